From an optimization exercise on the open Yosys and OpenROAD flow, aimed at small area, a short achievable clock period and few clock cycles; shortcuts taken in it are not production practice.
RTL that was checked went through simulation tests only; none was proved equivalent to the original.
The runs stand in the order in which they began. Some may have run side by side, so a run need not build on the results above it, and the first need not be the original design.
Not every run is shown, and edits may drop behaviour that the tests do not exercise.
No functional check of the RTL was part of runs 3 to 9 and 12 to 17.

==> flow/design.v <==
package sdi_pkg;
  localparam int POS_W    = 24;
  localparam int PRS_W    = 17;
  localparam int SIZE_W   = 14;
  localparam int VAL_W    = 25;
  localparam int MAG_W    = 24;
  localparam int MUL_W    = 32;
  localparam int PROD_W   = 64;
  localparam int D2_W     = 50;
  localparam int R2_W     = 60;
  localparam int RECIP_SH = 31;
  localparam int FLD_W    = 2;
  localparam int ADDR_W   = 3;
  localparam int DATA_W   = 32;
  localparam logic [FLD_W-1:0] FLD_X    = 2'd0;
  localparam logic [FLD_W-1:0] FLD_Y    = 2'd1;
  localparam logic [FLD_W-1:0] FLD_P    = 2'd2;
  localparam logic [FLD_W-1:0] FLD_LAST = FLD_P;
  localparam logic [PRS_W-1:0]  P_ONE      = 17'h10000;
  localparam logic [SIZE_W-1:0] SIZE_RESET = 14'd160;
  localparam logic              REG_SIZE   = 1'b0;
  localparam logic [MUL_W-1:0] RECIP_ONE   = 32'h8000_0000;
  localparam logic [MUL_W-1:0] RECIP_EIGHT = 32'h1000_0000;
  typedef enum logic [3:0] {
    ST_IDLE,
    ST_DX,
    ST_DY,
    ST_RAD,
    ST_RSQ,
    ST_CMP,
    ST_QUO,
    ST_MULN,
    ST_FIX,
    ST_EMIT
  } phase_e;
  typedef struct packed {
    logic             in_ready;
    phase_e           phase;
    logic [FLD_W-1:0] fld;
    logic             emit;
  } ctrl_t;
  typedef struct packed {
    logic out_free;
    logic last_dab;
  } status_t;
endpackage
import sdi_pkg::*;
module sdi_cfg
(
  input  logic              clk_i,
  input  logic              rst_ni,
  input  logic              psel,
  input  logic              penable,
  input  logic              pwrite,
  input  logic [ADDR_W-1:0] paddr,
  input  logic [DATA_W-1:0] pwdata,
  output logic [DATA_W-1:0] prdata,
  output logic              pready,
  output logic [SIZE_W-1:0] brush_size_o
);
  logic [SIZE_W-1:0] size_q;
  logic [SIZE_W-1:0] size_d;
  logic              wr_en;
  assign pready = 1'b1;
  assign wr_en  = psel && penable && pwrite && (paddr[2] == REG_SIZE);
  always_comb begin
    size_d = size_q;
    if (wr_en) begin
      size_d = pwdata[SIZE_W-1:0];
    end
  end
  always_ff @(posedge clk_i or negedge rst_ni) begin
    if (!rst_ni) begin
      size_q <= SIZE_RESET;
    end else begin
      size_q <= size_d;
    end
  end
  assign prdata       = (paddr[2] == REG_SIZE) ? DATA_W'(size_q) : '0;
  assign brush_size_o = size_q;
endmodule
import sdi_pkg::*;
module sdi_ctrl
(
  input  logic    clk_i,
  input  logic    rst_ni,
  input  logic    in_valid_i,
  input  sdi_pkg::status_t sts_i,
  output sdi_pkg::ctrl_t   ctrl_o
);
  sdi_pkg::phase_e           state_q;
  sdi_pkg::phase_e           state_d;
  logic [FLD_W-1:0] fld_q;
  logic [FLD_W-1:0] fld_d;
  always_comb begin
    state_d = state_q;
    unique case (state_q)
      ST_IDLE: begin
        if (in_valid_i) begin
          state_d = ST_DX;
        end
      end
      ST_DX:   state_d = ST_DY;
      ST_DY:   state_d = ST_RAD;
      ST_RAD:  state_d = ST_RSQ;
      ST_RSQ:  state_d = ST_CMP;
      ST_CMP:  state_d = ST_QUO;
      ST_QUO:  state_d = ST_MULN;
      ST_MULN: state_d = ST_FIX;
      ST_FIX: begin
        state_d = (fld_q == FLD_LAST) ? ST_EMIT : ST_QUO;
      end
      ST_EMIT: begin
        if (sts_i.out_free && sts_i.last_dab) begin
          state_d = ST_IDLE;
        end
      end
      default: state_d = ST_IDLE;
    endcase
  end
  always_comb begin
    fld_d = fld_q;
    if (state_q == ST_FIX) begin
      fld_d = (fld_q == FLD_LAST) ? FLD_X : fld_q + 2'd1;
    end
  end
  always_ff @(posedge clk_i or negedge rst_ni) begin
    if (!rst_ni) begin
      state_q <= ST_IDLE;
      fld_q   <= FLD_X;
    end else begin
      state_q <= state_d;
      fld_q   <= fld_d;
    end
  end
  always_comb begin
    ctrl_o.in_ready = (state_q == ST_IDLE);
    ctrl_o.phase    = state_q;
    ctrl_o.fld      = fld_q;
    ctrl_o.emit     = (state_q == ST_EMIT) && sts_i.out_free;
  end
endmodule
import sdi_pkg::*;
module sdi_mul
(
  input  logic [MUL_W-1:0]  a_i,
  input  logic [MUL_W-1:0]  b_i,
  output logic [PROD_W-1:0] p_o
);
  assign p_o = PROD_W'(a_i) * PROD_W'(b_i);
endmodule
import sdi_pkg::*;
module stroke_dab_interpolator_top
#(
  parameter int MAX_DABS = 16
) (
  input  logic                     clk_i,
  input  logic                     rst_ni,
  input  logic                     psel,
  input  logic                     penable,
  input  logic                     pwrite,
  input  logic [ADDR_W-1:0]        paddr,
  input  logic [DATA_W-1:0]        pwdata,
  output logic [DATA_W-1:0]        prdata,
  output logic                     pready,
  input  logic                     in_valid_i,
  output logic                     in_ready_o,
  input  logic                     has_previous_i,
  input  logic signed [POS_W-1:0]  start_x_i,
  input  logic signed [POS_W-1:0]  start_y_i,
  input  logic [PRS_W-1:0]         start_pressure_i,
  input  logic signed [POS_W-1:0]  end_x_i,
  input  logic signed [POS_W-1:0]  end_y_i,
  input  logic [PRS_W-1:0]         end_pressure_i,
  output logic                     out_valid_o,
  input  logic                     out_ready_i,
  output logic signed [POS_W-1:0]  dab_x_o,
  output logic signed [POS_W-1:0]  dab_y_o,
  output logic [PRS_W-1:0]         dab_pressure_o,
  output logic [SIZE_W-1:0]        dab_radius_o,
  output logic                     last_o
);
  localparam int NW = $clog2(MAX_DABS + 1);
  localparam logic [NW-1:0]    N_ONE     = NW'(1);
  localparam logic [NW-1:0]    N_EIGHT   = NW'(8);
  localparam logic [NW-1:0]    N_MAX     = NW'(MAX_DABS);
  localparam logic [MUL_W-1:0] RECIP_MAX =
    MUL_W'(((64'd1 << RECIP_SH) + 64'(MAX_DABS) - 64'd1) / 64'(MAX_DABS));
  sdi_pkg::ctrl_t             ctrl;
  sdi_pkg::status_t           sts;
  logic [SIZE_W-1:0] brush_size;
  logic [MUL_W-1:0]  mul_a;
  logic [MUL_W-1:0]  mul_b;
  logic [PROD_W-1:0] mul_p;
  logic [VAL_W-1:0]  s_q [3];
  logic [VAL_W-1:0]  e_q [3];
  logic              hp_q;
  logic [PROD_W-1:0] prod_q;
  logic [D2_W-1:0]   d2_q;
  logic              rz_q;
  logic [NW-1:0]     n_q;
  logic [MUL_W-1:0]  recip_q;
  logic [MAG_W-1:0]  quo_q;
  logic [VAL_W-1:0]  step_q  [3];
  logic [NW-1:0]     stepr_q [3];
  logic [VAL_W-1:0]  val_q   [3];
  logic [NW-1:0]     accr_q  [3];
  logic [NW-1:0]     cnt_q;
  logic                    out_valid_q;
  logic [POS_W-1:0]        out_x_q;
  logic [POS_W-1:0]        out_y_q;
  logic [PRS_W-1:0]        out_p_q;
  logic [SIZE_W-1:0]       out_r_q;
  logic                    out_last_q;
  logic                    accept;
  logic [PRS_W-1:0]        sp_sat;
  logic [PRS_W-1:0]        ep_sat;
  logic [PRS_W-1:0]        minp;
  logic [FLD_W-1:0]        sel;
  logic [VAL_W:0]          diff;
  logic [VAL_W:0]          diff_abs;
  logic                    neg;
  logic [MAG_W-1:0]        mag;
  logic [MAG_W-1:0]        quo_next;
  logic [PROD_W-1:0]       r2;
  logic [PROD_W-1:0]       th_max;
  logic [PROD_W-1:0]       th_eight;
  logic [PROD_W-1:0]       d2_ext;
  logic [NW-1:0]           n_sel;
  logic [MUL_W-1:0]        recip_sel;
  logic [NW-1:0]           rem;
  logic [VAL_W-1:0]        quo_ext;
  logic [VAL_W-1:0]        step_new;
  logic [NW-1:0]           stepr_new;
  logic [NW:0]             rsum   [3];
  logic                    carry  [3];
  logic [VAL_W-1:0]        vnext  [3];
  logic [NW-1:0]           rnext  [3];
  logic [PROD_W-1:0]       rad_sum;
  sdi_cfg u_cfg (
    .clk_i        (clk_i),
    .rst_ni       (rst_ni),
    .psel         (psel),
    .penable      (penable),
    .pwrite       (pwrite),
    .paddr        (paddr),
    .pwdata       (pwdata),
    .prdata       (prdata),
    .pready       (pready),
    .brush_size_o (brush_size)
  );
  sdi_ctrl u_ctrl (
    .clk_i      (clk_i),
    .rst_ni     (rst_ni),
    .in_valid_i (in_valid_i),
    .sts_i      (sts),
    .ctrl_o     (ctrl)
  );
  sdi_mul u_mul (
    .a_i (mul_a),
    .b_i (mul_b),
    .p_o (mul_p)
  );
  assign in_ready_o   = ctrl.in_ready;
  assign accept       = ctrl.in_ready && in_valid_i;
  assign sts.out_free = !out_valid_q || out_ready_i;
  assign sts.last_dab = (cnt_q == NW'(n_q - N_ONE));
  assign sp_sat = (start_pressure_i > P_ONE) ? P_ONE : start_pressure_i;
  assign ep_sat = (end_pressure_i > P_ONE) ? P_ONE : end_pressure_i;
  assign minp   = (s_q[FLD_P][PRS_W-1:0] < e_q[FLD_P][PRS_W-1:0]) ?
                  s_q[FLD_P][PRS_W-1:0] : e_q[FLD_P][PRS_W-1:0];
  always_comb begin
    unique case (ctrl.phase)
      ST_DX:   sel = FLD_X;
      ST_DY:   sel = FLD_Y;
      default: sel = ctrl.fld;
    endcase
  end
  assign diff     = {e_q[sel][VAL_W-1], e_q[sel]} - {s_q[sel][VAL_W-1], s_q[sel]};
  assign neg      = diff[VAL_W];
  assign diff_abs = neg ? (~diff + 1'b1) : diff;
  assign mag      = diff_abs[MAG_W-1:0];
  assign quo_next = prod_q[RECIP_SH +: MAG_W];
  always_comb begin
    unique case (ctrl.phase)
      ST_DX, ST_DY: begin
        mul_a = MUL_W'(mag);
        mul_b = MUL_W'(mag);
      end
      ST_RAD: begin
        mul_a = MUL_W'(brush_size);
        mul_b = MUL_W'(minp);
      end
      ST_RSQ: begin
        mul_a = prod_q[MUL_W-1:0];
        mul_b = prod_q[MUL_W-1:0];
      end
      ST_QUO: begin
        mul_a = MUL_W'(mag);
        mul_b = recip_q;
      end
      ST_MULN: begin
        mul_a = MUL_W'(quo_next);
        mul_b = MUL_W'(n_q);
      end
      ST_EMIT: begin
        mul_a = MUL_W'(brush_size);
        mul_b = MUL_W'(vnext[FLD_P][PRS_W-1:0]);
      end
      default: begin
        mul_a = '0;
        mul_b = '0;
      end
    endcase
  end
  assign r2       = PROD_W'(prod_q[R2_W-1:0]);
  assign th_max   = ((r2 << 2) + 64'hFF_FFFF) >> 24;
  assign th_eight = (r2 + 64'hFF_FFFF) >> 24;
  assign d2_ext   = PROD_W'(d2_q);
  always_comb begin
    priority if (!hp_q) begin
      n_sel = N_ONE;
    end else if (rz_q) begin
      n_sel = (d2_q != '0) ? N_MAX : N_ONE;
    end else if (d2_ext >= th_max) begin
      n_sel = N_MAX;
    end else if (d2_ext >= th_eight) begin
      n_sel = N_EIGHT;
    end else begin
      n_sel = N_ONE;
    end
  end
  always_comb begin
    priority case (n_sel)
      N_MAX:   recip_sel = RECIP_MAX;
      N_EIGHT: recip_sel = RECIP_EIGHT;
      default: recip_sel = RECIP_ONE;
    endcase
  end
  assign rem     = mag[NW-1:0] - prod_q[NW-1:0];
  assign quo_ext = VAL_W'(quo_q);
  always_comb begin
    priority if (neg && (rem != '0)) begin
      step_new  = ~quo_ext;
      stepr_new = n_q - rem;
    end else if (neg) begin
      step_new  = ~quo_ext + 1'b1;
      stepr_new = '0;
    end else begin
      step_new  = quo_ext;
      stepr_new = rem;
    end
  end
  always_comb begin
    for (int k = 0; k < 3; k++) begin
      rsum[k]  = {1'b0, accr_q[k]} + {1'b0, stepr_q[k]};
      carry[k] = (rsum[k] >= {1'b0, n_q});
      vnext[k] = val_q[k] + step_q[k] + VAL_W'(carry[k]);
      rnext[k] = carry[k] ? NW'(rsum[k] - {1'b0, n_q}) : rsum[k][NW-1:0];
    end
  end
  assign rad_sum = mul_p + 64'd32768;
  always_ff @(posedge clk_i) begin
    prod_q <= mul_p;
    if (accept) begin
      hp_q         <= has_previous_i;
      e_q[FLD_X]   <= {end_x_i[POS_W-1], end_x_i};
      e_q[FLD_Y]   <= {end_y_i[POS_W-1], end_y_i};
      e_q[FLD_P]   <= VAL_W'(ep_sat);
      s_q[FLD_X]   <= has_previous_i ? {start_x_i[POS_W-1], start_x_i}
                                     : {end_x_i[POS_W-1], end_x_i};
      s_q[FLD_Y]   <= has_previous_i ? {start_y_i[POS_W-1], start_y_i}
                                     : {end_y_i[POS_W-1], end_y_i};
      s_q[FLD_P]   <= has_previous_i ? VAL_W'(sp_sat) : VAL_W'(ep_sat);
    end
    unique case (ctrl.phase)
      ST_DY:   d2_q <= prod_q[D2_W-1:0];
      ST_RAD:  d2_q <= d2_q + prod_q[D2_W-1:0];
      ST_RSQ:  rz_q <= (prod_q[MUL_W-1:0] == '0);
      ST_CMP: begin
        n_q     <= n_sel;
        recip_q <= recip_sel;
      end
      ST_MULN: quo_q <= quo_next;
      ST_FIX: begin
        step_q[ctrl.fld]  <= step_new;
        stepr_q[ctrl.fld] <= stepr_new;
        val_q[ctrl.fld]   <= s_q[ctrl.fld];
        accr_q[ctrl.fld]  <= n_q >> 1;
      end
      default: ;
    endcase
    if (ctrl.emit) begin
      for (int k = 0; k < 3; k++) begin
        val_q[k]  <= vnext[k];
        accr_q[k] <= rnext[k];
      end
      out_x_q    <= vnext[FLD_X][POS_W-1:0];
      out_y_q    <= vnext[FLD_Y][POS_W-1:0];
      out_p_q    <= vnext[FLD_P][PRS_W-1:0];
      out_r_q    <= rad_sum[16 +: SIZE_W];
      out_last_q <= sts.last_dab;
    end
  end
  always_ff @(posedge clk_i or negedge rst_ni) begin
    if (!rst_ni) begin
      out_valid_q <= 1'b0;
      cnt_q       <= '0;
    end else begin
      if (accept) begin
        cnt_q <= '0;
      end else if (ctrl.emit) begin
        cnt_q <= cnt_q + 1'b1;
      end
      if (ctrl.emit) begin
        out_valid_q <= 1'b1;
      end else if (out_ready_i) begin
        out_valid_q <= 1'b0;
      end
    end
  end
  assign out_valid_o    = out_valid_q;
  assign dab_x_o        = out_x_q;
  assign dab_y_o        = out_y_q;
  assign dab_pressure_o = out_p_q;
  assign dab_radius_o   = out_r_q;
  assign last_o         = out_last_q;
endmodule
==> flow/run.sh <==
#!/bin/bash
# synth_recipe.tcl (not shown) runs the flow's synth.tcl, then flattens the netlist and writes it again
# the make line also repeats each setting of config.mk as NAME=value (left out here)
make -C /OpenROAD-flow-scripts/flow DESIGN_CONFIG=/design/flow/config.mk WORK_HOME=/design/flow/orfs CLKGATE_MAP_FILE= SYNTH_SCRIPT=/design/flow/synth_recipe.tcl finish
==> flow/config.mk <==
export PLATFORM = sky130hd
export DESIGN_NAME = stroke_dab_interpolator_top
export DESIGN_NICKNAME = stroke_dab_interpolator_top
export VERILOG_FILES = /design/flow/design.v
export SDC_FILE = /design/flow/constraint.sdc
export NUM_CORES = 4
export LEC_CHECK = 0
export CAP_MARGIN = 20
export CORE_MARGIN = 2
export CORE_UTILIZATION = 40
export SLEW_MARGIN = 20
==> flow/constraint.sdc <==
create_clock -name core_clock -period 15.0 [get_ports {clk_i}]
set_input_delay 3.0000 -clock core_clock [delete_from_list [all_inputs] [get_ports {clk_i}]]
set_output_delay 3.0000 -clock core_clock [all_outputs]
set_load 0.01 [all_outputs]
==> results.sh, run 1 <==
export IMPL_worst_setup_path_type="reg2reg"
export IMPL_synth_top_area_cell="fa_1"
export IMPL_die_height_um=409
export IMPL_ant_nets=0
export IMPL_drive_gt1_share_pct=6.84
export IMPL_postCtsSetupRepairBufs=0
export IMPL_rsz0062_at_grt="false"
export IMPL_dieWidth_um=409
export IMPL_syn_cell_area_um2=65600
export IMPL_fmax_mhz=69.3
export IMPL_cts_hold_buf=0
export IMPL_viasPerCell=5.52
export IMPL_gp_congestion=0.973
export IMPL_fp_row_count=148
export IMPL_fin_skew_ns=0.0885
export IMPL_clock_sinks=538
export IMPL_hold_violations=0
export IMPL_tns_ns=0
export IMPL_relSlewSlack_pct=20.8
export IMPL_final_min_clock_period_ns=14.43
export IMPL_routedWlPerCell_um=24.7
export IMPL_grt_pass1_wl_um=343000
export IMPL_cts_tree="built"
export IMPL_synth_ff_type="edfxtp_1"
export IMPL_wl_um=230000
export IMPL_ys_types=99
export IMPL_cts_buffers=54
export IMPL_drv_cap=0
export IMPL_ys_top_cells_by_area="fa_1 (28%), edfxtp_1 (21%), ha_1 (9.6%)"
export IMPL_grt_max_degree=108
export IMPL_maxSlewViolCount=0
export IMPL_dr_pass1_iters=7
export IMPL_status="finished clean"
export IMPL_cts_root_buf="clkbuf_16"
export IMPL_grt_pass1_vias=52900
export IMPL_worstSkewPairLatency_ns=0.68
export IMPL_coreArea_um2=163000
export IMPL_async_flop_share_pct=4.83
export IMPL_remaining_drc_errors=0
export IMPL_io_pins=288
export IMPL_io_buffers=248
export IMPL_ys_ff_latch=538
export IMPL_cts_resized=0
export IMPL_areaGrowthSynthToFinish_pct=11.7
export IMPL_postSynthAreaPerCell_um2=9.53
export IMPL_critPathLaunchType="flip-flop"
export IMPL_synth_enable_flop_cells=452
export IMPL_grt_overflow=0
export IMPL_critPathMaxStageDelay_ns=0.78
export IMPL_h_tree_depth=2
export IMPL_ys_seq_area_share_pct=23.5
export IMPL_yosysTopAreaCellShare_pct=27.6
export IMPL_timing_critical_path_mode_cell="fa_1"
export IMPL_vias=51300
export IMPL_slowest_stage="o221a_2"
export IMPL_ys_warn_count=9
export IMPL_drtIter0Drc=4686
export IMPL_arrival_ns=14.98
export IMPL_cp_required_ns=15.56
export IMPL_track_usage_pct=27.4
export IMPL_crit_fanout=26
export IMPL_fin_crit_sh_pct=96.2
export IMPL_dpl_hpwl_um=179000
export IMPL_grt_antenna_before_repair=9
export IMPL_path_clk_slew_ns=0.07
export IMPL_initial_core_util_pct=40.3
export IMPL_min_path_type="reg2reg"
export IMPL_final_nets=8664
export IMPL_clockBufferDepth=3
export IMPL_die_area_um2=167000
export IMPL_end_kind="flip-flop"
export IMPL_setup_viol=0
export IMPL_worst_pin_slew_ns=1.18
export IMPL_syn_instance_count=6882
-- cells in the final DEF, fill, tap and decap left out, types with 27 or more instances in the layout --
cell and instances:
nor4_1 39, fa_1 903, dfxtp_1 60, nand2b_1 84
nand4_1 41, a21o_1 180, buf_4 186, inv_1 1185
edfxtp_1 452, and2_1 55, ha_1 503, nor3_1 51
a22oi_1 64, mux2_2 70, xnor2_1 228, and3_1 34
a211oi_1 45, o21a_1 48, nor2_1 679, o21ai_0 218
clkdlybuf4s50_1 246, nor2b_1 67, nand2_1 644, or2_2 36
nand3_1 74, a31oi_1 27, xor2_1 110, a21oi_1 251
clkbuf_16 55
-- synth_stat cells (30+ instances only) --
master / number
o21a_1: 50
nor3_1: 53
nor2_1: 681
or2_2: 36
xor2_1: 110
nand2_1: 644
nor2b_1: 67
and2_1: 58
and3_1: 34
o21ai_0: 224
nand3_1: 75
fa_1: 903
a21oi_1: 251
mux2_2: 70
edfxtp_1: 452
buf_4: 30
xnor2_1: 229
a22oi_1: 65
buf_2: 65
ha_1: 504
nand2b_1: 84
inv_1: 1186
dfxtp_1: 60
a21o_1: 180
nand4_1: 41
nor4_1: 40
a211oi_1: 47
clkbuf_1: 200
-- final cells by class --
| class | count | area [um2] |
|---|---|---|
| antenna | 3 | 7.51 |
| clock buffer | 61 | 1400 |
| clock inverter | 41 | 507 |
| fill | 15600 | 89500 |
| inverter | 1189 | 4470 |
| multi-input combinational | 4848 | 44500 |
| sequential | 538 | 15400 |
| tap | 2175 | 2720 |
| timing repair buffer | 453 | 4230 |
-- layer usage --
| layer | wire [um] | GRT usage, % |
|---|---|---|
| met1 | 90400 | 35.3 |
| met2 | 104000 | 43.8 |
| met3 | 21400 | 5.70 |
| met4 | 14000 | 13.9 |
| met5 | 57 | 0 |
-- final timing paths --
path / start / endpoint / slack (ns) / cells past startpoint
worst max-delay path: u_ctrl.state_q[3]$_DFFE_PN0P_ / prod_q[57]$_DFF_P_ / 0.57 / 46
worst min-delay path: u_cfg.size_q[4]$_DFFE_PN0P_ / u_cfg.size_q[4]$_DFFE_PN0P_ / 0.54 / 1
worst max register to register: u_ctrl.state_q[3]$_DFFE_PN0P_ / prod_q[57]$_DFF_P_ / 0.57 / 46
worst min register to register: u_cfg.size_q[4]$_DFFE_PN0P_ / u_cfg.size_q[4]$_DFFE_PN0P_ / 0.54 / 1
max in group asynchronous: rst_ni / u_ctrl.state_q[1]$_DFFE_PN0P_ / 11.99 / 1
min in group asynchronous: rst_ni / u_cfg.size_q[12]$_DFFE_PN0P_ / 2.40 / 1
-- per-stage QoR --
step	setup slack (ns)	hold slack (ns)	cells	instance area (um2)	util, %
after floorplan	1.49	0.406	6899	65700	-
final	0.575	0.541	9308	73300	45.0
after detailed placement	0.312	0.526	9203	71300	43.8
after global placement	0.458	0.519	9201	71300	43.8
after global routing	0.0403	0.579	9305	73300	45.0
after CTS	0.286	0.540	9305	73300	45.0
-- flip-flops by register name (all words and copies together), names as in the netlist, 2 cells and up --
name	flops
accr_q	15
cnt_q	5
d2_q	50
e_q	65
n_q	3
out_p_q	17
out_r_q	14
out_x_q	24
out_y_q	24
prod_q	60
quo_q	24
recip_q	3
s_q	65
step_q	65
stepr_q	15
u_cfg.size_q	14
u_ctrl.fld_q	2
u_ctrl.state_q	4
val_q	65
-- worst max-delay path, delay by kind of cell, from the launching register on --
family	cells	cell delay (ns)
flip-flops	1	0.49
adder cells (fa/ha/maj)	11	5.31
AO/OA/AOI/OAI	17	5.13
buffers and inverters	7	0.78
XOR/XNOR	2	0.73
AND/OR/NAND/NOR	9	1.81
-- logic make-up after synthesis --
| logic type | share of synthesized area, % |
|---|---|
| flops | 23.5 |
| buf+inv | 8.95 |
| fa+ha+maj | 37.2 |
| other cells | 0.0114 |
| simple gates | 12.7 |
| xor+xnor | 4.56 |
| mux | 1.58 |
| compound gates | 11.5 |
Testbench counts, summed over its fixed seeds: cycles 12,185.
Power of run 1 is not shown: default switching activity piles up to over one toggle a cycle in this logic, so the estimate is an artifact.
==> run 2, diff against run 1 <==
==> flow/design.v (replaced) <==
package sdi_pkg;
  localparam int POS_W  = 24;
  localparam int PRS_W  = 17;
  localparam int SIZE_W = 14;
  localparam int ADDR_W = 3;
  localparam int DATA_W = 32;
  localparam logic [PRS_W-1:0]  P_ONE      = 17'h10000;
  localparam logic [SIZE_W-1:0] SIZE_RESET = 14'd160;
  localparam logic              REG_SIZE   = 1'b0;
endpackage
import sdi_pkg::*;
module sdi_cfg
(
  input  logic              clk_i,
  input  logic              rst_ni,
  input  logic              psel,
  input  logic              penable,
  input  logic              pwrite,
  input  logic [ADDR_W-1:0] paddr,
  input  logic [DATA_W-1:0] pwdata,
  output logic [DATA_W-1:0] prdata,
  output logic              pready,
  output logic [SIZE_W-1:0] brush_size_o,
  output logic              wr_o
);
  logic [SIZE_W-1:0] size_q;
  logic              wr_en;
  assign pready = 1'b1;
  assign wr_en  = psel && penable && pwrite && (paddr[2] == REG_SIZE);
  assign wr_o   = wr_en;
  always_ff @(posedge clk_i or negedge rst_ni) begin
    if (!rst_ni) begin
      size_q <= SIZE_RESET;
    end else if (wr_en) begin
      size_q <= pwdata[SIZE_W-1:0];
    end
  end
  assign prdata       = (paddr[2] == REG_SIZE) ? DATA_W'(size_q) : '0;
  assign brush_size_o = size_q;
endmodule
module sdi_log #(
  parameter int W = 19
) (
  input  logic [W-1:0] x_i,
  output logic [12:0]  l_o
);
  logic [4:0]   e;
  logic [W+6:0] xs;
  logic [6:0]   m;
  logic [7:0]   t;
  always_comb begin
    e = '0;
    for (int i = 0; i < W; i++) begin
      if (x_i[i]) e = 5'(i);
    end
  end
  assign xs = {x_i, 7'b0} << (5'(W - 1) - e);
  assign m  = xs[W+5 -: 7];
  always_comb begin
    unique case (m)
      7'd0: t = 8'd0;
      7'd1: t = 8'd2;
      7'd2: t = 8'd5;
      7'd3: t = 8'd8;
      7'd4: t = 8'd11;
      7'd5: t = 8'd14;
      7'd6: t = 8'd16;
      7'd7: t = 8'd19;
      7'd8: t = 8'd22;
      7'd9: t = 8'd25;
      7'd10: t = 8'd27;
      7'd11: t = 8'd30;
      7'd12: t = 8'd33;
      7'd13: t = 8'd35;
      7'd14: t = 8'd38;
      7'd15: t = 8'd40;
      7'd16: t = 8'd43;
      7'd17: t = 8'd46;
      7'd18: t = 8'd48;
      7'd19: t = 8'd51;
      7'd20: t = 8'd53;
      7'd21: t = 8'd56;
      7'd22: t = 8'd58;
      7'd23: t = 8'd61;
      7'd24: t = 8'd63;
      7'd25: t = 8'd65;
      7'd26: t = 8'd68;
      7'd27: t = 8'd70;
      7'd28: t = 8'd73;
      7'd29: t = 8'd75;
      7'd30: t = 8'd77;
      7'd31: t = 8'd80;
      7'd32: t = 8'd82;
      7'd33: t = 8'd84;
      7'd34: t = 8'd87;
      7'd35: t = 8'd89;
      7'd36: t = 8'd91;
      7'd37: t = 8'd93;
      7'd38: t = 8'd96;
      7'd39: t = 8'd98;
      7'd40: t = 8'd100;
      7'd41: t = 8'd102;
      7'd42: t = 8'd104;
      7'd43: t = 8'd106;
      7'd44: t = 8'd109;
      7'd45: t = 8'd111;
      7'd46: t = 8'd113;
      7'd47: t = 8'd115;
      7'd48: t = 8'd117;
      7'd49: t = 8'd119;
      7'd50: t = 8'd121;
      7'd51: t = 8'd123;
      7'd52: t = 8'd125;
      7'd53: t = 8'd127;
      7'd54: t = 8'd129;
      7'd55: t = 8'd132;
      7'd56: t = 8'd134;
      7'd57: t = 8'd136;
      7'd58: t = 8'd138;
      7'd59: t = 8'd140;
      7'd60: t = 8'd141;
      7'd61: t = 8'd143;
      7'd62: t = 8'd145;
      7'd63: t = 8'd147;
      7'd64: t = 8'd149;
      7'd65: t = 8'd151;
      7'd66: t = 8'd153;
      7'd67: t = 8'd155;
      7'd68: t = 8'd157;
      7'd69: t = 8'd159;
      7'd70: t = 8'd161;
      7'd71: t = 8'd162;
      7'd72: t = 8'd164;
      7'd73: t = 8'd166;
      7'd74: t = 8'd168;
      7'd75: t = 8'd170;
      7'd76: t = 8'd172;
      7'd77: t = 8'd173;
      7'd78: t = 8'd175;
      7'd79: t = 8'd177;
      7'd80: t = 8'd179;
      7'd81: t = 8'd181;
      7'd82: t = 8'd182;
      7'd83: t = 8'd184;
      7'd84: t = 8'd186;
      7'd85: t = 8'd188;
      7'd86: t = 8'd189;
      7'd87: t = 8'd191;
      7'd88: t = 8'd193;
      7'd89: t = 8'd194;
      7'd90: t = 8'd196;
      7'd91: t = 8'd198;
      7'd92: t = 8'd200;
      7'd93: t = 8'd201;
      7'd94: t = 8'd203;
      7'd95: t = 8'd205;
      7'd96: t = 8'd206;
      7'd97: t = 8'd208;
      7'd98: t = 8'd209;
      7'd99: t = 8'd211;
      7'd100: t = 8'd213;
      7'd101: t = 8'd214;
      7'd102: t = 8'd216;
      7'd103: t = 8'd218;
      7'd104: t = 8'd219;
      7'd105: t = 8'd221;
      7'd106: t = 8'd222;
      7'd107: t = 8'd224;
      7'd108: t = 8'd225;
      7'd109: t = 8'd227;
      7'd110: t = 8'd229;
      7'd111: t = 8'd230;
      7'd112: t = 8'd232;
      7'd113: t = 8'd233;
      7'd114: t = 8'd235;
      7'd115: t = 8'd236;
      7'd116: t = 8'd238;
      7'd117: t = 8'd239;
      7'd118: t = 8'd241;
      7'd119: t = 8'd242;
      7'd120: t = 8'd244;
      7'd121: t = 8'd245;
      7'd122: t = 8'd247;
      7'd123: t = 8'd248;
      7'd124: t = 8'd250;
      7'd125: t = 8'd251;
      7'd126: t = 8'd253;
      7'd127: t = 8'd254;
      default: t = 8'd0;
    endcase
  end
  assign l_o = {e, t};
endmodule
module sdi_gtab (
  input  logic [6:0] i_i,
  output logic [7:0] g_o
);
  always_comb begin
    unique case (i_i)
      7'd0: g_o = 8'd252;
      7'd1: g_o = 8'd244;
      7'd2: g_o = 8'd237;
      7'd3: g_o = 8'd229;
      7'd4: g_o = 8'd222;
      7'd5: g_o = 8'd215;
      7'd6: g_o = 8'd208;
      7'd7: g_o = 8'd201;
      7'd8: g_o = 8'd194;
      7'd9: g_o = 8'd188;
      7'd10: g_o = 8'd181;
      7'd11: g_o = 8'd175;
      7'd12: g_o = 8'd169;
      7'd13: g_o = 8'd164;
      7'd14: g_o = 8'd158;
      7'd15: g_o = 8'd152;
      7'd16: g_o = 8'd147;
      7'd17: g_o = 8'd142;
      7'd18: g_o = 8'd137;
      7'd19: g_o = 8'd132;
      7'd20: g_o = 8'd127;
      7'd21: g_o = 8'd123;
      7'd22: g_o = 8'd118;
      7'd23: g_o = 8'd114;
      7'd24: g_o = 8'd110;
      7'd25: g_o = 8'd106;
      7'd26: g_o = 8'd102;
      7'd27: g_o = 8'd98;
      7'd28: g_o = 8'd94;
      7'd29: g_o = 8'd91;
      7'd30: g_o = 8'd87;
      7'd31: g_o = 8'd84;
      7'd32: g_o = 8'd81;
      7'd33: g_o = 8'd78;
      7'd34: g_o = 8'd75;
      7'd35: g_o = 8'd72;
      7'd36: g_o = 8'd69;
      7'd37: g_o = 8'd66;
      7'd38: g_o = 8'd64;
      7'd39: g_o = 8'd61;
      7'd40: g_o = 8'd59;
      7'd41: g_o = 8'd57;
      7'd42: g_o = 8'd54;
      7'd43: g_o = 8'd52;
      7'd44: g_o = 8'd50;
      7'd45: g_o = 8'd48;
      7'd46: g_o = 8'd46;
      7'd47: g_o = 8'd44;
      7'd48: g_o = 8'd43;
      7'd49: g_o = 8'd41;
      7'd50: g_o = 8'd39;
      7'd51: g_o = 8'd38;
      7'd52: g_o = 8'd36;
      7'd53: g_o = 8'd35;
      7'd54: g_o = 8'd33;
      7'd55: g_o = 8'd32;
      7'd56: g_o = 8'd31;
      7'd57: g_o = 8'd29;
      7'd58: g_o = 8'd28;
      7'd59: g_o = 8'd27;
      7'd60: g_o = 8'd26;
      7'd61: g_o = 8'd25;
      7'd62: g_o = 8'd24;
      7'd63: g_o = 8'd23;
      7'd64: g_o = 8'd22;
      7'd65: g_o = 8'd21;
      7'd66: g_o = 8'd20;
      7'd67: g_o = 8'd19;
      7'd68: g_o = 8'd19;
      7'd69: g_o = 8'd18;
      7'd70: g_o = 8'd17;
      7'd71: g_o = 8'd16;
      7'd72: g_o = 8'd16;
      7'd73: g_o = 8'd15;
      7'd74: g_o = 8'd14;
      7'd75: g_o = 8'd14;
      7'd76: g_o = 8'd13;
      7'd77: g_o = 8'd13;
      7'd78: g_o = 8'd12;
      7'd79: g_o = 8'd12;
      7'd80: g_o = 8'd11;
      7'd81: g_o = 8'd11;
      7'd82: g_o = 8'd10;
      7'd83: g_o = 8'd10;
      7'd84: g_o = 8'd9;
      7'd85: g_o = 8'd9;
      7'd86: g_o = 8'd9;
      7'd87: g_o = 8'd8;
      7'd88: g_o = 8'd8;
      7'd89: g_o = 8'd8;
      7'd90: g_o = 8'd7;
      7'd91: g_o = 8'd7;
      7'd92: g_o = 8'd7;
      7'd93: g_o = 8'd6;
      7'd94: g_o = 8'd6;
      7'd95: g_o = 8'd6;
      7'd96: g_o = 8'd6;
      7'd97: g_o = 8'd5;
      7'd98: g_o = 8'd5;
      7'd99: g_o = 8'd5;
      7'd100: g_o = 8'd5;
      7'd101: g_o = 8'd5;
      7'd102: g_o = 8'd4;
      7'd103: g_o = 8'd4;
      7'd104: g_o = 8'd4;
      7'd105: g_o = 8'd4;
      7'd106: g_o = 8'd4;
      7'd107: g_o = 8'd3;
      7'd108: g_o = 8'd3;
      7'd109: g_o = 8'd3;
      7'd110: g_o = 8'd3;
      7'd111: g_o = 8'd3;
      7'd112: g_o = 8'd3;
      7'd113: g_o = 8'd3;
      7'd114: g_o = 8'd3;
      7'd115: g_o = 8'd2;
      7'd116: g_o = 8'd2;
      7'd117: g_o = 8'd2;
      7'd118: g_o = 8'd2;
      7'd119: g_o = 8'd2;
      7'd120: g_o = 8'd2;
      7'd121: g_o = 8'd2;
      7'd122: g_o = 8'd2;
      7'd123: g_o = 8'd2;
      7'd124: g_o = 8'd2;
      7'd125: g_o = 8'd2;
      7'd126: g_o = 8'd2;
      7'd127: g_o = 8'd1;
      default: g_o = 8'd0;
    endcase
  end
endmodule
import sdi_pkg::*;
module sdi_mul
(
  input  logic [SIZE_W-1:0] size_i,
  input  logic [PRS_W-1:0]  p_i,
  output logic [SIZE_W-1:0] r_o
);
  logic [31:0] prod;
  assign prod = 32'(size_i) * 32'(p_i) + 32'd32768;
  assign r_o  = prod[16 +: SIZE_W];
endmodule
import sdi_pkg::*;
module stroke_dab_interpolator_top
#(
  parameter int MAX_DABS = 16
) (
  input  logic                     clk_i,
  input  logic                     rst_ni,
  input  logic                     psel,
  input  logic                     penable,
  input  logic                     pwrite,
  input  logic [ADDR_W-1:0]        paddr,
  input  logic [DATA_W-1:0]        pwdata,
  output logic [DATA_W-1:0]        prdata,
  output logic                     pready,
  input  logic                     in_valid_i,
  output logic                     in_ready_o,
  input  logic                     has_previous_i,
  input  logic signed [POS_W-1:0]  start_x_i,
  input  logic signed [POS_W-1:0]  start_y_i,
  input  logic [PRS_W-1:0]         start_pressure_i,
  input  logic signed [POS_W-1:0]  end_x_i,
  input  logic signed [POS_W-1:0]  end_y_i,
  input  logic [PRS_W-1:0]         end_pressure_i,
  output logic                     out_valid_o,
  input  logic                     out_ready_i,
  output logic signed [POS_W-1:0]  dab_x_o,
  output logic signed [POS_W-1:0]  dab_y_o,
  output logic [PRS_W-1:0]         dab_pressure_o,
  output logic [SIZE_W-1:0]        dab_radius_o,
  output logic                     last_o
);
  localparam logic [2:0] ST_IDLE = 3'd0;
  localparam logic [2:0] ST_S1   = 3'd1;
  localparam logic [2:0] ST_S2   = 3'd2;
  localparam logic [2:0] ST_DONE = 3'd3;
  localparam logic [2:0] ST_SR   = 3'd4;
  localparam logic [2:0] ST_SC   = 3'd5;
  localparam logic [2:0] ST_SW   = 3'd6;
  localparam logic [1:0] N1  = 2'd0;
  localparam logic [1:0] N8  = 2'd1;
  localparam logic [1:0] N16 = 2'd2;
  logic [SIZE_W-1:0] size;
  logic              wr;
  sdi_cfg u_cfg (
    .clk_i        (clk_i),
    .rst_ni       (rst_ni),
    .psel         (psel),
    .penable      (penable),
    .pwrite       (pwrite),
    .paddr        (paddr),
    .pwdata       (pwdata),
    .prdata       (prdata),
    .pready       (pready),
    .brush_size_o (size),
    .wr_o         (wr)
  );
  logic [PRS_W-1:0] sp_sat, ep_sat, sps_c, minp_c;
  logic [PRS_W:0]   dp_c;
  logic [POS_W:0]   dx_c, dy_c;
  logic [POS_W:0]   ndx_c, ndy_c;
  logic [POS_W-1:0] ax_c, ay_c;
  assign sp_sat = (start_pressure_i > P_ONE) ? P_ONE : start_pressure_i;
  assign ep_sat = (end_pressure_i > P_ONE) ? P_ONE : end_pressure_i;
  assign sps_c  = has_previous_i ? sp_sat : ep_sat;
  assign dp_c   = {1'b0, ep_sat} - {1'b0, sps_c};
  assign minp_c = dp_c[PRS_W] ? ep_sat : sps_c;
  assign dx_c   = {end_x_i[POS_W-1], end_x_i} - {start_x_i[POS_W-1], start_x_i};
  assign dy_c   = {end_y_i[POS_W-1], end_y_i} - {start_y_i[POS_W-1], start_y_i};
  assign ndx_c  = -dx_c;
  assign ndy_c  = -dy_c;
  assign ax_c   = dx_c[POS_W] ? ndx_c[POS_W-1:0] : dx_c[POS_W-1:0];
  assign ay_c   = dy_c[POS_W] ? ndy_c[POS_W-1:0] : dy_c[POS_W-1:0];
  logic             hp1;
  logic             big1;
  logic [18:0]      u1, v1;
  logic [PRS_W-1:0] minp1, sps1;
  logic [PRS_W:0]   dp1;
  always_ff @(posedge clk_i) begin
    hp1   <= has_previous_i;
    big1  <= (|ax_c[POS_W-1:19]) | (|ay_c[POS_W-1:19]);
    u1    <= ax_c[18:0];
    v1    <= ay_c[18:0];
    minp1 <= minp_c;
    sps1  <= sps_c;
    dp1   <= dp_c;
  end
  logic [12:0] lu, lv, lm, ls;
  logic [12:0] lu2, lv2;
  logic [13:0] lr2;
  logic        uz2, vz2;
  sdi_log #(.W(19))     u_lu (.x_i(u1),    .l_o(lu));
  sdi_log #(.W(19))     u_lv (.x_i(v1),    .l_o(lv));
  sdi_log #(.W(PRS_W))  u_lm (.x_i(minp1), .l_o(lm));
  sdi_log #(.W(SIZE_W)) u_ls (.x_i(size),  .l_o(ls));
  always_ff @(posedge clk_i) begin
    lu2 <= lu;
    lv2 <= lv;
    lr2 <= 14'(lm) + 14'(ls);
    uz2 <= (u1 == '0);
    vz2 <= (v1 == '0);
  end
  logic signed [13:0] ld;
  logic [12:0]        lmax, lad;
  logic [7:0]         gt, gv;
  logic signed [16:0] ee, f16, f8;
  logic               c16_t, c16_f, c8_t, c8_f;
  assign ld   = 14'(lu2) - 14'(lv2);
  assign lmax = ld[13] ? lv2 : lu2;
  assign lad  = ld[13] ? 13'(-ld) : ld[12:0];
  sdi_gtab u_gt (.i_i(lad[9:3]), .g_o(gt));
  assign gv    = (uz2 || vz2 || (|lad[12:10])) ? 8'd0 : gt;
  assign ee    = 17'({lmax, 1'b0}) + 17'(gv) - 17'({lr2, 1'b0});
  assign f16   = ee + 17'sd5632;
  assign f8    = ee + 17'sd6144;
  assign c16_t = (f16 >= 17'sd25);
  assign c16_f = (f16 <= -17'sd17);
  assign c8_t  = (f8 >= 17'sd25);
  assign c8_f  = (f8 <= -17'sd17);
  logic [2:0]         st_q;
  logic [1:0]         n_q;
  logic signed [34:0] h_q;
  logic [29:0]        r_q;
  logic [4:0]         j_q;
  logic [1:0]         sub_q;
  logic               sticky_q;
  logic               k_q;       
  logic [31:0]        a_full, b_full;
  logic               opbit;
  logic [34:0]        opval;
  logic               opsub;
  logic [34:0]        opa, opb, hsum;
  logic signed [34:0] hsum_s;
  logic signed [34:0] hnext;
  logic               c_exact;
  assign a_full = k_q ? {1'b0, u1, 12'b0} : {2'b0, u1, 11'b0};
  assign b_full = k_q ? {1'b0, v1, 12'b0} : {2'b0, v1, 11'b0};
  always_comb begin
    opbit = 1'b0;
    opval = '0;
    opsub = 1'b0;
    if (st_q == ST_SR) begin
      opbit = size[j_q[3:0]];
      opval = 35'(minp1);
    end else begin
      unique case (sub_q)
        2'd0: begin
          opbit = (j_q < 5'd30) ? r_q[j_q] : 1'b0;
          opval = 35'(r_q);
        end
        2'd1: begin
          opbit = a_full[j_q];
          opval = 35'(a_full);
          opsub = 1'b1;
        end
        default: begin
          opbit = b_full[j_q];
          opval = 35'(b_full);
          opsub = 1'b1;
        end
      endcase
    end
  end
  assign opa     = (st_q == ST_SR) ? {h_q[33:0], 1'b0} : h_q;
  assign opb     = opbit ? (opsub ? ~opval : opval) : (opsub ? '1 : '0);
  assign hsum    = opa + opb + 35'(opsub);
  assign hsum_s  = hsum;
  assign hnext   = hsum_s >>> 1;
  assign c_exact = hnext[34] || ((hnext == '0) && !(sticky_q || hsum[0]));
  logic                ov_q, last_q;
  logic [3:0]          cnt_q;
  logic [27:0]         ax_q, ay_q;
  logic [25:0]         dxs_q, dys_q;
  logic [20:0]         ap_q;
  logic [18:0]         dps_q;
  logic [SIZE_W-1:0]   rad_q;
  logic                done, lsel, accept, take, step;
  logic                n1, n8, n16;
  logic [20:0]         pa, pb, psum;
  logic [SIZE_W-1:0]   rad_n;
  logic [27:0]         xsum, ysum;
  assign done = (st_q == ST_DONE);
  assign lsel = done && (!ov_q || last_q);
  assign in_ready_o = done && (!ov_q || (last_q && out_ready_i));
  assign accept = in_valid_i && in_ready_o;
  assign take   = ov_q && out_ready_i;
  assign step   = take && !last_q;
  assign n1     = (n_q == N1);
  assign n8     = (n_q == N8);
  assign n16    = (n_q == N16);
  always_comb begin
    if (lsel) begin
      pa = {sps1, n1 ? 4'b0000 : 4'b1000};
      if (n16)     pb = {{3{dp1[PRS_W]}}, dp1};
      else if (n8) pb = {{2{dp1[PRS_W]}}, dp1, 1'b0};
      else         pb = {dp1[16:0], 4'b0000};
    end else begin
      pa = ap_q;
      pb = {{2{dps_q[18]}}, dps_q};
    end
  end
  assign psum = pa + pb;
  sdi_mul u_mul (
    .size_i (size),
    .p_i    (psum[20:4]),
    .r_o    (rad_n)
  );
  assign xsum = ax_q + {{2{dxs_q[25]}}, dxs_q};
  assign ysum = ay_q + {{2{dys_q[25]}}, dys_q};
  always_ff @(posedge clk_i) begin
    if (accept) begin
      ax_q  <= n1 ? {end_x_i, 4'b0000} : {start_x_i, 4'b1000};
      ay_q  <= n1 ? {end_y_i, 4'b0000} : {start_y_i, 4'b1000};
      dxs_q <= n16 ? {dx_c[POS_W], dx_c} : (n8 ? {dx_c, 1'b0} : '0);
      dys_q <= n16 ? {dy_c[POS_W], dy_c} : (n8 ? {dy_c, 1'b0} : '0);
      dps_q <= n16 ? {dp1[PRS_W], dp1} : (n8 ? {dp1, 1'b0} : '0);
      ap_q  <= psum;
      rad_q <= rad_n;
      cnt_q <= n16 ? 4'd15 : (n8 ? 4'd7 : 4'd0);
      last_q <= n1;
    end else if (step) begin
      ax_q  <= xsum;
      ay_q  <= ysum;
      ap_q  <= psum;
      rad_q <= rad_n;
      cnt_q <= cnt_q - 4'd1;
      last_q <= (cnt_q == 4'd1);
    end
  end
  always_ff @(posedge clk_i or negedge rst_ni) begin
    if (!rst_ni) begin
      ov_q <= 1'b0;
    end else if (accept) begin
      ov_q <= 1'b1;
    end else if (take && last_q) begin
      ov_q <= 1'b0;
    end
  end
  always_ff @(posedge clk_i or negedge rst_ni) begin
    if (!rst_ni) begin
      st_q <= ST_IDLE;
    end else if (!in_valid_i || accept || wr) begin
      st_q <= ST_IDLE;
    end else begin
      unique case (st_q)
        ST_IDLE: st_q <= ST_S1;
        ST_S1: begin
          if (!hp1 || big1 || (u1 == '0 && v1 == '0) || size == '0 || minp1 == '0) begin
            st_q <= ST_DONE;
          end else begin
            st_q <= ST_S2;
          end
        end
        ST_S2: begin
          if (c16_t || c16_f && c8_t || c8_f) st_q <= ST_DONE;
          else                                st_q <= ST_SR;
        end
        ST_SR:   if (j_q == 5'd0) st_q <= ST_SC;
        ST_SC:   st_q <= ST_SW;
        ST_SW:   if (sub_q == 2'd2 && j_q == 5'd31) st_q <= ST_DONE;
        default: ;
      endcase
    end
  end
  always_ff @(posedge clk_i) begin
    unique case (st_q)
      ST_S1: begin
        if (!hp1 || (!big1 && u1 == '0 && v1 == '0)) n_q <= N1;
        else                                          n_q <= N16;
      end
      ST_S2: begin
        if (c16_t)              n_q <= N16;
        else if (c16_f && c8_t) n_q <= N8;
        else                    n_q <= N1;
        k_q   <= !c16_t && c16_f;
        h_q   <= '0;
        j_q   <= 5'd13;
      end
      ST_SR: begin
        h_q <= hsum;
        j_q <= j_q - 5'd1;
      end
      ST_SC: begin
        r_q      <= h_q[29:0];
        h_q      <= '0;
        j_q      <= 5'd0;
        sub_q    <= 2'd0;
        sticky_q <= 1'b0;
      end
      ST_SW: begin
        if (sub_q == 2'd2) begin
          h_q      <= hnext;
          sticky_q <= sticky_q || hsum[0];
          j_q      <= j_q + 5'd1;
          sub_q    <= 2'd0;
          if (j_q == 5'd31) begin
            n_q <= k_q ? (c_exact ? N8 : N1) : (c_exact ? N16 : N8);
          end
        end else begin
          h_q   <= hsum;
          sub_q <= sub_q + 2'd1;
        end
      end
      default: ;
    endcase
  end
  assign out_valid_o    = ov_q;
  assign dab_x_o        = xsum[27:4];
  assign dab_y_o        = ysum[27:4];
  assign dab_pressure_o = ap_q[20:4];
  assign dab_radius_o   = rad_q;
  assign last_o         = last_q;
endmodule
==> run 2 against run 1 <==
  * Final cell count shrank 22%
  * Core utilization fell by 0.46 points
  * Non-clock buffer count fell by 111
  * Wire length decreased by 38%
  * Sequential share of layout area is 0.83 points lower
  * Clock skew decreased by 0.054 ns
  * Sequential cell count down 143
  * Highest routed layer unchanged
==> results.sh, run 2 <==
export IMPL_io_buffers=248
export IMPL_viasPerCell=5.76
export IMPL_worst_pin_slew_ns=1.10
export IMPL_largestRegisters="h_q x35, r_q x30"
export IMPL_setup_viol=0
export IMPL_netlist_top_cells_count="nand2_1 (765), inv_1 (459), ha_1 (399)"
export IMPL_drv_cap=0
export IMPL_synth_top_area_cell="edfxtp_1"
export IMPL_num_antenna_cells=0
export IMPL_areaGrowthSynthToFinish_pct=11.1
export IMPL_routedWlPerCell_um=19.6
export IMPL_ys_ff_latch=395
export IMPL_io_pins=288
export IMPL_ant_nets=0
export IMPL_die_height_um=345
export IMPL_postSynthAreaPerCell_um2=8.19
export IMPL_drt_met1_wl_um=64900
export IMPL_tns_ns=0
export IMPL_critPathMaxStageDelay_ns=0.72
export IMPL_synth_most_common_cell="nand2_1"
export IMPL_layout_common_cells="nand2_1 (763), inv_1 (458), nor2_1 (398), ha_1 (396), o21ai_0 (358)"
export IMPL_async_flop_share_pct=4.56
export IMPL_crit_fanout=42
export IMPL_grt_pass1_vias=40200
export IMPL_cts_root_buf="clkbuf_16"
export IMPL_wl_um=142000
export IMPL_wl_met2_um=66500
export IMPL_cts_resized=0
export IMPL_drive_gt1_share_pct=6.10
export IMPL_postCtsSetupRepairBufs=0
export IMPL_clock_sinks=395
export IMPL_path_clk_slew_ns=0.07
export IMPL_dieWidth_um=345
export IMPL_clockBufferDepth=3
export IMPL_syn_instance_count=5674
export IMPL_ys_warn_count=6
export IMPL_status="finished clean"
export IMPL_grt_max_degree=72
export IMPL_fp_row_count=125
export IMPL_fill_cells=11500
export IMPL_fin_skew_ns=0.0348
export IMPL_vias=41800
export IMPL_coreArea_um2=116000
export IMPL_h_tree_depth=2
export IMPL_grt_antenna_before_repair=2
export IMPL_relSlewSlack_pct=25.5
export IMPL_critPathLaunchType="flip-flop"
export IMPL_gp_congestion=0.940
export IMPL_ys_top_cells_by_area="edfxtp_1 (16%), ha_1 (11%), fa_1 (8.4%)"
export IMPL_cts_tree="built"
export IMPL_dpl_hpwl_um=107000
export IMPL_synth_enable_flop_cells=243
export IMPL_regMostFlops="h_q"
export IMPL_grt_overflow=0
export IMPL_grt_pass1_wl_um=226000
export IMPL_rsz0062_at_grt="false"
export IMPL_fmax_mhz=76.9
export IMPL_initial_core_util_pct=40.1
export IMPL_route_top_layer_used="met5"
export IMPL_yosysTopAreaCellShare_pct=15.7
export IMPL_end_kind="flip-flop"
export IMPL_slowest_stage="xnor2_1"
export IMPL_largest_register_ffs=35
export IMPL_worstSkewPairLatency_ns=0.63
export IMPL_hold_violations=0
export IMPL_cts_buffers=50
export IMPL_cts_hold_buf=0
export IMPL_maxSlewViolCount=0
export IMPL_die_area_um2=119000
export IMPL_remaining_drc_errors=0
export IMPL_track_usage_pct=23.5
export IMPL_drtIter0Drc=3768
export IMPL_wl_met3_um=7700
export IMPL_ys_seq_area_share_pct=22.5
export IMPL_min_path_type="reg2reg"
export IMPL_cp_required_ns=15.34
export IMPL_placed_cell_area_um2=49900
export IMPL_final_min_clock_period_ns=13.01
export IMPL_cp_top_family="compound AO/OA/AOI/OAI gates"
export IMPL_fin_crit_sh_pct=86.7
export IMPL_stdcell_area_um2=51600
export IMPL_layout_cells_most_common="nand2_1"
export IMPL_ys_types=95
export IMPL_timing_critical_path_mode_cell="fa_1"
export IMPL_synth_ff_type="edfxtp_1"
export IMPL_path_buf_inv=8
export IMPL_worst_setup_path_type="reg2reg"
export IMPL_syn_cell_area_um2=46500
export IMPL_final_nets=6460
export IMPL_arrival_ns=13.35
export IMPL_dr_pass1_iters=6
-- run 2: changes by cell type after synthesis, moves of 102 or more --
cell,change
a21o_1,-107
nand2_1,+121
inv_1,-727
edfxtp_1,-209
a21oi_1,+102
mux2i_1,+114
fa_1,-708
o21ai_0,+137
nor2_1,-283
ha_1,-105
-- run 2: per-stage QoR --
step / hold slack (ns) / util (%) / worst slack [ns] / instances
6_report: 0.460 / 44.6 / 1.99 / 7259
5_1_grt: 0.471 / 44.6 / 1.13 / 7259
4_1_cts: 0.452 / 44.5 / 1.57 / 7257
3_5_place_dp: 0.463 / 43.1 / 1.68 / 7163
3_3_place_gp: 0.464 / 43.1 / 1.77 / 7163
2_1_floorplan: 0.450 / - / 3.56 / 5691
-- run 2: worst paths after layout --
| check | slack (ns) | start | to | depth (start not counted) |
|---|---|---|---|---|
| max | 1.99 | n_q[0]$_DFFE_PP_ | rad_q[13]$_DFFE_PP_ | 44 |
| min | 0.46 | h_q[7]$_DFFE_PP_ | r_q[7]$_DFFE_PP_ | 0 |
| max reg2reg | 1.99 | n_q[0]$_DFFE_PP_ | rad_q[13]$_DFFE_PP_ | 44 |
| min reg2reg | 0.46 | h_q[7]$_DFFE_PP_ | r_q[7]$_DFFE_PP_ | 0 |
| max in group asynchronous | 11.97 | rst_ni | u_cfg.size_q[7]$_DFFE_PN1P_ | 2 |
| min in group asynchronous | 2.74 | rst_ni | u_cfg.size_q[0]$_DFFE_PN0P_ | 2 |
-- run 2: kinds of logic (layout without fill, tap and decap cells) --
logic type	count (synthesis)	count (layout)	share of synthesized area, %
multiplexers	235	235	6.36
buffers and inverters	857	901	7.62
XOR/XNOR	239	239	4.54
adder cells (fa/ha/maj)	594	594	19.2
flip-flops	395	395	22.5
AND/OR/NAND/NOR	1819	1819	17.9
AO/OA/AOI/OAI	1533	1533	22.0
other	2	19	0.0162
-- run 2: cell type report --
class	count	area (um2)	share of cell area [%]
Clock buffer	68	1400	2.72
Clock inverter	26	230	0.446
Inverter	465	1750	3.39
Multi-Input combinational cell	4439	32700	63.3
Sequential cell	395	10400	20.2
Tap cell	1524	1910	3.70
Timing Repair Buffer	342	3200	6.20
-- run 2: worst reg2reg max path: cells and delay by family (launching register included) --
family                   cells  cell delay (ns)
buffers and inverters        8             1.59
adder cells (fa/ha/maj)      9             4.22
XOR/XNOR                     2             1.09
AO/OA/AOI/OAI               18             4.43
AND/OR/NAND/NOR              7             0.98
flip-flops                   1             0.40
-- run 2: layer usage --
metal	vias up	GRT usage, %
met5	-	0
met4	2	5.18
met3	166	2.69
met2	1267	39.1
met1	20200	32.6
li1	20200	-
Testbench counts for the RTL of run 2, summed over its fixed seeds: cycles 4,997.
Power of run 2 is left out for the same reason.
==> run 3, diff against run 2 <==
==> flow/design.v (replaced) <==
package sdi_pkg;
  localparam int POS_W  = 24;
  localparam int PRS_W  = 17;
  localparam int SIZE_W = 14;
  localparam int ADDR_W = 3;
  localparam int DATA_W = 32;
  localparam logic [PRS_W-1:0]  P_ONE      = 17'h10000;
  localparam logic [SIZE_W-1:0] SIZE_RESET = 14'd160;
  localparam logic              REG_SIZE   = 1'b0;
endpackage
import sdi_pkg::*;
module sdi_cfg
(
  input  logic              clk_i,
  input  logic              rst_ni,
  input  logic              psel,
  input  logic              penable,
  input  logic              pwrite,
  input  logic [ADDR_W-1:0] paddr,
  input  logic [DATA_W-1:0] pwdata,
  output logic [DATA_W-1:0] prdata,
  output logic              pready,
  output logic [SIZE_W-1:0] brush_size_o,
  output logic              wr_o
);
  logic [SIZE_W-1:0] size_q;
  logic              wr_en;
  assign pready = 1'b1;
  assign wr_en  = psel && penable && pwrite && (paddr[2] == REG_SIZE);
  assign wr_o   = wr_en;
  always_ff @(posedge clk_i or negedge rst_ni) begin
    if (!rst_ni) begin
      size_q <= SIZE_RESET;
    end else if (wr_en) begin
      size_q <= pwdata[SIZE_W-1:0];
    end
  end
  assign prdata       = (paddr[2] == REG_SIZE) ? DATA_W'(size_q) : '0;
  assign brush_size_o = size_q;
endmodule
module sdi_log #(
  parameter int W = 19
) (
  input  logic [W-1:0] x_i,
  output logic [12:0]  l_o
);
  logic [4:0]    e;
  logic [W+5:0] xs;
  logic [5:0]    m;
  logic [7:0]    t;
  always_comb begin
    e = '0;
    for (int i = 0; i < W; i++) begin
      if (x_i[i]) e = 5'(i);
    end
  end
  assign xs = {x_i, 6'b0} << (5'(W - 1) - e);
  assign m  = xs[W+4 -: 6];
  always_comb begin
    unique case (m)
      6'd0: t = 8'd0;
      6'd1: t = 8'd5;
      6'd2: t = 8'd11;
      6'd3: t = 8'd16;
      6'd4: t = 8'd22;
      6'd5: t = 8'd27;
      6'd6: t = 8'd33;
      6'd7: t = 8'd38;
      6'd8: t = 8'd43;
      6'd9: t = 8'd48;
      6'd10: t = 8'd53;
      6'd11: t = 8'd58;
      6'd12: t = 8'd63;
      6'd13: t = 8'd68;
      6'd14: t = 8'd73;
      6'd15: t = 8'd77;
      6'd16: t = 8'd82;
      6'd17: t = 8'd87;
      6'd18: t = 8'd91;
      6'd19: t = 8'd96;
      6'd20: t = 8'd100;
      6'd21: t = 8'd104;
      6'd22: t = 8'd109;
      6'd23: t = 8'd113;
      6'd24: t = 8'd117;
      6'd25: t = 8'd121;
      6'd26: t = 8'd125;
      6'd27: t = 8'd129;
      6'd28: t = 8'd134;
      6'd29: t = 8'd138;
      6'd30: t = 8'd141;
      6'd31: t = 8'd145;
      6'd32: t = 8'd149;
      6'd33: t = 8'd153;
      6'd34: t = 8'd157;
      6'd35: t = 8'd161;
      6'd36: t = 8'd164;
      6'd37: t = 8'd168;
      6'd38: t = 8'd172;
      6'd39: t = 8'd175;
      6'd40: t = 8'd179;
      6'd41: t = 8'd182;
      6'd42: t = 8'd186;
      6'd43: t = 8'd189;
      6'd44: t = 8'd193;
      6'd45: t = 8'd196;
      6'd46: t = 8'd200;
      6'd47: t = 8'd203;
      6'd48: t = 8'd206;
      6'd49: t = 8'd209;
      6'd50: t = 8'd213;
      6'd51: t = 8'd216;
      6'd52: t = 8'd219;
      6'd53: t = 8'd222;
      6'd54: t = 8'd225;
      6'd55: t = 8'd229;
      6'd56: t = 8'd232;
      6'd57: t = 8'd235;
      6'd58: t = 8'd238;
      6'd59: t = 8'd241;
      6'd60: t = 8'd244;
      6'd61: t = 8'd247;
      6'd62: t = 8'd250;
      6'd63: t = 8'd253;
      default: t = 8'd0;
    endcase
  end
  assign l_o = {e, t};
endmodule
module sdi_gtab (
  input  logic [5:0] i_i,
  output logic [7:0] g_o
);
  always_comb begin
    unique case (i_i)
      6'd0: g_o = 8'd248;
      6'd1: g_o = 8'd233;
      6'd2: g_o = 8'd218;
      6'd3: g_o = 8'd204;
      6'd4: g_o = 8'd191;
      6'd5: g_o = 8'd178;
      6'd6: g_o = 8'd166;
      6'd7: g_o = 8'd155;
      6'd8: g_o = 8'd144;
      6'd9: g_o = 8'd134;
      6'd10: g_o = 8'd125;
      6'd11: g_o = 8'd116;
      6'd12: g_o = 8'd108;
      6'd13: g_o = 8'd100;
      6'd14: g_o = 8'd93;
      6'd15: g_o = 8'd86;
      6'd16: g_o = 8'd79;
      6'd17: g_o = 8'd73;
      6'd18: g_o = 8'd68;
      6'd19: g_o = 8'd63;
      6'd20: g_o = 8'd58;
      6'd21: g_o = 8'd53;
      6'd22: g_o = 8'd49;
      6'd23: g_o = 8'd45;
      6'd24: g_o = 8'd42;
      6'd25: g_o = 8'd38;
      6'd26: g_o = 8'd35;
      6'd27: g_o = 8'd33;
      6'd28: g_o = 8'd30;
      6'd29: g_o = 8'd28;
      6'd30: g_o = 8'd25;
      6'd31: g_o = 8'd23;
      6'd32: g_o = 8'd21;
      6'd33: g_o = 8'd20;
      6'd34: g_o = 8'd18;
      6'd35: g_o = 8'd17;
      6'd36: g_o = 8'd15;
      6'd37: g_o = 8'd14;
      6'd38: g_o = 8'd13;
      6'd39: g_o = 8'd12;
      6'd40: g_o = 8'd11;
      6'd41: g_o = 8'd10;
      6'd42: g_o = 8'd9;
      6'd43: g_o = 8'd8;
      6'd44: g_o = 8'd8;
      6'd45: g_o = 8'd7;
      6'd46: g_o = 8'd7;
      6'd47: g_o = 8'd6;
      6'd48: g_o = 8'd5;
      6'd49: g_o = 8'd5;
      6'd50: g_o = 8'd5;
      6'd51: g_o = 8'd4;
      6'd52: g_o = 8'd4;
      6'd53: g_o = 8'd4;
      6'd54: g_o = 8'd3;
      6'd55: g_o = 8'd3;
      6'd56: g_o = 8'd3;
      6'd57: g_o = 8'd3;
      6'd58: g_o = 8'd2;
      6'd59: g_o = 8'd2;
      6'd60: g_o = 8'd2;
      6'd61: g_o = 8'd2;
      6'd62: g_o = 8'd2;
      6'd63: g_o = 8'd2;
      default: g_o = 8'd0;
    endcase
  end
endmodule
import sdi_pkg::*;
module sdi_mul
(
  input  logic [SIZE_W-1:0] size_i,
  input  logic [PRS_W-1:0]  p_i,
  output logic [SIZE_W-1:0] r_o
);
  logic [31:0] prod;
  assign prod = 32'(size_i) * 32'(p_i) + 32'd32768;
  assign r_o  = prod[16 +: SIZE_W];
endmodule
import sdi_pkg::*;
module stroke_dab_interpolator_top
#(
  parameter int MAX_DABS = 16
) (
  input  logic                     clk_i,
  input  logic                     rst_ni,
  input  logic                     psel,
  input  logic                     penable,
  input  logic                     pwrite,
  input  logic [ADDR_W-1:0]        paddr,
  input  logic [DATA_W-1:0]        pwdata,
  output logic [DATA_W-1:0]        prdata,
  output logic                     pready,
  input  logic                     in_valid_i,
  output logic                     in_ready_o,
  input  logic                     has_previous_i,
  input  logic signed [POS_W-1:0]  start_x_i,
  input  logic signed [POS_W-1:0]  start_y_i,
  input  logic [PRS_W-1:0]         start_pressure_i,
  input  logic signed [POS_W-1:0]  end_x_i,
  input  logic signed [POS_W-1:0]  end_y_i,
  input  logic [PRS_W-1:0]         end_pressure_i,
  output logic                     out_valid_o,
  input  logic                     out_ready_i,
  output logic signed [POS_W-1:0]  dab_x_o,
  output logic signed [POS_W-1:0]  dab_y_o,
  output logic [PRS_W-1:0]         dab_pressure_o,
  output logic [SIZE_W-1:0]        dab_radius_o,
  output logic                     last_o
);
  localparam logic [2:0] ST_IDLE = 3'd0;
  localparam logic [2:0] ST_S1   = 3'd1;
  localparam logic [2:0] ST_S2   = 3'd2;
  localparam logic [2:0] ST_DONE = 3'd3;
  localparam logic [2:0] ST_SR   = 3'd4;
  localparam logic [2:0] ST_SC   = 3'd5;
  localparam logic [2:0] ST_SW   = 3'd6;
  localparam logic [2:0] ST_SP   = 3'd7;
  localparam logic [1:0] N1  = 2'd0;
  localparam logic [1:0] N8  = 2'd1;
  localparam logic [1:0] N16 = 2'd2;
  logic [SIZE_W-1:0] size;
  logic              wr;
  sdi_cfg u_cfg (
    .clk_i        (clk_i),
    .rst_ni       (rst_ni),
    .psel         (psel),
    .penable      (penable),
    .pwrite       (pwrite),
    .paddr        (paddr),
    .pwdata       (pwdata),
    .prdata       (prdata),
    .pready       (pready),
    .brush_size_o (size),
    .wr_o         (wr)
  );
  logic [PRS_W-1:0] sp_sat, ep_sat, sps_c, minp_c;
  logic [PRS_W:0]   dp_c;
  logic [POS_W:0]   dx_c, dy_c;
  logic [POS_W:0]   ndx_c, ndy_c;
  logic [POS_W-1:0] ax_c, ay_c;
  assign sp_sat = (start_pressure_i > P_ONE) ? P_ONE : start_pressure_i;
  assign ep_sat = (end_pressure_i > P_ONE) ? P_ONE : end_pressure_i;
  assign sps_c  = has_previous_i ? sp_sat : ep_sat;
  assign dp_c   = {1'b0, ep_sat} - {1'b0, sps_c};
  assign minp_c = dp_c[PRS_W] ? ep_sat : sps_c;
  assign dx_c   = {end_x_i[POS_W-1], end_x_i} - {start_x_i[POS_W-1], start_x_i};
  assign dy_c   = {end_y_i[POS_W-1], end_y_i} - {start_y_i[POS_W-1], start_y_i};
  assign ndx_c  = -dx_c;
  assign ndy_c  = -dy_c;
  assign ax_c   = dx_c[POS_W] ? ndx_c[POS_W-1:0] : dx_c[POS_W-1:0];
  assign ay_c   = dy_c[POS_W] ? ndy_c[POS_W-1:0] : dy_c[POS_W-1:0];
  logic             hp1;
  logic             big1;
  logic [18:0]      u1, v1;
  logic [PRS_W-1:0] minp1, sps1;
  logic [PRS_W:0]   dp1;
  always_ff @(posedge clk_i) begin
    hp1   <= has_previous_i;
    big1  <= (|ax_c[POS_W-1:19]) | (|ay_c[POS_W-1:19]);
    u1    <= ax_c[18:0];
    v1    <= ay_c[18:0];
    minp1 <= minp_c;
    sps1  <= sps_c;
    dp1   <= dp_c;
  end
  logic [2:0]         st_q;
  logic [12:0]        lu, lv, lm;
  logic [12:0]        ls_q;
  logic [PRS_W-1:0]   lmx;
  logic signed [14:0] ld, eu, ev;
  logic [12:0]        lad;
  assign lmx = (st_q == ST_IDLE) ? PRS_W'(size) : minp1;
  sdi_log #(.W(19))    u_lu (.x_i(u1),  .l_o(lu));
  sdi_log #(.W(19))    u_lv (.x_i(v1),  .l_o(lv));
  sdi_log #(.W(PRS_W)) u_lm (.x_i(lmx), .l_o(lm));
  always_ff @(posedge clk_i) begin
    if (st_q == ST_IDLE) ls_q <= lm;
  end
  assign ld  = 15'(lu) - 15'(lv);
  assign eu  = 15'(lu) - 15'(lm) - 15'(ls_q);
  assign ev  = 15'(lv) - 15'(lm) - 15'(ls_q);
  assign lad = ld[14] ? 13'(-ld) : ld[12:0];
  logic signed [14:0] e2;
  logic [6:0]         gi2;
  logic               gz2;
  logic               tv2;
  logic [1:0]         tn2;
  always_ff @(posedge clk_i) begin
    e2  <= ld[14] ? ev : eu;
    gi2 <= lad[10:4];
    gz2 <= (u1 == '0) || (v1 == '0) || (|lad[12:11]);
    tv2 <= !hp1 || big1 || (u1 == '0 && v1 == '0) || size == '0 || minp1 == '0;
    tn2 <= (!hp1 || (!big1 && u1 == '0 && v1 == '0)) ? N1 : N16;
  end
  logic [7:0]         gt, gv;
  logic signed [16:0] eg;
  logic               c16_t, c16_f, c8_t, c8_f;
  logic               fast_ok;
  logic [1:0]         n_fast;
  sdi_gtab u_gt (.i_i(gi2[5:0]), .g_o(gt));
  assign gv    = (gz2 || gi2[6]) ? 8'd0 : gt;
  assign eg    = {e2[14], e2, 1'b0} + 17'(gv);
  assign c16_t = (eg >= -17'sd5588);    
  assign c16_f = (eg <= -17'sd5662);    
  assign c8_t  = (eg >= -17'sd6100);    
  assign c8_f  = (eg <= -17'sd6174);    
  always_comb begin
    fast_ok = 1'b1;
    if (tv2)                n_fast = tn2;
    else if (c16_t)         n_fast = N16;
    else if (c16_f && c8_t) n_fast = N8;
    else if (c8_f)          n_fast = N1;
    else begin
      n_fast  = N1;
      fast_ok = 1'b0;
    end
  end
  logic [1:0]         n_q;
  logic signed [34:0] h_q;
  logic [29:0]        r_q;
  logic [4:0]         j_q;
  logic [1:0]         sub_q;
  logic               sticky_q;
  logic               k_q;       
  logic [31:0]        a_full, b_full;
  logic               opbit;
  logic [34:0]        opval;
  logic               opsub;
  logic [34:0]        opa, opb, hsum;
  logic signed [34:0] hsum_s;
  logic signed [34:0] hnext;
  logic               c_exact;
  assign a_full = k_q ? {1'b0, u1, 12'b0} : {2'b0, u1, 11'b0};
  assign b_full = k_q ? {1'b0, v1, 12'b0} : {2'b0, v1, 11'b0};
  always_comb begin
    opbit = 1'b0;
    opval = '0;
    opsub = 1'b0;
    if (st_q == ST_SR) begin
      opbit = size[j_q[3:0]];
      opval = 35'(minp1);
    end else begin
      unique case (sub_q)
        2'd0: begin
          opbit = (j_q < 5'd30) ? r_q[j_q] : 1'b0;
          opval = 35'(r_q);
        end
        2'd1: begin
          opbit = a_full[j_q];
          opval = 35'(a_full);
          opsub = 1'b1;
        end
        default: begin
          opbit = b_full[j_q];
          opval = 35'(b_full);
          opsub = 1'b1;
        end
      endcase
    end
  end
  assign opa     = (st_q == ST_SR) ? {h_q[33:0], 1'b0} : h_q;
  assign opb     = opbit ? (opsub ? ~opval : opval) : (opsub ? '1 : '0);
  assign hsum    = opa + opb + 35'(opsub);
  assign hsum_s  = hsum;
  assign hnext   = hsum_s >>> 1;
  assign c_exact = hnext[34] || ((hnext == '0) && !(sticky_q || hsum[0]));
  logic [1:0]  n_p1;
  logic [20:0] p1_n;
  logic [20:0] p1_q;
  assign n_p1 = (st_q == ST_S2) ? n_fast : n_q;
  always_comb begin
    unique case (n_p1)
      N16:     p1_n = {sps1, 4'b1000} + {{3{dp1[PRS_W]}}, dp1};
      N8:      p1_n = {sps1, 4'b1000} + {{2{dp1[PRS_W]}}, dp1, 1'b0};
      default: p1_n = {sps1, 4'b0000} + {dp1[16:0], 4'b0000};
    endcase
  end
  logic                ov_q, last_q;
  logic [3:0]          cnt_q;
  logic [27:0]         ax_q, ay_q;
  logic [25:0]         dxs_q, dys_q;
  logic [PRS_W-1:0]    ap_q;
  logic [20:0]         pn_q;
  logic [18:0]         dps_q;
  logic [SIZE_W-1:0]   rad_q;
  logic                done, lsel, accept, take, step;
  logic                n1, n8, n16;
  logic [18:0]         dps_n;
  logic [20:0]         pa, pb, psum;
  logic [SIZE_W-1:0]   rad_n;
  logic [27:0]         xsum, ysum;
  assign done = (st_q == ST_DONE);
  assign lsel = done && (!ov_q || last_q);
  assign in_ready_o = done && (!ov_q || (last_q && out_ready_i));
  assign accept = in_valid_i && in_ready_o;
  assign take   = ov_q && out_ready_i;
  assign step   = take && !last_q;
  assign n1     = (n_q == N1);
  assign n8     = (n_q == N8);
  assign n16    = (n_q == N16);
  assign dps_n = n16 ? {dp1[PRS_W], dp1} : (n8 ? {dp1, 1'b0} : '0);
  assign pa    = lsel ? p1_q : pn_q;
  assign pb    = lsel ? {{2{dps_n[18]}}, dps_n} : {{2{dps_q[18]}}, dps_q};
  assign psum  = pa + pb;
  sdi_mul u_mul (
    .size_i (size),
    .p_i    (pa[20:4]),
    .r_o    (rad_n)
  );
  assign xsum = ax_q + {{2{dxs_q[25]}}, dxs_q};
  assign ysum = ay_q + {{2{dys_q[25]}}, dys_q};
  always_ff @(posedge clk_i) begin
    if (accept) begin
      ax_q  <= n1 ? {end_x_i, 4'b0000} : {start_x_i, 4'b1000};
      ay_q  <= n1 ? {end_y_i, 4'b0000} : {start_y_i, 4'b1000};
      dxs_q <= n16 ? {dx_c[POS_W], dx_c} : (n8 ? {dx_c, 1'b0} : '0);
      dys_q <= n16 ? {dy_c[POS_W], dy_c} : (n8 ? {dy_c, 1'b0} : '0);
      dps_q <= dps_n;
      cnt_q <= n16 ? 4'd15 : (n8 ? 4'd7 : 4'd0);
      last_q <= n1;
    end else if (step) begin
      ax_q  <= xsum;
      ay_q  <= ysum;
      cnt_q <= cnt_q - 4'd1;
      last_q <= (cnt_q == 4'd1);
    end
    if (accept || step) begin
      ap_q  <= pa[20:4];
      pn_q  <= psum;
      rad_q <= rad_n;
    end
  end
  always_ff @(posedge clk_i or negedge rst_ni) begin
    if (!rst_ni) begin
      ov_q <= 1'b0;
    end else if (accept) begin
      ov_q <= 1'b1;
    end else if (take && last_q) begin
      ov_q <= 1'b0;
    end
  end
  always_ff @(posedge clk_i or negedge rst_ni) begin
    if (!rst_ni) begin
      st_q <= ST_IDLE;
    end else if (!in_valid_i || accept || wr) begin
      st_q <= ST_IDLE;
    end else begin
      unique case (st_q)
        ST_IDLE: st_q <= ST_S1;
        ST_S1:   st_q <= ST_S2;
        ST_S2:   st_q <= fast_ok ? ST_DONE : ST_SR;
        ST_SR:   if (j_q == 5'd0) st_q <= ST_SC;
        ST_SC:   st_q <= ST_SW;
        ST_SW:   if (sub_q == 2'd2 && j_q == 5'd31) st_q <= ST_SP;
        ST_SP:   st_q <= ST_DONE;
        default: ;
      endcase
    end
  end
  always_ff @(posedge clk_i) begin
    unique case (st_q)
      ST_S2: begin
        n_q   <= n_fast;
        p1_q  <= p1_n;
        k_q   <= !c16_t && c16_f;
        h_q   <= '0;
        j_q   <= 5'd13;
      end
      ST_SR: begin
        h_q <= hsum;
        j_q <= j_q - 5'd1;
      end
      ST_SC: begin
        r_q      <= h_q[29:0];
        h_q      <= '0;
        j_q      <= 5'd0;
        sub_q    <= 2'd0;
        sticky_q <= 1'b0;
      end
      ST_SW: begin
        if (sub_q == 2'd2) begin
          h_q      <= hnext;
          sticky_q <= sticky_q || hsum[0];
          j_q      <= j_q + 5'd1;
          sub_q    <= 2'd0;
          if (j_q == 5'd31) begin
            n_q <= k_q ? (c_exact ? N8 : N1) : (c_exact ? N16 : N8);
          end
        end else begin
          h_q   <= hsum;
          sub_q <= sub_q + 2'd1;
        end
      end
      ST_SP: p1_q <= p1_n;
      default: ;
    endcase
  end
  assign out_valid_o    = ov_q;
  assign dab_x_o        = xsum[27:4];
  assign dab_y_o        = ysum[27:4];
  assign dab_pressure_o = ap_q;
  assign dab_radius_o   = rad_q;
  assign last_o         = last_q;
endmodule
--- a/flow/config.mk
+++ b/flow/config.mk
@@ -7,2 +7,3 @@
 export LEC_CHECK = 0
+export ABC_CLOCK_PERIOD_IN_PS = 5000
 export CAP_MARGIN = 20
@@ -10,2 +11,3 @@
 export CORE_UTILIZATION = 40
+export SETUP_SLACK_MARGIN = 5
 export SLEW_MARGIN = 20
==> run 3 against run 2 <==
  * Still clean on timing, DRC and antenna
  * Sequential cell count increased by 36
  * Critical path depth shrank 1
  * Maximum frequency rose by 36%
  * Core utilization grew 0.91 points
  * Clock-buffer cell count up 8
  * Sequential share of layout area grew 2.3 points
  * Critical endpoint is now e2[14]$_DFF_P_
==> results.sh, run 3 <==
export IMPL_areaGrowthSynthToFinish_pct=13.0
export IMPL_cp_required_ns=15.59
export IMPL_ys_seq_area_share_pct=25.4
export IMPL_synth_ff_type="edfxtp_1"
export IMPL_cp_startpoint="v1[8]$_DFF_P_"
export IMPL_r2r_slack_ns=5.47
export IMPL_status="finished clean"
export IMPL_track_usage_pct=23.6
export IMPL_rsz0062_at_grt="true"
export IMPL_cts_root_buf="clkbuf_16"
export IMPL_worst_setup_path_type="reg2reg"
export IMPL_r2r_end="e2[14]$_DFF_P_"
export IMPL_clock_sinks=431
export IMPL_async_flop_share_pct=4.18
export IMPL_worst_pin_slew_ns=1.03
export IMPL_crit_end="e2[14]$_DFF_P_"
export IMPL_wl_um=141000
export IMPL_routedWlPerCell_um=20.2
export IMPL_cts_hold_buf=0
export IMPL_critPathMaxStageDelay_ns=0.57
export IMPL_fmax_mhz=105
export IMPL_layout_common_cells="nand2_1 (640), inv_1 (454), ha_1 (401), nor2_1 (337), o21ai_0 (306)"
export IMPL_min_from="h_q[11]$_DFFE_PP_"
export IMPL_min_path_type="reg2reg"
export IMPL_slowest_stage="dfxtp_1"
export IMPL_die_area_um2=118000
export IMPL_synthSimpleGateAreaFrac_pct=16.9
export IMPL_gp_congestion=0.903
export IMPL_syn_instance_count=5314
export IMPL_reg2reg_depth=43
export IMPL_synth_top_area_cell="edfxtp_1"
export IMPL_fin_skew_ns=0.0246
export IMPL_relSlewSlack_pct=31.5
export IMPL_cts_buffers=54
export IMPL_dr_pass1_iters=6
export IMPL_yosysTopAreaCellShare_pct=19.2
export IMPL_netlist_top_cells_count="nand2_1 (646), inv_1 (454), ha_1 (408)"
export IMPL_end_kind="flip-flop"
export IMPL_path_clk_slew_ns=0.07
export IMPL_remaining_drc_errors=0
export IMPL_drv_cap=0
export IMPL_grt_antenna_before_repair=3
export IMPL_finalHoldWorstSlack_ns=0.479
export IMPL_tns_ns=0
export IMPL_vias=39600
export IMPL_largestRegisters="h_q x35, r_q x30"
export IMPL_clockBufferDepth=3
export IMPL_dieWidth_um=343
export IMPL_syn_cell_area_um2=45900
export IMPL_ant_nets=0
export IMPL_worstSkewPairLatency_ns=0.67
export IMPL_synth_enable_flop_cells=294
export IMPL_synth_compound_area_share_pct=18.6
export IMPL_io_pins=288
export IMPL_largest_register_ffs=35
export IMPL_io_buffers=248
export IMPL_regMostFlops="h_q"
export IMPL_drive_gt1_share_pct=8.89
export IMPL_final_min_clock_period_ns=9.53
export IMPL_grt_pass1_wl_um=220000
export IMPL_grt_overflow=0
export IMPL_cts_tree="built"
export IMPL_ys_ff_latch=431
export IMPL_ys_top_cells_by_area="edfxtp_1 (19%), ha_1 (11%), fa_1 (8.3%)"
export IMPL_ys_types=111
export IMPL_fp_row_count=124
export IMPL_yosys_area_share_adder_pct=19.4
export IMPL_initial_core_util_pct=40.3
export IMPL_grt_pass1_vias=38700
export IMPL_crit_fanout=18
export IMPL_maxSlewViolCount=0
export IMPL_postSynthAreaPerCell_um2=8.64
export IMPL_coreArea_um2=114000
export IMPL_die_height_um=343
export IMPL_layout_cells_most_common="nand2_1"
export IMPL_viasPerCell=5.68
export IMPL_r2r_start="v1[8]$_DFF_P_"
export IMPL_final_nets=6184
export IMPL_ys_warn_count=5
export IMPL_grt_max_degree=72
export IMPL_hold_violations=0
export IMPL_drtIter0Drc=2618
export IMPL_fin_crit_sh_pct=63.6
export IMPL_critPathLaunchType="flip-flop"
export IMPL_synth_most_common_cell="nand2_1"
export IMPL_arrival_ns=10.12
export IMPL_h_tree_depth=2
export IMPL_yosys_mux_area_fraction_pct=7.25
export IMPL_setup_viol=0
export IMPL_synth_xor_xnor_area_share_pct=5.38
export IMPL_dpl_hpwl_um=105000
export IMPL_synth_comb_area_leader="adder cells"
-- run 3: changes by cell type after synthesis, moves of 51 or more --
cell	before	now
nand2_1	765	646
clkbuf_1	271	196
a21oi_1	353	286
mux2_2	53	113
nor2_1	398	338
edfxtp_1	243	294
-- run 3: metal layers --
layer	GRT usage [%]	vias to the layer above	routed length (um)
li1	-	19000	-
met1	30.4	19200	60300
met2	40.1	1206	67100
met3	2.80	242	8070
met4	9.31	0	5630
met5	0	-	0
-- run 3: critical path: cells and delay by family, from the launching register on --
kind            cells  cell delay [ns]
mux                 3             1.09
fa+ha+maj           5             1.64
buf+inv             3             0.31
flops               1             0.57
compound gates     24             4.75
simple gates        8             1.09
-- run 3: repair_timing --
item                       CTS  global route
cloned                       1             0
pin swaps                    5            17
setup buffers                5            21
setup endpoints to repair   20             8
resized for setup           57            67
-- run 3: cell type report --
type / instances / area [um2]
diodes: 3 / 7.51
clock buffers: 76 / 1650
clock inverters: 26 / 220
fillers: 11100 / 62200
inverters: 469 / 1780
multi-input cells: 4124 / 31500
flip-flops and latches: 431 / 11700
well taps: 1512 / 1890
repair buffers: 332 / 3110
-- run 3: per-stage QoR --
step | setup WS [ns] | util, % | std cells | instance area, um2
global placement | 3.06 | 43.3 | 6841 | 49400
detailed placement | 3.00 | 43.3 | 6841 | 49400
CTS | 5.00 | 45.2 | 6949 | 51500
global route | 4.91 | 45.5 | 6970 | 51900
finish | 5.47 | 45.5 | 6973 | 51900
floorplan | 5.32 | - | 5331 | 46000
-- run 3: cells by family (layout without fill, tap and decap cells) --
| logic type | count (synthesis) | after routing |
|---|---|---|
| AND/OR/NAND/NOR | 1641 | 1642 |
| AO/OA/AOI/OAI | 1301 | 1301 |
| buffers and inverters | 777 | 903 |
| adder cells (fa/ha/maj) | 599 | 599 |
| flip-flops | 431 | 431 |
| XOR/XNOR | 282 | 282 |
| multiplexers | 281 | 281 |
| other | 2 | 22 |
-- run 3: worst min path at each step --
stage                             end  slack (ns)  cells past startpoint
global route        r_q[18]$_DFFE_PP_        0.49                      0
finish              r_q[11]$_DFFE_PP_        0.48                      0
floorplan              tn2[1]$_DFF_P_        0.42                      2
detailed placement   r_q[0]$_DFFE_PP_        0.46                      0
global placement     r_q[0]$_DFFE_PP_        0.46                      0
CTS                 r_q[11]$_DFFE_PP_        0.48                      0
Power of run 3 is left out for the same reason.
==> run 4, diff against run 3 <==
--- a/flow/config.mk
+++ b/flow/config.mk
@@ -7,3 +7,2 @@
 export LEC_CHECK = 0
-export ABC_CLOCK_PERIOD_IN_PS = 5000
 export CAP_MARGIN = 20
==> run 4 against run 3 <==
  * Global-route usage is the same
  * Maximum frequency is the same
  * Setup slack is the same
  * Highest routed layer unchanged
  * Area after synthesis is the same
==> results.sh, run 4 <==
export IMPL_hold_violations=0
export IMPL_postSynthAreaPerCell_um2=8.64
export IMPL_status="finished clean"
export IMPL_stdcell_area_um2=51900
export IMPL_dieWidth_um=343
export IMPL_netlist_top_cells_count="nand2_1 (646), inv_1 (454), ha_1 (408)"
export IMPL_routedWlPerCell_um=20.2
export IMPL_async_flop_share_pct=4.18
export IMPL_rsz0062_at_grt="true"
export IMPL_grt_pass1_vias=38700
export IMPL_syn_cell_area_um2=45900
export IMPL_yosysTopAreaCellShare_pct=19.2
export IMPL_ys_warn_count=5
export IMPL_wl_um=141000
export IMPL_clock_sinks=431
export IMPL_fin_skew_ns=0.0246
export IMPL_arrival_ns=10.12
export IMPL_track_usage_pct=23.6
export IMPL_clockBufferDepth=3
export IMPL_coreArea_um2=114000
export IMPL_dr_pass1_iters=6
export IMPL_synth_most_common_cell="nand2_1"
export IMPL_io_buffers=248
export IMPL_drive_gt1_share_pct=8.89
export IMPL_worst_setup_path_type="reg2reg"
export IMPL_drtIter0Drc=2618
export IMPL_areaGrowthSynthToFinish_pct=13.0
export IMPL_final_nets=6184
export IMPL_critPathMaxStageDelay_ns=0.57
export IMPL_gp_congestion=0.903
export IMPL_ys_ff_latch=431
export IMPL_reg2reg_depth=43
export IMPL_min_path_type="reg2reg"
export IMPL_layout_cells_most_common="nand2_1"
export IMPL_remaining_drc_errors=0
export IMPL_cts_buffers=54
export IMPL_final_min_clock_period_ns=9.53
export IMPL_worstSkewPairLatency_ns=0.67
export IMPL_relSlewSlack_pct=31.5
export IMPL_fin_crit_sh_pct=63.6
export IMPL_maxSlewViolCount=0
export IMPL_vias=39600
export IMPL_dpl_hpwl_um=105000
export IMPL_cts_tree="built"
export IMPL_fmax_mhz=105
export IMPL_largestRegisters="h_q x35, r_q x30"
export IMPL_h_tree_depth=2
export IMPL_synth_enable_flop_cells=294
export IMPL_min_path_cells=0
export IMPL_io_pins=288
export IMPL_grt_max_degree=72
export IMPL_cp_required_ns=15.59
export IMPL_r2r_start="v1[8]$_DFF_P_"
export IMPL_slowest_stage="dfxtp_1"
export IMPL_regMostFlops="h_q"
export IMPL_cts_root_buf="clkbuf_16"
export IMPL_min_to="r_q[11]$_DFFE_PP_"
export IMPL_grt_antenna_before_repair=3
export IMPL_tns_ns=0
export IMPL_die_area_um2=118000
export IMPL_ys_top_cells_by_area="edfxtp_1 (19%), ha_1 (11%), fa_1 (8.3%)"
export IMPL_critPathLaunchType="flip-flop"
export IMPL_cp_startpoint="v1[8]$_DFF_P_"
export IMPL_path_clk_slew_ns=0.07
export IMPL_ant_nets=0
export IMPL_drv_cap=0
export IMPL_synth_ff_type="edfxtp_1"
export IMPL_largest_register_ffs=35
export IMPL_worst_pin_slew_ns=1.03
export IMPL_initial_core_util_pct=40.3
export IMPL_die_height_um=343
export IMPL_fp_row_count=124
export IMPL_syn_instance_count=5314
export IMPL_min_from="h_q[11]$_DFFE_PP_"
export IMPL_placed_cell_area_um2=49400
export IMPL_grt_pass1_wl_um=220000
export IMPL_crit_fanout=18
export IMPL_layout_common_cells="nand2_1 (640), inv_1 (454), ha_1 (401), nor2_1 (337), o21ai_0 (306)"
export IMPL_r2r_end="e2[14]$_DFF_P_"
export IMPL_synth_top_area_cell="edfxtp_1"
export IMPL_end_kind="flip-flop"
export IMPL_ys_types=111
export IMPL_cts_hold_buf=0
export IMPL_grt_overflow=0
export IMPL_setup_viol=0
export IMPL_ys_seq_area_share_pct=25.4
export IMPL_viasPerCell=5.68
export IMPL_r2r_slack_ns=5.47
run 4: cell counts after synthesis:
Identical to the previous run, type by type.
run 4: kinds of logic (layout without fill, tap and decap cells):
group                    after synthesis  count (layout)  share of synthesized area, %
flip-flops                           431             431                          25.4
other                                  2              22                        0.0164
multiplexers                         281             281                          7.25
XOR/XNOR                             282             282                          5.38
adder cells (fa/ha/maj)              599             599                          19.4
buffers and inverters                777             903                          7.04
AO/OA/AOI/OAI                       1301            1301                          18.6
AND/OR/NAND/NOR                     1641            1642                          16.9
run 4: final cells by class:
class                      instances  area [um2]
sequential                       431       11700
fill                           11100       62200
tap                             1512        1890
clock buffer                      76        1650
antenna                            3        7.51
timing repair buffer             332        3110
clock inverter                    26         220
inverter                         469        1780
multi-input combinational       4124       31500
run 4: worst max-delay path, delay by kind of cell (launching register included):
kind	cells	cell delay, ns
multiplexers	3	1.09
flip-flops	1	0.57
adder cells (fa/ha/maj)	5	1.64
AND/OR/NAND/NOR	8	1.09
buffers and inverters	3	0.31
AO/OA/AOI/OAI	24	4.75
run 4: what timing repair did:
action | 4_1_cts | 5_1_grt
gates cloned | 1 | 0
resized for setup | 57 | 67
setup endpoints to repair | 20 | 8
setup buffers | 5 | 21
pin swaps | 5 | 17
run 4: worst max-delay path by stage:
| stage | end |
|---|---|
| after global placement | e2[13]$_DFF_P_ |
| after CTS | e2[13]$_DFF_P_ |
| after detailed placement | e2[13]$_DFF_P_ |
| after floorplan | e2[13]$_DFF_P_ |
| final | e2[14]$_DFF_P_ |
| after global routing | e2[13]$_DFF_P_ |
run 4: through the flow:
stage / setup WS (ns) / hold slack [ns] / instances / util (%)
floorplan: 5.32 / 0.417 / 5331 / -
CTS: 5.00 / 0.480 / 6949 / 45.2
detailed placement: 3.00 / 0.463 / 6841 / 43.3
global route: 4.91 / 0.490 / 6970 / 45.5
global placement: 3.06 / 0.458 / 6841 / 43.3
finish: 5.47 / 0.479 / 6973 / 45.5
run 4: layer usage:
metal / wire, um / part of all wire [%] / GRT usage [%] / up-vias
met1: 60300 / 43 / 30.4 / 19200
met2: 67100 / 48 / 40.1 / 1206
met3: 8070 / 5.7 / 2.80 / 242
met4: 5630 / 4.0 / 9.31 / 0
li1: - / - / - / 19000
met5: 0 / 0 / 0 / -
Power of run 4 is left out for the same reason.
==> run 5, diff against run 4 <==
==> flow/flow/run.sh (new file) <==
#!/bin/bash
# Standard layout (standard.sh: the standard synthesis and ORFS flow, unchanged),
# with repair_timing asked for setup slack margin against the design's clock so that the
# resizer keeps working on the critical paths. Make's output goes to standard.log.
set -euo pipefail
bash standard.sh SETUP_SLACK_MARGIN=8.6 TNS_END_PERCENT=100 finish > standard.log 2>&1
==> flow/standard.sh (new file) <==
#!/bin/bash
# synth_recipe.tcl (not shown) runs the flow's synth.tcl, then flattens the netlist and writes it again
# the make line also repeats each setting of config.mk as NAME=value (left out here)
make -C /OpenROAD-flow-scripts/flow DESIGN_CONFIG=/design/flow/config.mk WORK_HOME=/design/flow/orfs CLKGATE_MAP_FILE= SYNTH_SCRIPT=/design/flow/synth_recipe.tcl "${@:-finish}"
--- a/flow/config.mk
+++ b/flow/config.mk
@@ -10,3 +10,2 @@
 export CORE_UTILIZATION = 40
-export SETUP_SLACK_MARGIN = 5
 export SLEW_MARGIN = 20
removed: flow/run.sh
==> run 5 against run 4 <==
  * Core utilization grew 7.4 points
  * Via count increased by 7.5%
  * Setup slack improved by 0.63 ns
  * Non-clock buffer count increased by 491
  * Die area is the same
  * Final cell count grew 7.2%
  * Maximum frequency grew 7.1%
  * Clock-buffer cell count did not move
  * Wire length increased by 11%
  * First-iteration DRC count up 12%
  * Area after synthesis did not move
==> results.sh, run 5 <==
export IMPL_crit_fanout=6
export IMPL_grt_max_degree=65
export IMPL_syn_instance_count=5314
export IMPL_final_min_clock_period_ns=8.90
export IMPL_synth_comb_area_leader="adder cells"
export IMPL_dieWidth_um=343
export IMPL_vias=42600
export IMPL_regMostFlops="h_q"
export IMPL_slowest_stage="fa_2"
export IMPL_fin_skew_ns=0.0335
export IMPL_crit_end="e2[13]$_DFF_P_"
export IMPL_drv_cap=0
export IMPL_wl_um=157000
export IMPL_clockBufferDepth=3
export IMPL_cts_hold_buf=0
export IMPL_grt_antenna_before_repair=3
export IMPL_cp_startpoint="v1[6]$_DFF_P_"
export IMPL_io_buffers=248
export IMPL_stdcell_count=7472
export IMPL_layout_common_cells="nand2_1 (598), buf_4 (454), inv_1 (398), ha_1 (339), nor2_1 (308)"
export IMPL_yosys_area_share_adder_pct=19.4
export IMPL_critPathLaunchType="flip-flop"
export IMPL_hold_violations=0
export IMPL_syn_cell_area_um2=45900
export IMPL_remaining_drc_errors=0
export IMPL_netlist_top_cells_count="nand2_1 (646), inv_1 (454), ha_1 (408)"
export IMPL_clock_sinks=431
export IMPL_fp_row_count=124
export IMPL_io_pins=288
export IMPL_path_clk_slew_ns=0.07
export IMPL_die_height_um=343
export IMPL_synth_ff_type="edfxtp_1"
export IMPL_die_area_um2=118000
export IMPL_gp_congestion=0.932
export IMPL_synthSimpleGateAreaFrac_pct=16.9
export IMPL_largest_register_ffs=35
export IMPL_synth_top_area_cell="edfxtp_1"
export IMPL_maxSlewViolCount=0
export IMPL_cts_root_buf="clkbuf_16"
export IMPL_timing_critical_path_mode_cell="buf_6"
export IMPL_critPathMaxStageDelay_ns=0.45
export IMPL_end_kind="flip-flop"
export IMPL_status="finished clean"
export IMPL_dp_cells=6837
export IMPL_final_nets=6682
export IMPL_rsz0062_at_grt="true"
export IMPL_grt_pass1_vias=41300
export IMPL_setup_ws_ns=6.10
export IMPL_worst_pin_slew_ns=1.00
export IMPL_dpl_worst_slack_ns=3.64
export IMPL_ys_seq_area_share_pct=25.4
export IMPL_reg2reg_depth=50
export IMPL_grt_pass1_wl_um=237000
export IMPL_synth_xor_xnor_area_share_pct=5.38
export IMPL_path_buf_inv=9
export IMPL_r2r_start="v1[6]$_DFF_P_"
export IMPL_ys_top_cells_by_area="edfxtp_1 (19%), ha_1 (11%), fa_1 (8.3%)"
export IMPL_cp_top_family="compound AO/OA/AOI/OAI gates"
export IMPL_synth_most_common_cell="nand2_1"
export IMPL_fin_crit_sh_pct=59.3
export IMPL_cts_tree="built"
export IMPL_yosys_mux_area_fraction_pct=7.25
export IMPL_fmax_mhz=112
export IMPL_r2r_end="e2[13]$_DFF_P_"
export IMPL_viasPerCell=5.70
export IMPL_r2r_slack_ns=6.10
export IMPL_synth_compound_area_share_pct=18.6
export IMPL_min_path_type="reg2reg"
export IMPL_drive_gt1_share_pct=27.9
export IMPL_dr_pass1_iters=5
export IMPL_initial_core_util_pct=40.3
export IMPL_cts_buffers=56
export IMPL_routedWlPerCell_um=21.0
export IMPL_track_usage_pct=25.4
export IMPL_ant_nets=0
export IMPL_post_route_util_pct=52.8
export IMPL_largestRegisters="h_q x35, r_q x30"
export IMPL_drtIter0Drc=2923
export IMPL_ys_types=111
export IMPL_ys_ff_latch=431
export IMPL_relSlewSlack_pct=32.4
export IMPL_arrival_ns=9.44
export IMPL_tns_ns=0
export IMPL_synth_enable_flop_cells=294
export IMPL_coreArea_um2=114000
export IMPL_cp_depth=50
export IMPL_areaGrowthSynthToFinish_pct=31.3
export IMPL_dpl_hpwl_um=105000
export IMPL_grt_overflow=0
export IMPL_setup_viol=0
export IMPL_layout_cells_most_common="nand2_1"
export IMPL_worstSkewPairLatency_ns=0.67
export IMPL_worst_setup_path_type="reg2reg"
export IMPL_yosysTopAreaCellShare_pct=19.2
export IMPL_cp_required_ns=15.54
export IMPL_postSynthAreaPerCell_um2=8.64
export IMPL_h_tree_depth=2
export IMPL_ys_warn_count=5
export IMPL_async_flop_share_pct=4.18
[run 5: cell count changes in the layout (fill, tap and decap cells not counted), sizes merged, moves of 6 or more]
cell / delta
buf: +556
dlygate4sd2: +19
dlymetal6s2s: +7
clkinv: +11
clkinvlp: +6
clkbuf: +7
clkdlybuf4s50: -111
clkdlybuf4s15: +12
inv: -14
[run 5: timing repair]
item,in CTS,in global routing
gates cloned,12,3
setup buffers,372,140
endpoints found under the setup margin,174,113
pin swaps,344,272
resized for setup,1004,396
[run 5: worst min-delay path by stage]
| stage | depth (start not counted) | endpoint | slack [ns] | startpoint |
|---|---|---|---|---|
| 2_1_floorplan | 2 | tn2[1]$_DFF_P_ | 0.42 | hp1$_DFF_P_ |
| 3_3_place_gp | 0 | r_q[27]$_DFFE_PP_ | 0.46 | h_q[27]$_DFFE_PP_ |
| 3_5_place_dp | 0 | r_q[0]$_DFFE_PP_ | 0.46 | h_q[0]$_DFFE_PP_ |
| 4_1_cts | 0 | r_q[0]$_DFFE_PP_ | 0.48 | h_q[0]$_DFFE_PP_ |
| 5_1_grt | 0 | r_q[6]$_DFFE_PP_ | 0.48 | h_q[6]$_DFFE_PP_ |
| 6_report | 0 | r_q[6]$_DFFE_PP_ | 0.48 | h_q[6]$_DFFE_PP_ |
[run 5: cell families after synthesis]
group / after synthesis
simple gates: 1641
compound gates: 1301
buf+inv: 777
fa+ha+maj: 599
flops: 431
xor+xnor: 282
mux: 281
other cells: 2
[run 5: worst register-to-register path, delay by kind of cell, from the launching register on]
family	cells	cell delay, ns
adders and majority gates	5	1.44
AOI/OAI and AO/OA	25	4.38
xor gates and xnor gates	1	0.14
muxes	2	0.47
buffers and inverters	9	1.10
DFF	1	0.38
and+or+nand+nor	8	0.89
[run 5: layer usage]
metal	part of all wire [%]	global-route usage, %	vias to the layer above
met5	0	0	-
li1	-	-	20000
met1	41	32.3	20700
met4	5.0	11.3	0
met2	48	43.3	1539
met3	6.1	3.07	343
[run 5: final cells by class]
class | count | area, um2
sequential | 431 | 11800
tap | 1512 | 1890
fill | 10200 | 53800
timing repair inverter | 1 | 3.75
inverter | 469 | 1850
timing repair buffer | 823 | 7300
clock buffer | 76 | 1640
antenna | 2 | 5.00
multi-input combinational | 4128 | 35600
clock inverter | 30 | 262
[run 5: stage by stage]
stage | instance area, um2 | hold WS [ns]
after floorplan | 46800 | 0.417
final | 60300 | 0.477
after detailed placement | 49900 | 0.462
after global placement | 49900 | 0.464
after global routing | 60300 | 0.483
after CTS | 57400 | 0.477
Power of run 5 is left out for the same reason.
==> run 6, diff against run 5 <==
--- a/flow/design.v
+++ b/flow/design.v
@@ -46,14 +46,20 @@
 );
+  logic [31:0]   s0, s1, s2, s3, s4, s5;
+  logic [4:0]    z;
   logic [4:0]    e;
-  logic [W+5:0] xs;
   logic [5:0]    m;
   logic [7:0]    t;
-  always_comb begin
-    e = '0;
-    for (int i = 0; i < W; i++) begin
-      if (x_i[i]) e = 5'(i);
-    end
-  end
-  assign xs = {x_i, 6'b0} << (5'(W - 1) - e);
-  assign m  = xs[W+4 -: 6];
+  assign s0   = {x_i, {(32-W){1'b0}}};
+  assign z[4] = (s0[31:16] == '0);
+  assign s1   = z[4] ? {s0[15:0], 16'b0} : s0;
+  assign z[3] = (s1[31:24] == '0);
+  assign s2   = z[3] ? {s1[23:0], 8'b0} : s1;
+  assign z[2] = (s2[31:28] == '0);
+  assign s3   = z[2] ? {s2[27:0], 4'b0} : s2;
+  assign z[1] = (s3[31:30] == '0);
+  assign s4   = z[1] ? {s3[29:0], 2'b0} : s3;
+  assign z[0] = !s4[31];
+  assign s5   = z[0] ? {s4[30:0], 1'b0} : s4;
+  assign e    = 5'(W - 1) - z;
+  assign m    = s5[30 -: 6];
   always_comb begin
@@ -127,3 +133,3 @@
   end
-  assign l_o = {e, t};
+  assign l_o = (x_i == '0) ? 13'd0 : {e, t};
 endmodule
@@ -252,3 +258,2 @@
   localparam logic [2:0] ST_SW   = 3'd6;
-  localparam logic [2:0] ST_SP   = 3'd7;
   localparam logic [1:0] N1  = 2'd0;
@@ -404,3 +409,2 @@
   logic [20:0] p1_n;
-  logic [20:0] p1_q;
   assign n_p1 = (st_q == ST_S2) ? n_fast : n_q;
@@ -422,2 +426,3 @@
   logic                done, lsel, accept, take, step;
+  logic                pnp_q, p1_av, pn_free;
   logic                n1, n8, n16;
@@ -429,3 +434,3 @@
   assign lsel = done && (!ov_q || last_q);
-  assign in_ready_o = done && (!ov_q || (last_q && out_ready_i));
+  assign in_ready_o = done && pnp_q && (!ov_q || (last_q && out_ready_i));
   assign accept = in_valid_i && in_ready_o;
@@ -437,3 +442,3 @@
   assign dps_n = n16 ? {dp1[PRS_W], dp1} : (n8 ? {dp1, 1'b0} : '0);
-  assign pa    = lsel ? p1_q : pn_q;
+  assign pa    = pn_q;
   assign pb    = lsel ? {{2{dps_n[18]}}, dps_n} : {{2{dps_q[18]}}, dps_q};
@@ -463,4 +468,3 @@
     if (accept || step) begin
-      ap_q  <= pa[20:4];
-      pn_q  <= psum;
+      ap_q  <= pn_q[20:4];
       rad_q <= rad_n;
@@ -468,2 +472,20 @@
   end
+  assign p1_av   = done || (st_q == ST_S2 && fast_ok);
+  assign pn_free = !ov_q || last_q || (step && cnt_q == 4'd1);
+  always_ff @(posedge clk_i) begin
+    if (accept || (step && !(cnt_q == 4'd1 && p1_av))) begin
+      pn_q <= psum;
+    end else if (pn_free && p1_av) begin
+      pn_q <= p1_n;
+    end
+  end
+  always_ff @(posedge clk_i or negedge rst_ni) begin
+    if (!rst_ni) begin
+      pnp_q <= 1'b0;
+    end else if (accept || st_q != ST_DONE && !(st_q == ST_S2 && fast_ok)) begin
+      pnp_q <= 1'b0;
+    end else if (pn_free && p1_av) begin
+      pnp_q <= 1'b1;
+    end
+  end
   always_ff @(posedge clk_i or negedge rst_ni) begin
@@ -489,4 +511,3 @@
         ST_SC:   st_q <= ST_SW;
-        ST_SW:   if (sub_q == 2'd2 && j_q == 5'd31) st_q <= ST_SP;
-        ST_SP:   st_q <= ST_DONE;
+        ST_SW:   if (sub_q == 2'd2 && j_q == 5'd31) st_q <= ST_DONE;
         default: ;
@@ -499,3 +520,2 @@
         n_q   <= n_fast;
-        p1_q  <= p1_n;
         k_q   <= !c16_t && c16_f;
@@ -529,3 +549,2 @@
       end
-      ST_SP: p1_q <= p1_n;
       default: ;
==> run 6 against run 5 <==
  * Via count down 1.9%
  * Critical path type unchanged
  * Sequential share of layout area down 0.14 points
  * Clock skew up 0.041 ns
  * Register-to-register slack worse by 0.06 ns
  * Synthesized cell count down 1.1%
  * Sequential cell count down 20
  * Wire length down 3.7%
  * Final cell count down 3.0%
  * Final area down 5.2%
==> results.sh, run 6 <==
export IMPL_synth_most_common_cell="nand2_1"
export IMPL_track_usage_pct=25.1
export IMPL_hold_violations=0
export IMPL_maxSlewViolCount=0
export IMPL_end_kind="flip-flop"
export IMPL_grt_busiest_layer="met2"
export IMPL_stdcell_area_um2=57200
export IMPL_fin_crit_sh_pct=59.7
export IMPL_ys_types=112
export IMPL_grt_max_degree=65
export IMPL_largestRegisters="h_q x35, r_q x30"
export IMPL_gp_congestion=0.931
export IMPL_initial_core_util_pct=40.4
export IMPL_critPathLaunchType="flip-flop"
export IMPL_cp_required_ns=15.59
export IMPL_final_nets=6470
export IMPL_clock_sinks=411
export IMPL_worst_pin_slew_ns=1.15
export IMPL_io_pins=288
export IMPL_clockBufferDepth=3
export IMPL_die_height_um=339
export IMPL_slowest_stage="or4_4"
export IMPL_synth_ff_type="edfxtp_1"
export IMPL_largest_register_ffs=35
export IMPL_dieWidth_um=339
export IMPL_routedWlPerCell_um=20.8
export IMPL_async_flop_share_pct=4.62
export IMPL_fin_skew_ns=0.0741
export IMPL_status="finished clean"
export IMPL_drv_cap=0
export IMPL_dp_cells=6781
export IMPL_ys_ff_latch=411
export IMPL_use_met3_pct=4.06
export IMPL_netlist_top_cells_count="nand2_1 (664), inv_1 (435), ha_1 (396)"
export IMPL_io_buffers=248
export IMPL_areaGrowthSynthToFinish_pct=27.6
export IMPL_met1_usage_pct=32.6
export IMPL_fmax_mhz=112
export IMPL_h_tree_depth=2
export IMPL_setup_viol=0
export IMPL_cts_buffers=56
export IMPL_syn_instance_count=5256
export IMPL_cts_root_buf="clkbuf_16"
export IMPL_synth_enable_flop_cells=273
export IMPL_relSlewSlack_pct=22.9
export IMPL_arrival_ns=9.55
export IMPL_wl_um=151000
export IMPL_ys_seq_area_share_pct=24.7
export IMPL_fp_row_count=122
export IMPL_layout_common_cells="nand2_1 (642), inv_1 (410), buf_4 (339), ha_1 (332), nor2_1 (303)"
export IMPL_critPathMaxStageDelay_ns=0.50
export IMPL_worstSkewPairLatency_ns=0.71
export IMPL_yosysTopAreaCellShare_pct=18.3
export IMPL_drive_gt1_share_pct=22.8
export IMPL_path_clk_slew_ns=0.06
export IMPL_regMostFlops="h_q"
export IMPL_final_min_clock_period_ns=8.96
export IMPL_use_met2_pct=41.3
export IMPL_cts_tree="built"
export IMPL_worst_setup_path_type="reg2reg"
export IMPL_synth_top_area_cell="edfxtp_1"
export IMPL_ant_nets=0
export IMPL_num_antenna_cells=0
export IMPL_grt_pass1_vias=41000
export IMPL_postSynthAreaPerCell_um2=8.52
export IMPL_tns_ns=0
export IMPL_timing_critical_path_mode_cell="buf_6"
export IMPL_coreArea_um2=111000
export IMPL_cts_hold_buf=0
export IMPL_drtIter0Drc=3244
export IMPL_viasPerCell=5.77
export IMPL_dpl_hpwl_um=105000
export IMPL_min_path_type="reg2reg"
export IMPL_ys_warn_count=5
export IMPL_grt_pass1_wl_um=231000
export IMPL_die_area_um2=115000
export IMPL_rsz0062_at_grt="true"
export IMPL_stdcell_count=7246
export IMPL_dr_pass1_iters=7
export IMPL_vias=41800
export IMPL_placed_cell_area_um2=48600
export IMPL_layout_cells_most_common="nand2_1"
export IMPL_grt_antenna_before_repair=1
export IMPL_ys_top_cells_by_area="edfxtp_1 (18%), ha_1 (11%), fa_1 (8.5%)"
export IMPL_syn_cell_area_um2=44800
export IMPL_grt_overflow=0
export IMPL_remaining_drc_errors=0
export IMPL_crit_fanout=12
run 6: cells by family after synthesis:
group | Yosys count | synth area share, %
AO/OA/AOI/OAI | 1376 | 20.4
XOR/XNOR | 246 | 4.81
adder cells (fa/ha/maj) | 588 | 19.6
buffers and inverters | 723 | 6.75
flip-flops | 411 | 24.7
multiplexers | 224 | 5.87
other | 2 | 0.0168
AND/OR/NAND/NOR | 1686 | 17.8
run 6: critical path: cells and delay by family, from the launching register on:
kind | cells | cell delay, ns
xor+xnor | 1 | 0.15
simple gates | 6 | 1.52
buf+inv | 14 | 1.62
mux | 3 | 0.89
flops | 1 | 0.37
compound gates | 15 | 3.16
fa+ha+maj | 4 | 1.10
run 6: cell type report:
cell class	count	area, um2
fillers	10300	53700
multi-input cells	4142	34800
flip-flops and latches	411	11100
repair buffers	653	5670
well taps	1488	1860
inverters	446	1720
clock buffers	71	1590
clock inverters	35	399
run 6: final timing paths:
check	start	end	slack, ns	cells after the start
setup / recovery	u1[15]$_DFF_P_	e2[6]$_DFF_P_	6.04	43
hold / removal	hp1$_DFF_P_	tn2[1]$_DFF_P_	0.44	1
setup reg to reg	u1[15]$_DFF_P_	e2[6]$_DFF_P_	6.04	43
hold reg to reg	hp1$_DFF_P_	tn2[1]$_DFF_P_	0.44	1
max in group asynchronous	rst_ni	u_cfg.size_q[7]$_DFFE_PN1P_	11.96	2
min in group asynchronous	rst_ni	pnp_q$_DFFE_PN0P_	2.68	2
run 6: routing by layer:
layer | vias up | wire length, um
li1 | 19700 | -
met1 | 20300 | 64300
met2 | 1468 | 69900
met3 | 349 | 9860
met4 | 2 | 6920
met5 | - | 17
run 6: repair_timing:
item / in CTS / in global routing
gates resized for setup: 775 / 368
pin swaps: 225 / 267
setup buffers: 249 / 101
gates cloned: 7 / 2
setup endpoints to repair: 166 / 106
run 6: per-stage QoR:
| step | setup slack (ns) | util (%) | hold WS, ns |
|---|---|---|---|
| after floorplan | 6.53 | - | 0.419 |
| after global placement | 4.74 | 43.8 | 0.428 |
| after detailed placement | 4.81 | 43.8 | 0.440 |
| after CTS | 6.35 | 49.3 | 0.448 |
| after global routing | 5.73 | 51.6 | 0.474 |
| final | 6.04 | 51.6 | 0.445 |
Power of run 6 is left out for the same reason.
==> run 7, diff against run 6 <==
--- a/flow/design.v
+++ b/flow/design.v
@@ -254,6 +254,7 @@
   localparam logic [2:0] ST_S2   = 3'd2;
-  localparam logic [2:0] ST_DONE = 3'd3;
-  localparam logic [2:0] ST_SR   = 3'd4;
-  localparam logic [2:0] ST_SC   = 3'd5;
-  localparam logic [2:0] ST_SW   = 3'd6;
+  localparam logic [2:0] ST_S3   = 3'd3;
+  localparam logic [2:0] ST_DONE = 3'd4;
+  localparam logic [2:0] ST_SR   = 3'd5;
+  localparam logic [2:0] ST_SC   = 3'd6;
+  localparam logic [2:0] ST_SW   = 3'd7;
   localparam logic [1:0] N1  = 2'd0;
@@ -276,41 +277,39 @@
   );
-  logic [PRS_W-1:0] sp_sat, ep_sat, sps_c, minp_c;
-  logic [PRS_W:0]   dp_c;
+  logic [PRS_W-1:0] sp_sat, ep_sat;
   logic [POS_W:0]   dx_c, dy_c;
-  logic [POS_W:0]   ndx_c, ndy_c;
-  logic [POS_W-1:0] ax_c, ay_c;
   assign sp_sat = (start_pressure_i > P_ONE) ? P_ONE : start_pressure_i;
   assign ep_sat = (end_pressure_i > P_ONE) ? P_ONE : end_pressure_i;
-  assign sps_c  = has_previous_i ? sp_sat : ep_sat;
-  assign dp_c   = {1'b0, ep_sat} - {1'b0, sps_c};
-  assign minp_c = dp_c[PRS_W] ? ep_sat : sps_c;
   assign dx_c   = {end_x_i[POS_W-1], end_x_i} - {start_x_i[POS_W-1], start_x_i};
   assign dy_c   = {end_y_i[POS_W-1], end_y_i} - {start_y_i[POS_W-1], start_y_i};
-  assign ndx_c  = -dx_c;
-  assign ndy_c  = -dy_c;
-  assign ax_c   = dx_c[POS_W] ? ndx_c[POS_W-1:0] : dx_c[POS_W-1:0];
-  assign ay_c   = dy_c[POS_W] ? ndy_c[POS_W-1:0] : dy_c[POS_W-1:0];
   logic             hp1;
-  logic             big1;
-  logic [18:0]      u1, v1;
-  logic [PRS_W-1:0] minp1, sps1;
-  logic [PRS_W:0]   dp1;
+  logic [POS_W:0]   dx1, dy1;
+  logic [PRS_W-1:0] sps1, eps1;
   always_ff @(posedge clk_i) begin
-    hp1   <= has_previous_i;
-    big1  <= (|ax_c[POS_W-1:19]) | (|ay_c[POS_W-1:19]);
-    u1    <= ax_c[18:0];
-    v1    <= ay_c[18:0];
-    minp1 <= minp_c;
-    sps1  <= sps_c;
-    dp1   <= dp_c;
-  end
-  logic [2:0]         st_q;
-  logic [12:0]        lu, lv, lm;
-  logic [12:0]        ls_q;
-  logic [PRS_W-1:0]   lmx;
-  logic signed [14:0] ld, eu, ev;
-  logic [12:0]        lad;
-  assign lmx = (st_q == ST_IDLE) ? PRS_W'(size) : minp1;
-  sdi_log #(.W(19))    u_lu (.x_i(u1),  .l_o(lu));
-  sdi_log #(.W(19))    u_lv (.x_i(v1),  .l_o(lv));
+    hp1  <= has_previous_i;
+    dx1  <= dx_c;
+    dy1  <= dy_c;
+    sps1 <= has_previous_i ? sp_sat : ep_sat;
+    eps1 <= ep_sat;
+  end
+  logic [2:0]       st_q;
+  logic [PRS_W:0]   dp_c;
+  logic [PRS_W-1:0] minp_c, lmx;
+  logic [POS_W:0]   ndx_c, ndy_c;
+  logic [POS_W-1:0] ax_c, ay_c;
+  logic [18:0]      u_c, v_c;
+  logic             big_c;
+  logic [12:0]      lu, lv, lm;
+  logic [12:0]      ls_q;
+  assign dp_c   = {1'b0, eps1} - {1'b0, sps1};
+  assign minp_c = dp_c[PRS_W] ? eps1 : sps1;
+  assign ndx_c  = -dx1;
+  assign ndy_c  = -dy1;
+  assign ax_c   = dx1[POS_W] ? ndx_c[POS_W-1:0] : dx1[POS_W-1:0];
+  assign ay_c   = dy1[POS_W] ? ndy_c[POS_W-1:0] : dy1[POS_W-1:0];
+  assign u_c    = ax_c[18:0];
+  assign v_c    = ay_c[18:0];
+  assign big_c  = (|ax_c[POS_W-1:19]) | (|ay_c[POS_W-1:19]);
+  assign lmx    = (st_q == ST_IDLE) ? PRS_W'(size) : minp_c;
+  sdi_log #(.W(19))    u_lu (.x_i(u_c), .l_o(lu));
+  sdi_log #(.W(19))    u_lv (.x_i(v_c), .l_o(lv));
   sdi_log #(.W(PRS_W)) u_lm (.x_i(lmx), .l_o(lm));
@@ -319,19 +318,43 @@
   end
-  assign ld  = 15'(lu) - 15'(lv);
-  assign eu  = 15'(lu) - 15'(lm) - 15'(ls_q);
-  assign ev  = 15'(lv) - 15'(lm) - 15'(ls_q);
+  logic [12:0]    lu2, lv2, lm2;
+  logic           uz2, vz2, tv2;
+  logic [1:0]     tn2;
+  logic [PRS_W:0] dp2;
+  always_ff @(posedge clk_i) begin
+    lu2 <= lu;
+    lv2 <= lv;
+    lm2 <= lm;
+    uz2 <= (u_c == '0);
+    vz2 <= (v_c == '0);
+    dp2 <= dp_c;
+    tv2 <= !hp1 || big_c || (u_c == '0 && v_c == '0) || size == '0 || minp_c == '0;
+    tn2 <= (!hp1 || (!big_c && u_c == '0 && v_c == '0)) ? N1 : N16;
+  end
+  logic signed [14:0] ld, eu, ev;
+  logic [12:0]        lad;
+  logic [14:0]        su, cu, sv, cv;
+  logic [15:0]        eu_w, ev_w;
+  logic [7:0]         gt;
+  assign ld  = 15'(lu2) - 15'(lv2);
   assign lad = ld[14] ? 13'(-ld) : ld[12:0];
-  logic signed [14:0] e2;
-  logic [6:0]         gi2;
-  logic               gz2;
-  logic               tv2;
-  logic [1:0]         tn2;
+  logic [14:0] xu, xv, xm, xs;
+  assign xu = {2'b00, lu2};
+  assign xv = {2'b00, lv2};
+  assign xm = ~{2'b00, lm2};
+  assign xs = ~{2'b00, ls_q};
+  assign su = xu ^ xm ^ xs;
+  assign sv = xv ^ xm ^ xs;
+  assign cu = {(xu[13:0] & xm[13:0]) | (xu[13:0] & xs[13:0]) | (xm[13:0] & xs[13:0]), 1'b1};
+  assign cv = {(xv[13:0] & xm[13:0]) | (xv[13:0] & xs[13:0]) | (xm[13:0] & xs[13:0]), 1'b1};
+  assign eu_w = {su, 1'b1} + {cu, 1'b1};
+  assign ev_w = {sv, 1'b1} + {cv, 1'b1};
+  assign eu   = eu_w[15:1];
+  assign ev   = ev_w[15:1];
+  sdi_gtab u_gt (.i_i(lad[9:4]), .g_o(gt));
+  logic signed [14:0] e3;
+  logic [7:0]         g3;
   always_ff @(posedge clk_i) begin
-    e2  <= ld[14] ? ev : eu;
-    gi2 <= lad[10:4];
-    gz2 <= (u1 == '0) || (v1 == '0) || (|lad[12:11]);
-    tv2 <= !hp1 || big1 || (u1 == '0 && v1 == '0) || size == '0 || minp1 == '0;
-    tn2 <= (!hp1 || (!big1 && u1 == '0 && v1 == '0)) ? N1 : N16;
+    e3 <= ld[14] ? ev : eu;
+    g3 <= (uz2 || vz2 || (|lad[12:10])) ? 8'd0 : gt;
   end
-  logic [7:0]         gt, gv;
   logic signed [16:0] eg;
@@ -340,5 +363,3 @@
   logic [1:0]         n_fast;
-  sdi_gtab u_gt (.i_i(gi2[5:0]), .g_o(gt));
-  assign gv    = (gz2 || gi2[6]) ? 8'd0 : gt;
-  assign eg    = {e2[14], e2, 1'b0} + 17'(gv);
+  assign eg    = {e3[14], e3, 1'b0} + 17'(g3);
   assign c16_t = (eg >= -17'sd5588);    
@@ -370,2 +391,3 @@
   logic [34:0]        opa, opb, hsum;
+  logic [35:0]        hsum_w;
   logic signed [34:0] hsum_s;
@@ -373,4 +395,4 @@
   logic               c_exact;
-  assign a_full = k_q ? {1'b0, u1, 12'b0} : {2'b0, u1, 11'b0};
-  assign b_full = k_q ? {1'b0, v1, 12'b0} : {2'b0, v1, 11'b0};
+  assign a_full = k_q ? {1'b0, u_c, 12'b0} : {2'b0, u_c, 11'b0};
+  assign b_full = k_q ? {1'b0, v_c, 12'b0} : {2'b0, v_c, 11'b0};
   always_comb begin
@@ -381,3 +403,3 @@
       opbit = size[j_q[3:0]];
-      opval = 35'(minp1);
+      opval = 35'(minp_c);
     end else begin
@@ -403,3 +425,4 @@
   assign opb     = opbit ? (opsub ? ~opval : opval) : (opsub ? '1 : '0);
-  assign hsum    = opa + opb + 35'(opsub);
+  assign hsum_w  = {opa, 1'b1} + {opb, opsub};
+  assign hsum    = hsum_w[35:1];
   assign hsum_s  = hsum;
@@ -409,8 +432,8 @@
   logic [20:0] p1_n;
-  assign n_p1 = (st_q == ST_S2) ? n_fast : n_q;
+  assign n_p1 = (st_q == ST_S3) ? n_fast : n_q;
   always_comb begin
     unique case (n_p1)
-      N16:     p1_n = {sps1, 4'b1000} + {{3{dp1[PRS_W]}}, dp1};
-      N8:      p1_n = {sps1, 4'b1000} + {{2{dp1[PRS_W]}}, dp1, 1'b0};
-      default: p1_n = {sps1, 4'b0000} + {dp1[16:0], 4'b0000};
+      N16:     p1_n = {sps1, 4'b1000} + {{3{dp2[PRS_W]}}, dp2};
+      N8:      p1_n = {sps1, 4'b1000} + {{2{dp2[PRS_W]}}, dp2, 1'b0};
+      default: p1_n = {sps1, 4'b0000} + {dp2[16:0], 4'b0000};
     endcase
@@ -425,12 +448,15 @@
   logic [SIZE_W-1:0]   rad_q;
+  logic                pnp_q;
+  logic                ir0_q, ir1_q;
   logic                done, lsel, accept, take, step;
-  logic                pnp_q, p1_av, pn_free;
+  logic                p1_av, pn_free;
   logic                n1, n8, n16;
+  logic [27:0]         dxs_n, dys_n;
   logic [18:0]         dps_n;
-  logic [20:0]         pa, pb, psum;
+  logic [27:0]         xa, xb, ya, yb, xsum, ysum;
+  logic [20:0]         pb, psum;
   logic [SIZE_W-1:0]   rad_n;
-  logic [27:0]         xsum, ysum;
-  assign done = (st_q == ST_DONE);
-  assign lsel = done && (!ov_q || last_q);
-  assign in_ready_o = done && pnp_q && (!ov_q || (last_q && out_ready_i));
+  assign done   = (st_q == ST_DONE);
+  assign lsel   = done && (!ov_q || last_q);
+  assign in_ready_o = ir0_q || (ir1_q && out_ready_i);
   assign accept = in_valid_i && in_ready_o;
@@ -441,26 +467,27 @@
   assign n16    = (n_q == N16);
-  assign dps_n = n16 ? {dp1[PRS_W], dp1} : (n8 ? {dp1, 1'b0} : '0);
-  assign pa    = pn_q;
-  assign pb    = lsel ? {{2{dps_n[18]}}, dps_n} : {{2{dps_q[18]}}, dps_q};
-  assign psum  = pa + pb;
+  assign dxs_n = n16 ? {{3{dx1[POS_W]}}, dx1} : (n8 ? {{2{dx1[POS_W]}}, dx1, 1'b0} : {dx1[23:0], 4'b0000});
+  assign dys_n = n16 ? {{3{dy1[POS_W]}}, dy1} : (n8 ? {{2{dy1[POS_W]}}, dy1, 1'b0} : {dy1[23:0], 4'b0000});
+  assign dps_n = n16 ? {dp2[PRS_W], dp2} : (n8 ? {dp2, 1'b0} : '0);
+  assign xa   = lsel ? {start_x_i, n1 ? 4'b0000 : 4'b1000} : ax_q;
+  assign xb   = lsel ? dxs_n : {{2{dxs_q[25]}}, dxs_q};
+  assign ya   = lsel ? {start_y_i, n1 ? 4'b0000 : 4'b1000} : ay_q;
+  assign yb   = lsel ? dys_n : {{2{dys_q[25]}}, dys_q};
+  assign xsum = xa + xb;
+  assign ysum = ya + yb;
+  assign pb   = lsel ? {{2{dps_n[18]}}, dps_n} : {{2{dps_q[18]}}, dps_q};
+  assign psum = pn_q + pb;
   sdi_mul u_mul (
     .size_i (size),
-    .p_i    (pa[20:4]),
+    .p_i    (pn_q[20:4]),
     .r_o    (rad_n)
   );
-  assign xsum = ax_q + {{2{dxs_q[25]}}, dxs_q};
-  assign ysum = ay_q + {{2{dys_q[25]}}, dys_q};
   always_ff @(posedge clk_i) begin
     if (accept) begin
-      ax_q  <= n1 ? {end_x_i, 4'b0000} : {start_x_i, 4'b1000};
-      ay_q  <= n1 ? {end_y_i, 4'b0000} : {start_y_i, 4'b1000};
-      dxs_q <= n16 ? {dx_c[POS_W], dx_c} : (n8 ? {dx_c, 1'b0} : '0);
-      dys_q <= n16 ? {dy_c[POS_W], dy_c} : (n8 ? {dy_c, 1'b0} : '0);
-      dps_q <= dps_n;
-      cnt_q <= n16 ? 4'd15 : (n8 ? 4'd7 : 4'd0);
+      dxs_q  <= dxs_n[25:0];
+      dys_q  <= dys_n[25:0];
+      dps_q  <= dps_n;
+      cnt_q  <= n16 ? 4'd15 : (n8 ? 4'd7 : 4'd0);
       last_q <= n1;
     end else if (step) begin
-      ax_q  <= xsum;
-      ay_q  <= ysum;
-      cnt_q <= cnt_q - 4'd1;
+      cnt_q  <= cnt_q - 4'd1;
       last_q <= (cnt_q == 4'd1);
@@ -468,2 +495,4 @@
     if (accept || step) begin
+      ax_q  <= xsum;
+      ay_q  <= ysum;
       ap_q  <= pn_q[20:4];
@@ -472,3 +501,3 @@
   end
-  assign p1_av   = done || (st_q == ST_S2 && fast_ok);
+  assign p1_av   = done || (st_q == ST_S3 && fast_ok);
   assign pn_free = !ov_q || last_q || (step && cnt_q == 4'd1);
@@ -481,18 +510,23 @@
   end
-  always_ff @(posedge clk_i or negedge rst_ni) begin
-    if (!rst_ni) begin
-      pnp_q <= 1'b0;
-    end else if (accept || st_q != ST_DONE && !(st_q == ST_S2 && fast_ok)) begin
-      pnp_q <= 1'b0;
-    end else if (pn_free && p1_av) begin
-      pnp_q <= 1'b1;
-    end
-  end
-  always_ff @(posedge clk_i or negedge rst_ni) begin
-    if (!rst_ni) begin
-      ov_q <= 1'b0;
-    end else if (accept) begin
-      ov_q <= 1'b1;
-    end else if (take && last_q) begin
-      ov_q <= 1'b0;
+  logic [2:0] st_n;
+  logic       ov_n, last_n, pnp_n;
+  assign ov_n   = accept ? 1'b1 : ((take && last_q) ? 1'b0 : ov_q);
+  assign last_n = accept ? n1 : (step ? (cnt_q == 4'd1) : last_q);
+  assign pnp_n  = (accept || (st_q != ST_DONE && !(st_q == ST_S3 && fast_ok))) ? 1'b0
+                : ((pn_free && p1_av) ? 1'b1 : pnp_q);
+  always_comb begin
+    st_n = st_q;
+    if (!in_valid_i || accept || wr) begin
+      st_n = ST_IDLE;
+    end else begin
+      unique case (st_q)
+        ST_IDLE: st_n = ST_S1;
+        ST_S1:   st_n = ST_S2;
+        ST_S2:   st_n = ST_S3;
+        ST_S3:   st_n = fast_ok ? ST_DONE : ST_SR;
+        ST_SR:   if (j_q == 5'd0) st_n = ST_SC;
+        ST_SC:   st_n = ST_SW;
+        ST_SW:   if (sub_q == 2'd2 && j_q == 5'd31) st_n = ST_DONE;
+        default: ;
+      endcase
     end
@@ -501,15 +535,13 @@
     if (!rst_ni) begin
-      st_q <= ST_IDLE;
-    end else if (!in_valid_i || accept || wr) begin
-      st_q <= ST_IDLE;
+      st_q  <= ST_IDLE;
+      ov_q  <= 1'b0;
+      pnp_q <= 1'b0;
+      ir0_q <= 1'b0;
+      ir1_q <= 1'b0;
     end else begin
-      unique case (st_q)
-        ST_IDLE: st_q <= ST_S1;
-        ST_S1:   st_q <= ST_S2;
-        ST_S2:   st_q <= fast_ok ? ST_DONE : ST_SR;
-        ST_SR:   if (j_q == 5'd0) st_q <= ST_SC;
-        ST_SC:   st_q <= ST_SW;
-        ST_SW:   if (sub_q == 2'd2 && j_q == 5'd31) st_q <= ST_DONE;
-        default: ;
-      endcase
+      st_q  <= st_n;
+      ov_q  <= ov_n;
+      pnp_q <= pnp_n;
+      ir0_q <= (st_n == ST_DONE) && pnp_n && !ov_n;
+      ir1_q <= (st_n == ST_DONE) && pnp_n && last_n;
     end
@@ -518,3 +550,3 @@
     unique case (st_q)
-      ST_S2: begin
+      ST_S3: begin
         n_q   <= n_fast;
@@ -553,4 +585,4 @@
   assign out_valid_o    = ov_q;
-  assign dab_x_o        = xsum[27:4];
-  assign dab_y_o        = ysum[27:4];
+  assign dab_x_o        = ax_q[27:4];
+  assign dab_y_o        = ay_q[27:4];
   assign dab_pressure_o = ap_q;
==> run 7 against run 6 <==
  * Still clean on timing, DRC and antenna
  * Area after synthesis grew 1.7%
  * Clock skew shrank 0.012 ns
  * Maximum frequency grew 23%
  * Register-to-register slack gained 1.6 ns
  * Wire length shrank 6.5%
  * Setup slack gained 1.6 ns
  * Sequential cell count grew 52
  * First-iteration DRC count shrank 4.7%
  * Final area shrank 3.7%
  * Critical path depth shrank 11
  * Final cell count shrank 0.52%
  * Synthesized cell count grew 1.4%
  * Critical path type unchanged
  * Largest cell class unchanged
  * Highest routed layer unchanged
==> results.sh, run 7 <==
export IMPL_grt_antenna_before_repair=4
export IMPL_io_buffers=248
export IMPL_worst_pin_slew_ns=1.01
export IMPL_final_nets=6456
export IMPL_layout_common_cells="nand2_1 (814), inv_1 (438), ha_1 (387), o21ai_0 (329), nor2_1 (304)"
export IMPL_synth_ff_type="edfxtp_1"
export IMPL_relSlewSlack_pct=32.5
export IMPL_syn_cell_area_um2=45600
export IMPL_arrival_ns=7.73
export IMPL_grt_max_degree=144
export IMPL_rsz0062_at_grt="true"
export IMPL_layout_cells_most_common="nand2_1"
export IMPL_slowest_stage="or4_4"
export IMPL_fin_crit_sh_pct=48.7
export IMPL_die_area_um2=117000
export IMPL_use_met2_pct=40.6
export IMPL_crit_fanout=9
export IMPL_cts_tree="built"
export IMPL_largest_register_ffs=35
export IMPL_dpl_worst_slack_ns=6.55
export IMPL_dpl_hpwl_um=103000
export IMPL_io_pins=288
export IMPL_syn_instance_count=5327
export IMPL_dr_pass1_iters=8
export IMPL_cts_root_buf="clkbuf_16"
export IMPL_min_path_type="reg2reg"
export IMPL_synth_top_area_cell="edfxtp_1"
export IMPL_postSynthAreaPerCell_um2=8.55
export IMPL_grt_overflow=0
export IMPL_critPathMaxStageDelay_ns=0.56
export IMPL_fin_skew_ns=0.0621
export IMPL_netlist_top_cells_count="nand2_1 (819), inv_1 (448), ha_1 (409)"
export IMPL_min_from="h_q[4]$_DFFE_PP_"
export IMPL_ys_top_cells_by_area="edfxtp_1 (18%), ha_1 (11%), fa_1 (9.5%)"
export IMPL_track_usage_pct=23.6
export IMPL_r2r_start="dy1[5]$_DFF_P_"
export IMPL_async_flop_share_pct=4.54
export IMPL_vias=40300
export IMPL_yosysTopAreaCellShare_pct=17.9
export IMPL_path_clk_slew_ns=0.06
export IMPL_status="finished clean"
export IMPL_hold_violations=0
export IMPL_clockBufferDepth=3
export IMPL_grt_pass1_vias=39200
export IMPL_ant_nets=0
export IMPL_end_kind="flip-flop"
export IMPL_timing_critical_path_mode_cell="a21o_1"
export IMPL_die_height_um=342
export IMPL_fmax_mhz=137
export IMPL_initial_core_util_pct=40.4
export IMPL_stdcell_area_um2=55000
export IMPL_areaGrowthSynthToFinish_pct=20.8
export IMPL_ys_ff_latch=463
export IMPL_dieWidth_um=342
export IMPL_grt_busiest_layer="met2"
export IMPL_regMostFlops="h_q"
export IMPL_fp_row_count=123
export IMPL_cp_startpoint="dy1[5]$_DFF_P_"
export IMPL_maxSlewViolCount=0
export IMPL_drv_cap=0
export IMPL_worst_setup_path_type="reg2reg"
export IMPL_ys_seq_area_share_pct=26.6
export IMPL_setup_viol=0
export IMPL_remaining_drc_errors=0
export IMPL_drtIter0Drc=3092
export IMPL_largestRegisters="h_q x35, r_q x30"
export IMPL_clock_sinks=463
export IMPL_path_buf_inv=1
export IMPL_drive_gt1_share_pct=14.7
export IMPL_stdcell_count=7208
export IMPL_grt_pass1_wl_um=220000
export IMPL_met1_usage_pct=30.6
export IMPL_viasPerCell=5.59
export IMPL_worstSkewPairLatency_ns=0.70
export IMPL_setup_ws_ns=7.69
export IMPL_synth_enable_flop_cells=272
export IMPL_final_min_clock_period_ns=7.31
export IMPL_cp_top_family="compound AO/OA/AOI/OAI gates"
export IMPL_tns_ns=0
export IMPL_cts_buffers=57
export IMPL_coreArea_um2=113000
export IMPL_dp_cells=6844
export IMPL_cp_required_ns=15.42
export IMPL_gp_congestion=0.906
export IMPL_ys_warn_count=5
export IMPL_placed_cell_area_um2=49200
export IMPL_h_tree_depth=2
export IMPL_use_met3_pct=3.48
export IMPL_ys_types=103
export IMPL_cts_hold_buf=0
export IMPL_wl_um=141000
export IMPL_critPathLaunchType="flip-flop"
export IMPL_synth_most_common_cell="nand2_1"
export IMPL_routedWlPerCell_um=19.6
run 7: cell families (layout without fill, tap and decap cells):
| family | Yosys count | count (layout) | share of synthesized area [%] |
|---|---|---|---|
| AND/OR/NAND/NOR | 1705 | 1705 | 17.0 |
| AO/OA/AOI/OAI | 1294 | 1294 | 18.5 |
| buffers and inverters | 768 | 1130 | 7.00 |
| adder cells (fa/ha/maj) | 625 | 625 | 20.7 |
| flip-flops | 463 | 463 | 26.6 |
| XOR/XNOR | 269 | 269 | 5.17 |
| multiplexers | 201 | 201 | 5.06 |
| other | 2 | 21 | 0.0165 |
run 7: stage by stage:
stage          util [%]  hold WS [ns]
3_3_place_gp       43.6         0.458
2_1_floorplan         -         0.406
3_5_place_dp       43.6         0.461
5_1_grt            48.8         0.491
4_1_cts            47.8         0.475
6_report           48.8         0.473
run 7: worst paths after layout:
kind | end | slack [ns] | cells past startpoint
worst max-delay path | n_q[0]$_DFFE_PP_ | 7.69 | 32
worst min-delay path | r_q[4]$_DFFE_PP_ | 0.47 | 0
worst max register to register | n_q[0]$_DFFE_PP_ | 7.69 | 32
worst min register to register | r_q[4]$_DFFE_PP_ | 0.47 | 0
max in group asynchronous | u_cfg.size_q[13]$_DFFE_PN0P_ | 11.93 | 2
min in group asynchronous | u_cfg.size_q[1]$_DFFE_PN0P_ | 2.72 | 2
run 7: layer usage:
layer / up-vias / wire length (um) / share of wire [%]
met5: - / 10 / 0.0071
met2: 1203 / 68400 / 48
li1: 19300 / - / -
met1: 19600 / 60500 / 43
met4: 2 / 4150 / 2.9
met3: 276 / 8090 / 5.7
run 7: cell type report:
type | count | area, um2
Clock inverter | 26 | 265
Timing Repair Buffer | 566 | 5120
Sequential cell | 463 | 12200
Inverter | 456 | 1730
Timing Repair inverter | 1 | 5.00
Tap cell | 1500 | 1880
Multi-Input combinational cell | 4113 | 32100
Clock buffer | 81 | 1820
Fill cell | 10600 | 57800
Antenna cell | 2 | 5.00
run 7: timing repair:
item | in CTS | in global routing
setup buffers | 213 | 40
cloned | 1 | 1
pin swaps | 121 | 80
setup endpoints to repair | 84 | 88
gates resized for setup | 277 | 175
Power of run 7 is not shown: the default activity estimate is doubtful for this run.
==> run 8, diff against run 7 <==
==> flow/run.sh (new file) <==
#!/bin/bash
# synth_recipe.tcl (not shown) runs the flow's synth.tcl, then flattens the netlist and writes it again
# the make line also repeats each setting of config.mk as NAME=value (left out here)
make -C /OpenROAD-flow-scripts/flow DESIGN_CONFIG=/design/flow/config.mk WORK_HOME=/design/flow/orfs CLKGATE_MAP_FILE= SYNTH_SCRIPT=/design/flow/synth_recipe.tcl finish
removed: flow/flow/run.sh
removed: flow/standard.sh
==> run 8 against run 7 <==
  * Still clean
  * First-iteration DRC count rose by 2.9%
  * Core utilization fell by 3.4 points
  * Hold slack got worse by 0.0045 ns
  * Area after synthesis did not move
  * Synthesized cell count did not move
  * Final area fell by 6.9%
  * Die area did not move
  * Via count fell by 4.1%
  * Setup slack got worse by 1.7 ns
  * Sequential share of layout area rose by 1.5 points
  * Non-clock buffer count fell by 249
  * Sequential cell count did not move
  * Critical path type unchanged
  * Highest routed layer is now met4
==> results.sh, run 8 <==
export IMPL_initial_core_util_pct=40.4
export IMPL_coreArea_um2=113000
export IMPL_ys_ff_latch=463
export IMPL_fin_crit_sh_pct=60.4
export IMPL_fmax_mhz=110
export IMPL_synth_top_area_cell="edfxtp_1"
export IMPL_drtIter0Drc=3183
export IMPL_netlist_top_cells_count="nand2_1 (819), inv_1 (448), ha_1 (409)"
export IMPL_status="finished clean"
export IMPL_viasPerCell=5.56
export IMPL_cts_tree="built"
export IMPL_synth_enable_flop_cells=272
export IMPL_remaining_drc_errors=0
export IMPL_dpl_hpwl_um=103000
export IMPL_maxSlewViolCount=0
export IMPL_worst_setup_path_type="reg2reg"
export IMPL_cp_required_ns=15.41
export IMPL_gp_congestion=0.916
export IMPL_stdcell_area_um2=51200
export IMPL_ys_seq_area_share_pct=26.6
export IMPL_placed_cell_area_um2=49100
export IMPL_worst_pin_slew_ns=1.17
export IMPL_clock_sinks=463
export IMPL_tns_ns=0
export IMPL_dpl_worst_slack_ns=6.18
export IMPL_drv_cap=0
export IMPL_setup_ws_ns=5.94
export IMPL_synth_most_common_cell="nand2_1"
export IMPL_grt_overflow=0
export IMPL_ant_nets=0
export IMPL_drive_gt1_share_pct=6.15
export IMPL_areaGrowthSynthToFinish_pct=12.4
export IMPL_cts_hold_buf=0
export IMPL_dieWidth_um=342
export IMPL_fill_cells=11000
export IMPL_finalHoldWorstSlack_ns=0.469
export IMPL_io_pins=288
export IMPL_dr_pass1_iters=5
export IMPL_ys_top_cells_by_area="edfxtp_1 (18%), ha_1 (11%), fa_1 (9.5%)"
export IMPL_cts_resized=0
export IMPL_end_kind="flip-flop"
export IMPL_crit_fanout=9
export IMPL_grt_pass1_vias=37600
export IMPL_fin_skew_ns=0.0621
export IMPL_routedWlPerCell_um=19.4
export IMPL_die_area_um2=117000
export IMPL_grt_max_degree=133
export IMPL_clockBufferDepth=3
export IMPL_relSlewSlack_pct=21.1
export IMPL_critPathMaxStageDelay_ns=0.95
export IMPL_async_flop_share_pct=4.54
export IMPL_track_usage_pct=22.6
export IMPL_synth_ff_type="edfxtp_1"
export IMPL_die_height_um=342
export IMPL_largest_register_ffs=35
export IMPL_syn_cell_area_um2=45600
export IMPL_vias=38700
export IMPL_postSynthAreaPerCell_um2=8.55
export IMPL_timing_critical_path_mode_cell="a21o_1"
export IMPL_hold_violations=0
export IMPL_cts_buffers=59
export IMPL_rsz0062_at_grt="false"
export IMPL_postCtsSetupRepairBufs=0
export IMPL_largestRegisters="h_q x35, r_q x30"
export IMPL_cts_root_buf="clkbuf_16"
export IMPL_min_path_type="reg2reg"
export IMPL_layout_cells_most_common="nand2_1"
export IMPL_wl_um=135000
export IMPL_ys_types=103
export IMPL_arrival_ns=9.47
export IMPL_io_buffers=248
export IMPL_layout_common_cells="nand2_1 (818), inv_1 (447), ha_1 (406), o21ai_0 (366), nor2_1 (313)"
export IMPL_final_min_clock_period_ns=9.06
export IMPL_grt_antenna_before_repair=7
export IMPL_h_tree_depth=2
export IMPL_syn_instance_count=5327
export IMPL_slowest_stage="nor4b_1"
export IMPL_grt_pass1_wl_um=211000
export IMPL_final_nets=6208
export IMPL_critPathLaunchType="flip-flop"
export IMPL_yosysTopAreaCellShare_pct=17.9
export IMPL_worstSkewPairLatency_ns=0.70
export IMPL_regMostFlops="h_q"
export IMPL_setup_viol=0
export IMPL_fp_row_count=123
export IMPL_path_clk_slew_ns=0.06
export IMPL_ys_warn_count=5
run 8: cell counts after synthesis:
No cell type changed its count.
run 8: final cells by class:
cell class / instances / area (um2) / share of cell area, %
inverter: 456 / 1710 / 3.34
sequential: 463 / 12100 / 23.6
clock buffer: 78 / 1780 / 3.47
tap: 1500 / 1880 / 3.66
clock inverter: 33 / 315 / 0.615
antenna: 2 / 5.00 / 0.00977
timing repair buffer: 317 / 3020 / 5.90
multi-input combinational: 4113 / 30400 / 59.4
run 8: final timing paths:
kind,from,to,slack (ns),cells past startpoint
worst min register to register,h_q[0]$_DFFE_PP_,r_q[0]$_DFFE_PP_,0.47,0
worst max-delay path,dx1[0]$_DFF_P_,n_q[0]$_DFFE_PP_,5.94,33
min in group asynchronous,rst_ni,u_cfg.size_q[2]$_DFFE_PN0P_,2.70,2
worst max register to register,dx1[0]$_DFF_P_,n_q[0]$_DFFE_PP_,5.94,33
worst min-delay path,h_q[0]$_DFFE_PP_,r_q[0]$_DFFE_PP_,0.47,0
max in group asynchronous,rst_ni,ir1_q$_DFF_PN0_,11.95,2
run 8: cells by family after synthesis:
kind of cell / Yosys count / share of synthesized area (%)
and+or+nand+nor: 1705 / 17.0
AOI/OAI and AO/OA: 1294 / 18.5
buffers and inverters: 768 / 7.00
adders and majority gates: 625 / 20.7
DFF: 463 / 26.6
xor gates and xnor gates: 269 / 5.17
muxes: 201 / 5.06
other: 2 / 0.0165
run 8: routing by layer:
layer | vias up | share of wire (%) | GRT usage (%)
met3 | 183 | 5.2 | 2.56
met5 | - | 0 | 0
met1 | 18700 | 44 | 30.3
li1 | 18800 | - | -
met2 | 1021 | 48 | 39.1
met4 | 0 | 2.1 | 4.96
run 8: metrics by stage:
stage	util [%]	instances
floorplan	-	5344
detailed placement	43.5	6848
finish	45.4	6962
global placement	43.5	6848
global route	45.4	6960
CTS	45.4	6959
run 8: critical path, delay by kind of cell (launching register included):
family / cells / cell delay (ns)
AO/OA/AOI/OAI: 20 / 4.66
AND/OR/NAND/NOR: 5 / 1.74
adder cells (fa/ha/maj): 3 / 1.00
flip-flops: 1 / 0.47
buffers and inverters: 2 / 0.42
XOR/XNOR: 2 / 0.38
multiplexers: 1 / 0.15
Power of run 8 is not shown: the default activity estimate is doubtful for this run.
==> run 9, diff against run 8 <==
--- a/flow/design.v
+++ b/flow/design.v
@@ -251,10 +251,11 @@
 );
-  localparam logic [2:0] ST_IDLE = 3'd0;
-  localparam logic [2:0] ST_S1   = 3'd1;
-  localparam logic [2:0] ST_S2   = 3'd2;
-  localparam logic [2:0] ST_S3   = 3'd3;
-  localparam logic [2:0] ST_DONE = 3'd4;
-  localparam logic [2:0] ST_SR   = 3'd5;
-  localparam logic [2:0] ST_SC   = 3'd6;
-  localparam logic [2:0] ST_SW   = 3'd7;
+  localparam logic [3:0] ST_IDLE = 4'd0;
+  localparam logic [3:0] ST_S1   = 4'd1;
+  localparam logic [3:0] ST_S2   = 4'd2;
+  localparam logic [3:0] ST_S3   = 4'd3;
+  localparam logic [3:0] ST_DONE = 4'd4;
+  localparam logic [3:0] ST_SR   = 4'd5;
+  localparam logic [3:0] ST_SC   = 4'd6;
+  localparam logic [3:0] ST_SW   = 4'd7;
+  localparam logic [3:0] ST_SF   = 4'd8;
   localparam logic [1:0] N1  = 2'd0;
@@ -293,3 +294,3 @@
   end
-  logic [2:0]       st_q;
+  logic [3:0]       st_q;
   logic [PRS_W:0]   dp_c;
@@ -332,38 +333,23 @@
   end
-  logic signed [14:0] ld, eu, ev;
+  logic signed [14:0] ld, lr, lmax, e;
   logic [12:0]        lad;
-  logic [14:0]        su, cu, sv, cv;
-  logic [15:0]        eu_w, ev_w;
-  logic [7:0]         gt;
-  assign ld  = 15'(lu2) - 15'(lv2);
-  assign lad = ld[14] ? 13'(-ld) : ld[12:0];
-  logic [14:0] xu, xv, xm, xs;
-  assign xu = {2'b00, lu2};
-  assign xv = {2'b00, lv2};
-  assign xm = ~{2'b00, lm2};
-  assign xs = ~{2'b00, ls_q};
-  assign su = xu ^ xm ^ xs;
-  assign sv = xv ^ xm ^ xs;
-  assign cu = {(xu[13:0] & xm[13:0]) | (xu[13:0] & xs[13:0]) | (xm[13:0] & xs[13:0]), 1'b1};
-  assign cv = {(xv[13:0] & xm[13:0]) | (xv[13:0] & xs[13:0]) | (xm[13:0] & xs[13:0]), 1'b1};
-  assign eu_w = {su, 1'b1} + {cu, 1'b1};
-  assign ev_w = {sv, 1'b1} + {cv, 1'b1};
-  assign eu   = eu_w[15:1];
-  assign ev   = ev_w[15:1];
+  logic [7:0]         gt, gv;
+  logic signed [16:0] eg;
+  assign ld   = 15'(lu2) - 15'(lv2);
+  assign lr   = 15'(lm2) + 15'(ls_q);
+  assign lmax = ld[14] ? 15'(lv2) : 15'(lu2);
+  assign e    = lmax - lr;
+  assign lad  = ld[14] ? 13'(-ld) : ld[12:0];
   sdi_gtab u_gt (.i_i(lad[9:4]), .g_o(gt));
-  logic signed [14:0] e3;
-  logic [7:0]         g3;
+  assign gv = (uz2 || vz2 || (|lad[12:10])) ? 8'd0 : gt;
+  assign eg = {e[14], e, 1'b0} + 17'(gv);
+  logic c16_t, c16_f, c8_t, c8_f;
   always_ff @(posedge clk_i) begin
-    e3 <= ld[14] ? ev : eu;
-    g3 <= (uz2 || vz2 || (|lad[12:10])) ? 8'd0 : gt;
+    c16_t <= (eg >= -17'sd5588);    
+    c16_f <= (eg <= -17'sd5662);    
+    c8_t  <= (eg >= -17'sd6100);    
+    c8_f  <= (eg <= -17'sd6174);    
   end
-  logic signed [16:0] eg;
-  logic               c16_t, c16_f, c8_t, c8_f;
   logic               fast_ok;
   logic [1:0]         n_fast;
-  assign eg    = {e3[14], e3, 1'b0} + 17'(g3);
-  assign c16_t = (eg >= -17'sd5588);    
-  assign c16_f = (eg <= -17'sd5662);    
-  assign c8_t  = (eg >= -17'sd6100);    
-  assign c8_f  = (eg <= -17'sd6174);    
   always_comb begin
@@ -386,3 +372,2 @@
   logic               k_q;       
-  logic [31:0]        a_full, b_full;
   logic               opbit;
@@ -395,4 +380,7 @@
   logic               c_exact;
-  assign a_full = k_q ? {1'b0, u_c, 12'b0} : {2'b0, u_c, 11'b0};
-  assign b_full = k_q ? {1'b0, v_c, 12'b0} : {2'b0, v_c, 11'b0};
+  logic [34:0]        a_full, b_full;
+  logic [4:0]         jk;
+  assign a_full = k_q ? {{3{dx1[19]}}, dx1[19:0], 12'b0} : {{4{dx1[19]}}, dx1[19:0], 11'b0};
+  assign b_full = k_q ? {{3{dy1[19]}}, dy1[19:0], 12'b0} : {{4{dy1[19]}}, dy1[19:0], 11'b0};
+  assign jk     = j_q - (k_q ? 5'd12 : 5'd11);
   always_comb begin
@@ -411,10 +399,10 @@
         2'd1: begin
-          opbit = a_full[j_q];
-          opval = 35'(a_full);
-          opsub = 1'b1;
+          opbit = a_full[j_q] && (jk <= 5'd19);
+          opval = a_full;
+          opsub = (jk != 5'd19);
         end
         default: begin
-          opbit = b_full[j_q];
-          opval = 35'(b_full);
-          opsub = 1'b1;
+          opbit = b_full[j_q] && (jk <= 5'd19);
+          opval = b_full;
+          opsub = (jk != 5'd19);
         end
@@ -429,3 +417,3 @@
   assign hnext   = hsum_s >>> 1;
-  assign c_exact = hnext[34] || ((hnext == '0) && !(sticky_q || hsum[0]));
+  assign c_exact = h_q[34] || ((h_q == '0) && !sticky_q);
   logic [1:0]  n_p1;
@@ -510,3 +498,3 @@
   end
-  logic [2:0] st_n;
+  logic [3:0] st_n;
   logic       ov_n, last_n, pnp_n;
@@ -528,3 +516,4 @@
         ST_SC:   st_n = ST_SW;
-        ST_SW:   if (sub_q == 2'd2 && j_q == 5'd31) st_n = ST_DONE;
+        ST_SW:   if (sub_q == 2'd2 && j_q == 5'd31) st_n = ST_SF;
+        ST_SF:   st_n = ST_DONE;
         default: ;
@@ -573,5 +562,2 @@
           sub_q    <= 2'd0;
-          if (j_q == 5'd31) begin
-            n_q <= k_q ? (c_exact ? N8 : N1) : (c_exact ? N16 : N8);
-          end
         end else begin
@@ -581,2 +567,3 @@
       end
+      ST_SF: n_q <= k_q ? (c_exact ? N8 : N1) : (c_exact ? N16 : N8);
       default: ;
==> flow/flow/run.sh (new file) <==
#!/bin/bash
# Standard layout (standard.sh: the standard synthesis and ORFS flow, unchanged),
# with repair_timing asked for setup slack margin against the design's clock so that the
# resizer keeps working on the critical paths. Make's output goes to standard.log.
set -euo pipefail
bash standard.sh SETUP_SLACK_MARGIN=8.6 TNS_END_PERCENT=100 finish > standard.log 2>&1
==> flow/standard.sh (new file) <==
#!/bin/bash
# synth_recipe.tcl (not shown) runs the flow's synth.tcl, then flattens the netlist and writes it again
# the make line also repeats each setting of config.mk as NAME=value (left out here)
make -C /OpenROAD-flow-scripts/flow DESIGN_CONFIG=/design/flow/config.mk WORK_HOME=/design/flow/orfs CLKGATE_MAP_FILE= SYNTH_SCRIPT=/design/flow/synth_recipe.tcl "${@:-finish}"
removed: flow/run.sh
==> run 9 against run 8 <==
  * Sequential share of layout area decreased by 2.2 points
  * Core utilization is 2.7 points higher
  * Non-clock buffer count increased by 193
  * Global-route usage down 0.11 points
  * Final cell count grew 3.2%
  * Clock-buffer cell count rose by 5
  * Final area up 7.2%
  * Register-to-register slack improved by 2.4 ns
  * Highest routed layer unchanged
==> results.sh, run 9 <==
export IMPL_status="finished clean"
export IMPL_regMostFlops="h_q"
export IMPL_final_min_clock_period_ns=6.62
export IMPL_ys_top_cells_by_area="edfxtp_1 (18%), ha_1 (11%), fa_1 (8.8%)"
export IMPL_reg2reg_depth=26
export IMPL_critPathLaunchType="flip-flop"
export IMPL_cts_tree="built"
export IMPL_cts_root_buf="clkbuf_16"
export IMPL_grt_pass1_vias=38800
export IMPL_cts_hold_buf=0
export IMPL_min_to="r_q[0]$_DFFE_PP_"
export IMPL_grt_max_degree=77
export IMPL_grt_overflow=0
export IMPL_cp_required_ns=15.41
export IMPL_fp_row_count=124
export IMPL_drtIter0Drc=2814
export IMPL_netlist_top_cells_count="nand2_1 (710), inv_1 (441), ha_1 (401)"
export IMPL_setup_ws_ns=8.38
export IMPL_r2r_slack_ns=8.38
export IMPL_drv_cap=0
export IMPL_fin_crit_sh_pct=44.2
export IMPL_stdcell_count=7188
export IMPL_min_from="h_q[0]$_DFFE_PP_"
export IMPL_h_tree_depth=2
export IMPL_ant_nets=0
export IMPL_layout_common_cells="nand2_1 (700), inv_1 (421), ha_1 (378), nor2_1 (369), o21ai_0 (275)"
export IMPL_dpl_worst_slack_ns=7.19
export IMPL_fin_skew_ns=0.0201
export IMPL_synth_enable_flop_cells=272
export IMPL_synth_most_common_cell="nand2_1"
export IMPL_die_height_um=343
export IMPL_cts_buffers=58
export IMPL_gp_congestion=0.932
export IMPL_syn_instance_count=5364
export IMPL_io_pins=288
export IMPL_finalHoldWorstSlack_ns=0.513
export IMPL_ys_warn_count=5
export IMPL_worst_setup_path_type="reg2reg"
export IMPL_min_path_type="reg2reg"
export IMPL_ys_ff_latch=445
export IMPL_synth_ff_type="edfxtp_1"
export IMPL_areaGrowthSynthToFinish_pct=19.2
export IMPL_io_buffers=248
export IMPL_clockBufferDepth=3
export IMPL_rsz0062_at_grt="true"
export IMPL_tns_ns=0
export IMPL_remaining_drc_errors=0
export IMPL_dr_pass1_iters=7
export IMPL_viasPerCell=5.59
export IMPL_layout_cells_most_common="nand2_1"
export IMPL_wl_um=138000
export IMPL_num_antenna_cells=0
export IMPL_coreArea_um2=114000
export IMPL_worstSkewPairLatency_ns=0.66
export IMPL_r2r_end="rad_q[13]$_DFFE_PP_"
export IMPL_fmax_mhz=151
export IMPL_worst_pin_slew_ns=1.11
export IMPL_dpl_hpwl_um=99500
export IMPL_crit_fanout=5
export IMPL_largestRegisters="h_q x35, r_q x30"
export IMPL_synth_top_area_cell="edfxtp_1"
export IMPL_grt_pass1_wl_um=214000
export IMPL_path_clk_slew_ns=0.06
export IMPL_multi_input_area_um2=32700
export IMPL_dp_cells=6877
export IMPL_track_usage_pct=22.5
export IMPL_maxSlewViolCount=0
export IMPL_grt_antenna_before_repair=1
export IMPL_syn_cell_area_um2=46100
export IMPL_r2r_start="u_cfg.size_q[5]$_DFFE_PN1P_"
export IMPL_drive_gt1_share_pct=16.1
export IMPL_min_path_cells=0
export IMPL_fill_cells=10900
export IMPL_die_area_um2=118000
export IMPL_routedWlPerCell_um=19.3
export IMPL_final_nets=6402
export IMPL_yosysTopAreaCellShare_pct=17.7
export IMPL_ys_types=133
export IMPL_arrival_ns=7.03
export IMPL_initial_core_util_pct=40.3
export IMPL_postSynthAreaPerCell_um2=8.59
export IMPL_final_seq_area_um2=11800
export IMPL_hold_violations=0
export IMPL_dieWidth_um=343
export IMPL_clock_sinks=445
export IMPL_largest_register_ffs=35
export IMPL_async_flop_share_pct=4.94
export IMPL_vias=40200
export IMPL_setup_viol=0
export IMPL_end_kind="flip-flop"
export IMPL_ys_seq_area_share_pct=25.5
export IMPL_relSlewSlack_pct=25.8
-- run 9: logic make-up after synthesis --
| logic type | synth area share [%] |
|---|---|
| buffers and inverters | 7.13 |
| AO/OA/AOI/OAI | 18.7 |
| multiplexers | 6.81 |
| flip-flops | 25.5 |
| XOR/XNOR | 4.94 |
| AND/OR/NAND/NOR | 17.2 |
| other | 0.0163 |
| adder cells (fa/ha/maj) | 19.7 |
-- run 9: final cells by class --
cell class,instances,share of cell area [%]
multi-input cells,4161,59.6
flip-flops and latches,445,21.5
repair buffers,510,8.67
well taps,1512,3.45
clock buffers,83,3.29
inverters,447,3.11
clock inverters,27,0.387
repair inverters,3,0.0410
-- run 9: through the flow --
step	utilization [%]	area, um2
5_1_grt	48.1	54900
2_1_floorplan	-	46200
6_report	48.1	54900
3_5_place_dp	43.3	49500
3_3_place_gp	43.3	49500
4_1_cts	46.5	53100
-- run 9: how the worst max path moves through the flow --
stage               cells after the start                          from                  end  slack (ns)
global route                           27  u_cfg.size_q[11]$_DFFE_PN0P_  rad_q[13]$_DFFE_PP_        8.17
detailed placement                     19                  start_y_i[0]   ay_q[26]$_DFFE_PP_        7.19
finish                                 26   u_cfg.size_q[5]$_DFFE_PN1P_  rad_q[13]$_DFFE_PP_        8.38
global placement                       19                  start_y_i[0]   ay_q[26]$_DFFE_PP_        7.25
CTS                                     4                   out_ready_i           in_ready_o        8.48
floorplan                               2                      paddr[2]           prdata[10]        8.62
-- run 9: repair_timing --
action | in CTS | in global routing
gates resized for setup | 256 | 271
gates cloned | 6 | 3
pin swaps | 96 | 143
setup buffers | 105 | 87
setup endpoints to repair | 88 | 70
-- run 9: layer usage --
layer | global-route usage, % | vias up | share of wire (%) | wire length [um]
met5 | 0 | - | 0 | 0
met4 | 7.51 | 0 | 3.0 | 4190
met3 | 2.73 | 215 | 5.0 | 6980
met2 | 39.4 | 1094 | 49 | 68400
met1 | 28.7 | 19500 | 43 | 58900
li1 | - | 19300 | - | -
-- run 9: worst max-delay path, cell delays in order (launching register included) --
cell	delay [ns]
dfstp_4	0.69
buf_6	0.13
nand2_4	0.04
fa_2	0.52
inv_2	0.04
fa_2	0.57
inv_2	0.04
fa_2	0.52
inv_2	0.04
fa_2	0.53
fa_2	0.43
fa_1	0.46
ha_1	0.31
nand3_1	0.08
nand2_1	0.07
a21oi_2	0.19
nand2_1	0.11
a21oi_4	0.18
o31ai_1	0.08
buf_4	0.15
o211ai_1	0.24
nand3_1	0.12
o2111a_2	0.18
o21a_1	0.20
o21a_1	0.20
o21ai_2	0.15
a31oi_1	0.10
Power of run 9 is not shown: the default activity estimate is doubtful for this run.
==> run 10, diff against run 9 <==
--- a/flow/design.v
+++ b/flow/design.v
@@ -438,2 +438,3 @@
   logic                ir0_q, ir1_q;
+  logic                lsel_q;
   logic                done, lsel, accept, take, step;
@@ -447,3 +448,3 @@
   assign done   = (st_q == ST_DONE);
-  assign lsel   = done && (!ov_q || last_q);
+  assign lsel   = lsel_q;
   assign in_ready_o = ir0_q || (ir1_q && out_ready_i);
@@ -529,2 +530,3 @@
       ir1_q <= 1'b0;
+      lsel_q <= 1'b0;
     end else begin
@@ -535,2 +537,3 @@
       ir1_q <= (st_n == ST_DONE) && pnp_n && last_n;
+      lsel_q <= (st_n == ST_DONE) && (!ov_n || last_n);
     end
==> run 10 against run 9 <==
  * Synthesized cell count down 3.6%
  * Critical path type is now in2out
  * Wire length down 1.9%
  * Area after synthesis down 0.21%
  * Hold slack worse by 0.0063 ns
  * Core utilization down 0.12 points
  * Global-route usage down 0.18 points
  * Final area down 0.24%
  * First-iteration DRC count up 10%
  * Clock skew up 0.0089 ns
==> results.sh, run 10 <==
export IMPL_arrival_ns=3.42
export IMPL_min_path_type="reg2reg"
export IMPL_end_kind="primary output"
export IMPL_grt_pass1_wl_um=213000
export IMPL_critPathLaunchType="primary input"
export IMPL_dieWidth_um=343
export IMPL_relSlewSlack_pct=27.0
export IMPL_grt_pass1_vias=38200
export IMPL_netlist_top_cells_count="nand2_1 (475), inv_1 (452), ha_1 (401)"
export IMPL_stdcell_area_um2=54800
export IMPL_fin_crit_sh_pct=42.8
export IMPL_synth_most_common_cell="nand2_1"
export IMPL_post_route_util_pct=48.0
export IMPL_async_flop_share_pct=5.16
export IMPL_fin_skew_ns=0.0290
export IMPL_ys_ff_latch=446
export IMPL_rsz0062_at_grt="true"
export IMPL_ant_nets=0
export IMPL_fmax_mhz=156
export IMPL_yosysTopAreaCellShare_pct=17.8
export IMPL_h_tree_depth=2
export IMPL_syn_instance_count=5173
export IMPL_initial_core_util_pct=40.2
export IMPL_vias=39300
export IMPL_dp_cells=6686
export IMPL_largest_register_ffs=35
export IMPL_stdcell_count=6986
export IMPL_dpl_hpwl_um=98100
export IMPL_die_height_um=343
export IMPL_ys_seq_area_share_pct=25.6
export IMPL_track_usage_pct=22.3
export IMPL_worstSkewPairLatency_ns=0.65
export IMPL_remaining_drc_errors=0
export IMPL_ys_types=115
export IMPL_synth_top_area_cell="edfxtp_1"
export IMPL_ys_warn_count=5
export IMPL_final_min_clock_period_ns=6.42
export IMPL_coreArea_um2=114000
export IMPL_status="finished clean"
export IMPL_areaGrowthSynthToFinish_pct=19.2
export IMPL_layout_common_cells="nand2_1 (466), inv_1 (439), ha_1 (383), nor2_1 (334), edfxtp_1 (272)"
export IMPL_die_area_um2=118000
export IMPL_largestRegisters="h_q x35, r_q x30"
export IMPL_grt_max_degree=100
export IMPL_worst_setup_path_type="in2out"
export IMPL_regMostFlops="h_q"
export IMPL_min_path_cells=0
export IMPL_grt_overflow=0
export IMPL_cts_root_buf="clkbuf_16"
export IMPL_placed_cell_area_um2=49500
export IMPL_postSynthAreaPerCell_um2=8.88
export IMPL_setup_viol=0
export IMPL_drive_gt1_share_pct=17.4
export IMPL_io_buffers=248
export IMPL_hold_violations=0
export IMPL_fp_row_count=124
export IMPL_grt_antenna_before_repair=3
export IMPL_crit_fanout=2
export IMPL_layout_cells_most_common="nand2_1"
export IMPL_maxSlewViolCount=0
export IMPL_reg2reg_depth=24
export IMPL_viasPerCell=5.62
export IMPL_syn_cell_area_um2=46000
export IMPL_ys_top_cells_by_area="edfxtp_1 (18%), ha_1 (11%), fa_1 (8.8%)"
export IMPL_wl_um=136000
export IMPL_drtIter0Drc=3104
export IMPL_tns_ns=0
export IMPL_cts_tree="built"
export IMPL_path_clk_slew_ns=0.06
export IMPL_io_pins=288
export IMPL_cp_required_ns=12.00
export IMPL_synth_enable_flop_cells=272
export IMPL_worst_pin_slew_ns=1.09
export IMPL_routedWlPerCell_um=19.4
export IMPL_dr_pass1_iters=6
export IMPL_synth_ff_type="edfxtp_1"
export IMPL_clock_sinks=446
export IMPL_clockBufferDepth=3
export IMPL_gp_congestion=0.902
export IMPL_final_nets=6202
export IMPL_cts_buffers=55
export IMPL_drv_cap=0
==> run 10: layer usage <==
metal	global-route usage [%]	up-vias	part of all wire (%)	wire, um
li1	-	18800	-	-
met1	31.5	19200	45	61700
met2	36.3	1146	46	62700
met3	2.80	187	5.8	7930
met4	5.56	0	2.6	3530
met5	0	-	0	0
==> run 10: logic make-up after synthesis <==
| kind of cell | synth area share [%] |
|---|---|
| AND/OR/NAND/NOR | 15.3 |
| XOR/XNOR | 5.15 |
| multiplexers | 9.15 |
| other | 0.0163 |
| buffers and inverters | 7.20 |
| adder cells (fa/ha/maj) | 19.7 |
| flip-flops | 25.6 |
| AO/OA/AOI/OAI | 17.8 |
==> run 10: final timing paths <==
| path | startpoint | endpoint | slack [ns] |
|---|---|---|---|
| setup reg to reg | u_cfg.size_q[7]$_DFFE_PN1P_ | rad_q[10]$_DFFE_PP_ | 8.58 |
| hold reg to reg | h_q[2]$_DFFE_PP_ | r_q[2]$_DFFE_PP_ | 0.51 |
| hold / removal | h_q[2]$_DFFE_PP_ | r_q[2]$_DFFE_PP_ | 0.51 |
| min in group asynchronous | rst_ni | ov_q$_DFF_PN0_ | 2.76 |
| setup / recovery | out_ready_i | in_ready_o | 8.58 |
| max in group asynchronous | rst_ni | u_cfg.size_q[5]$_DFFE_PN1P_ | 11.89 |
==> run 10: timing repair <==
action	4_1_cts	5_1_grt
endpoints found under the setup margin	103	83
pin swaps	54	121
setup buffers	108	73
hold buffers	0	0
gates resized for setup	262	225
gates cloned	9	4
==> run 10: cell type report <==
class | count | area [um2]
fillers | 10800 | 59400
well taps | 1512 | 1890
inverters | 458 | 1750
diodes | 2 | 5.00
repair buffers | 505 | 4820
repair inverters | 1 | 5.00
clock inverters | 19 | 169
flip-flops and latches | 446 | 11800
multi-input cells | 3959 | 32500
clock buffers | 84 | 1800
==> run 10: per-stage QoR <==
step | hold slack (ns) | setup slack (ns)
final | 0.507 | 8.58
after global routing | 0.514 | 8.32
after CTS | 0.503 | 8.41
after detailed placement | 0.491 | 6.26
after global placement | 0.483 | 6.31
after floorplan | 0.424 | 8.61
==> run 10: worst max-delay path: stages <==
cell and delay [ns]:
buf_8 0.10, a21oi_4 0.13, inv_2 0.07, buf_6 0.12
Testbench counts for the RTL of run 10, summed over its fixed seeds: cycles 5,173.
Power of run 10 is not shown: the default activity estimate is doubtful for this run.
==> run 11, diff against run 10 <==
--- a/flow/flow/run.sh
+++ b/flow/flow/run.sh
@@ -5,2 +5,2 @@
 set -euo pipefail
-bash standard.sh SETUP_SLACK_MARGIN=8.6 TNS_END_PERCENT=100 finish > standard.log 2>&1
+bash standard.sh SETUP_SLACK_MARGIN=8.0 TNS_END_PERCENT=100 finish > standard.log 2>&1
==> run 11 against run 10 <==
  * Non-clock buffer count shrank 108
  * Die area is the same
  * Maximum frequency shrank 6.9%
==> results.sh, run 11 <==
export IMPL_grt_pass1_wl_um=205000
export IMPL_areaGrowthSynthToFinish_pct=14.4
export IMPL_fmax_mhz=145
export IMPL_cts_tree="built"
export IMPL_remaining_drc_errors=0
export IMPL_layout_common_cells="nand2_1 (473), inv_1 (445), ha_1 (396), nor2_1 (341), o21ai_0 (276)"
export IMPL_ys_warn_count=5
export IMPL_critPathLaunchType="primary input"
export IMPL_path_clk_slew_ns=0.06
export IMPL_postSynthAreaPerCell_um2=8.88
export IMPL_yosysTopAreaCellShare_pct=17.8
export IMPL_regMostFlops="h_q"
export IMPL_num_antenna_cells=0
export IMPL_end_kind="primary output"
export IMPL_synth_most_common_cell="nand2_1"
export IMPL_initial_core_util_pct=40.2
export IMPL_worst_setup_path_type="in2out"
export IMPL_h_tree_depth=2
export IMPL_drtIter0Drc=2672
export IMPL_clockBufferDepth=3
export IMPL_dr_pass1_iters=5
export IMPL_grt_overflow=0
export IMPL_cp_top_family="buffers and inverters"
export IMPL_min_to="r_q[8]$_DFFE_PP_"
export IMPL_setup_viol=0
export IMPL_dpl_worst_slack_ns=6.44
export IMPL_synth_enable_flop_cells=272
export IMPL_cp_required_ns=12.00
export IMPL_min_path_type="reg2reg"
export IMPL_drive_gt1_share_pct=12.6
export IMPL_vias=38100
export IMPL_ant_nets=0
export IMPL_maxSlewViolCount=0
export IMPL_coreArea_um2=114000
export IMPL_cts_buffers=55
export IMPL_min_path_cells=0
export IMPL_finalHoldWorstSlack_ns=0.491
export IMPL_largestRegisters="h_q x35, r_q x30"
export IMPL_die_height_um=343
export IMPL_io_pins=288
export IMPL_slowest_stage="clkdlybuf4s50_1"
export IMPL_setup_ws_ns=8.10
export IMPL_reg2reg_depth=20
export IMPL_dpl_hpwl_um=96900
export IMPL_cp_startpoint="paddr[2]"
export IMPL_wl_um=130000
export IMPL_status="finished clean"
export IMPL_fp_row_count=124
export IMPL_io_buffers=248
export IMPL_r2r_start="sps1[8]$_DFF_P_"
export IMPL_grt_pass1_vias=36900
export IMPL_path_cells="buf_2, nor2b_1, clkdlybuf4s50_1"
export IMPL_grt_antenna_before_repair=4
export IMPL_tns_ns=0
export IMPL_path_buf_inv=2
export IMPL_netlist_top_cells_count="nand2_1 (475), inv_1 (452), ha_1 (401)"
export IMPL_clock_sinks=446
export IMPL_min_from="h_q[8]$_DFFE_PP_"
export IMPL_relSlewSlack_pct=30.2
export IMPL_crit_fanout=15
export IMPL_fin_skew_ns=0.0394
export IMPL_dieWidth_um=343
export IMPL_layout_cells_most_common="nand2_1"
export IMPL_ys_types=115
export IMPL_synth_ff_type="edfxtp_1"
export IMPL_die_area_um2=118000
export IMPL_routedWlPerCell_um=18.8
export IMPL_gp_congestion=0.882
export IMPL_track_usage_pct=21.5
export IMPL_ys_ff_latch=446
export IMPL_critPathMaxStageDelay_ns=0.56
export IMPL_cts_root_buf="clkbuf_16"
export IMPL_fin_crit_sh_pct=46.0
export IMPL_r2r_end="ls_q[0]$_DFFE_PP_"
export IMPL_grt_max_degree=74
export IMPL_hold_violations=0
export IMPL_syn_cell_area_um2=46000
export IMPL_async_flop_share_pct=5.16
export IMPL_drv_cap=0
export IMPL_r2r_slack_ns=8.15
export IMPL_rsz0062_at_grt="true"
export IMPL_synth_top_area_cell="edfxtp_1"
export IMPL_worstSkewPairLatency_ns=0.65
export IMPL_viasPerCell=5.55
export IMPL_arrival_ns=3.90
export IMPL_final_nets=6094
export IMPL_largest_register_ffs=35
export IMPL_ys_top_cells_by_area="edfxtp_1 (18%), ha_1 (11%), fa_1 (8.8%)"
export IMPL_syn_instance_count=5173
export IMPL_ys_seq_area_share_pct=25.6
export IMPL_fill_cells=11000
export IMPL_final_min_clock_period_ns=6.90
export IMPL_worst_pin_slew_ns=1.05
run 11: cell counts after synthesis:
No cell type changed its count.
run 11: what timing repair did:
| action | in CTS | in global routing |
|---|---|---|
| hold buffers | 0 | 0 |
| gates cloned | 2 | 4 |
| resized for setup | 60 | 81 |
| endpoints found under the setup margin | 61 | 43 |
| setup buffers | 36 | 40 |
| pin swaps | 10 | 28 |
run 11: layout make-up:
class	count	area, um2	share of cell area, %
clock buffers	71	1540	2.92
well taps	1512	1890	3.60
repair buffers	397	3770	7.16
flip-flops and latches	446	11800	22.4
multi-input cells	3959	31500	59.9
clock inverters	32	359	0.683
inverters	458	1730	3.30
repair inverters	1	5.00	0.00952
run 11: how the worst max path moves through the flow:
stage,end,depth (start not counted)
2_1_floorplan,h_q[32]$_DFFE_PP_,34
3_3_place_gp,h_q[31]$_DFFE_PP_,30
3_5_place_dp,h_q[31]$_DFFE_PP_,29
4_1_cts,c8_t$_DFF_P_,33
5_1_grt,h_q[32]$_DFFE_PP_,31
6_report,prdata[5],3
run 11: cells by family (layout without fill, tap and decap cells):
| logic type | after synthesis | after routing | synth area share [%] |
|---|---|---|---|
| and+or+nand+nor | 1470 | 1470 | 15.3 |
| AOI/OAI and AO/OA | 1233 | 1236 | 17.8 |
| buffers and inverters | 788 | 959 | 7.20 |
| adders and majority gates | 603 | 603 | 19.7 |
| DFF | 446 | 446 | 25.6 |
| muxes | 361 | 361 | 9.15 |
| xor gates and xnor gates | 270 | 270 | 5.15 |
| other | 2 | 19 | 0.0163 |
run 11: through the flow:
step	util (%)	instance area, um2	instances
3_3_place_gp	43.3	49400	6689
5_1_grt	46.0	52600	6876
6_report	46.0	52600	6876
4_1_cts	45.4	51900	6831
3_5_place_dp	43.3	49400	6690
2_1_floorplan	-	46000	5190
run 11: per-layer routing:
metal / track usage (%) / vias up / wire length, um
met5: 0 / - / 44
met4: 5.10 / 8 / 2850
met3: 2.81 / 162 / 7300
met2: 34.8 / 962 / 59000
met1: 30.5 / 18500 / 60300
li1: - / 18600 / -
Power of run 11 is not shown: the default activity estimate is doubtful for this run.
==> run 12, diff against run 11 <==
--- a/flow/design.v
+++ b/flow/design.v
@@ -216,5 +216,5 @@
 );
-  logic [31:0] prod;
-  assign prod = 32'(size_i) * 32'(p_i) + 32'd32768;
-  assign r_o  = prod[16 +: SIZE_W];
+  logic [29:0] prod;
+  assign prod = 30'(size_i) * 30'(p_i[15:0]) + 30'd32768;
+  assign r_o  = p_i[16] ? size_i : prod[16 +: SIZE_W];
 endmodule
@@ -297,6 +297,5 @@
   logic [PRS_W-1:0] minp_c, lmx;
-  logic [POS_W:0]   ndx_c, ndy_c;
   logic [POS_W-1:0] ax_c, ay_c;
   logic [18:0]      u_c, v_c;
-  logic             big_c;
+  logic             big_c, uz_c, vz_c;
   logic [12:0]      lu, lv, lm;
@@ -305,8 +304,8 @@
   assign minp_c = dp_c[PRS_W] ? eps1 : sps1;
-  assign ndx_c  = -dx1;
-  assign ndy_c  = -dy1;
-  assign ax_c   = dx1[POS_W] ? ndx_c[POS_W-1:0] : dx1[POS_W-1:0];
-  assign ay_c   = dy1[POS_W] ? ndy_c[POS_W-1:0] : dy1[POS_W-1:0];
-  assign u_c    = ax_c[18:0];
-  assign v_c    = ay_c[18:0];
+  assign ax_c   = dx1[POS_W-1:0] ^ {POS_W{dx1[POS_W]}};
+  assign ay_c   = dy1[POS_W-1:0] ^ {POS_W{dy1[POS_W]}};
+  assign u_c    = (ax_c[18:6] == '0) ? 19'(ax_c[5:0] + 6'(dx1[POS_W])) : ax_c[18:0];
+  assign v_c    = (ay_c[18:6] == '0) ? 19'(ay_c[5:0] + 6'(dy1[POS_W])) : ay_c[18:0];
+  assign uz_c   = (dx1 == '0);
+  assign vz_c   = (dy1 == '0);
   assign big_c  = (|ax_c[POS_W-1:19]) | (|ay_c[POS_W-1:19]);
@@ -322,3 +321,2 @@
   logic [1:0]     tn2;
-  logic [PRS_W:0] dp2;
   always_ff @(posedge clk_i) begin
@@ -327,7 +325,6 @@
     lm2 <= lm;
-    uz2 <= (u_c == '0);
-    vz2 <= (v_c == '0);
-    dp2 <= dp_c;
-    tv2 <= !hp1 || big_c || (u_c == '0 && v_c == '0) || size == '0 || minp_c == '0;
-    tn2 <= (!hp1 || (!big_c && u_c == '0 && v_c == '0)) ? N1 : N16;
+    uz2 <= uz_c;
+    vz2 <= vz_c;
+    tv2 <= !hp1 || big_c || (uz_c && vz_c) || size == '0 || minp_c == '0;
+    tn2 <= (!hp1 || (!big_c && uz_c && vz_c)) ? N1 : N16;
   end
@@ -347,6 +344,6 @@
   always_ff @(posedge clk_i) begin
-    c16_t <= (eg >= -17'sd5588);    
-    c16_f <= (eg <= -17'sd5662);    
-    c8_t  <= (eg >= -17'sd6100);    
-    c8_f  <= (eg <= -17'sd6174);    
+    c16_t <= (eg >= -17'sd5582);    
+    c16_f <= (eg <= -17'sd5679);    
+    c8_t  <= (eg >= -17'sd6094);    
+    c8_f  <= (eg <= -17'sd6191);    
   end
@@ -423,5 +420,5 @@
     unique case (n_p1)
-      N16:     p1_n = {sps1, 4'b1000} + {{3{dp2[PRS_W]}}, dp2};
-      N8:      p1_n = {sps1, 4'b1000} + {{2{dp2[PRS_W]}}, dp2, 1'b0};
-      default: p1_n = {sps1, 4'b0000} + {dp2[16:0], 4'b0000};
+      N16:     p1_n = {sps1, 4'b1000} + {{3{dp_c[PRS_W]}}, dp_c};
+      N8:      p1_n = {sps1, 4'b1000} + {{2{dp_c[PRS_W]}}, dp_c, 1'b0};
+      default: p1_n = {sps1, 4'b0000} + {dp_c[16:0], 4'b0000};
     endcase
@@ -458,3 +455,3 @@
   assign dys_n = n16 ? {{3{dy1[POS_W]}}, dy1} : (n8 ? {{2{dy1[POS_W]}}, dy1, 1'b0} : {dy1[23:0], 4'b0000});
-  assign dps_n = n16 ? {dp2[PRS_W], dp2} : (n8 ? {dp2, 1'b0} : '0);
+  assign dps_n = n16 ? {dp_c[PRS_W], dp_c} : (n8 ? {dp_c, 1'b0} : '0);
   assign xa   = lsel ? {start_x_i, n1 ? 4'b0000 : 4'b1000} : ax_q;
--- a/flow/flow/run.sh
+++ b/flow/flow/run.sh
@@ -5,2 +5,2 @@
 set -euo pipefail
-bash standard.sh SETUP_SLACK_MARGIN=8.0 TNS_END_PERCENT=100 finish > standard.log 2>&1
+bash standard.sh SETUP_SLACK_MARGIN=8.6 TNS_END_PERCENT=100 finish > standard.log 2>&1
--- a/flow/config.mk
+++ b/flow/config.mk
@@ -9,3 +9,3 @@
 export CORE_MARGIN = 2
-export CORE_UTILIZATION = 40
+export CORE_UTILIZATION = 60
 export SLEW_MARGIN = 20
==> run 12 against run 11 <==
  * Hold slack improved by 0.023 ns
  * Critical path depth grew 27
  * Die area is 33% lower
  * Global-route usage rose by 11 points
  * Core utilization rose by 25 points
  * Largest cell class unchanged
  * Final area is 1.9% higher
  * Critical path type is now reg2reg
  * Critical endpoint is now h_q[32]$_DFFE_PP_
  * Via count grew 5.1%
  * Non-clock buffer count up 100
  * Clock skew decreased by 0.015 ns
  * Maximum frequency up 2.6%
==> results.sh, run 12 <==
export IMPL_status="finished clean"
export IMPL_stdcell_area_um2=53600
export IMPL_cts_hold_buf=0
export IMPL_postSynthAreaPerCell_um2=8.72
export IMPL_synth_top_area_cell="edfxtp_1"
export IMPL_arrival_ns=7.09
export IMPL_fin_skew_ns=0.0241
export IMPL_vias=40100
export IMPL_grt_pass1_vias=38300
export IMPL_syn_instance_count=5243
export IMPL_fp_row_count=101
export IMPL_initial_core_util_pct=60.4
export IMPL_syn_cell_area_um2=45700
export IMPL_die_area_um2=78400
export IMPL_end_kind="flip-flop"
export IMPL_stdcell_count=6508
export IMPL_maxSlewViolCount=0
export IMPL_viasPerCell=6.16
export IMPL_cts_tree="built"
export IMPL_io_buffers=248
export IMPL_synthSimpleGateAreaFrac_pct=16.8
export IMPL_wl_um=134000
export IMPL_drtIter0Drc=3140
export IMPL_gp_congestion=0.965
export IMPL_dr_pass1_iters=6
export IMPL_grt_antenna_before_repair=0
export IMPL_fill_cells=5938
export IMPL_worst_pin_slew_ns=1.04
export IMPL_timing_critical_path_mode_cell="buf_4"
export IMPL_drive_gt1_share_pct=16.3
export IMPL_synth_xor_xnor_area_share_pct=5.27
export IMPL_slowest_stage="mux4_2"
export IMPL_final_seq_area_um2=11400
export IMPL_tns_ns=0
export IMPL_num_antenna_cells=0
export IMPL_final_nets=6257
export IMPL_ant_nets=0
export IMPL_yosys_area_share_adder_pct=19.4
export IMPL_track_usage_pct=32.8
export IMPL_drv_cap=0
export IMPL_rsz0062_at_grt="true"
export IMPL_ys_seq_area_share_pct=24.9
export IMPL_io_pins=288
export IMPL_ys_types=127
export IMPL_remaining_drc_errors=0
export IMPL_fin_crit_sh_pct=44.9
export IMPL_dpl_hpwl_um=95800
export IMPL_areaGrowthSynthToFinish_pct=17.1
export IMPL_cp_startpoint="k_q$_DFFE_PP_"
export IMPL_ys_ff_latch=428
export IMPL_multi_input_area_um2=32800
export IMPL_clockBufferDepth=3
export IMPL_yosys_mux_area_fraction_pct=8.07
export IMPL_critPathLaunchType="flip-flop"
export IMPL_grt_overflow=0
export IMPL_path_clk_slew_ns=0.06
export IMPL_crit_fanout=4
export IMPL_regMostFlops="h_q"
export IMPL_grt_pass1_wl_um=207000
export IMPL_clock_sinks=428
export IMPL_min_path_type="reg2reg"
export IMPL_ys_top_cells_by_area="edfxtp_1 (18%), ha_1 (11%), fa_1 (8.4%)"
export IMPL_synth_comb_area_leader="adder cells"
export IMPL_ys_warn_count=5
export IMPL_fmax_mhz=149
export IMPL_setup_viol=0
export IMPL_h_tree_depth=2
export IMPL_synth_compound_area_share_pct=18.5
export IMPL_yosysTopAreaCellShare_pct=17.9
export IMPL_synth_ff_type="edfxtp_1"
export IMPL_dieWidth_um=280
export IMPL_hold_violations=0
export IMPL_cts_buffers=50
export IMPL_relSlewSlack_pct=30.4
export IMPL_worst_setup_path_type="reg2reg"
export IMPL_r2r_start="k_q$_DFFE_PP_"
export IMPL_synth_most_common_cell="nand2_1"
export IMPL_placed_cell_area_um2=48600
export IMPL_critPathMaxStageDelay_ns=0.46
export IMPL_final_min_clock_period_ns=6.73
export IMPL_cts_root_buf="clkbuf_16"
export IMPL_routedWlPerCell_um=20.6
export IMPL_netlist_top_cells_count="nand2_1 (645), inv_1 (430), ha_1 (404)"
export IMPL_grt_max_degree=74
export IMPL_coreArea_um2=75700
export IMPL_worstSkewPairLatency_ns=0.61
export IMPL_die_height_um=280
export IMPL_layout_cells_most_common="nand2_1"
export IMPL_dp_cells=6231
export IMPL_synth_enable_flop_cells=272
export IMPL_largest_register_ffs=35
export IMPL_min_from="h_q[3]$_DFFE_PP_"
export IMPL_largestRegisters="h_q x35, r_q x30"
export IMPL_cp_required_ns=15.36
export IMPL_async_flop_share_pct=5.37
export IMPL_layout_common_cells="nand2_1 (637), inv_1 (416), ha_1 (383), nor2_1 (340), edfxtp_1 (272)"
==> run 12: cell types whose count changed in the layout (fill, tap and decap cells not counted), moves of 25 or more <==
cell and delta:
nand2_1 +164, inv_1 -29, buf_4 +72, mux2_2 -53
o21ai_0 -47, dfxtp_1 -25
==> run 12: cells by family after synthesis <==
family,after synthesis
xor+xnor,275
compound gates,1241
flops,428
fa+ha+maj,595
buf+inv,759
other cells,2
simple gates,1630
mux,313
==> run 12: final cells by class <==
class | instances | area share (%)
repair buffers | 497 | 8.89
flip-flops and latches | 428 | 21.4
repair inverters | 1 | 0.0140
multi-input cells | 4074 | 61.2
clock buffers | 69 | 2.83
inverters | 437 | 3.10
well taps | 978 | 2.28
clock inverters | 24 | 0.327
==> run 12: timing repair <==
action / in CTS / in global routing
gates cloned: 2 / 7
resized for setup: 230 / 227
setup endpoints to repair: 98 / 119
pin swaps: 62 / 122
setup buffers: 107 / 67
==> run 12: final timing paths <==
kind,endpoint,depth (start not counted),slack [ns]
min in group asynchronous,lsel_q$_DFF_PN0_,2,2.81
worst max register to register,h_q[32]$_DFFE_PP_,30,8.27
worst min-delay path,r_q[3]$_DFFE_PP_,0,0.51
worst max-delay path,h_q[32]$_DFFE_PP_,30,8.27
worst min register to register,r_q[3]$_DFFE_PP_,0,0.51
max in group asynchronous,u_cfg.size_q[7]$_DFFE_PN1P_,2,11.88
==> run 12: per-layer routing <==
layer / track usage (%) / share of wire [%]
met2: 55.0 / 47
met3: 3.95 / 6.4
met5: 0 / 0
met1: 43.9 / 42
met4: 11.1 / 3.7
==> run 12: per-stage QoR <==
step	util, %	hold WS (ns)	setup slack, ns
detailed placement	64.2	0.502	6.84
finish	70.8	0.513	8.27
global placement	64.2	0.493	6.92
floorplan	-	0.421	8.39
global route	70.8	0.531	8.04
CTS	68.5	0.513	8.33
==> run 12: critical path, delay by kind of cell (launching register included) <==
kind | cells | cell delay (ns)
and+or+nand+nor | 3 | 0.49
AOI/OAI and AO/OA | 19 | 3.58
xor gates and xnor gates | 1 | 0.17
buffers and inverters | 4 | 0.65
muxes | 2 | 0.86
DFF | 1 | 0.37
adders and majority gates | 1 | 0.35
Power of run 12 is not shown: the default activity estimate is doubtful for this run.
==> run 13, diff against run 12 <==
--- a/flow/design.v
+++ b/flow/design.v
@@ -362,55 +362,42 @@
   end
-  logic [1:0]         n_q;
-  logic signed [34:0] h_q;
-  logic [29:0]        r_q;
-  logic [4:0]         j_q;
-  logic [1:0]         sub_q;
-  logic               sticky_q;
-  logic               k_q;       
-  logic               opbit;
-  logic [34:0]        opval;
-  logic               opsub;
-  logic [34:0]        opa, opb, hsum;
-  logic [35:0]        hsum_w;
-  logic signed [34:0] hsum_s;
-  logic signed [34:0] hnext;
-  logic               c_exact;
-  logic [34:0]        a_full, b_full;
-  logic [4:0]         jk;
-  assign a_full = k_q ? {{3{dx1[19]}}, dx1[19:0], 12'b0} : {{4{dx1[19]}}, dx1[19:0], 11'b0};
-  assign b_full = k_q ? {{3{dy1[19]}}, dy1[19:0], 12'b0} : {{4{dy1[19]}}, dy1[19:0], 11'b0};
-  assign jk     = j_q - (k_q ? 5'd12 : 5'd11);
+  logic [1:0]   n_q;
+  logic [35:0]  h_q;
+  logic [29:0]  r_q;
+  logic [5:0]   i_q;
+  logic [4:0]   j_q;
+  logic [1:0]   cy_q;
+  logic         prev_q;
+  logic         first_q;
+  logic         sticky_q;
+  logic         k_q;       
+  logic [4:0]   kk;
+  logic [4:0]   ik, jk;
+  logic         ri, rj, ai, aj, bi, bj;
+  logic         asub, bsub;
+  logic         hb;
+  logic [2:0]   v;
+  logic         last_i;
+  logic         c_exact;
+  assign kk = k_q ? 5'd12 : 5'd11;
+  assign ik = 5'(i_q) - kk;
+  assign jk = j_q - kk;
+  assign ri   = (i_q < 6'd30) ? r_q[i_q[4:0]] : 1'b0;
+  assign rj   = (j_q < 5'd30) ? r_q[j_q] : 1'b0;
+  assign ai   = (i_q < 6'(kk)) ? 1'b0 : ((ik >= 5'd19) ? dx1[19] : dx1[ik]);
+  assign bi   = (i_q < 6'(kk)) ? 1'b0 : ((ik >= 5'd19) ? dy1[19] : dy1[ik]);
+  assign aj   = (j_q >= kk) && (jk <= 5'd19) && dx1[jk];
+  assign bj   = (j_q >= kk) && (jk <= 5'd19) && dy1[jk];
+  assign asub = (jk != 5'd19);
+  assign bsub = (jk != 5'd19);
+  assign hb = first_q ? 1'b0 : ((st_q == ST_SR) ? prev_q : h_q[0]);
   always_comb begin
-    opbit = 1'b0;
-    opval = '0;
-    opsub = 1'b0;
     if (st_q == ST_SR) begin
-      opbit = size[j_q[3:0]];
-      opval = 35'(minp_c);
+      v = 3'(hb) + 3'(size[j_q[3:0]] && (i_q < 6'd17) && minp_c[i_q[4:0]]) + 3'(cy_q[0]);
     end else begin
-      unique case (sub_q)
-        2'd0: begin
-          opbit = (j_q < 5'd30) ? r_q[j_q] : 1'b0;
-          opval = 35'(r_q);
-        end
-        2'd1: begin
-          opbit = a_full[j_q] && (jk <= 5'd19);
-          opval = a_full;
-          opsub = (jk != 5'd19);
-        end
-        default: begin
-          opbit = b_full[j_q] && (jk <= 5'd19);
-          opval = b_full;
-          opsub = (jk != 5'd19);
-        end
-      endcase
+      v = 3'(hb) + 3'(rj && ri) + 3'(aj && (ai ^ asub)) + 3'(bj && (bi ^ bsub)) + 3'(cy_q)
+        + ((i_q == '0) ? 3'(aj && asub) + 3'(bj && bsub) : 3'd0);
     end
   end
-  assign opa     = (st_q == ST_SR) ? {h_q[33:0], 1'b0} : h_q;
-  assign opb     = opbit ? (opsub ? ~opval : opval) : (opsub ? '1 : '0);
-  assign hsum_w  = {opa, 1'b1} + {opb, opsub};
-  assign hsum    = hsum_w[35:1];
-  assign hsum_s  = hsum;
-  assign hnext   = hsum_s >>> 1;
-  assign c_exact = h_q[34] || ((h_q == '0) && !sticky_q);
+  assign last_i  = (st_q == ST_SR) ? (i_q == 6'd35) : (i_q == 6'd36);
+  assign c_exact = h_q[35] || ((h_q == '0) && !sticky_q);
   logic [1:0]  n_p1;
@@ -512,5 +499,5 @@
         ST_S3:   st_n = fast_ok ? ST_DONE : ST_SR;
-        ST_SR:   if (j_q == 5'd0) st_n = ST_SC;
+        ST_SR:   if (last_i && j_q == 5'd0) st_n = ST_SC;
         ST_SC:   st_n = ST_SW;
-        ST_SW:   if (sub_q == 2'd2 && j_q == 5'd31) st_n = ST_SF;
+        ST_SW:   if (last_i && j_q == 5'd31) st_n = ST_SF;
         ST_SF:   st_n = ST_DONE;
@@ -538,12 +525,25 @@
   always_ff @(posedge clk_i) begin
+    h_q <= {(st_q == ST_SW && i_q == 6'd36) ? h_q[35] : v[0], h_q[35:1]};
     unique case (st_q)
       ST_S3: begin
-        n_q   <= n_fast;
-        k_q   <= !c16_t && c16_f;
-        h_q   <= '0;
-        j_q   <= 5'd13;
+        n_q     <= n_fast;
+        k_q     <= !c16_t && c16_f;
+        i_q     <= '0;
+        j_q     <= 5'd13;
+        cy_q    <= '0;
+        prev_q  <= 1'b0;
+        first_q <= 1'b1;
       end
       ST_SR: begin
-        h_q <= hsum;
-        j_q <= j_q - 5'd1;
+        prev_q <= h_q[0];
+        cy_q   <= {1'b0, v[1]};
+        if (last_i) begin
+          i_q     <= '0;
+          j_q     <= j_q - 5'd1;
+          cy_q    <= '0;
+          prev_q  <= 1'b0;
+          first_q <= 1'b0;
+        end else begin
+          i_q <= i_q + 6'd1;
+        end
       end
@@ -551,16 +551,18 @@
         r_q      <= h_q[29:0];
-        h_q      <= '0;
-        j_q      <= 5'd0;
-        sub_q    <= 2'd0;
+        i_q      <= '0;
+        j_q      <= '0;
+        first_q  <= 1'b1;
         sticky_q <= 1'b0;
+        cy_q     <= '0;
       end
       ST_SW: begin
-        if (sub_q == 2'd2) begin
-          h_q      <= hnext;
-          sticky_q <= sticky_q || hsum[0];
+        if (i_q == 6'd36) begin
+          sticky_q <= sticky_q || h_q[0];
+          i_q      <= '0;
           j_q      <= j_q + 5'd1;
-          sub_q    <= 2'd0;
+          cy_q     <= '0;
+          first_q  <= 1'b0;
         end else begin
-          h_q   <= hsum;
-          sub_q <= sub_q + 2'd1;
+          i_q  <= i_q + 6'd1;
+          cy_q <= v[2:1];
         end
--- a/flow/config.mk
+++ b/flow/config.mk
@@ -9,3 +9,3 @@
 export CORE_MARGIN = 2
-export CORE_UTILIZATION = 60
+export CORE_UTILIZATION = 40
 export SLEW_MARGIN = 20
==> run 13 against run 12 <==
  * Still clean on timing, DRC and antenna
  * Final cell count decreased by 1.6%
  * Hold slack got worse by 0.17 ns
  * Via count shrank 11%
  * Register-to-register slack worse by 0.28 ns
  * Maximum frequency is 4.0% lower
  * Core utilization is 24 points lower
==> results.sh, run 13 <==
export IMPL_die_height_um=332
export IMPL_final_nets=5704
export IMPL_cts_tree="built"
export IMPL_cp_top_family="adder cells"
export IMPL_ant_nets=0
export IMPL_critPathMaxStageDelay_ns=0.56
export IMPL_fin_skew_ns=0.0260
export IMPL_min_to="h_q[30]$_DFF_P_"
export IMPL_ys_types=122
export IMPL_finalHoldWorstSlack_ns=0.345
export IMPL_syn_cell_area_um2=43100
export IMPL_dpl_worst_slack_ns=6.95
export IMPL_viasPerCell=5.60
export IMPL_worst_setup_path_type="reg2reg"
export IMPL_worstSkewPairLatency_ns=0.66
export IMPL_synth_top_area_cell="edfxtp_1"
export IMPL_layout_common_cells="nand2_1 (427), inv_1 (407), ha_1 (366), nor2_1 (321), edfxtp_1 (246)"
export IMPL_final_min_clock_period_ns=7.01
export IMPL_synth_enable_flop_cells=246
export IMPL_yosysTopAreaCellShare_pct=17.1
export IMPL_drive_gt1_share_pct=15.4
export IMPL_wl_um=127000
export IMPL_fp_row_count=120
export IMPL_grt_max_degree=60
export IMPL_status="finished clean"
export IMPL_path_buf_inv=7
export IMPL_r2r_slack_ns=7.99
export IMPL_ys_seq_area_share_pct=26.3
export IMPL_r2r_end="rad_q[13]$_DFFE_PP_"
export IMPL_path_clk_slew_ns=0.07
export IMPL_ys_warn_count=5
export IMPL_netlist_top_cells_count="nand2_1 (438), inv_1 (411), ha_1 (375)"
export IMPL_grt_pass1_wl_um=198000
export IMPL_min_from="h_q[31]$_DFF_P_"
export IMPL_slowest_stage="fa_1"
export IMPL_grt_antenna_before_repair=8
export IMPL_ys_top_cells_by_area="edfxtp_1 (17%), ha_1 (11%), fa_1 (9.1%)"
export IMPL_remaining_drc_errors=0
export IMPL_largestRegisters="h_q x36, r_q x30"
export IMPL_drtIter0Drc=2656
export IMPL_regMostFlops="h_q"
export IMPL_hold_violations=0
export IMPL_critPathLaunchType="flip-flop"
export IMPL_io_pins=288
export IMPL_maxSlewViolCount=0
export IMPL_arrival_ns=7.41
export IMPL_clock_sinks=437
export IMPL_initial_core_util_pct=40.3
export IMPL_cp_required_ns=15.40
export IMPL_die_area_um2=110000
export IMPL_rsz0062_at_grt="true"
export IMPL_min_path_type="reg2reg"
export IMPL_r2r_start="pn_q[10]$_DFFE_PP_"
export IMPL_min_path_cells=0
export IMPL_ys_ff_latch=437
export IMPL_coreArea_um2=107000
export IMPL_relSlewSlack_pct=28.2
export IMPL_vias=35900
export IMPL_clockBufferDepth=3
export IMPL_end_kind="flip-flop"
export IMPL_tns_ns=0
export IMPL_gp_congestion=0.925
export IMPL_setup_ws_ns=7.99
export IMPL_track_usage_pct=22.4
export IMPL_synth_ff_type="edfxtp_1"
export IMPL_dpl_hpwl_um=91600
export IMPL_crit_fanout=4
export IMPL_areaGrowthSynthToFinish_pct=17.1
export IMPL_syn_instance_count=4734
export IMPL_routedWlPerCell_um=19.9
export IMPL_setup_viol=0
export IMPL_timing_critical_path_mode_cell="fa_1"
export IMPL_worst_pin_slew_ns=1.07
export IMPL_grt_pass1_vias=35000
export IMPL_fin_crit_sh_pct=46.7
export IMPL_async_flop_share_pct=5.26
export IMPL_fmax_mhz=143
export IMPL_postSynthAreaPerCell_um2=9.11
export IMPL_cts_buffers=52
export IMPL_grt_overflow=0
export IMPL_io_buffers=248
export IMPL_layout_cells_most_common="nand2_1"
export IMPL_synth_most_common_cell="nand2_1"
export IMPL_dr_pass1_iters=6
export IMPL_largest_register_ffs=36
export IMPL_cts_root_buf="clkbuf_16"
export IMPL_drv_cap=0
export IMPL_reg2reg_depth=26
export IMPL_h_tree_depth=2
export IMPL_post_route_util_pct=47.2
export IMPL_dieWidth_um=332
run 13: changes by cell type in the layout (fill, tap and decap cells not counted), sizes merged, moves of 29 or more:
cell   change
ha        -29
buf       -53
a21oi     -53
nand2    -210
a22o      -38
dfxtp     +35
run 13: routing by layer:
metal	wire [um]	global-route usage [%]	up-vias
li1	-	-	17200
met1	56300	30.1	17300
met2	58600	36.9	1074
met3	8620	3.95	204
met4	3610	6.35	8
met5	49	0	-
run 13: kinds of logic after synthesis:
| kind of cell | synth area share, % |
|---|---|
| compound gates | 17.1 |
| xor+xnor | 4.87 |
| fa+ha+maj | 20.0 |
| buf+inv | 6.95 |
| flops | 26.3 |
| mux | 9.42 |
| other cells | 0.0174 |
| simple gates | 15.4 |
run 13: final cells by class:
type / count / area, um2
clock inverter: 27 / 248
tap: 1403 / 1760
antenna: 1 / 2.50
timing repair buffer: 445 / 4260
multi-input combinational: 3604 / 29800
inverter: 420 / 1580
clock buffer: 70 / 1490
sequential: 437 / 11400
fill: 10200 / 56600
run 13: worst reg2reg max path, stage by stage, from the launching register on:
cell	delay, ns
edfxtp_1	0.46
buf_6	0.17
and2_1	0.16
fa_1	0.53
fa_1	0.46
fa_1	0.54
inv_1	0.05
fa_1	0.49
inv_2	0.04
fa_1	0.48
fa_1	0.56
ha_4	0.21
a21o_1	0.16
a21oi_2	0.16
buf_4	0.13
buf_4	0.09
buf_4	0.10
a21oi_4	0.06
a311o_1	0.41
a2111oi_4	0.47
o31ai_4	0.10
o41ai_2	0.22
buf_4	0.19
o21ai_4	0.06
a21oi_2	0.14
xnor2_1	0.07
mux2_2	0.26
run 13: how the worst max path moves through the flow:
stage / start / depth (start not counted) / slack (ns) / end
CTS: u_cfg.size_q[7]$_DFFE_PN1P_ / 25 / 8.04 / rad_q[13]$_DFFE_PP_
global placement: sps1[8]$_DFF_P_ / 22 / 7.01 / ls_q[0]$_DFFE_PP_
finish: pn_q[10]$_DFFE_PP_ / 26 / 7.99 / rad_q[13]$_DFFE_PP_
detailed placement: sps1[8]$_DFF_P_ / 22 / 6.95 / ls_q[0]$_DFFE_PP_
global route: pn_q[10]$_DFFE_PP_ / 25 / 7.71 / rad_q[13]$_DFFE_PP_
floorplan: u_cfg.size_q[5]$_DFFE_PN1P_ / 25 / 8.20 / rad_q[13]$_DFFE_PP_
run 13: metrics by stage:
| stage | std cells | area [um2] |
|---|---|---|
| 4_1_cts | 6350 | 49500 |
| 5_1_grt | 6406 | 50500 |
| 6_report | 6407 | 50500 |
| 3_3_place_gp | 6176 | 46600 |
| 2_1_floorplan | 4751 | 43400 |
| 3_5_place_dp | 6176 | 46600 |
run 13: repair_timing:
action                                 4_1_cts  5_1_grt
hold buffers                                 0        0
setup endpoints to repair                   60       81
pin swaps                                   23       48
gates cloned                                 5        2
endpoints found under the hold margin        0        0
setup buffers                               72       53
gates resized for setup                    194      150
Power of run 13 is not shown: the default activity estimate is doubtful for this run.
==> run 14, diff against run 13 <==
--- a/flow/design.v
+++ b/flow/design.v
@@ -216,5 +216,5 @@
 );
-  logic [29:0] prod;
-  assign prod = 30'(size_i) * 30'(p_i[15:0]) + 30'd32768;
-  assign r_o  = p_i[16] ? size_i : prod[16 +: SIZE_W];
+  logic [31:0] prod;
+  assign prod = 32'(size_i) * 32'(p_i) + 32'd32768;
+  assign r_o  = prod[16 +: SIZE_W];
 endmodule
@@ -301,3 +301,3 @@
   logic [12:0]      lu, lv, lm;
-  logic [12:0]      ls_q;
+  logic [14:0]      cs_q;
   assign dp_c   = {1'b0, eps1} - {1'b0, sps1};
@@ -316,3 +316,3 @@
   always_ff @(posedge clk_i) begin
-    if (st_q == ST_IDLE) ls_q <= lm;
+    if (st_q == ST_IDLE) cs_q <= 15'd5632 - {1'b0, lm, 1'b0};
   end
@@ -330,20 +330,27 @@
   end
-  logic signed [14:0] ld, lr, lmax, e;
+  logic signed [14:0] ld, lmax, t;
   logic [12:0]        lad;
   logic [7:0]         gt, gv;
-  logic signed [16:0] eg;
+  logic [16:0]        fa, fb, fc, fs, fcy;
+  logic [17:0]        fw;
+  logic signed [16:0] f;
   assign ld   = 15'(lu2) - 15'(lv2);
-  assign lr   = 15'(lm2) + 15'(ls_q);
   assign lmax = ld[14] ? 15'(lv2) : 15'(lu2);
-  assign e    = lmax - lr;
-  assign lad  = ld[14] ? 13'(-ld) : ld[12:0];
+  assign t    = lmax - 15'(lm2);
+  assign lad  = ld[14] ? ~ld[12:0] : ld[12:0];
   sdi_gtab u_gt (.i_i(lad[9:4]), .g_o(gt));
-  assign gv = (uz2 || vz2 || (|lad[12:10])) ? 8'd0 : gt;
-  assign eg = {e[14], e, 1'b0} + 17'(gv);
+  assign gv  = (uz2 || vz2 || (|lad[12:10])) ? 8'd0 : gt;
+  assign fa  = {t[14], t, 1'b0};
+  assign fb  = 17'(gv);
+  assign fc  = {{2{cs_q[14]}}, cs_q};
+  assign fs  = fa ^ fb ^ fc;
+  assign fcy = {(fa[15:0] & fb[15:0]) | (fa[15:0] & fc[15:0]) | (fb[15:0] & fc[15:0]), 1'b0};
+  assign fw  = {fs, 1'b0} + {fcy, 1'b0};
+  assign f   = fw[17:1];
   logic c16_t, c16_f, c8_t, c8_f;
   always_ff @(posedge clk_i) begin
-    c16_t <= (eg >= -17'sd5582);    
-    c16_f <= (eg <= -17'sd5679);    
-    c8_t  <= (eg >= -17'sd6094);    
-    c8_f  <= (eg <= -17'sd6191);    
+    c16_t <= (f >= 17'sd51);        
+    c16_f <= (f <= -17'sd48);       
+    c8_t  <= (f >= -17'sd461);      
+    c8_f  <= (f <= -17'sd560);      
   end
==> run 14 against run 13 <==
  * Still clean on timing, DRC and antenna
  * Global-route usage rose by 0.73 points
  * Core utilization is 1.3 points higher
  * Hold slack improved by 0.0035 ns
  * Area after synthesis increased by 0.55%
==> results.sh, run 14 <==
export IMPL_status="finished clean"
export IMPL_drtIter0Drc=2879
export IMPL_layout_cells_most_common="nand2_1"
export IMPL_yosysTopAreaCellShare_pct=17.1
export IMPL_end_kind="flip-flop"
export IMPL_timing_critical_path_mode_cell="buf_4"
export IMPL_final_nets=5894
export IMPL_fmax_mhz=138
export IMPL_r2r_start="lv2[1]$_SDFF_PN0_"
export IMPL_critPathMaxStageDelay_ns=0.46
export IMPL_grt_overflow=0
export IMPL_ys_warn_count=5
export IMPL_gp_congestion=0.905
export IMPL_initial_core_util_pct=40.4
export IMPL_cts_tree="built"
export IMPL_ys_seq_area_share_pct=26.2
export IMPL_die_area_um2=111000
export IMPL_min_path_cells=0
export IMPL_arrival_ns=7.74
export IMPL_hold_violations=0
export IMPL_fin_crit_sh_pct=48.2
export IMPL_ant_nets=0
export IMPL_ys_types=102
export IMPL_synth_ff_type="edfxtp_1"
export IMPL_viasPerCell=5.65
export IMPL_min_path_type="reg2reg"
export IMPL_coreArea_um2=107000
export IMPL_wl_um=133000
export IMPL_fp_row_count=120
export IMPL_crit_fanout=6
export IMPL_drv_cap=0
export IMPL_die_height_um=333
export IMPL_grt_pass1_vias=36300
export IMPL_ys_ff_latch=438
export IMPL_regMostFlops="h_q"
export IMPL_vias=37200
export IMPL_min_from="h_q[30]$_DFF_P_"
export IMPL_remaining_drc_errors=0
export IMPL_worst_pin_slew_ns=1.14
export IMPL_ys_top_cells_by_area="edfxtp_1 (17%), ha_1 (11%), fa_1 (9.3%)"
export IMPL_maxSlewViolCount=0
export IMPL_worstSkewPairLatency_ns=0.65
export IMPL_tns_ns=0
export IMPL_areaGrowthSynthToFinish_pct=19.8
export IMPL_synth_most_common_cell="nand2_1"
export IMPL_drive_gt1_share_pct=17.4
export IMPL_critPathLaunchType="flip-flop"
export IMPL_async_flop_share_pct=5.25
export IMPL_r2r_end="c16_t$_DFF_P_"
export IMPL_dpl_hpwl_um=95100
export IMPL_track_usage_pct=23.1
export IMPL_fin_skew_ns=0.0208
export IMPL_largestRegisters="h_q x36, r_q x30"
export IMPL_final_min_clock_period_ns=7.23
export IMPL_path_clk_slew_ns=0.06
export IMPL_synth_top_area_cell="edfxtp_1"
export IMPL_relSlewSlack_pct=24.1
export IMPL_slowest_stage="fa_1"
export IMPL_io_buffers=248
export IMPL_rsz0062_at_grt="true"
export IMPL_min_to="h_q[29]$_DFF_P_"
export IMPL_clockBufferDepth=3
export IMPL_dieWidth_um=333
export IMPL_grt_max_degree=65
export IMPL_worst_setup_path_type="reg2reg"
export IMPL_syn_instance_count=4869
export IMPL_grt_pass1_wl_um=205000
export IMPL_cts_root_buf="clkbuf_16"
export IMPL_io_pins=288
export IMPL_setup_viol=0
export IMPL_reg2reg_depth=42
export IMPL_cp_required_ns=15.51
export IMPL_largest_register_ffs=36
export IMPL_cts_buffers=52
export IMPL_syn_cell_area_um2=43300
export IMPL_dr_pass1_iters=6
export IMPL_grt_antenna_before_repair=11
export IMPL_routedWlPerCell_um=20.2
export IMPL_clock_sinks=438
export IMPL_r2r_slack_ns=7.77
export IMPL_netlist_top_cells_count="nand2_1 (468), inv_1 (464), ha_1 (384)"
export IMPL_layout_common_cells="nand2_1 (462), inv_1 (448), ha_1 (355), nor2_1 (324), a21oi_1 (248)"
export IMPL_cts_hold_buf=0
export IMPL_postSynthAreaPerCell_um2=8.90
export IMPL_h_tree_depth=2
export IMPL_synth_enable_flop_cells=247
run 14: cell types whose count changed after synthesis, sizes merged, moves of 19 or more:
cell,before,now
and2,111,143
nand2,438,469
inv,416,466
a21oi,234,286
clkbuf,169,193
o21bai,42,62
a221oi,29,10
mux2,176,153
run 14: cells by family after synthesis:
kind of cell,share of synthesized area (%)
AO/OA/AOI/OAI,17.5
XOR/XNOR,4.63
adder cells (fa/ha/maj),20.4
buffers and inverters,7.38
flip-flops,26.2
multiplexers,8.47
other,0.0173
AND/OR/NAND/NOR,15.4
run 14: worst max path at each step:
stage                               to               from  slack (ns)  cells past startpoint
floorplan                 c8_t$_DFF_P_  lv2[1]$_SDFF_PN0_        8.38                     42
global placement    cs_q[11]$_DFFE_PP_    sps1[1]$_DFF_P_        6.50                     26
detailed placement  cs_q[11]$_DFFE_PP_    sps1[1]$_DFF_P_        6.45                     26
CTS                       c8_t$_DFF_P_  lv2[1]$_SDFF_PN0_        7.96                     42
global route              c8_t$_DFF_P_  lv2[1]$_SDFF_PN0_        7.42                     42
finish                   c16_t$_DFF_P_  lv2[1]$_SDFF_PN0_        7.77                     42
run 14: cell type report:
class,count,area (um2)
Antenna cell,4,10.0
Clock buffer,73,1560
Clock inverter,25,259
Fill cell,10100,55300
Inverter,468,1780
Multi-Input combinational cell,3676,30600
Sequential cell,438,11400
Tap cell,1403,1760
Timing Repair Buffer,500,4550
run 14: worst max-delay path, delay by kind of cell (launching register included):
family,cells,cell delay [ns]
flip-flops,1,0.32
AO/OA/AOI/OAI,17,2.93
buffers and inverters,14,1.51
adder cells (fa/ha/maj),5,1.23
AND/OR/NAND/NOR,5,0.98
XOR/XNOR,1,0.14
run 14: metal layers:
metal | wire length (um) | GRT usage [%]
met4 | 3300 | 5.73
met1 | 58000 | 30.9
met3 | 8400 | 3.79
met2 | 63100 | 38.9
met5 | 59 | 0
run 14: what timing repair did:
action	4_1_cts	5_1_grt
endpoints found under the hold margin	0	0
resized for setup	304	183
setup buffers	120	80
gates cloned	4	1
pin swaps	115	118
setup endpoints to repair	89	82
run 14: through the flow:
| stage | instances | area (um2) | utilization, % | hold WS, ns | setup WS [ns] |
|---|---|---|---|---|---|
| final | 6587 | 51900 | 48.4 | 0.348 | 7.77 |
| after global routing | 6584 | 51900 | 48.4 | 0.352 | 7.42 |
| after CTS | 6502 | 50500 | 47.1 | 0.349 | 7.96 |
| after detailed placement | 6280 | 46800 | 43.7 | 0.336 | 6.45 |
| after global placement | 6280 | 46800 | 43.7 | 0.334 | 6.50 |
| after floorplan | 4886 | 43700 | - | 0.332 | 8.38 |
Power of run 14 is left out: the tool's default activity adds up to more than one toggle a clock period on the data nets, which glitch-free logic cannot reach.
==> run 15, diff against run 14 <==
--- a/flow/config.mk
+++ b/flow/config.mk
@@ -7,5 +7,5 @@
 export LEC_CHECK = 0
-export CAP_MARGIN = 20
+export CAP_MARGIN = 0
 export CORE_MARGIN = 2
 export CORE_UTILIZATION = 40
-export SLEW_MARGIN = 20
+export SLEW_MARGIN = 0
==> run 15 against run 14 <==
  * Clock-buffer cell count down 8
  * Synthesized cell count unchanged
  * First-iteration DRC count down 8.4%
  * Critical path depth unchanged
  * Area after synthesis unchanged
  * Largest cell class unchanged
  * Setup slack worse by 0.016 ns
  * Maximum frequency down 0.21%
  * Via count up 1.2%
  * Non-clock buffer count up 30
  * Register-to-register slack worse by 0.02 ns
  * Highest routed layer unchanged
  * Global-route usage about the same
==> results.sh, run 15 <==
export IMPL_cts_tree="built"
export IMPL_drive_gt1_share_pct=18.0
export IMPL_coreArea_um2=107000
export IMPL_viasPerCell=5.70
export IMPL_routedWlPerCell_um=20.2
export IMPL_synth_ff_type="edfxtp_1"
export IMPL_cp_startpoint="lv2[1]$_SDFF_PN0_"
export IMPL_worst_pin_slew_ns=1.24
export IMPL_min_path_type="reg2reg"
export IMPL_regMostFlops="h_q"
export IMPL_min_path_cells=0
export IMPL_io_pins=288
export IMPL_grt_pass1_vias=36400
export IMPL_syn_instance_count=4869
export IMPL_critPathMaxStageDelay_ns=0.51
export IMPL_relSlewSlack_pct=16.8
export IMPL_areaGrowthSynthToFinish_pct=20.6
export IMPL_min_to="h_q[29]$_DFF_P_"
export IMPL_fin_skew_ns=0.0489
export IMPL_arrival_ns=7.84
export IMPL_r2r_end="c8_t$_DFF_P_"
export IMPL_synth_enable_flop_cells=247
export IMPL_postSynthAreaPerCell_um2=8.90
export IMPL_cts_root_buf="clkbuf_16"
export IMPL_initial_core_util_pct=40.4
export IMPL_layout_cells_most_common="nand2_1"
export IMPL_maxSlewViolCount=0
export IMPL_netlist_top_cells_count="nand2_1 (468), inv_1 (464), ha_1 (384)"
export IMPL_async_flop_share_pct=5.25
export IMPL_stdcell_count=6616
export IMPL_cp_required_ns=15.59
export IMPL_track_usage_pct=23.2
export IMPL_grt_antenna_before_repair=17
export IMPL_min_from="h_q[30]$_DFF_P_"
export IMPL_ant_nets=0
export IMPL_slowest_stage="fa_1"
export IMPL_remaining_drc_errors=0
export IMPL_layout_common_cells="nand2_1 (463), inv_1 (443), ha_1 (356), nor2_1 (324), edfxtp_1 (247)"
export IMPL_r2r_start="lv2[1]$_SDFF_PN0_"
export IMPL_tns_ns=0
export IMPL_timing_critical_path_mode_cell="o21bai_1"
export IMPL_largest_register_ffs=36
export IMPL_gp_congestion=0.905
export IMPL_end_kind="flip-flop"
export IMPL_worstSkewPairLatency_ns=0.68
export IMPL_clockBufferDepth=3
export IMPL_yosysTopAreaCellShare_pct=17.1
export IMPL_cts_buffers=52
export IMPL_ys_seq_area_share_pct=26.2
export IMPL_crit_fanout=5
export IMPL_grt_overflow=0
export IMPL_dr_pass1_iters=6
export IMPL_cts_hold_buf=0
export IMPL_path_clk_slew_ns=0.06
export IMPL_fill_cells=10200
export IMPL_h_tree_depth=2
export IMPL_syn_cell_area_um2=43300
export IMPL_hold_violations=0
export IMPL_wl_um=134000
export IMPL_rsz0062_at_grt="true"
export IMPL_ys_top_cells_by_area="edfxtp_1 (17%), ha_1 (11%), fa_1 (9.3%)"
export IMPL_ys_types=102
export IMPL_setup_ws_ns=7.75
export IMPL_dieWidth_um=333
export IMPL_final_nets=5926
export IMPL_synth_most_common_cell="nand2_1"
export IMPL_dpl_hpwl_um=95200
export IMPL_largestRegisters="h_q x36, r_q x30"
export IMPL_fin_crit_sh_pct=48.3
export IMPL_fmax_mhz=138
export IMPL_critPathLaunchType="flip-flop"
export IMPL_ys_warn_count=5
export IMPL_setup_viol=0
export IMPL_vias=37700
export IMPL_fp_row_count=120
export IMPL_dp_cells=6280
export IMPL_status="finished clean"
export IMPL_synth_top_area_cell="edfxtp_1"
export IMPL_die_area_um2=111000
export IMPL_grt_max_degree=65
export IMPL_reg2reg_depth=42
export IMPL_ys_ff_latch=438
export IMPL_die_height_um=333
export IMPL_grt_pass1_wl_um=206000
export IMPL_io_buffers=248
export IMPL_r2r_slack_ns=7.75
export IMPL_worst_setup_path_type="reg2reg"
export IMPL_drv_cap=0
export IMPL_dpl_worst_slack_ns=6.42
export IMPL_drtIter0Drc=2638
export IMPL_final_min_clock_period_ns=7.25
export IMPL_clock_sinks=438
run 15: cell count changes in the layout (fill, tap and decap cells not counted), moves of 4 or more:
cell	delta
nor2b_4	-4
buf_12	+5
buf_4	+23
bufinv_16	+5
inv_1	-5
clkbuf_16	-5
clkinv_4	+4
inv_2	+5
run 15: final cells by class:
type	count	area [um2]	area share [%]
timing repair inverter	1	6.26	0.0120
timing repair buffer	530	4850	9.27
clock buffer	65	1390	2.66
sequential	438	11400	21.8
tap	1403	1760	3.36
clock inverter	33	438	0.838
antenna	1	2.50	0.00479
multi-input combinational	3677	30600	58.6
inverter	468	1780	3.41
run 15: metal layers:
layer  GRT usage (%)  share of wire [%]  wire length, um
met1            30.7                 43            57700
met2            39.1                 48            63600
met3            4.17                6.8             9080
met4            5.64                2.4             3280
met5               0               0.12              162
run 15: metrics by stage:
step	hold slack [ns]	instance area (um2)	util [%]
after floorplan	0.332	43700	-
after global placement	0.334	46800	43.7
after detailed placement	0.336	46800	43.7
after CTS	0.349	50700	47.3
after global routing	0.352	52300	48.8
final	0.349	52300	48.8
run 15: critical path, delay by kind of cell, from the launching register on:
| kind | cells | cell delay [ns] |
|---|---|---|
| flip-flops | 1 | 0.32 |
| adder cells (fa/ha/maj) | 5 | 1.43 |
| AO/OA/AOI/OAI | 25 | 4.00 |
| buffers and inverters | 4 | 0.26 |
| XOR/XNOR | 2 | 0.48 |
| AND/OR/NAND/NOR | 6 | 0.67 |
run 15: worst max path at each step:
stage                              end  slack, ns  cells after the start
finish                    c8_t$_DFF_P_       7.75                     42
global route              c8_t$_DFF_P_       7.19                     38
CTS                       c8_t$_DFF_P_       7.99                     42
detailed placement  cs_q[11]$_DFFE_PP_       6.42                     26
global placement    cs_q[11]$_DFFE_PP_       6.50                     26
floorplan                 c8_t$_DFF_P_       8.38                     42
run 15: cells by family after synthesis:
group	share of synthesized area, %
AO/OA/AOI/OAI	17.5
flip-flops	26.2
adder cells (fa/ha/maj)	20.4
buffers and inverters	7.38
other	0.0173
AND/OR/NAND/NOR	15.4
multiplexers	8.47
XOR/XNOR	4.63
run 15: what timing repair did:
item	4_1_cts	5_1_grt
hold endpoints to repair	0	0
pin swaps	115	144
gates resized for setup	315	194
setup buffers	135	93
setup endpoints to repair	88	81
cloned	5	4
Power of run 15 is left out for the same reason.
==> run 16, diff against run 15 <==
--- a/flow/design.v
+++ b/flow/design.v
@@ -301,3 +301,3 @@
   logic [12:0]      lu, lv, lm;
-  logic [14:0]      cs_q;
+  logic [12:0]      ls_q;
   assign dp_c   = {1'b0, eps1} - {1'b0, sps1};
@@ -316,3 +316,3 @@
   always_ff @(posedge clk_i) begin
-    if (st_q == ST_IDLE) cs_q <= 15'd5632 - {1'b0, lm, 1'b0};
+    if (st_q == ST_IDLE) ls_q <= lm;
   end
@@ -330,27 +330,20 @@
   end
-  logic signed [14:0] ld, lmax, t;
+  logic signed [14:0] ld, lr, lmax, e;
   logic [12:0]        lad;
   logic [7:0]         gt, gv;
-  logic [16:0]        fa, fb, fc, fs, fcy;
-  logic [17:0]        fw;
-  logic signed [16:0] f;
+  logic signed [16:0] eg;
   assign ld   = 15'(lu2) - 15'(lv2);
+  assign lr   = 15'(lm2) + 15'(ls_q);
   assign lmax = ld[14] ? 15'(lv2) : 15'(lu2);
-  assign t    = lmax - 15'(lm2);
-  assign lad  = ld[14] ? ~ld[12:0] : ld[12:0];
+  assign e    = lmax - lr;
+  assign lad  = ld[14] ? 13'(-ld) : ld[12:0];
   sdi_gtab u_gt (.i_i(lad[9:4]), .g_o(gt));
-  assign gv  = (uz2 || vz2 || (|lad[12:10])) ? 8'd0 : gt;
-  assign fa  = {t[14], t, 1'b0};
-  assign fb  = 17'(gv);
-  assign fc  = {{2{cs_q[14]}}, cs_q};
-  assign fs  = fa ^ fb ^ fc;
-  assign fcy = {(fa[15:0] & fb[15:0]) | (fa[15:0] & fc[15:0]) | (fb[15:0] & fc[15:0]), 1'b0};
-  assign fw  = {fs, 1'b0} + {fcy, 1'b0};
-  assign f   = fw[17:1];
+  assign gv = (uz2 || vz2 || (|lad[12:10])) ? 8'd0 : gt;
+  assign eg = {e[14], e, 1'b0} + 17'(gv);
   logic c16_t, c16_f, c8_t, c8_f;
   always_ff @(posedge clk_i) begin
-    c16_t <= (f >= 17'sd51);        
-    c16_f <= (f <= -17'sd48);       
-    c8_t  <= (f >= -17'sd461);      
-    c8_f  <= (f <= -17'sd560);      
+    c16_t <= (eg >= -17'sd5582);    
+    c16_f <= (eg <= -17'sd5679);    
+    c8_t  <= (eg >= -17'sd6094);    
+    c8_f  <= (eg <= -17'sd6191);    
   end
--- a/flow/config.mk
+++ b/flow/config.mk
@@ -7,5 +7,5 @@
 export LEC_CHECK = 0
-export CAP_MARGIN = 0
+export CAP_MARGIN = 20
 export CORE_MARGIN = 2
 export CORE_UTILIZATION = 40
-export SLEW_MARGIN = 0
+export SLEW_MARGIN = 20
==> run 16 against run 15 <==
  * Final area decreased by 5.1%
  * Setup slack improved by 0.39 ns
  * Global-route usage decreased by 2.0 points
  * Sequential cell count decreased by 1
  * Final cell count decreased by 5.1%
  * Synthesized cell count decreased by 4.9%
  * Die area decreased by 2.3%
  * Core utilization decreased by 1.5 points
  * Critical path depth decreased by 18
  * Highest routed layer is now met4
==> results.sh, run 16 <==
export IMPL_end_kind="flip-flop"
export IMPL_worst_pin_slew_ns=1.08
export IMPL_track_usage_pct=21.2
export IMPL_worstSkewPairLatency_ns=0.66
export IMPL_worst_setup_path_type="reg2reg"
export IMPL_ys_ff_latch=437
export IMPL_path_buf_inv=4
export IMPL_regMostFlops="h_q"
export IMPL_relSlewSlack_pct=27.7
export IMPL_postSynthAreaPerCell_um2=9.14
export IMPL_clockBufferDepth=3
export IMPL_setup_viol=0
export IMPL_largestRegisters="h_q x36, r_q x30"
export IMPL_ys_types=115
export IMPL_ys_warn_count=5
export IMPL_fill_cells=9983
export IMPL_fin_crit_sh_pct=45.7
export IMPL_syn_instance_count=4632
export IMPL_coreArea_um2=105000
export IMPL_clock_sinks=437
export IMPL_cts_root_buf="clkbuf_16"
export IMPL_async_flop_share_pct=5.26
export IMPL_fmax_mhz=146
export IMPL_final_seq_area_um2=11400
export IMPL_cp_required_ns=15.47
export IMPL_rsz0062_at_grt="true"
export IMPL_routedWlPerCell_um=18.7
export IMPL_synth_enable_flop_cells=246
export IMPL_largest_register_ffs=36
export IMPL_multi_input_area_um2=29000
export IMPL_ys_top_cells_by_area="edfxtp_1 (17%), ha_1 (11%), fa_1 (9.8%)"
export IMPL_timing_critical_path_mode_cell="fa_1"
export IMPL_dieWidth_um=329
export IMPL_path_cells="nand2_4, fa_1, fa_1, inv_2, fa_1, inv_1, fa_1, inv_1, fa_1, fa_1, ha_4, a21o_1, a21o_1, a2111oi_4, o41ai_4, buf_4, o41ai_4, o211a_1, a2111oi_4, o21a_1, o21a_1, o21ai_2, a21oi_1, a31oi_1"
export IMPL_layout_cells_most_common="nand2_1"
export IMPL_io_pins=288
export IMPL_path_clk_slew_ns=0.06
export IMPL_initial_core_util_pct=40.3
export IMPL_fp_row_count=119
export IMPL_viasPerCell=5.49
export IMPL_grt_antenna_before_repair=0
export IMPL_cts_tree="built"
export IMPL_critPathMaxStageDelay_ns=0.70
export IMPL_netlist_top_cells_count="nand2_1 (443), inv_1 (440), ha_1 (373)"
export IMPL_cts_buffers=53
export IMPL_drive_gt1_share_pct=15.6
export IMPL_status="finished clean"
export IMPL_synth_most_common_cell="nand2_1"
export IMPL_h_tree_depth=2
export IMPL_gp_congestion=0.886
export IMPL_maxSlewViolCount=0
export IMPL_r2r_slack_ns=8.15
export IMPL_grt_pass1_vias=33800
export IMPL_final_min_clock_period_ns=6.85
export IMPL_slowest_stage="dfstp_4"
export IMPL_wl_um=118000
export IMPL_yosysTopAreaCellShare_pct=17.5
export IMPL_hold_violations=0
export IMPL_die_area_um2=108000
export IMPL_dpl_hpwl_um=86500
export IMPL_drv_cap=0
export IMPL_fin_skew_ns=0.0340
export IMPL_ys_seq_area_share_pct=26.8
export IMPL_grt_pass1_wl_um=186000
export IMPL_min_path_type="reg2reg"
export IMPL_grt_overflow=0
export IMPL_drtIter0Drc=2062
export IMPL_cp_top_family="adder cells"
export IMPL_cts_hold_buf=0
export IMPL_crit_fanout=7
export IMPL_die_height_um=329
export IMPL_synth_top_area_cell="edfxtp_1"
export IMPL_areaGrowthSynthToFinish_pct=17.3
export IMPL_synth_ff_type="edfxtp_1"
export IMPL_grt_max_degree=68
export IMPL_final_nets=5594
export IMPL_critPathLaunchType="flip-flop"
export IMPL_syn_cell_area_um2=42300
export IMPL_io_buffers=248
export IMPL_layout_common_cells="nand2_1 (439), inv_1 (433), ha_1 (355), nor2_1 (301), edfxtp_1 (246)"
export IMPL_tns_ns=0
export IMPL_vias=34500
export IMPL_arrival_ns=7.33
export IMPL_remaining_drc_errors=0
export IMPL_ant_nets=0
export IMPL_dr_pass1_iters=5
[run 16: changes by cell type in the layout (fill, tap and decap cells not counted), moves of 14 or more]
cell	change
nand2_1	-24
buf_4	-95
ha_4	-14
a21oi_1	-33
and2_1	-17
nor2_1	-23
a211o_1	-14
[run 16: per-layer routing]
layer	GRT usage (%)	routed length [um]
met1	27.0	50100
met2	37.4	58000
met3	2.55	5650
met4	6.78	3940
met5	0	0
[run 16: cells by family (layout without fill, tap and decap cells)]
| group | count (synthesis) | after routing | synth area share [%] |
|---|---|---|---|
| adders and majority gates | 580 | 580 | 20.8 |
| AOI/OAI and AO/OA | 1014 | 1014 | 16.0 |
| buffers and inverters | 729 | 966 | 7.25 |
| xor gates and xnor gates | 228 | 228 | 4.72 |
| other | 2 | 20 | 0.0177 |
| muxes | 303 | 303 | 9.10 |
| and+or+nand+nor | 1339 | 1339 | 15.3 |
| DFF | 437 | 437 | 26.8 |
[run 16: path summary, 6_finish.rpt]
check,startpoint,endpoint,cells past startpoint
min,h_q[31]$_DFF_P_,h_q[30]$_DFF_P_,0
max reg2reg,u_cfg.size_q[7]$_DFFE_PN1P_,rad_q[13]$_DFFE_PP_,24
min in group asynchronous,rst_ni,ov_q$_DFF_PN0_,2
max in group asynchronous,rst_ni,u_cfg.size_q[5]$_DFFE_PN1P_,2
max,u_cfg.size_q[7]$_DFFE_PN1P_,rad_q[13]$_DFFE_PP_,24
min reg2reg,h_q[31]$_DFF_P_,h_q[30]$_DFF_P_,0
[run 16: through the flow]
stage	worst slack [ns]	cell area (um2)	hold slack (ns)	util (%)	instances
final	8.15	49600	0.343	47.2	6278
after detailed placement	7.14	45700	0.340	43.4	6043
after global routing	7.96	49600	0.363	47.2	6277
after global placement	7.25	45700	0.338	43.4	6042
after CTS	8.17	48700	0.344	46.4	6230
after floorplan	8.56	42600	0.332	-	4649
[run 16: repair_timing]
action / CTS / global route
gates cloned: 0 / 1
setup buffers: 87 / 46
setup endpoints to repair: 84 / 65
hold endpoints to repair: 0 / 0
resized for setup: 220 / 147
pin swaps: 52 / 76
[run 16: area by class of cell]
| class | instances | share of cell area (%) |
|---|---|---|
| Antenna cell | 1 | 0.00504 |
| Clock buffer | 62 | 2.89 |
| Clock inverter | 38 | 1.09 |
| Inverter | 443 | 3.37 |
| Multi-Input combinational cell | 3483 | 58.4 |
| Sequential cell | 437 | 22.9 |
| Tap cell | 1391 | 3.51 |
| Timing Repair Buffer | 423 | 7.79 |
[run 16: worst register-to-register path, cell delays in order, from the launching register on]
cell	delay, ns
dfstp_4	0.70
nand2_4	0.07
fa_1	0.50
fa_1	0.53
inv_2	0.05
fa_1	0.56
inv_1	0.06
fa_1	0.48
inv_1	0.05
fa_1	0.46
fa_1	0.56
ha_4	0.21
a21o_1	0.15
a21o_1	0.19
a2111oi_4	0.33
o41ai_4	0.13
buf_4	0.17
o41ai_4	0.26
o211a_1	0.28
a2111oi_4	0.09
o21a_1	0.20
o21a_1	0.22
o21ai_2	0.14
a21oi_1	0.08
a31oi_1	0.22
Power of run 16 is not shown: the default activity estimate is doubtful for this run.
==> run 17, diff against run 16 <==
--- a/flow/config.mk
+++ b/flow/config.mk
@@ -10,2 +10,3 @@
 export CORE_UTILIZATION = 40
+export PLACE_DENSITY = 0.8
 export SLEW_MARGIN = 20
==> run 17 against run 16 <==
  * Still clean on timing, DRC and antenna
  * First-iteration DRC count up 42%
  * Final cell count up 0.84%
  * Core utilization up 0.36 points
  * Critical path type unchanged
  * Critical endpoint unchanged
  * Largest cell class unchanged
==> results.sh, run 17 <==
export IMPL_setup_viol=0
export IMPL_relSlewSlack_pct=30.2
export IMPL_status="finished clean"
export IMPL_arrival_ns=7.05
export IMPL_yosysTopAreaCellShare_pct=17.5
export IMPL_multi_input_area_um2=29100
export IMPL_viasPerCell=5.77
export IMPL_layout_cells_most_common="nand2_1"
export IMPL_ys_ff_latch=437
export IMPL_synth_ff_type="edfxtp_1"
export IMPL_finalHoldWorstSlack_ns=0.349
export IMPL_die_height_um=329
export IMPL_critPathLaunchType="flip-flop"
export IMPL_io_pins=288
export IMPL_path_buf_inv=5
export IMPL_areaGrowthSynthToFinish_pct=18.2
export IMPL_layout_common_cells="nand2_1 (438), inv_1 (422), ha_1 (354), nor2_1 (300), edfxtp_1 (246)"
export IMPL_ys_warn_count=5
export IMPL_post_route_util_pct=47.6
export IMPL_grt_max_degree=72
export IMPL_fin_skew_ns=0.0227
export IMPL_drtIter0Drc=2920
export IMPL_rsz0062_at_grt="true"
export IMPL_grt_antenna_before_repair=6
export IMPL_h_tree_depth=2
export IMPL_critPathMaxStageDelay_ns=0.58
export IMPL_die_area_um2=108000
export IMPL_timing_critical_path_mode_cell="fa_1"
export IMPL_dieWidth_um=329
export IMPL_fp_row_count=119
export IMPL_drive_gt1_share_pct=16.6
export IMPL_largest_register_ffs=36
export IMPL_grt_pass1_vias=35700
export IMPL_regMostFlops="h_q"
export IMPL_grt_overflow=0
export IMPL_ys_types=115
export IMPL_netlist_top_cells_count="nand2_1 (443), inv_1 (440), ha_1 (373)"
export IMPL_largestRegisters="h_q x36, r_q x30"
export IMPL_crit_fanout=6
export IMPL_path_clk_slew_ns=0.06
export IMPL_syn_instance_count=4632
export IMPL_final_min_clock_period_ns=6.68
export IMPL_hold_violations=0
export IMPL_dr_pass1_iters=6
export IMPL_slowest_stage="fa_1"
export IMPL_cp_required_ns=15.37
export IMPL_worst_pin_slew_ns=1.04
export IMPL_cts_root_buf="clkbuf_16"
export IMPL_clockBufferDepth=3
export IMPL_tns_ns=0
export IMPL_end_kind="flip-flop"
export IMPL_final_nets=5649
export IMPL_synth_top_area_cell="edfxtp_1"
export IMPL_final_seq_area_um2=11400
export IMPL_worst_setup_path_type="reg2reg"
export IMPL_syn_cell_area_um2=42300
export IMPL_initial_core_util_pct=40.3
export IMPL_clock_sinks=437
export IMPL_vias=36500
export IMPL_stdcell_area_um2=50000
export IMPL_drv_cap=0
export IMPL_io_buffers=248
export IMPL_maxSlewViolCount=0
export IMPL_wl_um=125000
export IMPL_ys_seq_area_share_pct=26.8
export IMPL_dpl_hpwl_um=86600
export IMPL_gp_congestion=0.937
export IMPL_remaining_drc_errors=0
export IMPL_synth_most_common_cell="nand2_1"
export IMPL_cts_buffers=50
export IMPL_grt_pass1_wl_um=192000
export IMPL_synth_enable_flop_cells=246
export IMPL_min_path_type="reg2reg"
export IMPL_fmax_mhz=150
export IMPL_fin_crit_sh_pct=44.6
export IMPL_ys_top_cells_by_area="edfxtp_1 (17%), ha_1 (11%), fa_1 (9.8%)"
export IMPL_fill_cells=9388
export IMPL_async_flop_share_pct=5.26
export IMPL_placed_cell_area_um2=45600
export IMPL_postSynthAreaPerCell_um2=9.14
export IMPL_cp_top_family="adder cells"
export IMPL_ant_nets=0
export IMPL_cts_tree="built"
export IMPL_track_usage_pct=22.0
export IMPL_coreArea_um2=105000
export IMPL_worstSkewPairLatency_ns=0.64
export IMPL_routedWlPerCell_um=19.8
## run 17: cell types whose count changed in the layout (fill, tap and decap cells not counted), sizes merged
cell           previous run  this run
inv                     447       444
bufbuf                    0         2
dlymetal6s2s              0        11
clkbuf                   65        77
clkinv                   18        15
clkdlybuf4s50           226       217
dlygate4sd2               2         0
buf                     191       248
clkinvlp                  6         4
clkdlybuf4s15             1         0
bufinv                   10         0
diode                     1         2
## run 17: area by class of cell
| type | count | area share, % |
|---|---|---|
| Multi-Input combinational cell | 3483 | 58.3 |
| Sequential cell | 437 | 22.7 |
| Timing Repair Buffer | 481 | 8.72 |
| Tap cell | 1391 | 3.48 |
| Inverter | 443 | 3.36 |
| Clock buffer | 74 | 3.06 |
| Clock inverter | 20 | 0.363 |
| Antenna cell | 2 | 0.0100 |
## run 17: timing repair
item | in CTS | in global routing
setup buffers | 143 | 52
pin swaps | 55 | 78
gates cloned | 2 | 0
resized for setup | 216 | 188
setup endpoints to repair | 81 | 67
hold buffers | 0 | 0
## run 17: final timing paths
path,endpoint,slack (ns),startpoint,cells past startpoint
max,rad_q[13]$_DFFE_PP_,8.32,pn_q[10]$_DFFE_PP_,25
min,h_q[29]$_DFF_P_,0.35,h_q[30]$_DFF_P_,0
max reg2reg,rad_q[13]$_DFFE_PP_,8.32,pn_q[10]$_DFFE_PP_,25
min reg2reg,h_q[29]$_DFF_P_,0.35,h_q[30]$_DFF_P_,0
max in group asynchronous,u_cfg.size_q[5]$_DFFE_PN1P_,11.92,rst_ni,2
min in group asynchronous,u_cfg.size_q[12]$_DFFE_PN0P_,2.77,rst_ni,2
## run 17: per-stage QoR
stage          instances  setup slack [ns]
6_report            6331              8.32
5_1_grt             6330              8.15
4_1_cts             6276              8.37
3_5_place_dp        6037              7.29
3_3_place_gp        6036              7.41
2_1_floorplan       4649              8.56
## run 17: worst reg2reg max path: cells and delay by family (launching register included)
kind            cells  cell delay, ns
flops               1            0.52
buf+inv             5            0.45
simple gates        1            0.04
compound gates     12            2.06
fa+ha+maj           7            3.38
## run 17: kinds of logic after synthesis
| kind of cell | Yosys count | synth area share (%) |
|---|---|---|
| buffers and inverters | 729 | 7.25 |
| flip-flops | 437 | 26.8 |
| AO/OA/AOI/OAI | 1014 | 16.0 |
| multiplexers | 303 | 9.10 |
| other | 2 | 0.0177 |
| AND/OR/NAND/NOR | 1339 | 15.3 |
| adder cells (fa/ha/maj) | 580 | 20.8 |
| XOR/XNOR | 228 | 4.72 |
## run 17: per-layer routing
layer | part of all wire [%] | track usage [%] | wire length [um]
met1 | 39 | 27.4 | 48800
met2 | 48 | 37.8 | 60200
met3 | 8.2 | 3.70 | 10300
met4 | 4.6 | 9.11 | 5760
met5 | 0.031 | 0 | 39
Power of run 17 is not shown: the default activity estimate is doubtful for this run.
==> run 18, diff against run 17 <==
--- a/flow/design.v
+++ b/flow/design.v
@@ -212,3 +212,5 @@
 (
-  input  logic [SIZE_W-1:0] size_i,
+  input  logic [7:0]        neg_i,
+  input  logic [7:0]        one_i,
+  input  logic [7:0]        two_i,
   input  logic [PRS_W-1:0]  p_i,
@@ -216,5 +218,18 @@
 );
-  logic [31:0] prod;
-  assign prod = 32'(size_i) * 32'(p_i) + 32'd32768;
-  assign r_o  = prod[16 +: SIZE_W];
+  localparam logic [31:0] K = 32'h8000 - 32'h40000 - 32'h100000 - 32'h400000 - 32'h1000000
+                            - 32'h4000000 - 32'h10000000 - 32'h40000000;
+  logic [18:0] row [8];
+  logic [31:0] acc;
+  always_comb begin
+    for (int i = 0; i < 8; i++) begin
+      row[i] = {~neg_i[i], ((one_i[i] ? {1'b0, p_i} : 18'd0) | (two_i[i] ? {p_i, 1'b0} : 18'd0))
+                           ^ {18{neg_i[i]}}};
+    end
+  end
+  assign acc = K
+             + 32'(row[0]) + (32'(row[1]) << 2) + (32'(row[2]) << 4) + (32'(row[3]) << 6)
+             + (32'(row[4]) << 8) + (32'(row[5]) << 10) + (32'(row[6]) << 12) + (32'(row[7]) << 14)
+             + 32'(neg_i[0]) + (32'(neg_i[1]) << 2) + (32'(neg_i[2]) << 4) + (32'(neg_i[3]) << 6)
+             + (32'(neg_i[4]) << 8) + (32'(neg_i[5]) << 10) + (32'(neg_i[6]) << 12) + (32'(neg_i[7]) << 14);
+  assign r_o = acc[16 +: SIZE_W];
 endmodule
@@ -451,6 +466,19 @@
   assign psum = pn_q + pb;
+  logic [15:0] sz;
+  logic [7:0]  bneg_q, bone_q, btwo_q;
+  assign sz = {2'b00, size};
+  always_ff @(posedge clk_i) begin
+    for (int i = 0; i < 8; i++) begin
+      bneg_q[i] <= sz[2*i+1] && !(sz[2*i] && ((i == 0) ? 1'b0 : sz[2*i-1]));
+      bone_q[i] <= sz[2*i] ^ ((i == 0) ? 1'b0 : sz[2*i-1]);
+      btwo_q[i] <= (sz[2*i+1] && !sz[2*i] && !((i == 0) ? 1'b0 : sz[2*i-1]))
+                || (!sz[2*i+1] && sz[2*i] && ((i == 0) ? 1'b0 : sz[2*i-1]));
+    end
+  end
   sdi_mul u_mul (
-    .size_i (size),
-    .p_i    (pn_q[20:4]),
-    .r_o    (rad_n)
+    .neg_i (bneg_q),
+    .one_i (bone_q),
+    .two_i (btwo_q),
+    .p_i   (pn_q[20:4]),
+    .r_o   (rad_n)
   );
==> run 18 against run 17 <==
  * Clock-buffer cell count decreased by 9
  * Setup slack improved by 0.25 ns
  * Die area is 0.68% lower
  * Critical path depth shrank 21
  * Sequential share of layout area is 1.3 points higher
  * Global-route usage shrank 0.22 points
  * Final cell count down 1.8%
  * Core utilization decreased by 0.36 points
  * Register-to-register slack improved by 0.34 ns
  * Wire length is 1.8% lower
==> results.sh, run 18 <==
export IMPL_async_flop_share_pct=5.01
export IMPL_setup_viol=0
export IMPL_synth_most_common_cell="inv_1"
export IMPL_final_min_clock_period_ns=6.43
export IMPL_hold_violations=0
export IMPL_arrival_ns=3.43
export IMPL_cp_top_family="buffers and inverters"
export IMPL_io_pins=288
export IMPL_largest_register_ffs=36
export IMPL_viasPerCell=5.82
export IMPL_path_buf_inv=3
export IMPL_ys_seq_area_share_pct=28.0
export IMPL_fin_skew_ns=0.0117
export IMPL_regMostFlops="h_q"
export IMPL_multi_input_area_um2=28500
export IMPL_dieWidth_um=328
export IMPL_cts_hold_buf=0
export IMPL_r2r_slack_ns=8.66
export IMPL_min_to="h_q[31]$_DFF_P_"
export IMPL_final_seq_area_um2=11800
export IMPL_worstSkewPairLatency_ns=0.64
export IMPL_coreArea_um2=104000
export IMPL_remaining_drc_errors=0
export IMPL_io_buffers=248
export IMPL_end_kind="primary output"
export IMPL_ys_types=110
export IMPL_cts_root_buf="clkbuf_16"
export IMPL_vias=36200
export IMPL_status="finished clean"
export IMPL_num_antenna_cells=0
export IMPL_routedWlPerCell_um=19.8
export IMPL_grt_overflow=0
export IMPL_cts_buffers=51
export IMPL_dp_cells=5981
export IMPL_die_area_um2=108000
export IMPL_min_path_type="reg2reg"
export IMPL_postSynthAreaPerCell_um2=9.13
export IMPL_path_cells="buf_8, a21oi_4, inv_2, buf_6"
export IMPL_maxSlewViolCount=0
export IMPL_ant_nets=0
export IMPL_worst_setup_path_type="in2out"
export IMPL_clock_sinks=459
export IMPL_critPathMaxStageDelay_ns=0.14
export IMPL_min_path_cells=0
export IMPL_largestRegisters="h_q x36, r_q x30"
export IMPL_ys_ff_latch=459
export IMPL_h_tree_depth=2
export IMPL_drive_gt1_share_pct=15.3
export IMPL_wl_um=123000
export IMPL_r2r_end="c16_f$_DFF_P_"
export IMPL_path_clk_slew_ns=0.06
export IMPL_gp_congestion=0.944
export IMPL_worst_pin_slew_ns=0.912
export IMPL_crit_fanout=2
export IMPL_dr_pass1_iters=8
export IMPL_layout_cells_most_common="inv_1"
export IMPL_dpl_worst_slack_ns=7.00
export IMPL_dpl_hpwl_um=89000
export IMPL_critPathLaunchType="primary input"
export IMPL_tns_ns=0
export IMPL_post_route_util_pct=47.2
export IMPL_drtIter0Drc=3015
export IMPL_fin_crit_sh_pct=42.9
export IMPL_fp_row_count=118
export IMPL_yosysTopAreaCellShare_pct=17.6
export IMPL_fmax_mhz=155
export IMPL_grt_pass1_vias=35000
export IMPL_die_height_um=328
export IMPL_drv_cap=0
export IMPL_cts_tree="built"
export IMPL_clockBufferDepth=3
export IMPL_reg2reg_depth=27
export IMPL_synth_ff_type="edfxtp_1"
export IMPL_areaGrowthSynthToFinish_pct=16.6
export IMPL_grt_pass1_wl_um=190000
export IMPL_layout_common_cells="inv_1 (348), nand2_1 (335), ha_1 (334), nor2_1 (287), edfxtp_1 (246)"
export IMPL_synth_enable_flop_cells=246
export IMPL_ys_top_cells_by_area="edfxtp_1 (18%), ha_1 (10%), dfxtp_1 (9.1%)"
export IMPL_rsz0062_at_grt="true"
export IMPL_setup_ws_ns=8.57
export IMPL_grt_max_degree=67
export IMPL_grt_antenna_before_repair=6
export IMPL_min_from="h_q[32]$_DFF_P_"
export IMPL_final_nets=5431
export IMPL_synth_top_area_cell="edfxtp_1"
export IMPL_r2r_start="lv2[0]$_SDFF_PN0_"
export IMPL_netlist_top_cells_count="inv_1 (356), ha_1 (344), nand2_1 (338)"
export IMPL_cp_startpoint="out_ready_i"
export IMPL_syn_cell_area_um2=42000
export IMPL_relSlewSlack_pct=37.5
export IMPL_cp_required_ns=12.00
export IMPL_initial_core_util_pct=40.5
export IMPL_syn_instance_count=4603
export IMPL_track_usage_pct=21.8
export IMPL_fill_cells=9402
export IMPL_ys_warn_count=7
export IMPL_slowest_stage="a21oi_4"
export IMPL_stdcell_count=6216
run 18: cell count changes in the layout (fill, tap and decap cells not counted), sizes merged, moves of 51 or more:
cell   delta
xnor2    +79
inv      -78
fa       -86
nand2   -104
a22oi   +113
xor2     +55
and2     -92
buf      -51
run 18: final cells by class:
class,instances,area share [%]
clock buffers,65,3.01
clock inverters,31,0.620
inverters,362,2.82
multi-input cells,3489,58.2
flip-flops and latches,459,24.1
well taps,1380,3.52
repair buffers,428,7.78
repair inverters,2,0.0255
run 18: logic make-up after synthesis:
logic type	synth area share, %
and+or+nand+nor	13.0
muxes	9.87
adders and majority gates	16.0
xor gates and xnor gates	7.54
DFF	28.0
AOI/OAI and AO/OA	18.8
other	0.0179
buffers and inverters	6.73
run 18: metal layers:
metal	track usage [%]	vias up	routed length [um]
li1	-	16900	-
met1	29.2	17400	51000
met2	35.6	1572	57400
met3	3.95	253	10700
met4	6.72	8	3540
met5	0	-	52
run 18: through the flow:
step | cell area [um2] | hold WS [ns]
detailed placement | 45200 | 0.339
floorplan | 42100 | 0.332
global route | 49000 | 0.363
global placement | 45200 | 0.336
CTS | 48000 | 0.355
finish | 49000 | 0.354
run 18: worst max-delay path by stage:
| stage | slack, ns | cells past startpoint | endpoint |
|---|---|---|---|
| 4_1_cts | 8.51 | 27 | c16_f$_DFF_P_ |
| 5_1_grt | 8.43 | 34 | c16_f$_DFF_P_ |
| 3_5_place_dp | 7.00 | 31 | c16_f$_DFF_P_ |
| 6_report | 8.57 | 4 | in_ready_o |
| 2_1_floorplan | 8.62 | 2 | prdata[10] |
| 3_3_place_gp | 7.24 | 30 | c16_f$_DFF_P_ |
run 18: repair_timing:
| item | 4_1_cts | 5_1_grt |
|---|---|---|
| setup endpoints to repair | 62 | 61 |
| gates resized for setup | 177 | 142 |
| pin swaps | 24 | 56 |
| setup buffers | 87 | 48 |
| cloned | 2 | 2 |
run 18: worst register-to-register path, delay by kind of cell (launching register included):
| family | cells | cell delay (ns) |
|---|---|---|
| DFF | 1 | 0.37 |
| buffers and inverters | 1 | 0.06 |
| and+or+nand+nor | 7 | 1.96 |
| xor gates and xnor gates | 1 | 0.12 |
| muxes | 1 | 0.28 |
| adders and majority gates | 3 | 0.81 |
| AOI/OAI and AO/OA | 14 | 2.62 |
Testbench counts for the RTL of run 18, summed over its fixed seeds: cycles 5,173.
Power of run 18 is left out: the tool's default activity adds up to more than one toggle a clock period on the data nets, which glitch-free logic cannot reach.
==> run 19, diff against run 18 <==
--- a/flow/config.mk
+++ b/flow/config.mk
@@ -10,3 +10,2 @@
 export CORE_UTILIZATION = 40
-export PLACE_DENSITY = 0.8
 export SLEW_MARGIN = 20
==> run 19 against run 18 <==
  * Maximum frequency is 0.11% higher
  * Critical endpoint unchanged
  * Clock-buffer cell count is 7 higher
  * Global-route usage is 0.096 points lower
  * Still clean
  * Largest cell class unchanged
==> results.sh, run 19 <==
export IMPL_ys_top_cells_by_area="edfxtp_1 (18%), ha_1 (10%), dfxtp_1 (9.1%)"
export IMPL_synth_top_area_cell="edfxtp_1"
export IMPL_multi_input_area_um2=28500
export IMPL_synth_compound_area_share_pct=18.8
export IMPL_synth_ff_type="edfxtp_1"
export IMPL_status="finished clean"
export IMPL_hold_violations=0
export IMPL_r2r_slack_ns=8.81
export IMPL_clockBufferDepth=3
export IMPL_arrival_ns=3.43
export IMPL_drv_cap=0
export IMPL_die_height_um=328
export IMPL_dr_pass1_iters=7
export IMPL_track_usage_pct=21.7
export IMPL_end_kind="primary output"
export IMPL_syn_instance_count=4603
export IMPL_io_buffers=248
export IMPL_largest_register_ffs=36
export IMPL_ant_nets=0
export IMPL_h_tree_depth=2
export IMPL_cts_buffers=56
export IMPL_synth_most_common_cell="inv_1"
export IMPL_cts_tree="built"
export IMPL_drive_gt1_share_pct=15.3
export IMPL_remaining_drc_errors=0
export IMPL_worst_setup_path_type="in2out"
export IMPL_initial_core_util_pct=40.5
export IMPL_grt_max_degree=62
export IMPL_tns_ns=0
export IMPL_routedWlPerCell_um=19.5
export IMPL_netlist_top_cells_count="inv_1 (356), ha_1 (344), nand2_1 (338)"
export IMPL_ys_types=110
export IMPL_drtIter0Drc=2435
export IMPL_wl_um=121000
export IMPL_synthSimpleGateAreaFrac_pct=13.0
export IMPL_clock_sinks=459
export IMPL_fin_crit_sh_pct=42.8
export IMPL_path_clk_slew_ns=0.06
export IMPL_yosysTopAreaCellShare_pct=17.6
export IMPL_cp_required_ns=12.00
export IMPL_layout_cells_most_common="inv_1"
export IMPL_path_cells="buf_8, a21oi_4, inv_2, buf_6"
export IMPL_grt_overflow=0
export IMPL_areaGrowthSynthToFinish_pct=17.3
export IMPL_gp_congestion=0.935
export IMPL_setup_viol=0
export IMPL_crit_fanout=2
export IMPL_critPathMaxStageDelay_ns=0.13
export IMPL_vias=35200
export IMPL_synth_comb_area_leader="compound AO/OA/AOI/OAI gates"
export IMPL_fp_row_count=118
export IMPL_min_path_type="reg2reg"
export IMPL_die_area_um2=108000
export IMPL_coreArea_um2=104000
export IMPL_relSlewSlack_pct=35.1
export IMPL_maxSlewViolCount=0
export IMPL_worstSkewPairLatency_ns=0.68
export IMPL_regMostFlops="h_q"
export IMPL_dpl_hpwl_um=89100
export IMPL_cts_root_buf="clkbuf_16"
export IMPL_async_flop_share_pct=5.01
export IMPL_yosys_area_share_adder_pct=16.0
export IMPL_ys_warn_count=7
export IMPL_syn_cell_area_um2=42000
export IMPL_grt_antenna_before_repair=0
export IMPL_grt_pass1_wl_um=189000
export IMPL_slowest_stage="a21oi_4"
export IMPL_layout_common_cells="inv_1 (347), ha_1 (335), nand2_1 (334), nor2_1 (285), edfxtp_1 (246)"
export IMPL_final_min_clock_period_ns=6.43
export IMPL_worst_pin_slew_ns=0.974
export IMPL_viasPerCell=5.65
export IMPL_synth_xor_xnor_area_share_pct=7.54
export IMPL_final_seq_area_um2=11800
export IMPL_cts_hold_buf=0
export IMPL_io_pins=288
export IMPL_rsz0062_at_grt="true"
export IMPL_final_nets=5428
export IMPL_critPathLaunchType="primary input"
export IMPL_fill_cells=9795
export IMPL_fin_skew_ns=0.0361
export IMPL_ys_ff_latch=459
export IMPL_fmax_mhz=156
export IMPL_yosys_mux_area_fraction_pct=9.87
export IMPL_ys_seq_area_share_pct=28.0
export IMPL_grt_pass1_vias=34200
export IMPL_postSynthAreaPerCell_um2=9.13
export IMPL_largestRegisters="h_q x36, r_q x30"
export IMPL_synth_enable_flop_cells=246
export IMPL_dieWidth_um=328
-- run 19: cell counts after synthesis --
No cell type changed its count.
-- run 19: cell families after synthesis --
| kind of cell | Yosys count |
|---|---|
| xor+xnor | 362 |
| other cells | 2 |
| mux | 326 |
| flops | 459 |
| fa+ha+maj | 465 |
| simple gates | 1141 |
| compound gates | 1174 |
| buf+inv | 674 |
-- run 19: repair_timing --
| action | in CTS | in global routing |
|---|---|---|
| gates cloned | 2 | 3 |
| setup buffers | 87 | 32 |
| pin swaps | 17 | 47 |
| gates resized for setup | 173 | 149 |
| endpoints found under the setup margin | 65 | 114 |
-- run 19: critical path, delay by kind of cell --
kind | cells | cell delay, ns
buffers and inverters | 3 | 0.30
AO/OA/AOI/OAI | 1 | 0.13
-- run 19: path summary, 6_finish.rpt --
kind / startpoint / end / cells after the start
max: out_ready_i / in_ready_o / 4
min: h_q[34]$_DFF_P_ / h_q[33]$_DFF_P_ / 0
max reg2reg: lv2[1]$_SDFF_PN0_ / c16_f$_DFF_P_ / 27
min reg2reg: h_q[34]$_DFF_P_ / h_q[33]$_DFF_P_ / 0
max in group asynchronous: rst_ni / lsel_q$_DFF_PN0_ / 2
min in group asynchronous: rst_ni / u_cfg.size_q[4]$_DFFE_PN0P_ / 2
-- run 19: area by class of cell --
class / instances / share of cell area (%)
multi-input combinational: 3489 / 57.7
sequential: 459 / 23.9
timing repair buffer: 420 / 7.89
tap: 1380 / 3.50
clock buffer: 72 / 3.35
inverter: 362 / 2.81
clock inverter: 33 / 0.739
timing repair inverter: 2 / 0.0254
antenna: 1 / 0.00508
-- run 19: layer usage --
layer  vias to the layer above  wire [um]  track usage (%)  share of wire [%]
met4                         0       3250             6.38                2.7
met3                       184       6620             3.05                5.5
met1                     17000      53400             28.9                 44
met5                         -          0                0                  0
li1                      16900          -                -                  -
met2                      1010      57700             36.5                 48
-- run 19: metrics by stage --
stage	worst slack (ns)	util, %	area (um2)	instances	hold WS [ns]
after floorplan	8.62	-	42100	4620	0.332
after CTS	8.56	46.6	48400	6181	0.354
after global routing	8.43	47.5	49300	6217	0.362
after detailed placement	7.11	43.6	45300	5987	0.339
after global placement	7.18	43.6	45300	5986	0.336
final	8.57	47.5	49300	6218	0.354
Power of run 19 is left out for the same reason.
==> run 20, diff against run 19 <==
--- a/flow/config.mk
+++ b/flow/config.mk
@@ -9,3 +9,4 @@
 export CORE_MARGIN = 2
-export CORE_UTILIZATION = 40
+export CORE_UTILIZATION = 55
+export PLACE_DENSITY = 0.8
 export SLEW_MARGIN = 20
==> run 20 against run 19 <==
  * Sequential share of layout area rose by 0.44 points
  * Final area fell by 1.8%
  * Final cell count fell by 6.9%
  * Non-clock buffer count fell by 18
  * Critical endpoint unchanged
  * Highest routed layer is now met5
==> results.sh, run 20 <==
export IMPL_arrival_ns=3.41
export IMPL_synth_top_area_cell="edfxtp_1"
export IMPL_coreArea_um2=75800
export IMPL_dpl_worst_slack_ns=7.13
export IMPL_grt_pass1_wl_um=183000
export IMPL_cp_depth=4
export IMPL_drtIter0Drc=3275
export IMPL_fp_row_count=101
export IMPL_cts_root_buf="clkbuf_16"
export IMPL_fill_cells=6052
export IMPL_initial_core_util_pct=55.4
export IMPL_syn_instance_count=4603
export IMPL_grt_max_degree=78
export IMPL_end_kind="primary output"
export IMPL_path_clk_slew_ns=0.06
export IMPL_min_path_type="reg2reg"
export IMPL_cts_tree="built"
export IMPL_min_path_cells=0
export IMPL_track_usage_pct=28.6
export IMPL_fin_crit_sh_pct=42.7
export IMPL_areaGrowthSynthToFinish_pct=15.1
export IMPL_synth_most_common_cell="inv_1"
export IMPL_cts_buffers=52
export IMPL_layout_common_cells="inv_1 (348), ha_1 (337), nand2_1 (336), nor2_1 (284), edfxtp_1 (246)"
export IMPL_ys_top_cells_by_area="edfxtp_1 (18%), ha_1 (10%), dfxtp_1 (9.1%)"
export IMPL_drt_met1_wl_um=48600
export IMPL_regMostFlops="h_q"
export IMPL_io_buffers=248
export IMPL_slowest_stage="a21oi_4"
export IMPL_grt_pass1_vias=34400
export IMPL_synth_ff_type="edfxtp_1"
export IMPL_remaining_drc_errors=0
export IMPL_final_seq_area_um2=11800
export IMPL_netlist_top_cells_count="inv_1 (356), ha_1 (344), nand2_1 (338)"
export IMPL_final_nets=5407
export IMPL_dpl_hpwl_um=84000
export IMPL_critPathMaxStageDelay_ns=0.12
export IMPL_multi_input_area_um2=28400
export IMPL_relSlewSlack_pct=21.9
export IMPL_maxSlewViolCount=0
export IMPL_tns_ns=0
export IMPL_h_tree_depth=2
export IMPL_grt_antenna_before_repair=3
export IMPL_wl_um=117000
export IMPL_wl_met2_um=54700
export IMPL_worstSkewPairLatency_ns=0.62
export IMPL_largest_register_ffs=36
export IMPL_critPathLaunchType="primary input"
export IMPL_path_buf_inv=3
export IMPL_drive_gt1_share_pct=14.8
export IMPL_async_flop_share_pct=5.01
export IMPL_fmax_mhz=156
export IMPL_postSynthAreaPerCell_um2=9.13
export IMPL_gp_congestion=0.982
export IMPL_syn_cell_area_um2=42000
export IMPL_route_top_layer_used="met5"
export IMPL_clockBufferDepth=3
export IMPL_setup_viol=0
export IMPL_cp_top_family="buffers and inverters"
export IMPL_rsz0062_at_grt="true"
export IMPL_ys_warn_count=7
export IMPL_wl_met3_um=8830
export IMPL_drv_cap=0
export IMPL_final_min_clock_period_ns=6.41
export IMPL_dr_pass1_iters=6
export IMPL_cp_required_ns=12.00
export IMPL_grt_overflow=0
export IMPL_die_height_um=280
export IMPL_clock_sinks=459
export IMPL_dieWidth_um=280
export IMPL_largestRegisters="h_q x36, r_q x30"
export IMPL_viasPerCell=6.26
export IMPL_ys_ff_latch=459
export IMPL_cts_hold_buf=0
export IMPL_layout_cells_most_common="inv_1"
export IMPL_ys_types=110
export IMPL_yosysTopAreaCellShare_pct=17.6
export IMPL_path_cells="buf_8, a21oi_4, inv_2, buf_6"
export IMPL_setup_ws_ns=8.59
export IMPL_reg2reg_depth=29
export IMPL_fin_skew_ns=0.0213
export IMPL_routedWlPerCell_um=20.2
export IMPL_crit_fanout=2
export IMPL_worst_setup_path_type="in2out"
export IMPL_ys_seq_area_share_pct=28.0
export IMPL_die_area_um2=78600
export IMPL_synth_enable_flop_cells=246
export IMPL_ant_nets=0
export IMPL_hold_violations=0
export IMPL_worst_pin_slew_ns=1.17
export IMPL_vias=36300
export IMPL_io_pins=288
export IMPL_status="finished clean"
## run 20: worst paths after layout
path	startpoint	end	slack, ns
worst min-delay path	h_q[30]$_DFF_P_	h_q[29]$_DFF_P_	0.35
max in group asynchronous	rst_ni	lsel_q$_DFF_PN0_	11.90
worst max register to register	lv2[1]$_SDFF_PN0_	c16_f$_DFF_P_	8.67
min in group asynchronous	rst_ni	u_cfg.size_q[11]$_DFFE_PN0P_	2.78
worst min register to register	h_q[30]$_DFF_P_	h_q[29]$_DFF_P_	0.35
worst max-delay path	out_ready_i	in_ready_o	8.59
## run 20: metrics by stage
step / area (um2) / hold slack (ns) / cells / utilization [%]
finish: 48400 / 0.351 / 5791 / 63.8
detailed placement: 44700 / 0.342 / 5575 / 58.9
global placement: 44700 / 0.336 / 5575 / 58.9
floorplan: 42100 / 0.332 / 4620 / -
CTS: 47400 / 0.353 / 5741 / 62.5
global route: 48400 / 0.360 / 5791 / 63.8
## run 20: repair_timing
item	in CTS	in global routing
pin swaps	17	47
endpoints found under the setup margin	60	68
setup buffers	65	47
resized for setup	177	136
gates cloned	4	2
## run 20: per-layer routing
metal | up-vias | global-route usage (%)
met3 | 324 | 3.87
met1 | 17400 | 38.2
met5 | - | 0
met4 | 2 | 11.4
met2 | 1615 | 46.8
li1 | 16900 | -
## run 20: layout make-up
type,instances,area share [%]
Clock inverter,19,0.429
Inverter,362,2.86
Clock buffer,78,3.34
Sequential cell,459,24.4
Antenna cell,1,0.00517
Timing Repair Buffer,402,7.62
Tap cell,978,2.53
Timing Repair inverter,3,0.0362
Multi-Input combinational cell,3489,58.8
## run 20: logic make-up (layout without fill, tap and decap cells)
family	after synthesis	in the layout	share of synthesized area [%]
adder cells (fa/ha/maj)	465	465	16.0
flip-flops	459	459	28.0
buffers and inverters	674	864	6.73
AND/OR/NAND/NOR	1141	1143	13.0
other	2	20	0.0179
XOR/XNOR	362	362	7.54
multiplexers	326	326	9.87
AO/OA/AOI/OAI	1174	1174	18.8
Power of run 20 is left out for the same reason.
==> run 21, diff against run 20 <==
--- a/flow/design.v
+++ b/flow/design.v
@@ -418,9 +418,10 @@
   logic [1:0]  n_p1;
-  logic [20:0] p1_n;
+  logic [20:0] p1_a, p1_b;
   assign n_p1 = (st_q == ST_S3) ? n_fast : n_q;
+  assign p1_a = {sps1, (n_p1 == N1) ? 4'b0000 : 4'b1000};
   always_comb begin
     unique case (n_p1)
-      N16:     p1_n = {sps1, 4'b1000} + {{3{dp_c[PRS_W]}}, dp_c};
-      N8:      p1_n = {sps1, 4'b1000} + {{2{dp_c[PRS_W]}}, dp_c, 1'b0};
-      default: p1_n = {sps1, 4'b0000} + {dp_c[16:0], 4'b0000};
+      N16:     p1_b = {{3{dp_c[PRS_W]}}, dp_c};
+      N8:      p1_b = {{2{dp_c[PRS_W]}}, dp_c, 1'b0};
+      default: p1_b = {dp_c[16:0], 4'b0000};
     endcase
@@ -444,3 +445,4 @@
   logic [27:0]         xa, xb, ya, yb, xsum, ysum;
-  logic [20:0]         pb, psum;
+  logic [20:0]         pa, pb, psum;
+  logic                psel_p1;
   logic [SIZE_W-1:0]   rad_n;
@@ -464,4 +466,6 @@
   assign ysum = ya + yb;
-  assign pb   = lsel ? {{2{dps_n[18]}}, dps_n} : {{2{dps_q[18]}}, dps_q};
-  assign psum = pn_q + pb;
+  assign psel_p1 = p1_av && pn_free && !accept;
+  assign pa   = psel_p1 ? p1_a : pn_q;
+  assign pb   = psel_p1 ? p1_b : (lsel ? {{2{dps_n[18]}}, dps_n} : {{2{dps_q[18]}}, dps_q});
+  assign psum = pa + pb;
   logic [15:0] sz;
@@ -505,6 +509,4 @@
   always_ff @(posedge clk_i) begin
-    if (accept || (step && !(cnt_q == 4'd1 && p1_av))) begin
+    if (accept || step || (pn_free && p1_av)) begin
       pn_q <= psum;
-    end else if (pn_free && p1_av) begin
-      pn_q <= p1_n;
     end
--- a/flow/config.mk
+++ b/flow/config.mk
@@ -9,4 +9,3 @@
 export CORE_MARGIN = 2
-export CORE_UTILIZATION = 55
-export PLACE_DENSITY = 0.8
+export CORE_UTILIZATION = 40
 export SLEW_MARGIN = 20
==> run 21 against run 20 <==
  * Critical path type is now in2reg
  * Wire length increased by 3.8%
  * Hold slack worse by 0.00068 ns
  * Final cell count rose by 5.2%
  * Largest cell class unchanged
  * First-iteration DRC count down 25%
  * Synthesized cell count is 2.5% lower
  * Die area grew 35%
  * Area after synthesis is 1.4% lower
  * Still clean on timing, DRC and antenna
==> results.sh, run 21 <==
export IMPL_status="finished clean"
export IMPL_layout_common_cells="nand2_1 (320), inv_1 (314), ha_1 (302), nor2_1 (274), edfxtp_1 (246)"
export IMPL_critPathMaxStageDelay_ns=0.40
export IMPL_syn_instance_count=4487
export IMPL_setup_viol=0
export IMPL_arrival_ns=6.92
export IMPL_drv_cap=0
export IMPL_postSynthAreaPerCell_um2=9.23
export IMPL_initial_core_util_pct=40.2
export IMPL_rsz0062_at_grt="true"
export IMPL_track_usage_pct=21.9
export IMPL_dieWidth_um=326
export IMPL_ys_warn_count=7
export IMPL_h_tree_depth=2
export IMPL_min_path_type="reg2reg"
export IMPL_clockBufferDepth=3
export IMPL_syn_cell_area_um2=41400
export IMPL_cts_root_buf="clkbuf_16"
export IMPL_fmax_mhz=154
export IMPL_worst_setup_path_type="in2reg"
export IMPL_num_antenna_cells=0
export IMPL_path_clk_slew_ns=0.07
export IMPL_grt_overflow=0
export IMPL_finalHoldWorstSlack_ns=0.351
export IMPL_slowest_stage="fa_2"
export IMPL_regMostFlops="h_q"
export IMPL_grt_max_degree=62
export IMPL_routedWlPerCell_um=19.9
export IMPL_stdcell_count=6090
export IMPL_grt_antenna_before_repair=3
export IMPL_fin_skew_ns=0.0189
export IMPL_viasPerCell=5.69
export IMPL_worst_pin_slew_ns=1.01
export IMPL_fill_cells=9839
export IMPL_maxSlewViolCount=0
export IMPL_fp_row_count=118
export IMPL_ys_types=133
export IMPL_critPathLaunchType="primary input"
export IMPL_relSlewSlack_pct=32.4
export IMPL_async_flop_share_pct=5.01
export IMPL_largest_register_ffs=36
export IMPL_synth_enable_flop_cells=246
export IMPL_tns_ns=0
export IMPL_grt_pass1_wl_um=188000
export IMPL_grt_pass1_vias=33800
export IMPL_cts_buffers=56
export IMPL_final_seq_area_um2=11800
export IMPL_vias=34600
export IMPL_crit_fanout=6
export IMPL_netlist_top_cells_count="nand2_1 (324), inv_1 (323), ha_1 (314)"
export IMPL_ant_nets=0
export IMPL_gp_congestion=0.924
export IMPL_synth_top_area_cell="edfxtp_1"
export IMPL_dr_pass1_iters=8
export IMPL_remaining_drc_errors=0
export IMPL_timing_critical_path_mode_cell="a21oi_2"
export IMPL_cts_tree="built"
export IMPL_io_pins=288
export IMPL_coreArea_um2=103000
export IMPL_final_min_clock_period_ns=6.51
export IMPL_die_area_um2=106000
export IMPL_wl_um=121000
export IMPL_layout_cells_most_common="nand2_1"
export IMPL_path_buf_inv=2
export IMPL_drtIter0Drc=2449
export IMPL_cts_hold_buf=0
export IMPL_dp_cells=5847
export IMPL_io_buffers=248
export IMPL_dpl_hpwl_um=87200
export IMPL_cp_required_ns=15.40
export IMPL_ys_ff_latch=459
export IMPL_drive_gt1_share_pct=16.0
export IMPL_multi_input_area_um2=27700
export IMPL_largestRegisters="h_q x36, r_q x30"
export IMPL_final_nets=5268
export IMPL_cp_top_family="compound AO/OA/AOI/OAI gates"
export IMPL_synth_ff_type="edfxtp_1"
export IMPL_worstSkewPairLatency_ns=0.66
export IMPL_synth_most_common_cell="nand2_1"
export IMPL_hold_violations=0
export IMPL_yosysTopAreaCellShare_pct=17.8
export IMPL_die_height_um=326
export IMPL_ys_seq_area_share_pct=28.4
export IMPL_fin_crit_sh_pct=43.4
export IMPL_areaGrowthSynthToFinish_pct=16.8
export IMPL_end_kind="flip-flop"
export IMPL_post_route_util_pct=46.9
export IMPL_ys_top_cells_by_area="edfxtp_1 (18%), ha_1 (9.5%), dfxtp_1 (9.2%)"
export IMPL_clock_sinks=459
==> run 21: layout make-up <==
type	count	area share [%]
Tap cell	1380	3.57
Clock inverter	27	0.517
Sequential cell	459	24.4
Timing Repair Buffer	423	8.06
Clock buffer	79	3.51
Timing Repair inverter	1	0.0103
Multi-Input combinational cell	3387	57.3
Inverter	334	2.64
==> run 21: logic make-up after synthesis <==
family                     synth area share, %
other                                   0.0181
muxes                                     9.39
buffers and inverters                     7.00
adders and majority gates                 15.3
and+or+nand+nor                           13.9
DFF                                       28.4
xor gates and xnor gates                  7.27
AOI/OAI and AO/OA                         18.7
==> run 21: repair_timing <==
item                       4_1_cts  5_1_grt
pin swaps                       20       83
setup endpoints to repair       75       57
gates resized for setup        153      152
setup buffers                   67       61
gates cloned                     5        4
==> run 21: final timing paths <==
kind	from	to	slack, ns	depth (start not counted)
setup / recovery	out_ready_i	pn_q[20]$_DFFE_PP_	8.49	26
hold / removal	h_q[33]$_DFF_P_	h_q[32]$_DFF_P_	0.35	0
setup reg to reg	lu2[0]$_SDFF_PN0_	c16_t$_DFF_P_	8.68	30
hold reg to reg	h_q[33]$_DFF_P_	h_q[32]$_DFF_P_	0.35	0
max in group asynchronous	rst_ni	u_cfg.size_q[5]$_DFFE_PN1P_	11.99	2
min in group asynchronous	rst_ni	u_cfg.size_q[11]$_DFFE_PN0P_	2.71	2
==> run 21: per-layer routing <==
| metal | GRT usage, % | part of all wire, % | vias to the layer above |
|---|---|---|---|
| li1 | - | - | 16500 |
| met1 | 28.2 | 43 | 16700 |
| met2 | 37.9 | 49 | 1117 |
| met3 | 3.18 | 5.6 | 228 |
| met4 | 6.82 | 3.2 | 2 |
| met5 | 0 | 0.0091 | - |
==> run 21: worst register-to-register path, delay by kind of cell (launching register included) <==
kind | cells | cell delay [ns]
AOI/OAI and AO/OA | 14 | 2.42
xor gates and xnor gates | 1 | 0.15
adders and majority gates | 3 | 0.82
buffers and inverters | 2 | 0.10
DFF | 1 | 0.34
and+or+nand+nor | 10 | 2.38
==> run 21: through the flow <==
step / cell area, um2 / setup slack, ns
after floorplan: 41600 / 7.42
after global placement: 44500 / 6.40
after detailed placement: 44500 / 6.39
after CTS: 47300 / 8.53
after global routing: 48400 / 8.32
final: 48400 / 8.49
Testbench counts for the RTL of run 21, summed over its fixed seeds: cycles 5,173.
Power of run 21 is left out for the same reason.
==> run 22, diff against run 21 <==
--- a/flow/config.mk
+++ b/flow/config.mk
@@ -7,2 +7,3 @@
 export LEC_CHECK = 0
+export ABC_AREA = 1
 export CAP_MARGIN = 20
==> run 22 against run 21 <==
  * Via count increased by 6.0%
  * First-iteration DRC count increased by 26%
  * Still clean
  * Clock-buffer cell count increased by 1
  * Critical path type is now in2out
  * Final area decreased by 3.6%
  * Final cell count increased by 13%
  * Non-clock buffer count decreased by 1
  * Clock skew increased by 0.021 ns
  * Area after synthesis decreased by 3.1%
  * Setup slack improved by 0.079 ns
==> results.sh, run 22 <==
export IMPL_status="finished clean"
export IMPL_critPathLaunchType="primary input"
export IMPL_stdcell_count=6871
export IMPL_path_buf_inv=3
export IMPL_cts_root_buf="clkbuf_16"
export IMPL_clockBufferDepth=3
export IMPL_yosysTopAreaCellShare_pct=18.4
export IMPL_drv_cap=0
export IMPL_layout_common_cells="nand2_1 (1120), inv_1 (644), a21oi_1 (329), o21ai_0 (317), nand3_1 (315)"
export IMPL_grt_overflow=0
export IMPL_ys_ff_latch=459
export IMPL_fin_skew_ns=0.0396
export IMPL_dp_cells=6621
export IMPL_ys_top_cells_by_area="edfxtp_1 (18%), nand2_1 (11%), ha_1 (9.8%)"
export IMPL_path_clk_slew_ns=0.06
export IMPL_cp_startpoint="out_ready_i"
export IMPL_track_usage_pct=23.3
export IMPL_ys_types=78
export IMPL_die_area_um2=103000
export IMPL_largest_register_ffs=36
export IMPL_wl_um=124000
export IMPL_drtIter0Drc=3080
export IMPL_layout_cells_most_common="nand2_1"
export IMPL_relSlewSlack_pct=33.0
export IMPL_ant_nets=0
export IMPL_grt_pass1_wl_um=192000
export IMPL_worstSkewPairLatency_ns=0.66
export IMPL_syn_cell_area_um2=40100
export IMPL_synth_most_common_cell="nand2_1"
export IMPL_grt_pass1_vias=34700
export IMPL_fmax_mhz=155
export IMPL_postSynthAreaPerCell_um2=7.61
export IMPL_setup_viol=0
export IMPL_fin_crit_sh_pct=42.9
export IMPL_worst_setup_path_type="in2out"
export IMPL_vias=36700
export IMPL_worst_pin_slew_ns=0.998
export IMPL_tns_ns=0
export IMPL_io_pins=288
export IMPL_cp_required_ns=12.00
export IMPL_syn_instance_count=5279
export IMPL_initial_core_util_pct=40.2
export IMPL_grt_antenna_before_repair=1
export IMPL_arrival_ns=3.43
export IMPL_hold_violations=0
export IMPL_synth_top_area_cell="edfxtp_1"
export IMPL_r2r_start="i_q[0]$_DFFE_PP_"
export IMPL_cts_tree="built"
export IMPL_coreArea_um2=99900
export IMPL_dr_pass1_iters=6
export IMPL_regMostFlops="h_q"
export IMPL_slowest_stage="a21oi_4"
export IMPL_clock_sinks=459
export IMPL_io_buffers=248
export IMPL_remaining_drc_errors=0
export IMPL_viasPerCell=5.34
export IMPL_num_antenna_cells=0
export IMPL_async_flop_share_pct=5.01
export IMPL_final_nets=6135
export IMPL_drive_gt1_share_pct=9.31
export IMPL_netlist_top_cells_count="nand2_1 (1125), inv_1 (675), a21oi_1 (342)"
export IMPL_areaGrowthSynthToFinish_pct=16.1
export IMPL_path_cells="buf_12, a21oi_4, inv_2, buf_6"
export IMPL_crit_fanout=2
export IMPL_synth_ff_type="edfxtp_1"
export IMPL_critPathMaxStageDelay_ns=0.13
export IMPL_dieWidth_um=321
export IMPL_end_kind="primary output"
export IMPL_ys_warn_count=7
export IMPL_final_min_clock_period_ns=6.43
export IMPL_post_route_util_pct=46.7
export IMPL_min_path_type="reg2reg"
export IMPL_cts_buffers=53
export IMPL_fp_row_count=116
export IMPL_ys_seq_area_share_pct=29.3
export IMPL_maxSlewViolCount=0
export IMPL_h_tree_depth=2
export IMPL_min_from="h_q[30]$_DFF_P_"
export IMPL_gp_congestion=0.935
export IMPL_cp_top_family="buffers and inverters"
export IMPL_synth_enable_flop_cells=246
export IMPL_rsz0062_at_grt="true"
export IMPL_routedWlPerCell_um=18.1
export IMPL_largestRegisters="h_q x36, r_q x30"
export IMPL_die_height_um=321
export IMPL_dpl_hpwl_um=93000
export IMPL_grt_max_degree=69
## run 22: cell type report
cell class                 count  area, um2
fill                        9922      53200
multi-input combinational   3893      24700
sequential                   459      11800
timing repair buffer         422       3890
inverter                     694       2730
clock buffer                  80       1690
tap                         1298       1620
clock inverter                19        146
timing repair inverter         6       36.3
## run 22: worst register-to-register path, delay by kind of cell, from the launching register on
family / cells / cell delay (ns)
fa+ha+maj: 6 / 2.45
simple gates: 3 / 0.66
xor+xnor: 1 / 0.80
flops: 1 / 0.50
compound gates: 5 / 0.79
buf+inv: 3 / 0.71
## run 22: logic make-up after synthesis
family	after synthesis	share of synthesized area, %
flops	459	29.3
other cells	2	0.0187
mux	6	0.162
simple gates	2030	22.1
buf+inv	945	9.92
compound gates	1040	14.7
fa+ha+maj	433	15.7
xor+xnor	364	8.05
## run 22: metrics by stage
step                setup WS (ns)  area [um2]  hold slack, ns
global route                 8.53       46600           0.360
detailed placement           6.50       43300           0.342
floorplan                    8.27       40300           0.331
global placement             6.45       43300           0.338
finish                       8.57       46600           0.351
CTS                          8.51       45400           0.353
## run 22: routing by layer
| metal | part of all wire [%] | GRT usage, % |
|---|---|---|
| met5 | 0 | 0 |
| met4 | 3.3 | 7.74 |
| met3 | 7.1 | 2.86 |
| met2 | 44 | 37.5 |
| met1 | 45 | 32.5 |
## run 22: repair_timing
item,in CTS,in global routing
hold buffers,0,0
setup endpoints to repair,39,43
setup buffers,13,126
cloned,6,6
pin swaps,5,28
resized for setup,104,68
## run 22: path summary, 6_finish.rpt
kind | to | slack, ns | cells past startpoint
worst max register to register | cy_q[0]$_DFFE_PP_ | 8.93 | 18
worst max-delay path | in_ready_o | 8.57 | 4
worst min-delay path | h_q[29]$_DFF_P_ | 0.35 | 0
worst min register to register | h_q[29]$_DFF_P_ | 0.35 | 0
max in group asynchronous | lsel_q$_DFF_PN0_ | 12.26 | 1
min in group asynchronous | pnp_q$_DFF_PN0_ | 2.32 | 1
Power of run 22 is left out for the same reason.
==> run 23, diff against run 22 <==
--- a/flow/design.v
+++ b/flow/design.v
@@ -466,3 +466,3 @@
   assign ysum = ya + yb;
-  assign psel_p1 = p1_av && pn_free && !accept;
+  assign psel_p1 = p1_av && !pnp_q && (!ov_q || last_q || cnt_q == 4'd1);
   assign pa   = psel_p1 ? p1_a : pn_q;
@@ -509,3 +509,3 @@
   always_ff @(posedge clk_i) begin
-    if (accept || step || (pn_free && p1_av)) begin
+    if (accept || step || (pn_free && p1_av && !pnp_q)) begin
       pn_q <= psum;
--- a/flow/flow/run.sh
+++ b/flow/flow/run.sh
@@ -5,2 +5,2 @@
 set -euo pipefail
-bash standard.sh SETUP_SLACK_MARGIN=8.6 TNS_END_PERCENT=100 finish > standard.log 2>&1
+bash standard.sh SETUP_SLACK_MARGIN=8.45 TNS_END_PERCENT=100 finish > standard.log 2>&1
==> run 23 against run 22 <==
  * Still clean
  * Clock skew fell by 0.015 ns
  * Sequential share of layout area up 0.61 points
  * First-iteration DRC count is 0.81% higher
  * Critical path type unchanged
  * Critical endpoint unchanged
  * Highest routed layer unchanged
==> results.sh, run 23 <==
export IMPL_relSlewSlack_pct=31.9
export IMPL_grt_overflow=0
export IMPL_status="finished clean"
export IMPL_rsz0062_at_grt="false"
export IMPL_synth_xor_xnor_area_share_pct=7.69
export IMPL_io_buffers=248
export IMPL_final_min_clock_period_ns=6.52
export IMPL_netlist_top_cells_count="nand2_1 (1151), inv_1 (687), o21ai_0 (337)"
export IMPL_cts_root_buf="clkbuf_16"
export IMPL_min_from="h_q[34]$_DFF_P_"
export IMPL_die_area_um2=103000
export IMPL_dr_pass1_iters=8
export IMPL_syn_instance_count=5304
export IMPL_r2r_slack_ns=8.79
export IMPL_fmax_mhz=153
export IMPL_tns_ns=0
export IMPL_fin_crit_sh_pct=43.5
export IMPL_cp_startpoint="out_ready_i"
export IMPL_r2r_end="cy_q[0]$_DFFE_PP_"
export IMPL_yosys_area_share_adder_pct=15.7
export IMPL_crit_fanout=3
export IMPL_reg2reg_depth=18
export IMPL_viasPerCell=5.33
export IMPL_wl_um=121000
export IMPL_min_path_cells=0
export IMPL_dieWidth_um=321
export IMPL_r2r_start="i_q[1]$_DFFE_PP_"
export IMPL_coreArea_um2=99700
export IMPL_syn_cell_area_um2=40100
export IMPL_clockBufferDepth=3
export IMPL_grt_max_degree=106
export IMPL_path_clk_slew_ns=0.06
export IMPL_min_path_type="reg2reg"
export IMPL_track_usage_pct=22.8
export IMPL_largest_register_ffs=36
export IMPL_synth_top_area_cell="edfxtp_1"
export IMPL_ys_seq_area_share_pct=29.3
export IMPL_initial_core_util_pct=40.2
export IMPL_ys_top_cells_by_area="edfxtp_1 (18%), nand2_1 (11%), ha_1 (9.8%)"
export IMPL_yosysTopAreaCellShare_pct=18.4
export IMPL_ys_types=81
export IMPL_worst_setup_path_type="in2out"
export IMPL_io_pins=288
export IMPL_cts_hold_buf=0
export IMPL_remaining_drc_errors=0
export IMPL_worst_pin_slew_ns=1.02
export IMPL_h_tree_depth=2
export IMPL_areaGrowthSynthToFinish_pct=13.5
export IMPL_synth_compound_area_share_pct=14.7
export IMPL_synthSimpleGateAreaFrac_pct=22.4
export IMPL_hold_violations=0
export IMPL_synth_most_common_cell="nand2_1"
export IMPL_drv_cap=0
export IMPL_vias=36200
export IMPL_synth_enable_flop_cells=246
export IMPL_grt_pass1_vias=34200
export IMPL_routedWlPerCell_um=17.7
export IMPL_yosys_mux_area_fraction_pct=0.162
export IMPL_grt_pass1_wl_um=189000
export IMPL_final_nets=6061
export IMPL_cp_required_ns=12.00
export IMPL_die_height_um=321
export IMPL_clock_sinks=459
export IMPL_drive_gt1_share_pct=6.78
export IMPL_synth_ff_type="edfxtp_1"
export IMPL_ys_ff_latch=459
export IMPL_gp_congestion=0.927
export IMPL_critPathLaunchType="primary input"
export IMPL_fin_skew_ns=0.0245
export IMPL_ant_nets=0
export IMPL_dpl_hpwl_um=91300
export IMPL_ys_warn_count=7
export IMPL_regMostFlops="h_q"
export IMPL_drtIter0Drc=3105
export IMPL_fp_row_count=116
export IMPL_async_flop_share_pct=5.01
export IMPL_arrival_ns=3.52
export IMPL_layout_common_cells="nand2_1 (1147), inv_1 (669), a21oi_1 (330), o21ai_0 (329), nor2_1 (317)"
export IMPL_postSynthAreaPerCell_um2=7.57
export IMPL_synth_comb_area_leader="simple AND/OR/NAND/NOR gates"
export IMPL_maxSlewViolCount=0
export IMPL_end_kind="primary output"
export IMPL_grt_antenna_before_repair=1
export IMPL_largestRegisters="h_q x36, r_q x30"
export IMPL_setup_viol=0
export IMPL_cts_tree="built"
export IMPL_worstSkewPairLatency_ns=0.63
export IMPL_layout_cells_most_common="nand2_1"
export IMPL_cts_buffers=53
export IMPL_min_to="h_q[33]$_DFF_P_"
==> run 23: cell types whose count changed in the layout (fill, tap and decap cells not counted), sizes merged, moves of 8 or more <==
cell,previous run,this run
nand3,332,320
inv,674,697
xnor2,90,72
a21oi,347,336
clkinvlp,29,19
nand2,1169,1205
nor3,36,48
nand4,58,66
buf,186,81
o211ai,9,17
==> run 23: layer usage <==
layer | vias to the layer above | share of wire [%] | GRT usage (%)
li1 | 17900 | - | -
met2 | 1240 | 45 | 37.2
met3 | 169 | 7.0 | 3.18
met1 | 16900 | 46 | 31.7
met4 | 0 | 2.2 | 5.64
met5 | - | 0 | 0
==> run 23: what timing repair did <==
item	4_1_cts	5_1_grt
endpoints found under the setup margin	21	36
cloned	0	1
setup buffers	3	50
gates resized for setup	39	56
pin swaps	1	2
==> run 23: worst max-delay path: stages <==
cell and delay, ns:
buf_2 0.14, a21oi_2 0.17, inv_2 0.06, buf_2 0.14
==> run 23: cell type report <==
class                           instances  area, um2
Fill cell                            9896      54200
Multi-Input combinational cell       3907      24500
Sequential cell                       459      11800
Timing Repair Buffer                  326       3030
Inverter                              707       2730
Tap cell                             1298       1620
Clock buffer                           75       1590
Clock inverter                         24        277
Timing Repair inverter                  1       5.00
Antenna cell                            2       5.00
==> run 23: logic make-up after synthesis <==
group / after synthesis
AO/OA/AOI/OAI: 1037
XOR/XNOR: 349
adder cells (fa/ha/maj): 433
buffers and inverters: 955
flip-flops: 459
multiplexers: 6
other: 2
AND/OR/NAND/NOR: 2063
==> run 23: through the flow <==
step | cells | cell area (um2) | hold WS, ns | utilization (%) | setup WS [ns]
after floorplan | 5321 | 40200 | 0.331 | - | 8.51
after global placement | 6644 | 43200 | 0.340 | 43.3 | 7.52
after detailed placement | 6644 | 43200 | 0.344 | 43.3 | 7.53
after CTS | 6746 | 45100 | 0.346 | 45.2 | 8.45
after global routing | 6797 | 45500 | 0.355 | 45.7 | 8.42
final | 6799 | 45500 | 0.345 | 45.7 | 8.48
==> run 23: worst max path at each step <==
stage,end,cells past startpoint
2_1_floorplan,pn_q[0]$_DFFE_PP_,5
3_5_place_dp,in_ready_o,4
3_3_place_gp,in_ready_o,4
6_report,in_ready_o,4
4_1_cts,prdata[9],3
5_1_grt,rad_q[12]$_DFFE_PP_,23
Testbench counts for the RTL of run 23, summed over its fixed seeds: cycles 5,173.
Power of run 23 is left out for the same reason.
==> run 24, diff against run 23 <==
--- a/flow/flow/run.sh
+++ b/flow/flow/run.sh
@@ -5,2 +5,2 @@
 set -euo pipefail
-bash standard.sh SETUP_SLACK_MARGIN=8.45 TNS_END_PERCENT=100 finish > standard.log 2>&1
+bash standard.sh SETUP_SLACK_MARGIN=8.6 TNS_END_PERCENT=100 finish > standard.log 2>&1
--- a/flow/config.mk
+++ b/flow/config.mk
@@ -11,2 +11,3 @@
 export CORE_UTILIZATION = 40
+export CTS_BUF_LIST = sky130_fd_sc_hd__clkbuf_4 sky130_fd_sc_hd__clkbuf_8
 export SLEW_MARGIN = 20
==> run 24 against run 23 <==
  * Area after synthesis did not move
  * Die area did not move
  * Critical endpoint unchanged
  * Non-clock buffer count rose by 40
  * Global-route usage rose by 0.22 points
  * Register-to-register slack improved by 0.19 ns
==> results.sh, run 24 <==
export IMPL_gp_congestion=0.920
export IMPL_fmax_mhz=155
export IMPL_r2r_slack_ns=8.98
export IMPL_io_buffers=248
export IMPL_die_area_um2=103000
export IMPL_netlist_top_cells_count="nand2_1 (1151), inv_1 (687), o21ai_0 (337)"
export IMPL_critPathMaxStageDelay_ns=0.17
export IMPL_largest_register_ffs=36
export IMPL_routedWlPerCell_um=17.7
export IMPL_drv_cap=0
export IMPL_drive_gt1_share_pct=8.81
export IMPL_hold_violations=0
export IMPL_ys_types=81
export IMPL_r2r_start="pn_q[7]$_DFFE_PP_"
export IMPL_ys_warn_count=7
export IMPL_async_flop_share_pct=5.01
export IMPL_areaGrowthSynthToFinish_pct=14.4
export IMPL_io_pins=288
export IMPL_synth_most_common_cell="nand2_1"
export IMPL_remaining_drc_errors=0
export IMPL_path_clk_slew_ns=0.06
export IMPL_rsz0062_at_grt="true"
export IMPL_layout_common_cells="nand2_1 (1147), inv_1 (665), o21ai_0 (331), a21oi_1 (328), ha_1 (312)"
export IMPL_cts_root_buf="clkbuf_8"
export IMPL_min_to="h_q[32]$_DFF_P_"
export IMPL_final_min_clock_period_ns=6.47
export IMPL_h_tree_depth=3
export IMPL_grt_overflow=0
export IMPL_grt_max_degree=66
export IMPL_min_from="h_q[33]$_DFF_P_"
export IMPL_grt_pass1_vias=34800
export IMPL_status="finished clean"
export IMPL_dpl_hpwl_um=91800
export IMPL_final_nets=6134
export IMPL_ys_top_cells_by_area="edfxtp_1 (18%), nand2_1 (11%), ha_1 (9.8%)"
export IMPL_drtIter0Drc=3023
export IMPL_viasPerCell=5.32
export IMPL_end_kind="primary output"
export IMPL_min_path_cells=0
export IMPL_min_path_type="reg2reg"
export IMPL_cts_buffers=83
export IMPL_synth_top_area_cell="edfxtp_1"
export IMPL_fp_row_count=116
export IMPL_reg2reg_depth=26
export IMPL_postSynthAreaPerCell_um2=7.57
export IMPL_yosysTopAreaCellShare_pct=18.4
export IMPL_ant_nets=0
export IMPL_largestRegisters="h_q x36, r_q x30"
export IMPL_grt_pass1_wl_um=190000
export IMPL_relSlewSlack_pct=29.8
export IMPL_syn_cell_area_um2=40100
export IMPL_worstSkewPairLatency_ns=0.73
export IMPL_crit_fanout=2
export IMPL_fin_crit_sh_pct=43.1
export IMPL_setup_viol=0
export IMPL_ys_ff_latch=459
export IMPL_r2r_end="rad_q[13]$_DFFE_PP_"
export IMPL_critPathLaunchType="primary input"
export IMPL_clockBufferDepth=3
export IMPL_grt_antenna_before_repair=3
export IMPL_slowest_stage="a21oi_4"
export IMPL_maxSlewViolCount=0
export IMPL_coreArea_um2=99700
export IMPL_wl_um=122000
export IMPL_worst_setup_path_type="in2out"
export IMPL_dieWidth_um=321
export IMPL_die_height_um=321
export IMPL_layout_cells_most_common="nand2_1"
export IMPL_ys_seq_area_share_pct=29.3
export IMPL_synth_ff_type="edfxtp_1"
export IMPL_worst_pin_slew_ns=1.05
export IMPL_path_cells="buf_12, a21oi_4, inv_2, buf_6"
export IMPL_arrival_ns=3.47
export IMPL_syn_instance_count=5304
export IMPL_dr_pass1_iters=6
export IMPL_initial_core_util_pct=40.2
export IMPL_cp_required_ns=12.00
export IMPL_fin_skew_ns=0.0354
export IMPL_track_usage_pct=23.0
export IMPL_tns_ns=0
export IMPL_synth_enable_flop_cells=246
export IMPL_vias=36700
export IMPL_cts_tree="built"
export IMPL_regMostFlops="h_q"
export IMPL_clock_sinks=459
==> run 24: cell counts after synthesis <==
Identical to the previous run, type by type.
==> run 24: routing by layer <==
layer | vias up | GRT usage [%] | share of wire [%]
met5 | - | 0 | 0.011
met1 | 17100 | 31.2 | 44
li1 | 18100 | - | -
met2 | 1355 | 37.4 | 46
met3 | 166 | 4.12 | 7.6
met4 | 2 | 6.54 | 2.4
==> run 24: layout make-up <==
type / count / area, um2
antenna: 2 / 5.00
clock buffer: 125 / 1590
clock inverter: 29 / 228
fill: 9894 / 53800
inverter: 707 / 2740
multi-input combinational: 3907 / 24600
sequential: 459 / 11800
tap: 1298 / 1620
timing repair buffer: 366 / 3330
timing repair inverter: 4 / 20.0
==> run 24: how the worst max path moves through the flow <==
stage               depth (start not counted)         end        start
global placement                            4  in_ready_o  out_ready_i
detailed placement                          4  in_ready_o  out_ready_i
floorplan                                   2  prdata[10]     paddr[2]
CTS                                         4  in_ready_o  out_ready_i
finish                                      4  in_ready_o  out_ready_i
global route                                4  in_ready_o  out_ready_i
==> run 24: critical path: cells and delay by family <==
kind	cells	cell delay, ns
buffers and inverters	3	0.29
AO/OA/AOI/OAI	1	0.17
==> run 24: logic make-up after synthesis <==
group	synth area share, %
and+or+nand+nor	22.4
AOI/OAI and AO/OA	14.7
buffers and inverters	10.0
DFF	29.3
adders and majority gates	15.7
xor gates and xnor gates	7.69
muxes	0.162
other	0.0187
==> run 24: per-stage QoR <==
step | cells | setup WS [ns] | area (um2) | util, % | hold slack, ns
finish | 6897 | 8.53 | 45900 | 46.1 | 0.342
global route | 6897 | 8.51 | 45900 | 46.1 | 0.356
CTS | 6803 | 8.43 | 45000 | 45.1 | 0.351
detailed placement | 6648 | 7.48 | 43200 | 43.3 | 0.346
global placement | 6648 | 7.50 | 43200 | 43.3 | 0.340
floorplan | 5321 | 8.63 | 40200 | - | 0.331
==> run 24: timing repair <==
action | 4_1_cts | 5_1_grt
setup endpoints to repair | 21 | 40
gates cloned | 0 | 4
pin swaps | 1 | 4
setup buffers | 1 | 88
hold buffers | 0 | 0
gates resized for setup | 82 | 67
Power of run 24 is left out for the same reason.
==> run 25, diff against run 24 <==
--- a/flow/config.mk
+++ b/flow/config.mk
@@ -11,3 +11,2 @@
 export CORE_UTILIZATION = 40
-export CTS_BUF_LIST = sky130_fd_sc_hd__clkbuf_4 sky130_fd_sc_hd__clkbuf_8
 export SLEW_MARGIN = 20
==> run 25 against run 24 <==
  * Still clean on timing, DRC and antenna
  * Sequential share of layout area about the same
  * Non-clock buffer count up 1
  * Synthesized cell count unchanged
  * Clock-buffer cell count down 61
  * Highest routed layer unchanged
==> results.sh, run 25 <==
export IMPL_status="finished clean"
export IMPL_cp_depth=4
export IMPL_largest_register_ffs=36
export IMPL_h_tree_depth=2
export IMPL_cts_hold_buf=0
export IMPL_dpl_hpwl_um=91800
export IMPL_cts_tree="built"
export IMPL_worst_pin_slew_ns=1.17
export IMPL_dr_pass1_iters=9
export IMPL_fmax_mhz=155
export IMPL_end_kind="primary output"
export IMPL_cp_top_family="buffers and inverters"
export IMPL_track_usage_pct=22.9
export IMPL_synth_most_common_cell="nand2_1"
export IMPL_hold_violations=0
export IMPL_critPathLaunchType="primary input"
export IMPL_grt_pass1_wl_um=189000
export IMPL_areaGrowthSynthToFinish_pct=14.4
export IMPL_route_top_layer_used="met5"
export IMPL_ys_ff_latch=459
export IMPL_worstSkewPairLatency_ns=0.64
export IMPL_wl_met3_um=8990
export IMPL_critPathMaxStageDelay_ns=0.17
export IMPL_grt_pass1_vias=34500
export IMPL_r2r_end="cy_q[0]$_DFFE_PP_"
export IMPL_fin_crit_sh_pct=43.1
export IMPL_cts_root_buf="clkbuf_16"
export IMPL_layout_cells_most_common="nand2_1"
export IMPL_min_path_cells=0
export IMPL_vias=36600
export IMPL_synth_top_area_cell="edfxtp_1"
export IMPL_remaining_drc_errors=0
export IMPL_synth_enable_flop_cells=246
export IMPL_r2r_slack_ns=8.91
export IMPL_clockBufferDepth=3
export IMPL_path_clk_slew_ns=0.06
export IMPL_clock_sinks=459
export IMPL_fill_cells=9885
export IMPL_syn_cell_area_um2=40100
export IMPL_path_cells="buf_12, a21oi_4, inv_2, buf_6"
export IMPL_ys_types=81
export IMPL_relSlewSlack_pct=21.4
export IMPL_tns_ns=0
export IMPL_initial_core_util_pct=40.2
export IMPL_largestRegisters="h_q x36, r_q x30"
export IMPL_die_height_um=321
export IMPL_wl_met2_um=55700
export IMPL_slowest_stage="a21oi_4"
export IMPL_wl_um=122000
export IMPL_syn_instance_count=5304
export IMPL_final_nets=6106
export IMPL_grt_max_degree=66
export IMPL_ys_warn_count=7
export IMPL_routedWlPerCell_um=17.8
export IMPL_fp_row_count=116
export IMPL_crit_fanout=2
export IMPL_min_to="h_q[32]$_DFF_P_"
export IMPL_drive_gt1_share_pct=8.01
export IMPL_viasPerCell=5.34
export IMPL_drt_met1_wl_um=54300
export IMPL_gp_congestion=0.920
export IMPL_grt_antenna_before_repair=2
export IMPL_synth_ff_type="edfxtp_1"
export IMPL_dieWidth_um=321
export IMPL_rsz0062_at_grt="true"
export IMPL_setup_viol=0
export IMPL_regMostFlops="h_q"
export IMPL_ys_top_cells_by_area="edfxtp_1 (18%), nand2_1 (11%), ha_1 (9.8%)"
export IMPL_io_buffers=248
export IMPL_ys_seq_area_share_pct=29.3
export IMPL_ant_nets=0
export IMPL_coreArea_um2=99700
export IMPL_cts_buffers=53
export IMPL_fin_skew_ns=0.0295
export IMPL_postSynthAreaPerCell_um2=7.57
export IMPL_reg2reg_depth=19
export IMPL_drv_cap=0
export IMPL_layout_common_cells="nand2_1 (1147), inv_1 (664), o21ai_0 (329), a21oi_1 (327), ha_1 (312)"
export IMPL_maxSlewViolCount=0
export IMPL_grt_overflow=0
export IMPL_min_from="h_q[33]$_DFF_P_"
export IMPL_yosysTopAreaCellShare_pct=18.4
export IMPL_netlist_top_cells_count="nand2_1 (1151), inv_1 (687), o21ai_0 (337)"
export IMPL_io_pins=288
export IMPL_final_min_clock_period_ns=6.47
export IMPL_arrival_ns=3.47
export IMPL_die_area_um2=103000
export IMPL_async_flop_share_pct=5.01
export IMPL_path_buf_inv=3
export IMPL_r2r_start="k_q$_DFFE_PP_"
export IMPL_cp_required_ns=12.00
export IMPL_num_antenna_cells=0
export IMPL_worst_setup_path_type="in2out"
export IMPL_drtIter0Drc=3007
export IMPL_min_path_type="reg2reg"
## run 25: cell counts after synthesis
Identical to the previous run, type by type.
## run 25: how the worst max path moves through the flow
stage / endpoint / startpoint / slack, ns
after global placement: in_ready_o / out_ready_i / 7.50
after CTS: in_ready_o / out_ready_i / 8.43
after floorplan: prdata[10] / paddr[2] / 8.63
after global routing: in_ready_o / out_ready_i / 8.51
final: in_ready_o / out_ready_i / 8.53
after detailed placement: in_ready_o / out_ready_i / 7.48
## run 25: routing by layer
| metal | track usage [%] | up-vias |
|---|---|---|
| li1 | - | 18000 |
| met1 | 31.3 | 17100 |
| met2 | 37.6 | 1307 |
| met3 | 3.71 | 155 |
| met4 | 5.65 | 2 |
| met5 | 0 | - |
## run 25: metrics by stage
step / util [%] / setup WS (ns) / cells / area (um2) / hold WS (ns)
3_5_place_dp: 43.3 / 7.48 / 6648 / 43200 / 0.346
6_report: 46.1 / 8.53 / 6843 / 45900 / 0.350
3_3_place_gp: 43.3 / 7.50 / 6648 / 43200 / 0.340
4_1_cts: 45.1 / 8.43 / 6749 / 45000 / 0.354
5_1_grt: 46.1 / 8.51 / 6843 / 45900 / 0.361
2_1_floorplan: - / 8.63 / 5321 / 40200 / 0.331
## run 25: cell families after synthesis
group                    synth area share (%)
adder cells (fa/ha/maj)                  15.7
XOR/XNOR                                 7.69
AO/OA/AOI/OAI                            14.7
multiplexers                            0.162
AND/OR/NAND/NOR                          22.4
other                                  0.0187
flip-flops                               29.3
buffers and inverters                    10.0
## run 25: final cells by class
class                   instances  area, um2  share of cell area, %
clock buffers                  64       1450                   3.16
clock inverters                36        363                  0.790
repair buffers                367       3330                   7.26
well taps                    1298       1620                   3.54
inverters                     707       2740                   5.97
repair inverters                5       25.0                 0.0545
flip-flops and latches        459      11800                   25.6
multi-input cells            3907      24600                   53.6
## run 25: what timing repair did
action / CTS / global route
gates resized for setup: 81 / 71
gates cloned: 0 / 5
setup buffers: 1 / 89
setup endpoints to repair: 21 / 43
pin swaps: 1 / 4
Power of run 25 is left out for the same reason.
==> run 26, diff against run 25 <==
--- a/flow/config.mk
+++ b/flow/config.mk
@@ -11,2 +11,3 @@
 export CORE_UTILIZATION = 40
+export PLACE_DENSITY = 0.8
 export SLEW_MARGIN = 20
==> run 26 against run 25 <==
  * Via count is 2.7% higher
  * Register-to-register slack worse by 0.03 ns
  * Highest routed layer is now met4
  * Setup slack better by 0.017 ns
==> results.sh, run 26 <==
export IMPL_layout_cells_most_common="nand2_1"
export IMPL_syn_cell_area_um2=40100
export IMPL_synth_enable_flop_cells=246
export IMPL_rsz0062_at_grt="true"
export IMPL_final_nets=6050
export IMPL_regMostFlops="h_q"
export IMPL_largest_register_ffs=36
export IMPL_worstSkewPairLatency_ns=0.64
export IMPL_min_path_cells=0
export IMPL_postSynthAreaPerCell_um2=7.57
export IMPL_relSlewSlack_pct=16.4
export IMPL_track_usage_pct=21.9
export IMPL_critPathMaxStageDelay_ns=0.16
export IMPL_remaining_drc_errors=0
export IMPL_clock_sinks=459
export IMPL_stdcell_count=6786
export IMPL_cp_top_family="buffers and inverters"
export IMPL_routedWlPerCell_um=17.3
export IMPL_path_clk_slew_ns=0.06
export IMPL_use_met2_pct=36.1
export IMPL_yosysTopAreaCellShare_pct=18.4
export IMPL_status="finished clean"
export IMPL_cp_depth=4
export IMPL_met1_usage_pct=29.0
export IMPL_cp_startpoint="out_ready_i"
export IMPL_fin_skew_ns=0.0214
export IMPL_slowest_stage="a21oi_4"
export IMPL_layout_common_cells="nand2_1 (1147), inv_1 (671), a21oi_1 (329), o21ai_0 (326), ha_1 (311)"
export IMPL_end_kind="primary output"
export IMPL_cts_hold_buf=0
export IMPL_die_height_um=321
export IMPL_ys_types=81
export IMPL_arrival_ns=3.45
export IMPL_cp_required_ns=12.00
export IMPL_syn_instance_count=5304
export IMPL_synth_top_area_cell="edfxtp_1"
export IMPL_grt_busiest_layer="met2"
export IMPL_cts_buffers=52
export IMPL_ys_warn_count=7
export IMPL_min_from="h_q[32]$_DFF_P_"
export IMPL_areaGrowthSynthToFinish_pct=13.1
export IMPL_fill_cells=9565
export IMPL_fp_row_count=116
export IMPL_multi_input_area_um2=24600
export IMPL_drv_cap=0
export IMPL_dp_cells=6642
export IMPL_maxSlewViolCount=0
export IMPL_setup_viol=0
export IMPL_reg2reg_depth=22
export IMPL_dpl_hpwl_um=87800
export IMPL_worst_setup_path_type="in2out"
export IMPL_vias=37600
export IMPL_drive_gt1_share_pct=6.85
export IMPL_initial_core_util_pct=40.2
export IMPL_dpl_worst_slack_ns=7.52
export IMPL_path_buf_inv=3
export IMPL_setup_ws_ns=8.55
export IMPL_grt_max_degree=76
export IMPL_io_buffers=248
export IMPL_wl_um=117000
export IMPL_dr_pass1_iters=6
export IMPL_drtIter0Drc=4234
export IMPL_cts_root_buf="clkbuf_16"
export IMPL_grt_overflow=0
export IMPL_synth_most_common_cell="nand2_1"
export IMPL_grt_antenna_before_repair=3
export IMPL_hold_violations=0
export IMPL_h_tree_depth=2
export IMPL_grt_pass1_vias=35300
export IMPL_viasPerCell=5.54
export IMPL_async_flop_share_pct=5.01
export IMPL_final_min_clock_period_ns=6.45
export IMPL_use_met3_pct=3.51
export IMPL_synth_ff_type="edfxtp_1"
export IMPL_gp_congestion=0.961
export IMPL_clockBufferDepth=3
export IMPL_crit_fanout=3
export IMPL_fmax_mhz=155
export IMPL_die_area_um2=103000
export IMPL_ys_seq_area_share_pct=29.3
export IMPL_num_antenna_cells=0
export IMPL_final_seq_area_um2=11800
export IMPL_ys_top_cells_by_area="edfxtp_1 (18%), nand2_1 (11%), ha_1 (9.8%)"
export IMPL_largestRegisters="h_q x36, r_q x30"
export IMPL_dieWidth_um=321
export IMPL_ant_nets=0
export IMPL_cts_tree="built"
export IMPL_min_path_type="reg2reg"
export IMPL_finalHoldWorstSlack_ns=0.353
export IMPL_grt_pass1_wl_um=185000
export IMPL_coreArea_um2=99700
export IMPL_r2r_start="j_q[0]$_DFFE_PP_"
export IMPL_fin_crit_sh_pct=43.0
export IMPL_critPathLaunchType="primary input"
export IMPL_worst_pin_slew_ns=1.24
export IMPL_path_cells="buf_8, a21oi_4, inv_2, buf_6"
export IMPL_tns_ns=0
export IMPL_netlist_top_cells_count="nand2_1 (1151), inv_1 (687), o21ai_0 (337)"
export IMPL_ys_ff_latch=459
export IMPL_io_pins=288
run 26: cell counts after synthesis:
Identical to the previous run, type by type.
run 26: cells by family after synthesis:
| kind of cell | Yosys count | synth area share, % |
|---|---|---|
| and+or+nand+nor | 2063 | 22.4 |
| AOI/OAI and AO/OA | 1037 | 14.7 |
| buffers and inverters | 955 | 10.0 |
| DFF | 459 | 29.3 |
| adders and majority gates | 433 | 15.7 |
| xor gates and xnor gates | 349 | 7.69 |
| muxes | 6 | 0.162 |
| other | 2 | 0.0187 |
run 26: worst register-to-register path: cells and delay by family (launching register included):
kind | cells | cell delay [ns]
buf+inv | 3 | 0.66
simple gates | 5 | 0.45
fa+ha+maj | 7 | 3.31
compound gates | 7 | 1.07
flops | 1 | 0.46
run 26: path summary, 6_finish.rpt:
path                                                to  slack (ns)
max in group asynchronous  u_cfg.size_q[7]$_DFFE_PN1P_       11.94
min in group asynchronous  u_cfg.size_q[9]$_DFFE_PN0P_        2.76
max                                         in_ready_o        8.55
max reg2reg                          cy_q[0]$_DFFE_PP_        8.88
min                                    h_q[31]$_DFF_P_        0.35
min reg2reg                            h_q[31]$_DFF_P_        0.35
run 26: per-layer routing:
layer  share of wire (%)  routed length [um]
met1                  41               48200
met2                  46               53700
met3                 9.1               10600
met4                 3.9                4560
met5                   0                   0
run 26: cell type report:
class | instances | area share, %
Timing Repair Buffer | 315 | 6.51
Clock buffer | 71 | 3.30
Multi-Input combinational cell | 3907 | 54.2
Timing Repair inverter | 2 | 0.0221
Inverter | 707 | 5.98
Tap cell | 1298 | 3.58
Clock inverter | 27 | 0.436
Sequential cell | 459 | 25.9
run 26: what timing repair did:
action	in CTS	in global routing
setup buffers	1	43
setup endpoints to repair	21	45
resized for setup	92	59
gates cloned	0	2
pin swaps	1	2
run 26: metrics by stage:
step	utilization [%]	instance area, um2
global route	45.5	45400
floorplan	-	40200
finish	45.5	45400
global placement	43.3	43100
CTS	45.0	44900
detailed placement	43.3	43200
Power of run 26 is left out for the same reason.
==> run 27, diff against run 26 <==
--- a/flow/config.mk
+++ b/flow/config.mk
@@ -11,2 +11,4 @@
 export CORE_UTILIZATION = 40
+export CTS_CLUSTER_DIAMETER = 150
+export CTS_CLUSTER_SIZE = 20
 export PLACE_DENSITY = 0.8
==> run 27 against run 26 <==
  * Global-route usage is 0.36 points lower
  * Final cell count is 0.47% lower
  * Sequential share of layout area is 0.46 points higher
  * Sequential cell count stayed put
  * Final area is 1.8% lower
  * Still clean on timing, DRC and antenna
  * Die area stayed put
==> results.sh, run 27 <==
export IMPL_status="finished clean"
export IMPL_min_path_cells=0
export IMPL_drive_gt1_share_pct=6.20
export IMPL_grt_max_degree=76
export IMPL_worst_pin_slew_ns=1.26
export IMPL_path_clk_slew_ns=0.11
export IMPL_drtIter0Drc=4212
export IMPL_grt_overflow=0
export IMPL_num_antenna_cells=0
export IMPL_h_tree_depth=1
export IMPL_coreArea_um2=99700
export IMPL_gp_congestion=0.961
export IMPL_dpl_hpwl_um=87800
export IMPL_cts_tree="built"
export IMPL_cts_buffers=26
export IMPL_vias=37300
export IMPL_min_path_type="reg2reg"
export IMPL_final_min_clock_period_ns=6.45
export IMPL_synth_most_common_cell="nand2_1"
export IMPL_dr_pass1_iters=6
export IMPL_routedWlPerCell_um=17.2
export IMPL_relSlewSlack_pct=15.0
export IMPL_yosysTopAreaCellShare_pct=18.4
export IMPL_crit_fanout=3
export IMPL_layout_cells_most_common="nand2_1"
export IMPL_synth_top_area_cell="edfxtp_1"
export IMPL_drv_cap=0
export IMPL_die_area_um2=103000
export IMPL_track_usage_pct=21.6
export IMPL_use_met3_pct=3.06
export IMPL_layout_common_cells="nand2_1 (1147), inv_1 (668), a21oi_1 (329), o21ai_0 (324), ha_1 (311)"
export IMPL_final_nets=6042
export IMPL_reg2reg_depth=22
export IMPL_clock_sinks=459
export IMPL_stdcell_area_um2=44600
export IMPL_ys_ff_latch=459
export IMPL_regMostFlops="h_q"
export IMPL_cp_required_ns=12.00
export IMPL_ys_seq_area_share_pct=29.3
export IMPL_slowest_stage="a21oi_4"
export IMPL_fmax_mhz=155
export IMPL_fin_crit_sh_pct=43.0
export IMPL_postSynthAreaPerCell_um2=7.57
export IMPL_tns_ns=0
export IMPL_cp_top_family="buffers and inverters"
export IMPL_grt_pass1_vias=35000
export IMPL_largest_register_ffs=36
export IMPL_io_buffers=248
export IMPL_end_kind="primary output"
export IMPL_cp_depth=4
export IMPL_critPathMaxStageDelay_ns=0.15
export IMPL_viasPerCell=5.53
export IMPL_syn_instance_count=5304
export IMPL_syn_cell_area_um2=40100
export IMPL_path_cells="buf_8, a21oi_4, inv_2, buf_6"
export IMPL_arrival_ns=3.45
export IMPL_use_met2_pct=36.1
export IMPL_wl_um=116000
export IMPL_rsz0062_at_grt="true"
export IMPL_ys_types=81
export IMPL_fp_row_count=116
export IMPL_ys_warn_count=7
export IMPL_path_buf_inv=3
export IMPL_grt_busiest_layer="met2"
export IMPL_initial_core_util_pct=40.2
export IMPL_ys_top_cells_by_area="edfxtp_1 (18%), nand2_1 (11%), ha_1 (9.8%)"
export IMPL_hold_violations=0
export IMPL_fin_skew_ns=0.0397
export IMPL_dpl_worst_slack_ns=7.52
export IMPL_cts_hold_buf=0
export IMPL_ant_nets=0
export IMPL_synth_enable_flop_cells=246
export IMPL_placed_cell_area_um2=43200
export IMPL_critPathLaunchType="primary input"
export IMPL_cts_root_buf="clkbuf_16"
export IMPL_setup_viol=0
export IMPL_met1_usage_pct=28.7
export IMPL_clockBufferDepth=3
export IMPL_maxSlewViolCount=0
export IMPL_worstSkewPairLatency_ns=0.63
export IMPL_areaGrowthSynthToFinish_pct=11.1
export IMPL_setup_ws_ns=8.55
export IMPL_async_flop_share_pct=5.01
export IMPL_io_pins=288
export IMPL_largestRegisters="h_q x36, r_q x30"
export IMPL_post_route_util_pct=44.7
export IMPL_remaining_drc_errors=0
export IMPL_die_height_um=321
export IMPL_worst_setup_path_type="in2out"
export IMPL_synth_ff_type="edfxtp_1"
export IMPL_grt_pass1_wl_um=183000
export IMPL_netlist_top_cells_count="nand2_1 (1151), inv_1 (687), o21ai_0 (337)"
export IMPL_grt_antenna_before_repair=2
export IMPL_dieWidth_um=321
run 27: changes by cell type in the layout (fill, tap and decap cells not counted), sizes merged:
cell,before,now
clkinvlp,16,21
clkbuf,71,47
clkinv,19,3
inv,701,687
buf,84,101
run 27: path summary, 6_finish.rpt:
check,start,endpoint,slack [ns]
worst min register to register,h_q[20]$_DFF_P_,h_q[19]$_DFF_P_,0.35
worst max register to register,j_q[0]$_DFFE_PP_,cy_q[0]$_DFFE_PP_,8.93
min in group asynchronous,rst_ni,lsel_q$_DFF_PN0_,2.74
max in group asynchronous,rst_ni,u_cfg.size_q[7]$_DFFE_PN1P_,11.93
worst max-delay path,out_ready_i,in_ready_o,8.55
worst min-delay path,h_q[20]$_DFF_P_,h_q[19]$_DFF_P_,0.35
run 27: layer usage:
layer	share of wire [%]	wire length, um
met1	41	48200
met2	46	53700
met3	8.7	10200
met4	3.8	4400
met5	0	0
run 27: repair_timing:
| item | 4_1_cts | 5_1_grt |
|---|---|---|
| resized for setup | 91 | 66 |
| setup endpoints to repair | 21 | 43 |
| cloned | 0 | 3 |
| pin swaps | 1 | 2 |
| setup buffers | 1 | 60 |
run 27: worst reg2reg max path, stage by stage (launching register included):
cell        delay [ns]
edfxtp_1          0.47
clkinvlp_4        0.31
ha_2              0.30
fa_2              0.73
inv_1             0.28
a21oi_1           0.18
o21ai_0           0.09
o21ai_0           0.11
nand2_1           0.07
a21oi_1           0.13
a31oi_1           0.06
a32o_1            0.27
nand2_1           0.08
nor2_1            0.07
ha_1              0.47
nand4_1           0.18
fa_1              0.56
inv_1             0.05
fa_1              0.47
ha_1              0.22
fa_1              0.54
nor2_1            0.05
a211oi_1          0.22
run 27: metrics by stage:
stage	cells	hold WS, ns
after floorplan	5321	0.331
after global placement	6641	0.338
after detailed placement	6642	0.345
after CTS	6691	0.351
after global routing	6754	0.363
final	6754	0.345
run 27: cell type report:
cell class / instances / area [um2]
clock buffer: 47 / 733
clock inverter: 1 / 16.3
inverter: 707 / 2730
timing repair buffer: 332 / 3080
tap: 1298 / 1620
multi-input combinational: 3907 / 24600
sequential: 459 / 11800
timing repair inverter: 3 / 15.0
fill: 9618 / 55100
run 27: cell families (layout without fill, tap and decap cells):
| family | after synthesis | count (layout) | synth area share, % |
|---|---|---|---|
| compound gates | 1037 | 1037 | 14.7 |
| flops | 459 | 459 | 29.3 |
| fa+ha+maj | 433 | 433 | 15.7 |
| xor+xnor | 349 | 349 | 7.69 |
| buf+inv | 955 | 1090 | 10.0 |
| other cells | 2 | 19 | 0.0187 |
| simple gates | 2063 | 2063 | 22.4 |
| mux | 6 | 6 | 0.162 |
Power of run 27 is left out for the same reason.
==> run 28, diff against run 27 <==
==> flow/flow/run.sh (replaced) <==
#!/bin/bash
# Standard layout (standard.sh: the standard synthesis and ORFS flow, unchanged),
# with repair_timing asked for setup slack margin against the design's clock so that the
# resizer keeps working on the critical paths, and the port buffers (every input and
# output port still gets one) made of buf_1 cells. Make's output goes to standard.log.
set -euo pipefail
bash standard.sh SETUP_SLACK_MARGIN=8.6 TNS_END_PERCENT=100 \
  "BUFFER_PORTS_ARGS=-buffer_cell sky130_fd_sc_hd__buf_1" finish > standard.log 2>&1
==> run 28 against run 27 <==
  * Hold slack gained 0.0084 ns
  * Core utilization shrank 1.5 points
  * Register-to-register slack lost 0.06 ns
  * Non-clock buffer count shrank 7
  * Clock-buffer cell count is the same
  * Sequential cell count is the same
  * Final cell count is essentially flat
  * Final area shrank 3.4%
  * Area after synthesis is the same
  * Global-route usage shrank 0.44 points
  * Die area is the same
==> results.sh, run 28 <==
export IMPL_hold_violations=0
export IMPL_setup_ws_ns=8.49
export IMPL_dpl_hpwl_um=86400
export IMPL_worstSkewPairLatency_ns=0.63
export IMPL_initial_core_util_pct=40.2
export IMPL_relSlewSlack_pct=36.0
export IMPL_final_nets=6036
export IMPL_ys_top_cells_by_area="edfxtp_1 (18%), nand2_1 (11%), ha_1 (9.8%)"
export IMPL_crit_fanout=2
export IMPL_vias=37300
export IMPL_clockBufferDepth=3
export IMPL_maxSlewViolCount=0
export IMPL_clock_sinks=459
export IMPL_cts_buffers=26
export IMPL_worst_setup_path_type="in2out"
export IMPL_setup_viol=0
export IMPL_grt_antenna_before_repair=5
export IMPL_cts_tree="built"
export IMPL_layout_common_cells="nand2_1 (1146), inv_1 (668), o21ai_0 (333), a21oi_1 (329), nor2_1 (312)"
export IMPL_cts_root_buf="clkbuf_16"
export IMPL_tns_ns=0
export IMPL_drtIter0Drc=4472
export IMPL_regMostFlops="h_q"
export IMPL_ys_types=81
export IMPL_areaGrowthSynthToFinish_pct=7.35
export IMPL_routedWlPerCell_um=17.0
export IMPL_min_path_type="reg2reg"
export IMPL_status="finished clean"
export IMPL_io_buffers=248
export IMPL_cts_hold_buf=0
export IMPL_synth_most_common_cell="nand2_1"
export IMPL_drv_cap=0
export IMPL_track_usage_pct=21.2
export IMPL_worst_pin_slew_ns=0.952
export IMPL_fmax_mhz=154
export IMPL_path_clk_slew_ns=0.08
export IMPL_drive_gt1_share_pct=6.11
export IMPL_critPathLaunchType="primary input"
export IMPL_largest_register_ffs=36
export IMPL_cp_required_ns=12.00
export IMPL_path_cells="buf_12, a21oi_4, inv_2, buf_6"
export IMPL_netlist_top_cells_count="nand2_1 (1151), inv_1 (687), o21ai_0 (337)"
export IMPL_fin_crit_sh_pct=43.4
export IMPL_finalHoldWorstSlack_ns=0.354
export IMPL_h_tree_depth=1
export IMPL_final_min_clock_period_ns=6.51
export IMPL_layout_cells_most_common="nand2_1"
export IMPL_syn_cell_area_um2=40100
export IMPL_async_flop_share_pct=5.01
export IMPL_dpl_worst_slack_ns=7.77
export IMPL_grt_pass1_wl_um=179000
export IMPL_fin_skew_ns=0.0481
export IMPL_num_antenna_cells=0
export IMPL_fp_row_count=116
export IMPL_rsz0062_at_grt="true"
export IMPL_synth_ff_type="edfxtp_1"
export IMPL_arrival_ns=3.51
export IMPL_viasPerCell=5.52
export IMPL_largestRegisters="h_q x36, r_q x30"
export IMPL_end_kind="primary output"
export IMPL_dr_pass1_iters=8
export IMPL_synth_enable_flop_cells=246
export IMPL_coreArea_um2=99700
export IMPL_synth_top_area_cell="edfxtp_1"
export IMPL_dieWidth_um=321
export IMPL_die_area_um2=103000
export IMPL_io_pins=288
export IMPL_critPathMaxStageDelay_ns=0.19
export IMPL_remaining_drc_errors=0
export IMPL_die_height_um=321
export IMPL_ys_seq_area_share_pct=29.3
export IMPL_grt_pass1_vias=34500
export IMPL_cp_top_family="buffers and inverters"
export IMPL_postSynthAreaPerCell_um2=7.57
export IMPL_path_buf_inv=3
export IMPL_grt_overflow=0
export IMPL_wl_um=115000
export IMPL_grt_max_degree=76
export IMPL_slowest_stage="a21oi_4"
export IMPL_syn_instance_count=5304
export IMPL_ys_ff_latch=459
export IMPL_yosysTopAreaCellShare_pct=18.4
export IMPL_gp_congestion=0.968
export IMPL_ant_nets=0
export IMPL_ys_warn_count=7
==> run 28: cell counts after synthesis <==
No cell type changed its count.
==> run 28: worst paths after layout <==
path	slack, ns	depth (start not counted)	from	end
max reg2reg	8.87	17	i_q[1]$_DFFE_PP_	cy_q[0]$_DFFE_PP_
max in group asynchronous	12.31	2	rst_ni	u_cfg.size_q[7]$_DFFE_PN1P_
min reg2reg	0.35	0	h_q[30]$_DFF_P_	h_q[29]$_DFF_P_
max	8.49	4	out_ready_i	in_ready_o
min	0.35	0	h_q[30]$_DFF_P_	h_q[29]$_DFF_P_
min in group asynchronous	2.37	2	rst_ni	lsel_q$_DFF_PN0_
==> run 28: per-stage QoR <==
step	cells	instance area (um2)	util [%]
5_1_grt	6748	43100	43.2
6_report	6748	43100	43.2
3_3_place_gp	6639	41600	41.7
2_1_floorplan	5321	40200	-
3_5_place_dp	6639	41600	41.7
4_1_cts	6689	42400	42.6
==> run 28: area by class of cell <==
type,instances,area [um2]
Fill cell,9860,56600
Multi-Input combinational cell,3909,24600
Sequential cell,459,11800
Inverter,707,2720
Tap cell,1298,1620
Timing Repair Buffer,325,1570
Clock buffer,47,731
Clock inverter,1,16.3
Timing Repair inverter,2,10.0
==> run 28: timing repair <==
action,4_1_cts,5_1_grt
cloned,0,4
pin swaps,2,6
setup endpoints to repair,22,41
setup buffers,2,55
gates resized for setup,33,63
==> run 28: kinds of logic (layout without fill, tap and decap cells) <==
group | after synthesis | count (layout) | synth area share (%)
and+or+nand+nor | 2063 | 2065 | 22.4
AOI/OAI and AO/OA | 1037 | 1037 | 14.7
buffers and inverters | 955 | 1082 | 10.0
DFF | 459 | 459 | 29.3
adders and majority gates | 433 | 433 | 15.7
xor gates and xnor gates | 349 | 349 | 7.69
muxes | 6 | 6 | 0.162
other | 2 | 19 | 0.0187
==> run 28: layer usage <==
metal / routed length (um) / GRT usage [%]
met1: 48100 / 28.4
met2: 52700 / 35.1
met3: 10300 / 3.17
met4: 3560 / 6.50
met5: 12 / 0
Power of run 28 is left out for the same reason.
==> run 29, diff against run 28 <==
--- a/flow/config.mk
+++ b/flow/config.mk
@@ -13,2 +13,3 @@
 export CTS_CLUSTER_SIZE = 20
+export GPL_TIMING_DRIVEN = 0
 export PLACE_DENSITY = 0.8
==> run 29 against run 28 <==
  * Still clean
  * Maximum frequency is 0.39% lower
  * Non-clock buffer count is 197 higher
  * Final area is 2.9% higher
  * First-iteration DRC count is 21% lower
  * Critical endpoint unchanged
==> results.sh, run 29 <==
export IMPL_drtIter0Drc=3534
export IMPL_arrival_ns=3.53
export IMPL_hold_violations=0
export IMPL_fin_skew_ns=0.0290
export IMPL_num_antenna_cells=0
export IMPL_multi_input_area_um2=24700
export IMPL_post_route_util_pct=44.5
export IMPL_fp_row_count=116
export IMPL_worst_pin_slew_ns=1.12
export IMPL_synth_top_area_cell="edfxtp_1"
export IMPL_die_area_um2=103000
export IMPL_netlist_top_cells_count="nand2_1 (1151), inv_1 (687), o21ai_0 (337)"
export IMPL_end_kind="primary output"
export IMPL_synth_ff_type="edfxtp_1"
export IMPL_slowest_stage="a21oi_4"
export IMPL_cts_root_buf="clkbuf_16"
export IMPL_critPathLaunchType="primary input"
export IMPL_stdcell_count=6942
export IMPL_drive_gt1_share_pct=6.96
export IMPL_cp_top_family="buffers and inverters"
export IMPL_h_tree_depth=1
export IMPL_ys_top_cells_by_area="edfxtp_1 (18%), nand2_1 (11%), ha_1 (9.8%)"
export IMPL_syn_cell_area_um2=40100
export IMPL_io_buffers=248
export IMPL_yosysTopAreaCellShare_pct=18.4
export IMPL_drv_cap=0
export IMPL_final_min_clock_period_ns=6.53
export IMPL_areaGrowthSynthToFinish_pct=10.5
export IMPL_crit_fanout=2
export IMPL_die_height_um=321
export IMPL_worst_setup_path_type="in2out"
export IMPL_grt_overflow=0
export IMPL_path_cells="buf_8, a21oi_4, inv_2, buf_6"
export IMPL_fill_cells=9806
export IMPL_layout_common_cells="nand2_1 (1150), inv_1 (683), o21ai_0 (330), a21oi_1 (327), ha_1 (314)"
export IMPL_largestRegisters="h_q x36, r_q x30"
export IMPL_setup_ws_ns=8.47
export IMPL_status="finished clean"
export IMPL_synth_most_common_cell="nand2_1"
export IMPL_largest_register_ffs=36
export IMPL_final_seq_area_um2=11800
export IMPL_syn_instance_count=5304
export IMPL_routedWlPerCell_um=17.8
export IMPL_setup_viol=0
export IMPL_critPathMaxStageDelay_ns=0.22
export IMPL_gp_congestion=1.01
export IMPL_rsz0062_at_grt="true"
export IMPL_grt_pass1_vias=36200
export IMPL_path_clk_slew_ns=0.08
export IMPL_fin_crit_sh_pct=43.5
export IMPL_initial_core_util_pct=40.2
export IMPL_dp_cells=6876
export IMPL_io_pins=288
export IMPL_maxSlewViolCount=0
export IMPL_wl_um=124000
export IMPL_synth_enable_flop_cells=246
export IMPL_ys_warn_count=7
export IMPL_relSlewSlack_pct=24.7
export IMPL_dieWidth_um=321
export IMPL_viasPerCell=5.50
export IMPL_grt_max_degree=28
export IMPL_coreArea_um2=99700
export IMPL_dpl_worst_slack_ns=7.93
export IMPL_grt_antenna_before_repair=2
export IMPL_async_flop_share_pct=5.01
export IMPL_dr_pass1_iters=7
export IMPL_dpl_hpwl_um=98600
export IMPL_min_path_type="reg2reg"
export IMPL_tns_ns=0
export IMPL_layout_cells_most_common="nand2_1"
export IMPL_postSynthAreaPerCell_um2=7.57
export IMPL_vias=38200
export IMPL_worstSkewPairLatency_ns=0.62
export IMPL_cts_buffers=27
export IMPL_track_usage_pct=23.1
export IMPL_cts_tree="built"
export IMPL_ys_types=81
export IMPL_grt_pass1_wl_um=192000
export IMPL_cp_required_ns=12.00
export IMPL_regMostFlops="h_q"
export IMPL_ys_ff_latch=459
export IMPL_remaining_drc_errors=0
export IMPL_ant_nets=0
export IMPL_fmax_mhz=153
export IMPL_ys_seq_area_share_pct=29.3
export IMPL_path_buf_inv=3
export IMPL_final_nets=6230
export IMPL_clock_sinks=459
export IMPL_clockBufferDepth=3
## run 29: changes by cell type in the layout (fill, tap and decap cells not counted), moves of 5 or more
cell	change
nor2_4	+5
buf_16	+6
buf_4	+17
clkinvlp_4	-17
inv_1	+15
buf_6	+23
buf_1	+21
clkbuf_1	+91
clkbuf_4	+10
clkbuf_2	+17
## run 29: path summary, 6_finish.rpt
kind / to / cells after the start / start / slack, ns
max in group asynchronous: st_q[3]$_DFF_PN0_ / 1 / rst_ni / 12.17
worst max-delay path: in_ready_o / 4 / out_ready_i / 8.47
min in group asynchronous: ir0_q$_DFF_PN0_ / 1 / rst_ni / 2.40
worst min-delay path: h_q[30]$_DFF_P_ / 0 / h_q[31]$_DFF_P_ / 0.35
worst max register to register: cy_q[0]$_DFFE_PP_ / 24 / j_q[1]$_DFFE_PP_ / 8.72
worst min register to register: h_q[30]$_DFF_P_ / 0 / h_q[31]$_DFF_P_ / 0.35
## run 29: what timing repair did
action,4_1_cts,5_1_grt
setup buffers,3,13
resized for setup,67,94
cloned,1,0
setup endpoints to repair,28,31
hold buffers,0,0
pin swaps,14,5
## run 29: metal layers
| metal | global-route usage, % | part of all wire [%] |
|---|---|---|
| met1 | 31.3 | 42 |
| met2 | 37.9 | 45 |
| met3 | 3.36 | 9.0 |
| met4 | 7.66 | 3.7 |
| met5 | 0 | 0.010 |
## run 29: layout make-up
type	count	area share, %
Clock buffer	47	1.69
Timing Repair Buffer	274	3.15
Clock inverter	2	0.0564
Tap cell	1298	3.66
Buffer	248	3.28
Sequential cell	459	26.5
Multi-Input combinational cell	3907	55.6
Inverter	707	5.99
## run 29: cells by family (layout without fill, tap and decap cells)
kind of cell             count (synthesis)  after routing  synth area share [%]
multiplexers                             6              6                 0.162
AO/OA/AOI/OAI                         1037           1037                  14.7
adder cells (fa/ha/maj)                433            433                  15.7
flip-flops                             459            459                  29.3
buffers and inverters                  955           1278                  10.0
AND/OR/NAND/NOR                       2063           2063                  22.4
other                                    2             19                0.0187
XOR/XNOR                               349            349                  7.69
## run 29: metrics by stage
stage               hold WS [ns]  area [um2]
global route               0.366       44300
global placement           0.339       42800
finish                     0.355       44300
CTS                        0.357       44000
floorplan                  0.331       40200
detailed placement         0.343       43000
Power of run 29 is left out for the same reason.
==> run 30, diff against run 29 <==
--- a/flow/config.mk
+++ b/flow/config.mk
@@ -10,6 +10,5 @@
 export CORE_MARGIN = 2
-export CORE_UTILIZATION = 40
+export CORE_UTILIZATION = 50
 export CTS_CLUSTER_DIAMETER = 150
 export CTS_CLUSTER_SIZE = 20
-export GPL_TIMING_DRIVEN = 0
 export PLACE_DENSITY = 0.8
==> run 30 against run 29 <==
  * Still clean
  * Maximum frequency increased by 0.58%
  * First-iteration DRC count increased by 11%
  * Clock skew rose by 0.0061 ns
  * Non-clock buffer count fell by 199
  * Clock-buffer cell count stayed put
  * Critical path depth did not move
  * Hold slack hardly changed
  * Global-route usage increased by 3.1 points
  * Die area decreased by 20%
  * Via count shrank 2.9%
  * Sequential cell count is the same
  * Core utilization is 9.4 points higher
  * Critical endpoint unchanged
  * Highest routed layer is now met4
==> results.sh, run 30 <==
export IMPL_ys_seq_area_share_pct=29.3
export IMPL_setup_viol=0
export IMPL_largestRegisters="h_q x36, r_q x30"
export IMPL_reg2reg_depth=21
export IMPL_gp_congestion=0.972
export IMPL_min_from="h_q[31]$_DFF_P_"
export IMPL_final_nets=6032
export IMPL_ys_top_cells_by_area="edfxtp_1 (18%), nand2_1 (11%), ha_1 (9.8%)"
export IMPL_final_min_clock_period_ns=6.49
export IMPL_grt_overflow=0
export IMPL_drtIter0Drc=3923
export IMPL_io_pins=288
export IMPL_path_cells="buf_12, a21oi_4, inv_2, buf_6"
export IMPL_regMostFlops="h_q"
export IMPL_grt_antenna_before_repair=2
export IMPL_crit_fanout=2
export IMPL_remaining_drc_errors=0
export IMPL_coreArea_um2=79300
export IMPL_critPathMaxStageDelay_ns=0.17
export IMPL_areaGrowthSynthToFinish_pct=6.39
export IMPL_tns_ns=0
export IMPL_cts_root_buf="clkbuf_16"
export IMPL_min_to="h_q[30]$_DFF_P_"
export IMPL_path_clk_slew_ns=0.08
export IMPL_grt_max_degree=79
export IMPL_worst_setup_path_type="in2out"
export IMPL_fin_crit_sh_pct=43.3
export IMPL_grt_pass1_wl_um=177000
export IMPL_fill_cells=7411
export IMPL_min_path_type="reg2reg"
export IMPL_maxSlewViolCount=0
export IMPL_layout_common_cells="nand2_1 (1146), inv_1 (672), o21ai_0 (333), a21oi_1 (329), ha_1 (313)"
export IMPL_vias=37100
export IMPL_fin_skew_ns=0.0351
export IMPL_synth_ff_type="edfxtp_1"
export IMPL_worstSkewPairLatency_ns=0.62
export IMPL_ant_nets=0
export IMPL_cp_top_family="buffers and inverters"
export IMPL_async_flop_share_pct=5.01
export IMPL_clock_sinks=459
export IMPL_synth_most_common_cell="nand2_1"
export IMPL_ys_types=81
export IMPL_multi_input_area_um2=24600
export IMPL_routedWlPerCell_um=17.5
export IMPL_dpl_worst_slack_ns=7.87
export IMPL_h_tree_depth=1
export IMPL_yosysTopAreaCellShare_pct=18.4
export IMPL_fp_row_count=103
export IMPL_viasPerCell=5.71
export IMPL_drive_gt1_share_pct=5.82
export IMPL_r2r_start="bneg_q[3]$_DFF_P_"
export IMPL_netlist_top_cells_count="nand2_1 (1151), inv_1 (687), o21ai_0 (337)"
export IMPL_relSlewSlack_pct=13.7
export IMPL_die_area_um2=82500
export IMPL_ys_warn_count=7
export IMPL_track_usage_pct=26.3
export IMPL_io_buffers=248
export IMPL_largest_register_ffs=36
export IMPL_syn_cell_area_um2=40100
export IMPL_r2r_end="rad_q[12]$_DFFE_PP_"
export IMPL_syn_instance_count=5304
export IMPL_critPathLaunchType="primary input"
export IMPL_ys_ff_latch=459
export IMPL_layout_cells_most_common="nand2_1"
export IMPL_drv_cap=0
export IMPL_die_height_um=287
export IMPL_status="finished clean"
export IMPL_end_kind="primary output"
export IMPL_r2r_slack_ns=8.86
export IMPL_cts_tree="built"
export IMPL_synth_top_area_cell="edfxtp_1"
export IMPL_cts_buffers=26
export IMPL_clockBufferDepth=3
export IMPL_synth_enable_flop_cells=246
export IMPL_hold_violations=0
export IMPL_wl_um=114000
export IMPL_worst_pin_slew_ns=1.28
export IMPL_final_seq_area_um2=11800
export IMPL_rsz0062_at_grt="true"
export IMPL_dieWidth_um=287
export IMPL_setup_ws_ns=8.51
export IMPL_cp_required_ns=12.00
export IMPL_postSynthAreaPerCell_um2=7.57
export IMPL_fmax_mhz=154
export IMPL_arrival_ns=3.49
export IMPL_slowest_stage="a21oi_4"
export IMPL_initial_core_util_pct=50.6
export IMPL_path_buf_inv=3
export IMPL_grt_pass1_vias=34300
export IMPL_dpl_hpwl_um=85700
export IMPL_dr_pass1_iters=9
export IMPL_min_path_cells=0
-- run 30: cell types whose count changed in the layout (fill, tap and decap cells not counted), sizes merged --
cell | before | now
nand2 | 1205 | 1206
clkinvlp | 0 | 14
clkbuf | 169 | 49
clkdlybuf4s15 | 1 | 0
inv | 705 | 691
buf | 399 | 321
diode | 0 | 1
-- run 30: metal layers --
layer  wire length, um  vias to the layer above  track usage (%)
met4              3750                        0             8.42
li1                  -                    17800                -
met5                 0                        -                0
met1             47300                    17200             35.4
met2             52400                     1763             43.6
met3             10100                      260             3.75
-- run 30: area by class of cell --
cell class                 instances  area share (%)
clock buffer                      47            1.71
timing repair buffer             323            3.67
sequential                       459            27.6
tap                             1050            3.08
timing repair inverter             1          0.0117
antenna                            1         0.00586
clock inverter                     1          0.0381
multi-input combinational       3908            57.6
inverter                         707            6.34
-- run 30: worst max-delay path by stage --
stage / startpoint / endpoint / slack [ns] / cells after the start
after floorplan: paddr[2] / prdata[10] / 8.63 / 2
after global routing: out_ready_i / in_ready_o / 8.49 / 4
final: out_ready_i / in_ready_o / 8.51 / 4
after CTS: out_ready_i / in_ready_o / 8.47 / 4
after global placement: lv2[4]$_SDFF_PN0_ / c16_f$_DFF_P_ / 7.99 / 32
after detailed placement: lv2[4]$_SDFF_PN0_ / c16_f$_DFF_P_ / 7.87 / 32
-- run 30: cells by family (layout without fill, tap and decap cells) --
family / count (synthesis) / after routing / share of synthesized area [%]
mux: 6 / 6 / 0.162
buf+inv: 955 / 1079 / 10.0
flops: 459 / 459 / 29.3
other cells: 2 / 20 / 0.0187
simple gates: 2063 / 2064 / 22.4
compound gates: 1037 / 1037 / 14.7
xor+xnor: 349 / 349 / 7.69
fa+ha+maj: 433 / 433 / 15.7
-- run 30: through the flow --
step / area (um2) / instances / hold slack [ns] / util [%]
floorplan: 40200 / 5321 / 0.331 / -
global placement: 41300 / 6398 / 0.338 / 52.1
detailed placement: 41300 / 6398 / 0.339 / 52.1
CTS: 42200 / 6449 / 0.357 / 53.2
global route: 42700 / 6497 / 0.365 / 53.9
finish: 42700 / 6497 / 0.355 / 53.9
-- run 30: what timing repair did --
action,CTS,global route
hold buffers,0,0
endpoints found under the setup margin,21,33
gates resized for setup,28,52
gates cloned,0,2
hold endpoints to repair,0,0
setup buffers,3,44
pin swaps,2,5
Power of run 30 is left out for the same reason.
==> run 31, diff against run 30 <==
--- a/flow/config.mk
+++ b/flow/config.mk
@@ -8,5 +8,5 @@
 export ABC_AREA = 1
-export CAP_MARGIN = 20
+export CAP_MARGIN = 5
 export CORE_MARGIN = 2
-export CORE_UTILIZATION = 50
+export CORE_UTILIZATION = 40
 export CTS_CLUSTER_DIAMETER = 150
@@ -14,2 +14,2 @@
 export PLACE_DENSITY = 0.8
-export SLEW_MARGIN = 20
+export SLEW_MARGIN = 5
==> run 31 against run 30 <==
  * Die area grew 25%
  * Core utilization shrank 11 points
  * Still clean on timing, DRC and antenna
  * Largest cell class unchanged
  * Setup slack worse by 0.0091 ns
  * Wire length rose by 0.98%
  * Area after synthesis stayed put
==> results.sh, run 31 <==
export IMPL_num_antenna_cells=0
export IMPL_final_min_clock_period_ns=6.50
export IMPL_placed_cell_area_um2=41600
export IMPL_layout_cells_most_common="nand2_1"
export IMPL_cts_root_buf="clkbuf_16"
export IMPL_clockBufferDepth=3
export IMPL_stdcell_count=6748
export IMPL_vias=37200
export IMPL_netlist_top_cells_count="nand2_1 (1151), inv_1 (687), o21ai_0 (337)"
export IMPL_clock_sinks=459
export IMPL_grt_overflow=0
export IMPL_ys_warn_count=7
export IMPL_hold_violations=0
export IMPL_fill_cells=9858
export IMPL_syn_cell_area_um2=40100
export IMPL_critPathMaxStageDelay_ns=0.19
export IMPL_track_usage_pct=21.2
export IMPL_dr_pass1_iters=8
export IMPL_critPathLaunchType="primary input"
export IMPL_worst_setup_path_type="in2out"
export IMPL_multi_input_area_um2=24600
export IMPL_arrival_ns=3.50
export IMPL_ys_ff_latch=459
export IMPL_grt_antenna_before_repair=5
export IMPL_async_flop_share_pct=5.01
export IMPL_synth_enable_flop_cells=246
export IMPL_io_pins=288
export IMPL_rsz0062_at_grt="true"
export IMPL_relSlewSlack_pct=8.59
export IMPL_cts_hold_buf=0
export IMPL_postSynthAreaPerCell_um2=7.57
export IMPL_fp_row_count=116
export IMPL_fin_skew_ns=0.0504
export IMPL_path_clk_slew_ns=0.08
export IMPL_ys_types=81
export IMPL_synth_most_common_cell="nand2_1"
export IMPL_final_nets=6036
export IMPL_worst_pin_slew_ns=1.36
export IMPL_cp_required_ns=12.00
export IMPL_maxSlewViolCount=0
export IMPL_largest_register_ffs=36
export IMPL_grt_max_degree=76
export IMPL_initial_core_util_pct=40.2
export IMPL_die_area_um2=103000
export IMPL_dieWidth_um=321
export IMPL_end_kind="primary output"
export IMPL_routedWlPerCell_um=17.0
export IMPL_gp_congestion=0.968
export IMPL_cts_buffers=26
export IMPL_setup_viol=0
export IMPL_cts_tree="built"
export IMPL_synth_ff_type="edfxtp_1"
export IMPL_largestRegisters="h_q x36, r_q x30"
export IMPL_worstSkewPairLatency_ns=0.63
export IMPL_yosysTopAreaCellShare_pct=18.4
export IMPL_min_path_type="reg2reg"
export IMPL_crit_fanout=2
export IMPL_die_height_um=321
export IMPL_remaining_drc_errors=0
export IMPL_io_buffers=248
export IMPL_wl_um=115000
export IMPL_viasPerCell=5.51
export IMPL_path_cells="buf_12, a21oi_4, inv_2, buf_6"
export IMPL_fin_crit_sh_pct=43.4
export IMPL_dpl_hpwl_um=86400
export IMPL_layout_common_cells="nand2_1 (1146), inv_1 (668), o21ai_0 (334), a21oi_1 (329), nor2_1 (312)"
export IMPL_syn_instance_count=5304
export IMPL_grt_pass1_wl_um=179000
export IMPL_r2r_slack_ns=8.85
export IMPL_grt_pass1_vias=34500
export IMPL_fmax_mhz=154
export IMPL_synth_top_area_cell="edfxtp_1"
export IMPL_h_tree_depth=1
export IMPL_ys_seq_area_share_pct=29.3
export IMPL_tns_ns=0
export IMPL_slowest_stage="a21oi_4"
export IMPL_drv_cap=0
export IMPL_stdcell_area_um2=43100
export IMPL_drive_gt1_share_pct=6.09
export IMPL_dp_cells=6639
export IMPL_ant_nets=0
export IMPL_drtIter0Drc=4407
export IMPL_coreArea_um2=99700
export IMPL_areaGrowthSynthToFinish_pct=7.32
export IMPL_status="finished clean"
export IMPL_final_seq_area_um2=11800
export IMPL_regMostFlops="h_q"
export IMPL_ys_top_cells_by_area="edfxtp_1 (18%), nand2_1 (11%), ha_1 (9.8%)"
[run 31: what timing repair did]
action,in CTS,in global routing
gates resized for setup,33,63
cloned,0,4
setup endpoints to repair,22,41
setup buffers,2,55
pin swaps,2,6
[run 31: worst paths after layout]
check,from,end,cells past startpoint
worst max-delay path,out_ready_i,in_ready_o,4
worst min-delay path,h_q[30]$_DFF_P_,h_q[29]$_DFF_P_,0
min in group asynchronous,rst_ni,lsel_q$_DFF_PN0_,2
max in group asynchronous,rst_ni,u_cfg.size_q[7]$_DFFE_PN1P_,2
worst max register to register,j_q[0]$_DFFE_PP_,cy_q[0]$_DFFE_PP_,23
worst min register to register,h_q[30]$_DFF_P_,h_q[29]$_DFF_P_,0
[run 31: critical path, delay by kind of cell]
family / cells / cell delay, ns
buffers and inverters: 3 / 0.30
AO/OA/AOI/OAI: 1 / 0.19
[run 31: area by class of cell]
| class | instances | area share, % |
|---|---|---|
| repair buffers | 325 | 3.65 |
| inverters | 707 | 6.32 |
| multi-input cells | 3909 | 57.2 |
| repair inverters | 2 | 0.0232 |
| clock buffers | 47 | 1.70 |
| well taps | 1298 | 3.77 |
| flip-flops and latches | 459 | 27.3 |
| clock inverters | 1 | 0.0378 |
[run 31: cells by family (layout without fill, tap and decap cells)]
family / after synthesis / in the layout / synth area share (%)
AND/OR/NAND/NOR: 2063 / 2065 / 22.4
other: 2 / 19 / 0.0187
buffers and inverters: 955 / 1082 / 10.0
flip-flops: 459 / 459 / 29.3
AO/OA/AOI/OAI: 1037 / 1037 / 14.7
XOR/XNOR: 349 / 349 / 7.69
adder cells (fa/ha/maj): 433 / 433 / 15.7
multiplexers: 6 / 6 / 0.162
[run 31: layer usage]
metal	routed length [um]	up-vias	track usage [%]	share of wire [%]
li1	-	17800	-	-
met1	48100	17200	28.4	42
met2	52500	1888	35.1	46
met3	10300	281	3.17	9.0
met4	3690	2	6.50	3.2
met5	12	-	0	0.010
[run 31: per-stage QoR]
step / util, % / setup WS [ns] / hold WS, ns
6_report: 43.2 / 8.50 / 0.354
5_1_grt: 43.2 / 8.46 / 0.366
4_1_cts: 42.6 / 8.44 / 0.356
3_5_place_dp: 41.7 / 7.77 / 0.338
3_3_place_gp: 41.7 / 7.94 / 0.338
2_1_floorplan: - / 8.63 / 0.331
Power of run 31 is left out for the same reason.

-- what the ideal ports hide --
In the flow no input, the clock included, has a driving cell. The finished layouts below were timed again as built, in two steps.
Step 1: set_driving_cell puts a clkbuf_16 on clk_i and a buf_2 on each other input, an assumption about the parent block.
Step 2 adds t to the input delays and takes it off the output delays; t is the mean of the earliest and latest rising clock arrival at the registers after step 1. Input paths then give back, and output paths get back, about the clock's delay inside the block.
a / b / c = ideal / step 1 / step 2; a / b = the first two.
run | t (ns) | slack for setup (ns) | slew at the worst register clock pin (ns)
run 1 | 0.716 | 0.575 / 0.575 / 0.575 | 0.08 / 0.08
run 2 | 0.686 | 1.988 / 1.988 / 1.988 | 0.07 / 0.07
run 3 | 0.735 | 5.467 / 5.467 / 5.467 | 0.07 / 0.07
run 4 | 0.735 | 5.467 / 5.467 / 5.467 | 0.07 / 0.07
run 5 | 0.723 | 6.102 / 6.102 / 6.102 | 0.07 / 0.07
run 6 | 0.746 | 6.039 / 6.039 / 6.039 | 0.07 / 0.07
run 7 | 0.734 | 7.688 / 7.688 / 7.688 | 0.07 / 0.07
run 8 | 0.741 | 5.944 / 5.944 / 5.944 | 0.07 / 0.07
run 9 | 0.724 | 8.377 / 8.377 / 8.064 | 0.07 / 0.07
run 10 | 0.706 | 8.579 / 8.537 / 8.121 | 0.06 / 0.06
run 11 | 0.700 | 8.099 / 8.003 / 7.655 | 0.07 / 0.07
run 12 | 0.669 | 8.272 / 8.272 / 8.095 | 0.07 / 0.07
run 13 | 0.714 | 7.988 / 7.988 / 7.988 | 0.07 / 0.07
run 14 | 0.713 | 7.768 / 7.768 / 7.768 | 0.07 / 0.07
run 15 | 0.724 | 7.753 / 7.753 / 7.753 | 0.07 / 0.07
run 16 | 0.708 | 8.145 / 8.145 / 8.041 | 0.07 / 0.07
run 17 | 0.705 | 8.317 / 8.317 / 7.970 | 0.07 / 0.07
run 18 | 0.708 | 8.568 / 8.493 / 8.038 | 0.07 / 0.07
run 19 | 0.729 | 8.575 / 8.509 / 7.982 | 0.07 / 0.07
run 20 | 0.673 | 8.591 / 8.519 / 7.991 | 0.07 / 0.07
run 21 | 0.714 | 8.486 / 8.484 / 7.775 | 0.07 / 0.07
run 22 | 0.714 | 8.565 / 8.517 / 8.093 | 0.07 / 0.07
run 23 | 0.688 | 8.478 / 8.448 / 8.224 | 0.07 / 0.07
run 24 | 0.782 | 8.533 / 8.481 / 8.206 | 0.07 / 0.07
run 25 | 0.697 | 8.535 / 8.483 / 8.241 | 0.07 / 0.07
run 26 | 0.699 | 8.551 / 8.511 / 8.272 | 0.07 / 0.07
run 27 | 0.685 | 8.551 / 8.511 / 8.246 | 0.11 / 0.11
run 28 | 0.679 | 8.494 / 8.444 / 8.420 | 0.11 / 0.11
run 29 | 0.674 | 8.469 / 8.428 / 8.358 | 0.11 / 0.11
run 30 | 0.669 | 8.506 / 8.454 / 8.378 | 0.10 / 0.10
run 31 | 0.679 | 8.497 / 8.447 / 8.406 | 0.11 / 0.11
After both steps setup and hold are still met in every run listed. The setup slack of run 21, which loses most, moves by -0.002 ns with the drivers and by -0.711 ns with both steps.
